This is an optimization exercise on Yosys and OpenROAD, whose aim is small area, a short achievable clock period and few clock cycles per item, not a production implementation.
At most, simulation tests tie the RTL to the original design; equivalence was not proved.
Order is by start time. A run may have started before the one above it ended, and the first run may already hold edits.
Some runs may be left out. An edit can pass the tests and still lose a function that they never use.
Function not checked in runs 5 to 7, 20, 25, 26 and 32: the RTL went through the layout flow alone.
Power figures rest on the tool's default switching activity, not on a simulated workload.

File: flow/design.v
package mas_pkg;
  localparam int W = 256;
endpackage
module multiword_add_sequencer (
  input  logic         clk,
  input  logic         rst,
  input  logic         in_valid,
  output logic         in_ready,
  input  logic [255:0] a,
  input  logic [255:0] b,
  input  logic         cin,
  input  logic         sub,
  output logic         out_valid,
  input  logic         out_ready,
  output logic [255:0] sum,
  output logic         cout
);
  logic         valid_q;
  logic [256:0] res_q;
  logic [256:0] res_d;
  assign in_ready = ~valid_q | out_ready;
  assign res_d    = {1'b0, a} + {1'b0, b ^ {256{sub}}} + {256'd0, sub | cin};
  always_ff @(posedge clk or posedge rst) begin
    if (rst)           valid_q <= 1'b0;
    else if (in_ready) valid_q <= in_valid;
  end
  always_ff @(posedge clk) begin
    if (in_ready) res_q <= res_d;
  end
  assign out_valid   = valid_q;
  assign {cout, sum} = res_q;
endmodule
File: flow/config.mk
export PLATFORM = sky130hd
export DESIGN_NAME = multiword_add_sequencer
export DESIGN_NICKNAME = multiword_add_sequencer
export VERILOG_FILES = /design/flow/design.v
export SDC_FILE = /design/flow/constraint.sdc
export NUM_CORES = 4
export LEC_CHECK = 0
export CAP_MARGIN = 20
export CORE_MARGIN = 2
export CORE_UTILIZATION = 40
export SLEW_MARGIN = 20
File: flow/run.sh
#!/bin/bash
# synth_recipe.tcl (not shown) runs the flow's synth.tcl, then flattens the netlist and writes it again
# the make line also repeats each setting of config.mk as NAME=value (left out here)
make -C /OpenROAD-flow-scripts/flow DESIGN_CONFIG=/design/flow/config.mk WORK_HOME=/design/flow/orfs CLKGATE_MAP_FILE= SYNTH_SCRIPT=/design/flow/synth_recipe.tcl finish
File: flow/constraint.sdc
create_clock -name core_clock -period 6.5 [get_ports {clk}]
set_input_delay 1.3000 -clock core_clock [delete_from_list [all_inputs] [get_ports {clk}]]
set_output_delay 1.3000 -clock core_clock [all_outputs]
set_load 0.01 [all_outputs]
==> flow_summary_export.csv, run 1 <==
group,metric,value,unit
status,status,"timing/DRC/antenna clean",
timing,maxSlewHeadroom,30.8,%
route,route.detailed.drc,0,
timing,report.final.setup_viol,0,
cts,tritoncts,"done",
worst_setup_path,crit_fanout,3,
placed_design,place_hpwl,125000,µm
worst_setup_path,startpoint_type,"primary input",
timing,hold_viol_final,0,
synthesis,synth-seq-area-share,26.8,%
die,core,71500,µm²
timing,rsz0062_at_grt,"false",
power_and_ir_drop,report.power.total,10100,µW
job,cap_viol_max_count,0,
worst_setup_path,critPathCaptureType,"flop",
grt,number_of_antenna_violations_at_the_first_check_in_global_routing,15,
grt,gr-total-overflow,0,
route,postRouteWirelength,145000,µm
grt,grt.total_usage,37.5,%
cts,clk_pin_slew_worst_paths,60,ps
cts,cts_buffer_count,34,
grt,grt_start_max_net_pins,112,
route,num_vias,32282,
min_path,timing.hold.worst.class,"flop to flop",
cts,clock_path_buffers,3,
die,chipHeight,273,µm
placed_design,routabilityCongestion,1.05,
synthesis,synth-warning-count,1,
cts,htree_levels,2,
synthesis,synthDominantAreaCellType,"sky130_fd_sc_hd__edfxtp_1",
route,vias_per_cell,5.99,
placed_design,io_buffers,776,
route,drt_first_pass_iters,6,
cts,insertion_delay,580,ps
timing,finalMaxSlewViolations,0,
route,antenna_left,0,
synthesis,netlist.area_leader.share,26.7,%
synthesis,post_synth_main_area_contributors,"sky130_fd_sc_hd__edfxtp_1 27%, sky130_fd_sc_hd__ha_1 11%, sky130_fd_sc_hd__xor2_1 11%",
synthesis,ys_dominant_reg_cell,"sky130_fd_sc_hd__edfxtp_1",
synthesis,synth-edff-count,257,
cts,cts_num_sinks,258,
synthesis,post_synth_instance_area,28900,µm²
grt,grt_pass1_vias,31416,
timing,min_period,6210,ps
synthesis,synth_area_per_cell,8.03,µm²
synthesis,synth_common_cells,"486 x sky130_fd_sc_hd__a21oi_1, 359 x sky130_fd_sc_hd__nand2_1, 351 x sky130_fd_sc_hd__xor2_1",
cts,cts_post_setup_buffers_inserted,0,
route,detailedRoute.firstIterationViolations,3366,
timing,worst_pin_slew,1030,ps
finish,finalNonFillerCells,5391,
worst_setup_path,worstPathArrival,6600,ps
power_and_ir_drop,power-per-cell-area,255,nW/µm²
timing,maxClockFrequency,161,MHz
timing,skew,23.0,ps
worst_setup_path,data_required_time_of_the_critical_path,6890,ps
synthesis,yosysMostFrequentCell,"sky130_fd_sc_hd__a21oi_1",
die,ioPinCount,777,
timing,final_min_period_over_clock_period,95.5,%
finish,final_nets,5183,
synthesis,synth.lib_cells_used.distinct,79,
die,rows,98,
die,initial_core_utilization,40.4,%
synthesis,synthCells,3594,
timing,fin_setup_tns,0,ps
power_and_ir_drop,power.static_leakage,0.0156,µW
placed_design,dp_cells,5322,
route,avgRoutedWirePerCell,27.0,µm
timing,whs,769,ps
finish,area_growth_from_synthesis_to_final_layout,37.4,%
grt,global_route_wire_length_before_repair,207000,µm
finish,drive_gt1_share,6.32,%
synthesis,synth_fp_nets,4369,
power_and_ir_drop,power.ir.vdd_worst,0.174,mV
cts,cts_root_buf,"sky130_fd_sc_hd__clkbuf_16",
worst_setup_path,timing.setup.critical_path_class,"primary input to flop",
die,die_area,74300,µm²
synthesis,synth.ff_latch_count,258,
die,die_w,273,µm
placed_design,dpl-instance-area,38500,µm²
finish,design_area,39700,µm²
synthesis,asyncSetResetFlopFracSynth,0.388,%
[critical path, cell delays in order]
cell and delay (ps):
sky130_fd_sc_hd__clkdlybuf4s50_1 470, sky130_fd_sc_hd__xor2_1 200, sky130_fd_sc_hd__fa_1 230, sky130_fd_sc_hd__inv_1 60, sky130_fd_sc_hd__fa_1 400, sky130_fd_sc_hd__nand2b_1 180
sky130_fd_sc_hd__a21oi_1 260, sky130_fd_sc_hd__nor2_1 100, sky130_fd_sc_hd__o21ai_0 330, sky130_fd_sc_hd__buf_4 190, sky130_fd_sc_hd__a21oi_1 80, sky130_fd_sc_hd__o311ai_1 670
sky130_fd_sc_hd__nor3b_1 280, sky130_fd_sc_hd__buf_4 180, sky130_fd_sc_hd__nor2b_1 70, sky130_fd_sc_hd__o21ai_1 170, sky130_fd_sc_hd__a311oi_1 300, sky130_fd_sc_hd__nand2b_1 280
sky130_fd_sc_hd__o41ai_2 440, sky130_fd_sc_hd__buf_4 210, sky130_fd_sc_hd__xor2_1 200
[timing repair]
item / CTS / global route
resized for setup: 0 / 1
hold buffers: 0 / 0
endpoints found under the setup margin: 0 / 1
[power by group]
group / internal (µW) / switching, µW / total (µW) / leakage (µW)
clock network: 1160 / 842 / 2000 / 0.000542
registers: 2450 / 219 / 2670 / 0.00260
logic: 2310 / 3130 / 5440 / 0.0124
total: 5920 / 4190 / 10100 / 0.0156
[kinds of logic (layout without fill, tap and decap cells)]
kind of cell | after synthesis | after routing | synth area share (%)
buffers and inverters | 273 | 1109 | 3.72
adders and majority gates | 257 | 257 | 11.2
DFF | 258 | 258 | 26.8
AOI/OAI and AO/OA | 1230 | 1230 | 25.5
and+or+nand+nor | 1067 | 1067 | 17.3
xor gates and xnor gates | 508 | 508 | 15.4
other | 0 | 11 | 0
muxes | 1 | 1 | 0.0347
[worst paths after layout]
check / startpoint / endpoint / slack [ps] / depth (start not counted)
setup reg to reg: valid_q$_DFFE_PP0P_ / res_q[236]$_DFFE_PP_ / 4280 / 3
max in group asynchronous: rst / valid_q$_DFFE_PP0P_ / 5540 / 2
hold reg to reg: valid_q$_DFFE_PP0P_ / res_q[243]$_DFFE_PP_ / 770 / 1
setup / recovery: b[0] / res_q[146]$_DFFE_PP_ / 290 / 21
hold / removal: valid_q$_DFFE_PP0P_ / res_q[243]$_DFFE_PP_ / 770 / 1
min in group asynchronous: rst / valid_q$_DFFE_PP0P_ / 880 / 2
[layer usage]
layer	part of all wire, %	up-vias	global-route usage (%)
li1	-	14818	-
met1	40	15385	46.8
met2	47	1794	63.1
met3	9.1	279	7.88
met4	4.2	6	14.7
met5	0.028	-	0
[layout make-up]
class | count | area, µm²
multi-input cells | 3063 | 20100
clock inverters | 18 | 208
well taps | 950 | 1190
inverters | 99 | 372
diodes | 11 | 27.5
flip-flops and latches | 258 | 7740
clock buffers | 40 | 905
fillers | 6817 | 31800
repair buffers | 952 | 9160
[flip-flops by register name, indices dropped and copies added (netlist names)]
register and count:
valid_q 1, res_q 257
[through the flow]
stage,worst slack [ps],util [%]
floorplan,569,-
global placement,-227,53.9
detailed placement,-202,53.9
CTS,347,55.4
global route,92.3,55.5
finish,291,55.5
[placed cells by master, fill, tap and decap left out, types with 9 or more instances in the layout]
cell type | netlist | routed
sky130_fd_sc_hd__o211ai_1 | 14 | 14
sky130_fd_sc_hd__or3_1 | 15 | 15
sky130_fd_sc_hd__xor2_1 | 351 | 351
sky130_fd_sc_hd__edfxtp_1 | 257 | 257
sky130_fd_sc_hd__or2_2 | 12 | 12
sky130_fd_sc_hd__o21ai_1 | 19 | 19
sky130_fd_sc_hd__and4_1 | 10 | 10
sky130_fd_sc_hd__clkbuf_16 | 0 | 35
sky130_fd_sc_hd__clkdlybuf4s50_1 | 0 | 775
sky130_fd_sc_hd__a21boi_0 | 13 | 13
sky130_fd_sc_hd__a41oi_1 | 9 | 9
sky130_fd_sc_hd__nor4_1 | 21 | 21
sky130_fd_sc_hd__a31oi_1 | 31 | 31
sky130_fd_sc_hd__nor2_1 | 295 | 295
sky130_fd_sc_hd__inv_1 | 99 | 99
sky130_fd_sc_hd__a21o_1 | 123 | 123
sky130_fd_sc_hd__ha_1 | 255 | 255
sky130_fd_sc_hd__and3_1 | 14 | 14
sky130_fd_sc_hd__o21a_1 | 32 | 32
sky130_fd_sc_hd__o21bai_1 | 91 | 91
sky130_fd_sc_hd__a21oi_1 | 486 | 486
sky130_fd_sc_hd__nor3_1 | 69 | 69
sky130_fd_sc_hd__nand4_1 | 155 | 155
sky130_fd_sc_hd__nor2b_1 | 16 | 16
sky130_fd_sc_hd__o21ai_0 | 289 | 289
sky130_fd_sc_hd__nand2b_1 | 22 | 21
sky130_fd_sc_hd__buf_4 | 2 | 171
sky130_fd_sc_hd__nand3_1 | 47 | 47
sky130_fd_sc_hd__xnor2_1 | 157 | 157
sky130_fd_sc_hd__diode_2 | 0 | 11
sky130_fd_sc_hd__o31ai_1 | 20 | 20
sky130_fd_sc_hd__a211oi_1 | 18 | 18
sky130_fd_sc_hd__nand2_1 | 359 | 359
Testbench counts, summed over its fixed seeds: cycles 1,608, items 1,600.
==> run 2, diff against run 1 <==
--- a/flow/design.v
+++ b/flow/design.v
@@ -15,18 +15,41 @@
   output logic [255:0] sum,
   output logic         cout
 );
-  logic         valid_q;
-  logic [256:0] res_q;
-  logic [256:0] res_d;
+  localparam int W  = 256;
+  localparam int K  = 16;
+  localparam int NB = W / K;
+  logic [W-1:0]  bx;
+  logic [W-1:0]  s0_d, s0_q;
+  logic [NB-1:0] g_d, g_q, p_d, p_q;
+  logic          valid_q;
+  assign bx = b ^ {W{sub}};
+  always_comb begin
+    for (int j = 0; j < NB; j++) begin
+      {g_d[j], s0_d[j*K +: K]} = {1'b0, a[j*K +: K]} + {1'b0, bx[j*K +: K]}
+                                 + {{K{1'b0}}, (j == 0) ? (sub | cin) : 1'b0};
+      p_d[j] = &(a[j*K +: K] ^ bx[j*K +: K]);
+    end
+  end
   assign in_ready = ~valid_q | out_ready;
-  assign res_d    = {1'b0, a} + {1'b0, b ^ {256{sub}}} + {256'd0, sub | cin};
   always_ff @(posedge clk or posedge rst) begin
     if (rst)           valid_q <= 1'b0;
     else if (in_ready) valid_q <= in_valid;
   end
   always_ff @(posedge clk) begin
-    if (in_ready) res_q <= res_d;
+    if (in_ready) begin
+      s0_q <= s0_d;
+      g_q  <= g_d;
+      p_q  <= p_d;
+    end
   end
-  assign out_valid   = valid_q;
-  assign {cout, sum} = res_q;
+  logic [NB:0] c;
+  always_comb begin
+    c[0] = 1'b0;
+    for (int j = 0; j < NB; j++) c[j+1] = g_q[j] | (p_q[j] & c[j]);
+  end
+  always_comb begin
+    for (int j = 0; j < NB; j++) sum[j*K +: K] = s0_q[j*K +: K] + {{(K-1){1'b0}}, c[j]};
+  end
+  assign cout      = c[NB];
+  assign out_valid = valid_q;
 endmodule
==> flow_summary_export.csv, run 2 <==
group,metric,value,unit
route,route.detailed.drc,0,
finish,largestRegisters,"s0_q x256, g_q x16, p_q x15",
die,initial_core_utilization,40.3,%
synthesis,asyncSetResetFlopFracSynth,0.347,%
timing,final_min_period_over_clock_period,88.7,%
min_path,timing.hold.worst.class,"primary input to asynchronous set/reset pin",
grt,grt.total_usage,29.8,%
route,vias_per_cell,5.44,
placed_design,dpl-instance-area,34600,µm²
synthesis,synth_comb_area_leader,"XOR/XNOR gates",
synthesis,adder_and_majority_gate_portion_of_the_synthesized_area,15.1,%
synthesis,synth_fp_nets,3406,
grt,global_route_wire_length_before_repair,149000,µm
route,num_vias,23248,
synthesis,synth-seq-area-share,33.4,%
timing,fin_setup_tns,0,ps
die,die_area,66800,µm²
power_and_ir_drop,power-per-cell-area,261,nW/µm²
cts,cts_repair_resize_count,0,
synthesis,post_synth_mux_area_share,0.232,%
die,ioPinCount,777,
cts,clock_path_buffers,3,
synthesis,synthDominantAreaCellType,"sky130_fd_sc_hd__edfxtp_1",
cts,cts_num_sinks,288,
synthesis,synth-edff-count,287,
route,avgRoutedWirePerCell,24.0,µm
die,rows,93,
synthesis,synth.ff_latch_count,288,
timing,rsz0062_at_grt,"false",
worst_setup_path,critPathCaptureType,"output port",
cts,tritoncts,"done",
timing,min_period,5770,ps
worst_setup_path,data_required_time_of_the_critical_path,5200,ps
synthesis,ys_dominant_reg_cell,"sky130_fd_sc_hd__edfxtp_1",
cts,cts_post_setup_buffers_inserted,0,
synthesis,synthCells,2585,
cts,cts_root_buf,"sky130_fd_sc_hd__clkbuf_16",
placed_design,routabilityCongestion,0.994,
worst_setup_path,startpoint_type,"flop",
synthesis,netlist.area_leader.share,33.3,%
synthesis,post_synth_main_area_contributors,"sky130_fd_sc_hd__edfxtp_1 33%, sky130_fd_sc_hd__ha_1 14%, sky130_fd_sc_hd__xor2_1 13%",
synthesis,synth-warning-count,1,
job,cap_viol_max_count,0,
route,antenna_left,0,
finish,drive_gt1_share,2.80,%
finish,final_common_cell,"sky130_fd_sc_hd__clkdlybuf4s50_1",
power_and_ir_drop,power.static_leakage,0.0144,µW
synthesis,synthXorXnorAreaFrac,22.3,%
timing,whs,899,ps
worst_setup_path,timing.setup.critical_path_class,"flop to output port",
finish,final_nets,4185,
cts,cts_buffer_count,38,
timing,maxSlewHeadroom,38.9,%
cts,clk_pin_slew_worst_paths,60,ps
power_and_ir_drop,power.ir.vdd_worst,0.143,mV
worst_setup_path,crit_fanout,5,
placed_design,place_hpwl,87300,µm
grt,grt_start_max_net_pins,150,
finish,final_cell_mix,"775 x sky130_fd_sc_hd__clkdlybuf4s50_1, 385 x sky130_fd_sc_hd__xor2_1, 287 x sky130_fd_sc_hd__edfxtp_1, 286 x sky130_fd_sc_hd__ha_1, 274 x sky130_fd_sc_hd__xnor2_1",
timing,report.final.setup_viol,0,
timing,maxClockFrequency,173,MHz
cts,postCtsHoldBufs,0,
finish,design_area,35900,µm²
timing,finalMaxSlewViolations,0,
die,core,64200,µm²
timing,skew,18.3,ps
synthesis,synth_area_per_cell,10.0,µm²
cts,insertion_delay,560,ps
synthesis,synth.lib_cells_used.distinct,72,
synthesis,post_synth_instance_area,25900,µm²
finish,area_growth_from_synthesis_to_final_layout,38.6,%
timing,hold_viol_final,0,
die,chipHeight,259,µm
timing,worst_pin_slew,904,ps
grt,number_of_antenna_violations_at_the_first_check_in_global_routing,40,
worst_setup_path,worstPathArrival,4470,ps
grt,gr-total-overflow,0,
synthesis,synth_compound_gate_area_share,14.0,%
synthesis,synth_common_cells,"385 x sky130_fd_sc_hd__xor2_1, 287 x sky130_fd_sc_hd__edfxtp_1, 286 x sky130_fd_sc_hd__ha_1",
finish,number_of_flip_flops_in_the_largest_register,256,
placed_design,io_buffers,776,
finish,largest_register,"s0_q",
die,die_w,259,µm
synthesis,synth_simple_gate_area_share,13.1,%
route,postRouteWirelength,103000,µm
status,status,"timing/DRC/antenna clean",
synthesis,yosysMostFrequentCell,"sky130_fd_sc_hd__xor2_1",
cts,htree_levels,2,
grt,grt_pass1_vias,23610,
route,detailedRoute.firstIterationViolations,1282,
route,drt_first_pass_iters,5,
## run 2: cells by family after synthesis
kind of cell	after synthesis
muxes	6
AOI/OAI and AO/OA	538
buffers and inverters	120
and+or+nand+nor	671
adders and majority gates	303
xor gates and xnor gates	659
DFF	288
## run 2: routing by layer
metal	up-vias	share of wire [%]	global-route usage, %
met2	789	50	53.3
met1	11168	38	33.8
met4	32	3.8	11.8
li1	11068	-	-
met3	191	7.6	7.87
met5	-	0.20	0
## run 2: where the power goes
group          leakage [µW]  internal (µW)  total [µW]  switching [µW]
combinational        0.0109           2120        4200            2070
sequential          0.00291           2650        3090             436
clock              0.000574           1220        2080             866
total                0.0144           5990        9370            3380
## run 2: critical path, cell delays in order, from the launching register on
cell,delay (ps)
sky130_fd_sc_hd__edfxtp_1,390
sky130_fd_sc_hd__a21o_1,220
sky130_fd_sc_hd__a21o_1,220
sky130_fd_sc_hd__a2111oi_2,470
sky130_fd_sc_hd__o31ai_1,210
sky130_fd_sc_hd__o31a_1,340
sky130_fd_sc_hd__a41oi_2,390
sky130_fd_sc_hd__nand2b_1,120
sky130_fd_sc_hd__ha_1,260
sky130_fd_sc_hd__ha_1,270
sky130_fd_sc_hd__nand2_1,110
sky130_fd_sc_hd__or2_2,150
sky130_fd_sc_hd__nor2_1,50
sky130_fd_sc_hd__xor2_1,140
sky130_fd_sc_hd__clkdlybuf4s50_1,560
## run 2: per-stage QoR
step	power, µW	worst slack, ps	cells	utilization (%)
final	9370	733	4274	55.9
after global routing	9850	433	4267	55.9
after CTS	9410	624	4248	55.8
after global placement	7250	1340	4179	53.9
after floorplan	5210	251	2585	-
after detailed placement	7290	1270	4179	53.9
## run 2: cell type report
type,instances,area [µm²]
Fill cell,5707,28300
Tap cell,855,1070
Clock inverter,15,115
Inverter,72,270
Timing Repair Buffer,787,7880
Multi-Input combinational cell,2177,16800
Clock buffer,54,1090
Sequential cell,288,8640
Antenna cell,26,65.1
## run 2: final timing paths
kind	endpoint	slack, ps	from	depth (start not counted)
max	sum[236]	730	g_q[0]$_DFFE_PP_	14
min	valid_q$_DFFE_PP0P_	900	rst	2
max reg2reg	s0_q[243]$_DFFE_PP_	3790	valid_q$_DFFE_PP0P_	3
min reg2reg	s0_q[83]$_DFFE_PP_	1060	valid_q$_DFFE_PP0P_	1
max in group asynchronous	valid_q$_DFFE_PP0P_	5510	rst	2
min in group core_clock	s0_q[83]$_DFFE_PP_	1060	valid_q$_DFFE_PP0P_	1
Testbench counts for the RTL of run 2, summed over its fixed seeds: cycles 1,608, items 1,600.
==> run 3, diff against run 2 <==
==> flow/design.v (replaced) <==
package mas_pkg;
  localparam int W = 256;
endpackage
module multiword_add_sequencer (
  input  logic         clk,
  input  logic         rst,
  input  logic         in_valid,
  output logic         in_ready,
  input  logic [255:0] a,
  input  logic [255:0] b,
  input  logic         cin,
  input  logic         sub,
  output logic         out_valid,
  input  logic         out_ready,
  output logic [255:0] sum,
  output logic         cout
);
  logic         valid_q;
  logic [256:0] res_q;
  logic [256:0] res_d;
  assign in_ready = ~valid_q | out_ready;
  assign res_d    = {1'b0, a} + {1'b0, b ^ {256{sub}}} + {256'd0, sub | cin};
  always_ff @(posedge clk or posedge rst) begin
    if (rst)           valid_q <= 1'b0;
    else if (in_ready) valid_q <= in_valid;
  end
  always_ff @(posedge clk) begin
    if (in_ready) res_q <= res_d;
  end
  assign out_valid   = valid_q;
  assign {cout, sum} = res_q;
endmodule
--- a/flow/config.mk
+++ b/flow/config.mk
@@ -5,7 +5,9 @@
 export SDC_FILE = /design/flow/constraint.sdc
 export NUM_CORES = 4
 export LEC_CHECK = 0
+export ABC_CLOCK_PERIOD_IN_PS = 3500
 export CAP_MARGIN = 20
 export CORE_MARGIN = 2
 export CORE_UTILIZATION = 40
+export SETUP_SLACK_MARGIN = 2.8
 export SLEW_MARGIN = 20
==> flow_summary_export.csv, run 3 <==
group,metric,value,unit
status,status,"timing/DRC/antenna clean",
synthesis,synthDominantAreaCellType,"sky130_fd_sc_hd__edfxtp_1",
synthesis,synth.ff_latch_count,258,
route,num_vias,36640,
worst_setup_path,timing.setup.critical_path_class,"primary input to flop",
synthesis,synth.lib_cells_used.distinct,79,
timing,maxSlewHeadroom,9.49,%
finish,final_nets,5664,
synthesis,synth-seq-area-share,26.8,%
route,detailedRoute.firstIterationViolations,4438,
synthesis,synthCells,3594,
power_and_ir_drop,power.ir.vdd_worst,0.229,mV
finish,drive_gt1_share,33.3,%
placed_design,dpl-instance-area,38400,µm²
finish,largestRegisters,"res_q x257, valid_q x1",
synthesis,ys_dominant_reg_cell,"sky130_fd_sc_hd__edfxtp_1",
route,drt_first_pass_iters,6,
worst_setup_path,timing.rr.start,"valid_q$_DFFE_PP0P_",
cts,cts_buffer_count,36,
placed_design,routabilityCongestion,1.04,
timing,report.final.setup_viol,0,
worst_setup_path,data_required_time_of_the_critical_path,6820,ps
synthesis,synth_common_cells,"486 x sky130_fd_sc_hd__a21oi_1, 359 x sky130_fd_sc_hd__nand2_1, 351 x sky130_fd_sc_hd__xor2_1",
synthesis,post_synth_instance_area,28900,µm²
worst_setup_path,worst-r2r-setup-slack,3710,ps
worst_setup_path,worstSetupEndpoint,"res_q[234]$_DFFE_PP_",
worst_setup_path,crit_fanout,6,
timing,rsz0062_at_grt,"true",
cts,insertion_delay,600,ps
die,ioPinCount,777,
grt,gr-total-overflow,0,
cts,tritoncts,"done",
worst_setup_path,timing.critical_path.from,"sub",
worst_setup_path,worstPathArrival,6020,ps
route,antenna_left,0,
cts,htree_levels,2,
synthesis,synth_area_per_cell,8.03,µm²
power_and_ir_drop,power.static_leakage,0.0204,µW
timing,hold_viol_final,0,
die,initial_core_utilization,40.4,%
finish,final_cell_mix,"700 x sky130_fd_sc_hd__clkdlybuf4s50_1, 403 x sky130_fd_sc_hd__buf_4, 321 x sky130_fd_sc_hd__a21oi_1, 283 x sky130_fd_sc_hd__nand2_1, 263 x sky130_fd_sc_hd__xor2_1",
synthesis,synth_fp_nets,4369,
die,die_area,74300,µm²
finish,nFillCells,5260,
grt,global_route_wire_length_before_repair,225000,µm
synthesis,yosysMostFrequentCell,"sky130_fd_sc_hd__a21oi_1",
die,rows,98,
worst_setup_path,critPathCaptureType,"flop",
finish,area_growth_from_synthesis_to_final_layout,79.4,%
die,chipHeight,273,µm
worst_setup_path,worstReg2RegEnd,"res_q[209]$_DFFE_PP_",
worst_setup_path,startpoint_type,"primary input",
grt,grt.total_usage,40.4,%
cts,cts_num_sinks,258,
die,die_w,273,µm
timing,worst_pin_slew,1360,ps
cts,cts_root_buf,"sky130_fd_sc_hd__clkbuf_16",
worst_setup_path,timing.reg2reg.worst_path_depth,4,
synthesis,post_synth_main_area_contributors,"sky130_fd_sc_hd__edfxtp_1 27%, sky130_fd_sc_hd__ha_1 11%, sky130_fd_sc_hd__xor2_1 11%",
synthesis,asyncSetResetFlopFracSynth,0.388,%
cts,clk_pin_slew_worst_paths,60,ps
cts,clock_path_buffers,3,
finish,final_common_cell,"sky130_fd_sc_hd__clkdlybuf4s50_1",
timing,min_period,5700,ps
placed_design,place_hpwl,121000,µm
grt,grt_start_max_net_pins,107,
finish,design_area,51800,µm²
route,vias_per_cell,6.22,
route,route.detailed.drc,0,
timing,final_min_period_over_clock_period,87.8,%
synthesis,synth-warning-count,1,
timing,whs,865,ps
grt,number_of_antenna_violations_at_the_first_check_in_global_routing,37,
route,avgRoutedWirePerCell,29.0,µm
route,postRouteWirelength,171000,µm
cts,postCtsHoldBufs,0,
finish,largest_register,"res_q",
timing,maxClockFrequency,175,MHz
timing,finalMaxSlewViolations,0,
job,cap_viol_max_count,0,
die,core,71500,µm²
synthesis,netlist.area_leader.share,26.7,%
timing,skew,26.8,ps
min_path,timing.hold.worst.class,"primary input to asynchronous set/reset pin",
power_and_ir_drop,power-per-cell-area,240,nW/µm²
grt,grt_pass1_vias,34164,
placed_design,io_buffers,776,
synthesis,synth-edff-count,257,
finish,number_of_flip_flops_in_the_largest_register,257,
## run 3: changes by cell type after synthesis, sizes merged, moves of 34 or more
cell	delta
nand2	+205
clkbuf	+108
nand4	+77
and3	-42
xor2	-34
o21ai	+229
a21oi	+345
xnor2	-117
nor2	+186
o21bai	+43
nand3	-58
## run 3: worst max-delay path, stage by stage
cell	delay (ps)
sky130_fd_sc_hd__buf_16	130
sky130_fd_sc_hd__buf_12	160
sky130_fd_sc_hd__buf_16	150
sky130_fd_sc_hd__xor2_4	180
sky130_fd_sc_hd__ha_4	250
sky130_fd_sc_hd__buf_6	120
sky130_fd_sc_hd__buf_6	110
sky130_fd_sc_hd__inv_1	130
sky130_fd_sc_hd__o21bai_1	130
sky130_fd_sc_hd__a21oi_1	1060
sky130_fd_sc_hd__o21ai_1	330
sky130_fd_sc_hd__inv_1	230
sky130_fd_sc_hd__o22ai_1	110
sky130_fd_sc_hd__or3_4	430
sky130_fd_sc_hd__a22o_4	260
sky130_fd_sc_hd__a21o_4	220
sky130_fd_sc_hd__a21o_1	200
sky130_fd_sc_hd__a211oi_2	250
sky130_fd_sc_hd__o21ai_1	120
sky130_fd_sc_hd__xor2_1	150
## run 3: area by class of cell
type	count	area (µm²)	share of cell area [%]
Clock buffer	45	1030	1.98
Sequential cell	258	7740	15.0
Clock inverter	21	265	0.512
Tap cell	950	1190	2.30
Antenna cell	26	65.1	0.126
Inverter	99	372	0.718
Multi-Input combinational cell	3064	26900	52.0
Timing Repair Buffer	1430	14200	27.4
## run 3: per-layer routing
metal  up-vias  part of all wire (%)  global-route usage, %
met3       754                    11                   8.62
met5         -                  0.14                      0
met1     17648                    37                   51.6
met4        24                   7.4                   20.1
li1      15787                     -                      -
met2      2427                    44                   64.7
## run 3: repair_timing
item,in CTS,in global routing
setup endpoints to repair,223,215
pin swaps,327,333
resized for setup,1054,539
gates cloned,20,3
setup buffers,322,212
## run 3: logic make-up after synthesis
kind of cell	after synthesis	share of synthesized area [%]
AOI/OAI and AO/OA	1230	25.5
muxes	1	0.0347
adders and majority gates	257	11.2
and+or+nand+nor	1067	17.3
DFF	258	26.8
buffers and inverters	273	3.72
xor gates and xnor gates	508	15.4
## run 3: power by group
group,total [µW],leakage [µW],internal [µW],switching (µW)
registers,2630,0.00260,2450,181
clock network,2230,0.000627,1330,903
logic,7560,0.0171,3520,4040
total,12400,0.0204,7290,5130
## run 3: how the worst min path moves through the flow
stage                              from              endpoint
floorplan                           rst   valid_q$_DFFE_PP0P_
global placement    valid_q$_DFFE_PP0P_  res_q[243]$_DFFE_PP_
detailed placement  valid_q$_DFFE_PP0P_  res_q[243]$_DFFE_PP_
CTS                                 rst   valid_q$_DFFE_PP0P_
global route                        rst   valid_q$_DFFE_PP0P_
finish                              rst   valid_q$_DFFE_PP0P_
## run 3: stage by stage
stage	util [%]	worst slack [ps]	power [µW]	std cells	TNS, ps
4_1_cts	66.1	1500	11300	5652	0
3_3_place_gp	53.7	75.2	7880	5244	0
5_1_grt	72.4	427	12800	5891	0
3_5_place_dp	53.7	-19.7	7850	5244	-19.7
6_report	72.4	796	12400	5893	0
2_1_floorplan	-	1370	5350	3594	0
Testbench counts for the RTL of run 3, summed over its fixed seeds: cycles 1,608, items 1,600.
==> run 4, diff against run 3 <==
--- a/flow/design.v
+++ b/flow/design.v
@@ -15,18 +15,41 @@
   output logic [255:0] sum,
   output logic         cout
 );
-  logic         valid_q;
-  logic [256:0] res_q;
-  logic [256:0] res_d;
+  localparam int W  = 256;
+  localparam int K  = 16;
+  localparam int NB = W / K;
+  logic [W-1:0]  bx;
+  logic [W-1:0]  s0_d, s0_q;
+  logic [NB-1:0] g_d, g_q, p_d, p_q;
+  logic          valid_q;
+  assign bx = b ^ {W{sub}};
+  always_comb begin
+    for (int j = 0; j < NB; j++) begin
+      {g_d[j], s0_d[j*K +: K]} = {1'b0, a[j*K +: K]} + {1'b0, bx[j*K +: K]}
+                                 + {{K{1'b0}}, (j == 0) ? (sub | cin) : 1'b0};
+      p_d[j] = &(a[j*K +: K] ^ bx[j*K +: K]);
+    end
+  end
   assign in_ready = ~valid_q | out_ready;
-  assign res_d    = {1'b0, a} + {1'b0, b ^ {256{sub}}} + {256'd0, sub | cin};
   always_ff @(posedge clk or posedge rst) begin
     if (rst)           valid_q <= 1'b0;
     else if (in_ready) valid_q <= in_valid;
   end
   always_ff @(posedge clk) begin
-    if (in_ready) res_q <= res_d;
+    if (in_ready) begin
+      s0_q <= s0_d;
+      g_q  <= g_d;
+      p_q  <= p_d;
+    end
   end
-  assign out_valid   = valid_q;
-  assign {cout, sum} = res_q;
+  logic [NB:0] c;
+  always_comb begin
+    c[0] = 1'b0;
+    for (int j = 0; j < NB; j++) c[j+1] = g_q[j] | (p_q[j] & c[j]);
+  end
+  always_comb begin
+    for (int j = 0; j < NB; j++) sum[j*K +: K] = s0_q[j*K +: K] + {{(K-1){1'b0}}, c[j]};
+  end
+  assign cout      = c[NB];
+  assign out_valid = valid_q;
 endmodule
==> flow_summary_export.csv, run 4 <==
group,metric,value,unit
timing,worst_slack,1380,ps
finish,area_growth_from_synthesis_to_final_layout,55.3,%
route,detailedRoute.firstIterationViolations,1287,
timing,maxClockFrequency,195,MHz
worst_setup_path,startpoint_type,"flop",
worst_setup_path,timing.setup.critical_path_class,"flop to output port",
finish,final_common_cell,"sky130_fd_sc_hd__clkdlybuf4s50_1",
placed_design,place_worst_setup_slack,1340,ps
grt,grt_pass1_vias,24035,
cts,insertion_delay,570,ps
die,core,64200,µm²
route,drt_first_pass_iters,5,
worst_setup_path,crit_fanout,3,
grt,number_of_antenna_violations_at_the_first_check_in_global_routing,41,
route,met2WireLength,54700,µm
grt,grt.total_usage,30.7,%
cts,cts_root_buf,"sky130_fd_sc_hd__clkbuf_16",
synthesis,netlist.area_leader.share,33.3,%
worst_setup_path,data_required_time_of_the_critical_path,5200,ps
power_and_ir_drop,power.static_leakage,0.0166,µW
die,die_area,66800,µm²
power_and_ir_drop,power.ir.vdd_worst,0.172,mV
die,rows,93,
timing,fin_setup_tns,0,ps
synthesis,ys_dominant_reg_cell,"sky130_fd_sc_hd__edfxtp_1",
finish,nFillCells,5191,
die,die_w,259,µm
die,ioPinCount,777,
synthesis,synthCells,2585,
route,postRouteWirelength,109000,µm
route,wire_length_on_met3,7830,µm
finish,number_of_flip_flops_in_the_largest_register,256,
route,num_vias,24161,
route,avgRoutedWirePerCell,24.5,µm
cts,clk_pin_slew_worst_paths,70,ps
die,chipHeight,259,µm
cts,tritoncts,"done",
timing,worst_pin_slew,1020,ps
synthesis,yosysMostFrequentCell,"sky130_fd_sc_hd__xor2_1",
cts,postCtsHoldBufs,0,
timing,skew,17.1,ps
die,initial_core_utilization,40.3,%
finish,final_cell_mix,"534 x sky130_fd_sc_hd__clkdlybuf4s50_1, 350 x sky130_fd_sc_hd__xor2_1, 287 x sky130_fd_sc_hd__edfxtp_1, 241 x sky130_fd_sc_hd__ha_1, 181 x sky130_fd_sc_hd__xnor2_1",
placed_design,place_hpwl,86700,µm
synthesis,synth-edff-count,287,
synthesis,synth_area_per_cell,10.0,µm²
grt,gr-total-overflow,0,
timing,rsz0062_at_grt,"true",
synthesis,synth-warning-count,1,
worst_setup_path,critPathCaptureType,"output port",
synthesis,synth_common_cells,"385 x sky130_fd_sc_hd__xor2_1, 287 x sky130_fd_sc_hd__edfxtp_1, 286 x sky130_fd_sc_hd__ha_1",
job,cap_viol_max_count,0,
timing,final_min_period_over_clock_period,78.8,%
grt,global_route_wire_length_before_repair,152000,µm
power_and_ir_drop,report.power.total,10100,µW
route,vias_per_cell,5.45,
route,met1Wirelength,41200,µm
synthesis,synth.ff_latch_count,288,
placed_design,io_buffers,776,
cts,cts_buffer_count,38,
finish,largestRegisters,"s0_q x256, g_q x16, p_q x15",
finish,multi_input_comb_area,20100,µm²
finish,drive_gt1_share,25.3,%
synthesis,synth-seq-area-share,33.4,%
finish,largest_register,"s0_q",
synthesis,synth.lib_cells_used.distinct,72,
finish,final_core_area_utilization,62.7,%
timing,min_period,5120,ps
cts,clock_path_buffers,3,
finish,final_nets,4343,
timing,finalMaxSlewViolations,0,
status,status,"timing/DRC/antenna clean",
grt,grt_start_max_net_pins,154,
timing,maxSlewHeadroom,31.7,%
worst_setup_path,worstPathArrival,3820,ps
timing,whs,870,ps
route,topRoutingLayerUsed,"met5",
min_path,timing.hold.worst.class,"primary input to asynchronous set/reset pin",
timing,report.final.setup_viol,0,
timing,hold_viol_final,0,
synthesis,post_synth_instance_area,25900,µm²
power_and_ir_drop,power-per-cell-area,251,nW/µm²
route,antenna_left,0,
synthesis,asyncSetResetFlopFracSynth,0.347,%
synthesis,synth_fp_nets,3406,
synthesis,post_synth_main_area_contributors,"sky130_fd_sc_hd__edfxtp_1 33%, sky130_fd_sc_hd__ha_1 14%, sky130_fd_sc_hd__xor2_1 13%",
finish,seq_area,8640,µm²
synthesis,synthDominantAreaCellType,"sky130_fd_sc_hd__edfxtp_1",
cts,cts_num_sinks,288,
placed_design,routabilityCongestion,0.964,
route,route.detailed.drc,0,
cts,htree_levels,2,
-- run 4: cell type report --
| type | instances | area share (%) |
|---|---|---|
| Inverter | 72 | 0.671 |
| Timing Repair Buffer | 944 | 22.1 |
| Clock buffer | 47 | 2.60 |
| Tap cell | 855 | 2.66 |
| Multi-Input combinational cell | 2178 | 49.8 |
| Sequential cell | 288 | 21.5 |
| Antenna cell | 28 | 0.174 |
| Clock inverter | 23 | 0.488 |
-- run 4: through the flow --
step                      std cells  area (µm²)
after floorplan                2585       26800
after global placement         4183       35300
after detailed placement       4183       35300
after CTS                      4337       38300
after global routing           4428       40200
final                          4435       40300
-- run 4: worst paths after layout --
check | startpoint | endpoint | slack (ps) | depth (start not counted)
worst min register to register | valid_q$_DFFE_PP0P_ | s0_q[93]$_DFFE_PP_ | 1060 | 2
worst max register to register | valid_q$_DFFE_PP0P_ | g_q[7]$_DFFE_PP_ | 3680 | 4
min in group core_clock | valid_q$_DFFE_PP0P_ | s0_q[93]$_DFFE_PP_ | 1060 | 2
worst max-delay path | g_q[0]$_DFFE_PP_ | sum[236] | 1380 | 15
max in group asynchronous | rst | valid_q$_DFFE_PP0P_ | 5540 | 2
worst min-delay path | rst | valid_q$_DFFE_PP0P_ | 870 | 2
-- run 4: report_power, final --
| group | leakage, µW | internal, µW | total (µW) | switching [µW] |
|---|---|---|---|---|
| Combinational | 0.0131 | 2360 | 4720 | 2360 |
| Clock | 0.000617 | 1270 | 2140 | 874 |
| Sequential | 0.00291 | 2650 | 3230 | 573 |
| Total | 0.0166 | 6280 | 10100 | 3800 |
-- run 4: per-layer routing --
layer | up-vias | global-route usage, %
li1 | 11352 | -
met1 | 11707 | 34.7
met2 | 855 | 55.0
met3 | 215 | 7.53
met4 | 32 | 12.8
met5 | - | 0
-- run 4: timing repair --
| action | in CTS | in global routing |
|---|---|---|
| gates cloned | 3 | 1 |
| pin swaps | 151 | 158 |
| setup buffers | 81 | 69 |
| endpoints found under the hold margin | 0 | 0 |
| gates resized for setup | 1367 | 276 |
| setup endpoints to repair | 341 | 275 |
-- run 4: logic make-up (layout without fill, tap and decap cells) --
logic type	after synthesis	count (layout)	synth area share, %
compound gates	538	538	14.0
xor+xnor	659	659	22.3
fa+ha+maj	303	303	15.1
buf+inv	120	1086	1.97
flops	288	288	33.4
mux	6	6	0.232
other cells	0	28	0
simple gates	671	672	13.1
-- run 4: worst max-delay path, cell delays in order, from the launching register on --
cell and delay [ps]:
sky130_fd_sc_hd__edfxtp_1 390, sky130_fd_sc_hd__a21o_1 220, sky130_fd_sc_hd__a21o_4 230, sky130_fd_sc_hd__a2111oi_4 280
sky130_fd_sc_hd__buf_4 180, sky130_fd_sc_hd__o31ai_4 60, sky130_fd_sc_hd__o31a_1 410, sky130_fd_sc_hd__a41oi_4 320
sky130_fd_sc_hd__nand2b_1 160, sky130_fd_sc_hd__ha_4 220, sky130_fd_sc_hd__ha_4 180, sky130_fd_sc_hd__nand2_4 60
sky130_fd_sc_hd__or2_4 150, sky130_fd_sc_hd__nor2_2 40, sky130_fd_sc_hd__xor2_1 170, sky130_fd_sc_hd__buf_2 160
Testbench counts for the RTL of run 4, summed over its fixed seeds: cycles 1,608, items 1,600.
==> run 5, diff against run 4 <==
==> flow/design.v (replaced) <==
package mas_pkg;
  localparam int W = 256;
endpackage
module multiword_add_sequencer (
  input  logic         clk,
  input  logic         rst,
  input  logic         in_valid,
  output logic         in_ready,
  input  logic [255:0] a,
  input  logic [255:0] b,
  input  logic         cin,
  input  logic         sub,
  output logic         out_valid,
  input  logic         out_ready,
  output logic [255:0] sum,
  output logic         cout
);
  localparam int W  = 256;
  localparam int K  = 16;       
  localparam int NB = W / K;    
  localparam int SB = 4;        
  localparam int NS = NB / SB;  
  localparam int LK = $clog2(K);
  localparam int LB = $clog2(NB);
  localparam int LS = $clog2(SB);
  logic [W-1:0]  bx, g, p, s0_d;
  logic [NB-1:0] bg, bp;         
  logic [NS-1:0] gc_d;           
  assign bx = b ^ {W{sub}};
  assign g  = a & bx;
  assign p  = a ^ bx;
  always_comb begin
    logic [K-1:0] tg, tp;
    for (int j = 0; j < NB; j++) begin
      tg = g[j*K +: K];
      tp = p[j*K +: K];
      if (j == 0) tg[0] = tg[0] | (tp[0] & (sub | cin));
      for (int l = 0; l < LK; l++)
        for (int i = 0; i < K; i++)
          if (i[l]) begin
            tg[i] = tg[i] | (tp[i] & tg[((i >> l) << l) - 1]);
            tp[i] = tp[i] & tp[((i >> l) << l) - 1];
          end
      s0_d[j*K] = p[j*K] ^ ((j == 0) ? (sub | cin) : 1'b0);
      for (int i = 1; i < K; i++) s0_d[j*K+i] = p[j*K+i] ^ tg[i-1];
      bg[j] = tg[K-1];
      bp[j] = tp[K-1];
    end
  end
  always_comb begin
    logic [NB-1:0] tg, tp;
    tg = bg;
    tp = bp;
    for (int l = 0; l < LB; l++)
      for (int i = 0; i < NB; i++)
        if (i[l]) begin
          tg[i] = tg[i] | (tp[i] & tg[((i >> l) << l) - 1]);
          tp[i] = tp[i] & tp[((i >> l) << l) - 1];
        end
    gc_d[0] = 1'b0;
    for (int s = 1; s < NS; s++) gc_d[s] = tg[s*SB-1];
  end
  logic [W-1:0]  s0_q;
  logic [NB-1:0] bg_q, bp_q;
  logic [NS-1:0] gc_q;
  logic          valid_q;
  assign in_ready = ~valid_q | out_ready;
  always_ff @(posedge clk or posedge rst) begin
    if (rst)           valid_q <= 1'b0;
    else if (in_ready) valid_q <= in_valid;
  end
  always_ff @(posedge clk) begin
    if (in_ready) begin
      s0_q <= s0_d;
      bg_q <= bg;
      bp_q <= bp;
      gc_q <= gc_d;
    end
  end
  logic [NB:0] bc;               
  always_comb begin
    logic [SB-1:0] tg, tp;
    for (int s = 0; s < NS; s++) begin
      tg = bg_q[s*SB +: SB];
      tp = bp_q[s*SB +: SB];
      for (int l = 0; l < LS; l++)
        for (int i = 0; i < SB; i++)
          if (i[l]) begin
            tg[i] = tg[i] | (tp[i] & tg[((i >> l) << l) - 1]);
            tp[i] = tp[i] & tp[((i >> l) << l) - 1];
          end
      bc[s*SB] = gc_q[s];
      for (int i = 1; i <= SB; i++) bc[s*SB+i] = tg[i-1] | (tp[i-1] & gc_q[s]);
    end
  end
  always_comb begin
    logic [K-1:0] m;
    for (int j = 0; j < NB; j++) begin
      m[0] = 1'b1;
      for (int i = 1; i < K; i++) m[i] = m[i-1] & s0_q[j*K+i-1];
      for (int i = 0; i < K; i++) sum[j*K+i] = s0_q[j*K+i] ^ (bc[j] & m[i]);
    end
  end
  assign cout      = bc[NB];
  assign out_valid = valid_q;
endmodule
--- a/flow/config.mk
+++ b/flow/config.mk
@@ -5,9 +5,9 @@
 export SDC_FILE = /design/flow/constraint.sdc
 export NUM_CORES = 4
 export LEC_CHECK = 0
-export ABC_CLOCK_PERIOD_IN_PS = 3500
+export ABC_CLOCK_PERIOD_IN_PS = 3000
 export CAP_MARGIN = 20
 export CORE_MARGIN = 2
 export CORE_UTILIZATION = 40
-export SETUP_SLACK_MARGIN = 2.8
+export SETUP_SLACK_MARGIN = 3.2
 export SLEW_MARGIN = 20
==> flow_summary_export.csv, run 5 <==
group,metric,value,unit
timing,worst_pin_slew,843,ps
placed_design,place_hpwl,79500,µm
synthesis,synthCells,2421,
finish,largest_register,"s0_q",
timing,final_min_period_over_clock_period,64.8,%
worst_setup_path,crit_fanout,4,
timing,skew,14.1,ps
cts,clock_path_buffers,3,
finish,drive_gt1_share,36.7,%
route,detailedRoute.firstIterationViolations,1148,
synthesis,synth-edff-count,284,
finish,final_core_area_utilization,69.3,%
worst_setup_path,worstPathArrival,2910,ps
min_path,timing.hold.worst.class,"primary input to asynchronous set/reset pin",
grt,global_route_wire_length_before_repair,145000,µm
worst_setup_path,timing.rr.start,"valid_q$_DFFE_PP0P_",
finish,final_cell_mix,"515 x sky130_fd_sc_hd__clkdlybuf4s50_1, 324 x sky130_fd_sc_hd__xor2_1, 284 x sky130_fd_sc_hd__edfxtp_1, 252 x sky130_fd_sc_hd__buf_4, 233 x sky130_fd_sc_hd__ha_1",
synthesis,synth_fp_nets,3273,
cts,cts_num_sinks,285,
grt,grt_util_met1,32.5,%
finish,final_nets,4469,
timing,hold_viol_final,0,
worst_setup_path,critPathCaptureType,"output port",
synthesis,yosysMostFrequentCell,"sky130_fd_sc_hd__xor2_1",
synthesis,netlist.area_leader.share,34.0,%
die,initial_core_utilization,40.6,%
synthesis,post_synth_instance_area,25100,µm²
worst_setup_path,timing.setup.critical_path_class,"flop to output port",
finish,area_growth_from_synthesis_to_final_layout,70.8,%
worst_setup_path,worstReg2RegEnd,"bg_q[15]$_DFFE_PP_",
die,rows,91,
grt,grt_start_max_net_pins,149,
grt,grt_pass1_vias,23568,
power_and_ir_drop,power.ir.vdd_worst,0.163,mV
finish,design_area,42800,µm²
cts,cts_root_buf,"sky130_fd_sc_hd__clkbuf_16",
worst_setup_path,data_required_time_of_the_critical_path,5200,ps
die,ioPinCount,777,
synthesis,synth-warning-count,1,
grt,globalRoute.busiestLayer,"met2",
finish,number_of_flip_flops_in_the_largest_register,256,
route,drt_first_pass_iters,5,
synthesis,asyncSetResetFlopFracSynth,0.351,%
finish,multi_input_comb_area,19600,µm²
status,status,"timing/DRC/antenna clean",
synthesis,ys_dominant_reg_cell,"sky130_fd_sc_hd__edfxtp_1",
synthesis,synth.lib_cells_used.distinct,72,
cts,htree_levels,2,
synthesis,synth-seq-area-share,34.1,%
timing,fin_setup_tns,0,ps
route,num_vias,23040,
synthesis,synth_area_per_cell,10.4,µm²
grt,gr-total-overflow,0,
route,avgRoutedWirePerCell,23.3,µm
cts,insertion_delay,560,ps
worst_setup_path,startpoint_type,"flop",
synthesis,synth.ff_latch_count,285,
timing,min_period,4210,ps
timing,report.final.setup_viol,0,
placed_design,dpl-instance-area,34400,µm²
job,cap_viol_max_count,0,
placed_design,io_buffers,776,
route,postRouteWirelength,105000,µm
die,chipHeight,254,µm
grt,number_of_antenna_violations_at_the_first_check_in_global_routing,41,
power_and_ir_drop,power-per-cell-area,235,nW/µm²
route,vias_per_cell,5.11,
die,die_area,64700,µm²
synthesis,post_synth_main_area_contributors,"sky130_fd_sc_hd__edfxtp_1 34%, sky130_fd_sc_hd__xor2_1 14%, sky130_fd_sc_hd__ha_1 13%",
die,die_w,254,µm
synthesis,synthDominantAreaCellType,"sky130_fd_sc_hd__edfxtp_1",
timing,rsz0062_at_grt,"true",
power_and_ir_drop,report.power.total,10100,µW
synthesis,synth_common_cells,"404 x sky130_fd_sc_hd__xor2_1, 284 x sky130_fd_sc_hd__edfxtp_1, 269 x sky130_fd_sc_hd__ha_1",
grt,globalRouteMet2Util,55.5,%
finish,final_common_cell,"sky130_fd_sc_hd__clkdlybuf4s50_1",
grt,grt.total_usage,30.6,%
finish,nFillCells,4701,
timing,finalMaxSlewViolations,0,
placed_design,routabilityCongestion,0.922,
cts,cts_buffer_count,38,
power_and_ir_drop,power.static_leakage,0.0185,µW
worst_setup_path,timing.reg2reg.worst_path_depth,4,
route,antenna_left,0,
worst_setup_path,worst-r2r-setup-slack,3830,ps
cts,tritoncts,"done",
die,core,61800,µm²
grt,grt.met3_usage,8.86,%
cts,clk_pin_slew_worst_paths,60,ps
finish,seq_area,8550,µm²
cts,postCtsHoldBufs,0,
finish,largestRegisters,"s0_q x256, bg_q x13, bp_q x12",
timing,maxSlewHeadroom,43.8,%
route,route.detailed.drc,0,
timing,maxClockFrequency,237,MHz
## run 5: cell count changes after synthesis, sizes merged, moves of 17 or more
cell | before | now
nand3 | 105 | 62
nor3 | 51 | 29
o21ai | 82 | 56
inv | 72 | 216
a21oi | 142 | 119
fa | 17 | 65
xor2 | 385 | 404
a21o | 92 | 61
and3 | 56 | 23
o21bai | 48 | 21
xnor2 | 274 | 241
o21a | 43 | 15
ha | 286 | 269
## run 5: layer usage
layer,up-vias,share of wire (%)
met5,-,0.23
met4,38,5.2
met3,269,8.0
met2,737,51
met1,11195,35
li1,10801,-
## run 5: final cells by class
class	count	area share, %
flip-flops and latches	285	20.0
multi-input cells	1876	45.8
repair buffers	1200	26.8
well taps	837	2.44
clock inverters	18	0.423
clock buffers	51	2.48
inverters	216	1.90
diodes	22	0.128
## run 5: kinds of logic after synthesis
family	after synthesis	share of synthesized area, %
compound gates	335	8.81
xor+xnor	645	22.5
fa+ha+maj	334	18.6
buf+inv	262	4.17
flops	285	34.1
simple gates	560	11.8
## run 5: metrics by stage
stage	setup WS (ps)	hold slack, ps	instances
CTS	2350	848	4330
global placement	1250	1020	4000
detailed placement	1220	1060	4000
global route	2220	863	4499
floorplan	1890	1030	2421
finish	2290	873	4505
## run 5: worst max path at each step
stage                                  from                end  cells after the start
after floorplan                   out_ready           in_ready                      1
final                     gc_q[3]$_DFFE_PP_           sum[254]                     10
after CTS                 gc_q[3]$_DFFE_PP_           sum[254]                      9
after global routing      gc_q[3]$_DFFE_PP_           sum[255]                      9
after global placement                  sub  gc_q[3]$_DFFE_PP_                     15
after detailed placement                sub  gc_q[3]$_DFFE_PP_                     15
## run 5: repair_timing
item | CTS | global route
resized for setup | 1552 | 420
pin swaps | 316 | 277
gates cloned | 10 | 3
setup buffers | 251 | 150
setup endpoints to repair | 487 | 355
## run 5: report_power, final
part           internal, µW  switching [µW]  total, µW
sequential             2630             503       3130
combinational          2450            2330       4780
clock                  1300             835       2140
total                  6380            3670      10100
## run 5: worst max-delay path, stage by stage, from the launching register on
cell                       delay, ps
sky130_fd_sc_hd__edfxtp_1        470
sky130_fd_sc_hd__a21o_4          180
sky130_fd_sc_hd__a21o_4          150
sky130_fd_sc_hd__a21oi_4          90
sky130_fd_sc_hd__nor4b_4         400
sky130_fd_sc_hd__and3_4          240
sky130_fd_sc_hd__and4_4          270
sky130_fd_sc_hd__buf_4           130
sky130_fd_sc_hd__nand3_4          90
sky130_fd_sc_hd__xnor2_4         190
sky130_fd_sc_hd__buf_6           130
==> run 6, diff against run 5 <==
--- a/flow/design.v
+++ b/flow/design.v
@@ -18,14 +18,11 @@
   localparam int W  = 256;
   localparam int K  = 16;       
   localparam int NB = W / K;    
-  localparam int SB = 4;        
-  localparam int NS = NB / SB;  
   localparam int LK = $clog2(K);
   localparam int LB = $clog2(NB);
-  localparam int LS = $clog2(SB);
   logic [W-1:0]  bx, g, p, s0_d;
   logic [NB-1:0] bg, bp;         
-  logic [NS-1:0] gc_d;           
+  logic [NB:0]   bc_d;           
   assign bx = b ^ {W{sub}};
   assign g  = a & bx;
   assign p  = a ^ bx;
@@ -57,12 +54,11 @@
           tg[i] = tg[i] | (tp[i] & tg[((i >> l) << l) - 1]);
           tp[i] = tp[i] & tp[((i >> l) << l) - 1];
         end
-    gc_d[0] = 1'b0;
-    for (int s = 1; s < NS; s++) gc_d[s] = tg[s*SB-1];
+    bc_d[0] = 1'b0;
+    for (int j = 1; j <= NB; j++) bc_d[j] = tg[j-1];
   end
   logic [W-1:0]  s0_q;
-  logic [NB-1:0] bg_q, bp_q;
-  logic [NS-1:0] gc_q;
+  logic [NB:1]   bc_q;
   logic          valid_q;
   assign in_ready = ~valid_q | out_ready;
   always_ff @(posedge clk or posedge rst) begin
@@ -72,35 +68,20 @@
   always_ff @(posedge clk) begin
     if (in_ready) begin
       s0_q <= s0_d;
-      bg_q <= bg;
-      bp_q <= bp;
-      gc_q <= gc_d;
-    end
-  end
-  logic [NB:0] bc;               
-  always_comb begin
-    logic [SB-1:0] tg, tp;
-    for (int s = 0; s < NS; s++) begin
-      tg = bg_q[s*SB +: SB];
-      tp = bp_q[s*SB +: SB];
-      for (int l = 0; l < LS; l++)
-        for (int i = 0; i < SB; i++)
-          if (i[l]) begin
-            tg[i] = tg[i] | (tp[i] & tg[((i >> l) << l) - 1]);
-            tp[i] = tp[i] & tp[((i >> l) << l) - 1];
-          end
-      bc[s*SB] = gc_q[s];
-      for (int i = 1; i <= SB; i++) bc[s*SB+i] = tg[i-1] | (tp[i-1] & gc_q[s]);
+      bc_q <= bc_d[NB:1];
     end
   end
   always_comb begin
-    logic [K-1:0] m;
-    for (int j = 0; j < NB; j++) begin
-      m[0] = 1'b1;
-      for (int i = 1; i < K; i++) m[i] = m[i-1] & s0_q[j*K+i-1];
-      for (int i = 0; i < K; i++) sum[j*K+i] = s0_q[j*K+i] ^ (bc[j] & m[i]);
+    logic m;
+    for (int i = 0; i < K; i++) sum[i] = s0_q[i];
+    for (int j = 1; j < NB; j++) begin
+      m = bc_q[j];
+      for (int i = 0; i < K; i++) begin
+        sum[j*K+i] = s0_q[j*K+i] ^ m;
+        m = m & s0_q[j*K+i];
+      end
     end
   end
-  assign cout      = bc[NB];
+  assign cout      = bc_q[NB];
   assign out_valid = valid_q;
 endmodule
==> flow/flow/run.sh (new file) <==
#!/bin/bash
# The standard layout (standard.sh), with every port buffered by the
# smallest buffer cell instead of the one buffer_ports picks by default.
set -euo pipefail
export BUFFER_PORTS_ARGS="-buffer_cell sky130_fd_sc_hd__buf_1"
bash standard.sh > standard.log 2>&1
==> flow/standard.sh (new file) <==
#!/bin/bash
# synth_recipe.tcl (not shown) runs the flow's synth.tcl, then flattens the netlist and writes it again
# the make line also repeats each setting of config.mk as NAME=value (left out here)
make -C /OpenROAD-flow-scripts/flow DESIGN_CONFIG=/design/flow/config.mk WORK_HOME=/design/flow/orfs CLKGATE_MAP_FILE= SYNTH_SCRIPT=/design/flow/synth_recipe.tcl "${@:-finish}"
removed: flow/run.sh
==> flow_summary_export.csv, run 6 <==
group,metric,value,unit
timing,fin_setup_tns,0,ps
route,postRouteWirelength,95800,µm
timing,rsz0062_at_grt,"true",
power_and_ir_drop,power.ir.vdd_worst,0.161,mV
synthesis,asyncSetResetFlopFracSynth,0.366,%
finish,nFillCells,4452,
cts,tritoncts,"done",
worst_setup_path,startpoint_type,"flop",
die,initial_core_utilization,40.4,%
finish,final_common_cell,"sky130_fd_sc_hd__buf_1",
grt,grt.total_usage,29.4,%
status,status,"timing/DRC/antenna clean",
finish,final_core_area_utilization,64.2,%
timing,hold_viol_final,0,
timing,worst_pin_slew,777,ps
worst_setup_path,timing.setup.critical_path_class,"flop to output port",
cts,clk_pin_slew_worst_paths,60,ps
cts,cts_buffer_count,37,
cts,insertion_delay,560,ps
die,die_w,248,µm
synthesis,synth.lib_cells_used.distinct,60,
worst_setup_path,crit_fanout,1,
worst_setup_path,timing.rr.start,"valid_q$_DFFE_PP0P_",
timing,report.final.setup_viol,0,
finish,largest_register,"s0_q",
die,chipHeight,248,µm
placed_design,io_buffers,776,
cts,cts_num_sinks,273,
timing,min_period,5030,ps
cts,cts_root_buf,"sky130_fd_sc_hd__clkbuf_16",
die,rows,89,
route,antenna_left,0,
power_and_ir_drop,power-per-cell-area,250,nW/µm²
synthesis,yosysMostFrequentCell,"sky130_fd_sc_hd__ha_1",
die,ioPinCount,777,
timing,final_min_period_over_clock_period,77.4,%
grt,grt_pass1_vias,21862,
die,die_area,61600,µm²
timing,skew,21.5,ps
worst_setup_path,worstReg2RegEnd,"s0_q[197]$_DFFE_PP_",
finish,largestRegisters,"s0_q x256, bc_q x16, valid_q x1",
route,vias_per_cell,5.19,
synthesis,synth_common_cells,"479 x sky130_fd_sc_hd__ha_1, 308 x sky130_fd_sc_hd__xor2_1, 272 x sky130_fd_sc_hd__edfxtp_1",
worst_setup_path,worstPathArrival,3730,ps
worst_setup_path,critPathCaptureType,"output port",
worst_setup_path,data_required_time_of_the_critical_path,5200,ps
synthesis,ys_dominant_reg_cell,"sky130_fd_sc_hd__edfxtp_1",
grt,gr-total-overflow,0,
route,route.detailed.drc,0,
grt,global_route_wire_length_before_repair,133000,µm
finish,drive_gt1_share,34.2,%
die,core,59000,µm²
route,detailedRoute.firstIterationViolations,908,
finish,number_of_flip_flops_in_the_largest_register,256,
cts,clock_path_buffers,3,
cts,postCtsHoldBufs,0,
synthesis,synth-edff-count,272,
worst_setup_path,worst-r2r-setup-slack,4390,ps
timing,maxClockFrequency,199,MHz
finish,area_growth_from_synthesis_to_final_layout,58.6,%
worst_setup_path,timing.reg2reg.worst_path_depth,3,
timing,maxSlewHeadroom,47.8,%
cts,htree_levels,2,
synthesis,synth-seq-area-share,34.3,%
synthesis,synth_fp_nets,3181,
synthesis,synth.ff_latch_count,273,
min_path,timing.hold.worst.class,"primary input to asynchronous set/reset pin",
route,drt_first_pass_iters,5,
grt,grt_start_max_net_pins,132,
route,num_vias,20754,
timing,finalMaxSlewViolations,0,
grt,number_of_antenna_violations_at_the_first_check_in_global_routing,23,
synthesis,synth-warning-count,1,
finish,final_nets,4244,
placed_design,place_hpwl,72200,µm
synthesis,synthCells,2119,
synthesis,synthDominantAreaCellType,"sky130_fd_sc_hd__edfxtp_1",
synthesis,synth_area_per_cell,11.3,µm²
job,cap_viol_max_count,0,
synthesis,netlist.area_leader.share,34.2,%
power_and_ir_drop,power.static_leakage,0.0156,µW
route,avgRoutedWirePerCell,24.0,µm
synthesis,post_synth_main_area_contributors,"sky130_fd_sc_hd__edfxtp_1 34%, sky130_fd_sc_hd__ha_1 25%, sky130_fd_sc_hd__xor2_1 11%",
placed_design,routabilityCongestion,1.01,
synthesis,post_synth_instance_area,23900,µm²
finish,final_cell_mix,"586 x sky130_fd_sc_hd__buf_1, 272 x sky130_fd_sc_hd__edfxtp_1, 263 x sky130_fd_sc_hd__xor2_1, 251 x sky130_fd_sc_hd__buf_6, 230 x sky130_fd_sc_hd__ha_1",
## run 6: cell count changes in the layout (fill, tap and decap cells not counted), moves of 31 or more
cell | previous run | this run
sky130_fd_sc_hd__buf_1 | 0 | 586
sky130_fd_sc_hd__clkdlybuf4s50_1 | 515 | 0
sky130_fd_sc_hd__ha_4 | 18 | 219
sky130_fd_sc_hd__buf_2 | 138 | 10
sky130_fd_sc_hd__buf_4 | 252 | 174
sky130_fd_sc_hd__xnor2_2 | 74 | 11
sky130_fd_sc_hd__xor2_1 | 324 | 263
sky130_fd_sc_hd__xnor2_1 | 152 | 93
sky130_fd_sc_hd__nand2_1 | 83 | 37
sky130_fd_sc_hd__buf_6 | 213 | 251
sky130_fd_sc_hd__xor2_2 | 64 | 30
sky130_fd_sc_hd__nand2_4 | 33 | 2
## run 6: logic make-up after synthesis
kind of cell,after synthesis,share of synthesized area (%)
adders and majority gates,544,30.6
xor gates and xnor gates,413,15.2
and+or+nand+nor,337,7.30
AOI/OAI and AO/OA,315,8.68
DFF,273,34.3
buffers and inverters,237,3.98
## run 6: power breakdown
part / leakage (µW) / internal (µW) / switching, µW
logic: 0.0122 / 2270 / 2160
registers: 0.00274 / 2520 / 314
clock network: 0.000645 / 1370 / 837
total: 0.0156 / 6170 / 3310
## run 6: cell type report
cell class | count | area, µm² | share of cell area [%]
antenna | 17 | 42.5 | 0.112
clock buffer | 47 | 1050 | 2.76
clock inverter | 20 | 249 | 0.658
inverter | 192 | 723 | 1.91
multi-input combinational | 1611 | 19300 | 51.0
sequential | 273 | 8190 | 21.6
tap | 773 | 967 | 2.55
timing repair buffer | 1067 | 7340 | 19.4
## run 6: critical path, cell delays in order, from the launching register on
cell and delay [ps]:
sky130_fd_sc_hd__edfxtp_1 450, sky130_fd_sc_hd__ha_2 230, sky130_fd_sc_hd__ha_4 160, sky130_fd_sc_hd__ha_4 160, sky130_fd_sc_hd__ha_4 160, sky130_fd_sc_hd__ha_4 160, sky130_fd_sc_hd__ha_4 170, sky130_fd_sc_hd__ha_4 160
sky130_fd_sc_hd__ha_4 160, sky130_fd_sc_hd__ha_4 150, sky130_fd_sc_hd__ha_4 150, sky130_fd_sc_hd__ha_4 150, sky130_fd_sc_hd__ha_4 160, sky130_fd_sc_hd__ha_4 160, sky130_fd_sc_hd__ha_4 160, sky130_fd_sc_hd__ha_4 160
sky130_fd_sc_hd__xor2_2 140, sky130_fd_sc_hd__buf_2 140
## run 6: worst max path at each step
stage | from | endpoint | cells past startpoint
3_3_place_gp | sub | bc_q[16]$_DFFE_PP_ | 15
3_5_place_dp | sub | bc_q[16]$_DFFE_PP_ | 15
4_1_cts | bc_q[12]$_DFFE_PP_ | sum[207] | 17
6_report | bc_q[7]$_DFFE_PP_ | sum[127] | 17
5_1_grt | bc_q[7]$_DFFE_PP_ | sum[127] | 17
2_1_floorplan | sub | bc_q[16]$_DFFE_PP_ | 16
## run 6: repair_timing
item | 4_1_cts | 5_1_grt
endpoints found under the setup margin | 365 | 349
pin swaps | 188 | 244
gates cloned | 14 | 2
gates resized for setup | 1017 | 222
setup buffers | 181 | 80
## run 6: metal layers
metal / part of all wire (%) / global-route usage [%] / vias to the layer above / wire length (µm)
li1: - / - / 9633 / -
met1: 36 / 31.8 / 10082 / 34200
met2: 51 / 53.0 / 814 / 48700
met3: 8.4 / 8.30 / 213 / 8020
met4: 5.0 / 13.4 / 12 / 4820
met5: 0.070 / 0 / - / 67
## run 6: metrics by stage
| stage | cells | setup WS, ps | hold slack (ps) | cell area, µm² | total power [µW] |
|---|---|---|---|---|---|
| 6_report | 4000 | 1470 | 546 | 37900 | 9480 |
| 2_1_floorplan | 2119 | 1560 | 1030 | 25000 | 4690 |
| 5_1_grt | 3996 | 1380 | 524 | 37900 | 9940 |
| 3_5_place_dp | 3639 | 696 | 1120 | 28700 | 5720 |
| 4_1_cts | 3901 | 1440 | 518 | 36200 | 9180 |
| 3_3_place_gp | 3639 | 852 | 1110 | 28700 | 5660 |
==> run 7, diff against run 6 <==
--- a/flow/design.v
+++ b/flow/design.v
@@ -16,7 +16,7 @@
   output logic         cout
 );
   localparam int W  = 256;
-  localparam int K  = 16;       
+  localparam int K  = 8;        
   localparam int NB = W / K;    
   localparam int LK = $clog2(K);
   localparam int LB = $clog2(NB);
==> flow_summary_export.csv, run 7 <==
group,metric,value,unit
worst_setup_path,timing.reg2reg.worst_path_depth,3,
worst_setup_path,data_required_time_of_the_critical_path,6800,ps
timing,finalMaxSlewViolations,0,
timing,maxSlewHeadroom,32.2,%
synthesis,netlist.area_leader.share,35.4,%
power_and_ir_drop,share_comb_of_total_power,43.2,%
synthesis,synth.ff_latch_count,289,
synthesis,yosysMostFrequentCell,"sky130_fd_sc_hd__ha_1",
synthesis,synthCells,2108,
cts,clk_pin_slew_worst_paths,60,ps
worst_setup_path,startpoint_type,"primary input",
power_and_ir_drop,power-per-cell-area,245,nW/µm²
power_and_ir_drop,power.share.clock,23.3,%
placed_design,dpl-instance-area,28700,µm²
job,cap_viol_max_count,0,
synthesis,post_synth_main_area_contributors,"sky130_fd_sc_hd__edfxtp_1 35%, sky130_fd_sc_hd__ha_1 24%, sky130_fd_sc_hd__xor2_1 11%",
grt,number_of_antenna_violations_at_the_first_check_in_global_routing,25,
finish,largest_register,"s0_q",
cts,htree_levels,2,
placed_design,place_hpwl,69200,µm
timing,final_min_period_over_clock_period,67.3,%
min_path,timing.hold.worst.class,"primary input to asynchronous set/reset pin",
power_and_ir_drop,power.ir.vdd_worst,0.149,mV
worst_setup_path,crit_fanout,8,
power_and_ir_drop,power.share.sequential,33.5,%
grt,gr-total-overflow,0,
finish,largestRegisters,"s0_q x256, bc_q x32, valid_q x1",
worst_setup_path,worstReg2RegEnd,"s0_q[239]$_DFFE_PP_",
finish,number_of_flip_flops_in_the_largest_register,256,
route,num_vias,19826,
grt,global_route_wire_length_before_repair,128000,µm
cts,postCtsHoldBufs,0,
power_and_ir_drop,total_net_switching_power,3100,µW
timing,fin_setup_tns,0,ps
route,detailedRoute.firstIterationViolations,828,
synthesis,synthDominantAreaCellType,"sky130_fd_sc_hd__edfxtp_1",
power_and_ir_drop,power.switching_fraction,35.7,%
worst_setup_path,worstPathArrival,4680,ps
status,status,"timing/DRC/antenna clean",
cts,tritoncts,"done",
finish,final_core_area_utilization,58.7,%
cts,cts_buffer_count,38,
synthesis,synth-edff-count,288,
power_and_ir_drop,p_int,5580,µW
finish,final_cell_mix,"643 x sky130_fd_sc_hd__buf_1, 288 x sky130_fd_sc_hd__edfxtp_1, 284 x sky130_fd_sc_hd__xor2_1, 265 x sky130_fd_sc_hd__inv_1, 236 x sky130_fd_sc_hd__ha_1",
synthesis,synth-seq-area-share,35.5,%
synthesis,synth_area_per_cell,11.6,µm²
synthesis,asyncSetResetFlopFracSynth,0.346,%
timing,whs,526,ps
timing,rsz0062_at_grt,"true",
route,antenna_left,0,
timing,report.final.setup_viol,0,
power_and_ir_drop,report.power.total,8690,µW
worst_setup_path,critPathCaptureType,"flop",
placed_design,io_buffers,776,
grt,grt_start_max_net_pins,72,
finish,area_growth_from_synthesis_to_final_layout,44.7,%
die,core,60400,µm²
synthesis,synth_fp_nets,3194,
die,ioPinCount,777,
route,avgRoutedWirePerCell,22.5,µm
synthesis,ys_dominant_reg_cell,"sky130_fd_sc_hd__edfxtp_1",
cts,clock_path_buffers,3,
die,die_w,251,µm
placed_design,routabilityCongestion,0.946,
synthesis,post_synth_instance_area,24500,µm²
die,initial_core_utilization,40.5,%
finish,final_common_cell,"sky130_fd_sc_hd__buf_1",
route,postRouteWirelength,87300,µm
cts,cts_num_sinks,289,
timing,skew,29.0,ps
finish,design_area,35400,µm²
die,rows,90,
route,drt_first_pass_iters,5,
timing,min_period,4370,ps
timing,hold_viol_final,0,
route,vias_per_cell,5.11,
die,die_area,63200,µm²
timing,worst_pin_slew,1020,ps
worst_setup_path,worst-r2r-setup-slack,4030,ps
synthesis,synth-warning-count,1,
cts,insertion_delay,570,ps
finish,final_nets,4140,
finish,drive_gt1_share,25.3,%
route,route.detailed.drc,0,
synthesis,synth.lib_cells_used.distinct,64,
timing,maxClockFrequency,229,MHz
worst_setup_path,timing.rr.start,"valid_q$_DFFE_PP0P_",
die,chipHeight,251,µm
synthesis,synth_common_cells,"471 x sky130_fd_sc_hd__ha_1, 314 x sky130_fd_sc_hd__xor2_1, 288 x sky130_fd_sc_hd__edfxtp_1",
power_and_ir_drop,power.static_leakage,0.0147,µW
worst_setup_path,timing.setup.critical_path_class,"primary input to flop",
cts,cts_root_buf,"sky130_fd_sc_hd__clkbuf_16",
grt,grt_pass1_vias,21514,
grt,grt.total_usage,27.0,%
-- run 7: changes by cell type in the layout (fill, tap and decap cells not counted), moves of 21 or more --
cell	delta
sky130_fd_sc_hd__buf_1	+57
sky130_fd_sc_hd__inv_1	+89
sky130_fd_sc_hd__buf_4	-52
sky130_fd_sc_hd__xor2_1	+21
sky130_fd_sc_hd__nor2_1	-23
sky130_fd_sc_hd__ha_4	-27
sky130_fd_sc_hd__fa_1	+36
sky130_fd_sc_hd__buf_6	-129
sky130_fd_sc_hd__xnor2_1	-21
-- run 7: cells by family (layout without fill, tap and decap cells) --
group | count (synthesis) | after routing | share of synthesized area [%]
adders and majority gates | 568 | 568 | 32.0
xor gates and xnor gates | 387 | 387 | 13.9
buffers and inverters | 304 | 1273 | 4.79
and+or+nand+nor | 290 | 290 | 6.51
DFF | 289 | 289 | 35.5
AOI/OAI and AO/OA | 270 | 270 | 7.37
other | 0 | 18 | 0
-- run 7: stage by stage --
| step | std cells | setup WS (ps) |
|---|---|---|
| global placement | 3648 | 938 |
| global route | 3871 | 2060 |
| CTS | 3811 | 2200 |
| floorplan | 2108 | 1820 |
| detailed placement | 3648 | 808 |
| finish | 3877 | 2130 |
-- run 7: critical path, stage by stage --
cell	delay (ps)
sky130_fd_sc_hd__clkbuf_16	160
sky130_fd_sc_hd__buf_16	190
sky130_fd_sc_hd__buf_16	150
sky130_fd_sc_hd__xor2_1	170
sky130_fd_sc_hd__ha_2	180
sky130_fd_sc_hd__fa_2	370
sky130_fd_sc_hd__a21o_1	180
sky130_fd_sc_hd__a21oi_2	150
sky130_fd_sc_hd__nor2_1	70
sky130_fd_sc_hd__or3_4	400
sky130_fd_sc_hd__o21ai_4	160
sky130_fd_sc_hd__nand2b_4	80
sky130_fd_sc_hd__a211oi_4	280
sky130_fd_sc_hd__o2111ai_2	180
sky130_fd_sc_hd__a311o_1	340
sky130_fd_sc_hd__a211o_1	270
-- run 7: area by class of cell --
class | count | area (µm²)
multi-input combinational | 1515 | 18100
sequential | 289 | 8670
timing repair buffer | 943 | 5450
tap | 782 | 978
clock buffer | 48 | 1010
antenna | 18 | 45.0
clock inverter | 15 | 124
fill | 4953 | 24900
inverter | 267 | 1000
-- run 7: metal layers --
layer / track usage [%] / vias to the layer above / share of wire, %
li1: - / 9269 / -
met1: 28.5 / 9724 / 36
met2: 49.9 / 617 / 52
met3: 7.91 / 194 / 7.7
met4: 11.4 / 22 / 4.1
met5: 0 / - / 0.18
-- run 7: worst max path at each step --
stage	startpoint	to	slack (ps)
floorplan	sub	bc_q[23]$_DFFE_PP_	1820
global placement	sub	bc_q[32]$_DFFE_PP_	940
detailed placement	sub	bc_q[32]$_DFFE_PP_	810
CTS	sub	bc_q[32]$_DFFE_PP_	2200
global route	sub	bc_q[23]$_DFFE_PP_	2060
finish	sub	bc_q[32]$_DFFE_PP_	2130
-- run 7: repair_timing --
action	in CTS	in global routing
pin swaps	174	129
setup buffers	89	48
gates resized for setup	776	98
gates cloned	11	0
setup endpoints to repair	283	173
-- run 7: power by group through the flow --
stage                     clock, µW  sequential (µW)  combinational [µW]
after floorplan                   0             2740                1860
after global placement            0             2770                2830
after detailed placement          0             2790                2870
after CTS                      2070             2900                3630
after global routing           2130             2950                4100
final                          2020             2910                3750
==> run 8, diff against run 7 <==
--- a/flow/design.v
+++ b/flow/design.v
@@ -72,14 +72,15 @@
     end
   end
   always_comb begin
-    logic m;
+    logic [K-1:0] m;
     for (int i = 0; i < K; i++) sum[i] = s0_q[i];
     for (int j = 1; j < NB; j++) begin
-      m = bc_q[j];
-      for (int i = 0; i < K; i++) begin
-        sum[j*K+i] = s0_q[j*K+i] ^ m;
-        m = m & s0_q[j*K+i];
-      end
+      m = s0_q[j*K +: K];
+      for (int l = 0; l < LK; l++)
+        for (int i = 0; i < K; i++)
+          if (i[l]) m[i] = m[i] & m[((i >> l) << l) - 1];
+      sum[j*K] = s0_q[j*K] ^ bc_q[j];
+      for (int i = 1; i < K; i++) sum[j*K+i] = s0_q[j*K+i] ^ (bc_q[j] & m[i-1]);
     end
   end
   assign cout      = bc_q[NB];
==> flow_summary_export.csv, run 8 <==
group,metric,value,unit
power_and_ir_drop,power.switching_fraction,37.0,%
grt,grt.total_usage,25.9,%
synthesis,post_synth_main_area_contributors,"sky130_fd_sc_hd__edfxtp_1 35%, sky130_fd_sc_hd__ha_1 14%, sky130_fd_sc_hd__xor2_1 12%",
cts,insertion_delay,570,ps
synthesis,synth-warning-count,1,
synthesis,synthCells,2316,
power_and_ir_drop,p_int,5370,µW
synthesis,synth-edff-count,288,
cts,postCtsHoldBufs,0,
power_and_ir_drop,share_comb_of_total_power,39.2,%
status,status,"timing/DRC/antenna clean",
worst_setup_path,cell_seen_most_often_among_critical_path_stages,"sky130_fd_sc_hd__a221o_1",
cts,htree_levels,2,
cts,cts_num_sinks,289,
worst_setup_path,path_buf_inv,4,
timing,whs,528,ps
synthesis,asyncSetResetFlopFracSynth,0.346,%
route,postRouteWirelength,86800,µm
power_and_ir_drop,power.share.sequential,34.8,%
power_and_ir_drop,power.static_leakage,0.0136,µW
synthesis,synth_area_per_cell,10.7,µm²
worst_setup_path,slowest_stage,"sky130_fd_sc_hd__a2111o_1",
worst_setup_path,timing.setup.critical_path_class,"primary input to flop",
finish,drive_gt1_share,14.0,%
cts,tritoncts,"done",
power_and_ir_drop,power-per-cell-area,262,nW/µm²
timing,maxSlewHeadroom,36.2,%
synthesis,synth_fp_nets,3216,
finish,final_common_cell,"sky130_fd_sc_hd__buf_1",
grt,grt_start_max_net_pins,128,
timing,finalMaxSlewViolations,0,
grt,global_route_wire_length_before_repair,125000,µm
grt,gr-total-overflow,0,
worst_setup_path,crit_fanout,9,
route,num_vias,20861,
timing,min_period,4490,ps
die,die_area,63900,µm²
finish,seq_area,8670,µm²
synthesis,synthDominantAreaCellType,"sky130_fd_sc_hd__edfxtp_1",
finish,final_nets,4137,
grt,number_of_antenna_violations_at_the_first_check_in_global_routing,17,
cts,clk_pin_slew_worst_paths,60,ps
synthesis,ys_dominant_reg_cell,"sky130_fd_sc_hd__edfxtp_1",
die,ioPinCount,777,
synthesis,synth-seq-area-share,35.1,%
route,avgRoutedWirePerCell,21.3,µm
placed_design,place_hpwl,70200,µm
synthesis,netlist.area_leader.share,34.9,%
timing,skew,35.1,ps
timing,final_min_period_over_clock_period,69.1,%
route,route.detailed.drc,0,
timing,fin_setup_tns,0,ps
route,antenna_left,0,
worst_setup_path,data_required_time_of_the_critical_path,6810,ps
worst_setup_path,critPathCaptureType,"flop",
timing,report.final.setup_viol,0,
die,rows,91,
job,cap_viol_max_count,0,
die,core,61500,µm²
finish,number_of_flip_flops_in_the_largest_register,256,
worst_setup_path,worstPathArrival,4800,ps
placed_design,routabilityCongestion,0.986,
timing,hold_viol_final,0,
worst_setup_path,worst_path_largest_cell_delay,410,ps
power_and_ir_drop,power.ir.vdd_worst,0.173,mV
synthesis,synth.lib_cells_used.distinct,64,
worst_setup_path,worst-r2r-setup-slack,4140,ps
timing,rsz0062_at_grt,"true",
finish,largest_register,"s0_q",
timing,worst_pin_slew,956,ps
finish,nFillCells,5631,
timing,maxClockFrequency,223,MHz
die,die_w,253,µm
synthesis,synth_common_cells,"341 x sky130_fd_sc_hd__xor2_1, 308 x sky130_fd_sc_hd__inv_1, 288 x sky130_fd_sc_hd__edfxtp_1",
placed_design,io_buffers,776,
worst_setup_path,startpoint_type,"primary input",
synthesis,synth.ff_latch_count,289,
finish,final_cell_mix,"750 x sky130_fd_sc_hd__buf_1, 321 x sky130_fd_sc_hd__xor2_1, 299 x sky130_fd_sc_hd__inv_1, 288 x sky130_fd_sc_hd__edfxtp_1, 270 x sky130_fd_sc_hd__ha_1",
synthesis,yosysMostFrequentCell,"sky130_fd_sc_hd__xor2_1",
power_and_ir_drop,power.share.clock,26.0,%
cts,clock_path_buffers,3,
die,initial_core_utilization,40.2,%
route,vias_per_cell,5.13,
route,detailedRoute.firstIterationViolations,1034,
worst_setup_path,critical_path_cell_by_cell,"clkbuf_16 -> buf_16 -> buf_8 -> xor2_2 -> ha_1 -> o21ai_1 -> o21bai_1 -> o31a_1 -> a221o_1 -> a222oi_1 -> buf_4 -> a21boi_2 -> a41oi_4 -> o21ai_2 -> a2111o_1 -> a221o_1",
cts,cts_buffer_count,38,
die,chipHeight,253,µm
synthesis,post_synth_instance_area,24700,µm²
finish,largestRegisters,"s0_q x256, bc_q x32, valid_q x1",
route,drt_first_pass_iters,5,
grt,grt_pass1_vias,21464,
finish,multi_input_comb_area,16000,µm²
finish,area_growth_from_synthesis_to_final_layout,31.4,%
worst_setup_path,dominant_delay_contributor_by_cell_family_on_the_critical_path,"compound AO/OA/AOI/OAI gates",
power_and_ir_drop,total_net_switching_power,3160,µW
cts,cts_root_buf,"sky130_fd_sc_hd__clkbuf_16",
min_path,timing.hold.worst.class,"primary input to asynchronous set/reset pin",
run 8: per-stage QoR:
stage          worst slack, ps  instances  utilization [%]  power [µW]  instance area, µm²
2_1_floorplan             1480       2316                -        4800               25000
6_report                  2010       4067             52.9        8530               32500
5_1_grt                   1880       4063             52.9        8980               32500
3_3_place_gp               645       3865             46.9        5910               28800
4_1_cts                   2020       3994             51.1        8410               31400
3_5_place_dp               522       3865             46.9        5980               28800
run 8: what timing repair did:
action,in CTS,in global routing
endpoints found under the setup margin,192,130
cloned,10,3
pin swaps,62,89
setup buffers,49,60
gates resized for setup,161,138
run 8: power by group through the flow:
stage	clock network, µW	registers [µW]	logic, µW
floorplan	0	2900	1900
global placement	0	2960	2950
detailed placement	0	2980	2990
CTS	2270	2950	3190
global route	2330	3010	3640
finish	2220	2970	3340
run 8: final timing paths:
| check | to | depth (start not counted) | startpoint |
|---|---|---|---|
| min | valid_q$_DFFE_PP0P_ | 2 | rst |
| min reg2reg | s0_q[228]$_DFFE_PP_ | 1 | valid_q$_DFFE_PP0P_ |
| min in group core_clock | valid_q$_DFFE_PP0P_ | 2 | in_valid |
| max reg2reg | bc_q[4]$_DFFE_PP_ | 3 | valid_q$_DFFE_PP0P_ |
| max | bc_q[23]$_DFFE_PP_ | 16 | sub |
| max in group asynchronous | valid_q$_DFFE_PP0P_ | 2 | rst |
run 8: final cells by class:
type	count	share of cell area [%]
Antenna cell	10	0.0769
Clock buffer	40	2.95
Clock inverter	30	1.03
Inverter	308	3.55
Multi-Input combinational cell	1684	49.1
Sequential cell	289	26.7
Tap cell	790	3.04
Timing Repair Buffer	916	13.6
run 8: routing by layer:
metal | part of all wire, % | up-vias | routed length (µm) | global-route usage (%)
li1 | - | 9806 | - | -
met1 | 38 | 10093 | 32600 | 29.5
met2 | 51 | 757 | 44200 | 46.6
met3 | 7.1 | 189 | 6160 | 5.93
met4 | 4.4 | 16 | 3780 | 10.7
met5 | 0.13 | - | 110 | 0
run 8: logic make-up (layout without fill, tap and decap cells):
group,count (synthesis),in the layout,share of synthesized area [%]
xor+xnor,580,580,20.5
compound gates,273,273,7.45
fa+ha+maj,382,382,22.3
flops,289,289,35.1
simple gates,447,449,9.36
other cells,0,10,0
buf+inv,345,1294,5.35
Testbench counts for the RTL of run 8, summed over its fixed seeds: cycles 1,608, items 1,600.
==> run 9, diff against run 8 <==
--- a/flow/config.mk
+++ b/flow/config.mk
@@ -5,7 +5,7 @@
 export SDC_FILE = /design/flow/constraint.sdc
 export NUM_CORES = 4
 export LEC_CHECK = 0
-export ABC_CLOCK_PERIOD_IN_PS = 3000
+export ABC_AREA = 1
 export CAP_MARGIN = 20
 export CORE_MARGIN = 2
 export CORE_UTILIZATION = 40
==> flow_summary_export.csv, run 9 <==
group,metric,value,unit
status,status,"timing/DRC/antenna clean",
synthesis,synth-edff-count,288,
route,met2WireLength,44600,µm
finish,number_of_flip_flops_in_the_largest_register,256,
power_and_ir_drop,power.static_leakage,0.0157,µW
finish,final_common_cell,"sky130_fd_sc_hd__buf_1",
route,drt_first_pass_iters,5,
finish,drive_gt1_share,19.6,%
die,ioPinCount,777,
route,topRoutingLayerUsed,"met5",
finish,largest_register,"s0_q",
timing,report.final.setup_viol,0,
power_and_ir_drop,power-per-cell-area,246,nW/µm²
placed_design,io_buffers,776,
grt,number_of_antenna_violations_at_the_first_check_in_global_routing,18,
cts,insertion_delay,550,ps
timing,min_period,3440,ps
route,route.detailed.drc,0,
timing,maxClockFrequency,291,MHz
synthesis,synth-warning-count,1,
route,wire_length_on_met3,6130,µm
finish,final_nets,4579,
power_and_ir_drop,power.ir.vdd_worst,0.142,mV
worst_setup_path,timing.rr.start,"valid_q$_DFFE_PP0P_",
cts,cts_buffer_count,38,
synthesis,post_synth_main_area_contributors,"sky130_fd_sc_hd__edfxtp_1 34%, sky130_fd_sc_hd__ha_1 14%, sky130_fd_sc_hd__xor2_1 13%",
timing,hold_viol_final,0,
cts,tritoncts,"done",
die,initial_core_utilization,40.4,%
cts,clock_path_buffers,3,
cts,htree_levels,2,
finish,final_core_area_utilization,54.7,%
worst_setup_path,startpoint_type,"primary input",
synthesis,post_synth_instance_area,25500,µm²
synthesis,synth.ff_latch_count,289,
cts,clk_pin_slew_worst_paths,60,ps
route,vias_per_cell,4.75,
route,avgRoutedWirePerCell,19.2,µm
placed_design,place_hpwl,66600,µm
worst_setup_path,worst-r2r-setup-slack,4330,ps
route,num_vias,21660,
min_path,timing.hold.worst.class,"primary input to asynchronous set/reset pin",
route,detailedRoute.firstIterationViolations,1154,
worst_setup_path,worstReg2RegEnd,"s0_q[7]$_DFFE_PP_",
grt,grt.total_usage,25.2,%
placed_design,routabilityCongestion,0.938,
die,die_area,65700,µm²
die,die_w,256,µm
synthesis,synth-seq-area-share,34.0,%
timing,skew,17.7,ps
die,chipHeight,256,µm
synthesis,synthDominantAreaCellType,"sky130_fd_sc_hd__edfxtp_1",
finish,largestRegisters,"s0_q x256, bc_q x32, valid_q x1",
finish,final_cell_mix,"711 x sky130_fd_sc_hd__buf_1, 424 x sky130_fd_sc_hd__inv_1, 342 x sky130_fd_sc_hd__xor2_1, 299 x sky130_fd_sc_hd__nand2_1, 288 x sky130_fd_sc_hd__edfxtp_1",
timing,rsz0062_at_grt,"true",
route,postRouteWirelength,87400,µm
grt,gr-total-overflow,0,
grt,grt_pass1_vias,21463,
cts,cts_root_buf,"sky130_fd_sc_hd__clkbuf_16",
grt,grt_start_max_net_pins,126,
cts,cts_num_sinks,289,
synthesis,netlist.area_leader.share,33.9,%
synthesis,asyncSetResetFlopFracSynth,0.346,%
worst_setup_path,critPathCaptureType,"flop",
die,rows,92,
timing,maxSlewHeadroom,32.9,%
synthesis,synthCells,2684,
timing,finalMaxSlewViolations,0,
synthesis,synth_common_cells,"455 x sky130_fd_sc_hd__inv_1, 364 x sky130_fd_sc_hd__xor2_1, 360 x sky130_fd_sc_hd__nand2_1",
worst_setup_path,timing.setup.critical_path_class,"primary input to flop",
synthesis,synth_fp_nets,3584,
job,cap_viol_max_count,0,
grt,global_route_wire_length_before_repair,125000,µm
finish,area_growth_from_synthesis_to_final_layout,35.4,%
route,met1Wirelength,33600,µm
synthesis,yosysMostFrequentCell,"sky130_fd_sc_hd__inv_1",
worst_setup_path,timing.reg2reg.worst_path_depth,2,
worst_setup_path,worstPathArrival,3740,ps
synthesis,synth.lib_cells_used.distinct,36,
synthesis,synth_area_per_cell,9.49,µm²
synthesis,ys_dominant_reg_cell,"sky130_fd_sc_hd__edfxtp_1",
route,antenna_left,0,
worst_setup_path,crit_fanout,8,
timing,worst_pin_slew,1010,ps
timing,fin_setup_tns,0,ps
worst_setup_path,data_required_time_of_the_critical_path,6800,ps
die,core,63100,µm²
timing,final_min_period_over_clock_period,52.9,%
-- run 9: changes by cell type after synthesis, moves of 25 or more --
cell,delta
sky130_fd_sc_hd__nor2_1,+101
sky130_fd_sc_hd__nand4_1,-63
sky130_fd_sc_hd__buf_2,+26
sky130_fd_sc_hd__nand2_1,+296
sky130_fd_sc_hd__buf_1,-25
sky130_fd_sc_hd__a21oi_1,+49
sky130_fd_sc_hd__and2_1,+32
sky130_fd_sc_hd__o21ai_0,-28
sky130_fd_sc_hd__nor2b_1,-27
sky130_fd_sc_hd__inv_1,+147
sky130_fd_sc_hd__xnor2_1,-33
-- run 9: worst max-delay path, cell delays in order --
cell and delay [ps]:
sky130_fd_sc_hd__clkbuf_16 180, sky130_fd_sc_hd__buf_16 190, sky130_fd_sc_hd__buf_12 150, sky130_fd_sc_hd__buf_16 150
sky130_fd_sc_hd__xor2_2 140, sky130_fd_sc_hd__ha_1 350, sky130_fd_sc_hd__nand2_1 100, sky130_fd_sc_hd__inv_2 40
sky130_fd_sc_hd__nand2_1 40, sky130_fd_sc_hd__nand2_1 60, sky130_fd_sc_hd__nand2_1 90, sky130_fd_sc_hd__nand3_2 70
sky130_fd_sc_hd__a21oi_2 150, sky130_fd_sc_hd__nand2_2 110, sky130_fd_sc_hd__a21oi_4 200, sky130_fd_sc_hd__buf_8 170
sky130_fd_sc_hd__nand2_8 110, sky130_fd_sc_hd__nand2_4 90, sky130_fd_sc_hd__nand2_2 40
-- run 9: metrics by stage --
| stage | setup slack [ps] | instances | total power (µW) | hold slack, ps | area, µm² |
|---|---|---|---|---|---|
| global route | 2980 | 4558 | 8950 | 539 | 34500 |
| global placement | 1660 | 4279 | 5910 | 954 | 29600 |
| CTS | 3120 | 4479 | 8290 | 500 | 33000 |
| detailed placement | 1690 | 4279 | 5950 | 953 | 29600 |
| floorplan | 2690 | 2684 | 4830 | 1030 | 25900 |
| finish | 3060 | 4560 | 8470 | 543 | 34500 |
-- run 9: cell families (layout without fill, tap and decap cells) --
| logic type | after synthesis | count (layout) | synth area share [%] |
|---|---|---|---|
| AO/OA/AOI/OAI | 191 | 191 | 4.29 |
| adder cells (fa/ha/maj) | 382 | 382 | 21.6 |
| flip-flops | 289 | 289 | 34.0 |
| buffers and inverters | 493 | 1508 | 7.55 |
| AND/OR/NAND/NOR | 759 | 763 | 12.9 |
| other | 0 | 11 | 0 |
| XOR/XNOR | 570 | 570 | 19.6 |
-- run 9: cell type report --
cell class,count,area [µm²]
fillers,5801,28600
well taps,846,1060
flip-flops and latches,289,8670
multi-input cells,1906,16600
clock buffers,42,987
inverters,455,1710
repair buffers,989,5270
diodes,11,27.5
clock inverters,22,150
-- run 9: timing repair --
action	in CTS	in global routing
pin swaps	88	156
setup buffers	121	63
hold buffers	0	0
gates resized for setup	241	233
endpoints found under the hold margin	0	0
endpoints found under the setup margin	231	109
cloned	15	7
-- run 9: worst max-delay path by stage --
| stage | from | endpoint |
|---|---|---|
| floorplan | out_ready | in_ready |
| global placement | sub | bc_q[28]$_DFFE_PP_ |
| detailed placement | sub | bc_q[27]$_DFFE_PP_ |
| CTS | bc_q[30]$_DFFE_PP_ | sum[247] |
| global route | sub | bc_q[32]$_DFFE_PP_ |
| finish | sub | bc_q[32]$_DFFE_PP_ |
-- run 9: metal layers --
metal | up-vias | global-route usage, %
li1 | 10577 | -
met1 | 10280 | 28.6
met2 | 635 | 46.7
met3 | 152 | 5.80
met4 | 16 | 7.24
met5 | - | 0
-- run 9: where the power goes --
part	leakage (µW)	switching, µW	internal [µW]
registers	0.00291	281	2630
logic	0.0122	2080	1450
clock network	0.000557	859	1160
==> run 10, diff against run 9 <==
--- a/flow/config.mk
+++ b/flow/config.mk
@@ -5,7 +5,6 @@
 export SDC_FILE = /design/flow/constraint.sdc
 export NUM_CORES = 4
 export LEC_CHECK = 0
-export ABC_AREA = 1
 export CAP_MARGIN = 20
 export CORE_MARGIN = 2
 export CORE_UTILIZATION = 40
==> flow_summary_export.csv, run 10 <==
group,metric,value,unit
status,status,"timing/DRC/antenna clean",
synthesis,ys_dominant_reg_cell,"sky130_fd_sc_hd__edfxtp_1",
worst_setup_path,crit_fanout,9,
route,num_vias,20861,
route,route.detailed.drc,0,
min_path,timing.hold.worst.class,"primary input to asynchronous set/reset pin",
timing,maxSlewHeadroom,36.2,%
worst_setup_path,timing.reg2reg.worst_path_depth,3,
power_and_ir_drop,total_net_switching_power,3160,µW
timing,rsz0062_at_grt,"true",
synthesis,asyncSetResetFlopFracSynth,0.346,%
worst_setup_path,cell_seen_most_often_among_critical_path_stages,"sky130_fd_sc_hd__a221o_1",
grt,grt.total_usage,25.9,%
synthesis,post_synth_main_area_contributors,"sky130_fd_sc_hd__edfxtp_1 35%, sky130_fd_sc_hd__ha_1 14%, sky130_fd_sc_hd__xor2_1 12%",
finish,final_common_cell,"sky130_fd_sc_hd__buf_1",
synthesis,netlist.area_leader.share,34.9,%
die,core,61500,µm²
cts,insertion_delay,570,ps
die,ioPinCount,777,
finish,number_of_flip_flops_in_the_largest_register,256,
power_and_ir_drop,report.power.total,8530,µW
synthesis,synth_fp_nets,3216,
cts,cts_buffer_count,38,
placed_design,io_buffers,776,
route,antenna_left,0,
worst_setup_path,worst_path_largest_cell_delay,410,ps
timing,finalMaxSlewViolations,0,
synthesis,synth-warning-count,1,
timing,min_period,4490,ps
worst_setup_path,critical_path_cell_by_cell,"clkbuf_16 -> buf_16 -> buf_8 -> xor2_2 -> ha_1 -> o21ai_1 -> o21bai_1 -> o31a_1 -> a221o_1 -> a222oi_1 -> buf_4 -> a21boi_2 -> a41oi_4 -> o21ai_2 -> a2111o_1 -> a221o_1",
synthesis,post_synth_instance_area,24700,µm²
die,chipHeight,253,µm
power_and_ir_drop,power.ir.vdd_worst,0.173,mV
synthesis,synth-seq-area-share,35.1,%
power_and_ir_drop,share_comb_of_total_power,39.2,%
worst_setup_path,critPathCaptureType,"flop",
cts,tritoncts,"done",
synthesis,yosysMostFrequentCell,"sky130_fd_sc_hd__xor2_1",
power_and_ir_drop,p_int,5370,µW
grt,gr-total-overflow,0,
synthesis,synth.lib_cells_used.distinct,64,
worst_setup_path,timing.setup.critical_path_class,"primary input to flop",
worst_setup_path,data_required_time_of_the_critical_path,6810,ps
worst_setup_path,dominant_delay_contributor_by_cell_family_on_the_critical_path,"compound AO/OA/AOI/OAI gates",
finish,drive_gt1_share,14.0,%
die,die_w,253,µm
job,cap_viol_max_count,0,
worst_setup_path,worstPathArrival,4800,ps
worst_setup_path,slowest_stage,"sky130_fd_sc_hd__a2111o_1",
route,avgRoutedWirePerCell,21.3,µm
timing,hold_viol_final,0,
cts,clk_pin_slew_worst_paths,60,ps
cts,cts_root_buf,"sky130_fd_sc_hd__clkbuf_16",
placed_design,place_hpwl,70200,µm
cts,htree_levels,2,
power_and_ir_drop,power.static_leakage,0.0136,µW
grt,grt_pass1_vias,21464,
timing,maxClockFrequency,223,MHz
synthesis,synth.ff_latch_count,289,
synthesis,synth-edff-count,288,
power_and_ir_drop,power.share.clock,26.0,%
timing,skew,35.1,ps
power_and_ir_drop,power.switching_fraction,37.0,%
cts,clock_path_buffers,3,
worst_setup_path,timing.critical_path.from,"sub",
synthesis,synth_common_cells,"341 x sky130_fd_sc_hd__xor2_1, 308 x sky130_fd_sc_hd__inv_1, 288 x sky130_fd_sc_hd__edfxtp_1",
finish,area_growth_from_synthesis_to_final_layout,31.4,%
cts,cts_num_sinks,289,
synthesis,synthCells,2316,
worst_setup_path,worstReg2RegEnd,"bc_q[4]$_DFFE_PP_",
route,postRouteWirelength,86800,µm
synthesis,synthDominantAreaCellType,"sky130_fd_sc_hd__edfxtp_1",
power_and_ir_drop,power-per-cell-area,262,nW/µm²
finish,seq_area,8670,µm²
power_and_ir_drop,power.share.sequential,34.8,%
die,initial_core_utilization,40.2,%
synthesis,synth_area_per_cell,10.7,µm²
finish,multi_input_comb_area,16000,µm²
route,vias_per_cell,5.13,
placed_design,routabilityCongestion,0.986,
route,detailedRoute.firstIterationViolations,1034,
finish,largestRegisters,"s0_q x256, bc_q x32, valid_q x1",
worst_setup_path,worst-r2r-setup-slack,4140,ps
finish,largest_register,"s0_q",
worst_setup_path,path_buf_inv,4,
finish,nFillCells,5631,
timing,report.final.setup_viol,0,
timing,final_min_period_over_clock_period,69.1,%
grt,global_route_wire_length_before_repair,125000,µm
die,rows,91,
finish,final_nets,4137,
finish,final_cell_mix,"750 x sky130_fd_sc_hd__buf_1, 321 x sky130_fd_sc_hd__xor2_1, 299 x sky130_fd_sc_hd__inv_1, 288 x sky130_fd_sc_hd__edfxtp_1, 270 x sky130_fd_sc_hd__ha_1",
grt,number_of_antenna_violations_at_the_first_check_in_global_routing,17,
route,drt_first_pass_iters,5,
die,die_area,63900,µm²
timing,fin_setup_tns,0,ps
worst_setup_path,timing.rr.start,"valid_q$_DFFE_PP0P_",
timing,worst_pin_slew,956,ps
worst_setup_path,startpoint_type,"primary input",
grt,grt_start_max_net_pins,128,
==> run 10: changes by cell type in the layout (fill, tap and decap cells not counted), moves of 55 or more <==
cell                      change
sky130_fd_sc_hd__inv_1      -125
sky130_fd_sc_hd__nand2_1    -240
sky130_fd_sc_hd__xnor2_1     +55
sky130_fd_sc_hd__buf_4       -60
sky130_fd_sc_hd__a21oi_1     -63
sky130_fd_sc_hd__nand4_1     +63
sky130_fd_sc_hd__nor2_1      -57
==> run 10: how the worst max path moves through the flow <==
stage | slack (ps) | end | depth (start not counted)
2_1_floorplan | 1480 | bc_q[23]$_DFFE_PP_ | 16
3_3_place_gp | 650 | bc_q[23]$_DFFE_PP_ | 16
3_5_place_dp | 520 | bc_q[23]$_DFFE_PP_ | 14
4_1_cts | 2020 | bc_q[23]$_DFFE_PP_ | 16
5_1_grt | 1880 | bc_q[23]$_DFFE_PP_ | 15
6_report | 2010 | bc_q[23]$_DFFE_PP_ | 16
==> run 10: cell type report <==
type	instances	share of cell area (%)
Tap cell	790	3.04
Clock inverter	30	1.03
Sequential cell	289	26.7
Multi-Input combinational cell	1684	49.1
Timing Repair Buffer	916	13.6
Clock buffer	40	2.95
Inverter	308	3.55
Antenna cell	10	0.0769
==> run 10: cell families (layout without fill, tap and decap cells) <==
logic type / count (synthesis) / after routing / share of synthesized area [%]
xor gates and xnor gates: 580 / 580 / 20.5
DFF: 289 / 289 / 35.1
buffers and inverters: 345 / 1294 / 5.35
other: 0 / 10 / 0
AOI/OAI and AO/OA: 273 / 273 / 7.45
and+or+nand+nor: 447 / 449 / 9.36
adders and majority gates: 382 / 382 / 22.3
==> run 10: layer usage <==
metal	part of all wire [%]	global-route usage (%)	up-vias	wire length [µm]
li1	-	-	9806	-
met1	38	29.5	10093	32600
met2	51	46.6	757	44200
met3	7.1	5.93	189	6160
met4	4.4	10.7	16	3780
met5	0.13	0	-	110
==> run 10: what timing repair did <==
action | CTS | global route
gates resized for setup | 161 | 138
endpoints found under the setup margin | 192 | 130
setup buffers | 49 | 60
pin swaps | 62 | 89
gates cloned | 10 | 3
hold buffers | 0 | 0
==> run 10: power groups by stage <==
stage | logic [µW] | registers [µW] | clock network [µW]
floorplan | 1900 | 2900 | 0
global route | 3640 | 3010 | 2330
detailed placement | 2990 | 2980 | 0
CTS | 3190 | 2950 | 2270
global placement | 2950 | 2960 | 0
finish | 3340 | 2970 | 2220
==> run 10: metrics by stage <==
step | cell area (µm²) | util [%] | worst slack (ps) | cells | hold slack (ps)
floorplan | 25000 | - | 1480 | 2316 | 1030
finish | 32500 | 52.9 | 2010 | 4067 | 528
global placement | 28800 | 46.9 | 645 | 3865 | 1070
CTS | 31400 | 51.1 | 2020 | 3994 | 487
global route | 32500 | 52.9 | 1880 | 4063 | 516
detailed placement | 28800 | 46.9 | 522 | 3865 | 1110
==> run 11, diff against run 10 <==
--- a/flow/config.mk
+++ b/flow/config.mk
@@ -5,8 +5,10 @@
 export SDC_FILE = /design/flow/constraint.sdc
 export NUM_CORES = 4
 export LEC_CHECK = 0
+export ABC_AREA = 1
 export CAP_MARGIN = 20
 export CORE_MARGIN = 2
-export CORE_UTILIZATION = 40
+export CORE_UTILIZATION = 60
+export CTS_BUF_LIST = sky130_fd_sc_hd__clkbuf_8
 export SETUP_SLACK_MARGIN = 3.2
 export SLEW_MARGIN = 20
==> flow_summary_export.csv, run 11 <==
group,metric,value,unit
synthesis,post_synth_instance_area,25500,µm²
synthesis,synth_fp_nets,3584,
synthesis,post_synth_main_area_contributors,"sky130_fd_sc_hd__edfxtp_1 34%, sky130_fd_sc_hd__ha_1 14%, sky130_fd_sc_hd__xor2_1 13%",
die,initial_core_utilization,60.7,%
die,rows,75,
synthesis,synthDominantAreaCellType,"sky130_fd_sc_hd__edfxtp_1",
synthesis,yosysMostFrequentCell,"sky130_fd_sc_hd__inv_1",
synthesis,synthCells,2684,
synthesis,netlist.area_leader.share,33.9,%
status,status,"aborted with a tool error",
status,first-error,"[ERROR PPL-0024] Number of IO pins (777) exceeds maximum number of available positions (756). Increase the die perimeter from 840.26um to 1056.72um.",
die,chipHeight,210,µm
status,failing_step,"I/O pin placement (3_2_place_iop)",
die,die_w,210,µm
synthesis,synth-warning-count,1,
synthesis,synth_area_per_cell,9.49,µm²
synthesis,synth.lib_cells_used.distinct,36,
synthesis,synth.ff_latch_count,289,
synthesis,synth_common_cells,"455 x sky130_fd_sc_hd__inv_1, 364 x sky130_fd_sc_hd__xor2_1, 360 x sky130_fd_sc_hd__nand2_1",
synthesis,asyncSetResetFlopFracSynth,0.346,%
synthesis,ys_dominant_reg_cell,"sky130_fd_sc_hd__edfxtp_1",
synthesis,synth-seq-area-share,34.0,%
synthesis,synth-edff-count,288,
[run 11: cell count changes after synthesis, moves of 25 or more]
cell	before	now
sky130_fd_sc_hd__buf_1	25	0
sky130_fd_sc_hd__xnor2_1	239	206
sky130_fd_sc_hd__nor2b_1	27	0
sky130_fd_sc_hd__inv_1	308	455
sky130_fd_sc_hd__nand2_1	64	360
sky130_fd_sc_hd__buf_2	0	26
sky130_fd_sc_hd__and2_1	1	33
sky130_fd_sc_hd__nor2_1	92	193
sky130_fd_sc_hd__nand4_1	111	48
sky130_fd_sc_hd__o21ai_0	41	13
sky130_fd_sc_hd__a21oi_1	80	129
[run 11: kinds of logic after synthesis]
logic type,count (synthesis),share of synthesized area (%)
compound gates,191,4.29
flops,289,34.0
xor+xnor,570,19.6
fa+ha+maj,382,21.6
buf+inv,493,7.55
simple gates,759,12.9
==> run 12, diff against run 11 <==
--- a/flow/config.mk
+++ b/flow/config.mk
@@ -8,7 +8,7 @@
 export ABC_AREA = 1
 export CAP_MARGIN = 20
 export CORE_MARGIN = 2
-export CORE_UTILIZATION = 60
+export CORE_UTILIZATION = 40
 export CTS_BUF_LIST = sky130_fd_sc_hd__clkbuf_8
 export SETUP_SLACK_MARGIN = 3.2
 export SLEW_MARGIN = 20
==> flow_summary_export.csv, run 12 <==
group,metric,value,unit
status,status,"timing/DRC/antenna clean",
power_and_ir_drop,power.static_leakage,0.0161,µW
die,die_area,65700,µm²
synthesis,synth_compound_gate_area_share,4.29,%
timing,maxClockFrequency,290,MHz
route,antenna_left,0,
worst_setup_path,worstPathArrival,2140,ps
timing,skew,11.4,ps
cts,insertion_delay,650,ps
synthesis,post_synth_main_area_contributors,"sky130_fd_sc_hd__edfxtp_1 34%, sky130_fd_sc_hd__ha_1 14%, sky130_fd_sc_hd__xor2_1 13%",
cts,clk_pin_slew_worst_paths,60,ps
timing,report.final.setup_viol,0,
placed_design,place_worst_setup_slack,1690,ps
placed_design,place_hpwl,66600,µm
synthesis,adder_and_majority_gate_portion_of_the_synthesized_area,21.6,%
timing,finalMaxSlewViolations,0,
grt,global_route_wire_length_before_repair,124000,µm
placed_design,io_buffers,776,
finish,number_of_flip_flops_in_the_largest_register,256,
route,drt_first_pass_iters,5,
worst_setup_path,timing.setup.critical_path_class,"flop to output port",
route,route.detailed.drc,0,
grt,grt_start_max_net_pins,126,
synthesis,synthCells,2684,
route,num_vias,21943,
timing,worst_slack,3060,ps
synthesis,synth_common_cells,"455 x sky130_fd_sc_hd__inv_1, 364 x sky130_fd_sc_hd__xor2_1, 360 x sky130_fd_sc_hd__nand2_1",
power_and_ir_drop,report.power.total,8220,µW
grt,number_of_antenna_violations_at_the_first_check_in_global_routing,20,
job,cap_viol_max_count,0,
die,chipHeight,256,µm
grt,globalRoute.busiestLayer,"met2",
synthesis,ys_dominant_reg_cell,"sky130_fd_sc_hd__edfxtp_1",
timing,rsz0062_at_grt,"true",
power_and_ir_drop,power.ir.vdd_worst,0.134,mV
die,rows,92,
synthesis,synth-warning-count,1,
route,avgRoutedWirePerCell,18.6,µm
timing,final_min_period_over_clock_period,53.0,%
synthesis,post_synth_mux_area_share,0,%
cts,tritoncts,"done",
worst_setup_path,worst-r2r-setup-slack,4340,ps
grt,globalRouteMet2Util,45.5,%
synthesis,netlist.area_leader.share,33.9,%
synthesis,synthXorXnorAreaFrac,19.6,%
worst_setup_path,critPathCaptureType,"output port",
worst_setup_path,timing.rr.start,"valid_q$_DFFE_PP0P_",
cts,cts_num_sinks,289,
synthesis,synth_fp_nets,3584,
timing,fin_setup_tns,0,ps
finish,largestRegisters,"s0_q x256, bc_q x32, valid_q x1",
worst_setup_path,startpoint_type,"flop",
placed_design,dpl-instance-area,29600,µm²
route,vias_per_cell,4.71,
grt,gr-total-overflow,0,
min_path,timing.hold.worst.class,"primary input to asynchronous set/reset pin",
die,initial_core_utilization,40.4,%
timing,worst_pin_slew,1010,ps
worst_setup_path,crit_fanout,2,
finish,multi_input_comb_area,16800,µm²
synthesis,synthDominantAreaCellType,"sky130_fd_sc_hd__edfxtp_1",
finish,design_area,35000,µm²
finish,final_cell_mix,"677 x sky130_fd_sc_hd__buf_1, 445 x sky130_fd_sc_hd__inv_1, 326 x sky130_fd_sc_hd__xor2_1, 292 x sky130_fd_sc_hd__nand2_1, 288 x sky130_fd_sc_hd__edfxtp_1",
timing,whs,460,ps
synthesis,synth.lib_cells_used.distinct,36,
die,core,63100,µm²
grt,grt.total_usage,24.7,%
finish,drive_gt1_share,22.6,%
timing,hold_viol_final,0,
cts,htree_levels,2,
grt,grt.met3_usage,6.75,%
synthesis,synth-seq-area-share,34.0,%
worst_setup_path,data_required_time_of_the_critical_path,5200,ps
finish,area_growth_from_synthesis_to_final_layout,37.2,%
finish,seq_area,8670,µm²
synthesis,synth-edff-count,288,
synthesis,synth_comb_area_leader,"adder cells",
synthesis,post_synth_instance_area,25500,µm²
worst_setup_path,timing.reg2reg.worst_path_depth,2,
synthesis,synth_simple_gate_area_share,12.9,%
synthesis,yosysMostFrequentCell,"sky130_fd_sc_hd__inv_1",
finish,final_common_cell,"sky130_fd_sc_hd__buf_1",
synthesis,synth_area_per_cell,9.49,µm²
synthesis,synth.ff_latch_count,289,
cts,cts_buffer_count,56,
finish,largest_register,"s0_q",
timing,maxSlewHeadroom,32.5,%
route,detailedRoute.firstIterationViolations,972,
placed_design,routabilityCongestion,0.938,
cts,clock_path_buffers,3,
timing,min_period,3440,ps
power_and_ir_drop,power-per-cell-area,235,nW/µm²
die,ioPinCount,777,
grt,grt_pass1_vias,21851,
synthesis,asyncSetResetFlopFracSynth,0.346,%
route,postRouteWirelength,86600,µm
finish,final_nets,4654,
cts,cts_root_buf,"sky130_fd_sc_hd__clkbuf_8",
finish,nFillCells,5784,
grt,grt_util_met1,28.0,%
worst_setup_path,worstReg2RegEnd,"s0_q[25]$_DFFE_PP_",
die,die_w,256,µm
## run 12: cell counts after synthesis
No cell type changed its count.
## run 12: layout make-up
type | count | share of cell area (%)
diodes | 14 | 0.100
clock buffers | 57 | 2.24
clock inverters | 44 | 0.519
inverters | 455 | 4.89
multi-input cells | 1906 | 48.0
flip-flops and latches | 289 | 24.8
well taps | 846 | 3.03
repair buffers | 1046 | 16.4
## run 12: worst max path at each step
| stage | startpoint | to | slack, ps |
|---|---|---|---|
| after floorplan | out_ready | in_ready | 2690 |
| final | bc_q[30]$_DFFE_PP_ | sum[244] | 3060 |
| after CTS | bc_q[30]$_DFFE_PP_ | sum[247] | 3000 |
| after global routing | bc_q[30]$_DFFE_PP_ | sum[245] | 2950 |
| after detailed placement | sub | bc_q[27]$_DFFE_PP_ | 1690 |
| after global placement | sub | bc_q[28]$_DFFE_PP_ | 1660 |
## run 12: worst max-delay path, stage by stage, from the launching register on
cell and delay (ps):
sky130_fd_sc_hd__edfxtp_1 470, sky130_fd_sc_hd__nand4_1 170, sky130_fd_sc_hd__nor2_2 70, sky130_fd_sc_hd__buf_4 130, sky130_fd_sc_hd__buf_6 100, sky130_fd_sc_hd__buf_6 100
sky130_fd_sc_hd__buf_6 100, sky130_fd_sc_hd__buf_6 100, sky130_fd_sc_hd__nor2_2 60, sky130_fd_sc_hd__nor2_1 40, sky130_fd_sc_hd__buf_2 140
## run 12: power breakdown
part           switching (µW)  total [µW]  internal, µW
clock                     854        1660           808
combinational            2100        3640          1540
sequential                285        2920          2630
## run 12: repair_timing
action                     CTS  global route
setup buffers              182            66
cloned                       8             7
pin swaps                  130           168
gates resized for setup    281           309
hold buffers                 0             0
hold endpoints to repair     0             0
setup endpoints to repair  218           141
## run 12: logic make-up after synthesis
family                   after synthesis
AND/OR/NAND/NOR                      759
XOR/XNOR                             570
flip-flops                           289
buffers and inverters                493
adder cells (fa/ha/maj)              382
AO/OA/AOI/OAI                        191
## run 12: routing by layer
layer | up-vias | routed length (µm)
met5 | - | 95
met1 | 10409 | 32900
met4 | 14 | 2620
li1 | 10722 | -
met3 | 167 | 6680
met2 | 631 | 44400
## run 12: metrics by stage
step                instances  util [%]
floorplan                2684         -
global placement         4279      47.0
detailed placement       4279      47.0
CTS                      4570      52.6
global route             4655      55.4
finish                   4657      55.4
==> run 13, diff against run 12 <==
--- a/flow/config.mk
+++ b/flow/config.mk
@@ -9,6 +9,5 @@
 export CAP_MARGIN = 20
 export CORE_MARGIN = 2
 export CORE_UTILIZATION = 40
-export CTS_BUF_LIST = sky130_fd_sc_hd__clkbuf_8
-export SETUP_SLACK_MARGIN = 3.2
+export SETUP_SLACK_MARGIN = 2.8
 export SLEW_MARGIN = 20
==> flow_summary_export.csv, run 13 <==
group,metric,value,unit
synthesis,post_synth_instance_area,25500,µm²
synthesis,synth-seq-area-share,34.0,%
status,status,"timing/DRC/antenna clean",
timing,rsz0062_at_grt,"true",
cts,cts_num_sinks,289,
power_and_ir_drop,power.share.clock,25.4,%
worst_setup_path,path_buf_inv,3,
finish,drive_gt1_share,4.24,%
worst_setup_path,startpoint_type,"primary input",
die,chipHeight,256,µm
worst_setup_path,slowest_stage,"sky130_fd_sc_hd__fa_1",
synthesis,synth_fp_nets,3584,
cts,clock_path_buffers,3,
cts,tritoncts,"done",
cts,htree_levels,2,
placed_design,place_hpwl,64500,µm
placed_design,dp_cells,4277,
die,ioPinCount,777,
timing,fin_setup_tns,0,ps
cts,cts_buffer_count,39,
route,route.detailed.drc,0,
synthesis,ys_dominant_reg_cell,"sky130_fd_sc_hd__edfxtp_1",
worst_setup_path,worst_path_largest_cell_delay,410,ps
placed_design,io_buffers,776,
synthesis,synth-edff-count,288,
grt,number_of_antenna_violations_at_the_first_check_in_global_routing,16,
timing,worst_pin_slew,943,ps
cts,postCtsHoldBufs,0,
power_and_ir_drop,report.power.total,7920,µW
finish,area_growth_from_synthesis_to_final_layout,21.7,%
grt,grt_pass1_vias,20464,
power_and_ir_drop,share_comb_of_total_power,38.2,%
placed_design,routabilityCongestion,0.898,
route,avgRoutedWirePerCell,17.8,µm
finish,design_area,31000,µm²
grt,grt.total_usage,22.9,%
route,postRouteWirelength,77900,µm
timing,hold_viol_final,0,
min_path,timing.hold.worst.class,"primary input to asynchronous set/reset pin",
power_and_ir_drop,power.ir.vdd_worst,0.151,mV
synthesis,synthDominantAreaCellType,"sky130_fd_sc_hd__edfxtp_1",
power_and_ir_drop,power.switching_fraction,37.3,%
timing,maxClockFrequency,280,MHz
finish,final_cell_mix,"771 x sky130_fd_sc_hd__buf_1, 454 x sky130_fd_sc_hd__inv_1, 363 x sky130_fd_sc_hd__xor2_1, 351 x sky130_fd_sc_hd__nand2_1, 288 x sky130_fd_sc_hd__edfxtp_1",
timing,report.final.setup_viol,0,
worst_setup_path,dominant_delay_contributor_by_cell_family_on_the_critical_path,"simple AND/OR/NAND/NOR gates",
grt,gr-total-overflow,0,
route,drt_first_pass_iters,5,
placed_design,dpl-instance-area,29400,µm²
timing,final_min_period_over_clock_period,54.9,%
synthesis,synthCells,2684,
synthesis,yosysMostFrequentCell,"sky130_fd_sc_hd__inv_1",
grt,grt.met3_usage,5.65,%
timing,maxSlewHeadroom,37.1,%
worst_setup_path,worstPathArrival,3870,ps
die,die_area,65700,µm²
finish,largestRegisters,"s0_q x256, bc_q x32, valid_q x1",
synthesis,synth_common_cells,"455 x sky130_fd_sc_hd__inv_1, 364 x sky130_fd_sc_hd__xor2_1, 360 x sky130_fd_sc_hd__nand2_1",
finish,finalNonFillerCells,4366,
worst_setup_path,timing.setup.critical_path_class,"primary input to flop",
grt,globalRoute.busiestLayer,"met2",
worst_setup_path,crit_fanout,27,
die,die_w,256,µm
synthesis,post_synth_main_area_contributors,"sky130_fd_sc_hd__edfxtp_1 34%, sky130_fd_sc_hd__ha_1 14%, sky130_fd_sc_hd__xor2_1 13%",
placed_design,place_worst_setup_slack,1890,ps
power_and_ir_drop,power.share.sequential,36.3,%
finish,final_common_cell,"sky130_fd_sc_hd__buf_1",
worst_setup_path,critical_path_cell_by_cell,"clkbuf_16 -> buf_4 -> clkbuf_16 -> xor2_1 -> ha_1 -> fa_1 -> nand3_1 -> nand3b_1 -> nand2_1 -> nand3_1 -> nand2_1 -> nand2_1 -> a21oi_1 -> nand2_2 -> a21boi_0 -> nand2_1",
cts,cts_root_buf,"sky130_fd_sc_hd__clkbuf_16",
synthesis,synth.ff_latch_count,289,
timing,min_period,3570,ps
worst_setup_path,critPathCaptureType,"flop",
timing,skew,16.6,ps
finish,number_of_flip_flops_in_the_largest_register,256,
die,core,63100,µm²
route,detailedRoute.firstIterationViolations,951,
synthesis,synth-warning-count,1,
power_and_ir_drop,p_int,4960,µW
die,initial_core_utilization,40.4,%
route,num_vias,20420,
synthesis,synth_area_per_cell,9.49,µm²
job,cap_viol_max_count,0,
finish,final_nets,4387,
worst_setup_path,data_required_time_of_the_critical_path,6800,ps
finish,largest_register,"s0_q",
die,rows,92,
grt,global_route_wire_length_before_repair,116000,µm
cts,insertion_delay,550,ps
synthesis,synth.lib_cells_used.distinct,36,
cts,clk_pin_slew_worst_paths,50,ps
timing,finalMaxSlewViolations,0,
route,vias_per_cell,4.68,
synthesis,netlist.area_leader.share,33.9,%
timing,worst_slack,2930,ps
power_and_ir_drop,power.static_leakage,0.0139,µW
grt,grt_util_met1,26.0,%
worst_setup_path,cell_seen_most_often_among_critical_path_stages,"sky130_fd_sc_hd__nand2_1",
grt,globalRouteMet2Util,42.2,%
grt,grt_start_max_net_pins,142,
route,antenna_left,0,
power_and_ir_drop,total_net_switching_power,2950,µW
power_and_ir_drop,power-per-cell-area,255,nW/µm²
synthesis,asyncSetResetFlopFracSynth,0.346,%
run 13: cell counts after synthesis:
Identical to the previous run, type by type.
run 13: layer usage:
metal	vias up	part of all wire [%]	wire length (µm)
met5	-	0.10	79
li1	10177	-	-
met4	12	2.9	2230
met1	9549	40	30800
met2	565	51	39600
met3	117	6.6	5170
run 13: path summary, 6_finish.rpt:
path | depth (start not counted) | slack [ps] | start | endpoint
setup / recovery | 16 | 2930 | sub | bc_q[27]$_DFFE_PP_
hold reg to reg | 2 | 900 | valid_q$_DFFE_PP0P_ | valid_q$_DFFE_PP0P_
max in group asynchronous | 2 | 5850 | rst | valid_q$_DFFE_PP0P_
setup reg to reg | 2 | 4500 | valid_q$_DFFE_PP0P_ | bc_q[2]$_DFFE_PP_
hold / removal | 2 | 560 | rst | valid_q$_DFFE_PP0P_
min in group core_clock | 2 | 900 | valid_q$_DFFE_PP0P_ | valid_q$_DFFE_PP0P_
run 13: final cells by class:
| class | instances | area [µm²] |
|---|---|---|
| tap | 846 | 1060 |
| inverter | 455 | 1710 |
| sequential | 289 | 8670 |
| antenna | 9 | 22.5 |
| multi-input combinational | 1902 | 15100 |
| fill | 6213 | 32100 |
| clock buffer | 46 | 1000 |
| timing repair buffer | 800 | 3340 |
| clock inverter | 19 | 145 |
run 13: logic make-up (layout without fill, tap and decap cells):
group / Yosys count / count (layout) / synth area share [%]
xor gates and xnor gates: 570 / 570 / 19.6
and+or+nand+nor: 759 / 759 / 12.9
DFF: 289 / 289 / 34.0
other: 0 / 9 / 0
buffers and inverters: 493 / 1320 / 7.55
AOI/OAI and AO/OA: 191 / 191 / 4.29
adders and majority gates: 382 / 382 / 21.6
run 13: per-stage QoR:
step,utilization [%],hold slack [ps]
2_1_floorplan,-,1030
3_3_place_gp,46.6,899
4_1_cts,48.7,512
5_1_grt,49.2,551
3_5_place_dp,46.6,910
6_report,49.2,557
run 13: power by group through the flow:
stage	Combinational (µW)	Sequential [µW]	Clock [µW]
after floorplan	1960	2840	0
after global placement	2970	2890	0
after detailed placement	2990	2910	0
after CTS	3020	2870	2070
after global routing	3370	2930	2130
final	3030	2880	2010
run 13: worst register-to-register path: cells and delay by family, from the launching register on:
kind                   cells  cell delay, ps
DFF                        1             430
buffers and inverters      1             780
and+or+nand+nor            1             360
run 13: repair_timing:
item                                    in CTS  in global routing
endpoints found under the hold margin        0                  0
pin swaps                                    0                  6
cloned                                       2                  5
resized for setup                           13                 30
setup buffers                                0                  8
endpoints found under the setup margin      27                 30
==> run 14, diff against run 13 <==
--- a/flow/config.mk
+++ b/flow/config.mk
@@ -9,5 +9,5 @@
 export CAP_MARGIN = 20
 export CORE_MARGIN = 2
 export CORE_UTILIZATION = 40
-export SETUP_SLACK_MARGIN = 2.8
+export SETUP_SLACK_MARGIN = 2.5
 export SLEW_MARGIN = 20
==> flow_summary_export.csv, run 14 <==
group,metric,value,unit
status,status,"timing/DRC/antenna clean",
worst_setup_path,crit_fanout,40,
grt,grt_pass1_vias,20236,
route,met2WireLength,38700,µm
synthesis,synthDominantAreaCellType,"sky130_fd_sc_hd__edfxtp_1",
die,ioPinCount,777,
placed_design,dp_cells,4280,
die,die_w,256,µm
die,core,63100,µm²
synthesis,synth-seq-area-share,34.0,%
cts,tritoncts,"done",
finish,number_of_flip_flops_in_the_largest_register,256,
route,vias_per_cell,4.71,
worst_setup_path,critPathCaptureType,"flop",
finish,area_growth_from_synthesis_to_final_layout,20.0,%
cts,postCtsHoldBufs,0,
power_and_ir_drop,power.static_leakage,0.0137,µW
cts,cts_num_sinks,289,
synthesis,post_synth_instance_area,25500,µm²
synthesis,synth-edff-count,288,
synthesis,post_synth_main_area_contributors,"sky130_fd_sc_hd__edfxtp_1 34%, sky130_fd_sc_hd__ha_1 14%, sky130_fd_sc_hd__xor2_1 13%",
cts,clk_pin_slew_worst_paths,60,ps
synthesis,asyncSetResetFlopFracSynth,0.346,%
route,postRouteWirelength,77200,µm
grt,global_route_wire_length_before_repair,117000,µm
synthesis,synth.lib_cells_used.distinct,36,
grt,grt_start_max_net_pins,116,
cts,cts_buffer_count,38,
finish,largestRegisters,"s0_q x256, bc_q x32, valid_q x1",
grt,gr-total-overflow,0,
job,cap_viol_max_count,0,
placed_design,routabilityCongestion,0.917,
synthesis,yosysMostFrequentCell,"sky130_fd_sc_hd__inv_1",
finish,final_cell_mix,"775 x sky130_fd_sc_hd__buf_1, 455 x sky130_fd_sc_hd__inv_1, 364 x sky130_fd_sc_hd__xor2_1, 359 x sky130_fd_sc_hd__nand2_1, 288 x sky130_fd_sc_hd__edfxtp_1",
synthesis,synth_common_cells,"455 x sky130_fd_sc_hd__inv_1, 364 x sky130_fd_sc_hd__xor2_1, 360 x sky130_fd_sc_hd__nand2_1",
timing,maxClockFrequency,271,MHz
route,met1Wirelength,31500,µm
cts,htree_levels,2,
grt,grt.total_usage,23.1,%
cts,cts_root_buf,"sky130_fd_sc_hd__clkbuf_16",
synthesis,ys_dominant_reg_cell,"sky130_fd_sc_hd__edfxtp_1",
synthesis,synth-warning-count,1,
synthesis,synth.ff_latch_count,289,
cts,insertion_delay,550,ps
synthesis,netlist.area_leader.share,33.9,%
finish,final_common_cell,"sky130_fd_sc_hd__buf_1",
placed_design,io_buffers,776,
grt,number_of_antenna_violations_at_the_first_check_in_global_routing,5,
die,initial_core_utilization,40.4,%
route,antenna_left,0,
route,route.detailed.drc,0,
synthesis,synthCells,2684,
power_and_ir_drop,power.ir.vdd_worst,0.159,mV
finish,final_nets,4374,
finish,finalNonFillerCells,4348,
timing,rsz0062_at_grt,"false",
worst_setup_path,timing.setup.critical_path_class,"primary input to flop",
route,avgRoutedWirePerCell,17.7,µm
timing,skew,15.5,ps
timing,finalMaxSlewViolations,0,
cts,cts_post_setup_buffers_inserted,0,
synthesis,synth_fp_nets,3584,
cts,cts_repair_resize_count,1,
route,wire_length_on_met3,4880,µm
timing,hold_viol_final,0,
timing,report.final.setup_viol,0,
die,rows,92,
timing,min_period,3690,ps
placed_design,place_hpwl,65800,µm
die,die_area,65700,µm²
route,drt_first_pass_iters,5,
finish,largest_register,"s0_q",
cts,clock_path_buffers,3,
synthesis,synth_area_per_cell,9.49,µm²
timing,maxSlewHeadroom,48.3,%
die,chipHeight,256,µm
timing,fin_setup_tns,0,ps
worst_setup_path,worstPathArrival,4100,ps
route,topRoutingLayerUsed,"met5",
worst_setup_path,startpoint_type,"primary input",
worst_setup_path,data_required_time_of_the_critical_path,6910,ps
power_and_ir_drop,power-per-cell-area,257,nW/µm²
route,detailedRoute.firstIterationViolations,996,
route,num_vias,20459,
min_path,timing.hold.worst.class,"primary input to asynchronous set/reset pin",
finish,drive_gt1_share,2.75,%
timing,final_min_period_over_clock_period,56.8,%
timing,worst_pin_slew,775,ps
-- run 14: cell counts after synthesis --
No cell type changed its count.
-- run 14: per-layer routing --
layer  vias to the layer above  global-route usage, %
met2                       583                   41.4
met1                      9604                   27.9
met3                        97                   4.70
li1                      10171                      -
met4                         4                   6.65
met5                         -                      0
-- run 14: power breakdown --
part | internal, µW | switching [µW] | leakage, µW
sequential | 2630 | 240 | 0.00291
clock | 1170 | 829 | 0.000549
combinational | 1130 | 1860 | 0.0102
-- run 14: per-stage QoR --
step	hold WS, ps	area [µm²]	worst slack (ps)	utilization [%]	power, µW
final	545	30600	2810	48.5	7870
after global routing	537	30600	2550	48.5	8400
after CTS	506	30600	2590	48.4	7960
after detailed placement	1110	29400	1700	46.6	5910
after global placement	1110	29400	1780	46.6	5870
after floorplan	1030	25500	2510	-	4790
-- run 14: final timing paths --
| path | endpoint | slack [ps] | start | cells after the start |
|---|---|---|---|---|
| max | bc_q[27]$_DFFE_PP_ | 2810 | sub | 15 |
| min | valid_q$_DFFE_PP0P_ | 540 | rst | 2 |
| max reg2reg | s0_q[166]$_DFFE_PP_ | 4490 | valid_q$_DFFE_PP0P_ | 2 |
| min reg2reg | s0_q[175]$_DFFE_PP_ | 1080 | valid_q$_DFFE_PP0P_ | 1 |
| max in group asynchronous | valid_q$_DFFE_PP0P_ | 5870 | rst | 2 |
| min in group core_clock | valid_q$_DFFE_PP0P_ | 960 | in_valid | 3 |
-- run 14: kinds of logic after synthesis --
group	after synthesis	synth area share, %
AOI/OAI and AO/OA	191	4.29
adders and majority gates	382	21.6
DFF	289	34.0
xor gates and xnor gates	570	19.6
buffers and inverters	493	7.55
and+or+nand+nor	759	12.9
-- run 14: layout make-up --
| cell class | count | area, µm² |
|---|---|---|
| clock buffer | 48 | 1010 |
| multi-input combinational | 1902 | 14900 |
| antenna | 6 | 15.0 |
| clock inverter | 14 | 123 |
| sequential | 289 | 8670 |
| tap | 846 | 1060 |
| inverter | 455 | 1710 |
| timing repair buffer | 788 | 3100 |
| fill | 6254 | 32500 |
-- run 14: critical path, stage by stage --
cell and delay (ps):
sky130_fd_sc_hd__buf_12 280, sky130_fd_sc_hd__buf_4 350, sky130_fd_sc_hd__xnor2_1 210, sky130_fd_sc_hd__inv_1 80
sky130_fd_sc_hd__ha_1 270, sky130_fd_sc_hd__nand2_1 50, sky130_fd_sc_hd__inv_1 70, sky130_fd_sc_hd__nand3_1 70
sky130_fd_sc_hd__nor3_1 440, sky130_fd_sc_hd__nand2_1 190, sky130_fd_sc_hd__nor2_1 240, sky130_fd_sc_hd__nand3_1 240
sky130_fd_sc_hd__nor2_1 150, sky130_fd_sc_hd__nand2_1 60, sky130_fd_sc_hd__nand2_1 70
==> run 15, diff against run 14 <==
--- a/flow/config.mk
+++ b/flow/config.mk
@@ -9,5 +9,6 @@
 export CAP_MARGIN = 20
 export CORE_MARGIN = 2
 export CORE_UTILIZATION = 40
-export SETUP_SLACK_MARGIN = 2.5
+export CTS_BUF_LIST = sky130_fd_sc_hd__clkbuf_8
+export SETUP_SLACK_MARGIN = 2.8
 export SLEW_MARGIN = 20
==> flow_summary_export.csv, run 15 <==
group,metric,value,unit
status,status,"timing/DRC/antenna clean",
die,chipHeight,256,µm
synthesis,synth_common_cells,"455 x sky130_fd_sc_hd__inv_1, 364 x sky130_fd_sc_hd__xor2_1, 360 x sky130_fd_sc_hd__nand2_1",
synthesis,synthXorXnorAreaFrac,19.6,%
finish,area_growth_from_synthesis_to_final_layout,21.8,%
cts,cts_num_sinks,289,
timing,hold_viol_final,0,
grt,global_route_wire_length_before_repair,117000,µm
power_and_ir_drop,power-per-cell-area,248,nW/µm²
synthesis,synthCells,2684,
min_path,timing.hold.worst.class,"primary input to asynchronous set/reset pin",
timing,final_min_period_over_clock_period,55.5,%
worst_setup_path,crit_fanout,2,
synthesis,post_synth_instance_area,25500,µm²
synthesis,synth_fp_nets,3584,
worst_setup_path,worstReg2RegEnd,"s0_q[126]$_DFFE_PP_",
cts,insertion_delay,660,ps
synthesis,synth_compound_gate_area_share,4.29,%
die,ioPinCount,777,
synthesis,netlist.area_leader.share,33.9,%
grt,grt_pass1_vias,20716,
power_and_ir_drop,power.ir.vdd_worst,0.148,mV
synthesis,synth.lib_cells_used.distinct,36,
worst_setup_path,data_required_time_of_the_critical_path,5200,ps
grt,grt.total_usage,23.0,%
route,antenna_left,0,
timing,maxSlewHeadroom,36.3,%
worst_setup_path,critPathCaptureType,"output port",
finish,number_of_flip_flops_in_the_largest_register,256,
synthesis,synthDominantAreaCellType,"sky130_fd_sc_hd__edfxtp_1",
synthesis,post_synth_mux_area_share,0,%
placed_design,dpl-instance-area,29400,µm²
placed_design,routabilityCongestion,0.898,
finish,largest_register,"s0_q",
timing,skew,30.2,ps
cts,cts_buffer_count,57,
worst_setup_path,timing.setup.critical_path_class,"flop to output port",
cts,cts_root_buf,"sky130_fd_sc_hd__clkbuf_8",
cts,clock_path_buffers,3,
timing,min_period,3610,ps
placed_design,io_buffers,776,
finish,design_area,31000,µm²
cts,postCtsHoldBufs,0,
synthesis,post_synth_main_area_contributors,"sky130_fd_sc_hd__edfxtp_1 34%, sky130_fd_sc_hd__ha_1 14%, sky130_fd_sc_hd__xor2_1 13%",
grt,gr-total-overflow,0,
placed_design,place_hpwl,64500,µm
route,drt_first_pass_iters,4,
cts,tritoncts,"done",
timing,report.final.setup_viol,0,
synthesis,synth_comb_area_leader,"adder cells",
synthesis,adder_and_majority_gate_portion_of_the_synthesized_area,21.6,%
synthesis,yosysMostFrequentCell,"sky130_fd_sc_hd__inv_1",
synthesis,synth-seq-area-share,34.0,%
finish,finalNonFillerCells,4414,
job,cap_viol_max_count,0,
timing,fin_setup_tns,0,ps
synthesis,synth-warning-count,1,
grt,grt_start_max_net_pins,142,
timing,finalMaxSlewViolations,0,
worst_setup_path,timing.rr.start,"valid_q$_DFFE_PP0P_",
finish,largestRegisters,"s0_q x256, bc_q x32, valid_q x1",
finish,final_nets,4413,
synthesis,synth-edff-count,288,
route,detailedRoute.firstIterationViolations,932,
power_and_ir_drop,power.static_leakage,0.0140,µW
route,route.detailed.drc,0,
worst_setup_path,startpoint_type,"flop",
timing,worst_pin_slew,956,ps
synthesis,ys_dominant_reg_cell,"sky130_fd_sc_hd__edfxtp_1",
worst_setup_path,worstPathArrival,2310,ps
finish,drive_gt1_share,5.76,%
worst_setup_path,timing.reg2reg.worst_path_depth,2,
die,rows,92,
grt,number_of_antenna_violations_at_the_first_check_in_global_routing,14,
route,num_vias,20598,
synthesis,synth.ff_latch_count,289,
die,die_area,65700,µm²
placed_design,dp_cells,4277,
worst_setup_path,worst-r2r-setup-slack,4500,ps
synthesis,synth_area_per_cell,9.49,µm²
finish,final_common_cell,"sky130_fd_sc_hd__buf_1",
timing,maxClockFrequency,277,MHz
die,die_w,256,µm
die,core,63100,µm²
cts,clk_pin_slew_worst_paths,60,ps
synthesis,asyncSetResetFlopFracSynth,0.346,%
cts,htree_levels,2,
route,avgRoutedWirePerCell,17.7,µm
die,initial_core_utilization,40.4,%
timing,rsz0062_at_grt,"true",
synthesis,synth_simple_gate_area_share,12.9,%
finish,final_cell_mix,"763 x sky130_fd_sc_hd__buf_1, 471 x sky130_fd_sc_hd__inv_1, 362 x sky130_fd_sc_hd__xor2_1, 350 x sky130_fd_sc_hd__nand2_1, 288 x sky130_fd_sc_hd__edfxtp_1",
route,vias_per_cell,4.67,
route,postRouteWirelength,77900,µm
==> run 15: metal layers <==
layer,global-route usage [%],wire [µm],vias to the layer above
met3,5.38,5100,144
met5,0,65,-
met4,7.82,2580,10
li1,-,-,10244
met2,42.1,39400,582
met1,26.2,30700,9618
==> run 15: logic make-up (layout without fill, tap and decap cells) <==
kind of cell               Yosys count  in the layout
and+or+nand+nor                    759            759
adders and majority gates          382            382
DFF                                289            289
buffers and inverters              493           1368
other                                0              9
AOI/OAI and AO/OA                  191            191
xor gates and xnor gates           570            570
==> run 15: power breakdown <==
part,internal (µW),switching (µW),leakage [µW]
registers,2630,248,0.00291
clock network,906,843,0.000606
logic,1180,1880,0.0105
==> run 15: how the worst max path moves through the flow <==
stage                   startpoint                 end  slack (ps)  cells past startpoint
2_1_floorplan            out_ready            in_ready        2690                      2
3_5_place_dp                   sub  bc_q[32]$_DFFE_PP_        1890                     19
3_3_place_gp                   sub  bc_q[27]$_DFFE_PP_        2000                     20
5_1_grt        s0_q[208]$_DFFE_PP_            sum[215]        2760                      8
4_1_cts         bc_q[31]$_DFFE_PP_            sum[255]        2750                      8
6_report         bc_q[1]$_DFFE_PP_             sum[12]        2890                     10
==> run 15: per-stage QoR <==
stage	worst slack, ps	util, %	power, µW	hold WS [ps]
6_report	2890	49.2	7680	469
5_1_grt	2760	49.2	8210	449
4_1_cts	2750	48.7	7730	394
3_5_place_dp	1890	46.6	5900	910
3_3_place_gp	2000	46.6	5860	899
2_1_floorplan	2690	-	4800	1030
==> run 15: final cells by class <==
type                    count  area [µm²]
clock inverters            47         246
well taps                 846        1060
repair buffers            808        3390
diodes                      9        22.5
flip-flops and latches    289        8670
multi-input cells        1902       15100
fillers                  6269       32100
clock buffers              58         798
inverters                 455        1710
==> run 15: what timing repair did <==
action                     in CTS  in global routing
resized for setup              26                 45
setup endpoints to repair      27                 42
gates cloned                    2                  4
setup buffers                  10                  7
pin swaps                       6                 10
==> run 15: critical path: stages (launching register included) <==
cell and delay (ps):
sky130_fd_sc_hd__edfxtp_1 430, sky130_fd_sc_hd__nand4_1 240, sky130_fd_sc_hd__nor2_2 80, sky130_fd_sc_hd__buf_4 140
sky130_fd_sc_hd__buf_4 120, sky130_fd_sc_hd__buf_4 120, sky130_fd_sc_hd__buf_4 120, sky130_fd_sc_hd__buf_4 130
sky130_fd_sc_hd__nor2_2 80, sky130_fd_sc_hd__nor2_1 60, sky130_fd_sc_hd__clkbuf_2 130
==> run 16, diff against run 15 <==
--- a/flow/config.mk
+++ b/flow/config.mk
@@ -10,5 +10,7 @@
 export CORE_MARGIN = 2
 export CORE_UTILIZATION = 40
 export CTS_BUF_LIST = sky130_fd_sc_hd__clkbuf_8
+export CTS_CLUSTER_DIAMETER = 100
+export CTS_CLUSTER_SIZE = 12
 export SETUP_SLACK_MARGIN = 2.8
 export SLEW_MARGIN = 20
==> flow_summary_export.csv, run 16 <==
group,metric,value,unit
route,avgRoutedWirePerCell,17.9,µm
synthesis,netlist.area_leader.share,33.9,%
die,die_area,65700,µm²
die,ioPinCount,777,
route,drt_first_pass_iters,5,
timing,min_period,3600,ps
finish,number_of_flip_flops_in_the_largest_register,256,
timing,maxClockFrequency,278,MHz
power_and_ir_drop,power-per-cell-area,233,nW/µm²
placed_design,place_hpwl,64500,µm
timing,worst_pin_slew,899,ps
cts,clk_pin_slew_worst_paths,80,ps
route,route.detailed.drc,0,
placed_design,routabilityCongestion,0.898,
worst_setup_path,data_required_time_of_the_critical_path,5200,ps
route,postRouteWirelength,78200,µm
cts,htree_levels,1,
finish,seq_area,8670,µm²
synthesis,synthCells,2684,
synthesis,synth-edff-count,288,
synthesis,post_synth_main_area_contributors,"sky130_fd_sc_hd__edfxtp_1 34%, sky130_fd_sc_hd__ha_1 14%, sky130_fd_sc_hd__xor2_1 13%",
finish,final_cell_mix,"759 x sky130_fd_sc_hd__buf_1, 454 x sky130_fd_sc_hd__inv_1, 362 x sky130_fd_sc_hd__xor2_1, 349 x sky130_fd_sc_hd__nand2_1, 288 x sky130_fd_sc_hd__edfxtp_1",
route,detailedRoute.firstIterationViolations,984,
die,core,63100,µm²
grt,number_of_antenna_violations_at_the_first_check_in_global_routing,13,
finish,multi_input_comb_area,15200,µm²
synthesis,synth_fp_nets,3584,
job,cap_viol_max_count,0,
worst_setup_path,worst-r2r-setup-slack,4480,ps
synthesis,asyncSetResetFlopFracSynth,0.346,%
power_and_ir_drop,power.switching_fraction,39.8,%
worst_setup_path,crit_fanout,3,
timing,worst_slack,2900,ps
finish,area_growth_from_synthesis_to_final_layout,20.2,%
timing,final_min_period_over_clock_period,55.4,%
synthesis,yosysMostFrequentCell,"sky130_fd_sc_hd__inv_1",
worst_setup_path,startpoint_type,"flop",
synthesis,synth-warning-count,1,
cts,cts_buffer_count,30,
timing,finalMaxSlewViolations,0,
synthesis,synth_area_per_cell,9.49,µm²
grt,grt_pass1_vias,20457,
worst_setup_path,timing.setup.critical_path_class,"flop to output port",
power_and_ir_drop,total_net_switching_power,2840,µW
die,die_w,256,µm
finish,largest_register,"s0_q",
grt,global_route_wire_length_before_repair,116000,µm
cts,cts_num_sinks,289,
power_and_ir_drop,power.ir.vdd_worst,0.152,mV
finish,final_common_cell,"sky130_fd_sc_hd__buf_1",
cts,clock_path_buffers,3,
timing,report.final.setup_viol,0,
die,chipHeight,256,µm
cts,tritoncts,"done",
finish,drive_gt1_share,5.54,%
power_and_ir_drop,share_comb_of_total_power,43.2,%
synthesis,synth_common_cells,"455 x sky130_fd_sc_hd__inv_1, 364 x sky130_fd_sc_hd__xor2_1, 360 x sky130_fd_sc_hd__nand2_1",
finish,nFillCells,6290,
synthesis,ys_dominant_reg_cell,"sky130_fd_sc_hd__edfxtp_1",
timing,rsz0062_at_grt,"true",
cts,insertion_delay,650,ps
placed_design,place_worst_setup_slack,1890,ps
min_path,timing.hold.worst.class,"primary input to asynchronous set/reset pin",
cts,cts_root_buf,"sky130_fd_sc_hd__clkbuf_8",
grt,grt.total_usage,22.8,%
power_and_ir_drop,p_int,4290,µW
placed_design,io_buffers,776,
route,num_vias,20414,
worst_setup_path,worstPathArrival,2300,ps
timing,hold_viol_final,0,
synthesis,synth.ff_latch_count,289,
timing,skew,33.4,ps
power_and_ir_drop,power.static_leakage,0.0137,µW
synthesis,synth-seq-area-share,34.0,%
finish,largestRegisters,"s0_q x256, bc_q x32, valid_q x1",
cts,postCtsHoldBufs,0,
status,status,"timing/DRC/antenna clean",
route,vias_per_cell,4.68,
route,antenna_left,0,
worst_setup_path,critPathCaptureType,"output port",
timing,fin_setup_tns,0,ps
grt,gr-total-overflow,0,
power_and_ir_drop,power.share.sequential,40.3,%
grt,grt_start_max_net_pins,142,
synthesis,synth.lib_cells_used.distinct,36,
die,rows,92,
power_and_ir_drop,power.share.clock,16.5,%
timing,maxSlewHeadroom,40.0,%
die,initial_core_utilization,40.4,%
synthesis,post_synth_instance_area,25500,µm²
synthesis,synthDominantAreaCellType,"sky130_fd_sc_hd__edfxtp_1",
finish,final_nets,4395,
## run 16: critical path: stages, from the launching register on
cell	delay, ps
sky130_fd_sc_hd__edfxtp_1	430
sky130_fd_sc_hd__nand4_1	190
sky130_fd_sc_hd__nor2_2	180
sky130_fd_sc_hd__inv_1	80
sky130_fd_sc_hd__nor2_4	120
sky130_fd_sc_hd__and2_4	170
sky130_fd_sc_hd__nand2_2	80
sky130_fd_sc_hd__xnor2_4	250
sky130_fd_sc_hd__buf_2	190
## run 16: area by class of cell
class                           instances  share of cell area [%]
Clock buffer                           31                    1.39
Antenna cell                           11                  0.0899
Timing Repair Buffer                  815                    11.3
Tap cell                              846                    3.46
Sequential cell                       289                    28.3
Inverter                              455                    5.58
Clock inverter                          7                   0.237
Multi-Input combinational cell       1904                    49.6
## run 16: final timing paths
| path | start | endpoint | depth (start not counted) |
|---|---|---|---|
| max in group asynchronous | rst | valid_q$_DFFE_PP0P_ | 2 |
| worst max-delay path | bc_q[31]$_DFFE_PP_ | sum[255] | 8 |
| worst min register to register | valid_q$_DFFE_PP0P_ | valid_q$_DFFE_PP0P_ | 2 |
| worst min-delay path | rst | valid_q$_DFFE_PP0P_ | 2 |
| worst max register to register | valid_q$_DFFE_PP0P_ | s0_q[225]$_DFFE_PP_ | 2 |
| min in group core_clock | in_valid | valid_q$_DFFE_PP0P_ | 3 |
## run 16: cell families after synthesis
kind of cell	Yosys count	share of synthesized area (%)
xor+xnor	570	19.6
fa+ha+maj	382	21.6
buf+inv	493	7.55
simple gates	759	12.9
flops	289	34.0
compound gates	191	4.29
## run 16: layer usage
| metal | global-route usage [%] | up-vias | share of wire (%) |
|---|---|---|---|
| li1 | - | 10175 | - |
| met1 | 26.3 | 9567 | 40 |
| met2 | 42.0 | 549 | 51 |
| met3 | 5.06 | 113 | 6.1 |
| met4 | 6.46 | 10 | 3.1 |
| met5 | 0 | - | 0.074 |
## run 16: what timing repair did
item,in CTS,in global routing
pin swaps,7,18
gates resized for setup,26,64
endpoints found under the setup margin,27,51
gates cloned,2,6
setup buffers,9,15
## run 16: power groups by stage
stage	Combinational [µW]	Clock [µW]	Sequential [µW]
after global routing	3420	1290	2920
after global placement	2970	0	2890
after detailed placement	2990	0	2910
final	3080	1180	2870
after floorplan	1960	0	2840
after CTS	3040	1230	2870
## run 16: per-stage QoR
stage	utilization (%)	hold WS, ps	cell area (µm²)	power [µW]	instances
after detailed placement	46.6	910	29400	5900	4277
final	48.5	441	30600	7130	4358
after global placement	46.6	899	29400	5860	4277
after floorplan	-	1030	25600	4800	2684
after CTS	47.8	372	30200	7140	4326
after global routing	48.5	410	30600	7640	4354
==> run 17, diff against run 16 <==
--- a/flow/config.mk
+++ b/flow/config.mk
@@ -10,7 +10,5 @@
 export CORE_MARGIN = 2
 export CORE_UTILIZATION = 40
 export CTS_BUF_LIST = sky130_fd_sc_hd__clkbuf_8
-export CTS_CLUSTER_DIAMETER = 100
-export CTS_CLUSTER_SIZE = 12
-export SETUP_SLACK_MARGIN = 2.8
+export SETUP_SLACK_MARGIN = 3.0
 export SLEW_MARGIN = 20
==> flow_summary_export.csv, run 17 <==
group,metric,value,unit
worst_setup_path,path_buf_inv,6,
die,die_area,65700,µm²
finish,number_of_flip_flops_in_the_largest_register,256,
cts,cts_root_buf,"sky130_fd_sc_hd__clkbuf_8",
route,wire_length_on_met3,6420,µm
route,detailedRoute.firstIterationViolations,919,
timing,rsz0062_at_grt,"true",
cts,tritoncts,"done",
finish,drive_gt1_share,12.2,%
grt,grt_pass1_vias,21086,
timing,maxSlewHeadroom,43.3,%
timing,final_min_period_over_clock_period,53.9,%
synthesis,post_synth_main_area_contributors,"sky130_fd_sc_hd__edfxtp_1 34%, sky130_fd_sc_hd__ha_1 14%, sky130_fd_sc_hd__xor2_1 13%",
route,met1Wirelength,31200,µm
worst_setup_path,cell_seen_most_often_among_critical_path_stages,"sky130_fd_sc_hd__buf_6",
finish,area_growth_from_synthesis_to_final_layout,26.3,%
min_path,timing.hold.worst.class,"primary input to asynchronous set/reset pin",
timing,report.final.setup_viol,0,
grt,number_of_antenna_violations_at_the_first_check_in_global_routing,18,
cts,cts_num_sinks,289,
power_and_ir_drop,power-per-cell-area,243,nW/µm²
timing,maxClockFrequency,285,MHz
die,ioPinCount,777,
timing,hold_viol_final,0,
die,rows,92,
synthesis,ys_dominant_reg_cell,"sky130_fd_sc_hd__edfxtp_1",
synthesis,netlist.area_leader.share,33.9,%
worst_setup_path,cp.depth,8,
finish,nFillCells,6081,
grt,grt.total_usage,23.8,%
finish,final_nets,4510,
route,antenna_left,0,
worst_setup_path,timing.reg2reg.worst_path_depth,3,
timing,min_period,3500,ps
job,cap_viol_max_count,0,
worst_setup_path,data_required_time_of_the_critical_path,5200,ps
cts,postCtsHoldBufs,0,
worst_setup_path,timing.rr.start,"valid_q$_DFFE_PP0P_",
synthesis,synth.lib_cells_used.distinct,36,
worst_setup_path,worstPathArrival,2200,ps
power_and_ir_drop,report.power.total,7810,µW
synthesis,synthCells,2684,
worst_setup_path,startpoint_type,"flop",
power_and_ir_drop,power.static_leakage,0.0146,µW
cts,cts_buffer_count,56,
route,met2WireLength,40300,µm
worst_setup_path,timing.setup.critical_path_class,"flop to output port",
finish,largest_register,"s0_q",
route,topRoutingLayerUsed,"met5",
finish,final_common_cell,"sky130_fd_sc_hd__buf_1",
die,chipHeight,256,µm
finish,finalNonFillerCells,4515,
synthesis,asyncSetResetFlopFracSynth,0.346,%
grt,gr-total-overflow,0,
cts,clk_pin_slew_worst_paths,60,ps
worst_setup_path,timing.critical_path.from,"bc_q[17]$_DFFE_PP_",
worst_setup_path,slowest_stage,"sky130_fd_sc_hd__edfxtp_1",
finish,final_cell_mix,"732 x sky130_fd_sc_hd__buf_1, 454 x sky130_fd_sc_hd__inv_1, 357 x sky130_fd_sc_hd__xor2_1, 335 x sky130_fd_sc_hd__nand2_1, 288 x sky130_fd_sc_hd__edfxtp_1",
synthesis,synth_common_cells,"455 x sky130_fd_sc_hd__inv_1, 364 x sky130_fd_sc_hd__xor2_1, 360 x sky130_fd_sc_hd__nand2_1",
die,initial_core_utilization,40.4,%
worst_setup_path,crit_fanout,2,
finish,largestRegisters,"s0_q x256, bc_q x32, valid_q x1",
status,status,"timing/DRC/antenna clean",
worst_setup_path,critPathCaptureType,"output port",
route,vias_per_cell,4.67,
synthesis,synth-seq-area-share,34.0,%
timing,skew,32.0,ps
route,route.detailed.drc,0,
grt,grt_start_max_net_pins,129,
route,drt_first_pass_iters,5,
synthesis,post_synth_instance_area,25500,µm²
route,num_vias,21104,
synthesis,synth-edff-count,288,
synthesis,synth_area_per_cell,9.49,µm²
cts,clock_path_buffers,3,
die,die_w,256,µm
timing,worst_pin_slew,850,ps
synthesis,synth.ff_latch_count,289,
cts,htree_levels,2,
timing,whs,448,ps
grt,global_route_wire_length_before_repair,119000,µm
synthesis,yosysMostFrequentCell,"sky130_fd_sc_hd__inv_1",
placed_design,place_hpwl,66200,µm
finish,final_core_area_utilization,51.0,%
power_and_ir_drop,power.ir.vdd_worst,0.167,mV
worst_setup_path,worst_path_largest_cell_delay,450,ps
placed_design,dp_cells,4285,
worst_setup_path,dominant_delay_contributor_by_cell_family_on_the_critical_path,"buffers and inverters",
worst_setup_path,critical_path_cell_by_cell,"nand4_1 -> buf_4 -> buf_6 -> buf_6 -> buf_6 -> buf_6 -> xor2_1 -> buf_2",
synthesis,synthDominantAreaCellType,"sky130_fd_sc_hd__edfxtp_1",
route,postRouteWirelength,81200,µm
placed_design,routabilityCongestion,0.942,
timing,finalMaxSlewViolations,0,
synthesis,synth-warning-count,1,
placed_design,io_buffers,776,
cts,insertion_delay,650,ps
die,core,63100,µm²
synthesis,synth_fp_nets,3584,
route,avgRoutedWirePerCell,18.0,µm
timing,fin_setup_tns,0,ps
==> run 17: report_power, final <==
| part | leakage, µW | switching, µW | total, µW | internal [µW] |
|---|---|---|---|---|
| clock network | 0.000561 | 836 | 1650 | 817 |
| registers | 0.00291 | 254 | 2890 | 2630 |
| logic | 0.0111 | 1960 | 3270 | 1310 |
==> run 17: cell families after synthesis <==
| kind of cell | after synthesis | share of synthesized area [%] |
|---|---|---|
| AO/OA/AOI/OAI | 191 | 4.29 |
| flip-flops | 289 | 34.0 |
| XOR/XNOR | 570 | 19.6 |
| buffers and inverters | 493 | 7.55 |
| adder cells (fa/ha/maj) | 382 | 21.6 |
| AND/OR/NAND/NOR | 759 | 12.9 |
==> run 17: per-stage QoR <==
step | worst slack, ps | instance area [µm²]
floorplan | 2690 | 25700
global placement | 1640 | 29500
detailed placement | 1590 | 29500
CTS | 2840 | 31200
global route | 2870 | 32200
finish | 3000 | 32200
==> run 17: area by class of cell <==
type,count,area [µm²],share of cell area (%)
antenna,19,47.5,0.148
clock buffer,58,798,2.48
clock inverter,40,165,0.513
inverter,455,1710,5.31
multi-input combinational,1902,15600,48.4
sequential,289,8670,26.9
tap,846,1060,3.29
timing repair buffer,906,4140,12.9
==> run 17: final timing paths <==
path	slack, ps	end
worst max-delay path	3000	sum[139]
worst min-delay path	450	valid_q$_DFFE_PP0P_
worst max register to register	3720	s0_q[48]$_DFFE_PP_
worst min register to register	990	valid_q$_DFFE_PP0P_
max in group asynchronous	5960	valid_q$_DFFE_PP0P_
min in group core_clock	850	valid_q$_DFFE_PP0P_
==> run 17: what timing repair did <==
item,4_1_cts,5_1_grt
setup buffers,52,58
cloned,2,1
resized for setup,94,148
pin swaps,27,78
setup endpoints to repair,130,79
==> run 17: layer usage <==
layer / vias up / track usage [%]
met5: - / 0
met4: 4 / 10.5
li1: 10452 / -
met2: 661 / 41.5
met3: 151 / 6.85
met1: 9836 / 27.0
==> run 18, diff against run 17 <==
==> flow/flow/run.sh (replaced) <==
#!/bin/bash
# The standard layout (standard.sh) with two changes:
#  - every port is buffered by the smallest buffer cell instead of the one
#    buffer_ports picks by default;
#  - after the standard synthesis, polfix.py re-chooses the polarity of the
#    full-adder groups so that fewer inverters are needed (combinational
#    cells only; registers untouched), then the layout continues from it.
set -euo pipefail
export BUFFER_PORTS_ARGS="-buffer_cell sky130_fd_sc_hd__buf_1"
R=$PWD/orfs/results/sky130hd/multiword_add_sequencer/base
bash standard.sh "$R/1_2_yosys.v" > synth.log 2>&1
cp "$R/1_2_yosys.v" "$R/1_2_yosys.standard.v"
python3 flow/polfix.py "$R/1_2_yosys.standard.v" "$R/1_2_yosys.v" > polfix.log 2>&1
bash standard.sh > layout.log 2>&1
==> flow/flow/polfix.py (new file) <==
#!/usr/bin/env python3
"""Re-choose inverter polarity around full adders in a flat Yosys netlist.

A full adder satisfies fa(~A, ~B, ~CIN) = (~SUM, ~COUT). Synthesis sometimes
extracts adder chains in inverted polarity, which costs an inverter on most
adder inputs and outputs. This script looks through every inverter to the
signal it inverts, picks for each group of connected full adders the polarity
that needs the fewest inverters (an xor2/xnor2 driver may also swap to its
twin), and then rebuilds the inverters: one inverter per signal whose
complement is still needed. Registers and all other cells are kept as they
are.

usage: polfix.py IN.v OUT.v
"""
import re
import sys

PFX = "sky130_fd_sc_hd__"
OUTPINS = {"X", "Y", "Q", "Q_N", "SUM", "COUT", "HI", "LO"}
FA_IN = ("A", "B", "CIN")
FA_OUT = ("SUM", "COUT")


def parse(path):
    text = open(path).read()
    m = re.search(r"\n(\s*" + PFX + r")", text)
    head = text[: m.start() + 1]
    body = text[m.start() + 1:]
    tail_i = body.rindex("endmodule")
    tail = body[tail_i:]
    body = body[:tail_i]
    cells = {}
    order = []
    for cm in re.finditer(r"(" + PFX + r"\w+)\s+(\S+)\s*\((.*?)\);", body, re.S):
        pins = [(p, n.strip()) for p, n in re.findall(r"\.(\w+)\(([^()]*)\)", cm.group(3))]
        cells[cm.group(2)] = [cm.group(1), dict(pins), [p for p, _ in pins]]
        order.append(cm.group(2))
    rest = re.sub(r"(" + PFX + r"\w+)\s+(\S+)\s*\((.*?)\);", "", body, flags=re.S)
    if rest.strip():
        raise SystemExit("polfix: unexpected netlist content: %r" % rest.strip()[:200])
    return head, cells, order, tail


def output_ports(head):
    outs = set()
    for m in re.finditer(r"^\s*output\s+(\[(\d+):(\d+)\]\s+)?(\w+);", head, re.M):
        if m.group(1):
            hi, lo = int(m.group(2)), int(m.group(3))
            for i in range(min(hi, lo), max(hi, lo) + 1):
                outs.add("%s[%d]" % (m.group(4), i))
        else:
            outs.add(m.group(4))
    return outs


def esc(net):
    # an escaped identifier ends at white space
    return net + " " if net.startswith("\\") else net


def main():
    head, C, order, tail = parse(sys.argv[1])
    outports = output_ports(head)

    def is_inv(t):
        return re.match(PFX + r"(clk)?inv_\d+$", t) is not None

    drv = {}
    for n, (t, pins, _) in C.items():
        for p, net in pins.items():
            if p in OUTPINS:
                drv[net] = (n, p)

    def root(net):
        par = 0
        seen = 0
        while True:
            d = drv.get(net)
            if d is None or not is_inv(C[d[0]][0]):
                return net, par
            net = C[d[0]][1]["A"]
            par ^= 1
            seen += 1
            if seen > 100:
                raise SystemExit("polfix: inverter loop")

    # requirements: (cell, pin) -> (source net, parity), for every input pin of a
    # non-inverter cell; ports driven by an inverter keep a driver of their own
    reqs = []
    for n, (t, pins, _) in C.items():
        if is_inv(t):
            continue
        for p, net in pins.items():
            if p in OUTPINS:
                continue
            s, par = root(net)
            reqs.append((n, p, s, par))
    port_reqs = []
    for net in sorted(outports):
        d = drv.get(net)
        if d and is_inv(C[d[0]][0]):
            s, par = root(net)
            port_reqs.append((net, s, par))

    # adder groups
    fas = [n for n, c in C.items() if c[0].startswith(PFX + "fa_")]
    parent = {f: f for f in fas}

    def find(x):
        while parent[x] != x:
            parent[x] = parent[parent[x]]
            x = parent[x]
        return x

    src_fa = {}  # source net -> adder driving it
    for f in fas:
        for p in FA_OUT:
            src_fa[C[f][1][p]] = f
    for (n, p, s, par) in reqs:
        if n in parent and p in FA_IN and s in src_fa:
            a, b = find(n), find(src_fa[s])
            if a != b:
                parent[a] = b
    groups = {}
    for f in fas:
        groups.setdefault(find(f), []).append(f)
    # a group whose output is a port (or feeds a port directly) may not flip
    locked = set()
    for f in fas:
        for p in FA_OUT:
            if C[f][1][p] in outports:
                locked.add(find(f))

    flip = {g: 0 for g in groups}
    swappable = {net for net, (n, p) in drv.items()
                 if C[n][0] in (PFX + "xor2_1", PFX + "xnor2_1") and net not in outports}

    by_src = {}
    for r in reqs:
        by_src.setdefault(r[2], []).append(r)
    for (net, s, par) in port_reqs:
        by_src.setdefault(s, [])

    def phys(s):
        f = src_fa.get(s)
        return flip[find(f)] if f is not None else 0

    def need(r):
        n, p, s, par = r
        if n in parent and p in FA_IN and flip[find(n)]:
            return par ^ 1
        return par

    def src_cost(s):
        pols = {need(r) ^ phys(s) for r in by_src.get(s, [])}
        if s in swappable and len(pols) == 1:
            return 0
        return 1 if 1 in pols else 0

    def group_srcs(g):
        ss = set()
        for f in groups[g]:
            for p in FA_IN:
                ss.add(root(C[f][1][p])[0])
            for p in FA_OUT:
                ss.add(C[f][1][p])
        return ss

    gsrcs = {g: group_srcs(g) for g in groups}
    base = sum(src_cost(s) for s in by_src)
    improved = True
    passes = 0
    while improved and passes < int(__import__("os").environ.get("POLFIX_PASSES", "10")):
        improved = False
        passes += 1
        for g in groups:
            if g in locked:
                continue
            before = sum(src_cost(s) for s in gsrcs[g])
            flip[g] ^= 1
            after = sum(src_cost(s) for s in gsrcs[g])
            if after < before:
                improved = True
            else:
                flip[g] ^= 1
    if "POLFIX_ONLY" in __import__("os").environ:
        only = int(__import__("os").environ["POLFIX_ONLY"])
        for i, g in enumerate(groups):
            flip[g] = 1 if i == only and g not in locked else 0
            if i == only:
                sys.stderr.write("group %s: %s\n" % (g, groups[g]))
    final = sum(src_cost(s) for s in by_src)

    # rebuild
    old_inv = sum(1 for c in C.values() if is_inv(c[0]))
    for n in [n for n, c in C.items() if is_inv(c[0])]:
        del C[n]
        order.remove(n)
    k = [0]
    compl = {}

    def complement(s):
        if s not in compl:
            k[0] += 1
            o = "_polfix_n%d_" % k[0]
            name = "_polfix_c%d_" % k[0]
            C[name] = [PFX + "inv_1", {"A": s, "Y": o}, ["A", "Y"]]
            order.append(name)
            compl[s] = o
        return compl[s]

    swapped = set()
    for s, rs in by_src.items():
        ph = phys(s)
        pols = {need(r) ^ ph for r in rs}
        if s in swappable and pols == {1}:
            dn, dp = drv[s]
            t = C[dn][0]
            # xor2 drives X, xnor2 drives Y
            to_xor = t.endswith("xnor2_1")
            C[dn][0] = PFX + ("xor2_1" if to_xor else "xnor2_1")
            op, np_ = ("Y", "X") if to_xor else ("X", "Y")
            C[dn][1][np_] = C[dn][1].pop(op)
            C[dn][2] = [np_ if q == op else q for q in C[dn][2]]
            swapped.add(s)
            ph ^= 1
        for r in rs:
            n, p, _, _ = r
            C[n][1][p] = s if (need(r) ^ ph) == 0 else complement(s)
    for (net, s, par) in port_reqs:
        k[0] += 1
        name = "_polfix_c%d_" % k[0]
        ph = phys(s) ^ (1 if s in swapped else 0)
        if par ^ ph:
            C[name] = [PFX + "inv_1", {"A": s, "Y": net}, ["A", "Y"]]
        else:
            C[name] = [PFX + "buf_1", {"A": s, "X": net}, ["A", "X"]]
        order.append(name)
    new_inv = sum(1 for c in C.values() if is_inv(c[0]))
    sys.stderr.write("polfix: %d adders in %d groups, %d flipped; inverters %d -> %d "
                     "(cost %d -> %d)\n" % (len(fas), len(groups), sum(flip.values()),
                                            old_inv, new_inv, base, final))

    used = set()
    for (t, pins, _) in C.values():
        used.update(pins.values())
    extra = sorted(x for x in used if x.startswith("_polfix_n"))
    out = [head.rstrip("\n") + "\n"]
    for x in extra:
        out.append("  wire %s;\n" % x)
    for n in order:
        t, pins, po = C[n]
        ps = [p for p in po if p in pins] + [p for p in pins if p not in po]
        out.append("  %s %s (\n%s\n  );\n" % (t, n, ",\n".join("    .%s(%s)" % (p, esc(pins[p])) for p in ps)))
    out.append(tail)
    open(sys.argv[2], "w").write("".join(out))


if __name__ == "__main__":
    main()
--- a/flow/config.mk
+++ b/flow/config.mk
@@ -10,5 +10,7 @@
 export CORE_MARGIN = 2
 export CORE_UTILIZATION = 40
 export CTS_BUF_LIST = sky130_fd_sc_hd__clkbuf_8
-export SETUP_SLACK_MARGIN = 3.0
+export CTS_CLUSTER_DIAMETER = 100
+export CTS_CLUSTER_SIZE = 12
+export SETUP_SLACK_MARGIN = 2.8
 export SLEW_MARGIN = 20
==> flow_summary_export.csv, run 18 <==
group,metric,value,unit
status,status,"timing/DRC/antenna clean",
cts,tritoncts,"done",
die,initial_core_utilization,40.5,%
min_path,timing.hold.worst.class,"primary input to asynchronous set/reset pin",
cts,postCtsHoldBufs,0,
die,chipHeight,254,µm
route,avgRoutedWirePerCell,18.7,µm
timing,finalMaxSlewViolations,0,
worst_setup_path,crit_fanout,20,
timing,worst_pin_slew,928,ps
cts,cts_num_sinks,289,
route,postRouteWirelength,79300,µm
placed_design,io_buffers,776,
timing,report.final.setup_viol,0,
synthesis,post_synth_instance_area,25100,µm²
worst_setup_path,critPathCaptureType,"flop",
grt,global_route_wire_length_before_repair,113000,µm
job,cap_viol_max_count,0,
timing,maxClockFrequency,279,MHz
finish,area_growth_from_synthesis_to_final_layout,20.0,%
grt,grt_start_max_net_pins,137,
timing,skew,24.1,ps
finish,finalNonFillerCells,4239,
worst_setup_path,data_required_time_of_the_critical_path,6910,ps
finish,final_cell_mix,"759 x sky130_fd_sc_hd__buf_1, 407 x sky130_fd_sc_hd__xor2_1, 351 x sky130_fd_sc_hd__inv_1, 348 x sky130_fd_sc_hd__nand2_1, 288 x sky130_fd_sc_hd__edfxtp_1",
route,route.detailed.drc,0,
grt,grt_pass1_vias,19755,
cts,cts_root_buf,"sky130_fd_sc_hd__clkbuf_8",
placed_design,routabilityCongestion,0.929,
finish,final_nets,4280,
synthesis,synthCells,2571,
synthesis,synth_fp_nets,3471,
timing,fin_setup_tns,0,ps
worst_setup_path,timing.setup.critical_path_class,"primary input to flop",
timing,hold_viol_final,0,
synthesis,synth_area_per_cell,9.74,µm²
power_and_ir_drop,power.static_leakage,0.0132,µW
route,drt_first_pass_iters,5,
route,detailedRoute.firstIterationViolations,898,
die,die_area,64700,µm²
route,vias_per_cell,4.73,
grt,number_of_antenna_violations_at_the_first_check_in_global_routing,13,
grt,gr-total-overflow,0,
timing,min_period,3580,ps
finish,drive_gt1_share,5.54,%
cts,clock_path_buffers,3,
power_and_ir_drop,power-per-cell-area,234,nW/µm²
placed_design,place_hpwl,66200,µm
die,ioPinCount,777,
route,num_vias,20053,
die,core,61800,µm²
route,antenna_left,0,
timing,rsz0062_at_grt,"false",
worst_setup_path,worstPathArrival,3990,ps
cts,htree_levels,1,
finish,largestRegisters,"s0_q x256, bc_q x32, valid_q x1",
timing,maxSlewHeadroom,38.2,%
cts,cts_buffer_count,28,
grt,grt.total_usage,23.1,%
finish,number_of_flip_flops_in_the_largest_register,256,
placed_design,dp_cells,4162,
finish,largest_register,"s0_q",
power_and_ir_drop,power.ir.vdd_worst,0.132,mV
die,die_w,254,µm
timing,final_min_period_over_clock_period,55.1,%
cts,insertion_delay,650,ps
cts,clk_pin_slew_worst_paths,110,ps
finish,final_common_cell,"sky130_fd_sc_hd__buf_1",
synthesis,synth-warning-count,1,
die,rows,91,
worst_setup_path,startpoint_type,"primary input",
-- run 18: where the power goes --
group	total, µW	leakage [µW]	internal, µW	switching [µW]
clock network	1130	0.000275	420	714
logic	3040	0.0100	1160	1880
registers	2870	0.00291	2620	251
total	7050	0.0132	4210	2840
-- run 18: stage by stage --
step | hold WS [ps] | power, µW | util (%) | setup slack (ps) | cell area, µm²
6_report | 430 | 7050 | 48.6 | 2920 | 30100
5_1_grt | 410 | 7540 | 48.6 | 2790 | 30100
4_1_cts | 381 | 7060 | 48.0 | 2780 | 29700
3_5_place_dp | 975 | 5890 | 47.0 | 1650 | 29100
3_3_place_gp | 980 | 5850 | 47.0 | 1710 | 29100
2_1_floorplan | 1030 | 4750 | - | 2690 | 25200
-- run 18: cell type report --
class,count,area [µm²]
timing repair buffer,816,3430
antenna,11,27.5
clock inverter,11,48.8
fill,5994,31800
inverter,342,1280
multi-input combinational,1903,15100
clock buffer,30,413
tap,837,1050
sequential,289,8670
-- run 18: repair_timing --
item / CTS / global route
pin swaps: 5 / 13
gates cloned: 0 / 6
gates resized for setup: 16 / 52
setup buffers: 7 / 12
setup endpoints to repair: 32 / 51
-- run 18: final timing paths --
kind                                           from                   to  slack (ps)  cells after the start
worst max register to register  valid_q$_DFFE_PP0P_  s0_q[224]$_DFFE_PP_        4410                      2
max in group asynchronous                       rst  valid_q$_DFFE_PP0P_        5980                      2
min in group core_clock                    in_valid  valid_q$_DFFE_PP0P_         820                      3
worst max-delay path                            sub   bc_q[27]$_DFFE_PP_        2920                     18
worst min-delay path                            rst  valid_q$_DFFE_PP0P_         430                      2
worst min register to register  valid_q$_DFFE_PP0P_  valid_q$_DFFE_PP0P_         960                      2
-- run 18: routing by layer --
layer  global-route usage, %  part of all wire, %
met4                    6.40                  3.0
met5                       0                0.033
met3                    5.05                  7.0
met2                    41.8                   50
met1                    27.6                   40
-- run 18: critical path, stage by stage --
cell	delay, ps
sky130_fd_sc_hd__clkbuf_16	200
sky130_fd_sc_hd__buf_16	200
sky130_fd_sc_hd__buf_4	150
sky130_fd_sc_hd__xor2_1	140
sky130_fd_sc_hd__ha_2	200
sky130_fd_sc_hd__fa_2	410
sky130_fd_sc_hd__inv_1	70
sky130_fd_sc_hd__or2_1	100
sky130_fd_sc_hd__nand2_2	70
sky130_fd_sc_hd__a21oi_2	160
sky130_fd_sc_hd__nand2_1	80
sky130_fd_sc_hd__nand2_1	100
sky130_fd_sc_hd__nand2_2	120
sky130_fd_sc_hd__a21oi_4	240
sky130_fd_sc_hd__buf_12	150
sky130_fd_sc_hd__nand2_4	130
sky130_fd_sc_hd__nand2_1	90
sky130_fd_sc_hd__nand2_1	40
==> run 19, diff against run 18 <==
--- a/flow/config.mk
+++ b/flow/config.mk
@@ -12,5 +12,6 @@
 export CTS_BUF_LIST = sky130_fd_sc_hd__clkbuf_8
 export CTS_CLUSTER_DIAMETER = 100
 export CTS_CLUSTER_SIZE = 12
+export PLACE_DENSITY = 0.9
 export SETUP_SLACK_MARGIN = 2.8
 export SLEW_MARGIN = 20
==> flow_summary_export.csv, run 19 <==
group,metric,value,unit
status,status,"timing/DRC/antenna clean",
die,core,61800,µm²
synthesis,synth_area_per_cell,9.74,µm²
finish,largestRegisters,"s0_q x256, bc_q x32, valid_q x1",
finish,number_of_flip_flops_in_the_largest_register,256,
power_and_ir_drop,total_net_switching_power,2980,µW
timing,worst_pin_slew,1050,ps
power_and_ir_drop,share_comb_of_total_power,44.4,%
worst_setup_path,timing.rr.start,"valid_q$_DFFE_PP0P_",
route,drt_first_pass_iters,7,
timing,maxClockFrequency,271,MHz
finish,final_nets,4289,
die,die_area,64700,µm²
worst_setup_path,startpoint_type,"primary input",
finish,final_cell_mix,"755 x sky130_fd_sc_hd__buf_1, 404 x sky130_fd_sc_hd__xor2_1, 351 x sky130_fd_sc_hd__inv_1, 349 x sky130_fd_sc_hd__nand2_1, 288 x sky130_fd_sc_hd__edfxtp_1",
finish,largest_register,"s0_q",
power_and_ir_drop,power.static_leakage,0.0133,µW
synthesis,post_synth_instance_area,25100,µm²
worst_setup_path,timing.setup.critical_path_class,"primary input to flop",
worst_setup_path,data_required_time_of_the_critical_path,6890,ps
job,cap_viol_max_count,0,
placed_design,routabilityCongestion,1.06,
timing,rsz0062_at_grt,"true",
timing,final_min_period_over_clock_period,56.8,%
worst_setup_path,crit_fanout,18,
grt,global_route_wire_length_before_repair,120000,µm
die,die_w,254,µm
worst_setup_path,slowest_stage,"sky130_fd_sc_hd__fa_1",
worst_setup_path,worst_path_largest_cell_delay,430,ps
die,initial_core_utilization,40.5,%
cts,cts_buffer_count,28,
synthesis,synth_fp_nets,3471,
timing,maxSlewHeadroom,30.1,%
grt,grt_start_max_net_pins,147,
power_and_ir_drop,report.power.total,7210,µW
die,chipHeight,254,µm
power_and_ir_drop,power.ir.vdd_worst,0.140,mV
synthesis,synthCells,2571,
worst_setup_path,cell_seen_most_often_among_critical_path_stages,"sky130_fd_sc_hd__nand2_1",
cts,cts_root_buf,"sky130_fd_sc_hd__clkbuf_8",
worst_setup_path,worst-r2r-setup-slack,4190,ps
finish,final_common_cell,"sky130_fd_sc_hd__buf_1",
timing,finalMaxSlewViolations,0,
synthesis,synth-warning-count,1,
power_and_ir_drop,p_int,4240,µW
route,route.detailed.drc,0,
grt,number_of_antenna_violations_at_the_first_check_in_global_routing,12,
route,antenna_left,0,
worst_setup_path,path_buf_inv,4,
finish,drive_gt1_share,6.35,%
power_and_ir_drop,power.share.clock,15.5,%
cts,clk_pin_slew_worst_paths,90,ps
worst_setup_path,worstReg2RegEnd,"s0_q[225]$_DFFE_PP_",
placed_design,io_buffers,776,
route,avgRoutedWirePerCell,20.2,µm
worst_setup_path,timing.reg2reg.worst_path_depth,2,
timing,hold_viol_final,0,
finish,area_growth_from_synthesis_to_final_layout,20.8,%
grt,grt.total_usage,24.6,%
route,postRouteWirelength,85700,µm
grt,grt_pass1_vias,21344,
die,rows,91,
worst_setup_path,worstPathArrival,4080,ps
route,detailedRoute.firstIterationViolations,1544,
route,num_vias,21481,
cts,htree_levels,1,
placed_design,place_hpwl,69900,µm
worst_setup_path,dominant_delay_contributor_by_cell_family_on_the_critical_path,"buffers and inverters",
cts,clock_path_buffers,3,
cts,insertion_delay,650,ps
route,vias_per_cell,5.06,
min_path,timing.hold.worst.class,"primary input to asynchronous set/reset pin",
timing,report.final.setup_viol,0,
cts,postCtsHoldBufs,0,
power_and_ir_drop,power.share.sequential,40.1,%
grt,gr-total-overflow,0,
timing,fin_setup_tns,0,ps
cts,tritoncts,"done",
power_and_ir_drop,power-per-cell-area,238,nW/µm²
power_and_ir_drop,power.switching_fraction,41.3,%
timing,min_period,3690,ps
cts,cts_num_sinks,289,
worst_setup_path,critPathCaptureType,"flop",
worst_setup_path,critical_path_cell_by_cell,"clkbuf_16 -> buf_16 -> buf_16 -> xor2_1 -> ha_1 -> fa_1 -> nand2_1 -> nand2_1 -> a21oi_1 -> nand2_1 -> nand2_1 -> nand2_1 -> a21oi_4 -> buf_12 -> nand2_8 -> nand2_1 -> nand2_1",
die,ioPinCount,777,
timing,skew,36.4,ps
[run 19: layout make-up]
class / instances / area (µm²)
fill: 5582 / 31600
multi-input combinational: 1903 / 15200
clock inverter: 12 / 50.0
tap: 837 / 1050
inverter: 342 / 1280
sequential: 289 / 8670
timing repair buffer: 825 / 3540
clock buffer: 30 / 413
antenna: 9 / 22.5
[run 19: power groups by stage]
stage          logic [µW]  registers (µW)  clock network (µW)
2_1_floorplan        1910            2840                   0
3_3_place_gp         2930            2890                   0
3_5_place_dp         3030            2920                   0
4_1_cts              3080            2890                1150
5_1_grt              3510            2930                1190
6_report             3200            2900                1120
[run 19: per-layer routing]
metal	global-route usage [%]	up-vias	wire, µm
li1	-	9981	-
met1	28.4	10193	32200
met2	42.7	1071	41400
met3	5.96	230	7320
met4	12.3	6	4730
met5	0	-	37
[run 19: how the worst max path moves through the flow]
stage / start / depth (start not counted) / end
4_1_cts: bc_q[26]$_DFFE_PP_ / 8 / sum[215]
3_3_place_gp: sub / 20 / bc_q[30]$_DFFE_PP_
2_1_floorplan: out_ready / 2 / in_ready
3_5_place_dp: sub / 16 / bc_q[27]$_DFFE_PP_
6_report: sub / 17 / bc_q[26]$_DFFE_PP_
5_1_grt: bc_q[11]$_DFFE_PP_ / 7 / sum[94]
[run 19: what timing repair did]
item,CTS,global route
gates cloned,1,4
setup buffers,8,22
pin swaps,4,19
endpoints found under the setup margin,44,51
gates resized for setup,29,72
[run 19: worst reg2reg max path: cells and delay by family (launching register included)]
family / cells / cell delay (ps)
flops: 1 / 450
buf+inv: 1 / 580
simple gates: 1 / 530
[run 19: through the flow]
stage	util [%]	hold slack [ps]	instances	worst slack (ps)	area (µm²)
after floorplan	-	1030	2571	2690	25200
after global placement	47.0	1050	4161	1770	29100
after detailed placement	47.0	1090	4161	1620	29100
after CTS	48.1	378	4212	2780	29700
after global routing	48.9	434	4245	2700	30300
final	48.9	434	4247	2810	30300
==> run 20, diff against run 19 <==
--- a/flow/design.v
+++ b/flow/design.v
@@ -66,7 +66,7 @@
     else if (in_ready) valid_q <= in_valid;
   end
   always_ff @(posedge clk) begin
-    if (in_ready) begin
+    if (in_valid && in_ready) begin
       s0_q <= s0_d;
       bc_q <= bc_d[NB:1];
     end
--- a/flow/config.mk
+++ b/flow/config.mk
@@ -12,6 +12,6 @@
 export CTS_BUF_LIST = sky130_fd_sc_hd__clkbuf_8
 export CTS_CLUSTER_DIAMETER = 100
 export CTS_CLUSTER_SIZE = 12
-export PLACE_DENSITY = 0.9
+export PLACE_DENSITY = 0.8
 export SETUP_SLACK_MARGIN = 2.8
 export SLEW_MARGIN = 20
==> flow_summary_export.csv, run 20 <==
group,metric,value,unit
status,status,"timing/DRC/antenna clean",
grt,number_of_antenna_violations_at_the_first_check_in_global_routing,15,
power_and_ir_drop,share_comb_of_total_power,40.5,%
timing,maxSlewHeadroom,21.5,%
cts,htree_levels,1,
cts,postCtsHoldBufs,0,
worst_setup_path,worst_path_largest_cell_delay,410,ps
route,vias_per_cell,4.90,
grt,grt_start_max_net_pins,157,
timing,worst_pin_slew,1180,ps
worst_setup_path,path_buf_inv,3,
cts,tritoncts,"done",
placed_design,place_hpwl,66900,µm
timing,maxClockFrequency,276,MHz
die,rows,91,
finish,nFillCells,5729,
synthesis,synthCells,2575,
route,route.detailed.drc,0,
route,detailedRoute.firstIterationViolations,1227,
worst_setup_path,slowest_stage,"sky130_fd_sc_hd__fa_1",
cts,clk_pin_slew_worst_paths,90,ps
die,ioPinCount,777,
worst_setup_path,cell_seen_most_often_among_critical_path_stages,"sky130_fd_sc_hd__nand2_1",
finish,number_of_flip_flops_in_the_largest_register,256,
cts,cts_buffer_count,28,
power_and_ir_drop,total_net_switching_power,2400,µW
finish,multi_input_comb_area,15200,µm²
min_path,timing.hold.worst.class,"primary input to asynchronous set/reset pin",
worst_setup_path,timing.rr.start,"valid_q$_DFFE_PP0N_",
cts,cts_root_buf,"sky130_fd_sc_hd__clkbuf_8",
cts,insertion_delay,640,ps
grt,gr-total-overflow,0,
worst_setup_path,dominant_delay_contributor_by_cell_family_on_the_critical_path,"simple AND/OR/NAND/NOR gates",
placed_design,io_buffers,776,
finish,largest_register,"s0_q",
timing,report.final.setup_viol,0,
grt,grt.total_usage,23.4,%
timing,min_period,3620,ps
die,chipHeight,254,µm
route,drt_first_pass_iters,5,
worst_setup_path,critical_path_cell_by_cell,"clkbuf_16 -> buf_12 -> xor2_1 -> ha_1 -> fa_1 -> nand3_1 -> nand2_1 -> nand2_1 -> nand3_1 -> a21oi_2 -> nand2_1 -> a21oi_4 -> buf_4 -> nand2_8 -> nand2_2 -> nand2_1",
power_and_ir_drop,power.static_leakage,0.0130,µW
worst_setup_path,worstReg2RegEnd,"s0_q[1]$_DFFE_PP_",
die,die_area,64700,µm²
finish,drive_gt1_share,5.69,%
timing,finalMaxSlewViolations,0,
cts,cts_num_sinks,289,
grt,grt_pass1_vias,20498,
synthesis,post_synth_instance_area,25100,µm²
worst_setup_path,timing.setup.critical_path_class,"primary input to flop",
placed_design,routabilityCongestion,0.967,
finish,area_growth_from_synthesis_to_final_layout,19.7,%
timing,fin_setup_tns,0,ps
die,initial_core_utilization,40.5,%
die,core,61800,µm²
finish,final_cell_mix,"759 x sky130_fd_sc_hd__buf_1, 406 x sky130_fd_sc_hd__xor2_1, 351 x sky130_fd_sc_hd__inv_1, 350 x sky130_fd_sc_hd__nand2_1, 288 x sky130_fd_sc_hd__edfxtp_1",
synthesis,synth-warning-count,1,
worst_setup_path,timing.reg2reg.worst_path_depth,2,
worst_setup_path,data_required_time_of_the_critical_path,6900,ps
route,postRouteWirelength,80700,µm
finish,largestRegisters,"s0_q x256, bc_q x32, valid_q x1",
synthesis,synth_fp_nets,3475,
timing,skew,11.9,ps
route,num_vias,20768,
worst_setup_path,crit_fanout,28,
power_and_ir_drop,power.share.sequential,41.8,%
grt,global_route_wire_length_before_repair,115000,µm
route,avgRoutedWirePerCell,19.0,µm
finish,final_nets,4279,
power_and_ir_drop,power.share.clock,17.7,%
synthesis,synth_area_per_cell,9.73,µm²
power_and_ir_drop,power.ir.vdd_worst,0.137,mV
cts,clock_path_buffers,3,
power_and_ir_drop,power-per-cell-area,208,nW/µm²
timing,hold_viol_final,0,
job,cap_viol_max_count,0,
route,antenna_left,0,
finish,seq_area,8670,µm²
power_and_ir_drop,power.switching_fraction,38.5,%
worst_setup_path,worst-r2r-setup-slack,4600,ps
timing,rsz0062_at_grt,"false",
worst_setup_path,worstPathArrival,4020,ps
power_and_ir_drop,report.power.total,6240,µW
power_and_ir_drop,p_int,3840,µW
die,die_w,254,µm
finish,final_common_cell,"sky130_fd_sc_hd__buf_1",
worst_setup_path,startpoint_type,"primary input",
timing,final_min_period_over_clock_period,55.8,%
worst_setup_path,critPathCaptureType,"flop",
==> run 20: cell types whose count changed in the layout (fill, tap and decap cells not counted), moves of 3 or more <==
cell	delta
sky130_fd_sc_hd__buf_16	-3
sky130_fd_sc_hd__buf_1	+4
sky130_fd_sc_hd__nor2_1	+6
sky130_fd_sc_hd__buf_4	-8
sky130_fd_sc_hd__xor2_2	-3
sky130_fd_sc_hd__diode_2	+3
sky130_fd_sc_hd__xnor2_2	-3
sky130_fd_sc_hd__xnor2_1	+3
==> run 20: through the flow <==
stage / cells / hold slack [ps] / area, µm² / worst slack (ps) / util (%)
2_1_floorplan: 2575 / 662 / 25200 / 28.7 / -
3_3_place_gp: 4165 / 639 / 29100 / 1660 / 47.0
3_5_place_dp: 4165 / 658 / 29100 / 1590 / 47.0
4_1_cts: 4214 / 425 / 29700 / 2780 / 48.0
5_1_grt: 4238 / 478 / 30000 / 2780 / 48.5
6_report: 4241 / 526 / 30000 / 2880 / 48.5
==> run 20: power groups by stage <==
stage,Combinational [µW],Clock [µW],Sequential [µW]
4_1_cts,2470,1150,2600
2_1_floorplan,1610,0,2610
3_5_place_dp,2450,0,2640
3_3_place_gp,2380,0,2630
6_report,2520,1110,2610
5_1_grt,2800,1200,2630
==> run 20: worst max-delay path by stage <==
stage	from	end	slack [ps]	cells past startpoint
2_1_floorplan	out_ready	bc_q[10]$_DFFE_PP_	30	2
3_3_place_gp	sub	bc_q[28]$_DFFE_PP_	1660	12
3_5_place_dp	sub	bc_q[31]$_DFFE_PP_	1590	19
4_1_cts	bc_q[12]$_DFFE_PP_	sum[101]	2780	6
5_1_grt	bc_q[18]$_DFFE_PP_	sum[151]	2780	8
6_report	sub	bc_q[22]$_DFFE_PP_	2880	16
==> run 20: final cells by class <==
class	instances	share of cell area, %
Multi-Input combinational cell	1907	50.7
Sequential cell	289	28.9
Timing Repair Buffer	811	11.0
Inverter	342	4.30
Tap cell	837	3.49
Clock buffer	29	1.33
Clock inverter	14	0.192
Antenna cell	12	0.100
==> run 20: worst register-to-register path, delay by kind of cell, from the launching register on <==
kind / cells / cell delay [ps]
buf+inv: 1 / 440
flops: 1 / 420
compound gates: 1 / 210
==> run 20: per-layer routing <==
layer  wire [µm]  up-vias  global-route usage (%)
met4        4360        6                    12.4
met3        6960      203                    5.51
met1       30400     9731                    27.0
met5          39        -                       0
li1            -     9971                       -
met2       39000      857                    40.3
==> run 20: what timing repair did <==
item / in CTS / in global routing
resized for setup: 25 / 63
gates cloned: 0 / 2
setup buffers: 6 / 13
setup endpoints to repair: 40 / 54
pin swaps: 6 / 16
==> run 21, diff against run 20 <==
--- a/flow/design.v
+++ b/flow/design.v
@@ -66,7 +66,7 @@
     else if (in_ready) valid_q <= in_valid;
   end
   always_ff @(posedge clk) begin
-    if (in_valid && in_ready) begin
+    if (in_ready) begin
       s0_q <= s0_d;
       bc_q <= bc_d[NB:1];
     end
==> flow/flow/run.sh (replaced) <==
#!/bin/bash
# The standard layout (standard.sh) with three changes:
#  - synthesis maps the logic with the ABC script in flow/abc.script (in
#    place of ORFS's abc_area.script; the rest of the synthesis is ORFS's);
#  - after synthesis, polfix.py re-chooses the polarity of the full-adder
#    groups so that fewer inverters are needed (combinational cells only;
#    registers untouched);
#  - every port is buffered by the smallest buffer cell instead of the one
#    buffer_ports picks by default.
set -euo pipefail
export BUFFER_PORTS_ARGS="-buffer_cell sky130_fd_sc_hd__buf_1"
R=$PWD/orfs/results/sky130hd/multiword_add_sequencer/base
rm -rf "$PWD/scripts"
cp -r "$FLOW_HOME/scripts" "$PWD/scripts"
cp flow/abc.script "$PWD/scripts/abc_area.script"
SCRIPTS_DIR="$PWD/scripts" bash standard.sh "$R/1_2_yosys.v" > synth.log 2>&1
cp "$R/1_2_yosys.v" "$R/1_2_yosys.abc.v"
python3 flow/polfix.py "$R/1_2_yosys.abc.v" "$R/1_2_yosys.v" > polfix.log 2>&1
bash standard.sh > layout.log 2>&1
==> flow/flow/abc.script (new file) <==
strash
dch
map
topo
stime -c
buffer -c
upsize -c
dnsize -c
==> flow_summary_export.csv, run 21 <==
group,metric,value,unit
status,status,"timing/DRC/antenna clean",
worst_setup_path,startpoint_type,"primary input",
finish,largestRegisters,"s0_q x256, bc_q x32, valid_q x1",
cts,htree_levels,1,
timing,fin_setup_tns,0,ps
route,avgRoutedWirePerCell,19.8,µm
finish,final_nets,4278,
synthesis,post_synth_instance_area,25000,µm²
cts,cts_buffer_count,28,
grt,grt_pass1_vias,21193,
placed_design,place_worst_setup_slack,1520,ps
worst_setup_path,data_required_time_of_the_critical_path,6900,ps
grt,grt.total_usage,24.2,%
timing,maxClockFrequency,277,MHz
worst_setup_path,critPathCaptureType,"flop",
synthesis,synthCells,2584,
synthesis,synth_fp_nets,3484,
die,ioPinCount,777,
worst_setup_path,critical_path_cell_by_cell,"clkbuf_16 -> buf_16 -> xor2_1 -> ha_2 -> fa_2 -> inv_1 -> nand3b_1 -> a21oi_1 -> o21ai_1 -> o211ai_1 -> nor2_1 -> nor2_1 -> nor2_1 -> o31ai_2",
placed_design,io_buffers,776,
synthesis,synth-warning-count,1,
grt,number_of_antenna_violations_at_the_first_check_in_global_routing,19,
cts,clk_pin_slew_worst_paths,90,ps
finish,nFillCells,5731,
timing,hold_viol_final,0,
placed_design,routabilityCongestion,0.979,
worst_setup_path,worstPathArrival,4010,ps
finish,area_growth_from_synthesis_to_final_layout,19.9,%
finish,number_of_flip_flops_in_the_largest_register,256,
die,die_area,64400,µm²
timing,final_min_period_over_clock_period,55.5,%
power_and_ir_drop,power-per-cell-area,235,nW/µm²
finish,final_cell_mix,"773 x sky130_fd_sc_hd__buf_1, 387 x sky130_fd_sc_hd__inv_1, 364 x sky130_fd_sc_hd__nor2_1, 347 x sky130_fd_sc_hd__xor2_1, 288 x sky130_fd_sc_hd__edfxtp_1",
timing,skew,27.1,ps
finish,seq_area,8670,µm²
die,rows,91,
timing,min_period,3600,ps
worst_setup_path,worst_path_largest_cell_delay,450,ps
cts,cts_root_buf,"sky130_fd_sc_hd__clkbuf_8",
route,num_vias,21452,
route,vias_per_cell,5.06,
route,drt_first_pass_iters,6,
placed_design,place_hpwl,68800,µm
finish,final_common_cell,"sky130_fd_sc_hd__buf_1",
timing,whs,453,ps
cts,tritoncts,"done",
worst_setup_path,slowest_stage,"sky130_fd_sc_hd__nor2_1",
route,detailedRoute.firstIterationViolations,1585,
route,route.detailed.drc,0,
synthesis,synth_area_per_cell,9.66,µm²
worst_setup_path,timing.setup.critical_path_class,"primary input to flop",
route,postRouteWirelength,84100,µm
timing,finalMaxSlewViolations,0,
timing,report.final.setup_viol,0,
die,die_w,254,µm
power_and_ir_drop,power.ir.vdd_worst,0.148,mV
grt,grt_start_max_net_pins,122,
timing,rsz0062_at_grt,"true",
die,core,61700,µm²
finish,multi_input_comb_area,15000,µm²
job,cap_viol_max_count,0,
route,antenna_left,0,
cts,cts_num_sinks,289,
timing,worst_pin_slew,1010,ps
grt,gr-total-overflow,0,
finish,largest_register,"s0_q",
worst_setup_path,cell_seen_most_often_among_critical_path_stages,"sky130_fd_sc_hd__nor2_1",
finish,drive_gt1_share,4.60,%
cts,insertion_delay,650,ps
cts,clock_path_buffers,3,
power_and_ir_drop,power.static_leakage,0.0132,µW
timing,maxSlewHeadroom,32.5,%
timing,worst_slack,2900,ps
die,initial_core_utilization,40.5,%
die,chipHeight,254,µm
worst_setup_path,crit_fanout,15,
grt,global_route_wire_length_before_repair,118000,µm
min_path,timing.hold.worst.class,"primary input to asynchronous set/reset pin",
-- run 21: cell count changes in the layout (fill, tap and decap cells not counted), sizes merged, moves of 23 or more --
cell,before,now
nand4,47,82
nand2,375,189
nand3,88,45
xor2,411,348
xnor2,159,129
o21ai,13,50
inv,355,388
a21oi,134,108
a31oi,0,50
nor2,199,388
and2,34,11
-- run 21: final timing paths --
path / start / end / slack, ps / cells past startpoint
worst max-delay path: sub / bc_q[14]$_DFFE_PP_ / 2900 / 14
min in group core_clock: in_valid / valid_q$_DFFE_PP0P_ / 900 / 3
worst max register to register: valid_q$_DFFE_PP0P_ / s0_q[47]$_DFFE_PP_ / 4160 / 2
max in group asynchronous: rst / valid_q$_DFFE_PP0P_ / 5950 / 2
worst min-delay path: rst / valid_q$_DFFE_PP0P_ / 450 / 2
worst min register to register: valid_q$_DFFE_PP0P_ / s0_q[167]$_DFFE_PP_ / 1210 / 1
-- run 21: cell type report --
type	instances	area share, %
inverter	376	4.72
antenna	10	0.0836
tap	837	3.50
clock inverter	13	0.184
timing repair buffer	800	11.2
sequential	289	29.0
clock buffer	29	1.33
multi-input combinational	1883	50.0
-- run 21: routing by layer --
metal | vias to the layer above | global-route usage [%] | wire, µm | part of all wire [%]
met5 | - | 0.849 | 190 | 0.23
met4 | 22 | 10.8 | 3650 | 4.3
met3 | 215 | 7.90 | 8190 | 9.7
met2 | 935 | 41.8 | 41000 | 49
met1 | 10134 | 27.2 | 31100 | 37
li1 | 10146 | - | - | -
-- run 21: where the power goes --
part	internal (µW)	leakage, µW	switching, µW	total, µW
Sequential	2630	0.00291	267	2890
Combinational	1130	0.00997	1900	3040
Clock	408	0.000276	707	1110
Total	4170	0.0132	2870	7040
-- run 21: timing repair --
| item | 4_1_cts | 5_1_grt |
|---|---|---|
| pin swaps | 1 | 14 |
| setup endpoints to repair | 31 | 37 |
| cloned | 2 | 5 |
| hold buffers | 0 | 0 |
| gates resized for setup | 14 | 36 |
| hold endpoints to repair | 0 | 0 |
| setup buffers | 1 | 6 |
-- run 21: worst max-delay path, delay by kind of cell --
family,cells,cell delay [ps]
adder cells (fa/ha/maj),2,590
AO/OA/AOI/OAI,4,610
buffers and inverters,3,450
AND/OR/NAND/NOR,4,850
XOR/XNOR,1,200
-- run 21: through the flow --
| stage | util (%) | power, µW | instances | cell area, µm² |
|---|---|---|---|---|
| floorplan | - | 4720 | 2584 | 25100 |
| detailed placement | 46.9 | 5860 | 4171 | 29000 |
| finish | 48.5 | 7040 | 4237 | 29900 |
| global route | 48.5 | 7470 | 4235 | 29900 |
| CTS | 48.0 | 7000 | 4216 | 29600 |
| global placement | 46.9 | 5760 | 4171 | 29000 |
Testbench counts for the RTL of run 21, summed over its fixed seeds: cycles 1,608, items 1,600.
==> run 22, diff against run 21 <==
==> flow/flow/abc.script (replaced) <==
strash
&get -n
&st
&dch
&nf
&put
topo
stime -c
buffer -c
upsize -c
dnsize -c
==> flow_summary_export.csv, run 22 <==
group,metric,value,unit
finish,multi_input_comb_area,14800,µm²
worst_setup_path,startpoint_type,"primary input",
timing,worst_slack,2380,ps
finish,area_growth_from_synthesis_to_final_layout,20.7,%
timing,final_min_period_over_clock_period,63.4,%
synthesis,post_synth_instance_area,24200,µm²
die,ioPinCount,777,
finish,final_common_cell,"sky130_fd_sc_hd__buf_1",
timing,maxSlewHeadroom,33.9,%
finish,final_cell_mix,"774 x sky130_fd_sc_hd__buf_1, 382 x sky130_fd_sc_hd__xor2_1, 288 x sky130_fd_sc_hd__edfxtp_1, 284 x sky130_fd_sc_hd__ha_1, 191 x sky130_fd_sc_hd__inv_1",
grt,number_of_antenna_violations_at_the_first_check_in_global_routing,11,
worst_setup_path,timing.setup.critical_path_class,"primary input to flop",
placed_design,place_worst_setup_slack,1060,ps
status,status,"timing/DRC/antenna clean",
finish,seq_area,8670,µm²
finish,drive_gt1_share,4.49,%
timing,report.final.setup_viol,0,
grt,gr-total-overflow,0,
route,route.detailed.drc,0,
synthesis,synth_fp_nets,3136,
synthesis,synthCells,2236,
worst_setup_path,data_required_time_of_the_critical_path,6860,ps
finish,nFillCells,5457,
job,cap_viol_max_count,0,
grt,grt_pass1_vias,20106,
grt,grt.total_usage,24.2,%
power_and_ir_drop,power.ir.vdd_worst,0.132,mV
synthesis,synth-warning-count,1,
cts,cts_buffer_count,28,
timing,min_period,4120,ps
timing,skew,21.8,ps
die,chipHeight,250,µm
finish,final_core_area_utilization,48.6,%
cts,cts_root_buf,"sky130_fd_sc_hd__clkbuf_8",
die,rows,90,
timing,rsz0062_at_grt,"true",
grt,global_route_wire_length_before_repair,116000,µm
cts,postCtsHoldBufs,0,
die,die_area,62400,µm²
finish,number_of_flip_flops_in_the_largest_register,256,
placed_design,io_buffers,776,
route,postRouteWirelength,78300,µm
timing,worst_pin_slew,992,ps
timing,hold_viol_final,0,
grt,grt_start_max_net_pins,146,
die,initial_core_utilization,40.3,%
finish,final_nets,3918,
cts,clock_path_buffers,3,
route,detailedRoute.firstIterationViolations,1438,
die,core,60000,µm²
power_and_ir_drop,report.power.total,7070,µW
timing,maxClockFrequency,243,MHz
cts,insertion_delay,630,ps
cts,htree_levels,1,
worst_setup_path,worstPathArrival,4480,ps
route,antenna_left,0,
finish,largest_register,"s0_q",
synthesis,synth_area_per_cell,10.8,µm²
timing,finalMaxSlewViolations,0,
route,num_vias,20037,
cts,cts_num_sinks,289,
power_and_ir_drop,power-per-cell-area,242,nW/µm²
placed_design,dpl-instance-area,28000,µm²
timing,fin_setup_tns,0,ps
route,avgRoutedWirePerCell,20.5,µm
cts,clk_pin_slew_worst_paths,90,ps
placed_design,routabilityCongestion,0.968,
finish,design_area,29200,µm²
min_path,timing.hold.worst.class,"primary input to asynchronous set/reset pin",
worst_setup_path,crit_fanout,7,
placed_design,place_hpwl,63200,µm
route,drt_first_pass_iters,6,
worst_setup_path,critPathCaptureType,"flop",
power_and_ir_drop,power.static_leakage,0.0121,µW
route,vias_per_cell,5.25,
cts,tritoncts,"done",
die,die_w,250,µm
finish,largestRegisters,"s0_q x256, bc_q x32, valid_q x1",
==> run 22: critical path, stage by stage <==
cell and delay (ps):
sky130_fd_sc_hd__clkbuf_16 160, sky130_fd_sc_hd__buf_16 150, sky130_fd_sc_hd__xor2_1 160, sky130_fd_sc_hd__ha_1 350, sky130_fd_sc_hd__a21oi_2 130, sky130_fd_sc_hd__o21a_1 150, sky130_fd_sc_hd__o31ai_2 80, sky130_fd_sc_hd__a221o_1 430
sky130_fd_sc_hd__a311o_2 420, sky130_fd_sc_hd__a221o_2 490, sky130_fd_sc_hd__a41oi_4 270, sky130_fd_sc_hd__buf_12 160, sky130_fd_sc_hd__buf_12 130, sky130_fd_sc_hd__o211ai_1 90
==> run 22: path summary, 6_finish.rpt <==
check	startpoint	end	slack [ps]	cells past startpoint
max	sub	bc_q[19]$_DFFE_PP_	2380	14
min	rst	valid_q$_DFFE_PP0P_	450	2
max reg2reg	valid_q$_DFFE_PP0P_	s0_q[83]$_DFFE_PP_	4190	2
min reg2reg	valid_q$_DFFE_PP0P_	valid_q$_DFFE_PP0P_	1000	2
max in group asynchronous	rst	valid_q$_DFFE_PP0P_	5960	2
min in group core_clock	in_valid	valid_q$_DFFE_PP0P_	870	2
==> run 22: through the flow <==
step	std cells	hold WS (ps)
floorplan	2236	1030
global placement	3742	1010
detailed placement	3742	1020
CTS	3808	424
global route	3813	450
finish	3814	454
==> run 22: routing by layer <==
metal	GRT usage (%)	share of wire, %	vias up
met5	0	0.075	-
met4	8.52	3.9	10
met3	4.60	8.6	187
met2	42.5	49	939
met1	29.4	38	9583
li1	-	-	9318
==> run 22: power by group <==
part           switching (µW)  internal, µW
Combinational            1820          1190
Clock                     681           446
Sequential                301          2630
==> run 22: timing repair <==
action	CTS	global route
pin swaps	13	16
gates cloned	8	0
resized for setup	45	35
setup endpoints to repair	44	27
setup buffers	16	4
==> run 22: final cells by class <==
class | instances | share of cell area [%]
Multi-Input combinational cell | 1699 | 50.8
Antenna cell | 2 | 0.0172
Inverter | 182 | 2.34
Clock inverter | 13 | 0.270
Sequential cell | 289 | 29.7
Timing Repair Buffer | 818 | 12.2
Tap cell | 782 | 3.35
Clock buffer | 29 | 1.37
==> run 23, diff against run 22 <==
==> flow/flow/run.sh (replaced) <==
#!/bin/bash
# The standard layout (standard.sh) with two changes:
#  - every port is buffered by the smallest buffer cell instead of the one
#    buffer_ports picks by default;
#  - after the standard synthesis, polfix.py re-chooses the polarity of the
#    full-adder groups so that fewer inverters are needed (combinational
#    cells only; registers untouched), then the layout continues from it.
set -euo pipefail
export BUFFER_PORTS_ARGS="-buffer_cell sky130_fd_sc_hd__buf_1"
R=$PWD/orfs/results/sky130hd/multiword_add_sequencer/base
bash standard.sh "$R/1_2_yosys.v" > synth.log 2>&1
cp "$R/1_2_yosys.v" "$R/1_2_yosys.standard.v"
python3 flow/polfix.py "$R/1_2_yosys.standard.v" "$R/1_2_yosys.v" > polfix.log 2>&1
bash standard.sh > layout.log 2>&1
removed: flow/flow/abc.script
==> flow_summary_export.csv, run 23 <==
group,metric,value,unit
status,status,"timing/DRC/antenna clean",
synthesis,synth_fp_nets,3471,
timing,worst_pin_slew,963,ps
grt,grt.total_usage,23.1,%
timing,final_min_period_over_clock_period,55.3,%
cts,htree_levels,1,
die,chipHeight,254,µm
cts,postCtsHoldBufs,0,
finish,final_nets,4268,
grt,number_of_antenna_violations_at_the_first_check_in_global_routing,14,
timing,maxClockFrequency,278,MHz
die,rows,91,
route,route.detailed.drc,0,
finish,number_of_flip_flops_in_the_largest_register,256,
route,avgRoutedWirePerCell,18.8,µm
finish,largestRegisters,"s0_q x256, bc_q x32, valid_q x1",
worst_setup_path,worst_path_largest_cell_delay,470,ps
timing,rsz0062_at_grt,"false",
grt,grt_pass1_vias,20688,
cts,cts_root_buf,"sky130_fd_sc_hd__clkbuf_8",
timing,fin_setup_tns,0,ps
synthesis,synth-warning-count,1,
worst_setup_path,critical_path_cell_by_cell,"nand4_1 -> nor2_1 -> and2_2 -> nand2_1 -> nor2_1 -> xor2_1 -> clkbuf_2",
timing,maxSlewHeadroom,35.8,%
placed_design,place_hpwl,66800,µm
worst_setup_path,slowest_stage,"sky130_fd_sc_hd__edfxtp_1",
grt,grt_start_max_net_pins,135,
route,postRouteWirelength,79600,µm
route,vias_per_cell,4.89,
cts,tritoncts,"done",
synthesis,post_synth_instance_area,25100,µm²
min_path,timing.hold.worst.class,"primary input to asynchronous set/reset pin",
die,die_w,254,µm
cts,clock_path_buffers,3,
timing,min_period,3600,ps
die,die_area,64700,µm²
worst_setup_path,startpoint_type,"flop",
cts,cts_buffer_count,28,
timing,skew,14.3,ps
worst_setup_path,data_required_time_of_the_critical_path,5200,ps
worst_setup_path,critPathCaptureType,"output port",
cts,clk_pin_slew_worst_paths,100,ps
power_and_ir_drop,power.ir.vdd_worst,0.152,mV
finish,drive_gt1_share,4.70,%
finish,final_common_cell,"sky130_fd_sc_hd__buf_1",
placed_design,place_worst_setup_slack,1720,ps
worst_setup_path,worstPathArrival,2300,ps
finish,area_growth_from_synthesis_to_final_layout,19.3,%
placed_design,io_buffers,776,
synthesis,synthCells,2571,
route,drt_first_pass_iters,5,
finish,nFillCells,5753,
timing,report.final.setup_viol,0,
power_and_ir_drop,power.static_leakage,0.0131,µW
grt,global_route_wire_length_before_repair,114000,µm
timing,worst_slack,2900,ps
die,ioPinCount,777,
worst_setup_path,timing.setup.critical_path_class,"flop to output port",
route,antenna_left,0,
job,cap_viol_max_count,0,
worst_setup_path,crit_fanout,3,
timing,hold_viol_final,0,
finish,final_cell_mix,"765 x sky130_fd_sc_hd__buf_1, 410 x sky130_fd_sc_hd__xor2_1, 352 x sky130_fd_sc_hd__inv_1, 347 x sky130_fd_sc_hd__nand2_1, 288 x sky130_fd_sc_hd__edfxtp_1",
worst_setup_path,worst-r2r-setup-slack,4180,ps
cts,insertion_delay,640,ps
die,core,61800,µm²
grt,gr-total-overflow,0,
power_and_ir_drop,power-per-cell-area,236,nW/µm²
cts,cts_num_sinks,289,
route,detailedRoute.firstIterationViolations,1181,
worst_setup_path,timing.reg2reg.worst_path_depth,2,
worst_setup_path,cell_seen_most_often_among_critical_path_stages,"sky130_fd_sc_hd__nor2_1",
timing,finalMaxSlewViolations,0,
route,num_vias,20691,
synthesis,synth_area_per_cell,9.74,µm²
finish,largest_register,"s0_q",
die,initial_core_utilization,40.5,%
placed_design,routabilityCongestion,0.985,
-- run 23: area by class of cell --
class                      count  area (µm²)  share of cell area, %
clock buffer                  29         399                   1.34
multi-input combinational   1902       15100                   50.5
clock inverter                13        56.3                  0.188
inverter                     342        1280                   4.30
tap                          837        1050                   3.50
timing repair buffer         805        3320                   11.1
sequential                   289        8670                   29.0
antenna                       11        27.5                 0.0921
-- run 23: path summary, 6_finish.rpt --
| kind | start | to |
|---|---|---|
| min in group core_clock | in_valid | valid_q$_DFFE_PP0P_ |
| max in group asynchronous | rst | valid_q$_DFFE_PP0P_ |
| setup reg to reg | valid_q$_DFFE_PP0P_ | s0_q[14]$_DFFE_PP_ |
| hold reg to reg | valid_q$_DFFE_PP0P_ | valid_q$_DFFE_PP0P_ |
| hold / removal | rst | valid_q$_DFFE_PP0P_ |
| setup / recovery | bc_q[22]$_DFFE_PP_ | sum[183] |
-- run 23: metal layers --
layer | global-route usage (%) | routed length, µm
met4 | 11.3 | 4120
met3 | 6.17 | 7160
met2 | 39.0 | 37300
met5 | 0 | 36
met1 | 27.3 | 30900
-- run 23: what timing repair did --
item                                    4_1_cts  5_1_grt
gates cloned                                  0        4
setup buffers                                 3       10
pin swaps                                     0        9
gates resized for setup                      11       44
endpoints found under the setup margin       32       43
-- run 23: stage by stage --
| step | total power [µW] | util (%) | std cells | cell area, µm² | hold WS (ps) |
|---|---|---|---|---|---|
| floorplan | 4750 | - | 2571 | 25200 | 1030 |
| global placement | 5810 | 47.0 | 4158 | 29000 | 1040 |
| detailed placement | 5910 | 47.0 | 4158 | 29000 | 1100 |
| CTS | 7030 | 47.8 | 4203 | 29600 | 418 |
| global route | 7500 | 48.3 | 4224 | 29900 | 464 |
| finish | 7050 | 48.3 | 4228 | 29900 | 460 |
-- run 23: critical path: cells and delay by family, from the launching register on --
kind	cells	cell delay, ps
simple gates	5	760
buf+inv	1	190
xor+xnor	1	240
flops	1	470
-- run 23: power by group --
part	leakage (µW)	switching, µW	internal [µW]	total [µW]
registers	0.00291	254	2620	2880
clock network	0.000279	687	409	1100
logic	0.00992	1920	1160	3080
total	0.0131	2860	4190	7050
==> run 24, diff against run 23 <==
--- a/flow/config.mk
+++ b/flow/config.mk
@@ -13,5 +13,5 @@
 export CTS_CLUSTER_DIAMETER = 100
 export CTS_CLUSTER_SIZE = 12
 export PLACE_DENSITY = 0.8
-export SETUP_SLACK_MARGIN = 2.8
+export SETUP_SLACK_MARGIN = 2.9
 export SLEW_MARGIN = 20
==> flow_summary_export.csv, run 24 <==
group,metric,value,unit
cts,clk_pin_slew_worst_paths,90,ps
worst_setup_path,timing.critical_path.from,"s0_q[49]$_DFFE_PP_",
finish,nFillCells,5664,
timing,fin_setup_tns,0,ps
placed_design,dp_cells,4159,
timing,maxSlewHeadroom,35.2,%
route,vias_per_cell,4.91,
die,die_w,254,µm
finish,number_of_flip_flops_in_the_largest_register,256,
cts,postCtsHoldBufs,0,
placed_design,place_worst_setup_slack,1700,ps
synthesis,synthCells,2571,
synthesis,post_synth_instance_area,25100,µm²
timing,maxClockFrequency,280,MHz
power_and_ir_drop,report.power.total,7170,µW
die,rows,91,
worst_setup_path,slowest_stage,"sky130_fd_sc_hd__edfxtp_1",
route,antenna_left,0,
route,drt_first_pass_iters,5,
finish,multi_input_comb_area,15400,µm²
min_path,timing.hold.worst.class,"primary input to asynchronous set/reset pin",
placed_design,place_hpwl,65900,µm
timing,final_min_period_over_clock_period,54.9,%
timing,report.final.setup_viol,0,
worst_setup_path,timing.rr.start,"valid_q$_DFFE_PP0P_",
finish,final_nets,4318,
cts,cts_buffer_count,28,
worst_setup_path,startpoint_type,"flop",
timing,finalMaxSlewViolations,0,
timing,worst_slack,2930,ps
synthesis,synth-warning-count,1,
grt,grt_start_max_net_pins,153,
timing,rsz0062_at_grt,"true",
finish,finalNonFillerCells,4279,
cts,htree_levels,1,
timing,min_period,3570,ps
route,postRouteWirelength,81000,µm
job,cap_viol_max_count,0,
route,num_vias,20995,
worst_setup_path,worstPathArrival,2270,ps
worst_setup_path,data_required_time_of_the_critical_path,5200,ps
synthesis,synth_area_per_cell,9.74,µm²
cts,clock_path_buffers,3,
die,die_area,64700,µm²
finish,final_common_cell,"sky130_fd_sc_hd__buf_1",
timing,whs,478,ps
synthesis,synth_fp_nets,3471,
finish,largest_register,"s0_q",
grt,gr-total-overflow,0,
finish,drive_gt1_share,8.63,%
grt,global_route_wire_length_before_repair,115000,µm
die,initial_core_utilization,40.5,%
power_and_ir_drop,power.ir.vdd_worst,0.173,mV
cts,tritoncts,"done",
grt,grt_pass1_vias,20639,
route,avgRoutedWirePerCell,18.9,µm
finish,largestRegisters,"s0_q x256, bc_q x32, valid_q x1",
cts,insertion_delay,650,ps
status,status,"timing/DRC/antenna clean",
cts,cts_root_buf,"sky130_fd_sc_hd__clkbuf_8",
die,ioPinCount,777,
worst_setup_path,crit_fanout,3,
worst_setup_path,timing.setup.critical_path_class,"flop to output port",
die,core,61800,µm²
route,route.detailed.drc,0,
timing,hold_viol_final,0,
worst_setup_path,worst_path_largest_cell_delay,400,ps
worst_setup_path,critPathCaptureType,"output port",
finish,area_growth_from_synthesis_to_final_layout,22.4,%
die,chipHeight,254,µm
timing,worst_pin_slew,972,ps
worst_setup_path,critical_path_cell_by_cell,"nand4_1 -> nor2_2 -> inv_2 -> nor2_4 -> and2_4 -> nand2_2 -> xnor2_4 -> buf_2",
cts,cts_num_sinks,289,
placed_design,routabilityCongestion,0.969,
placed_design,io_buffers,776,
route,detailedRoute.firstIterationViolations,1150,
grt,grt.total_usage,23.4,%
finish,seq_area,8670,µm²
power_and_ir_drop,power-per-cell-area,234,nW/µm²
timing,skew,19.9,ps
finish,final_cell_mix,"743 x sky130_fd_sc_hd__buf_1, 404 x sky130_fd_sc_hd__xor2_1, 348 x sky130_fd_sc_hd__inv_1, 341 x sky130_fd_sc_hd__nand2_1, 288 x sky130_fd_sc_hd__edfxtp_1",
power_and_ir_drop,power.static_leakage,0.0135,µW
grt,number_of_antenna_violations_at_the_first_check_in_global_routing,13,
## run 24: cell types whose count changed in the layout (fill, tap and decap cells not counted), moves of 9 or more
cell | previous run | this run
sky130_fd_sc_hd__and2_4 | 3 | 17
sky130_fd_sc_hd__clkbuf_2 | 5 | 14
sky130_fd_sc_hd__buf_2 | 4 | 16
sky130_fd_sc_hd__buf_4 | 19 | 67
sky130_fd_sc_hd__nor2_2 | 22 | 41
sky130_fd_sc_hd__and2_1 | 29 | 16
sky130_fd_sc_hd__buf_1 | 765 | 743
sky130_fd_sc_hd__nor2_1 | 173 | 149
## run 24: layout make-up
cell class / instances / share of cell area [%]
tap: 837 / 3.41
multi-input combinational: 1903 / 50.3
antenna: 12 / 0.0979
clock buffer: 29 / 1.30
inverter: 342 / 4.19
timing repair buffer: 854 / 12.3
sequential: 289 / 28.3
clock inverter: 13 / 0.179
## run 24: worst max-delay path, delay by kind of cell, from the launching register on
| kind | cells | cell delay (ps) |
|---|---|---|
| DFF | 1 | 400 |
| buffers and inverters | 2 | 230 |
| and+or+nand+nor | 5 | 770 |
| xor gates and xnor gates | 1 | 230 |
## run 24: what timing repair did
action                     4_1_cts  5_1_grt
cloned                           4        2
pin swaps                        2       45
setup endpoints to repair       53       64
resized for setup               39      119
setup buffers                   20       40
## run 24: power breakdown
part           switching (µW)  internal [µW]
clock                     687            408
sequential                267           2630
combinational            1950           1230
## run 24: layer usage
layer  track usage (%)  up-vias  part of all wire, %
met5                 0        -                0.054
met4              11.7        6                  5.0
met3              5.79      223                  8.6
met2              39.6      887                   48
met1              27.5     9844                   39
li1                  -    10035                    -
## run 24: through the flow
stage | cell area (µm²) | utilization, %
2_1_floorplan | 25200 | -
3_3_place_gp | 29000 | 47.0
3_5_place_dp | 29000 | 47.0
4_1_cts | 29900 | 48.4
5_1_grt | 30700 | 49.6
6_report | 30700 | 49.6
## run 24: path summary, 6_finish.rpt
path / end / slack [ps] / depth (start not counted)
setup / recovery: sum[55] / 2930 / 8
max in group asynchronous: valid_q$_DFFE_PP0P_ / 5920 / 2
hold reg to reg: valid_q$_DFFE_PP0P_ / 980 / 2
hold / removal: valid_q$_DFFE_PP0P_ / 480 / 2
min in group core_clock: valid_q$_DFFE_PP0P_ / 850 / 3
setup reg to reg: s0_q[25]$_DFFE_PP_ / 4310 / 2
==> run 25, diff against run 24 <==
--- a/flow/design.v
+++ b/flow/design.v
@@ -26,6 +26,7 @@
   assign bx = b ^ {W{sub}};
   assign g  = a & bx;
   assign p  = a ^ bx;
+  logic [W-1:0] lg, lp;           
   always_comb begin
     logic [K-1:0] tg, tp;
     for (int j = 0; j < NB; j++) begin
@@ -38,8 +39,8 @@
             tg[i] = tg[i] | (tp[i] & tg[((i >> l) << l) - 1]);
             tp[i] = tp[i] & tp[((i >> l) << l) - 1];
           end
-      s0_d[j*K] = p[j*K] ^ ((j == 0) ? (sub | cin) : 1'b0);
-      for (int i = 1; i < K; i++) s0_d[j*K+i] = p[j*K+i] ^ tg[i-1];
+      lg[j*K +: K] = tg;
+      lp[j*K +: K] = tp;
       bg[j] = tg[K-1];
       bp[j] = tp[K-1];
     end
@@ -57,8 +58,19 @@
     bc_d[0] = 1'b0;
     for (int j = 1; j <= NB; j++) bc_d[j] = tg[j-1];
   end
-  logic [W-1:0]  s0_q;
-  logic [NB:1]   bc_q;
+  always_comb begin
+    logic c;
+    s0_d[0] = p[0] ^ (sub | cin);
+    for (int j = 0; j < NB; j++)
+      for (int i = 0; i < K; i++)
+        if (j*K+i > 0) begin
+          if (i == 0) c = bc_d[j];
+          else        c = lg[j*K+i-1] | (lp[j*K+i-1] & bc_d[j]);
+          s0_d[j*K+i] = p[j*K+i] ^ c;
+        end
+  end
+  logic [W-1:0]  s_q;
+  logic          c_q;
   logic          valid_q;
   assign in_ready = ~valid_q | out_ready;
   always_ff @(posedge clk or posedge rst) begin
@@ -67,22 +79,11 @@
   end
   always_ff @(posedge clk) begin
     if (in_ready) begin
-      s0_q <= s0_d;
-      bc_q <= bc_d[NB:1];
+      s_q <= s0_d;
+      c_q <= bc_d[NB];
     end
   end
-  always_comb begin
-    logic [K-1:0] m;
-    for (int i = 0; i < K; i++) sum[i] = s0_q[i];
-    for (int j = 1; j < NB; j++) begin
-      m = s0_q[j*K +: K];
-      for (int l = 0; l < LK; l++)
-        for (int i = 0; i < K; i++)
-          if (i[l]) m[i] = m[i] & m[((i >> l) << l) - 1];
-      sum[j*K] = s0_q[j*K] ^ bc_q[j];
-      for (int i = 1; i < K; i++) sum[j*K+i] = s0_q[j*K+i] ^ (bc_q[j] & m[i-1]);
-    end
-  end
-  assign cout      = bc_q[NB];
+  assign sum = s_q;
+  assign cout      = c_q;
   assign out_valid = valid_q;
 endmodule
--- a/flow/config.mk
+++ b/flow/config.mk
@@ -13,5 +13,5 @@
 export CTS_CLUSTER_DIAMETER = 100
 export CTS_CLUSTER_SIZE = 12
 export PLACE_DENSITY = 0.8
-export SETUP_SLACK_MARGIN = 2.9
+export SETUP_SLACK_MARGIN = 2.8
 export SLEW_MARGIN = 20
==> flow_summary_export.csv, run 25 <==
group,metric,value,unit
grt,number_of_antenna_violations_at_the_first_check_in_global_routing,11,
die,die_w,248,µm
worst_setup_path,worst-r2r-setup-slack,4430,ps
die,chipHeight,248,µm
grt,grt_pass1_vias,22350,
timing,fin_setup_tns,0,ps
cts,cts_buffer_count,26,
cts,clock_path_buffers,3,
worst_setup_path,data_required_time_of_the_critical_path,6910,ps
power_and_ir_drop,p_int,4090,µW
timing,report.final.setup_viol,0,
cts,clk_pin_slew_worst_paths,100,ps
worst_setup_path,timing.reg2reg.worst_path_depth,2,
timing,worst_pin_slew,1120,ps
finish,largestRegisters,"s_q x256, c_q x1, valid_q x1",
die,initial_core_utilization,40.4,%
route,antenna_left,0,
route,route.detailed.drc,0,
power_and_ir_drop,power.static_leakage,0.0155,µW
placed_design,io_buffers,776,
cts,cts_num_sinks,258,
worst_setup_path,critPathCaptureType,"flop",
grt,grt.total_usage,26.7,%
die,core,58800,µm²
grt,grt_start_max_net_pins,159,
finish,number_of_flip_flops_in_the_largest_register,256,
die,rows,89,
job,cap_viol_max_count,0,
route,drt_first_pass_iters,5,
finish,final_nets,4716,
grt,gr-total-overflow,0,
route,vias_per_cell,5.15,
status,status,"timing/DRC/antenna clean",
route,avgRoutedWirePerCell,19.3,µm
synthesis,post_synth_instance_area,23700,µm²
die,die_area,61300,µm²
timing,final_min_period_over_clock_period,59.1,%
timing,worst_slack,2660,ps
route,detailedRoute.firstIterationViolations,1465,
synthesis,synthCells,2991,
power_and_ir_drop,total_net_switching_power,3060,µW
synthesis,synth_area_per_cell,7.94,µm²
finish,finalNonFillerCells,4706,
power_and_ir_drop,power.ir.vdd_worst,0.175,mV
power_and_ir_drop,power.share.sequential,35.6,%
timing,finalMaxSlewViolations,0,
power_and_ir_drop,share_comb_of_total_power,48.9,%
min_path,timing.hold.worst.class,"primary input to asynchronous set/reset pin",
finish,largest_register,"s_q",
timing,rsz0062_at_grt,"true",
cts,tritoncts,"done",
timing,whs,445,ps
cts,postCtsHoldBufs,0,
power_and_ir_drop,power.share.clock,15.5,%
worst_setup_path,crit_fanout,8,
worst_setup_path,timing.setup.critical_path_class,"primary input to flop",
power_and_ir_drop,power-per-cell-area,225,nW/µm²
worst_setup_path,startpoint_type,"primary input",
placed_design,place_worst_setup_slack,770,ps
timing,hold_viol_final,0,
synthesis,synth-warning-count,1,
finish,drive_gt1_share,15.9,%
synthesis,synth_fp_nets,3798,
timing,min_period,3840,ps
cts,cts_root_buf,"sky130_fd_sc_hd__clkbuf_8",
finish,final_cell_mix,"775 x sky130_fd_sc_hd__buf_1, 746 x sky130_fd_sc_hd__nand2_1, 391 x sky130_fd_sc_hd__inv_1, 301 x sky130_fd_sc_hd__xor2_1, 257 x sky130_fd_sc_hd__edfxtp_1",
timing,maxSlewHeadroom,25.6,%
die,ioPinCount,777,
placed_design,routabilityCongestion,0.992,
timing,skew,25.2,ps
finish,area_growth_from_synthesis_to_final_layout,33.8,%
cts,htree_levels,1,
grt,global_route_wire_length_before_repair,124000,µm
route,postRouteWirelength,91000,µm
finish,final_common_cell,"sky130_fd_sc_hd__buf_1",
placed_design,place_hpwl,66500,µm
worst_setup_path,worstPathArrival,4260,ps
placed_design,dp_cells,4520,
cts,insertion_delay,650,ps
route,num_vias,24226,
timing,maxClockFrequency,260,MHz
power_and_ir_drop,power.switching_fraction,42.8,%
==> run 25: power by group through the flow <==
stage               clock, µW  combinational [µW]  sequential (µW)
detailed placement          0                2890             2560
finish                   1110                3500             2540
global route             1170                3820             2570
CTS                      1130                3140             2540
floorplan                   0                1700             2730
global placement            0                2830             2570
==> run 25: final cells by class <==
cell class	instances	area, µm²
Clock buffer	27	372
Sequential cell	258	7740
Antenna cell	10	25.0
Fill cell	5280	27000
Clock inverter	15	88.8
Multi-Input combinational cell	2299	16300
Tap cell	773	967
Inverter	403	1520
Timing Repair Buffer	921	4740
==> run 25: routing by layer <==
metal | track usage [%] | wire length (µm) | vias to the layer above
met2 | 45.3 | 43400 | 1206
li1 | - | - | 11503
met5 | 0 | 42 | -
met3 | 5.73 | 7980 | 325
met4 | 14.7 | 5970 | 6
met1 | 31.4 | 33600 | 11186
==> run 25: final timing paths <==
kind | from | endpoint
max in group asynchronous | rst | valid_q$_DFFE_PP0P_
worst max register to register | valid_q$_DFFE_PP0P_ | s_q[209]$_DFFE_PP_
min in group core_clock | in_valid | valid_q$_DFFE_PP0P_
worst max-delay path | sub | s_q[185]$_DFFE_PP_
worst min-delay path | rst | valid_q$_DFFE_PP0P_
worst min register to register | valid_q$_DFFE_PP0P_ | s_q[49]$_DFFE_PP_
==> run 25: critical path, stage by stage <==
cell	delay [ps]
sky130_fd_sc_hd__buf_16	150
sky130_fd_sc_hd__buf_12	150
sky130_fd_sc_hd__buf_8	130
sky130_fd_sc_hd__xor2_1	160
sky130_fd_sc_hd__ha_1	340
sky130_fd_sc_hd__nand2_1	120
sky130_fd_sc_hd__nand2_2	80
sky130_fd_sc_hd__nand3_2	90
sky130_fd_sc_hd__nand2_2	80
sky130_fd_sc_hd__nand2_1	70
sky130_fd_sc_hd__nand2_1	70
sky130_fd_sc_hd__a21oi_2	150
sky130_fd_sc_hd__nand2_2	110
sky130_fd_sc_hd__a21oi_4	150
sky130_fd_sc_hd__buf_12	150
sky130_fd_sc_hd__nand2_8	160
sky130_fd_sc_hd__nand2_4	140
sky130_fd_sc_hd__nand2_8	70
sky130_fd_sc_hd__fa_2	370
sky130_fd_sc_hd__xor2_1	170
==> run 25: stage by stage <==
step                      power [µW]  util [%]  cell area (µm²)
after floorplan                 4430         -            24200
after global placement          5390      47.4            27900
after detailed placement        5450      47.4            27900
after CTS                       6810      50.9            29900
after global routing            7560      54.0            31800
final                           7140      54.0            31800
==> run 25: what timing repair did <==
action / CTS / global route
gates cloned: 10 / 11
setup buffers: 65 / 48
resized for setup: 169 / 338
endpoints found under the setup margin: 227 / 180
pin swaps: 50 / 123
==> run 26, diff against run 25 <==
--- a/flow/config.mk
+++ b/flow/config.mk
@@ -13,5 +13,5 @@
 export CTS_CLUSTER_DIAMETER = 100
 export CTS_CLUSTER_SIZE = 12
 export PLACE_DENSITY = 0.8
-export SETUP_SLACK_MARGIN = 2.8
+export SETUP_SLACK_MARGIN = 3.0
 export SLEW_MARGIN = 20
==> flow_summary_export.csv, run 26 <==
group,metric,value,unit
cts,clk_pin_slew_worst_paths,90,ps
status,status,"timing/DRC/antenna clean",
grt,grt_pass1_vias,22988,
grt,global_route_wire_length_before_repair,131000,µm
timing,hold_viol_final,0,
worst_setup_path,timing.reg2reg.worst_path_depth,2,
timing,min_period,3940,ps
route,drt_first_pass_iters,6,
cts,cts_num_sinks,258,
placed_design,dpl-instance-area,27900,µm²
grt,grt_start_max_net_pins,141,
route,route.detailed.drc,0,
route,postRouteWirelength,97400,µm
cts,cts_root_buf,"sky130_fd_sc_hd__clkbuf_8",
finish,largestRegisters,"s_q x256, c_q x1, valid_q x1",
worst_setup_path,data_required_time_of_the_critical_path,6870,ps
job,cap_viol_max_count,0,
route,vias_per_cell,5.32,
die,die_area,61300,µm²
placed_design,place_hpwl,67900,µm
placed_design,routabilityCongestion,1.01,
cts,htree_levels,1,
power_and_ir_drop,power.ir.vdd_worst,0.163,mV
die,rows,89,
min_path,timing.hold.worst.class,"primary input to asynchronous set/reset pin",
die,core,58800,µm²
finish,area_growth_from_synthesis_to_final_layout,39.4,%
die,die_w,248,µm
timing,rsz0062_at_grt,"true",
timing,skew,41.5,ps
grt,grt.total_usage,28.0,%
grt,number_of_antenna_violations_at_the_first_check_in_global_routing,14,
finish,final_cell_mix,"775 x sky130_fd_sc_hd__buf_1, 668 x sky130_fd_sc_hd__nand2_1, 389 x sky130_fd_sc_hd__inv_1, 298 x sky130_fd_sc_hd__xor2_1, 257 x sky130_fd_sc_hd__edfxtp_1",
die,initial_core_utilization,40.4,%
finish,final_nets,4780,
worst_setup_path,crit_fanout,6,
synthesis,post_synth_instance_area,23700,µm²
synthesis,synthCells,2991,
synthesis,synth_fp_nets,3798,
cts,cts_buffer_count,25,
finish,number_of_flip_flops_in_the_largest_register,256,
synthesis,synth-warning-count,1,
finish,design_area,33100,µm²
synthesis,synth_area_per_cell,7.94,µm²
cts,clock_path_buffers,3,
route,antenna_left,0,
worst_setup_path,worstPathArrival,4310,ps
timing,finalMaxSlewViolations,0,
route,num_vias,25391,
route,detailedRoute.firstIterationViolations,2074,
die,chipHeight,248,µm
finish,largest_register,"s_q",
cts,insertion_delay,650,ps
power_and_ir_drop,report.power.total,7370,µW
worst_setup_path,critPathCaptureType,"flop",
timing,maxClockFrequency,254,MHz
finish,final_common_cell,"sky130_fd_sc_hd__buf_1",
route,avgRoutedWirePerCell,20.4,µm
timing,worst_pin_slew,1190,ps
placed_design,io_buffers,776,
cts,tritoncts,"done",
die,ioPinCount,777,
timing,maxSlewHeadroom,20.9,%
timing,report.final.setup_viol,0,
power_and_ir_drop,power.static_leakage,0.0161,µW
timing,final_min_period_over_clock_period,60.5,%
cts,postCtsHoldBufs,0,
worst_setup_path,timing.setup.critical_path_class,"primary input to flop",
timing,fin_setup_tns,0,ps
finish,nFillCells,5021,
finish,drive_gt1_share,21.1,%
grt,gr-total-overflow,0,
power_and_ir_drop,power-per-cell-area,223,nW/µm²
worst_setup_path,startpoint_type,"primary input",
## run 26: path summary, 6_finish.rpt
check                                     from             endpoint  slack (ps)
min in group core_clock               in_valid  valid_q$_DFFE_PP0P_         840
max reg2reg                valid_q$_DFFE_PP0P_   s_q[120]$_DFFE_PP_        4310
min reg2reg                valid_q$_DFFE_PP0P_   s_q[154]$_DFFE_PP_        1030
max                                        sub   s_q[193]$_DFFE_PP_        2560
max in group asynchronous                  rst  valid_q$_DFFE_PP0P_        5980
min                                        rst  valid_q$_DFFE_PP0P_         440
## run 26: timing repair
action	in CTS	in global routing
resized for setup	325	377
pin swaps	109	162
endpoints found under the hold margin	0	0
cloned	17	10
setup buffers	80	96
endpoints found under the setup margin	232	216
## run 26: report_power, final
part           switching [µW]  leakage [µW]  internal (µW)
Combinational            2380        0.0133           1420
Sequential                170       0.00260           2370
Clock                     658      0.000247            366
## run 26: per-layer routing
metal  track usage, %  vias to the layer above  share of wire (%)  wire length [µm]
met1             34.8                    11886                 37             36200
met4             13.6                        2                6.4              6240
met3             5.71                      379                9.6              9320
met5                0                        -              0.013                13
met2             46.4                     1478                 47             45700
li1                 -                    11646                  -                 -
## run 26: worst max-delay path: stages
cell and delay (ps):
sky130_fd_sc_hd__clkbuf_16 180, sky130_fd_sc_hd__buf_4 170, sky130_fd_sc_hd__buf_16 140, sky130_fd_sc_hd__xor2_1 170, sky130_fd_sc_hd__ha_1 370, sky130_fd_sc_hd__a21oi_2 240
sky130_fd_sc_hd__o21ai_2 100, sky130_fd_sc_hd__a21oi_4 140, sky130_fd_sc_hd__nand2_2 90, sky130_fd_sc_hd__a21oi_4 190, sky130_fd_sc_hd__nand2_8 120, sky130_fd_sc_hd__nand2_8 150
sky130_fd_sc_hd__nand2_8 130, sky130_fd_sc_hd__nand2_4 110, sky130_fd_sc_hd__nand2_4 80, sky130_fd_sc_hd__fa_1 420, sky130_fd_sc_hd__inv_1 80, sky130_fd_sc_hd__xnor2_1 80
## run 26: layout make-up
cell class              count  area [µm²]  share of cell area (%)
diodes                     14        35.0                   0.106
clock buffers              26         358                    1.08
clock inverters            13        52.6                   0.159
inverters                 403        1520                    4.59
multi-input cells        2300       17100                    51.8
flip-flops and latches    258        7740                    23.4
well taps                 773         967                    2.92
repair buffers            985        5290                    16.0
## run 26: stage by stage
stage	hold slack [ps]	setup slack [ps]	util, %	instances
2_1_floorplan	1030	2090	-	2991
3_3_place_gp	1020	1030	47.4	4516
3_5_place_dp	1020	968	47.4	4516
4_1_cts	416	2660	52.3	4652
5_1_grt	423	2500	56.3	4769
6_report	437	2560	56.3	4772
==> run 27, diff against run 26 <==
--- a/flow/design.v
+++ b/flow/design.v
@@ -26,7 +26,6 @@
   assign bx = b ^ {W{sub}};
   assign g  = a & bx;
   assign p  = a ^ bx;
-  logic [W-1:0] lg, lp;           
   always_comb begin
     logic [K-1:0] tg, tp;
     for (int j = 0; j < NB; j++) begin
@@ -39,8 +38,8 @@
             tg[i] = tg[i] | (tp[i] & tg[((i >> l) << l) - 1]);
             tp[i] = tp[i] & tp[((i >> l) << l) - 1];
           end
-      lg[j*K +: K] = tg;
-      lp[j*K +: K] = tp;
+      s0_d[j*K] = p[j*K] ^ ((j == 0) ? (sub | cin) : 1'b0);
+      for (int i = 1; i < K; i++) s0_d[j*K+i] = p[j*K+i] ^ tg[i-1];
       bg[j] = tg[K-1];
       bp[j] = tp[K-1];
     end
@@ -58,19 +57,8 @@
     bc_d[0] = 1'b0;
     for (int j = 1; j <= NB; j++) bc_d[j] = tg[j-1];
   end
-  always_comb begin
-    logic c;
-    s0_d[0] = p[0] ^ (sub | cin);
-    for (int j = 0; j < NB; j++)
-      for (int i = 0; i < K; i++)
-        if (j*K+i > 0) begin
-          if (i == 0) c = bc_d[j];
-          else        c = lg[j*K+i-1] | (lp[j*K+i-1] & bc_d[j]);
-          s0_d[j*K+i] = p[j*K+i] ^ c;
-        end
-  end
-  logic [W-1:0]  s_q;
-  logic          c_q;
+  logic [W-1:0]  s0_q;
+  logic [NB:1]   bc_q;
   logic          valid_q;
   assign in_ready = ~valid_q | out_ready;
   always_ff @(posedge clk or posedge rst) begin
@@ -79,11 +67,22 @@
   end
   always_ff @(posedge clk) begin
     if (in_ready) begin
-      s_q <= s0_d;
-      c_q <= bc_d[NB];
+      s0_q <= s0_d;
+      bc_q <= bc_d[NB:1];
     end
   end
-  assign sum = s_q;
-  assign cout      = c_q;
+  always_comb begin
+    logic [K-1:0] m;
+    for (int i = 0; i < K; i++) sum[i] = s0_q[i];
+    for (int j = 1; j < NB; j++) begin
+      m = s0_q[j*K +: K];
+      for (int l = 0; l < LK; l++)
+        for (int i = 0; i < K; i++)
+          if (i[l]) m[i] = m[i] & m[((i >> l) << l) - 1];
+      sum[j*K] = s0_q[j*K] ^ bc_q[j];
+      for (int i = 1; i < K; i++) sum[j*K+i] = s0_q[j*K+i] ^ (bc_q[j] & m[i-1]);
+    end
+  end
+  assign cout      = bc_q[NB];
   assign out_valid = valid_q;
 endmodule
--- a/flow/config.mk
+++ b/flow/config.mk
@@ -9,9 +9,9 @@
 export CAP_MARGIN = 20
 export CORE_MARGIN = 2
 export CORE_UTILIZATION = 40
-export CTS_BUF_LIST = sky130_fd_sc_hd__clkbuf_8
+export CTS_BUF_LIST = sky130_fd_sc_hd__clkbuf_4 sky130_fd_sc_hd__clkbuf_8
 export CTS_CLUSTER_DIAMETER = 100
 export CTS_CLUSTER_SIZE = 12
 export PLACE_DENSITY = 0.8
-export SETUP_SLACK_MARGIN = 3.0
+export SETUP_SLACK_MARGIN = 2.8
 export SLEW_MARGIN = 20
==> flow_summary_export.csv, run 27 <==
group,metric,value,unit
placed_design,dpl-instance-area,29000,µm²
finish,multi_input_comb_area,15100,µm²
grt,grt.total_usage,23.1,%
cts,insertion_delay,640,ps
worst_setup_path,dominant_delay_contributor_by_cell_family_on_the_critical_path,"simple AND/OR/NAND/NOR gates",
die,core,61800,µm²
worst_setup_path,timing.reg2reg.worst_path_depth,2,
cts,cts_buffer_count,28,
finish,largestRegisters,"s0_q x256, bc_q x32, valid_q x1",
synthesis,synthCells,2571,
status,status,"timing/DRC/antenna clean",
worst_setup_path,path_buf_inv,1,
grt,number_of_antenna_violations_at_the_first_check_in_global_routing,13,
job,cap_viol_max_count,0,
die,chipHeight,254,µm
timing,report.final.setup_viol,0,
placed_design,io_buffers,776,
grt,globalRouteMet2Util,39.2,%
route,num_vias,20774,
synthesis,synth-warning-count,1,
timing,skew,13.6,ps
timing,hold_viol_final,0,
min_path,timing.hold.worst.class,"primary input to asynchronous set/reset pin",
synthesis,post_synth_instance_area,25100,µm²
grt,grt_pass1_vias,20711,
cts,cts_root_buf,"sky130_fd_sc_hd__clkbuf_8",
route,antenna_left,0,
route,vias_per_cell,4.92,
die,ioPinCount,777,
placed_design,place_hpwl,66800,µm
cts,tritoncts,"done",
finish,final_cell_mix,"765 x sky130_fd_sc_hd__buf_1, 410 x sky130_fd_sc_hd__xor2_1, 348 x sky130_fd_sc_hd__nand2_1, 340 x sky130_fd_sc_hd__inv_1, 288 x sky130_fd_sc_hd__edfxtp_1",
power_and_ir_drop,power.static_leakage,0.0131,µW
synthesis,synth_fp_nets,3471,
synthesis,synth_area_per_cell,9.74,µm²
finish,final_common_cell,"sky130_fd_sc_hd__buf_1",
timing,fin_setup_tns,0,ps
power_and_ir_drop,power-per-cell-area,238,nW/µm²
worst_setup_path,data_required_time_of_the_critical_path,5200,ps
grt,grt_start_max_net_pins,135,
timing,min_period,3620,ps
finish,final_nets,4268,
finish,number_of_flip_flops_in_the_largest_register,256,
finish,largest_register,"s0_q",
finish,seq_area,8670,µm²
cts,cts_num_sinks,289,
worst_setup_path,cell_seen_most_often_among_critical_path_stages,"sky130_fd_sc_hd__nor2_1",
worst_setup_path,cp.depth,7,
die,die_w,254,µm
timing,maxSlewHeadroom,38.0,%
worst_setup_path,worstPathArrival,2320,ps
die,die_area,64700,µm²
finish,design_area,29900,µm²
die,initial_core_utilization,40.5,%
route,route.detailed.drc,0,
cts,clock_path_buffers,3,
cts,htree_levels,1,
grt,grt.met3_usage,5.87,%
worst_setup_path,critPathCaptureType,"output port",
timing,finalMaxSlewViolations,0,
timing,worst_pin_slew,931,ps
cts,clk_pin_slew_worst_paths,100,ps
finish,nFillCells,5755,
grt,grt_util_met1,27.4,%
finish,area_growth_from_synthesis_to_final_layout,19.4,%
timing,rsz0062_at_grt,"true",
grt,gr-total-overflow,0,
worst_setup_path,worst_path_largest_cell_delay,480,ps
placed_design,routabilityCongestion,0.985,
grt,globalRoute.busiestLayer,"met2",
route,drt_first_pass_iters,7,
worst_setup_path,slowest_stage,"sky130_fd_sc_hd__edfxtp_1",
grt,global_route_wire_length_before_repair,114000,µm
route,detailedRoute.firstIterationViolations,1240,
worst_setup_path,startpoint_type,"flop",
route,postRouteWirelength,79700,µm
power_and_ir_drop,power.ir.vdd_worst,0.151,mV
route,avgRoutedWirePerCell,18.9,µm
timing,maxClockFrequency,277,MHz
worst_setup_path,crit_fanout,3,
timing,final_min_period_over_clock_period,55.6,%
die,rows,91,
worst_setup_path,critical_path_cell_by_cell,"nand4_1 -> nor2_1 -> and2_2 -> nand2_1 -> nor2_1 -> xor2_1 -> clkbuf_2",
worst_setup_path,timing.setup.critical_path_class,"flop to output port",
finish,drive_gt1_share,5.06,%
==> run 27: cell count changes in the layout (fill, tap and decap cells not counted), sizes merged, moves of 13 or more <==
cell | before | now
fa | 35 | 97
ha | 254 | 285
clkbuf | 37 | 50
xor2 | 326 | 411
a21oi | 228 | 134
buf | 974 | 796
inv | 413 | 343
nand3 | 161 | 86
edfxtp | 257 | 288
nand2 | 959 | 372
and2 | 1 | 34
nand4 | 2 | 48
xnor2 | 21 | 159
==> run 27: cell type report <==
class / count / area share [%]
Sequential cell: 289 / 29.0
Inverter: 342 / 4.29
Multi-Input combinational cell: 1902 / 50.4
Timing Repair Buffer: 805 / 11.1
Antenna cell: 9 / 0.0753
Clock inverter: 1 / 0.0376
Clock buffer: 41 / 1.64
Tap cell: 837 / 3.50
==> run 27: worst reg2reg max path, cell delays in order (launching register included) <==
cell,delay (ps)
sky130_fd_sc_hd__dfrtp_1,440
sky130_fd_sc_hd__nand2_8,500
sky130_fd_sc_hd__buf_4,940
==> run 27: worst paths after layout <==
path / from / to / slack, ps
hold / removal: rst / valid_q$_DFFE_PP0P_ / 460
max in group asynchronous: rst / valid_q$_DFFE_PP0P_ / 5960
hold reg to reg: valid_q$_DFFE_PP0P_ / valid_q$_DFFE_PP0P_ / 1070
setup reg to reg: valid_q$_DFFE_PP0P_ / s0_q[15]$_DFFE_PP_ / 4170
min in group core_clock: in_valid / valid_q$_DFFE_PP0P_ / 870
setup / recovery: bc_q[22]$_DFFE_PP_ / sum[183] / 2880
==> run 27: power breakdown <==
part,switching (µW),internal [µW],leakage (µW)
registers,254,2620,0.00291
clock network,691,477,0.000270
logic,1920,1160,0.00992
==> run 27: layer usage <==
layer  vias to the layer above  routed length (µm)  part of all wire [%]
met1                      9725               31000                    39
met4                         6                3990                   5.0
met5                         -                  36                 0.045
met2                       887               37600                    47
met3                       217                7150                   9.0
li1                       9939                   -                     -
==> run 27: per-stage QoR <==
step | setup WS, ps | utilization, % | hold slack, ps | instances | power [µW]
after global placement | 1800 | 47.0 | 1040 | 4158 | 5810
after floorplan | 2690 | - | 1030 | 2571 | 4750
final | 2880 | 48.4 | 458 | 4226 | 7130
after CTS | 2800 | 47.9 | 420 | 4203 | 7100
after detailed placement | 1720 | 47.0 | 1100 | 4158 | 5910
after global routing | 2750 | 48.4 | 465 | 4223 | 7560
==> run 27: what timing repair did <==
| item | 4_1_cts | 5_1_grt |
|---|---|---|
| pin swaps | 0 | 8 |
| hold buffers | 0 | 0 |
| setup buffers | 3 | 10 |
| gates cloned | 0 | 4 |
| endpoints found under the hold margin | 0 | 0 |
| setup endpoints to repair | 32 | 43 |
| resized for setup | 11 | 44 |
Testbench counts for the RTL of run 27, summed over its fixed seeds: cycles 1,608, items 1,600.
==> run 28, diff against run 27 <==
--- a/flow/config.mk
+++ b/flow/config.mk
@@ -6,12 +6,12 @@
 export NUM_CORES = 4
 export LEC_CHECK = 0
 export ABC_AREA = 1
-export CAP_MARGIN = 20
+export CAP_MARGIN = 5
 export CORE_MARGIN = 2
 export CORE_UTILIZATION = 40
-export CTS_BUF_LIST = sky130_fd_sc_hd__clkbuf_4 sky130_fd_sc_hd__clkbuf_8
+export CTS_BUF_LIST = sky130_fd_sc_hd__clkbuf_8
 export CTS_CLUSTER_DIAMETER = 100
 export CTS_CLUSTER_SIZE = 12
 export PLACE_DENSITY = 0.8
 export SETUP_SLACK_MARGIN = 2.8
-export SLEW_MARGIN = 20
+export SLEW_MARGIN = 5
==> flow_summary_export.csv, run 28 <==
group,metric,value,unit
route,antenna_left,0,
worst_setup_path,dominant_delay_contributor_by_cell_family_on_the_critical_path,"simple AND/OR/NAND/NOR gates",
worst_setup_path,startpoint_type,"flop",
route,avgRoutedWirePerCell,18.8,µm
timing,maxClockFrequency,278,MHz
power_and_ir_drop,power.ir.vdd_worst,0.152,mV
finish,drive_gt1_share,4.70,%
timing,min_period,3600,ps
synthesis,synth_area_per_cell,9.74,µm²
synthesis,synth_fp_nets,3471,
power_and_ir_drop,share_comb_of_total_power,43.6,%
power_and_ir_drop,total_net_switching_power,2860,µW
timing,skew,14.3,ps
cts,tritoncts,"done",
timing,report.final.setup_viol,0,
grt,gr-total-overflow,0,
worst_setup_path,crit_fanout,3,
placed_design,dp_cells,4158,
placed_design,routabilityCongestion,0.985,
power_and_ir_drop,power-per-cell-area,236,nW/µm²
timing,rsz0062_at_grt,"false",
grt,grt.total_usage,23.1,%
power_and_ir_drop,power.static_leakage,0.0131,µW
die,chipHeight,254,µm
grt,number_of_antenna_violations_at_the_first_check_in_global_routing,14,
finish,area_growth_from_synthesis_to_final_layout,19.3,%
grt,grt_pass1_vias,20688,
worst_setup_path,cell_seen_most_often_among_critical_path_stages,"sky130_fd_sc_hd__nor2_1",
timing,hold_viol_final,0,
die,die_w,254,µm
route,detailedRoute.firstIterationViolations,1181,
finish,largest_register,"s0_q",
power_and_ir_drop,power.share.clock,15.5,%
finish,finalNonFillerCells,4228,
finish,final_core_area_utilization,48.3,%
worst_setup_path,timing.setup.critical_path_class,"flop to output port",
timing,final_min_period_over_clock_period,55.3,%
cts,htree_levels,1,
grt,global_route_wire_length_before_repair,114000,µm
power_and_ir_drop,power.switching_fraction,40.6,%
timing,fin_setup_tns,0,ps
route,num_vias,20691,
timing,maxSlewHeadroom,35.8,%
route,vias_per_cell,4.89,
route,postRouteWirelength,79600,µm
timing,worst_pin_slew,963,ps
finish,largestRegisters,"s0_q x256, bc_q x32, valid_q x1",
synthesis,post_synth_instance_area,25100,µm²
synthesis,synthCells,2571,
die,core,61800,µm²
min_path,timing.hold.worst.class,"primary input to asynchronous set/reset pin",
placed_design,io_buffers,776,
route,drt_first_pass_iters,5,
cts,clock_path_buffers,3,
finish,nFillCells,5753,
cts,cts_root_buf,"sky130_fd_sc_hd__clkbuf_8",
route,route.detailed.drc,0,
finish,final_common_cell,"sky130_fd_sc_hd__buf_1",
status,status,"timing/DRC/antenna clean",
power_and_ir_drop,p_int,4190,µW
cts,cts_num_sinks,289,
cts,insertion_delay,640,ps
power_and_ir_drop,power.share.sequential,40.8,%
worst_setup_path,slowest_stage,"sky130_fd_sc_hd__edfxtp_1",
worst_setup_path,worstPathArrival,2300,ps
worst_setup_path,path_buf_inv,1,
grt,grt_start_max_net_pins,135,
cts,postCtsHoldBufs,0,
timing,whs,460,ps
finish,final_cell_mix,"765 x sky130_fd_sc_hd__buf_1, 410 x sky130_fd_sc_hd__xor2_1, 352 x sky130_fd_sc_hd__inv_1, 347 x sky130_fd_sc_hd__nand2_1, 288 x sky130_fd_sc_hd__edfxtp_1",
cts,clk_pin_slew_worst_paths,100,ps
worst_setup_path,critical_path_cell_by_cell,"nand4_1 -> nor2_1 -> and2_2 -> nand2_1 -> nor2_1 -> xor2_1 -> clkbuf_2",
finish,number_of_flip_flops_in_the_largest_register,256,
die,rows,91,
die,initial_core_utilization,40.5,%
worst_setup_path,data_required_time_of_the_critical_path,5200,ps
placed_design,place_hpwl,66800,µm
timing,finalMaxSlewViolations,0,
synthesis,synth-warning-count,1,
power_and_ir_drop,report.power.total,7050,µW
die,ioPinCount,777,
finish,final_nets,4268,
worst_setup_path,worst_path_largest_cell_delay,470,ps
job,cap_viol_max_count,0,
worst_setup_path,critPathCaptureType,"output port",
cts,cts_buffer_count,28,
die,die_area,64700,µm²
## run 28: metrics by stage
stage | setup slack [ps] | area, µm²
floorplan | 2690 | 25200
global placement | 1800 | 29000
detailed placement | 1720 | 29000
CTS | 2800 | 29600
global route | 2750 | 29900
finish | 2900 | 29900
## run 28: worst paths after layout
path	from	to	slack, ps	cells after the start
min reg2reg	valid_q$_DFFE_PP0P_	valid_q$_DFFE_PP0P_	1070	2
min	rst	valid_q$_DFFE_PP0P_	460	2
max in group asynchronous	rst	valid_q$_DFFE_PP0P_	5950	2
max reg2reg	valid_q$_DFFE_PP0P_	s0_q[14]$_DFFE_PP_	4180	2
min in group core_clock	in_valid	valid_q$_DFFE_PP0P_	870	3
max	bc_q[22]$_DFFE_PP_	sum[183]	2900	7
## run 28: worst register-to-register path: cells and delay by family (launching register included)
| family | cells | cell delay (ps) |
|---|---|---|
| flops | 1 | 450 |
| buf+inv | 1 | 950 |
| simple gates | 1 | 490 |
## run 28: area by class of cell
cell class              count  area [µm²]  area share [%]
multi-input cells        1902       15100            50.5
flip-flops and latches    289        8670            29.0
repair buffers            805        3320            11.1
inverters                 342        1280            4.30
well taps                 837        1050            3.50
clock buffers              29         399            1.34
clock inverters            13        56.3           0.188
diodes                     11        27.5          0.0921
## run 28: what timing repair did
item	CTS	global route
hold endpoints to repair	0	0
pin swaps	0	9
gates cloned	0	4
resized for setup	11	44
setup buffers	3	10
setup endpoints to repair	32	43
## run 28: per-layer routing
layer  routed length, µm  part of all wire, %  global-route usage (%)  vias to the layer above
li1                    -                    -                       -                     9940
met3                7160                  9.0                    6.17                      230
met1               30900                   39                    27.3                     9695
met5                  36                0.045                       0                        -
met2               37300                   47                    39.0                      820
met4                4120                  5.2                    11.3                        6
## run 28: power by group through the flow
stage	clock, µW	combinational (µW)	sequential (µW)
2_1_floorplan	0	1910	2840
3_3_place_gp	0	2920	2900
3_5_place_dp	0	3000	2920
4_1_cts	1130	3030	2870
5_1_grt	1180	3400	2920
6_report	1100	3080	2880
==> run 29, diff against run 28 <==
--- a/flow/flow/polfix.py
+++ b/flow/flow/polfix.py
@@ -132,8 +132,19 @@
                 locked.add(find(f))
 
     flip = {g: 0 for g in groups}
-    swappable = {net for net, (n, p) in drv.items()
-                 if C[n][0] in (PFX + "xor2_1", PFX + "xnor2_1") and net not in outports}
+    def is_xor(n):
+        return re.match(PFX + r"x(n)?or2_\d+$", C[n][0]) is not None
+
+    def toggle(n):
+        # xor2 drives X, xnor2 drives Y
+        t = C[n][0]
+        to_xor = "xnor2_" in t
+        C[n][0] = t.replace("xnor2_", "xor2_") if to_xor else t.replace("xor2_", "xnor2_")
+        op, np_ = ("Y", "X") if to_xor else ("X", "Y")
+        C[n][1][np_] = C[n][1].pop(op)
+        C[n][2] = [np_ if q == op else q for q in C[n][2]]
+
+    swappable = {net for net, (n, p) in drv.items() if is_xor(n) and net not in outports}
 
     by_src = {}
     for r in reqs:
@@ -152,7 +163,8 @@
         return par
 
     def src_cost(s):
-        pols = {need(r) ^ phys(s) for r in by_src.get(s, [])}
+        # an xor/xnor input takes either polarity: the gate absorbs it
+        pols = {need(r) ^ phys(s) for r in by_src.get(s, []) if not is_xor(r[0])}
         if s in swappable and len(pols) == 1:
             return 0
         return 1 if 1 in pols else 0
@@ -170,7 +182,7 @@
     base = sum(src_cost(s) for s in by_src)
     improved = True
     passes = 0
-    while improved and passes < int(__import__("os").environ.get("POLFIX_PASSES", "10")):
+    while improved and passes < 10:
         improved = False
         passes += 1
         for g in groups:
@@ -183,12 +195,6 @@
                 improved = True
             else:
                 flip[g] ^= 1
-    if "POLFIX_ONLY" in __import__("os").environ:
-        only = int(__import__("os").environ["POLFIX_ONLY"])
-        for i, g in enumerate(groups):
-            flip[g] = 1 if i == only and g not in locked else 0
-            if i == only:
-                sys.stderr.write("group %s: %s\n" % (g, groups[g]))
     final = sum(src_cost(s) for s in by_src)
 
     # rebuild
@@ -209,19 +215,26 @@
             compl[s] = o
         return compl[s]
 
+    # xor/xnor inputs: connect the signal as it is and let the gate absorb
+    # any inversion (toggling xor2 <-> xnor2 keeps its output unchanged)
+    xor_reqs = {}
+    for r in reqs:
+        if is_xor(r[0]):
+            xor_reqs.setdefault(r[0], []).append(r)
+    for n, rs in xor_reqs.items():
+        parity = 0
+        for r in rs:
+            parity ^= need(r) ^ phys(r[2])
+            C[n][1][r[1]] = r[2]
+        if parity:
+            toggle(n)
     swapped = set()
     for s, rs in by_src.items():
+        rs = [r for r in rs if not is_xor(r[0])]
         ph = phys(s)
         pols = {need(r) ^ ph for r in rs}
         if s in swappable and pols == {1}:
-            dn, dp = drv[s]
-            t = C[dn][0]
-            # xor2 drives X, xnor2 drives Y
-            to_xor = t.endswith("xnor2_1")
-            C[dn][0] = PFX + ("xor2_1" if to_xor else "xnor2_1")
-            op, np_ = ("Y", "X") if to_xor else ("X", "Y")
-            C[dn][1][np_] = C[dn][1].pop(op)
-            C[dn][2] = [np_ if q == op else q for q in C[dn][2]]
+            toggle(drv[s][0])
             swapped.add(s)
             ph ^= 1
         for r in rs:
--- a/flow/config.mk
+++ b/flow/config.mk
@@ -6,7 +6,7 @@
 export NUM_CORES = 4
 export LEC_CHECK = 0
 export ABC_AREA = 1
-export CAP_MARGIN = 5
+export CAP_MARGIN = 20
 export CORE_MARGIN = 2
 export CORE_UTILIZATION = 40
 export CTS_BUF_LIST = sky130_fd_sc_hd__clkbuf_8
@@ -14,4 +14,4 @@
 export CTS_CLUSTER_SIZE = 12
 export PLACE_DENSITY = 0.8
 export SETUP_SLACK_MARGIN = 2.8
-export SLEW_MARGIN = 5
+export SLEW_MARGIN = 20
==> flow_summary_export.csv, run 29 <==
group,metric,value,unit
status,status,"timing/DRC/antenna clean",
grt,grt_start_max_net_pins,148,
synthesis,synth_area_per_cell,9.84,µm²
route,detailedRoute.firstIterationViolations,1327,
power_and_ir_drop,power.ir.vdd_worst,0.141,mV
cts,clk_pin_slew_worst_paths,90,ps
route,antenna_left,0,
route,avgRoutedWirePerCell,18.5,µm
synthesis,post_synth_instance_area,24900,µm²
finish,largest_register,"s0_q",
timing,finalMaxSlewViolations,0,
grt,grt.total_usage,22.9,%
synthesis,synthCells,2529,
timing,rsz0062_at_grt,"false",
cts,cts_buffer_count,28,
finish,drive_gt1_share,4.91,%
route,route.detailed.drc,0,
cts,cts_root_buf,"sky130_fd_sc_hd__clkbuf_8",
timing,report.final.setup_viol,0,
finish,final_cell_mix,"761 x sky130_fd_sc_hd__buf_1, 405 x sky130_fd_sc_hd__xor2_1, 348 x sky130_fd_sc_hd__nand2_1, 311 x sky130_fd_sc_hd__inv_1, 288 x sky130_fd_sc_hd__edfxtp_1",
worst_setup_path,startpoint_type,"primary input",
placed_design,io_buffers,776,
finish,multi_input_comb_area,15100,µm²
timing,skew,27.1,ps
finish,area_growth_from_synthesis_to_final_layout,19.0,%
die,die_w,253,µm
power_and_ir_drop,power.share.clock,15.6,%
finish,nFillCells,5700,
route,drt_first_pass_iters,6,
worst_setup_path,worstPathArrival,4120,ps
die,chipHeight,253,µm
die,rows,91,
cts,tritoncts,"done",
finish,largestRegisters,"s0_q x256, bc_q x32, valid_q x1",
worst_setup_path,critPathCaptureType,"flop",
timing,fin_setup_tns,0,ps
cts,cts_num_sinks,289,
die,ioPinCount,777,
grt,number_of_antenna_violations_at_the_first_check_in_global_routing,13,
cts,insertion_delay,640,ps
power_and_ir_drop,power.static_leakage,0.0130,µW
finish,final_common_cell,"sky130_fd_sc_hd__buf_1",
grt,gr-total-overflow,0,
synthesis,synth-warning-count,1,
finish,number_of_flip_flops_in_the_largest_register,256,
route,vias_per_cell,4.89,
cts,htree_levels,1,
power_and_ir_drop,power-per-cell-area,237,nW/µm²
timing,worst_pin_slew,1030,ps
finish,finalNonFillerCells,4192,
power_and_ir_drop,p_int,4190,µW
route,postRouteWirelength,77400,µm
route,num_vias,20487,
placed_design,routabilityCongestion,0.961,
power_and_ir_drop,power.switching_fraction,40.4,%
grt,grt_pass1_vias,20107,
timing,maxSlewHeadroom,31.5,%
timing,final_min_period_over_clock_period,55.4,%
worst_setup_path,crit_fanout,39,
worst_setup_path,data_required_time_of_the_critical_path,7020,ps
power_and_ir_drop,power.share.sequential,41.3,%
cts,postCtsHoldBufs,0,
placed_design,dp_cells,4124,
timing,hold_viol_final,0,
cts,clock_path_buffers,3,
placed_design,place_worst_setup_slack,1690,ps
grt,global_route_wire_length_before_repair,112000,µm
die,initial_core_utilization,40.4,%
min_path,timing.hold.worst.class,"primary input to asynchronous set/reset pin",
placed_design,place_hpwl,65600,µm
worst_setup_path,timing.setup.critical_path_class,"primary input to flop",
die,core,61600,µm²
timing,min_period,3600,ps
timing,worst_slack,2900,ps
synthesis,synth_fp_nets,3429,
finish,seq_area,8670,µm²
timing,maxClockFrequency,278,MHz
power_and_ir_drop,total_net_switching_power,2840,µW
power_and_ir_drop,share_comb_of_total_power,43.1,%
finish,final_nets,4230,
job,cap_viol_max_count,0,
die,die_area,64300,µm²
==> run 29: timing repair <==
item | 4_1_cts | 5_1_grt
endpoints found under the hold margin | 0 | 0
pin swaps | 0 | 8
setup endpoints to repair | 32 | 45
setup buffers | 1 | 12
resized for setup | 8 | 45
==> run 29: metrics by stage <==
step | cell area [µm²] | utilization, % | total power (µW) | hold WS, ps
4_1_cts | 29400 | 47.7 | 7010 | 376
3_3_place_gp | 28900 | 46.9 | 5810 | 978
5_1_grt | 29600 | 48.1 | 7480 | 406
6_report | 29600 | 48.1 | 7020 | 441
3_5_place_dp | 28900 | 46.9 | 5900 | 995
2_1_floorplan | 25000 | - | 4750 | 1030
==> run 29: cell type report <==
type,count,share of cell area (%)
Multi-Input combinational cell,1902,50.8
Timing Repair Buffer,809,11.0
Sequential cell,289,29.3
Antenna cell,13,0.110
Inverter,300,3.80
Tap cell,837,3.53
Clock inverter,13,0.182
Clock buffer,29,1.35
==> run 29: metal layers <==
layer  up-vias  GRT usage [%]  wire length, µm
met2       866           38.9            37200
met1      9558           26.4            29100
li1       9868              -                -
met5         -              0               24
met3       191           6.38             7310
met4         4           11.8             3750
==> run 29: worst max-delay path: stages <==
cell and delay, ps:
sky130_fd_sc_hd__clkbuf_16 290, sky130_fd_sc_hd__buf_4 380, sky130_fd_sc_hd__xor2_1 130, sky130_fd_sc_hd__ha_1 350, sky130_fd_sc_hd__nand2_1 90, sky130_fd_sc_hd__nor2_1 150, sky130_fd_sc_hd__nand4_1 100, sky130_fd_sc_hd__inv_1 100
sky130_fd_sc_hd__and2_2 240, sky130_fd_sc_hd__nand3_1 220, sky130_fd_sc_hd__nor2_1 210, sky130_fd_sc_hd__nand2_1 200, sky130_fd_sc_hd__nor2_1 170, sky130_fd_sc_hd__nand2_2 60, sky130_fd_sc_hd__nand2_1 70
==> run 29: worst paths after layout <==
check                      slack (ps)  cells past startpoint                   to                start
setup / recovery                 2900                     15   bc_q[25]$_DFFE_PP_                  sub
hold / removal                    440                      2  valid_q$_DFFE_PP0P_                  rst
setup reg to reg                 4200                      2   s0_q[68]$_DFFE_PP_  valid_q$_DFFE_PP0P_
hold reg to reg                  1000                      2  valid_q$_DFFE_PP0P_  valid_q$_DFFE_PP0P_
max in group asynchronous        5970                      2  valid_q$_DFFE_PP0P_                  rst
min in group core_clock           830                      3  valid_q$_DFFE_PP0P_             in_valid
==> run 29: power groups by stage <==
| stage | combinational [µW] | clock, µW | sequential (µW) |
|---|---|---|---|
| 3_3_place_gp | 2890 | 0 | 2920 |
| 3_5_place_dp | 2960 | 0 | 2940 |
| 5_1_grt | 3350 | 1180 | 2950 |
| 6_report | 3030 | 1090 | 2900 |
| 2_1_floorplan | 1880 | 0 | 2870 |
| 4_1_cts | 2980 | 1130 | 2900 |
==> run 30, diff against run 29 <==
==> flow/flow/run.sh (replaced) <==
#!/bin/bash
# The standard layout (standard.sh) with three changes:
#  - synthesis maps the logic with the ABC script in flow/abc.script (in
#    place of ORFS's abc_area.script; the rest of the synthesis is ORFS's);
#  - after synthesis, polfix.py re-chooses the polarity of the full-adder
#    groups so that fewer inverters are needed (combinational cells only;
#    registers untouched);
#  - every port is buffered by the smallest buffer cell instead of the one
#    buffer_ports picks by default.
set -euo pipefail
export BUFFER_PORTS_ARGS="-buffer_cell sky130_fd_sc_hd__buf_1"
R=$PWD/orfs/results/sky130hd/multiword_add_sequencer/base
rm -rf "$PWD/scripts"
cp -r "$FLOW_HOME/scripts" "$PWD/scripts"
cp flow/abc.script "$PWD/scripts/abc_area.script"
SCRIPTS_DIR="$PWD/scripts" bash standard.sh "$R/1_2_yosys.v" > synth.log 2>&1
cp "$R/1_2_yosys.v" "$R/1_2_yosys.abc.v"
python3 flow/polfix.py "$R/1_2_yosys.abc.v" "$R/1_2_yosys.v" > polfix.log 2>&1
bash standard.sh > layout.log 2>&1
==> flow/flow/abc.script (new file) <==
strash
&get -n
&st
&syn2
&put
dch
map -B 0.9
topo
stime -c
buffer -c
upsize -c
dnsize -c
==> flow_summary_export.csv, run 30 <==
group,metric,value,unit
route,drt_first_pass_iters,5,
die,die_area,61700,µm²
placed_design,dpl-instance-area,27800,µm²
grt,grt_pass1_vias,19833,
grt,gr-total-overflow,0,
route,antenna_left,0,
cts,cts_buffer_count,28,
timing,worst_pin_slew,997,ps
grt,global_route_wire_length_before_repair,115000,µm
die,ioPinCount,777,
die,core,59000,µm²
finish,final_common_cell,"sky130_fd_sc_hd__buf_1",
worst_setup_path,timing.rr.start,"valid_q$_DFFE_PP0P_",
worst_setup_path,critPathCaptureType,"flop",
grt,grt_start_max_net_pins,140,
timing,final_min_period_over_clock_period,60.4,%
die,rows,89,
worst_setup_path,worstPathArrival,4330,ps
placed_design,routabilityCongestion,1.03,
route,vias_per_cell,4.99,
placed_design,place_hpwl,63700,µm
cts,postCtsHoldBufs,0,
timing,report.final.setup_viol,0,
finish,area_growth_from_synthesis_to_final_layout,26.9,%
timing,worst_slack,2570,ps
timing,skew,16.5,ps
worst_setup_path,slowest_stage,"sky130_fd_sc_hd__fa_2",
finish,final_cell_mix,"766 x sky130_fd_sc_hd__buf_1, 439 x sky130_fd_sc_hd__xor2_1, 288 x sky130_fd_sc_hd__edfxtp_1, 276 x sky130_fd_sc_hd__ha_1, 262 x sky130_fd_sc_hd__inv_1",
timing,rsz0062_at_grt,"true",
grt,grt.total_usage,24.5,%
placed_design,io_buffers,776,
worst_setup_path,timing.setup.critical_path_class,"primary input to flop",
die,initial_core_utilization,40.5,%
synthesis,synth_area_per_cell,10.6,µm²
worst_setup_path,startpoint_type,"primary input",
cts,cts_root_buf,"sky130_fd_sc_hd__clkbuf_8",
job,cap_viol_max_count,0,
cts,clk_pin_slew_worst_paths,110,ps
route,avgRoutedWirePerCell,20.2,µm
worst_setup_path,critical_path_cell_by_cell,"clkbuf_16 -> buf_12 -> buf_16 -> buf_16 -> xor2_1 -> ha_2 -> fa_2 -> a21oi_2 -> o21bai_1 -> inv_1 -> o21ai_2 -> a21o_1 -> a21oi_2 -> nand2b_4 -> nand3_4 -> a21oi_4 -> nand2_8 -> nand2_4 -> nand2_4 -> nand2_2 -> nand2_2 -> nand2_1 -> nand2_1",
die,die_w,248,µm
cts,insertion_delay,630,ps
power_and_ir_drop,power-per-cell-area,235,nW/µm²
worst_setup_path,crit_fanout,6,
timing,maxClockFrequency,255,MHz
synthesis,post_synth_instance_area,23900,µm²
status,status,"timing/DRC/antenna clean",
worst_setup_path,dominant_delay_contributor_by_cell_family_on_the_critical_path,"compound AO/OA/AOI/OAI gates",
timing,finalMaxSlewViolations,0,
die,chipHeight,248,µm
route,detailedRoute.firstIterationViolations,1128,
synthesis,synth_fp_nets,3152,
finish,number_of_flip_flops_in_the_largest_register,256,
grt,number_of_antenna_violations_at_the_first_check_in_global_routing,14,
finish,design_area,30300,µm²
finish,drive_gt1_share,11.7,%
timing,hold_viol_final,0,
power_and_ir_drop,power.ir.vdd_worst,0.150,mV
worst_setup_path,path_buf_inv,5,
finish,largest_register,"s0_q",
worst_setup_path,data_required_time_of_the_critical_path,6910,ps
synthesis,synthCells,2252,
cts,cts_num_sinks,289,
worst_setup_path,timing.critical_path.from,"sub",
route,num_vias,19634,
timing,maxSlewHeadroom,32.9,%
min_path,timing.hold.worst.class,"primary input to asynchronous set/reset pin",
synthesis,synth-warning-count,1,
route,postRouteWirelength,79600,µm
cts,clock_path_buffers,3,
finish,nFillCells,5275,
timing,fin_setup_tns,0,ps
finish,final_nets,4041,
timing,whs,466,ps
placed_design,place_worst_setup_slack,1410,ps
timing,min_period,3930,ps
finish,largestRegisters,"s0_q x256, bc_q x32, valid_q x1",
cts,tritoncts,"done",
route,route.detailed.drc,0,
power_and_ir_drop,power.static_leakage,0.0131,µW
worst_setup_path,worst_path_largest_cell_delay,410,ps
cts,htree_levels,1,
==> run 30: final cells by class <==
| cell class | count | area [µm²] | area share, % |
|---|---|---|---|
| Clock inverter | 13 | 55.1 | 0.181 |
| Inverter | 255 | 957 | 3.15 |
| Tap cell | 773 | 967 | 3.19 |
| Antenna cell | 8 | 20.0 | 0.0660 |
| Timing Repair Buffer | 896 | 4260 | 14.0 |
| Sequential cell | 289 | 8670 | 28.6 |
| Multi-Input combinational cell | 1671 | 15000 | 49.5 |
| Clock buffer | 29 | 399 | 1.32 |
==> run 30: final timing paths <==
path | to | slack [ps] | depth (start not counted)
max | bc_q[27]$_DFFE_PP_ | 2570 | 23
min | valid_q$_DFFE_PP0P_ | 470 | 2
max reg2reg | s0_q[27]$_DFFE_PP_ | 4200 | 2
min reg2reg | valid_q$_DFFE_PP0P_ | 1090 | 2
max in group asynchronous | valid_q$_DFFE_PP0P_ | 5950 | 2
min in group core_clock | valid_q$_DFFE_PP0P_ | 880 | 3
==> run 30: power by group <==
group	switching [µW]	total [µW]	internal [µW]	leakage (µW)
Clock	689	1100	408	0.000276
Combinational	1890	3150	1260	0.00992
Sequential	266	2890	2620	0.00292
Total	2850	7140	4290	0.0131
==> run 30: timing repair <==
item / in CTS / in global routing
setup buffers: 62 / 33
endpoints found under the setup margin: 67 / 71
pin swaps: 43 / 50
resized for setup: 137 / 110
gates cloned: 10 / 0
==> run 30: metrics by stage <==
stage,utilization (%),total power [µW],cells
finish,51.4,7140,3934
global route,51.4,7550,3932
global placement,47.2,5660,3779
detailed placement,47.2,5740,3779
CTS,50.2,7010,3893
floorplan,-,4630,2252
==> run 30: routing by layer <==
metal  vias up  share of wire [%]  GRT usage, %  wire length, µm
met1      9322                 39          29.3            30700
met2       851                 49          41.6            38700
met4         8                4.7          10.7             3750
met5         -              0.067             0               53
met3       198                8.1          6.11             6440
li1       9255                  -             -                -
==> run 31, diff against run 30 <==
--- a/flow/design.v
+++ b/flow/design.v
@@ -23,6 +23,8 @@
   logic [W-1:0]  bx, g, p, s0_d;
   logic [NB-1:0] bg, bp;         
   logic [NB:0]   bc_d;           
+  logic [NB-1:0] c0;             
+  assign c0 = {{(NB-1){1'b0}}, sub | cin};
   assign bx = b ^ {W{sub}};
   assign g  = a & bx;
   assign p  = a ^ bx;
@@ -31,16 +33,15 @@
     for (int j = 0; j < NB; j++) begin
       tg = g[j*K +: K];
       tp = p[j*K +: K];
-      if (j == 0) tg[0] = tg[0] | (tp[0] & (sub | cin));
       for (int l = 0; l < LK; l++)
         for (int i = 0; i < K; i++)
           if (i[l]) begin
             tg[i] = tg[i] | (tp[i] & tg[((i >> l) << l) - 1]);
             tp[i] = tp[i] & tp[((i >> l) << l) - 1];
           end
-      s0_d[j*K] = p[j*K] ^ ((j == 0) ? (sub | cin) : 1'b0);
-      for (int i = 1; i < K; i++) s0_d[j*K+i] = p[j*K+i] ^ tg[i-1];
-      bg[j] = tg[K-1];
+      s0_d[j*K] = p[j*K] ^ c0[j];
+      for (int i = 1; i < K; i++) s0_d[j*K+i] = p[j*K+i] ^ (tg[i-1] | (tp[i-1] & c0[j]));
+      bg[j] = tg[K-1] | (tp[K-1] & c0[j]);
       bp[j] = tp[K-1];
     end
   end
==> flow/flow/run.sh (replaced) <==
#!/bin/bash
# The standard layout (standard.sh) with two changes:
#  - every port is buffered by the smallest buffer cell instead of the one
#    buffer_ports picks by default;
#  - after the standard synthesis, polfix.py re-chooses the polarity of the
#    full-adder groups so that fewer inverters are needed (combinational
#    cells only; registers untouched), then the layout continues from it.
set -euo pipefail
export BUFFER_PORTS_ARGS="-buffer_cell sky130_fd_sc_hd__buf_1"
R=$PWD/orfs/results/sky130hd/multiword_add_sequencer/base
bash standard.sh "$R/1_2_yosys.v" > synth.log 2>&1
cp "$R/1_2_yosys.v" "$R/1_2_yosys.standard.v"
python3 flow/polfix.py "$R/1_2_yosys.standard.v" "$R/1_2_yosys.v" > polfix.log 2>&1
bash standard.sh > layout.log 2>&1
removed: flow/flow/abc.script
==> flow_summary_export.csv, run 31 <==
group,metric,value,unit
route,drt_first_pass_iters,6,
worst_setup_path,critPathCaptureType,"output port",
cts,insertion_delay,660,ps
status,status,"timing/DRC/antenna clean",
finish,largest_register,"s0_q",
worst_setup_path,startpoint_type,"flop",
finish,final_common_cell,"sky130_fd_sc_hd__buf_1",
route,postRouteWirelength,77400,µm
route,antenna_left,0,
die,ioPinCount,777,
route,route.detailed.drc,0,
cts,cts_root_buf,"sky130_fd_sc_hd__clkbuf_8",
placed_design,place_hpwl,63500,µm
cts,cts_buffer_count,29,
grt,gr-total-overflow,0,
route,avgRoutedWirePerCell,18.9,µm
timing,report.final.setup_viol,0,
die,chipHeight,253,µm
cts,tritoncts,"done",
timing,fin_setup_tns,0,ps
worst_setup_path,timing.critical_path.from,"bc_q[28]$_DFFE_PP_",
cts,htree_levels,1,
timing,whs,424,ps
synthesis,post_synth_instance_area,24700,µm²
finish,final_cell_mix,"767 x sky130_fd_sc_hd__buf_1, 415 x sky130_fd_sc_hd__xor2_1, 302 x sky130_fd_sc_hd__nand2_1, 288 x sky130_fd_sc_hd__edfxtp_1, 287 x sky130_fd_sc_hd__ha_1",
cts,cts_num_sinks,289,
finish,nFillCells,5660,
grt,grt_start_max_net_pins,155,
route,num_vias,20316,
timing,maxSlewHeadroom,25.2,%
power_and_ir_drop,power.static_leakage,0.0128,µW
grt,number_of_antenna_violations_at_the_first_check_in_global_routing,19,
grt,global_route_wire_length_before_repair,111000,µm
grt,grt_pass1_vias,20093,
power_and_ir_drop,power.ir.vdd_worst,0.136,mV
worst_setup_path,worstPathArrival,2310,ps
worst_setup_path,dominant_delay_contributor_by_cell_family_on_the_critical_path,"simple AND/OR/NAND/NOR gates",
worst_setup_path,worst_path_largest_cell_delay,390,ps
cts,clk_pin_slew_worst_paths,100,ps
finish,largestRegisters,"s0_q x256, bc_q x32, valid_q x1",
job,cap_viol_max_count,0,
timing,finalMaxSlewViolations,0,
synthesis,synthCells,2478,
die,die_w,253,µm
cts,clock_path_buffers,3,
timing,skew,43.3,ps
cts,postCtsHoldBufs,0,
min_path,timing.hold.worst.class,"primary input to asynchronous set/reset pin",
worst_setup_path,crit_fanout,3,
power_and_ir_drop,power-per-cell-area,239,nW/µm²
worst_setup_path,critical_path_cell_by_cell,"nand4_1 -> nor2_4 -> and2_4 -> nand2_1 -> nor2_1 -> xor2_1 -> buf_2",
route,detailedRoute.firstIterationViolations,1107,
finish,final_nets,4176,
worst_setup_path,timing.setup.critical_path_class,"flop to output port",
die,rows,91,
synthesis,synth_fp_nets,3377,
placed_design,io_buffers,776,
timing,worst_pin_slew,1120,ps
timing,min_period,3610,ps
grt,grt.total_usage,22.7,%
synthesis,synth_area_per_cell,9.97,µm²
finish,number_of_flip_flops_in_the_largest_register,256,
die,core,61400,µm²
finish,area_growth_from_synthesis_to_final_layout,19.5,%
synthesis,synth-warning-count,1,
finish,drive_gt1_share,4.68,%
timing,hold_viol_final,0,
timing,final_min_period_over_clock_period,55.5,%
worst_setup_path,slowest_stage,"sky130_fd_sc_hd__edfxtp_1",
worst_setup_path,data_required_time_of_the_critical_path,5200,ps
timing,maxClockFrequency,277,MHz
die,die_area,63800,µm²
worst_setup_path,path_buf_inv,1,
route,vias_per_cell,4.97,
timing,rsz0062_at_grt,"false",
worst_setup_path,timing.rr.start,"valid_q$_DFFE_PP0P_",
die,initial_core_utilization,40.2,%
placed_design,routabilityCongestion,0.956,
-- run 31: final cells by class --
cell class | instances | area (µm²) | area share (%)
well taps | 790 | 988 | 3.35
diodes | 13 | 32.5 | 0.110
clock buffers | 30 | 413 | 1.40
inverters | 276 | 1040 | 3.51
repair buffers | 806 | 3310 | 11.2
flip-flops and latches | 289 | 8670 | 29.4
multi-input cells | 1875 | 15000 | 50.8
clock inverters | 12 | 83.8 | 0.284
-- run 31: what timing repair did --
action / CTS / global route
endpoints found under the hold margin: 0 / 0
gates resized for setup: 13 / 38
setup buffers: 4 / 9
pin swaps: 3 / 5
setup endpoints to repair: 67 / 38
gates cloned: 2 / 3
-- run 31: metrics by stage --
stage               setup WS [ps]  cell area, µm²  total power, µW  cells  util, %
CTS                          2810           29200             7030   4066     47.6
finish                       2890           29500             7050   4091     48.1
detailed placement           1280           28600             5840   4018     46.6
global placement             1360           28600             5750   4018     46.6
floorplan                    2690           24800             4740   2478        -
global route                 2730           29500             7480   4089     48.1
-- run 31: where the power goes --
| part | switching (µW) | internal (µW) | leakage [µW] |
|---|---|---|---|
| registers | 275 | 2630 | 0.00291 |
| clock network | 704 | 463 | 0.000288 |
| logic | 1840 | 1150 | 0.00956 |
| total | 2810 | 4240 | 0.0128 |
-- run 31: per-layer routing --
| metal | vias to the layer above | global-route usage [%] | routed length, µm |
|---|---|---|---|
| met2 | 769 | 40.4 | 38400 |
| met5 | - | 0 | 55 |
| met1 | 9579 | 25.8 | 29200 |
| li1 | 9764 | - | - |
| met4 | 8 | 10.7 | 3780 |
| met3 | 196 | 5.05 | 5940 |
-- run 31: final timing paths --
check                                 endpoint  cells after the start  slack (ps)
setup reg to reg           s0_q[208]$_DFFE_PP_                      2        4250
hold / removal             valid_q$_DFFE_PP0P_                      2         420
hold reg to reg            s0_q[105]$_DFFE_PP_                      1        1050
min in group core_clock    valid_q$_DFFE_PP0P_                      3         820
setup / recovery                      sum[231]                      7        2890
max in group asynchronous  valid_q$_DFFE_PP0P_                      2        5990
Testbench counts for the RTL of run 31, summed over its fixed seeds: cycles 1,608, items 1,600.
==> run 32, diff against run 31 <==
--- a/flow/design.v
+++ b/flow/design.v
@@ -67,7 +67,7 @@
     else if (in_ready) valid_q <= in_valid;
   end
   always_ff @(posedge clk) begin
-    if (in_ready) begin
+    if (in_valid && in_ready) begin
       s0_q <= s0_d;
       bc_q <= bc_d[NB:1];
     end
--- a/flow/config.mk
+++ b/flow/config.mk
@@ -13,5 +13,5 @@
 export CTS_CLUSTER_DIAMETER = 100
 export CTS_CLUSTER_SIZE = 12
 export PLACE_DENSITY = 0.8
-export SETUP_SLACK_MARGIN = 2.8
+export SETUP_SLACK_MARGIN = 3.0
 export SLEW_MARGIN = 20
==> flow_summary_export.csv, run 32 <==
group,metric,value,unit
power_and_ir_drop,report.power.total,6420,µW
worst_setup_path,path_buf_inv,2,
timing,finalMaxSlewViolations,0,
worst_setup_path,worstPathArrival,2310,ps
worst_setup_path,startpoint_type,"flop",
worst_setup_path,slowest_stage,"sky130_fd_sc_hd__edfxtp_1",
route,postRouteWirelength,83500,µm
power_and_ir_drop,power.static_leakage,0.0136,µW
cts,clk_pin_slew_worst_paths,90,ps
worst_setup_path,worst_path_largest_cell_delay,490,ps
timing,report.final.setup_viol,0,
worst_setup_path,data_required_time_of_the_critical_path,5200,ps
power_and_ir_drop,power.share.sequential,40.9,%
finish,number_of_flip_flops_in_the_largest_register,256,
status,status,"timing/DRC/antenna clean",
die,ioPinCount,777,
placed_design,io_buffers,776,
timing,rsz0062_at_grt,"true",
cts,insertion_delay,640,ps
synthesis,synth_area_per_cell,9.97,µm²
cts,cts_num_sinks,289,
synthesis,synth-warning-count,1,
timing,maxClockFrequency,277,MHz
power_and_ir_drop,power.ir.vdd_worst,0.137,mV
route,vias_per_cell,5.06,
cts,clock_path_buffers,3,
grt,gr-total-overflow,0,
cts,tritoncts,"done",
power_and_ir_drop,share_comb_of_total_power,42.0,%
die,rows,91,
route,antenna_left,0,
synthesis,post_synth_instance_area,24700,µm²
power_and_ir_drop,total_net_switching_power,2460,µW
grt,grt_start_max_net_pins,133,
job,cap_viol_max_count,0,
finish,largest_register,"s0_q",
worst_setup_path,timing.setup.critical_path_class,"flop to output port",
grt,grt_pass1_vias,20711,
min_path,timing.hold.worst.class,"primary input to asynchronous set/reset pin",
die,core,61400,µm²
route,avgRoutedWirePerCell,19.8,µm
synthesis,synth_fp_nets,3377,
finish,final_common_cell,"sky130_fd_sc_hd__buf_1",
power_and_ir_drop,power.switching_fraction,38.4,%
route,route.detailed.drc,0,
timing,min_period,3610,ps
timing,hold_viol_final,0,
die,die_w,252,µm
finish,final_cell_mix,"727 x sky130_fd_sc_hd__buf_1, 405 x sky130_fd_sc_hd__xor2_1, 288 x sky130_fd_sc_hd__edfxtp_1, 286 x sky130_fd_sc_hd__ha_1, 285 x sky130_fd_sc_hd__nand2_1",
route,detailedRoute.firstIterationViolations,1278,
placed_design,place_hpwl,64300,µm
finish,drive_gt1_share,13.2,%
placed_design,routabilityCongestion,0.975,
die,initial_core_utilization,40.2,%
worst_setup_path,dominant_delay_contributor_by_cell_family_on_the_critical_path,"simple AND/OR/NAND/NOR gates",
route,drt_first_pass_iters,6,
grt,grt.total_usage,23.4,%
worst_setup_path,critical_path_cell_by_cell,"nand4_1 -> nor2_2 -> inv_2 -> nor2_4 -> and2_4 -> nand2_4 -> xnor2_2 -> buf_4",
finish,final_nets,4304,
finish,area_growth_from_synthesis_to_final_layout,27.4,%
timing,final_min_period_over_clock_period,55.5,%
worst_setup_path,crit_fanout,3,
grt,global_route_wire_length_before_repair,114000,µm
power_and_ir_drop,power-per-cell-area,204,nW/µm²
power_and_ir_drop,p_int,3950,µW
grt,number_of_antenna_violations_at_the_first_check_in_global_routing,15,
timing,maxSlewHeadroom,41.5,%
cts,htree_levels,1,
worst_setup_path,critPathCaptureType,"output port",
timing,fin_setup_tns,0,ps
timing,skew,23.6,ps
route,num_vias,21371,
die,chipHeight,252,µm
finish,largestRegisters,"s0_q x256, bc_q x32, valid_q x1",
synthesis,synthCells,2478,
timing,worst_pin_slew,878,ps
cts,cts_buffer_count,28,
die,die_area,63800,µm²
cts,cts_root_buf,"sky130_fd_sc_hd__clkbuf_8",
power_and_ir_drop,power.share.clock,17.0,%
-- run 32: changes by cell type in the layout (fill, tap and decap cells not counted), moves of 9 or more --
cell                      delta
sky130_fd_sc_hd__nor2_1     -36
sky130_fd_sc_hd__buf_2      +23
sky130_fd_sc_hd__buf_4     +103
sky130_fd_sc_hd__nor2_4     +17
sky130_fd_sc_hd__buf_6      +22
sky130_fd_sc_hd__and2_4     +23
sky130_fd_sc_hd__nor2_2     +21
sky130_fd_sc_hd__xor2_2      +9
sky130_fd_sc_hd__and2_1     -24
sky130_fd_sc_hd__xor2_1     -10
sky130_fd_sc_hd__nand2_4    +10
sky130_fd_sc_hd__buf_1      -40
sky130_fd_sc_hd__xnor2_1    -12
sky130_fd_sc_hd__nand2_1    -17
-- run 32: final cells by class --
type / count / area (µm²)
Fill cell: 5323 / 29900
Multi-Input combinational cell: 1877 / 15700
Sequential cell: 289 / 8670
Timing Repair Buffer: 933 / 4580
Inverter: 276 / 1040
Tap cell: 790 / 988
Clock buffer: 29 / 399
Clock inverter: 13 / 55.1
Antenna cell: 14 / 35.0
-- run 32: final timing paths --
path                                      from                  end  slack (ps)  cells after the start
setup / recovery            bc_q[25]$_DFFE_PP_             sum[207]        2890                      8
hold / removal                             rst  valid_q$_DFFE_PP0N_         450                      2
setup reg to reg           valid_q$_DFFE_PP0N_   s0_q[16]$_DFFE_PP_        4420                      2
hold reg to reg            valid_q$_DFFE_PP0N_  valid_q$_DFFE_PP0N_         590                      2
max in group asynchronous                  rst  valid_q$_DFFE_PP0N_        5960                      2
min in group core_clock    valid_q$_DFFE_PP0N_  valid_q$_DFFE_PP0N_         590                      2
-- run 32: stage by stage --
stage	cells	worst slack (ps)	utilization, %	area (µm²)	hold WS, ps
floorplan	2478	28.7	-	24900	662
global placement	4017	1640	46.7	28700	553
detailed placement	4017	1620	46.7	28700	573
CTS	4125	2900	49.0	30000	388
global route	4218	2800	51.3	31500	409
finish	4221	2890	51.3	31500	453
-- run 32: power by group through the flow --
stage | combinational [µW] | sequential [µW] | clock, µW
3_5_place_dp | 2410 | 2650 | 0
4_1_cts | 2510 | 2620 | 1110
6_report | 2700 | 2630 | 1090
5_1_grt | 2970 | 2650 | 1170
2_1_floorplan | 1580 | 2630 | 0
3_3_place_gp | 2340 | 2640 | 0
-- run 32: metal layers --
layer / vias up / track usage, % / part of all wire, %
li1: 10032 / - / -
met1: 10110 / 26.2 / 36
met2: 985 / 40.8 / 49
met3: 242 / 5.41 / 8.6
met4: 2 / 13.8 / 6.1
met5: - / 0 / 0.019
-- run 32: timing repair --
action | CTS | global route
setup buffers | 63 | 70
gates cloned | 3 | 12
gates resized for setup | 109 | 176
setup endpoints to repair | 103 | 88
pin swaps | 39 | 90
hold buffers | 0 | 0
==> run 33, diff against run 32 <==
--- a/flow/design.v
+++ b/flow/design.v
@@ -67,7 +67,7 @@
     else if (in_ready) valid_q <= in_valid;
   end
   always_ff @(posedge clk) begin
-    if (in_valid && in_ready) begin
+    if (in_ready) begin
       s0_q <= s0_d;
       bc_q <= bc_d[NB:1];
     end
--- a/flow/config.mk
+++ b/flow/config.mk
@@ -12,6 +12,6 @@
 export CTS_BUF_LIST = sky130_fd_sc_hd__clkbuf_8
 export CTS_CLUSTER_DIAMETER = 100
 export CTS_CLUSTER_SIZE = 12
-export PLACE_DENSITY = 0.8
-export SETUP_SLACK_MARGIN = 3.0
+export PLACE_DENSITY = 0.7
+export SETUP_SLACK_MARGIN = 2.8
 export SLEW_MARGIN = 20
==> flow_summary_export.csv, run 33 <==
group,metric,value,unit
placed_design,dpl-instance-area,28700,µm²
die,initial_core_utilization,40.2,%
power_and_ir_drop,power.static_leakage,0.0129,µW
cts,clk_pin_slew_worst_paths,90,ps
worst_setup_path,critPathCaptureType,"output port",
route,topRoutingLayerUsed,"met5",
cts,clock_path_buffers,3,
synthesis,synth-warning-count,1,
die,die_w,253,µm
worst_setup_path,worst-r2r-setup-slack,4420,ps
synthesis,post_synth_instance_area,24700,µm²
finish,largestRegisters,"s0_q x256, bc_q x32, valid_q x1",
die,chipHeight,253,µm
synthesis,synth_fp_nets,3377,
route,met2WireLength,38700,µm
worst_setup_path,crit_fanout,3,
min_path,timing.hold.worst.class,"primary input to asynchronous set/reset pin",
worst_setup_path,timing.setup.critical_path_class,"flop to output port",
worst_setup_path,worstPathArrival,2330,ps
synthesis,synth_area_per_cell,9.97,µm²
worst_setup_path,timing.reg2reg.worst_path_depth,2,
status,status,"timing/DRC/antenna clean",
finish,final_common_cell,"sky130_fd_sc_hd__buf_1",
cts,cts_buffer_count,29,
worst_setup_path,timing.critical_path.from,"bc_q[12]$_DFFE_PP_",
route,num_vias,20085,
timing,hold_viol_final,0,
finish,design_area,29700,µm²
finish,finalNonFillerCells,4110,
route,vias_per_cell,4.89,
grt,gr-total-overflow,0,
die,die_area,63800,µm²
synthesis,synthCells,2478,
power_and_ir_drop,power-per-cell-area,236,nW/µm²
worst_setup_path,worstSetupEndpoint,"sum[103]",
power_and_ir_drop,power.ir.vdd_worst,0.183,mV
timing,fin_setup_tns,0,ps
route,antenna_left,0,
grt,grt_start_max_net_pins,146,
route,wire_length_on_met3,5830,µm
finish,final_cell_mix,"757 x sky130_fd_sc_hd__buf_1, 416 x sky130_fd_sc_hd__xor2_1, 302 x sky130_fd_sc_hd__nand2_1, 288 x sky130_fd_sc_hd__edfxtp_1",
timing,finalMaxSlewViolations,0,
die,rows,91,
timing,worst_pin_slew,1060,ps
finish,area_growth_from_synthesis_to_final_layout,20.3,%
timing,report.final.setup_viol,0,
finish,seq_area,8670,µm²
die,ioPinCount,777,
timing,maxSlewHeadroom,29.1,%
grt,grt_pass1_vias,19657,
route,postRouteWirelength,76600,µm
placed_design,place_hpwl,64000,µm
placed_design,io_buffers,776,
grt,grt.total_usage,22.7,%
cts,insertion_delay,650,ps
worst_setup_path,worstReg2RegEnd,"s0_q[233]$_DFFE_PP_",
finish,final_core_area_utilization,48.4,%
worst_setup_path,data_required_time_of_the_critical_path,5200,ps
route,drt_first_pass_iters,7,
finish,largest_register,"s0_q",
finish,nFillCells,5796,
finish,multi_input_comb_area,15000,µm²
placed_design,routabilityCongestion,0.929,
cts,htree_levels,1,
cts,cts_num_sinks,289,
worst_setup_path,timing.rr.start,"valid_q$_DFFE_PP0P_",
finish,number_of_flip_flops_in_the_largest_register,256,
finish,final_nets,4199,
finish,drive_gt1_share,5.97,%
timing,worst_slack,2870,ps
grt,number_of_antenna_violations_at_the_first_check_in_global_routing,15,
die,core,61400,µm²
timing,min_period,3630,ps
grt,global_route_wire_length_before_repair,110000,µm
route,avgRoutedWirePerCell,18.6,µm
timing,final_min_period_over_clock_period,55.9,%
timing,rsz0062_at_grt,"true",
cts,cts_root_buf,"sky130_fd_sc_hd__clkbuf_8",
timing,maxClockFrequency,275,MHz
route,route.detailed.drc,0,
route,detailedRoute.firstIterationViolations,917,
cts,tritoncts,"done",
worst_setup_path,startpoint_type,"flop",
route,met1Wirelength,29100,µm
placed_design,place_worst_setup_slack,1560,ps
placed_design,dp_cells,4028,
timing,skew,16.0,ps
job,cap_viol_max_count,0,
-- run 33: critical path, stage by stage, from the launching register on --
cell and delay [ps]:
sky130_fd_sc_hd__edfxtp_1 410, sky130_fd_sc_hd__nand4_1 130, sky130_fd_sc_hd__nor2_1 180, sky130_fd_sc_hd__inv_1 80, sky130_fd_sc_hd__nor2_2 150, sky130_fd_sc_hd__and2_1 180, sky130_fd_sc_hd__nand2_1 100, sky130_fd_sc_hd__xnor2_2 250
sky130_fd_sc_hd__buf_2 200
-- run 33: layer usage --
layer	vias up	track usage, %
met1	9444	25.8
met2	665	41.0
met3	152	5.90
met5	-	0
li1	9808	-
met4	16	7.57
-- run 33: cell type report --
cell class                      instances  area share [%]
Inverter                              276            3.49
Antenna cell                            6          0.0505
Clock inverter                         16           0.270
Multi-Input combinational cell       1875            50.6
Sequential cell                       289            29.2
Tap cell                              790            3.33
Timing Repair Buffer                  829            11.7
Clock buffer                           29            1.34
-- run 33: how the worst min path moves through the flow --
stage / from / end / slack [ps] / depth (start not counted)
6_report: rst / valid_q$_DFFE_PP0P_ / 450 / 2
2_1_floorplan: rst / valid_q$_DFFE_PP0P_ / 1030 / 1
4_1_cts: rst / valid_q$_DFFE_PP0P_ / 380 / 2
5_1_grt: rst / valid_q$_DFFE_PP0P_ / 410 / 2
3_5_place_dp: valid_q$_DFFE_PP0P_ / valid_q$_DFFE_PP0P_ / 930 / 2
3_3_place_gp: valid_q$_DFFE_PP0P_ / valid_q$_DFFE_PP0P_ / 900 / 2
-- run 33: metrics by stage --
stage | power (µW) | hold WS (ps)
6_report | 7010 | 448
2_1_floorplan | 4740 | 1030
3_3_place_gp | 5770 | 902
4_1_cts | 7000 | 382
5_1_grt | 7480 | 407
3_5_place_dp | 5840 | 931
-- run 33: what timing repair did --
item / CTS / global route
pin swaps: 7 / 19
setup endpoints to repair: 40 / 57
cloned: 0 / 3
hold buffers: 0 / 0
setup buffers: 5 / 23
gates resized for setup: 16 / 56
-- run 33: power by group --
group / switching, µW / leakage [µW] / internal, µW / total [µW]
Sequential: 276 / 0.00291 / 2630 / 2900
Combinational: 1810 / 0.00972 / 1170 / 2980
Clock: 707 / 0.000284 / 416 / 1120
Testbench counts for the RTL of run 33, summed over its fixed seeds: cycles 1,608, items 1,600.
==> run 34, diff against run 33 <==
--- a/flow/config.mk
+++ b/flow/config.mk
@@ -8,10 +8,10 @@
 export ABC_AREA = 1
 export CAP_MARGIN = 20
 export CORE_MARGIN = 2
-export CORE_UTILIZATION = 40
+export CORE_UTILIZATION = 43
 export CTS_BUF_LIST = sky130_fd_sc_hd__clkbuf_8
 export CTS_CLUSTER_DIAMETER = 100
 export CTS_CLUSTER_SIZE = 12
-export PLACE_DENSITY = 0.7
+export PLACE_DENSITY = 0.8
 export SETUP_SLACK_MARGIN = 2.8
 export SLEW_MARGIN = 20
==> flow_summary_export.csv, run 34 <==
group,metric,value,unit
placed_design,dp_cells,3986,
die,rows,87,
grt,global_route_wire_length_before_repair,110000,µm
die,core,56600,µm²
route,route.detailed.drc,0,
worst_setup_path,timing.setup.critical_path_class,"flop to output port",
power_and_ir_drop,power.ir.vdd_worst,0.150,mV
die,chipHeight,244,µm
route,detailedRoute.firstIterationViolations,931,
cts,clock_path_buffers,3,
placed_design,routabilityCongestion,0.974,
die,die_w,244,µm
route,antenna_left,0,
timing,rsz0062_at_grt,"true",
finish,multi_input_comb_area,15000,µm²
route,drt_first_pass_iters,5,
cts,htree_levels,1,
worst_setup_path,crit_fanout,3,
die,ioPinCount,777,
timing,hold_viol_final,0,
synthesis,synth_fp_nets,3377,
timing,fin_setup_tns,0,ps
cts,insertion_delay,630,ps
grt,grt_start_max_net_pins,131,
finish,final_core_area_utilization,51.9,%
grt,number_of_antenna_violations_at_the_first_check_in_global_routing,16,
synthesis,synth_area_per_cell,9.97,µm²
worst_setup_path,data_required_time_of_the_critical_path,5200,ps
job,cap_viol_max_count,0,
finish,nFillCells,5135,
synthesis,synthCells,2478,
finish,number_of_flip_flops_in_the_largest_register,256,
die,initial_core_utilization,43.6,%
timing,min_period,3600,ps
finish,largest_register,"s0_q",
finish,final_common_cell,"sky130_fd_sc_hd__buf_1",
worst_setup_path,startpoint_type,"flop",
status,status,"timing/DRC/antenna clean",
timing,maxSlewHeadroom,26.6,%
grt,grt_pass1_vias,20200,
cts,clk_pin_slew_worst_paths,90,ps
power_and_ir_drop,power.static_leakage,0.0128,µW
route,vias_per_cell,4.95,
finish,drive_gt1_share,4.59,%
placed_design,io_buffers,776,
timing,worst_pin_slew,1100,ps
route,num_vias,20072,
worst_setup_path,timing.reg2reg.worst_path_depth,2,
cts,cts_num_sinks,289,
finish,largestRegisters,"s0_q x256, bc_q x32, valid_q x1",
die,die_area,59400,µm²
timing,maxClockFrequency,278,MHz
synthesis,post_synth_instance_area,24700,µm²
finish,finalNonFillerCells,4054,
cts,postCtsHoldBufs,0,
timing,final_min_period_over_clock_period,55.3,%
worst_setup_path,critPathCaptureType,"output port",
timing,finalMaxSlewViolations,0,
route,avgRoutedWirePerCell,18.8,µm
timing,report.final.setup_viol,0,
finish,seq_area,8670,µm²
power_and_ir_drop,power-per-cell-area,236,nW/µm²
min_path,timing.hold.worst.class,"primary input to asynchronous set/reset pin",
finish,final_cell_mix,"765 x sky130_fd_sc_hd__buf_1, 416 x sky130_fd_sc_hd__xor2_1, 303 x sky130_fd_sc_hd__nand2_1, 288 x sky130_fd_sc_hd__edfxtp_1, 287 x sky130_fd_sc_hd__ha_1",
cts,tritoncts,"done",
cts,cts_buffer_count,28,
placed_design,place_hpwl,63400,µm
timing,whs,464,ps
grt,gr-total-overflow,0,
synthesis,synth-warning-count,1,
timing,skew,22.9,ps
grt,grt.total_usage,24.2,%
route,postRouteWirelength,76100,µm
finish,area_growth_from_synthesis_to_final_layout,19.0,%
cts,cts_root_buf,"sky130_fd_sc_hd__clkbuf_8",
worst_setup_path,worstPathArrival,2300,ps
finish,final_nets,4177,
==> run 34: worst paths after layout <==
kind                                        to                start  slack, ps
hold / removal             valid_q$_DFFE_PP0P_                  rst        460
setup reg to reg           s0_q[210]$_DFFE_PP_  valid_q$_DFFE_PP0P_       4060
max in group asynchronous  valid_q$_DFFE_PP0P_                  rst       5950
min in group core_clock    valid_q$_DFFE_PP0P_             in_valid        870
hold reg to reg             s0_q[97]$_DFFE_PP_  valid_q$_DFFE_PP0P_       1130
setup / recovery                       sum[78]    bc_q[9]$_DFFE_PP_       2900
==> run 34: final cells by class <==
cell class	count	share of cell area (%)
Antenna cell	9	0.0766
Clock buffer	29	1.36
Multi-Input combinational cell	1875	50.9
Inverter	276	3.52
Timing Repair Buffer	808	11.2
Sequential cell	289	29.5
Tap cell	756	3.22
Clock inverter	12	0.179
==> run 34: through the flow <==
| step | area [µm²] | power, µW | setup WS [ps] |
|---|---|---|---|
| after floorplan | 24800 | 4740 | 2690 |
| after global placement | 28600 | 5760 | 1610 |
| after detailed placement | 28600 | 5850 | 1470 |
| after CTS | 29100 | 6940 | 2790 |
| after global routing | 29400 | 7390 | 2770 |
| final | 29400 | 6950 | 2900 |
==> run 34: timing repair <==
item                                    CTS  global route
pin swaps                                 0             5
setup buffers                             1            13
endpoints found under the setup margin   84            48
gates cloned                              1             3
resized for setup                         7            38
==> run 34: critical path, cell delays in order, from the launching register on <==
cell and delay [ps]:
sky130_fd_sc_hd__edfxtp_1 410, sky130_fd_sc_hd__nand4_1 200, sky130_fd_sc_hd__nor2_1 180, sky130_fd_sc_hd__inv_1 60, sky130_fd_sc_hd__nor2_1 190, sky130_fd_sc_hd__and2_1 200
sky130_fd_sc_hd__xor2_1 210, sky130_fd_sc_hd__buf_1 220
==> run 34: layer usage <==
layer | global-route usage (%) | wire (µm) | vias to the layer above | part of all wire [%]
met3 | 4.77 | 5550 | 166 | 7.3
met5 | 0 | 74 | - | 0.097
met2 | 44.5 | 38600 | 745 | 51
li1 | - | - | 9767 | -
met4 | 9.81 | 3370 | 10 | 4.4
met1 | 27.3 | 28500 | 9384 | 37
==> run 34: where the power goes <==
group	total, µW	switching, µW	internal [µW]	leakage [µW]
registers	2900	273	2630	0.00291
clock network	1070	664	406	0.000262
logic	2980	1830	1150	0.00959
==> run 35, diff against run 34 <==
--- a/flow/config.mk
+++ b/flow/config.mk
@@ -8,10 +8,11 @@
 export ABC_AREA = 1
 export CAP_MARGIN = 20
 export CORE_MARGIN = 2
-export CORE_UTILIZATION = 43
+export CORE_UTILIZATION = 40
 export CTS_BUF_LIST = sky130_fd_sc_hd__clkbuf_8
 export CTS_CLUSTER_DIAMETER = 100
 export CTS_CLUSTER_SIZE = 12
 export PLACE_DENSITY = 0.8
 export SETUP_SLACK_MARGIN = 2.8
 export SLEW_MARGIN = 20
+export TNS_END_PERCENT = 30
==> flow_summary_export.csv, run 35 <==
group,metric,value,unit
status,status,"timing/DRC/antenna clean",
finish,drive_gt1_share,3.56,%
placed_design,place_hpwl,65100,µm
placed_design,routabilityCongestion,0.969,
power_and_ir_drop,power.share.clock,15.6,%
finish,largestRegisters,"s0_q x256, bc_q x32, valid_q x1",
grt,global_route_wire_length_before_repair,114000,µm
die,core,61400,µm²
power_and_ir_drop,power.static_leakage,0.0128,µW
die,rows,91,
timing,finalMaxSlewViolations,0,
timing,worst_pin_slew,991,ps
timing,maxClockFrequency,270,MHz
power_and_ir_drop,power.switching_fraction,40.5,%
synthesis,synth_area_per_cell,9.97,µm²
die,ioPinCount,777,
worst_setup_path,slowest_stage,"sky130_fd_sc_hd__edfxtp_1",
worst_setup_path,worstPathArrival,2400,ps
placed_design,dpl-instance-area,28600,µm²
worst_setup_path,critical_path_cell_by_cell,"nand4_1 -> nor2_1 -> inv_1 -> nor2_2 -> and2_1 -> nand2_1 -> xnor2_2 -> buf_1",
cts,htree_levels,1,
timing,rsz0062_at_grt,"true",
grt,grt_pass1_vias,20519,
timing,min_period,3700,ps
power_and_ir_drop,p_int,4180,µW
finish,final_nets,4170,
timing,skew,16.7,ps
synthesis,synth-warning-count,1,
die,chipHeight,253,µm
timing,report.final.setup_viol,0,
cts,postCtsHoldBufs,0,
finish,final_cell_mix,"771 x sky130_fd_sc_hd__buf_1, 415 x sky130_fd_sc_hd__xor2_1, 306 x sky130_fd_sc_hd__nand2_1, 288 x sky130_fd_sc_hd__edfxtp_1",
worst_setup_path,worst_path_largest_cell_delay,420,ps
cts,insertion_delay,640,ps
power_and_ir_drop,power.ir.vdd_worst,0.124,mV
route,drt_first_pass_iters,5,
cts,cts_buffer_count,28,
timing,final_min_period_over_clock_period,57.0,%
finish,nFillCells,5734,
job,cap_viol_max_count,0,
timing,fin_setup_tns,0,ps
power_and_ir_drop,power.share.sequential,41.4,%
synthesis,post_synth_instance_area,24700,µm²
die,die_area,63800,µm²
route,vias_per_cell,5.03,
cts,clk_pin_slew_worst_paths,100,ps
synthesis,synth_fp_nets,3377,
route,route.detailed.drc,0,
cts,clock_path_buffers,3,
die,initial_core_utilization,40.2,%
finish,final_core_area_utilization,48.0,%
finish,number_of_flip_flops_in_the_largest_register,256,
worst_setup_path,timing.setup.critical_path_class,"flop to output port",
cts,cts_root_buf,"sky130_fd_sc_hd__clkbuf_8",
route,detailedRoute.firstIterationViolations,1108,
power_and_ir_drop,total_net_switching_power,2840,µW
timing,maxSlewHeadroom,33.9,%
placed_design,place_worst_setup_slack,1510,ps
route,postRouteWirelength,79900,µm
power_and_ir_drop,power-per-cell-area,239,nW/µm²
power_and_ir_drop,share_comb_of_total_power,43.0,%
finish,largest_register,"s0_q",
finish,final_common_cell,"sky130_fd_sc_hd__buf_1",
worst_setup_path,startpoint_type,"flop",
worst_setup_path,crit_fanout,3,
grt,grt_start_max_net_pins,143,
synthesis,synthCells,2478,
timing,worst_slack,2800,ps
route,antenna_left,0,
timing,hold_viol_final,0,
route,avgRoutedWirePerCell,19.6,µm
grt,number_of_antenna_violations_at_the_first_check_in_global_routing,20,
die,die_w,253,µm
power_and_ir_drop,report.power.total,7030,µW
placed_design,io_buffers,776,
worst_setup_path,data_required_time_of_the_critical_path,5200,ps
grt,gr-total-overflow,0,
route,num_vias,20535,
finish,design_area,29400,µm²
cts,tritoncts,"done",
finish,area_growth_from_synthesis_to_final_layout,19.2,%
cts,cts_num_sinks,289,
grt,grt.total_usage,23.4,%
min_path,timing.hold.worst.class,"primary input to asynchronous set/reset pin",
worst_setup_path,critPathCaptureType,"output port",
==> run 35: power by group through the flow <==
stage	Sequential, µW	Clock, µW	Combinational [µW]
after floorplan	2870	0	1860
after global placement	2920	0	2850
after detailed placement	2950	0	2930
after CTS	2910	1130	2960
after global routing	2960	1170	3320
final	2910	1100	3020
==> run 35: layer usage <==
metal / vias to the layer above / GRT usage [%] / wire length (µm)
met5: - / 0 / 131
met3: 209 / 6.68 / 7190
met1: 9649 / 25.2 / 28700
met2: 898 / 41.8 / 39800
met4: 20 / 11.8 / 4070
li1: 9759 / - / -
==> run 35: stage by stage <==
stage          std cells  hold slack, ps
6_report            4085             476
5_1_grt             4082             460
4_1_cts             4063             417
3_5_place_dp        4018            1070
3_3_place_gp        4018            1060
2_1_floorplan       2478            1030
==> run 35: area by class of cell <==
cell class                      instances  area (µm²)  area share [%]
Tap cell                              790         988            3.36
Clock buffer                           29         399            1.36
Multi-Input combinational cell       1876       15000            50.8
Timing Repair Buffer                  800        3290            11.2
Clock inverter                         14        57.6           0.195
Antenna cell                           11        27.5          0.0935
Sequential cell                       289        8670            29.5
Inverter                              276        1040            3.52
==> run 35: repair_timing <==
item / CTS / global route
pin swaps: 0 / 3
setup buffers: 1 / 6
endpoints found under the setup margin: 48 / 54
gates cloned: 1 / 5
gates resized for setup: 12 / 30
==> run 35: critical path: cells and delay by family (launching register included) <==
family,cells,cell delay [ps]
buf+inv,2,270
xor+xnor,1,340
simple gates,5,750
flops,1,420
==> run 35: final timing paths <==
check	from	to	slack [ps]	cells after the start
min reg2reg	valid_q$_DFFE_PP0P_	valid_q$_DFFE_PP0P_	1040	2
min in group core_clock	in_valid	valid_q$_DFFE_PP0P_	850	3
max in group asynchronous	rst	valid_q$_DFFE_PP0P_	5930	2
max	s0_q[64]$_DFFE_PP_	sum[71]	2800	8
min	rst	valid_q$_DFFE_PP0P_	480	2
max reg2reg	valid_q$_DFFE_PP0P_	s0_q[217]$_DFFE_PP_	4180	2
==> run 36, diff against run 35 <==
--- a/flow/config.mk
+++ b/flow/config.mk
@@ -15,4 +15,4 @@
 export PLACE_DENSITY = 0.8
 export SETUP_SLACK_MARGIN = 2.8
 export SLEW_MARGIN = 20
-export TNS_END_PERCENT = 30
+export TNS_END_PERCENT = 5
==> flow_summary_export.csv, run 36 <==
group,metric,value,unit
status,status,"timing/DRC/antenna clean",
grt,number_of_antenna_violations_at_the_first_check_in_global_routing,20,
die,rows,91,
power_and_ir_drop,power-per-cell-area,239,nW/µm²
power_and_ir_drop,power.ir.vdd_worst,0.123,mV
timing,worst_pin_slew,1000,ps
power_and_ir_drop,power.share.sequential,41.6,%
cts,tritoncts,"done",
timing,maxSlewHeadroom,33.3,%
finish,finalNonFillerCells,4080,
finish,nFillCells,5748,
cts,insertion_delay,630,ps
route,vias_per_cell,4.99,
finish,area_growth_from_synthesis_to_final_layout,18.7,%
placed_design,dpl-instance-area,28600,µm²
worst_setup_path,path_buf_inv,2,
job,cap_viol_max_count,0,
worst_setup_path,worstPathArrival,2400,ps
timing,maxClockFrequency,271,MHz
worst_setup_path,critical_path_cell_by_cell,"nand4_1 -> nor2_1 -> inv_1 -> nor2_2 -> and2_1 -> nand2_1 -> xnor2_2 -> buf_1",
placed_design,place_hpwl,65100,µm
cts,cts_root_buf,"sky130_fd_sc_hd__clkbuf_8",
finish,number_of_flip_flops_in_the_largest_register,256,
synthesis,post_synth_instance_area,24700,µm²
timing,whs,480,ps
route,postRouteWirelength,78500,µm
cts,cts_num_sinks,289,
cts,htree_levels,1,
power_and_ir_drop,power.switching_fraction,40.3,%
cts,clk_pin_slew_worst_paths,90,ps
die,die_area,63800,µm²
placed_design,io_buffers,776,
cts,cts_buffer_count,28,
worst_setup_path,data_required_time_of_the_critical_path,5200,ps
route,num_vias,20351,
die,die_w,253,µm
timing,final_min_period_over_clock_period,56.9,%
synthesis,synth-warning-count,1,
finish,largestRegisters,"s0_q x256, bc_q x32, valid_q x1",
finish,final_cell_mix,"771 x sky130_fd_sc_hd__buf_1, 415 x sky130_fd_sc_hd__xor2_1, 306 x sky130_fd_sc_hd__nand2_1, 288 x sky130_fd_sc_hd__edfxtp_1",
route,drt_first_pass_iters,5,
timing,report.final.setup_viol,0,
die,chipHeight,253,µm
placed_design,routabilityCongestion,0.969,
timing,finalMaxSlewViolations,0,
power_and_ir_drop,power.share.clock,15.6,%
power_and_ir_drop,share_comb_of_total_power,42.7,%
timing,worst_slack,2800,ps
finish,largest_register,"s0_q",
power_and_ir_drop,p_int,4170,µW
die,initial_core_utilization,40.2,%
finish,drive_gt1_share,3.29,%
cts,clock_path_buffers,3,
worst_setup_path,worst_path_largest_cell_delay,420,ps
grt,grt_pass1_vias,20518,
worst_setup_path,critPathCaptureType,"output port",
power_and_ir_drop,power.static_leakage,0.0127,µW
die,core,61400,µm²
timing,skew,15.5,ps
route,avgRoutedWirePerCell,19.3,µm
route,antenna_left,0,
worst_setup_path,dominant_delay_contributor_by_cell_family_on_the_critical_path,"simple AND/OR/NAND/NOR gates",
synthesis,synthCells,2478,
route,route.detailed.drc,0,
grt,gr-total-overflow,0,
min_path,timing.hold.worst.class,"primary input to asynchronous set/reset pin",
grt,global_route_wire_length_before_repair,114000,µm
die,ioPinCount,777,
synthesis,synth_area_per_cell,9.97,µm²
worst_setup_path,slowest_stage,"sky130_fd_sc_hd__edfxtp_1",
timing,rsz0062_at_grt,"true",
grt,grt.total_usage,23.4,%
timing,min_period,3700,ps
worst_setup_path,startpoint_type,"flop",
power_and_ir_drop,total_net_switching_power,2820,µW
finish,final_common_cell,"sky130_fd_sc_hd__buf_1",
finish,design_area,29300,µm²
worst_setup_path,timing.setup.critical_path_class,"flop to output port",
grt,grt_start_max_net_pins,143,
placed_design,dp_cells,4018,
synthesis,synth_fp_nets,3377,
route,detailedRoute.firstIterationViolations,1160,
worst_setup_path,crit_fanout,3,
placed_design,place_worst_setup_slack,1510,ps
timing,hold_viol_final,0,
finish,final_nets,4165,
timing,fin_setup_tns,0,ps
## run 36: cell count changes in the layout (fill, tap and decap cells not counted), moves of 2 or more
cell and delta:
sky130_fd_sc_hd__nor2_2 -2, sky130_fd_sc_hd__nand2_8 -3, sky130_fd_sc_hd__nor2_1 +2, sky130_fd_sc_hd__buf_6 -3
## run 36: per-layer routing
layer | GRT usage (%) | up-vias | share of wire [%]
met4 | 11.8 | 20 | 5.4
met2 | 41.8 | 778 | 50
li1 | - | 9747 | -
met3 | 6.68 | 211 | 8.6
met1 | 25.2 | 9595 | 36
met5 | 0 | - | 0.17
## run 36: cell type report
cell class	count	area (µm²)	area share, %
sequential	289	8670	29.6
clock buffer	29	399	1.36
tap	790	988	3.37
antenna	11	27.5	0.0939
inverter	276	1040	3.53
clock inverter	14	57.6	0.196
multi-input combinational	1875	14900	50.8
timing repair buffer	796	3230	11.0
## run 36: per-stage QoR
stage | power [µW] | utilization [%]
floorplan | 4730 | -
global placement | 5770 | 46.6
detailed placement | 5880 | 46.6
CTS | 6990 | 47.5
global route | 7420 | 47.7
finish | 7000 | 47.8
## run 36: worst register-to-register path, stage by stage, from the launching register on
cell and delay, ps:
sky130_fd_sc_hd__dfrtp_1 450, sky130_fd_sc_hd__nand2_8 510, sky130_fd_sc_hd__buf_4 900
## run 36: power by group through the flow
| stage | logic, µW | registers, µW | clock network [µW] |
|---|---|---|---|
| 3_5_place_dp | 2930 | 2950 | 0 |
| 3_3_place_gp | 2850 | 2920 | 0 |
| 2_1_floorplan | 1860 | 2870 | 0 |
| 6_report | 2990 | 2910 | 1090 |
| 5_1_grt | 3290 | 2960 | 1170 |
| 4_1_cts | 2960 | 2910 | 1130 |
## run 36: final timing paths
kind | depth (start not counted) | slack [ps] | from | endpoint
setup reg to reg | 2 | 4180 | valid_q$_DFFE_PP0P_ | s0_q[219]$_DFFE_PP_
hold / removal | 2 | 480 | rst | valid_q$_DFFE_PP0P_
hold reg to reg | 2 | 1050 | valid_q$_DFFE_PP0P_ | valid_q$_DFFE_PP0P_
setup / recovery | 8 | 2800 | s0_q[64]$_DFFE_PP_ | sum[71]
min in group core_clock | 3 | 850 | in_valid | valid_q$_DFFE_PP0P_
max in group asynchronous | 2 | 5930 | rst | valid_q$_DFFE_PP0P_
## run 36: what timing repair did
item                       4_1_cts  5_1_grt
pin swaps                        0        2
hold buffers                     0        0
setup buffers                    1        4
setup endpoints to repair       48       54
cloned                           1        2
gates resized for setup         10       17
==> run 37, diff against run 36 <==
==> flow/flow/run.sh (replaced) <==
#!/bin/bash
# The standard layout (standard.sh) with three changes:
#  - synthesis maps the logic after the result register (the cone of s0_q
#    and bc_q) with the ABC script in flow/abc_post.script, on its own, and
#    the rest with ORFS's abc_area.script (the rest of the synthesis is
#    ORFS's, registers included);
#  - after synthesis, polfix.py re-chooses the polarity of the full-adder
#    groups so that fewer inverters are needed (combinational cells only;
#    registers untouched);
#  - every port is buffered by the smallest buffer cell instead of the one
#    buffer_ports picks by default.
set -euo pipefail
export BUFFER_PORTS_ARGS="-buffer_cell sky130_fd_sc_hd__buf_1"
R=$PWD/orfs/results/sky130hd/multiword_add_sequencer/base
rm -rf "$PWD/scripts"
cp -r "$FLOW_HOME/scripts" "$PWD/scripts"
cp flow/abc_post.script "$PWD/scripts/abc_post.script"
python3 - "$PWD/scripts/synth.tcl" <<'PY'
import sys
f = sys.argv[1]
s = open(f).read()
old = '  log_cmd abc {*}$abc_args\n'
assert s.count(old) == 1
s = s.replace(old, '''  set post_args [lreplace $abc_args 1 1 $::env(SCRIPTS_DIR)/abc_post.script]
  log_cmd abc {*}$post_args w:s0_q w:bc_q %u %co* {t:$_*} %i
  log_cmd abc {*}$abc_args {t:$_*}
''')
open(f, 'w').write(s)
PY
SCRIPTS_DIR="$PWD/scripts" bash standard.sh "$R/1_2_yosys.v" > synth.log 2>&1
cp "$R/1_2_yosys.v" "$R/1_2_yosys.abc.v"
python3 flow/polfix.py "$R/1_2_yosys.abc.v" "$R/1_2_yosys.v" > polfix.log 2>&1
bash standard.sh > layout.log 2>&1
==> flow/flow/abc_post.script (new file) <==
strash
balance
map -a
--- a/flow/config.mk
+++ b/flow/config.mk
@@ -15,4 +15,3 @@
 export PLACE_DENSITY = 0.8
 export SETUP_SLACK_MARGIN = 2.8
 export SLEW_MARGIN = 20
-export TNS_END_PERCENT = 5
==> flow_summary_export.csv, run 37 <==
group,metric,value,unit
power_and_ir_drop,power.switching_fraction,41.2,%
timing,report.final.setup_viol,0,
synthesis,post_synth_instance_area,25200,µm²
power_and_ir_drop,total_net_switching_power,2960,µW
worst_setup_path,path_buf_inv,4,
grt,global_route_wire_length_before_repair,112000,µm
placed_design,dp_cells,4154,
timing,maxClockFrequency,281,MHz
cts,cts_post_setup_buffers_inserted,0,
cts,tritoncts,"done",
grt,grt.total_usage,22.7,%
die,rows,92,
power_and_ir_drop,power.ir.vdd_worst,0.155,mV
worst_setup_path,crit_fanout,22,
synthesis,synthCells,2550,
synthesis,synth_area_per_cell,9.88,µm²
finish,final_cell_mix,"775 x sky130_fd_sc_hd__buf_1, 478 x sky130_fd_sc_hd__xor2_1, 401 x sky130_fd_sc_hd__nand2_1, 288 x sky130_fd_sc_hd__edfxtp_1, 286 x sky130_fd_sc_hd__ha_1",
die,die_area,65000,µm²
timing,rsz0062_at_grt,"false",
power_and_ir_drop,power.share.sequential,41.3,%
power_and_ir_drop,power.static_leakage,0.0129,µW
worst_setup_path,worstPathArrival,3980,ps
cts,cts_root_buf,"sky130_fd_sc_hd__clkbuf_8",
power_and_ir_drop,p_int,4220,µW
worst_setup_path,timing.reg2reg.worst_path_depth,2,
cts,cts_num_sinks,289,
timing,min_period,3560,ps
finish,largest_register,"s0_q",
power_and_ir_drop,power.share.clock,16.2,%
finish,final_core_area_utilization,47.7,%
grt,gr-total-overflow,0,
power_and_ir_drop,power-per-cell-area,240,nW/µm²
grt,number_of_antenna_violations_at_the_first_check_in_global_routing,12,
power_and_ir_drop,share_comb_of_total_power,42.5,%
worst_setup_path,dominant_delay_contributor_by_cell_family_on_the_critical_path,"buffers and inverters",
worst_setup_path,slowest_stage,"sky130_fd_sc_hd__fa_1",
finish,final_common_cell,"sky130_fd_sc_hd__buf_1",
cts,htree_levels,1,
timing,fin_setup_tns,0,ps
finish,number_of_flip_flops_in_the_largest_register,256,
timing,maxSlewHeadroom,47.2,%
die,chipHeight,255,µm
worst_setup_path,startpoint_type,"primary input",
placed_design,place_hpwl,66100,µm
die,core,62600,µm²
finish,largestRegisters,"s0_q x256, bc_q x32, valid_q x1",
grt,grt_start_max_net_pins,125,
route,detailedRoute.firstIterationViolations,1320,
worst_setup_path,cell_seen_most_often_among_critical_path_stages,"sky130_fd_sc_hd__nand2_1",
finish,finalNonFillerCells,4212,
worst_setup_path,worstReg2RegEnd,"s0_q[232]$_DFFE_PP_",
route,route.detailed.drc,0,
route,postRouteWirelength,79500,µm
finish,nFillCells,5748,
status,status,"timing/DRC/antenna clean",
cts,clk_pin_slew_worst_paths,80,ps
worst_setup_path,worst_path_largest_cell_delay,360,ps
timing,final_min_period_over_clock_period,54.8,%
synthesis,synth_fp_nets,3449,
route,antenna_left,0,
timing,worst_pin_slew,786,ps
job,cap_viol_max_count,0,
finish,multi_input_comb_area,15600,µm²
min_path,timing.hold.worst.class,"primary input to asynchronous set/reset pin",
worst_setup_path,timing.rr.start,"valid_q$_DFFE_PP0P_",
route,num_vias,20926,
cts,insertion_delay,670,ps
timing,skew,22.6,ps
die,initial_core_utilization,40.2,%
route,vias_per_cell,4.97,
worst_setup_path,worst-r2r-setup-slack,4420,ps
finish,drive_gt1_share,4.14,%
finish,final_nets,4241,
worst_setup_path,data_required_time_of_the_critical_path,6910,ps
route,avgRoutedWirePerCell,18.9,µm
worst_setup_path,timing.setup.critical_path_class,"primary input to flop",
placed_design,routabilityCongestion,0.981,
timing,finalMaxSlewViolations,0,
timing,whs,421,ps
grt,grt_pass1_vias,20454,
timing,hold_viol_final,0,
cts,clock_path_buffers,3,
placed_design,io_buffers,776,
power_and_ir_drop,report.power.total,7180,µW
finish,seq_area,8670,µm²
worst_setup_path,critical_path_cell_by_cell,"clkbuf_16 -> buf_16 -> buf_12 -> xor2_1 -> ha_1 -> fa_1 -> inv_1 -> o21ai_1 -> nand2_1 -> nand3_1 -> a21oi_1 -> nand2_1 -> a21oi_2 -> nand2_4 -> nand2_1 -> nand2_1",
synthesis,synth-warning-count,1,
cts,cts_buffer_count,30,
die,die_w,255,µm
route,drt_first_pass_iters,6,
die,ioPinCount,777,
worst_setup_path,critPathCaptureType,"flop",
finish,area_growth_from_synthesis_to_final_layout,18.6,%
==> run 37: changes by cell type in the layout (fill, tap and decap cells not counted), sizes merged, moves of 2 or more <==
cell / change
inv: -48
xnor2: -31
nor3: +62
clkbuf: -2
nand4: -32
buf: +6
nand2: +95
nand3: +32
diode: -3
xor2: +62
nor2: -61
==> run 37: through the flow <==
stage,worst slack (ps),area (µm²)
after global routing,2800,29900
final,2940,29900
after CTS,2820,29800
after global placement,1700,29300
after floorplan,2690,25300
after detailed placement,1630,29300
==> run 37: area by class of cell <==
cell class	instances	area share [%]
multi-input combinational	2001	52.1
sequential	289	29.0
timing repair buffer	798	10.8
tap	846	3.54
inverter	222	2.79
clock buffer	30	1.38
clock inverter	18	0.318
antenna	8	0.0670
==> run 37: power groups by stage <==
| stage | Sequential, µW | Combinational, µW | Clock, µW |
|---|---|---|---|
| 5_1_grt | 3010 | 3380 | 1260 |
| 4_1_cts | 2960 | 3030 | 1210 |
| 3_3_place_gp | 2980 | 2930 | 0 |
| 3_5_place_dp | 3000 | 3010 | 0 |
| 6_report | 2970 | 3060 | 1160 |
| 2_1_floorplan | 2900 | 1940 | 0 |
==> run 37: worst max path at each step <==
| stage | start | endpoint | slack [ps] | depth (start not counted) |
|---|---|---|---|---|
| 2_1_floorplan | out_ready | in_ready | 2690 | 2 |
| 3_3_place_gp | sub | bc_q[27]$_DFFE_PP_ | 1700 | 17 |
| 3_5_place_dp | sub | bc_q[27]$_DFFE_PP_ | 1630 | 17 |
| 4_1_cts | sub | bc_q[32]$_DFFE_PP_ | 2820 | 17 |
| 5_1_grt | sub | bc_q[32]$_DFFE_PP_ | 2800 | 17 |
| 6_report | sub | bc_q[25]$_DFFE_PP_ | 2940 | 16 |
==> run 37: worst register-to-register path, cell delays in order (launching register included) <==
cell and delay [ps]:
sky130_fd_sc_hd__dfrtp_1 450, sky130_fd_sc_hd__nand2_8 460, sky130_fd_sc_hd__buf_4 760
==> run 37: timing repair <==
| action | in CTS | in global routing |
|---|---|---|
| resized for setup | 2 | 10 |
| hold buffers | 0 | 0 |
| gates cloned | 0 | 2 |
| setup endpoints to repair | 26 | 16 |
==> run 37: routing by layer <==
metal  share of wire, %  GRT usage, %  wire (µm)
met2                 48          39.8      38400
met4                6.3          12.8       4970
met1                 36          24.7      29000
met3                8.9          6.41       7090
met5              0.097             0         77
==> run 38, diff against run 37 <==
==> flow/flow/run.sh (replaced) <==
#!/bin/bash
# The standard layout (standard.sh) with three changes:
#  - synthesis maps the logic with the ABC script in flow/abc.script (in
#    place of ORFS's abc_area.script; the rest of the synthesis is ORFS's);
#  - after synthesis, polfix.py re-chooses the polarity of the full-adder
#    groups so that fewer inverters are needed (combinational cells only;
#    registers untouched);
#  - every port is buffered by the smallest buffer cell instead of the one
#    buffer_ports picks by default.
set -euo pipefail
export BUFFER_PORTS_ARGS="-buffer_cell sky130_fd_sc_hd__buf_1"
R=$PWD/orfs/results/sky130hd/multiword_add_sequencer/base
rm -rf "$PWD/scripts"
cp -r "$FLOW_HOME/scripts" "$PWD/scripts"
cp flow/abc.script "$PWD/scripts/abc_area.script"
SCRIPTS_DIR="$PWD/scripts" bash standard.sh "$R/1_2_yosys.v" > synth.log 2>&1
cp "$R/1_2_yosys.v" "$R/1_2_yosys.abc.v"
python3 flow/polfix.py "$R/1_2_yosys.abc.v" "$R/1_2_yosys.v" > polfix.log 2>&1
bash standard.sh > layout.log 2>&1
==> flow/flow/abc.script (new file) <==
strash
dch
map
topo
stime -c
buffer -c
upsize -c
dnsize -c
removed: flow/flow/abc_post.script
==> flow_summary_export.csv, run 38 <==
group,metric,value,unit
finish,final_common_cell,"sky130_fd_sc_hd__buf_1",
grt,number_of_antenna_violations_at_the_first_check_in_global_routing,6,
placed_design,dp_cells,4091,
finish,nFillCells,5653,
timing,skew,18.2,ps
route,vias_per_cell,5.08,
worst_setup_path,timing.reg2reg.worst_path_depth,2,
worst_setup_path,worstReg2RegEnd,"s0_q[241]$_DFFE_PP_",
finish,number_of_flip_flops_in_the_largest_register,256,
finish,area_growth_from_synthesis_to_final_layout,20.6,%
finish,largest_register,"s0_q",
die,chipHeight,252,µm
timing,fin_setup_tns,0,ps
cts,postCtsHoldBufs,0,
worst_setup_path,timing.critical_path.from,"sub",
grt,grt_pass1_vias,20669,
timing,maxSlewHeadroom,32.5,%
grt,grt.total_usage,23.1,%
cts,tritoncts,"done",
die,ioPinCount,777,
timing,maxClockFrequency,276,MHz
synthesis,synth-warning-count,1,
cts,clock_path_buffers,3,
job,cap_viol_max_count,0,
route,postRouteWirelength,79300,µm
cts,cts_root_buf,"sky130_fd_sc_hd__clkbuf_8",
grt,global_route_wire_length_before_repair,113000,µm
power_and_ir_drop,power-per-cell-area,237,nW/µm²
worst_setup_path,worstSetupEndpoint,"bc_q[31]$_DFFE_PP_",
worst_setup_path,timing.setup.critical_path_class,"primary input to flop",
synthesis,post_synth_instance_area,24700,µm²
worst_setup_path,data_required_time_of_the_critical_path,7010,ps
route,route.detailed.drc,0,
die,die_area,63700,µm²
die,die_w,252,µm
route,antenna_left,0,
finish,final_cell_mix,"761 x sky130_fd_sc_hd__buf_1, 362 x sky130_fd_sc_hd__nor2_1, 359 x sky130_fd_sc_hd__xor2_1, 339 x sky130_fd_sc_hd__inv_1, 288 x sky130_fd_sc_hd__edfxtp_1",
power_and_ir_drop,power.ir.vdd_worst,0.138,mV
timing,worst_pin_slew,1010,ps
finish,final_nets,4253,
placed_design,routabilityCongestion,0.960,
synthesis,synthCells,2552,
synthesis,synth_fp_nets,3451,
worst_setup_path,worst-r2r-setup-slack,4250,ps
worst_setup_path,critPathCaptureType,"flop",
worst_setup_path,worstPathArrival,4130,ps
finish,finalNonFillerCells,4165,
die,rows,91,
timing,whs,430,ps
cts,htree_levels,1,
synthesis,synth_area_per_cell,9.67,µm²
route,avgRoutedWirePerCell,19.0,µm
timing,hold_viol_final,0,
timing,report.final.setup_viol,0,
finish,drive_gt1_share,4.99,%
die,core,61400,µm²
route,drt_first_pass_iters,5,
cts,clk_pin_slew_worst_paths,90,ps
route,num_vias,21151,
worst_setup_path,startpoint_type,"primary input",
timing,finalMaxSlewViolations,0,
cts,cts_buffer_count,29,
timing,final_min_period_over_clock_period,55.7,%
worst_setup_path,crit_fanout,14,
placed_design,place_hpwl,65000,µm
worst_setup_path,timing.rr.start,"valid_q$_DFFE_PP0P_",
timing,min_period,3620,ps
timing,rsz0062_at_grt,"true",
cts,insertion_delay,660,ps
die,initial_core_utilization,40.2,%
status,status,"timing/DRC/antenna clean",
placed_design,io_buffers,776,
min_path,timing.hold.worst.class,"primary input to asynchronous set/reset pin",
cts,cts_num_sinks,289,
power_and_ir_drop,power.static_leakage,0.0132,µW
grt,grt_start_max_net_pins,148,
finish,largestRegisters,"s0_q x256, bc_q x32, valid_q x1",
grt,gr-total-overflow,0,
route,detailedRoute.firstIterationViolations,1261,
[run 38: worst max-delay path: stages]
cell                        delay [ps]
sky130_fd_sc_hd__clkbuf_16         200
sky130_fd_sc_hd__buf_16            190
sky130_fd_sc_hd__buf_6             150
sky130_fd_sc_hd__xor2_1            170
sky130_fd_sc_hd__ha_1              330
sky130_fd_sc_hd__nand2_1           100
sky130_fd_sc_hd__nor4_4            420
sky130_fd_sc_hd__nand3_2           180
sky130_fd_sc_hd__nor3_4            350
sky130_fd_sc_hd__nand2_2           130
sky130_fd_sc_hd__nor3_4            290
sky130_fd_sc_hd__nand4_1           120
sky130_fd_sc_hd__o21bai_1          140
[run 38: worst min path at each step]
stage / to / slack (ps) / cells past startpoint / start
global placement: valid_q$_DFFE_PP0P_ / 1070 / 2 / valid_q$_DFFE_PP0P_
CTS: valid_q$_DFFE_PP0P_ / 360 / 2 / rst
floorplan: valid_q$_DFFE_PP0P_ / 1030 / 1 / rst
detailed placement: valid_q$_DFFE_PP0P_ / 1100 / 2 / valid_q$_DFFE_PP0P_
global route: valid_q$_DFFE_PP0P_ / 380 / 2 / rst
finish: valid_q$_DFFE_PP0P_ / 430 / 2 / rst
[run 38: routing by layer]
| layer | vias up | GRT usage [%] | part of all wire, % |
|---|---|---|---|
| li1 | 10046 | - | - |
| met1 | 9949 | 27.7 | 39 |
| met2 | 921 | 39.7 | 48 |
| met3 | 231 | 5.26 | 7.9 |
| met4 | 4 | 10.3 | 5.4 |
| met5 | - | 0 | 0.042 |
[run 38: timing repair]
item                                    CTS  global route
setup buffers                             3            13
cloned                                    2             4
endpoints found under the setup margin   38            53
pin swaps                                 4            12
resized for setup                        30            75
[run 38: final cells by class]
| class | count | area (µm²) | area share [%] |
|---|---|---|---|
| Antenna cell | 6 | 15.0 | 0.0504 |
| Sequential cell | 289 | 8670 | 29.1 |
| Clock inverter | 17 | 82.6 | 0.277 |
| Clock buffer | 29 | 399 | 1.34 |
| Tap cell | 790 | 988 | 3.32 |
| Timing Repair Buffer | 808 | 3400 | 11.4 |
| Multi-Input combinational cell | 1900 | 15000 | 50.3 |
| Inverter | 326 | 1220 | 4.11 |
[run 38: through the flow]
stage          worst slack, ps  util, %  power (µW)  area [µm²]
2_1_floorplan             2630        -        4710       24800
3_3_place_gp              1580     46.6        5730       28600
3_5_place_dp              1470     46.6        5830       28600
4_1_cts                   2800     47.7        7030       29300
5_1_grt                   2750     48.5        7510       29800
6_report                  2880     48.5        7060       29800
[run 38: report_power, final]
part / switching, µW / leakage (µW) / internal, µW
Sequential: 238 / 0.00291 / 2620
Combinational: 1900 / 0.00997 / 1160
Clock: 720 / 0.000292 / 417

[re-timing with driven ports]
How much do the figures lean on ideal ports? The routed layouts below were timed once more, with nothing changed but the port constraints. Step 1 (the two cells are an assumption about what drives the block):
set clk [get_ports {clk}]
set_driving_cell -lib_cell sky130_fd_sc_hd__clkbuf_16 $clk
set_driving_cell -lib_cell sky130_fd_sc_hd__buf_2 [delete_from_list [all_inputs] $clk]
Step 2 adds t to the input delays and takes it off the output delays; t is the mean of the earliest and latest rising clock arrival at the registers after step 1. Input paths then give back, and output paths get back, about the clock's delay inside the block. Three values: ideal ports, drivers, drivers and shift; two values: the first two.
run	t, ns	setup slack, ns	worst setup path at the end	worst register clock-pin slew, ns
run 1	0.635	0.291 / 0.341 / -0.294	input to register	0.07 / 0.07
run 2	0.605	0.733 / 0.674 / 1.278	register to output	0.06 / 0.06
run 3	0.651	0.796 / 0.472 / -0.180	input to register	0.07 / 0.07
run 4	0.627	1.380 / 1.316 / 1.943	register to output	0.07 / 0.07
run 5	0.615	2.286 / 2.222 / 1.962	input to register	0.06 / 0.06
run 6	0.613	1.468 / 1.408 / 1.163	input to register	0.06 / 0.06
run 7	0.619	2.125 / 1.985 / 1.366	input to register	0.06 / 0.06
run 8	0.615	2.007 / 1.924 / 1.309	input to register	0.06 / 0.06
run 9	0.605	3.063 / 2.980 / 2.375	input to register	0.06 / 0.06
run 10	0.615	2.007 / 1.924 / 1.309	input to register	0.06 / 0.06
run 12	0.697	3.058 / 3.002 / 2.367	input to register	0.07 / 0.07
run 13	0.600	2.933 / 2.881 / 2.321	input to register	0.06 / 0.06
run 14	0.598	2.810 / 2.806 / 2.208	input to register	0.06 / 0.06
run 15	0.690	2.894 / 2.841 / 2.278	input to register	0.07 / 0.07
run 16	0.693	2.897 / 2.843 / 2.275	input to register	0.10 / 0.10
run 17	0.699	2.995 / 2.933 / 2.240	input to register	0.06 / 0.06
run 18	0.694	2.918 / 2.821 / 2.127	input to register	0.11 / 0.11
run 19	0.704	2.810 / 2.648 / 1.944	input to register	0.10 / 0.10
run 20	0.690	2.876 / 2.679 / 1.989	input to register	0.10 / 0.10
run 21	0.694	2.895 / 2.841 / 2.150	input to register	0.10 / 0.10
run 22	0.675	2.382 / 2.347 / 1.672	input to register	0.11 / 0.11
run 23	0.677	2.905 / 2.809 / 2.132	input to register	0.10 / 0.10
run 24	0.680	2.934 / 2.883 / 2.211	input to register	0.11 / 0.11
run 25	0.706	2.656 / 2.406 / 1.700	input to register	0.11 / 0.11
run 26	0.692	2.564 / 2.289 / 1.598	input to register	0.11 / 0.11
run 27	0.681	2.884 / 2.805 / 2.124	input to register	0.10 / 0.10
run 28	0.677	2.905 / 2.809 / 2.132	input to register	0.10 / 0.10
run 29	0.686	2.899 / 2.894 / 2.207	input to register	0.10 / 0.10
run 30	0.674	2.574 / 2.491 / 1.817	input to register	0.11 / 0.11
run 31	0.685	2.892 / 2.843 / 2.199	input to register	0.10 / 0.10
run 32	0.685	2.893 / 2.838 / 2.236	input to register	0.11 / 0.11
run 33	0.704	2.867 / 2.809 / 2.117	input to register	0.10 / 0.10
run 34	0.673	2.903 / 2.851 / 2.219	input to register	0.10 / 0.10
run 35	0.681	2.797 / 2.742 / 2.151	input to register	0.10 / 0.10
run 36	0.677	2.804 / 2.750 / 2.091	input to register	0.10 / 0.10
run 37	0.730	2.939 / 2.804 / 2.074	input to register	0.10 / 0.10
run 38	0.708	2.878 / 2.854 / 2.146	input to register	0.10 / 0.10
Met with ideal ports but missed after step 2: setup timing in run 1 and run 3. For run 3, which loses most, drivers alone change the setup slack by -0.324 ns; drivers and shift together by -0.976 ns.
